This design comes from an exercise in tuning for small area, a short achievable clock period and few clock cycles on the open sky130 flow, not from production work.
Where RTL was checked, it was by simulation tests only, not by an equivalence proof against the original.
Order is by start time. A run may have started before the one above it ended, and the first run may already hold edits.
Some runs may be left out. An edit can pass the tests and still lose a function that they never use.
The RTL of runs 5 to 11, 17, 22 to 24 and 32 was laid out without a check of its function.
Power and IR drop assume default switching activity.

==> design.v <==
package read_bmap_row_pkg;
    typedef logic [31:0] fix16_t;
    typedef logic [15:0] pixel_t;
    typedef enum logic [1:0] {
        ST_IDLE,
        ST_ISSUE,
        ST_DRAIN
    } state_t;
    typedef struct packed {
        logic last;
        logic reuse;
        logic upper;
    } tag_t;
    function automatic logic [15:0] hw_sel(input logic [31:0] word, input logic upper);
        hw_sel = upper ? word[31:16] : word[15:0];
    endfunction
endpackage
module read_bmap_fifo #(
    parameter int DEPTH = 4,
    parameter int WIDTH = 32
) (
    input  logic             clk,
    input  logic             rst,
    input  logic             push,
    input  logic [WIDTH-1:0] din,
    input  logic             pop,
    output logic [WIDTH-1:0] dout,
    output logic             empty
);
    localparam int AW = (DEPTH > 1) ? $clog2(DEPTH) : 1;
    logic [WIDTH-1:0] r_mem [DEPTH];
    logic [AW-1:0]    r_wr;
    logic [AW-1:0]    r_rd;
    logic [AW:0]      r_cnt;
    logic             w_full;
    logic             w_push;
    logic             w_pop;
    function automatic logic [AW-1:0] nxt(input logic [AW-1:0] p);
        nxt = (p == AW'(DEPTH - 1)) ? '0 : p + AW'(1);
    endfunction
    assign empty  = (r_cnt == '0);
    assign w_full = (r_cnt == (AW+1)'(DEPTH));
    assign w_pop  = pop && !empty;
    assign w_push = push && (!w_full || w_pop);
    assign dout   = r_mem[r_rd];
    always_ff @(posedge clk) begin
        if (rst) begin
            r_wr  <= '0;
            r_rd  <= '0;
            r_cnt <= '0;
        end else begin
            if (w_push) r_wr <= nxt(r_wr);
            if (w_pop)  r_rd <= nxt(r_rd);
            r_cnt <= r_cnt + (AW+1)'(w_push) - (AW+1)'(w_pop);
        end
    end
    always_ff @(posedge clk) begin
        if (w_push) r_mem[r_wr] <= din;
    end
endmodule
module read_bmap_row #(
    parameter int DATA_WIDTH  = 32,
    parameter int ADDR_WIDTH  = 32,
    parameter int PIXEL_WIDTH = 16,
    parameter int PIPE_LEN    = 4
) (
    input  logic                   aclk,
    input  logic                   areset,
    input  logic                   req,
    input  logic [ADDR_WIDTH-1:0]  fb_base_in,
    input  logic [31:0]            wmod_in,
    input  logic [31:0]            xcur_in,
    input  logic [31:0]            ycur_in,
    input  logic [31:0]            hdx_in,
    input  logic [31:0]            hdy_in,
    input  logic [31:0]            cnt_in,
    output logic                   mem_req,
    output logic                   mem_we,
    output logic [ADDR_WIDTH-1:0]  mem_addr,
    output logic [DATA_WIDTH-1:0]  mem_wdata,
    input  logic [DATA_WIDTH-1:0]  mem_rdata,
    input  logic                   mem_resp,
    output logic [PIXEL_WIDTH-1:0] pixel,
    output logic                   pix_valid,
    input  logic                   pix_ready,
    output logic                   pix_last,
    output logic                   busy,
    output logic                   done
);
    localparam int CW = $clog2(PIPE_LEN + 1);
    read_bmap_row_pkg::state_t                r_state;
    logic [ADDR_WIDTH-1:0] r_base;
    logic [31:0]           r_wmod;
    read_bmap_row_pkg::fix16_t                r_x;
    read_bmap_row_pkg::fix16_t                r_y;
    read_bmap_row_pkg::fix16_t                r_hdx;
    read_bmap_row_pkg::fix16_t                r_hdy;
    logic [31:0]           r_cnt;
    logic [31:0]           r_issued;
    logic [31:0]           r_acc;
    logic [CW-1:0]         r_infl;
    logic                  r_mem_req;
    logic [ADDR_WIDTH-1:0] r_mem_addr;
    logic                  r_busy;
    logic                  r_done;
    logic [DATA_WIDTH-1:0] r_held;
    logic [31:0]           w_prod;
    logic [ADDR_WIDTH-1:0] w_byte;
    logic [ADDR_WIDTH-1:0] w_waddr;
    logic                  w_reuse;
    logic                  w_issue;
    logic                  w_accept;
    logic                  w_pix_vld;
    read_bmap_row_pkg::tag_t                  w_tag_in;
    read_bmap_row_pkg::tag_t                  w_tag;
    logic                  w_tag_empty;
    logic [DATA_WIDTH-1:0] w_dat;
    logic                  w_dat_empty;
    logic [DATA_WIDTH-1:0] w_word;
    read_bmap_row_pkg::pixel_t                w_pix;
    assign w_prod  = 32'(r_y[31:16]) * r_wmod;
    assign w_byte  = r_base + ADDR_WIDTH'(w_prod) + ADDR_WIDTH'({r_x[31:16], 1'b0});
    assign w_waddr = w_byte >> 2;
    assign w_reuse = 1'b0;
    assign w_issue  = (r_state == read_bmap_row_pkg::ST_ISSUE) && ((r_infl < CW'(PIPE_LEN)) || w_accept);
    assign w_accept = w_pix_vld && pix_ready;
    assign w_tag_in.last  = (r_issued == r_cnt - 32'd1);
    assign w_tag_in.reuse = w_reuse;
    assign w_tag_in.upper = w_byte[1];
    read_bmap_fifo #(.DEPTH(PIPE_LEN), .WIDTH(3)) u_tag_fifo (
        .clk   (aclk),
        .rst   (areset),
        .push  (w_issue),
        .din   (w_tag_in),
        .pop   (w_accept),
        .dout  (w_tag),
        .empty (w_tag_empty)
    );
    read_bmap_fifo #(.DEPTH(PIPE_LEN), .WIDTH(DATA_WIDTH)) u_dat_fifo (
        .clk   (aclk),
        .rst   (areset),
        .push  (mem_resp && (r_state != read_bmap_row_pkg::ST_IDLE)),
        .din   (mem_rdata),
        .pop   (w_accept && !w_tag.reuse),
        .dout  (w_dat),
        .empty (w_dat_empty)
    );
    assign w_pix_vld = !w_tag_empty && (w_tag.reuse || !w_dat_empty);
    assign w_word    = w_tag.reuse ? r_held : w_dat;
    assign w_pix     = read_bmap_row_pkg::hw_sel(32'(w_word), w_tag.upper);
    assign pixel     = w_pix_vld ? PIXEL_WIDTH'(w_pix) : '0;
    assign pix_valid = w_pix_vld;
    assign pix_last  = w_pix_vld && w_tag.last;
    assign mem_req   = r_mem_req;
    assign mem_addr  = r_mem_addr;
    assign mem_we    = 1'b0;
    assign mem_wdata = '0;
    assign busy      = r_busy;
    assign done      = r_done;
    always_ff @(posedge aclk) begin
        if (areset) begin
            r_state    <= read_bmap_row_pkg::ST_IDLE;
            r_base     <= '0;
            r_wmod     <= '0;
            r_x        <= '0;
            r_y        <= '0;
            r_hdx      <= '0;
            r_hdy      <= '0;
            r_cnt      <= '0;
            r_issued   <= '0;
            r_acc      <= '0;
            r_infl     <= '0;
            r_mem_req  <= 1'b0;
            r_mem_addr <= '0;
            r_busy     <= 1'b0;
            r_done     <= 1'b0;
            r_held     <= '0;
        end else begin
            r_done    <= 1'b0;
            r_mem_req <= 1'b0;
            r_infl    <= r_infl + CW'(w_issue) - CW'(w_accept);
            if (w_accept && !w_tag.reuse) r_held <= w_dat;
            if (w_accept) r_acc <= r_acc + 32'd1;
            if (w_issue) begin
                r_x       <= r_x + r_hdx;
                r_y       <= r_y + r_hdy;
                r_issued  <= r_issued + 32'd1;
                r_mem_req <= !w_reuse;
                if (!w_reuse) r_mem_addr <= w_waddr;
            end
            case (r_state)
                read_bmap_row_pkg::ST_IDLE: begin
                    if (req) begin
                        r_base   <= fb_base_in;
                        r_wmod   <= wmod_in;
                        r_x      <= xcur_in;
                        r_y      <= ycur_in;
                        r_hdx    <= hdx_in;
                        r_hdy    <= hdy_in;
                        r_cnt    <= cnt_in;
                        r_issued <= '0;
                        r_acc    <= '0;
                        r_busy   <= 1'b1;
                        r_state  <= (cnt_in == 32'd0) ? read_bmap_row_pkg::ST_DRAIN : read_bmap_row_pkg::ST_ISSUE;
                    end
                end
                read_bmap_row_pkg::ST_ISSUE: begin
                    if (w_issue && (r_issued + 32'd1 == r_cnt)) r_state <= read_bmap_row_pkg::ST_DRAIN;
                end
                read_bmap_row_pkg::ST_DRAIN: begin
                    if (r_acc + 32'(w_accept) == r_cnt) begin
                        r_state <= read_bmap_row_pkg::ST_IDLE;
                        r_busy  <= 1'b0;
                        r_done  <= 1'b1;
                    end
                end
                default: r_state <= read_bmap_row_pkg::ST_IDLE;
            endcase
        end
    end
endmodule
==> run.sh <==
#!/bin/bash
# synth_recipe.tcl (not shown) runs the flow's synth.tcl, then flattens the netlist and writes it again
# the make line also repeats each setting of config.mk as NAME=value (left out here)
make -C /OpenROAD-flow-scripts/flow DESIGN_CONFIG=/design/flow/config.mk WORK_HOME=/design/flow/orfs CLKGATE_MAP_FILE= SYNTH_SCRIPT=/design/flow/synth_recipe.tcl finish
==> config.mk <==
export PLATFORM = sky130hd
export DESIGN_NAME = read_bmap_row
export DESIGN_NICKNAME = read_bmap_row
export VERILOG_FILES = /design/flow/design.v
export SDC_FILE = /design/flow/constraint.sdc
export NUM_CORES = 4
export LEC_CHECK = 0
export CAP_MARGIN = 20
export CORE_MARGIN = 2
export CORE_UTILIZATION = 40
export SLEW_MARGIN = 20
==> constraint.sdc <==
create_clock -name core_clock -period 8.0 [get_ports {aclk}]
set_input_delay 1.6000 -clock core_clock [delete_from_list [all_inputs] [get_ports {aclk}]]
set_output_delay 1.6000 -clock core_clock [all_outputs]
set_load 0.01 [all_outputs]
==> out/metrics.json, run 1 <==
{
  "run_status": "timing/DRC/antenna clean",
  "setup-tns-final_ns": 0,
  "finalCriticalPeriod_ns": 7.03,
  "synth_edf_count": 136,
  "async_reset_ff_frac": 0,
  "core_area_mm2": 0.0932,
  "grt_pass1_vias": 29353,
  "grt_pass1_wl_um": 170000,
  "viasPerCell": 5.16,
  "yosys.area.top_type_share": 0.189,
  "totalWireLength_um": 109000,
  "crit_fanout": 18,
  "post-route-drc-count": 0,
  "dr_total_vias": 29429,
  "grt_antenna_before_repair": 9,
  "postSynthRegisterBits": 480,
  "hold_buffers": 0,
  "floorplan.die_area_mm2": 0.0962,
  "report.final.setup_viol": 0,
  "slew_headroom": 0.333,
  "die_x_um": 310,
  "grt_max_degree": 134,
  "dpl_cell_area_mm2": 0.0414,
  "std_cell_rows": 112,
  "die_y_um": 310,
  "largest_register_ff_count": 128,
  "crit_arrival_ns": 7.61,
  "yosys_top_cell_by_area": "fa_1",
  "latest_clock_arrival_within_the_worst_skew_pair_ns": 0.67,
  "area_growth_syn_to_layout_pct": 15.4,
  "gr-usage-all-layers": 0.228,
  "postCtsSetupRepairBufs": 0,
  "post-route-cell-area_mm2": 0.0433,
  "type_of_the_most_critical_hold_path": "register to register",
  "numPortBuffers": 311,
  "avgRoutedWirePerCell_um": 19.1,
  "detail_route.first_pass.iterations": 5,
  "nNetsFinal": 5183,
  "cts_max_level": 2,
  "finalWeightedCongestion": 0.920,
  "tritoncts": "built",
  "post-place-cells": 5601,
  "clkSlewWorstSetupHoldPaths_ns": 0.06,
  "peakVddDrop_v": 0.000151,
  "power.total_uw": 8240,
  "cts-root-to-sink-buffers": 3,
  "timing_max_transition_violations_final": 0,
  "yosysWarningCount": 3,
  "max-cap-violations": 0,
  "seqCellArea_mm2": 0.0110,
  "finalHoldViolCount": 0,
  "synthCells": 4244,
  "io_pins": 347,
  "cts_buffers": 55,
  "max_slew.worst_pin.slew_ns": 1.00,
  "floorplan.initialDensity": 0.403,
  "multiInputGateArea_mm2": 0.0236,
  "antenna_left": 0,
  "critPathRequiredTime_ns": 8.58,
  "synth_seq_area_share": 0.292,
  "syn-cell-area_mm2": 0.0375,
  "drt_first_iter_violations": 2179,
  "setup.worst_path.end_class": "register",
  "post-synth-top-count-cell": "nand2_1",
  "synth.avg_cell_area_um2": 8.84,
  "detailedPlacementHpwl_um": 83800,
  "holdWs_ns": 0.452,
  "power-per-cell-area_mw_per_mm2": 190,
  "path_class": "register to register",
  "synth_ff_type": "dfxtp_1",
  "cellLeakagePower_uw": 0.0179,
  "worst_clock_skew_ns": 0.0287,
  "count_of_filler_cells_inserted_in_the_layout": 9031,
  "clock_sinks": 480,
  "ys_top_cells_by_area": "fa_1 19%, dfxtp_1 18%, edfxtp_1 11%",
  "fmax_mhz": 142,
  "cts-resized-gates": 0,
  "min_period_over_period": 0.879,
  "synth.lib_cells_used.distinct": 93,
  "cts-root-buf": "clkbuf_16",
  "post_synth_most_frequent_cells": "789 x nand2_1, 477 x inv_1, 354 x fa_1",
  "final_cell_count_no_fill": 5703,
  "grt.overflow.total": 0,
  "critPathLaunchType": "register",
  "rsz0062_at_grt": "no",
  "drive_above_1_share": 0.0475
}
## layout make-up
class	instances	area share
Inverter	478	0.0415
Tap cell	1254	0.0363
Antenna cell	5	0.000289
Sequential cell	480	0.254
Clock inverter	24	0.00691
Multi-Input combinational cell	3034	0.546
Timing Repair Buffer	355	0.0803
Clock buffer	73	0.0352
## per-layer routing
layer	routed length, µm	track usage
met4	2430	0.0553
met2	48100	0.356
met3	8910	0.0627
met5	71	0
met1	49500	0.314
## final timing paths
path,slack (ns),to,cells after the start,start
min,0.45,r_mem_addr[10],2,r_mem_addr[10]
max,0.97,r_mem_addr[29],20,r_y[17]
min reg2reg,0.45,r_mem_addr[10],2,r_mem_addr[10]
max reg2reg,0.97,r_mem_addr[29],20,r_y[17]
## where the power goes
| group | internal, µW | switching, µW |
|---|---|---|
| logic | 1150 | 1550 |
| clock network | 1500 | 1100 |
| registers | 2680 | 251 |
| total | 5340 | 2900 |
## worst max-delay path: stages, from the launching register on
cell and delay [ns]:
dfxtp_1 0.90, buf_4 0.35, and2_1 0.18, fa_1 0.44, fa_1 0.49, ha_1 0.20
fa_1 0.47, fa_1 0.54, inv_1 0.05, fa_1 0.47, inv_1 0.05, ha_1 0.22
or3_1 0.39, o311ai_1 0.66, o31ai_1 0.27, o21ai_1 0.29, o21ai_1 0.14, o22ai_1 0.22
nor2b_1 0.10, or3_1 0.35, a31oi_1 0.16
## placed cells by master, fill, tap and decap left out, types with 28 or more instances in the layout
cell type,instances
xnor2_1,149
nand3_1,48
clkdlybuf4s50_1,310
edfxtp_1,136
and3_1,29
a21o_1,44
buf_4,42
nor4_1,28
a21oi_1,314
mux4_2,34
and2_1,178
xor2_1,103
nand2_1,788
clkbuf_16,55
a211oi_1,36
dfxtp_1,343
nand4_1,39
inv_1,476
conb_1,35
ha_1,164
fa_1,354
or3_1,31
o21ai_0,77
a311oi_1,35
mux2i_1,33
nor3_1,39
nor2_1,220
## metrics by stage
stage,utilization,setup slack [ns]
after CTS,0.464,1.10
after global placement,0.445,1.10
after detailed placement,0.445,1.07
after global routing,0.464,0.677
final,0.464,0.970
after floorplan,-,1.80
## logic make-up after synthesis
logic type	synth area share
AOI/OAI and AO/OA	0.106
xor gates and xnor gates	0.0588
adders and majority gates	0.244
buffers and inverters	0.0817
DFF	0.292
muxes	0.0292
other	0.000100
and+or+nand+nor	0.188
Testbench counts, summed over its fixed seeds: cycles 39,002.
==> run 2: changes to the inputs <==
==> design.v (replaced) <==
module read_bmap_row #(
    parameter int DATA_WIDTH  = 32,
    parameter int ADDR_WIDTH  = 32,
    parameter int PIXEL_WIDTH = 16,
    parameter int PIPE_LEN    = 8
) (
    input  logic                   aclk,
    input  logic                   areset,
    input  logic                   req,
    input  logic [ADDR_WIDTH-1:0]  fb_base_in,
    input  logic [31:0]            wmod_in,
    input  logic [31:0]            xcur_in,
    input  logic [31:0]            ycur_in,
    input  logic [31:0]            hdx_in,
    input  logic [31:0]            hdy_in,
    input  logic [31:0]            cnt_in,
    output logic                   mem_req,
    output logic                   mem_we,
    output logic [ADDR_WIDTH-1:0]  mem_addr,
    output logic [DATA_WIDTH-1:0]  mem_wdata,
    input  logic [DATA_WIDTH-1:0]  mem_rdata,
    input  logic                   mem_resp,
    output logic [PIXEL_WIDTH-1:0] pixel,
    output logic                   pix_valid,
    input  logic                   pix_ready,
    output logic                   pix_last,
    output logic                   busy,
    output logic                   done
);
    localparam int AW = $clog2(PIPE_LEN);
    localparam logic [2:0] S_IDLE  = 3'd0;
    localparam logic [2:0] S_INIT  = 3'd1;    
    localparam logic [2:0] S_MAC   = 3'd2;    
    localparam logic [2:0] S_RUN   = 3'd3;    
    localparam logic [2:0] S_SLOW  = 3'd4;    
    localparam logic [2:0] S_DRAIN = 3'd5;    
    localparam logic [2:0] S_ZERO  = 3'd6;    
    logic [2:0]  r_st;
    logic        r_busy;
    logic        r_done;
    logic        r_mem_req;
    logic [31:0] r_x;       
    logic [31:0] r_y;       
    logic [31:0] r_hdx;
    logic [31:0] r_hdy;
    logic [31:0] r_w;       
    logic [31:0] r_p;       
    logic [31:0] r_r;       
    logic [31:0] r_cnt;     
    logic [16:0] r_m;       
    logic        r_mp;      
    logic        r_dz, r_dp, r_dm;    
    logic        r_fc, r_fco;         
    logic [PIXEL_WIDTH-1:0] r_dat [PIPE_LEN];
    logic [PIPE_LEN-1:0]    r_up;
    logic [PIPE_LEN-1:0]    r_lst;
    logic [AW:0]            r_wp;     
    logic [AW:0]            r_rp;     
    logic [AW:0]            r_hp;     
    logic [32:0] w_ysum;
    logic        w_c, w_co;
    logic        w_hz, w_hm, w_hp1;
    assign w_ysum = {1'b0, r_y} + {1'b0, r_hdy};
    assign w_co   = w_ysum[32];
    assign w_c    = w_ysum[16] ^ r_y[16] ^ r_hdy[16];
    assign w_hz   = (r_hdy[31:16] == 16'h0000);
    assign w_hm   = (r_hdy[31:16] == 16'hFFFF);
    assign w_hp1  = (r_hdy[31:16] == 16'h0001);
    logic [15:0] w_s;
    assign w_s = r_hdy[31:16] + {15'd0, r_fc};
    logic w_full, w_issue, w_pop, w_pvld, w_fast, w_mlast, w_mac;
    assign w_full  = (r_wp[AW] != r_hp[AW]) && (r_wp[AW-1:0] == r_hp[AW-1:0]);
    assign w_issue = (r_st == S_RUN) && !w_full;
    assign w_pvld  = (r_rp != r_hp);
    assign w_pop   = w_pvld && pix_ready;
    assign w_fast  = r_dz || r_dp || r_dm;
    assign w_mac   = (r_st == S_INIT) || (r_st == S_MAC) || (r_st == S_SLOW);
    assign w_mlast = (r_m[16:1] == 16'h0000) || (r_m[16:1] == 16'hFFFF);
    logic [31:0] w_mul;
    logic [31:0] w_op;
    logic        w_inv;
    assign w_mul = (r_st == S_SLOW) ? r_w : r_r;
    always_comb begin
        w_op  = 32'd0;
        w_inv = 1'b0;
        if (w_mac) begin
            case ({r_m[1:0], r_mp})
                3'b001, 3'b010: w_op = w_mul;
                3'b011:         w_op = {w_mul[30:0], 1'b0};
                3'b100:         w_op = {w_mul[30:0], 1'b0};
                3'b101, 3'b110: w_op = w_mul;
                default:        w_op = 32'd0;
            endcase
            w_inv = r_m[1] && !(r_m[0] && r_mp);
        end else begin
            w_op  = (r_dp || r_dm) ? r_w : 32'd0;
            w_inv = r_dm;
        end
    end
    logic [31:0] w_pnext;
    assign w_pnext = r_p + (w_inv ? ~w_op : w_op) + {31'd0, w_inv};
    logic [31:0] w_byte;
    assign w_byte = r_p + {15'd0, r_x[31:16], 1'b0};
    always_ff @(posedge aclk) begin
        if (areset) begin
            r_st      <= S_IDLE;
            r_busy    <= 1'b0;
            r_done    <= 1'b0;
            r_mem_req <= 1'b0;
            r_wp      <= '0;
            r_rp      <= '0;
            r_hp      <= '0;
        end else begin
            r_done    <= 1'b0;
            r_mem_req <= w_issue;
            if (w_issue) r_wp <= r_wp + 1'b1;
            if (mem_resp) r_rp <= r_rp + 1'b1;
            if (w_pop) r_hp <= r_hp + 1'b1;
            if (w_pop && r_lst[r_hp[AW-1:0]]) begin
                r_done <= 1'b1;
                r_busy <= 1'b0;
                r_st   <= S_IDLE;
            end
            case (r_st)
                S_IDLE: begin
                    if (req) begin
                        r_busy <= 1'b1;
                        r_st   <= (cnt_in == 32'd0) ? S_ZERO : S_INIT;
                    end
                end
                S_INIT, S_MAC, S_SLOW: begin
                    if (w_mlast) r_st <= S_RUN;
                    else         r_st <= S_MAC;
                end
                S_RUN: begin
                    if (w_issue) begin
                        if (r_cnt == 32'd1) r_st <= S_DRAIN;
                        else if (!w_fast)   r_st <= S_SLOW;
                    end
                end
                S_ZERO: begin
                    r_done <= 1'b1;
                    r_busy <= 1'b0;
                    r_st   <= S_IDLE;
                end
                default: ;
            endcase
        end
    end
    always_ff @(posedge aclk) begin
        if (!r_busy) begin
            r_x   <= xcur_in;
            r_y   <= ycur_in;
            r_hdx <= hdx_in;
            r_hdy <= hdy_in;
            r_w   <= wmod_in;
            r_p   <= fb_base_in;
            r_r   <= wmod_in;
            r_cnt <= cnt_in;
            r_m   <= {1'b0, ycur_in[31:16]};
            r_mp  <= 1'b0;
        end else begin
            if (w_mac) begin
                r_p  <= w_pnext;
                r_r  <= {w_mul[29:0], 2'b00};
                r_m  <= {{2{r_m[16]}}, r_m[16:2]};
                r_mp <= r_m[1];
            end
            if (r_st == S_INIT || w_issue) begin
                r_y   <= w_ysum[31:0];
                r_fc  <= w_c;
                r_fco <= w_co;
                r_dz  <= (w_hz && !w_c) || (w_hm && w_c);
                r_dp  <= (w_hz && w_c && !w_co) || (w_hp1 && !w_c && !w_co);
                r_dm  <= w_hm && !w_c && w_co;
            end
            if (w_issue) begin
                r_x   <= r_x + r_hdx;
                r_cnt <= r_cnt - 32'd1;
                r_r   <= {2'b00, w_byte[31:2]};
                if (w_fast) r_p <= w_pnext;
                r_m   <= {r_fco, w_s};
                r_mp  <= 1'b0;
            end
        end
    end
    always_ff @(posedge aclk) begin
        if (w_issue) begin
            r_up[r_wp[AW-1:0]]  <= w_byte[1];
            r_lst[r_wp[AW-1:0]] <= (r_cnt == 32'd1);
        end
        if (mem_resp)
            r_dat[r_rp[AW-1:0]] <= r_up[r_rp[AW-1:0]] ? mem_rdata[31:16] : mem_rdata[15:0];
    end
    assign mem_req   = r_mem_req;
    assign mem_addr  = {2'b00, r_r[29:0]};
    assign mem_we    = 1'b0;
    assign mem_wdata = '0;
    assign pixel     = r_dat[r_hp[AW-1:0]];
    assign pix_valid = w_pvld;
    assign pix_last  = r_lst[r_hp[AW-1:0]];
    assign busy      = r_busy;
    assign done      = r_done;
endmodule
==> run 2 against run 1 <==
Against the previous run: synthesized area fell by 32%; first-iteration DRC count is 40% lower; critical endpoint is now r_p[28]; clock skew increased by 0.014 ns; wire length decreased by 36%; global-route usage fell by 2.1 points; critical path depth fell by 2; design area shrank 28%; clock power is 3% lower.
==> out/metrics.json, run 2 <==
{
  "die_x": {"value": 257, "unit": "µm", "change": "-17%"},
  "hold_buffers": {"value": 0, "change": "unchanged"},
  "fmax": {"value": 176, "unit": "MHz", "change": "+24%"},
  "floorplan.die_area": {"value": 0.0663, "unit": "mm²", "change": "-31%"},
  "setup-tns-final": {"value": 0, "unit": "ns", "change": "unchanged"},
  "yosysWarningCount": {"value": 1, "change": "-2"},
  "detail_route.first_pass.iterations": {"value": 5, "change": "unchanged"},
  "worst_clock_skew": {"value": 0.0432, "unit": "ns", "change": "+0.0145 ns"},
  "antenna_left": {"value": 0, "change": "unchanged"},
  "dpl_cell_area": {"value": 0.0294, "unit": "mm²", "change": "-29%"},
  "cts-root-to-sink-buffers": {"value": 3, "change": "unchanged"},
  "synth.avg_cell_area": {"value": 11.2, "unit": "µm²", "change": "+26%"},
  "postCtsSetupRepairBufs": {"value": 0, "change": "unchanged"},
  "die_y": {"value": 257, "unit": "µm", "change": "-17%"},
  "crit_arrival": {"value": 6.14, "unit": "ns", "change": "-1.47 ns"},
  "critPathLaunchType": "register",
  "gr-usage-all-layers": {"value": 0.208, "change": "-0.0208"},
  "tritoncts": "built",
  "clkSlewWorstSetupHoldPaths": {"value": 0.06, "unit": "ns", "change": "about the same"},
  "crit_fanout": {"value": 19, "change": "+1"},
  "slew_headroom": {"value": 0.267, "change": "-0.0659"},
  "nNetsFinal": {"value": 2943, "change": "-43%"},
  "synth.lib_cells_used.distinct": {"value": 78, "change": "-16%"},
  "grt_antenna_before_repair": {"value": 5, "change": "-4"},
  "area_growth_syn_to_layout_pct": 21.6,
  "synth_ff_type": "edfxtp_1",
  "floorplan.initialDensity": {"value": 0.406, "change": "+0.00313"},
  "clock_sinks": {"value": 444, "change": "-7.5%"},
  "peakVddDrop": {"value": 0.000169, "unit": "V", "change": "+12%"},
  "latest_clock_arrival_within_the_worst_skew_pair": {"value": 0.61, "unit": "ns", "change": "-0.06 ns"},
  "ys_top_cells_by_area": "edfxtp_1 45%, ha_1 5.9%, xnor2_1 4.3%",
  "syn-cell-area": {"value": 0.0257, "unit": "mm²", "change": "-32%"},
  "synth_seq_area_share": {"value": 0.498, "change": "+0.205"},
  "holdWs": {"value": 0.515, "unit": "ns", "change": "+0.0631 ns"},
  "grt_pass1_wl": {"value": 108000, "unit": "µm", "change": "-36%"},
  "yosys.area.top_type_share": {"value": 0.455, "change": "+0.266"},
  "yosys_top_cell_by_area": "edfxtp_1",
  "grt.overflow.total": {"value": 0, "change": "unchanged"},
  "post_synth_most_frequent_cells": "389 x edfxtp_1, 203 x nor2_1, 186 x a21oi_1",
  "path_class": "register to register",
  "numPortBuffers": {"value": 311, "change": "unchanged"},
  "cellLeakagePower": {"value": 0.0113, "unit": "µW", "change": "-37%"},
  "run_status": "timing/DRC/antenna clean",
  "largest_register_ff_count": {"value": 128, "change": "unchanged"},
  "avgRoutedWirePerCell": {"value": 20.3, "unit": "µm", "change": "+6.1%"},
  "finalHoldViolCount": {"value": 0, "change": "unchanged"},
  "min_period_over_period": {"value": 0.709, "change": "-0.170"},
  "post-route-cell-area": {"value": 0.0312, "unit": "mm²", "change": "-28%"},
  "utilization": {"value": 0.493, "change": "+0.0288"},
  "finalWeightedCongestion": {"value": 0.879, "change": "-4.4%"},
  "synthCells": {"value": 2301, "change": "-46%"},
  "type_of_the_most_critical_hold_path": "register to register",
  "power.total": {"value": 9120, "unit": "µW", "change": "+11%"},
  "viasPerCell": {"value": 5.46, "change": "+5.9%"},
  "setup.worst_path.end_class": "register",
  "cts_buffers": {"value": 52, "change": "-5.5%"},
  "max_slew.worst_pin.slew": {"value": 1.10, "unit": "ns", "change": "+0.0991 ns"},
  "max-cap-violations": {"value": 0, "change": "unchanged"},
  "post-synth-top-count-cell": "edfxtp_1",
  "min-delay-start": "r_fco",
  "synth_edf_count": {"value": 389, "change": "+190%"},
  "finalCriticalPeriod": {"value": 5.67, "unit": "ns", "change": "-1.36 ns"},
  "detailedPlacementHpwl": {"value": 50300, "unit": "µm", "change": "-40%"},
  "report.final.setup_viol": {"value": 0, "change": "unchanged"},
  "timing.critical_path.from": "r_st[1]",
  "regToRegStartpoint": "r_st[1]",
  "cts-root-buf": "clkbuf_16",
  "drt_first_iter_violations": {"value": 1313, "change": "-40%"},
  "totalWireLength": {"value": 69900, "unit": "µm", "change": "-36%"},
  "setup.reg_to_reg.worst_slack": {"value": 2.33, "unit": "ns", "change": "+1.36 ns"},
  "drive_above_1_share": {"value": 0.101, "change": "+0.0537"},
  "grt_max_degree": {"value": 101, "change": "-25%"},
  "core_area": {"value": 0.0633, "unit": "mm²", "change": "-32%"},
  "critPathRequiredTime": {"value": 8.47, "unit": "ns", "change": "-0.11 ns"},
  "dr_total_vias": {"value": 18834, "change": "-36%"},
  "io_pins": {"value": 347, "change": "unchanged"},
  "postSynthRegisterBits": {"value": 444, "change": "-7.5%"},
  "cts_max_level": {"value": 2, "change": "unchanged"},
  "async_reset_ff_frac": {"value": 0, "change": "unchanged"},
  "timing_max_transition_violations_final": {"value": 0, "change": "unchanged"},
  "post-route-drc-count": {"value": 0, "change": "unchanged"},
  "rsz0062_at_grt": "no",
  "cts-resized-gates": {"value": 0, "change": "unchanged"},
  "std_cell_rows": {"value": 92, "change": "-18%"},
  "grt_pass1_vias": {"value": 18858, "change": "-36%"},
  "power-per-cell-area": {"value": 292, "unit": "mW/mm²", "change": "+53%"},
  "layout_common_cells": "389 x edfxtp_1, 311 x clkdlybuf4s50_1, 196 x nor2_1",
  "layout.cells.most_common": "edfxtp_1"
}
## run 2: metal layers
metal | track usage | routed length (µm) | part of all wire | up-vias
li1 | - | - | - | 9052
met1 | 0.279 | 30600 | 0.44 | 9085
met2 | 0.334 | 32200 | 0.46 | 575
met3 | 0.0437 | 5030 | 0.072 | 114
met4 | 0.0700 | 2090 | 0.030 | 8
met5 | 0 | 61 | 0.00087 | -
## run 2: worst paths after layout
kind / to / cells past startpoint
setup / recovery: r_p[28] / 18
hold / removal: r_m[16] / 2
setup reg to reg: r_p[28] / 18
hold reg to reg: r_m[16] / 2
## run 2: logic make-up (layout without fill, tap and decap cells)
group	count (synthesis)	after routing	synth area share
xor gates and xnor gates	190	190	0.0648
other	1	37	0.000146
and+or+nand+nor	593	593	0.107
muxes	166	166	0.0869
buffers and inverters	215	480	0.0414
AOI/OAI and AO/OA	567	567	0.140
DFF	444	444	0.498
adders and majority gates	125	125	0.0621
## run 2: cell type report
class	instances	area, µm²
antenna	2	5.00
clock buffer	77	1510
clock inverter	20	332
fill	5621	32100
inverter	51	196
multi-input combinational	1676	12100
sequential	444	12800
tap	846	1060
timing repair buffer	332	3280
## run 2: power by group
part           switching (µW)  leakage, µW  internal, µW  total, µW
Combinational            1810      0.00615          1540       3350
Sequential                289      0.00424          2950       3240
Clock                     999     0.000878          1530       2530
Total                    3100       0.0113          6020       9120
## run 2: worst max-delay path, stage by stage (launching register included)
cell and delay, ns:
dfxtp_1 0.58, nor3b_1 0.56, a21o_1 0.20, mux2i_2 0.50
inv_1 0.39, buf_4 0.36, xnor2_1 0.17, ha_1 0.34
nor2b_1 0.17, o31a_1 0.25, o21ai_0 0.32, a21o_1 0.20
a21oi_1 0.10, a311o_1 0.37, a221oi_1 0.28, o21bai_1 0.17
a31oi_1 0.23, xor2_1 0.18, o221ai_1 0.12
## run 2: metrics by stage
stage                     cells  worst slack, ns
after detailed placement   3348             2.36
final                      3448             2.33
after global placement     3348             2.48
after global routing       3447             1.83
after floorplan            2335             3.18
after CTS                  3445             2.31
Testbench counts for the RTL of run 2, summed over its fixed seeds: cycles 30,306.
==> run 3: changes to the inputs <==
--- a/config.mk
+++ b/config.mk
@@ -9,3 +9,4 @@
 export CORE_MARGIN = 2
-export CORE_UTILIZATION = 40
+export CORE_UTILIZATION = 65
+export CTS_BUF_LIST = sky130_fd_sc_hd__clkbuf_4 sky130_fd_sc_hd__clkbuf_8
 export SLEW_MARGIN = 20
==> run 3 against run 2 <==
Against the previous run: count of clock-buffer cells in the layout rose by 35; critical path depth unchanged; synthesized area is the same; via count increased by 3.6%; utilization is 29 points higher; non-clock buffer count rose by 3; clock power decreased by 23%; hold slack worse by 0.0085 ns.
==> out/metrics.json, run 3 <==
{
  "die_x": {"value": 203, "unit": "µm", "change": "-21%"},
  "io_pins": {"value": 347, "change": "unchanged"},
  "drive_above_1_share": {"value": 0.115, "change": "+0.0141"},
  "async_reset_ff_frac": {"value": 0, "change": "unchanged"},
  "reg2reg_depth": {"value": 18, "change": "unchanged"},
  "tritoncts": "built",
  "peakVddDrop": {"value": 0.000208, "unit": "V", "change": "+23%"},
  "setup-tns-final": {"value": 0, "unit": "ns", "change": "unchanged"},
  "detail_route.first_pass.iterations": {"value": 6, "change": "+1"},
  "gr-usage-all-layers": {"value": 0.319, "change": "+0.111"},
  "type_of_the_most_critical_hold_path": "register to register",
  "grt_pass1_vias": {"value": 19680, "change": "+4.4%"},
  "viasPerCell": {"value": 6.18, "change": "+13%"},
  "synth_simple_gate_area_share": {"value": 0.107, "change": "unchanged"},
  "synthCells": {"value": 2301, "change": "unchanged"},
  "run_status": "timing/DRC/antenna clean",
  "drt_first_iter_violations": {"value": 1544, "change": "+18%"},
  "cts-root-buf": "clkbuf_8",
  "synth_comb_area_leader": "compound AO/OA/AOI/OAI gates",
  "hold_buffers": {"value": 0, "change": "unchanged"},
  "postCtsSetupRepairBufs": {"value": 0, "change": "unchanged"},
  "worst_clock_skew": {"value": 0.0212, "unit": "ns", "change": "-0.0220 ns"},
  "rr_endpoint": "r_p[30]",
  "cts-root-to-sink-buffers": {"value": 3, "change": "unchanged"},
  "detailedPlacementHpwl": {"value": 47500, "unit": "µm", "change": "-5.7%"},
  "cts-resized-gates": {"value": 0, "change": "unchanged"},
  "setup.reg_to_reg.worst_slack": {"value": 2.79, "unit": "ns", "change": "+0.47 ns"},
  "path_class": "register to register",
  "grt.overflow.total": {"value": 0, "change": "unchanged"},
  "cts_buffers": {"value": 74, "change": "+42%"},
  "crit_arrival": {"value": 5.69, "unit": "ns", "change": "-0.45 ns"},
  "cellLeakagePower": {"value": 0.0112, "unit": "µW", "change": "-1.1%"},
  "floorplan.initialDensity": {"value": 0.661, "change": "+0.256"},
  "synth_seq_area_share": {"value": 0.498, "change": "unchanged"},
  "hold-path-cell-count": {"value": 2, "change": "unchanged"},
  "postSynthRegisterBits": {"value": 444, "change": "unchanged"},
  "holdWs": {"value": 0.506, "unit": "ns", "change": "-0.00849 ns"},
  "min-delay-start": "r_m[16]",
  "regToRegStartpoint": "r_st[1]",
  "report.final.setup_viol": {"value": 0, "change": "unchanged"},
  "setup.worst_path.end_class": "register",
  "post_synth_xor_area_fraction": {"value": 0.0648, "change": "unchanged"},
  "synth_ff_type": "edfxtp_1",
  "power-per-cell-area": {"value": 282, "unit": "mW/mm²", "change": "-3.6%"},
  "area_fraction_in_compound_gates_after_synthesis": {"value": 0.140, "change": "unchanged"},
  "latest_clock_arrival_within_the_worst_skew_pair": {"value": 0.64, "unit": "ns", "change": "+0.03 ns"},
  "synth.avg_cell_area": {"value": 11.2, "unit": "µm²", "change": "unchanged"},
  "totalWireLength": {"value": 66100, "unit": "µm", "change": "-5.5%"},
  "min_period_over_period": {"value": 0.651, "change": "-0.0584"},
  "timing.critical_path.from": "r_st[1]",
  "antenna_left": {"value": 0, "change": "unchanged"},
  "post_synth_mux_area_share": {"value": 0.0869, "change": "unchanged"},
  "grt_pass1_wl": {"value": 103000, "unit": "µm", "change": "-4.7%"},
  "yosysWarningCount": {"value": 1, "change": "unchanged"},
  "critPathLaunchType": "register",
  "die_y": {"value": 203, "unit": "µm", "change": "-21%"},
  "layout_common_cells": "389 x edfxtp_1, 311 x clkdlybuf4s50_1, 201 x nor2_1",
  "crit_fanout": {"value": 29, "change": "+10"},
  "grt_antenna_before_repair": {"value": 8, "change": "+3"},
  "max-cap-violations": {"value": 0, "change": "unchanged"},
  "layout.cells.most_common": "edfxtp_1",
  "post-route-drc-count": {"value": 0, "change": "unchanged"},
  "utilization": {"value": 0.783, "change": "+0.289"},
  "nNetsFinal": {"value": 2968, "change": "+0.85%"},
  "std_cell_rows": {"value": 72, "change": "-22%"},
  "largest_register_ff_count": {"value": 128, "change": "unchanged"},
  "slew_headroom": {"value": 0.231, "change": "-0.0357"},
  "rsz0062_at_grt": "no",
  "cts_max_level": {"value": 3, "change": "+1"},
  "yosys.area.top_type_share": {"value": 0.455, "change": "unchanged"},
  "post_synth_fa_ha_maj_area_fraction": {"value": 0.0621, "change": "unchanged"},
  "count_of_filler_cells_inserted_in_the_layout": {"value": 2472, "change": "-56%"},
  "syn-cell-area": {"value": 0.0257, "unit": "mm²", "change": "unchanged"},
  "fmax": {"value": 192, "unit": "MHz", "change": "+9.0%"},
  "finalHoldViolCount": {"value": 0, "change": "unchanged"},
  "post-place-cells": {"value": 3024, "change": "-9.7%"},
  "avgRoutedWirePerCell": {"value": 20.9, "unit": "µm", "change": "+3.2%"},
  "critPathRequiredTime": {"value": 8.48, "unit": "ns", "change": "about the same"},
  "dr_total_vias": {"value": 19521, "change": "+3.6%"},
  "synth.lib_cells_used.distinct": {"value": 78, "change": "unchanged"},
  "core_area": {"value": 0.0388, "unit": "mm²", "change": "-39%"},
  "post-synth-top-count-cell": "edfxtp_1",
  "synth_edf_count": {"value": 389, "change": "unchanged"},
  "floorplan.die_area": {"value": 0.0411, "unit": "mm²", "change": "-38%"},
  "post_synth_most_frequent_cells": "389 x edfxtp_1, 203 x nor2_1, 186 x a21oi_1",
  "post-route-cell-area": {"value": 0.0304, "unit": "mm²", "change": "-2.7%"},
  "clock_sinks": {"value": 444, "change": "unchanged"},
  "area_growth_syn_to_layout_pct": 18.3,
  "yosys_top_cell_by_area": "edfxtp_1",
  "numPortBuffers": {"value": 311, "change": "unchanged"},
  "grt_max_degree": {"value": 102, "change": "+0.99%"},
  "timing_max_transition_violations_final": {"value": 0, "change": "unchanged"},
  "finalWeightedCongestion": {"value": 0.914, "change": "+4.0%"},
  "final_cell_count_no_fill": {"value": 3160, "change": "-8.4%"},
  "clkSlewWorstSetupHoldPaths": {"value": 0.06, "unit": "ns", "change": "about the same"},
  "max_slew.worst_pin.slew": {"value": 1.15, "unit": "ns", "change": "+0.0494 ns"},
  "dpl_cell_area": {"value": 0.0290, "unit": "mm²", "change": "-1.4%"},
  "ys_top_cells_by_area": "edfxtp_1 45%, ha_1 5.9%, xnor2_1 4.3%",
  "finalCriticalPeriod": {"value": 5.21, "unit": "ns", "change": "-0.467 ns"},
  "hold-path-endpoint": "r_m[16]"
}
run 3: cell types whose count changed in the layout (fill, tap and decap cells not counted), sizes merged:
cell,change
clkinvlp,+1
buf,+3
clkbuf,+35
bufinv,-7
clkinv,+5
diode,+3
run 3: cell type report:
| class | count | area, µm² | area share |
|---|---|---|---|
| inverter | 51 | 196 | 0.00646 |
| sequential | 444 | 12800 | 0.421 |
| clock inverter | 19 | 103 | 0.00338 |
| tap | 518 | 648 | 0.0213 |
| timing repair buffer | 335 | 3290 | 0.108 |
| antenna | 5 | 12.5 | 0.000412 |
| clock buffer | 112 | 1310 | 0.0431 |
| multi-input combinational | 1676 | 12000 | 0.396 |
run 3: kinds of logic after synthesis:
family	after synthesis
xor+xnor	190
simple gates	593
flops	444
other cells	1
mux	166
buf+inv	215
compound gates	567
fa+ha+maj	125
run 3: critical path: stages, from the launching register on:
cell,delay [ns]
dfxtp_1,0.58
nor3b_1,0.51
a21o_1,0.19
mux2i_2,0.47
inv_1,0.09
buf_4,0.31
xnor2_1,0.20
ha_1,0.35
nor2b_1,0.18
o31a_1,0.26
o21ai_0,0.29
a21o_1,0.20
a21oi_1,0.10
a311o_1,0.38
a221oi_1,0.30
o21bai_1,0.17
a311oi_1,0.29
a41o_1,0.13
a31oi_1,0.08
run 3: where the power goes:
part / switching (µW) / internal (µW)
registers: 295 / 2950
clock network: 905 / 1040
logic: 1820 / 1540
total: 3020 / 5540
run 3: worst max path at each step:
stage              end  cells past startpoint
3_5_place_dp   r_p[28]                     18
3_3_place_gp   r_p[28]                     18
4_1_cts        r_p[28]                     18
6_report       r_p[30]                     18
2_1_floorplan  r_p[28]                     21
5_1_grt        r_p[28]                     18
run 3: per-stage QoR:
step / worst slack (ns) / power [µW]
5_1_grt: 2.33 / 9030
4_1_cts: 2.82 / 8550
3_3_place_gp: 2.98 / 6470
3_5_place_dp: 2.86 / 6590
6_report: 2.79 / 8560
2_1_floorplan: 3.18 / 5700
run 3: layer usage:
metal / share of wire / GRT usage / vias to the layer above
met5: 0.0011 / 0 / -
met4: 0.033 / 0.117 / 10
met3: 0.082 / 0.0717 / 159
met2: 0.49 / 0.541 / 841
met1: 0.40 / 0.402 / 9387
li1: - / - / 9124
==> run 4: changes to the inputs <==
--- a/config.mk
+++ b/config.mk
@@ -7,6 +7,6 @@
 export LEC_CHECK = 0
+export ABC_AREA = 1
 export CAP_MARGIN = 20
 export CORE_MARGIN = 2
-export CORE_UTILIZATION = 65
-export CTS_BUF_LIST = sky130_fd_sc_hd__clkbuf_4 sky130_fd_sc_hd__clkbuf_8
+export CORE_UTILIZATION = 40
 export SLEW_MARGIN = 20
==> run 4 against run 3 <==
Against the previous run: critical endpoint is now pixel[2]; global-route usage fell by 9.2 points; power fell by 0.23%; design area up 5.6%; maximum frequency down 3.7%; clock skew up 0.013 ns; combinational power is 8.6% lower; largest power group is now registers.
==> out/metrics.json, run 4 <==
{
  "run_status": "timing/DRC/antenna clean",
  "std_cell_rows": {"value": 94, "change": "+31%"},
  "synth_seq_area_share": {"value": 0.480, "change": "-0.0181"},
  "post_synth_most_frequent_cells": "563 x nand2_1, 389 x edfxtp_1, 331 x nor2_1",
  "setup-tns-final": {"value": 0, "unit": "ns", "change": "unchanged"},
  "dpl_cell_area": {"value": 0.0303, "unit": "mm²", "change": "+4.6%"},
  "fmax": {"value": 185, "unit": "MHz", "change": "-3.7%"},
  "drive_above_1_share": {"value": 0.0595, "change": "-0.0558"},
  "async_reset_ff_frac": {"value": 0, "change": "unchanged"},
  "path_common_cell": "buf_4",
  "core_area": {"value": 0.0659, "unit": "mm²", "change": "+70%"},
  "timing_max_transition_violations_final": {"value": 0, "change": "unchanged"},
  "rsz0062_at_grt": "no",
  "largest_register_ff_count": {"value": 128, "change": "unchanged"},
  "yosysWarningCount": {"value": 1, "change": "unchanged"},
  "crit_arrival": {"value": 3.81, "unit": "ns", "change": "-1.88 ns"},
  "grt_antenna_before_repair": {"value": 16, "change": "+8"},
  "critPathLaunchType": "register",
  "crit_path_cell_trace": "buf_4, clkinv_1, buf_4, o21ai_0, o22ai_1, nor2_1, a31oi_1, clkdlybuf4s50_1",
  "drt_first_iter_violations": {"value": 1720, "change": "+11%"},
  "post-synth-top-count-cell": "nand2_1",
  "cts_buffers": {"value": 51, "change": "-31%"},
  "layout_setup_ws": {"value": 2.59, "unit": "ns", "change": "-0.201 ns"},
  "avgRoutedWirePerCell": {"value": 18.9, "unit": "µm", "change": "-9.5%"},
  "synth_edf_count": {"value": 389, "change": "unchanged"},
  "grt_pass1_vias": {"value": 22186, "change": "+13%"},
  "io_pins": {"value": 347, "change": "unchanged"},
  "cts_max_level": {"value": 2, "change": "-1"},
  "hold_buffers": {"value": 0, "change": "unchanged"},
  "tritoncts": "built",
  "cellLeakagePower": {"value": 0.0129, "unit": "µW", "change": "+16%"},
  "detailedPlacementHpwl": {"value": 58800, "unit": "µm", "change": "+24%"},
  "max-cap-violations": {"value": 0, "change": "unchanged"},
  "synthCells": {"value": 3012, "change": "+31%"},
  "post-route-cell-area": {"value": 0.0321, "unit": "mm²", "change": "+5.6%"},
  "timing.critical_path.max_delay_family": "buffers and inverters",
  "synth_ff_type": "edfxtp_1",
  "cp_peak_stage_delay": {"value": 0.76, "unit": "ns", "change": "+0.18 ns"},
  "detail_route.first_pass.iterations": {"value": 6, "change": "unchanged"},
  "layout.cells.most_common": "nand2_1",
  "clkSlewWorstSetupHoldPaths": {"value": 0.06, "unit": "ns", "change": "about the same"},
  "finalCriticalPeriod": {"value": 5.41, "unit": "ns", "change": "+0.201 ns"},
  "type_of_the_most_critical_hold_path": "register to register",
  "post-route-drc-count": {"value": 0, "change": "unchanged"},
  "cpMaxStageDelayCell": "clkinv_1",
  "crit_fanout": {"value": 65, "change": "+120%"},
  "finalHoldViolCount": {"value": 0, "change": "unchanged"},
  "floorplan.initialDensity": {"value": 0.405, "change": "-0.257"},
  "die_y": {"value": 262, "unit": "µm", "change": "+29%"},
  "report.final.setup_viol": {"value": 0, "change": "unchanged"},
  "setup.reg_to_reg.worst_slack": {"value": 2.83, "unit": "ns", "change": "+0.04 ns"},
  "cts-root-to-sink-buffers": {"value": 3, "change": "unchanged"},
  "numPortBuffers": {"value": 311, "change": "unchanged"},
  "synth.avg_cell_area": {"value": 8.85, "unit": "µm²", "change": "-21%"},
  "synth.lib_cells_used.distinct": {"value": 70, "change": "-10%"},
  "grt_pass1_wl": {"value": 122000, "unit": "µm", "change": "+18%"},
  "grt_max_degree": {"value": 144, "change": "+41%"},
  "latest_clock_arrival_within_the_worst_skew_pair": {"value": 0.63, "unit": "ns", "change": "about the same"},
  "postSynthRegisterBits": {"value": 444, "change": "unchanged"},
  "yosys.area.top_type_share": {"value": 0.438, "change": "-0.0165"},
  "cts-resized-gates": {"value": 0, "change": "unchanged"},
  "gr-usage-all-layers": {"value": 0.227, "change": "-0.0919"},
  "die_x": {"value": 262, "unit": "µm", "change": "+29%"},
  "holdWs": {"value": 0.442, "unit": "ns", "change": "-0.0643 ns"},
  "worst_clock_skew": {"value": 0.0346, "unit": "ns", "change": "+0.0134 ns"},
  "postCtsSetupRepairBufs": {"value": 0, "change": "unchanged"},
  "area_growth_syn_to_layout_pct": 20.3,
  "totalWireLength": {"value": 79200, "unit": "µm", "change": "+20%"},
  "setup.worst_path.end_class": "output pin",
  "pre_cts_ws": {"value": 2.96, "unit": "ns", "change": "+0.0959 ns"},
  "cts-root-buf": "clkbuf_16",
  "dr_total_vias": {"value": 22495, "change": "+15%"},
  "critPathRequiredTime": {"value": 6.40, "unit": "ns", "change": "-2.08 ns"},
  "max_slew.worst_pin.slew": {"value": 1.18, "unit": "ns", "change": "+0.0317 ns"},
  "clock_sinks": {"value": 444, "change": "unchanged"},
  "slew_headroom": {"value": 0.213, "change": "-0.0184"},
  "layout_common_cells": "561 x nand2_1, 389 x edfxtp_1, 322 x nor2_1",
  "peakVddDrop": {"value": 0.000150, "unit": "V", "change": "-28%"},
  "floorplan.die_area": {"value": 0.0687, "unit": "mm²", "change": "+67%"},
  "syn-cell-area": {"value": 0.0267, "unit": "mm²", "change": "+3.8%"},
  "yosys_top_cell_by_area": "edfxtp_1",
  "finalWeightedCongestion": {"value": 0.926, "change": "+1.3%"},
  "viasPerCell": {"value": 5.38, "change": "-13%"},
  "nNetsFinal": {"value": 3657, "change": "+23%"},
  "power.total": {"value": 8540, "unit": "µW", "change": "-0.23%"},
  "power-per-cell-area": {"value": 266, "unit": "mW/mm²", "change": "-5.5%"},
  "critPathBufInv": {"value": 4, "change": "+2"},
  "min_period_over_period": {"value": 0.676, "change": "+0.0252"},
  "grt.overflow.total": {"value": 0, "change": "unchanged"},
  "ys_top_cells_by_area": "edfxtp_1 44%, nand2_1 7.9%, ha_1 5.7%",
  "path_class": "register to output pin",
  "antenna_left": {"value": 0, "change": "unchanged"}
}
run 4: changes by cell type after synthesis, moves of 22 or more:
cell	previous run	this run
nand2_1	160	563
o21ai_0	91	295
inv_1	48	228
nor2_1	203	331
xnor2_1	127	34
nand3_1	25	109
mux2_2	89	16
a21o_1	59	17
mux4_2	36	0
xor2_1	63	86
nand2b_1	22	0
run 4: routing by layer:
| metal | vias up | track usage | wire length, µm |
|---|---|---|---|
| li1 | 10994 | - | - |
| met3 | 146 | 0.0416 | 5350 |
| met1 | 10578 | 0.311 | 35600 |
| met5 | - | 0 | 136 |
| met2 | 757 | 0.360 | 35600 |
| met4 | 20 | 0.0794 | 2500 |
run 4: path summary, 6_finish.rpt:
check                                 to  startpoint  cells past startpoint
worst max register to register   r_p[30]     r_st[0]                     19
worst max-delay path            pixel[2]    register                      8
worst min register to register   r_m[16]       r_fco                      2
worst min-delay path             r_m[16]       r_fco                      2
run 4: final cells by class:
| type | instances | area [µm²] |
|---|---|---|
| Tap cell | 864 | 1080 |
| Fill cell | 6318 | 33800 |
| Antenna cell | 4 | 10.0 |
| Clock buffer | 61 | 1310 |
| Inverter | 239 | 906 |
| Timing Repair Buffer | 332 | 3310 |
| Multi-Input combinational cell | 2203 | 12300 |
| Clock inverter | 34 | 388 |
| Sequential cell | 444 | 12800 |
run 4: metrics by stage:
step,utilization,cells
after global placement,0.460,4079
after global routing,0.487,4181
after CTS,0.486,4174
after detailed placement,0.460,4079
after floorplan,-,3046
final,0.487,4181
run 4: cells by family (layout without fill, tap and decap cells):
kind of cell / Yosys count / count (layout) / synth area share
AND/OR/NAND/NOR: 1147 / 1147 / 0.181
AO/OA/AOI/OAI: 734 / 734 / 0.157
flip-flops: 444 / 444 / 0.480
buffers and inverters: 399 / 666 / 0.0664
adder cells (fa/ha/maj): 125 / 125 / 0.0598
XOR/XNOR: 120 / 120 / 0.0394
multiplexers: 42 / 42 / 0.0165
other: 1 / 39 / 0.000141
run 4: power breakdown:
| group | switching [µW] | total, µW | internal (µW) | leakage, µW |
|---|---|---|---|---|
| Combinational | 1920 | 3070 | 1150 | 0.00780 |
| Clock | 1000 | 2380 | 1380 | 0.000816 |
| Sequential | 216 | 3090 | 2870 | 0.00429 |
| Total | 3130 | 8540 | 5400 | 0.0129 |
run 4: worst min-delay path: cells and delay by family, from the launching register on:
kind	cells	cell delay, ns
flip-flops	1	0.32
AND/OR/NAND/NOR	2	0.10
==> run 5: changes to the inputs <==
==> design.v (replaced) <==
module read_bmap_row #(
    parameter int DATA_WIDTH  = 32,
    parameter int ADDR_WIDTH  = 32,
    parameter int PIXEL_WIDTH = 16,
    parameter int PIPE_LEN    = 8
) (
    input  logic                   aclk,
    input  logic                   areset,
    input  logic                   req,
    input  logic [ADDR_WIDTH-1:0]  fb_base_in,
    input  logic [31:0]            wmod_in,
    input  logic [31:0]            xcur_in,
    input  logic [31:0]            ycur_in,
    input  logic [31:0]            hdx_in,
    input  logic [31:0]            hdy_in,
    input  logic [31:0]            cnt_in,
    output logic                   mem_req,
    output logic                   mem_we,
    output logic [ADDR_WIDTH-1:0]  mem_addr,
    output logic [DATA_WIDTH-1:0]  mem_wdata,
    input  logic [DATA_WIDTH-1:0]  mem_rdata,
    input  logic                   mem_resp,
    output logic [PIXEL_WIDTH-1:0] pixel,
    output logic                   pix_valid,
    input  logic                   pix_ready,
    output logic                   pix_last,
    output logic                   busy,
    output logic                   done
);
    localparam int AW = $clog2(PIPE_LEN);
    logic        r_init;    
    logic        r_mac;     
    logic        r_slow;    
    logic        r_run;     
    logic        r_zero;    
    logic        r_busy;
    logic        r_done;
    logic        r_mem_req;
    logic [31:0] r_x;       
    logic [31:0] r_y;       
    logic [31:0] r_hdx;
    logic [31:0] r_hdy;
    logic [31:0] r_w;       
    logic [31:0] r_p;       
    logic [31:0] r_r;       
    logic [31:0] r_cnt;     
    logic        r_last;    
    logic [16:0] r_m;       
    logic        r_mp;      
    logic        r_dp, r_dm;          
    logic        r_fast;              
    logic        r_fc, r_fco;         
    logic [PIXEL_WIDTH-1:0] r_dat [PIPE_LEN];
    logic [PIPE_LEN-1:0]    r_up;
    logic [PIPE_LEN-1:0]    r_lst;
    logic [AW:0]            r_wp;     
    logic [AW:0]            r_rp;     
    logic [AW:0]            r_hp;     
    logic                   r_full;   
    logic                   r_pv;     
    logic [32:0] w_ysum;
    logic        w_c, w_co;
    logic        w_hz, w_hm, w_hp1;
    logic        w_dz, w_dp, w_dm;
    assign w_ysum = {1'b0, r_y} + {1'b0, r_hdy};
    assign w_co   = w_ysum[32];
    assign w_c    = w_ysum[16] ^ r_y[16] ^ r_hdy[16];
    assign w_hz   = (r_hdy[31:16] == 16'h0000);
    assign w_hm   = (r_hdy[31:16] == 16'hFFFF);
    assign w_hp1  = (r_hdy[31:16] == 16'h0001);
    assign w_dz   = (w_hz && !w_c) || (w_hm && w_c);
    assign w_dp   = (w_hz && w_c && !w_co) || (w_hp1 && !w_c && !w_co);
    assign w_dm   = w_hm && !w_c && w_co;
    logic [15:0] w_s;
    assign w_s = r_hdy[31:16] + {15'd0, r_fc};
    logic w_issue, w_pop, w_mlast, w_mul_any;
    assign w_issue   = r_run && !r_full;
    assign w_pop     = r_pv && pix_ready;
    assign w_mul_any = r_init || r_mac || r_slow;
    assign w_mlast   = (r_m[16:1] == 16'h0000) || (r_m[16:1] == 16'hFFFF);
    logic w_one, w_two, w_inv;
    always_comb begin
        if (w_mul_any) begin
            w_one = r_m[0] ^ r_mp;
            w_two = (r_m[1] && !r_m[0] && !r_mp) || (!r_m[1] && r_m[0] && r_mp);
            w_inv = r_m[1] && !(r_m[0] && r_mp);
        end else begin
            w_one = r_dp || r_dm;
            w_two = 1'b0;
            w_inv = r_dm;
        end
    end
    logic [31:0] w_mul;
    logic [31:0] w_op;
    logic [31:0] w_pnext;
    assign w_mul   = r_mac ? r_r : r_w;
    assign w_op    = ({32{w_one}} & w_mul) | ({32{w_two}} & {w_mul[30:0], 1'b0});
    assign w_pnext = r_p + (w_op ^ {32{w_inv}}) + {31'd0, w_inv};
    logic [31:0] w_byte;
    assign w_byte = r_p + {15'd0, r_x[31:16], 1'b0};
    logic [AW:0] w_wp_n, w_rp_n, w_hp_n;
    assign w_wp_n = r_wp + {{AW{1'b0}}, w_issue};
    assign w_rp_n = r_rp + {{AW{1'b0}}, mem_resp};
    assign w_hp_n = r_hp + {{AW{1'b0}}, w_pop};
    always_ff @(posedge aclk) begin
        if (areset) begin
            r_init    <= 1'b0;
            r_mac     <= 1'b0;
            r_slow    <= 1'b0;
            r_run     <= 1'b0;
            r_zero    <= 1'b0;
            r_busy    <= 1'b0;
            r_done    <= 1'b0;
            r_mem_req <= 1'b0;
            r_wp      <= '0;
            r_rp      <= '0;
            r_hp      <= '0;
            r_full    <= 1'b0;
            r_pv      <= 1'b0;
        end else begin
            r_mem_req <= w_issue;
            r_wp      <= w_wp_n;
            r_rp      <= w_rp_n;
            r_hp      <= w_hp_n;
            r_full    <= (w_wp_n[AW] != w_hp_n[AW]) && (w_wp_n[AW-1:0] == w_hp_n[AW-1:0]);
            r_pv      <= (w_rp_n != w_hp_n);
            r_done    <= (w_pop && r_lst[r_hp[AW-1:0]]) || r_zero;
            if ((w_pop && r_lst[r_hp[AW-1:0]]) || r_zero) r_busy <= 1'b0;
            else if (req) r_busy <= 1'b1;
            r_init <= !r_busy && req && (cnt_in != 32'd0);
            r_zero <= !r_busy && req && (cnt_in == 32'd0);
            if (w_mul_any) begin
                r_mac <= !w_mlast;
                r_run <= w_mlast;
            end
            r_slow <= w_issue && !r_last && !r_fast;
            if (w_issue && (r_last || !r_fast)) r_run <= 1'b0;
        end
    end
    always_ff @(posedge aclk) begin
        if (!r_busy) begin
            r_x    <= xcur_in;
            r_y    <= ycur_in;
            r_hdx  <= hdx_in;
            r_hdy  <= hdy_in;
            r_w    <= wmod_in;
            r_p    <= fb_base_in;
            r_r    <= wmod_in;
            r_cnt  <= cnt_in;
            r_last <= (cnt_in == 32'd1);
            r_m    <= {1'b0, ycur_in[31:16]};
            r_mp   <= 1'b0;
        end else begin
            if (w_mul_any) begin
                r_p  <= w_pnext;
                r_r  <= {w_mul[29:0], 2'b00};
                r_m  <= {{2{r_m[16]}}, r_m[16:2]};
                r_mp <= r_m[1];
            end
            if (r_init || w_issue) begin
                r_y    <= w_ysum[31:0];
                r_fc   <= w_c;
                r_fco  <= w_co;
                r_dp   <= w_dp;
                r_dm   <= w_dm;
                r_fast <= w_dz || w_dp || w_dm;
            end
            if (w_issue) begin
                r_x    <= r_x + r_hdx;
                r_cnt  <= r_cnt - 32'd1;
                r_last <= (r_cnt == 32'd2);
                r_r    <= {2'b00, w_byte[31:2]};
                if (r_fast) r_p <= w_pnext;
                r_m    <= {r_fco, w_s};
                r_mp   <= 1'b0;
            end
        end
    end
    always_ff @(posedge aclk) begin
        if (w_issue) begin
            r_up[r_wp[AW-1:0]]  <= w_byte[1];
            r_lst[r_wp[AW-1:0]] <= r_last;
        end
        if (mem_resp)
            r_dat[r_rp[AW-1:0]] <= r_up[r_rp[AW-1:0]] ? mem_rdata[31:16] : mem_rdata[15:0];
    end
    assign mem_req   = r_mem_req;
    assign mem_addr  = {2'b00, r_r[29:0]};
    assign mem_we    = 1'b0;
    assign mem_wdata = '0;
    assign pixel     = r_dat[r_hp[AW-1:0]];
    assign pix_valid = r_pv;
    assign pix_last  = r_lst[r_hp[AW-1:0]];
    assign busy      = r_busy;
    assign done      = r_done;
endmodule
==> flow/run.sh (new file) <==
#!/bin/bash
# Standard layout, with the port buffers made of the smallest buffer cell.
cp standard.sh standard.sh.log.txt 2>/dev/null
export BUFFER_PORTS_ARGS="-buffer_cell sky130_fd_sc_hd__buf_1"
bash standard.sh > standard.log 2>&1
==> standard.sh (new file) <==
#!/bin/bash
# synth_recipe.tcl (not shown) runs the flow's synth.tcl, then flattens the netlist and writes it again
# the make line also repeats each setting of config.mk as NAME=value (left out here)
make -C /OpenROAD-flow-scripts/flow DESIGN_CONFIG=/design/flow/config.mk WORK_HOME=/design/flow/orfs CLKGATE_MAP_FILE= SYNTH_SCRIPT=/design/flow/synth_recipe.tcl "${@:-finish}"
--- a/config.mk
+++ b/config.mk
@@ -7,6 +7,6 @@
 export LEC_CHECK = 0
-export ABC_AREA = 1
 export CAP_MARGIN = 20
 export CORE_MARGIN = 2
-export CORE_UTILIZATION = 40
+export CORE_UTILIZATION = 65
+export CTS_BUF_LIST = sky130_fd_sc_hd__clkbuf_4 sky130_fd_sc_hd__clkbuf_8
 export SLEW_MARGIN = 20
removed: run.sh
==> run 5 against run 4 <==
Against the previous run: via count is 15% lower; hold slack better by 0.062 ns; global-route usage is 8.1 points higher; combinational power hardly changed; sequential share of layout area is 5.2 points higher; synthesized cell count is 25% lower; highest routed layer unchanged.
==> out/metrics.json, run 5 <==
{
  "setup.worst_path.end_class": "register",
  "finalCriticalPeriod": {"value": 4.96, "unit": "ns", "change": "-0.445 ns"},
  "totalWireLength": {"value": 64000, "unit": "µm", "change": "-19%"},
  "dr_total_vias": {"value": 19094, "change": "-15%"},
  "postCtsSetupRepairBufs": {"value": 0, "change": "unchanged"},
  "async_reset_ff_frac": {"value": 0, "change": "unchanged"},
  "holdWs": {"value": 0.504, "unit": "ns", "change": "+0.0620 ns"},
  "antenna_left": {"value": 0, "change": "unchanged"},
  "grt.overflow.total": {"value": 0, "change": "unchanged"},
  "path_class": "register to register",
  "timing_max_transition_violations_final": {"value": 0, "change": "unchanged"},
  "cellInternalPower": {"value": 5350, "unit": "µW", "change": "-1.0%"},
  "synth_edf_count": {"value": 390, "change": "+0.26%"},
  "clkSlewWorstSetupHoldPaths": {"value": 0.06, "unit": "ns", "change": "about the same"},
  "crit_fanout": {"value": 34, "change": "-48%"},
  "cts_buffers": {"value": 76, "change": "+49%"},
  "netSwitchingFraction": {"value": 0.360, "change": "-0.00742"},
  "max_slew.worst_pin.slew": {"value": 1.11, "unit": "ns", "change": "-0.0712 ns"},
  "area_growth_syn_to_layout_pct": 11.3,
  "post_synth_fa_ha_maj_area_fraction": {"value": 0.0643, "change": "+0.00445"},
  "tritoncts": "built",
  "regToRegStartpoint": "r_mac",
  "worst_clock_skew": {"value": 0.0279, "unit": "ns", "change": "-0.00671 ns"},
  "cts-resized-gates": {"value": 0, "change": "unchanged"},
  "synth_seq_area_share": {"value": 0.502, "change": "+0.0220"},
  "synth.avg_cell_area": {"value": 11.3, "unit": "µm²", "change": "+28%"},
  "synth_ff_type": "edfxtp_1",
  "fmax": {"value": 202, "unit": "MHz", "change": "+9.0%"},
  "layout_common_cells": "390 x edfxtp_1, 311 x buf_1, 199 x a21oi_1",
  "drive_above_1_share": {"value": 0.121, "change": "+0.0612"},
  "path_common_cell": "buf_4",
  "yosys.area.top_type_share": {"value": 0.458, "change": "+0.0195"},
  "latest_clock_arrival_within_the_worst_skew_pair": {"value": 0.64, "unit": "ns", "change": "about the same"},
  "cpMaxStageDelayCell": "o31ai_1",
  "cts_max_level": {"value": 3, "change": "+1"},
  "setup-tns-final": {"value": 0, "unit": "ns", "change": "unchanged"},
  "timing.critical_path.from": "r_mac",
  "cp_peak_stage_delay": {"value": 0.54, "unit": "ns", "change": "-0.22 ns"},
  "crit_arrival": {"value": 5.48, "unit": "ns", "change": "+1.67 ns"},
  "power-per-cell-area": {"value": 293, "unit": "mW/mm²", "change": "+10%"},
  "finalHoldViolCount": {"value": 0, "change": "unchanged"},
  "share_comb_of_total_power": {"value": 0.370, "change": "+0.010"},
  "post_synth_xor_area_fraction": {"value": 0.0580, "change": "+0.0186"},
  "post-synth-top-count-cell": "edfxtp_1",
  "floorplan.initialDensity": {"value": 0.660, "change": "+0.256"},
  "die_y": {"value": 202, "unit": "µm", "change": "-23%"},
  "timing.critical_path.max_delay_family": "compound AO/OA/AOI/OAI gates",
  "ys_top_cells_by_area": "edfxtp_1 46%, ha_1 6.1%, dfxtp_1 4.4%",
  "io_pins": {"value": 347, "change": "unchanged"},
  "crit_path_cell_trace": "buf_4, or3_1, mux2i_4, buf_4, xor2_1, inv_1, fa_1, nor2b_1, o31a_1, a21oi_1, o21ai_1, a311oi_1, o31ai_1, a31oi_1, nor3_1, a211oi_1",
  "die_x": {"value": 202, "unit": "µm", "change": "-23%"},
  "finalWeightedCongestion": {"value": 0.920, "change": "-0.57%"},
  "drt_first_iter_violations": {"value": 1393, "change": "-19%"},
  "yosys_top_cell_by_area": "edfxtp_1",
  "clock_sinks": {"value": 446, "change": "+0.45%"},
  "viasPerCell": {"value": 6.07, "change": "+13%"},
  "floorplan.die_area": {"value": 0.0410, "unit": "mm²", "change": "-40%"},
  "synth.lib_cells_used.distinct": {"value": 87, "change": "+24%"},
  "hold_buffers": {"value": 0, "change": "unchanged"},
  "cts-root-buf": "clkbuf_8",
  "post-route-drc-count": {"value": 0, "change": "unchanged"},
  "critPathRequiredTime": {"value": 8.51, "unit": "ns", "change": "+2.11 ns"},
  "type_of_the_most_critical_hold_path": "register to register",
  "std_cell_rows": {"value": 72, "change": "-23%"},
  "power_frac_seq": {"value": 0.377, "change": "+0.015"},
  "detailedPlacementHpwl": {"value": 46200, "unit": "µm", "change": "-21%"},
  "min_period_over_period": {"value": 0.620, "change": "-0.0556"},
  "report.final.setup_viol": {"value": 0, "change": "unchanged"},
  "nNetsFinal": {"value": 2947, "change": "-19%"},
  "critPathBufInv": {"value": 3, "change": "-1"},
  "gr-usage-all-layers": {"value": 0.308, "change": "+0.0808"},
  "count_of_filler_cells_inserted_in_the_layout": {"value": 2764, "change": "-56%"},
  "core_area": {"value": 0.0387, "unit": "mm²", "change": "-41%"},
  "synthCells": {"value": 2265, "change": "-25%"},
  "synth_simple_gate_area_share": {"value": 0.117, "change": "-0.0643"},
  "yosysWarningCount": {"value": 1, "change": "unchanged"},
  "postSynthRegisterBits": {"value": 446, "change": "+0.45%"},
  "power_switching": {"value": 3010, "unit": "µW", "change": "-4.1%"},
  "grt_antenna_before_repair": {"value": 11, "change": "-5"},
  "rsz0062_at_grt": "no",
  "power.total": {"value": 8350, "unit": "µW", "change": "-2.1%"},
  "grt_max_degree": {"value": 89, "change": "-38%"},
  "syn-cell-area": {"value": 0.0256, "unit": "mm²", "change": "-4.0%"},
  "post_synth_mux_area_share": {"value": 0.0843, "change": "+0.0678"},
  "critPathLaunchType": "register",
  "post_synth_most_frequent_cells": "390 x edfxtp_1, 200 x a21oi_1, 200 x nor2_1",
  "slew_headroom": {"value": 0.260, "change": "+0.0475"},
  "clockPowerShare": {"value": 0.253, "change": "-0.026"},
  "synth_comb_area_leader": "compound AO/OA/AOI/OAI gates",
  "layout.cells.most_common": "edfxtp_1",
  "cellLeakagePower": {"value": 0.0105, "unit": "µW", "change": "-19%"},
  "grt_pass1_vias": {"value": 18692, "change": "-16%"},
  "min-delay-start": "r_mp",
  "run_status": "timing/DRC/antenna clean",
  "avgRoutedWirePerCell": {"value": 20.4, "unit": "µm", "change": "+7.5%"},
  "detail_route.first_pass.iterations": {"value": 6, "change": "unchanged"},
  "largest_register_ff_count": {"value": 128, "change": "unchanged"},
  "peakVddDrop": {"value": 0.000201, "unit": "V", "change": "+34%"},
  "grt_pass1_wl": {"value": 99000, "unit": "µm", "change": "-19%"},
  "numPortBuffers": {"value": 311, "change": "unchanged"},
  "max-cap-violations": {"value": 0, "change": "unchanged"},
  "cts-root-to-sink-buffers": {"value": 3, "change": "unchanged"},
  "area_fraction_in_compound_gates_after_synthesis": {"value": 0.136, "change": "-0.0210"}
}
run 5: cell families (layout without fill, tap and decap cells):
family / Yosys count / after routing
XOR/XNOR: 168 / 168
AO/OA/AOI/OAI: 549 / 549
flip-flops: 446 / 446
buffers and inverters: 195 / 515
adder cells (fa/ha/maj): 129 / 129
multiplexers: 157 / 157
AND/OR/NAND/NOR: 620 / 620
other: 1 / 43
run 5: cell type report:
class                           count  area, µm²  area share
Clock inverter                     42        295      0.0104
Tap cell                          518        648      0.0228
Timing Repair Buffer              330       1310      0.0460
Multi-Input combinational cell   1658      11900       0.419
Sequential cell                   446      12800       0.451
Clock buffer                       98       1250      0.0441
Antenna cell                        8       20.0    0.000703
Inverter                           45        174     0.00611
run 5: power by group through the flow:
stage | clock network, µW | registers, µW | logic [µW]
floorplan | 0 | 3100 | 2380
global placement | 0 | 3170 | 2940
detailed placement | 0 | 3190 | 3020
CTS | 2130 | 3140 | 3050
global route | 2220 | 3180 | 3410
finish | 2110 | 3150 | 3090
run 5: path summary, 6_finish.rpt:
check / endpoint / depth (start not counted) / slack [ns]
worst max-delay path: r_p[30] / 16 / 3.04
worst min-delay path: r_mp / 2 / 0.50
worst max register to register: r_p[30] / 16 / 3.04
worst min register to register: r_mp / 2 / 0.50
run 5: worst min-delay path, cell delays in order (launching register included):
cell and delay (ns):
dfxtp_1 0.33, nand2_1 0.07, a21oi_1 0.06
run 5: metal layers:
metal | part of all wire | wire length (µm) | global-route usage | up-vias
met5 | 0.0011 | 72 | 0 | -
met1 | 0.43 | 27500 | 0.424 | 9092
met3 | 0.087 | 5550 | 0.0679 | 112
li1 | - | - | - | 9088
met4 | 0.022 | 1410 | 0.100 | 10
met2 | 0.46 | 29500 | 0.488 | 792
run 5: metrics by stage:
step	setup WS [ns]	cell area, µm²	utilization	cells
floorplan	3.10	25700	-	2299
global placement	3.16	26900	0.695	2997
detailed placement	3.08	26900	0.695	2997
CTS	3.07	28500	0.735	3137
global route	2.65	28500	0.735	3140
finish	3.04	28500	0.735	3145
==> run 6: changes to the inputs <==
==> run.sh (new file) <==
#!/bin/bash
# synth_recipe.tcl (not shown) runs the flow's synth.tcl, then flattens the netlist and writes it again
# the make line also repeats each setting of config.mk as NAME=value (left out here)
make -C /OpenROAD-flow-scripts/flow DESIGN_CONFIG=/design/flow/config.mk WORK_HOME=/design/flow/orfs CLKGATE_MAP_FILE= SYNTH_SCRIPT=/design/flow/synth_recipe.tcl finish
removed: flow/run.sh
removed: standard.sh
==> run 6 against run 5 <==
Against the previous run: still clean on timing, DRC and antenna; power increased by 1.4%; worst setup slack improved by 0.25 ns; synthesized cell count is the same; combinational power grew 5%; count of clock-buffer cells in the layout up 3; synthesized area unchanged; critical path depth is 1 lower; wire length up 5.3%; flip-flop and latch count did not move; non-clock buffer count is the same; sequential share of layout area is 2.8 points lower; via count rose by 3.0%; critical endpoint unchanged.
==> out/metrics.json, run 6 <==
{
  "postCtsSetupRepairBufs": {"value": 0, "change": "unchanged"},
  "postSynthRegisterBits": {"value": 446, "change": "unchanged"},
  "count_of_filler_cells_inserted_in_the_layout": {"value": 2471, "change": "-11%"},
  "tritoncts": "built",
  "floorplan.initialDensity": {"value": 0.660, "change": "unchanged"},
  "yosys.area.top_type_share": {"value": 0.458, "change": "unchanged"},
  "antenna_left": {"value": 0, "change": "unchanged"},
  "floorplan.die_area": {"value": 0.0410, "unit": "mm²", "change": "unchanged"},
  "post_synth_most_frequent_cells": "390 x edfxtp_1, 200 x a21oi_1, 200 x nor2_1",
  "synth.avg_cell_area": {"value": 11.3, "unit": "µm²", "change": "unchanged"},
  "max-cap-violations": {"value": 0, "change": "unchanged"},
  "slew_headroom": {"value": 0.259, "change": "-0.000919"},
  "yosysWarningCount": {"value": 1, "change": "unchanged"},
  "totalWireLength": {"value": 67500, "unit": "µm", "change": "+5.3%"},
  "peakVddDrop": {"value": 0.000195, "unit": "V", "change": "-2.8%"},
  "critPathRequiredTime": {"value": 8.52, "unit": "ns", "change": "about the same"},
  "post-synth-top-count-cell": "edfxtp_1",
  "io_pins": {"value": 347, "change": "unchanged"},
  "crit_fanout": {"value": 33, "change": "-2.9%"},
  "viasPerCell": {"value": 6.27, "change": "+3.2%"},
  "dr_total_vias": {"value": 19667, "change": "+3.0%"},
  "finalHoldViolCount": {"value": 0, "change": "unchanged"},
  "timing_max_transition_violations_final": {"value": 0, "change": "unchanged"},
  "post-route-drc-count": {"value": 0, "change": "unchanged"},
  "cp_peak_stage_delay": {"value": 0.50, "unit": "ns", "change": "-0.04 ns"},
  "fmax": {"value": 212, "unit": "MHz", "change": "+5.2%"},
  "worst_clock_skew": {"value": 0.0425, "unit": "ns", "change": "+0.0146 ns"},
  "report.final.setup_viol": {"value": 0, "change": "unchanged"},
  "crit_arrival": {"value": 5.24, "unit": "ns", "change": "-0.24 ns"},
  "numPortBuffers": {"value": 311, "change": "unchanged"},
  "type_of_the_most_critical_hold_path": "register to register",
  "holdWs": {"value": 0.502, "unit": "ns", "change": "-0.00221 ns"},
  "cts_buffers": {"value": 75, "change": "-1.3%"},
  "rsz0062_at_grt": "no",
  "finalWeightedCongestion": {"value": 0.926, "change": "+0.66%"},
  "core_area": {"value": 0.0387, "unit": "mm²", "change": "unchanged"},
  "cts-root-to-sink-buffers": {"value": 3, "change": "unchanged"},
  "latest_clock_arrival_within_the_worst_skew_pair": {"value": 0.65, "unit": "ns", "change": "about the same"},
  "path_class": "register to register",
  "die_y": {"value": 202, "unit": "µm", "change": "unchanged"},
  "setup-tns-final": {"value": 0, "unit": "ns", "change": "unchanged"},
  "yosys_top_cell_by_area": "edfxtp_1",
  "clkSlewWorstSetupHoldPaths": {"value": 0.06, "unit": "ns", "change": "about the same"},
  "max_slew.worst_pin.slew": {"value": 1.11, "unit": "ns", "change": "+0.00138 ns"},
  "clock_sinks": {"value": 446, "change": "unchanged"},
  "finalCriticalPeriod": {"value": 4.72, "unit": "ns", "change": "-0.246 ns"},
  "power.total": {"value": 8470, "unit": "µW", "change": "+1.4%"},
  "setup.worst_path.end_class": "register",
  "cellLeakagePower": {"value": 0.0113, "unit": "µW", "change": "+7.6%"},
  "power-per-cell-area": {"value": 279, "unit": "mW/mm²", "change": "-4.9%"},
  "synth.lib_cells_used.distinct": {"value": 87, "change": "unchanged"},
  "nNetsFinal": {"value": 2946, "change": "-0.034%"},
  "synth_edf_count": {"value": 390, "change": "unchanged"},
  "grt_antenna_before_repair": {"value": 13, "change": "+2"},
  "synth_seq_area_share": {"value": 0.502, "change": "unchanged"},
  "ys_top_cells_by_area": "edfxtp_1 46%, ha_1 6.1%, dfxtp_1 4.4%",
  "die_x": {"value": 202, "unit": "µm", "change": "unchanged"},
  "grt.overflow.total": {"value": 0, "change": "unchanged"},
  "seqCellArea": {"value": 0.0128, "unit": "mm²", "change": "unchanged"},
  "drt_first_iter_violations": {"value": 1751, "change": "+26%"},
  "synth_ff_type": "edfxtp_1",
  "detail_route.first_pass.iterations": {"value": 5, "change": "-1"},
  "min_period_over_period": {"value": 0.589, "change": "-0.0308"},
  "synthCells": {"value": 2265, "change": "unchanged"},
  "avgRoutedWirePerCell": {"value": 21.5, "unit": "µm", "change": "+5.6%"},
  "async_reset_ff_frac": {"value": 0, "change": "unchanged"},
  "layout_common_cells": "390 x edfxtp_1, 311 x clkdlybuf4s50_1, 199 x a21oi_1",
  "drive_above_1_share": {"value": 0.118, "change": "-0.00274"},
  "area_growth_syn_to_layout_pct": 18.7,
  "std_cell_rows": {"value": 72, "change": "unchanged"},
  "hold_buffers": {"value": 0, "change": "unchanged"},
  "grt_max_degree": {"value": 82, "change": "-7.9%"},
  "cpMaxStageDelayCell": "o31ai_1",
  "cts-root-buf": "clkbuf_8",
  "critPathLaunchType": "register",
  "layout.cells.most_common": "edfxtp_1",
  "syn-cell-area": {"value": 0.0256, "unit": "mm²", "change": "unchanged"},
  "multiInputGateArea": {"value": 0.0119, "unit": "mm²", "change": "about the same"},
  "crit_path_cell_trace": "buf_4, nor3_4, mux2_4, o21a_1, or2_2, fa_1, nor2b_1, o31a_1, a21oi_1, o21ai_1, a311oi_1, o31ai_1, a31oi_1, nor3_1, a211oi_1",
  "gr-usage-all-layers": {"value": 0.326, "change": "+0.0179"},
  "grt_pass1_wl": {"value": 104000, "unit": "µm", "change": "+5.0%"},
  "cts_max_level": {"value": 3, "change": "unchanged"},
  "run_status": "timing/DRC/antenna clean",
  "grt_pass1_vias": {"value": 19241, "change": "+2.9%"},
  "largest_register_ff_count": {"value": 128, "change": "unchanged"},
  "detailedPlacementHpwl": {"value": 48200, "unit": "µm", "change": "+4.2%"},
  "cts-resized-gates": {"value": 0, "change": "unchanged"}
}
==> run 6: kinds of logic (layout without fill, tap and decap cells) <==
group | count (synthesis) | count (layout) | synth area share
simple gates | 620 | 620 | 0.117
compound gates | 549 | 549 | 0.136
flops | 446 | 446 | 0.502
buf+inv | 195 | 508 | 0.0388
xor+xnor | 168 | 168 | 0.0580
mux | 157 | 157 | 0.0843
fa+ha+maj | 129 | 129 | 0.0643
other cells | 1 | 43 | 0.000147
==> run 6: critical path, delay by kind of cell (launching register included) <==
kind                     cells  cell delay (ns)
buffers and inverters        1             0.28
flip-flops                   1             0.32
multiplexers                 1             0.44
AND/OR/NAND/NOR              4             1.12
AO/OA/AOI/OAI                8             2.02
adder cells (fa/ha/maj)      1             0.41
==> run 6: path summary, 6_finish.rpt <==
| path | depth (start not counted) | endpoint | slack, ns | startpoint |
|---|---|---|---|---|
| hold reg to reg | 2 | r_p[15] | 0.50 | r_p[15] |
| setup / recovery | 15 | r_p[30] | 3.28 | r_mac |
| setup reg to reg | 15 | r_p[30] | 3.28 | r_mac |
| hold / removal | 2 | r_p[15] | 0.50 | r_p[15] |
==> run 6: area by class of cell <==
class	instances	share of cell area
diodes	8	0.000659
clock buffers	101	0.0421
clock inverters	32	0.00684
inverters	45	0.00573
multi-input cells	1658	0.393
flip-flops and latches	446	0.423
well taps	518	0.0213
repair buffers	330	0.107
==> run 6: where the power goes <==
group / switching [µW] / internal [µW] / total, µW
logic: 1820 / 1430 / 3250
registers: 237 / 2930 / 3160
clock network: 950 / 1100 / 2050
==> run 6: metal layers <==
| metal | GRT usage | share of wire | up-vias | routed length, µm |
|---|---|---|---|---|
| met1 | 0.441 | 0.40 | 9439 | 27200 |
| met2 | 0.527 | 0.47 | 1010 | 31800 |
| met5 | 0 | 0.0014 | - | 95 |
| li1 | - | - | 9082 | - |
| met4 | 0.117 | 0.025 | 14 | 1700 |
| met3 | 0.0634 | 0.099 | 122 | 6680 |
==> run 6: stage by stage <==
step | area (µm²) | utilization | setup slack [ns] | instances
final | 30400 | 0.784 | 3.28 | 3138
after detailed placement | 28900 | 0.745 | 3.35 | 2997
after floorplan | 25700 | - | 3.10 | 2299
after CTS | 30300 | 0.783 | 3.28 | 3130
after global routing | 30400 | 0.784 | 2.92 | 3134
after global placement | 28900 | 0.745 | 3.50 | 2997
==> run 7: changes to the inputs <==
--- a/design.v
+++ b/design.v
@@ -35,2 +35,3 @@
     logic        r_zero;    
+    logic        r_drain;   
     logic        r_busy;
@@ -54,3 +55,2 @@
     logic [PIPE_LEN-1:0]    r_up;
-    logic [PIPE_LEN-1:0]    r_lst;
     logic [AW:0]            r_wp;     
@@ -75,5 +75,6 @@
     assign w_s = r_hdy[31:16] + {15'd0, r_fc};
-    logic w_issue, w_pop, w_mlast, w_mul_any;
+    logic w_issue, w_pop, w_mlast, w_mul_any, w_plast;
     assign w_issue   = r_run && !r_full;
     assign w_pop     = r_pv && pix_ready;
+    assign w_plast   = r_drain && (r_hp + 1'b1 == r_wp);
     assign w_mul_any = r_init || r_mac || r_slow;
@@ -111,2 +112,3 @@
             r_zero    <= 1'b0;
+            r_drain   <= 1'b0;
             r_busy    <= 1'b0;
@@ -126,5 +128,7 @@
             r_pv      <= (w_rp_n != w_hp_n);
-            r_done    <= (w_pop && r_lst[r_hp[AW-1:0]]) || r_zero;
-            if ((w_pop && r_lst[r_hp[AW-1:0]]) || r_zero) r_busy <= 1'b0;
+            r_done    <= (w_pop && w_plast) || r_zero;
+            if ((w_pop && w_plast) || r_zero) r_busy <= 1'b0;
             else if (req) r_busy <= 1'b1;
+            if (w_pop && w_plast) r_drain <= 1'b0;
+            else if (w_issue && r_last) r_drain <= 1'b1;
             r_init <= !r_busy && req && (cnt_in != 32'd0);
@@ -181,3 +185,2 @@
             r_up[r_wp[AW-1:0]]  <= w_byte[1];
-            r_lst[r_wp[AW-1:0]] <= r_last;
         end
@@ -192,3 +195,3 @@
     assign pix_valid = r_pv;
-    assign pix_last  = r_lst[r_hp[AW-1:0]];
+    assign pix_last  = w_plast;
     assign busy      = r_busy;
==> flow/run.sh (new file) <==
#!/bin/bash
# Standard layout, with the port buffers made of the smallest buffer cell.
cp standard.sh standard.sh.log.txt 2>/dev/null
export BUFFER_PORTS_ARGS="-buffer_cell sky130_fd_sc_hd__buf_1"
bash standard.sh > standard.log 2>&1
==> standard.sh (new file) <==
#!/bin/bash
# synth_recipe.tcl (not shown) runs the flow's synth.tcl, then flattens the netlist and writes it again
# the make line also repeats each setting of config.mk as NAME=value (left out here)
make -C /OpenROAD-flow-scripts/flow DESIGN_CONFIG=/design/flow/config.mk WORK_HOME=/design/flow/orfs CLKGATE_MAP_FILE= SYNTH_SCRIPT=/design/flow/synth_recipe.tcl "${@:-finish}"
--- a/config.mk
+++ b/config.mk
@@ -11,2 +11,3 @@
 export CTS_BUF_LIST = sky130_fd_sc_hd__clkbuf_4 sky130_fd_sc_hd__clkbuf_8
+export SETUP_SLACK_MARGIN = 4.5
 export SLEW_MARGIN = 20
removed: run.sh
==> run 7 against run 6 <==
Against the previous run: still clean; utilization down 0.67 points; largest power group unchanged; first-iteration DRC count up 0.23%; clock power about the same; global-route usage down 0.36 points; cell count up 3.0%; non-clock buffer count up 90.
==> out/metrics.json, run 7 <==
{
  "run_status": "timing/DRC/antenna clean",
  "final_cell_count_no_fill": {"value": 3232, "change": "+3.0%"},
  "peakVddDrop": {"value": 0.000183, "unit": "V", "change": "-6.4%"},
  "post-place-cells": {"value": 3004, "change": "+0.23%"},
  "antenna_left": {"value": 0, "change": "unchanged"},
  "netSwitchingFraction": {"value": 0.348, "change": "-0.00770"},
  "latest_clock_arrival_within_the_worst_skew_pair": {"value": 0.65, "unit": "ns", "change": "about the same"},
  "timing.critical_path.max_delay_family": "buffers and inverters",
  "synth.lib_cells_used.distinct": {"value": 74, "change": "-15%"},
  "cts-root-buf": "clkbuf_8",
  "post-synth-top-count-cell": "edfxtp_1",
  "yosys_top_cell_by_area": "edfxtp_1",
  "grt_pass1_wl": {"value": 103000, "unit": "µm", "change": "-0.99%"},
  "ys_top_cells_by_area": "edfxtp_1 45%, ha_1 6.2%, dfxtp_1 4.5%",
  "floorplan.die_area": {"value": 0.0407, "unit": "mm²", "change": "-0.58%"},
  "core_area": {"value": 0.0386, "unit": "mm²", "change": "-0.23%"},
  "max_slew.worst_pin.slew": {"value": 1.11, "unit": "ns", "change": "+0.000893 ns"},
  "numPortBuffers": {"value": 311, "change": "unchanged"},
  "critPathLaunchType": "register",
  "clkSlewWorstSetupHoldPaths": {"value": 0.06, "unit": "ns", "change": "about the same"},
  "layout_common_cells": "382 x edfxtp_1, 300 x buf_1, 179 x nor2_1",
  "cellInternalPower": {"value": 5340, "unit": "µW", "change": "-2.3%"},
  "seqCellArea": {"value": 0.0126, "unit": "mm²", "change": "-1.7%"},
  "path_class": "register to register",
  "avgRoutedWirePerCell": {"value": 21.1, "unit": "µm", "change": "-1.8%"},
  "slew_headroom": {"value": 0.258, "change": "-0.000596"},
  "std_cell_rows": {"value": 72, "change": "unchanged"},
  "io_pins": {"value": 347, "change": "unchanged"},
  "finalHoldViolCount": {"value": 0, "change": "unchanged"},
  "setup.worst_path.end_class": "register",
  "clock_sinks": {"value": 439, "change": "-1.6%"},
  "die_x": {"value": 202, "unit": "µm", "change": "-0.29%"},
  "grt.overflow.total": {"value": 0, "change": "unchanged"},
  "synth_seq_area_share": {"value": 0.496, "change": "-0.00570"},
  "cellLeakagePower": {"value": 0.0112, "unit": "µW", "change": "-0.23%"},
  "power_frac_seq": {"value": 0.369, "change": "-0.005"},
  "timing_max_transition_violations_final": {"value": 0, "change": "unchanged"},
  "post_synth_most_frequent_cells": "382 x edfxtp_1, 188 x nor2_1, 175 x a21oi_1",
  "largest_register_ff_count": {"value": 128, "change": "unchanged"},
  "critPathRequiredTime": {"value": 8.57, "unit": "ns", "change": "+0.05 ns"},
  "viasPerCell": {"value": 6.19, "change": "-1.2%"},
  "type_of_the_most_critical_hold_path": "register to register",
  "path_common_cell": "buf_6",
  "clockPowerShare": {"value": 0.247, "change": "+0.005"},
  "fmax": {"value": 260, "unit": "MHz", "change": "+23%"},
  "power_switching": {"value": 2840, "unit": "µW", "change": "-5.5%"},
  "postSynthRegisterBits": {"value": 439, "change": "-1.6%"},
  "report.final.setup_viol": {"value": 0, "change": "unchanged"},
  "count_of_filler_cells_inserted_in_the_layout": {"value": 2530, "change": "+2.4%"},
  "cp_peak_stage_delay": {"value": 0.37, "unit": "ns", "change": "-0.13 ns"},
  "dr_total_vias": {"value": 20005, "change": "+1.7%"},
  "layout.cells.most_common": "edfxtp_1",
  "hold_buffers": {"value": 0, "change": "unchanged"},
  "multiInputGateArea": {"value": 0.0126, "unit": "mm²", "change": "+5.4%"},
  "power-per-cell-area": {"value": 272, "unit": "mW/mm²", "change": "-2.4%"},
  "crit_fanout": {"value": 5, "change": "-85%"},
  "synthCells": {"value": 2275, "change": "+0.44%"},
  "grt_max_degree": {"value": 158, "change": "+93%"},
  "drive_above_1_share": {"value": 0.175, "change": "+0.0572"},
  "finalWeightedCongestion": {"value": 0.918, "change": "-0.93%"},
  "syn-cell-area": {"value": 0.0254, "unit": "mm²", "change": "-0.59%"},
  "cts_max_level": {"value": 3, "change": "unchanged"},
  "grt_antenna_before_repair": {"value": 4, "change": "-9"},
  "nNetsFinal": {"value": 3044, "change": "+3.3%"},
  "post-route-drc-count": {"value": 0, "change": "unchanged"},
  "detail_route.first_pass.iterations": {"value": 7, "change": "+2"},
  "min_period_over_period": {"value": 0.480, "change": "-0.109"},
  "totalWireLength": {"value": 68200, "unit": "µm", "change": "+1.2%"},
  "critPathBufInv": {"value": 8, "change": "+7"},
  "floorplan.initialDensity": {"value": 0.658, "change": "-0.00235"},
  "yosysWarningCount": {"value": 1, "change": "unchanged"},
  "synth_ff_type": "edfxtp_1",
  "share_comb_of_total_power": {"value": 0.385, "change": "about the same"},
  "async_reset_ff_frac": {"value": 0, "change": "unchanged"},
  "synth.avg_cell_area": {"value": 11.2, "unit": "µm²", "change": "-1.0%"},
  "rsz0062_at_grt": "yes",
  "cpMaxStageDelayCell": "dfxtp_4",
  "max-cap-violations": {"value": 0, "change": "unchanged"},
  "crit_path_cell_trace": "nor3_4, mux2i_4, buf_6, buf_6, buf_6, buf_16, buf_4, o22ai_1, xnor2_1, ha_1, a21oi_1, o21ai_2, a22oi_2, o21ai_2, buf_4, buf_6, buf_6, xnor2_2, nand2_1, a21oi_1",
  "cts_buffers": {"value": 74, "change": "-1.3%"},
  "area_growth_syn_to_layout_pct": 18.1,
  "gr-usage-all-layers": {"value": 0.322, "change": "-0.00360"},
  "yosys.area.top_type_share": {"value": 0.451, "change": "-0.00674"},
  "crit_arrival": {"value": 4.42, "unit": "ns", "change": "-0.82 ns"},
  "grt_pass1_vias": {"value": 19484, "change": "+1.3%"},
  "detailedPlacementHpwl": {"value": 44000, "unit": "µm", "change": "-8.7%"},
  "tritoncts": "built",
  "finalCriticalPeriod": {"value": 3.84, "unit": "ns", "change": "-0.873 ns"},
  "setup-tns-final": {"value": 0, "unit": "ns", "change": "unchanged"},
  "die_y": {"value": 202, "unit": "µm", "change": "-0.29%"},
  "synth_edf_count": {"value": 382, "change": "-2.1%"},
  "setup.reg_to_reg.worst_slack": {"value": 4.16, "unit": "ns", "change": "+0.87 ns"},
  "cts-root-to-sink-buffers": {"value": 3, "change": "unchanged"},
  "worst_clock_skew": {"value": 0.0336, "unit": "ns", "change": "-0.00887 ns"},
  "drt_first_iter_violations": {"value": 1755, "change": "+0.23%"}
}
[run 7: layout make-up]
cell class	count	share of cell area
antenna	1	0.0000833
clock buffer	100	0.0412
clock inverter	36	0.00754
inverter	51	0.00654
multi-input combinational	1667	0.419
sequential	439	0.420
tap	518	0.0216
timing repair buffer	420	0.0837
[run 7: cell families (layout without fill, tap and decap cells)]
kind of cell / count (synthesis) / in the layout / share of synthesized area
DFF: 439 / 439 / 0.496
other: 1 / 36 / 0.000147
adders and majority gates: 130 / 130 / 0.0651
AOI/OAI and AO/OA: 551 / 553 / 0.137
xor gates and xnor gates: 186 / 186 / 0.0640
and+or+nand+nor: 601 / 601 / 0.112
buffers and inverters: 205 / 607 / 0.0399
muxes: 162 / 162 / 0.0853
[run 7: final timing paths]
path / cells past startpoint / from / to
max: 20 / r_mac / r_p[26]
min: 1 / r_zero / r_busy
max reg2reg: 20 / r_mac / r_p[26]
min reg2reg: 1 / r_zero / r_busy
[run 7: power groups by stage]
| stage | registers (µW) | logic [µW] | clock network, µW |
|---|---|---|---|
| final | 3010 | 3150 | 2020 |
| after global routing | 3030 | 3410 | 2140 |
| after CTS | 3000 | 2870 | 2030 |
| after detailed placement | 3050 | 2560 | 0 |
| after global placement | 3040 | 2500 | 0 |
| after floorplan | 2970 | 2040 | 0 |
[run 7: repair_timing]
item | CTS | global route
cloned | 11 | 4
setup buffers | 52 | 24
pin swaps | 32 | 66
endpoints found under the setup margin | 53 | 59
gates resized for setup | 107 | 80
[run 7: routing by layer]
| layer | wire (µm) | track usage |
|---|---|---|
| met4 | 2640 | 0.126 |
| met2 | 31500 | 0.511 |
| met3 | 6600 | 0.0811 |
| met5 | 42 | 0 |
| met1 | 27500 | 0.429 |
[run 7: metrics by stage]
| stage | hold slack (ns) | worst slack, ns | utilization | cell area (µm²) | total power, µW |
|---|---|---|---|---|---|
| after floorplan | 0.400 | 4.35 | - | 25700 | 5020 |
| after global placement | 0.410 | 3.63 | 0.694 | 26800 | 5540 |
| after detailed placement | 0.409 | 3.48 | 0.694 | 26800 | 5600 |
| after CTS | 0.429 | 4.16 | 0.761 | 29400 | 7900 |
| after global routing | 0.464 | 3.97 | 0.777 | 30000 | 8580 |
| final | 0.462 | 4.16 | 0.777 | 30000 | 8180 |
==> run 8: changes to the inputs <==
--- a/config.mk
+++ b/config.mk
@@ -11,3 +11,3 @@
 export CTS_BUF_LIST = sky130_fd_sc_hd__clkbuf_4 sky130_fd_sc_hd__clkbuf_8
-export SETUP_SLACK_MARGIN = 4.5
+export SETUP_SLACK_MARGIN = 3.5
 export SLEW_MARGIN = 20
==> run 8 against run 7 <==
Against the previous run: non-clock buffer count is 87 lower; cell count shrank 2.9%; die area is the same; sequential share of layout area is 2.5 points higher; synthesized cell count stayed put; clock skew shrank 0.0077 ns; critical path type unchanged; first-iteration DRC count is 23% lower; hold slack worse by 0.021 ns; register-to-register slack worse by 0.44 ns; wire length is 7.8% lower.
==> out/metrics.json, run 8 <==
{
  "cts-root-buf": "clkbuf_8",
  "floorplan.die_area": {"value": 0.0407, "unit": "mm²", "change": "unchanged"},
  "critPathBufInv": {"value": 2, "change": "-6"},
  "synth.lib_cells_used.distinct": {"value": 74, "change": "unchanged"},
  "cpMaxStageDelayCell": "or4b_1",
  "finalCriticalPeriod": {"value": 4.28, "unit": "ns", "change": "+0.438 ns"},
  "clock_sinks": {"value": 439, "change": "unchanged"},
  "std_cell_rows": {"value": 72, "change": "unchanged"},
  "die_y": {"value": 202, "unit": "µm", "change": "unchanged"},
  "ys_top_cells_by_area": "edfxtp_1 45%, ha_1 6.2%, dfxtp_1 4.5%",
  "worst_clock_skew": {"value": 0.0259, "unit": "ns", "change": "-0.00769 ns"},
  "timing.critical_path.max_delay_family": "compound AO/OA/AOI/OAI gates",
  "synth_edf_count": {"value": 382, "change": "unchanged"},
  "max-cap-violations": {"value": 0, "change": "unchanged"},
  "type_of_the_most_critical_hold_path": "register to register",
  "post-place-cells": {"value": 3004, "change": "unchanged"},
  "post_synth_most_frequent_cells": "382 x edfxtp_1, 188 x nor2_1, 175 x a21oi_1",
  "layout.cells.most_common": "edfxtp_1",
  "grt_pass1_wl": {"value": 98900, "unit": "µm", "change": "-3.9%"},
  "detailedPlacementHpwl": {"value": 44400, "unit": "µm", "change": "+0.87%"},
  "report.final.setup_viol": {"value": 0, "change": "unchanged"},
  "reg2reg_depth": {"value": 16, "change": "-20%"},
  "setup-tns-final": {"value": 0, "unit": "ns", "change": "unchanged"},
  "crit_path_cell_trace": "buf_8, or3_4, o21ai_2, buf_6, o22ai_1, xnor2_1, ha_1, a21o_1, a21o_1, a21oi_1, o211ai_2, o2111a_1, o21a_1, o21a_1, or4b_1, a21oi_1",
  "die_x": {"value": 202, "unit": "µm", "change": "unchanged"},
  "synth.avg_cell_area": {"value": 11.2, "unit": "µm²", "change": "unchanged"},
  "synth_ff_type": "edfxtp_1",
  "fmax": {"value": 234, "unit": "MHz", "change": "-10%"},
  "yosys.area.top_type_share": {"value": 0.451, "change": "unchanged"},
  "power.total": {"value": 7620, "unit": "µW", "change": "-6.8%"},
  "tritoncts": "built",
  "min_period_over_period": {"value": 0.535, "change": "+0.0548"},
  "count_of_filler_cells_inserted_in_the_layout": {"value": 2796, "change": "+11%"},
  "core_area": {"value": 0.0386, "unit": "mm²", "change": "unchanged"},
  "gr-usage-all-layers": {"value": 0.308, "change": "-0.0140"},
  "totalWireLength": {"value": 62900, "unit": "µm", "change": "-7.8%"},
  "latest_clock_arrival_within_the_worst_skew_pair": {"value": 0.68, "unit": "ns", "change": "+0.03 ns"},
  "synthCells": {"value": 2275, "change": "unchanged"},
  "grt_pass1_vias": {"value": 19018, "change": "-2.4%"},
  "cp.depth": {"value": 16, "change": "-20%"},
  "yosysWarningCount": {"value": 1, "change": "unchanged"},
  "grt_antenna_before_repair": {"value": 6, "change": "+2"},
  "setup.worst_path.end_class": "register",
  "grt.overflow.total": {"value": 0, "change": "unchanged"},
  "cts_buffers": {"value": 75, "change": "+1.4%"},
  "power-per-cell-area": {"value": 269, "unit": "mW/mm²", "change": "-1.2%"},
  "cts_max_level": {"value": 3, "change": "unchanged"},
  "synth_seq_area_share": {"value": 0.496, "change": "unchanged"},
  "crit_fanout": {"value": 34, "change": "+29"},
  "rsz0062_at_grt": "no",
  "numPortBuffers": {"value": 311, "change": "unchanged"},
  "clkSlewWorstSetupHoldPaths": {"value": 0.06, "unit": "ns", "change": "about the same"},
  "drive_above_1_share": {"value": 0.112, "change": "-0.0628"},
  "final_cell_count_no_fill": {"value": 3139, "change": "-2.9%"},
  "cellLeakagePower": {"value": 0.0105, "unit": "µW", "change": "-7.0%"},
  "dr_total_vias": {"value": 19125, "change": "-4.4%"},
  "post-synth-top-count-cell": "edfxtp_1",
  "finalWeightedCongestion": {"value": 0.929, "change": "+1.2%"},
  "postSynthRegisterBits": {"value": 439, "change": "unchanged"},
  "seqCellArea": {"value": 0.0126, "unit": "mm²", "change": "about the same"},
  "io_pins": {"value": 347, "change": "unchanged"},
  "nNetsFinal": {"value": 2956, "change": "-2.9%"},
  "floorplan.initialDensity": {"value": 0.658, "change": "unchanged"},
  "timing_max_transition_violations_final": {"value": 0, "change": "unchanged"},
  "cts-root-to-sink-buffers": {"value": 3, "change": "unchanged"},
  "layout_common_cells": "382 x edfxtp_1, 311 x buf_1, 182 x nor2_1",
  "path_class": "register to register",
  "post-route-drc-count": {"value": 0, "change": "unchanged"},
  "run_status": "timing/DRC/antenna clean",
  "antenna_left": {"value": 0, "change": "unchanged"},
  "syn-cell-area": {"value": 0.0254, "unit": "mm²", "change": "unchanged"},
  "cp_peak_stage_delay": {"value": 0.52, "unit": "ns", "change": "+0.15 ns"},
  "area_growth_syn_to_layout_pct": 11.4,
  "finalHoldViolCount": {"value": 0, "change": "unchanged"},
  "peakVddDrop": {"value": 0.000190, "unit": "V", "change": "+4.1%"},
  "slew_headroom": {"value": 0.252, "change": "-0.00696"},
  "drt_first_iter_violations": {"value": 1357, "change": "-23%"},
  "largest_register_ff_count": {"value": 128, "change": "unchanged"},
  "yosys_top_cell_by_area": "edfxtp_1",
  "hold-path-cell-count": {"value": 1, "change": "unchanged"},
  "async_reset_ff_frac": {"value": 0, "change": "unchanged"},
  "viasPerCell": {"value": 6.09, "change": "-1.6%"},
  "crit_arrival": {"value": 4.89, "unit": "ns", "change": "+0.47 ns"},
  "detail_route.first_pass.iterations": {"value": 5, "change": "-2"},
  "max_slew.worst_pin.slew": {"value": 1.11, "unit": "ns", "change": "-0.000106 ns"},
  "avgRoutedWirePerCell": {"value": 20.0, "unit": "µm", "change": "-5.1%"},
  "critPathLaunchType": "register",
  "critPathRequiredTime": {"value": 8.60, "unit": "ns", "change": "+0.03 ns"},
  "grt_max_degree": {"value": 154, "change": "-2.5%"},
  "multiInputGateArea": {"value": 0.0120, "unit": "mm²", "change": "-4.5%"}
}
## run 8: cells by family after synthesis
group | share of synthesized area
AND/OR/NAND/NOR | 0.112
AO/OA/AOI/OAI | 0.137
flip-flops | 0.496
buffers and inverters | 0.0399
XOR/XNOR | 0.0640
multiplexers | 0.0853
adder cells (fa/ha/maj) | 0.0651
other | 0.000147
## run 8: what timing repair did
action	in CTS	in global routing
hold buffers	0	0
endpoints found under the setup margin	16	11
cloned	0	0
gates resized for setup	5	12
setup buffers	0	2
pin swaps	0	2
## run 8: final timing paths
kind,startpoint,to,slack (ns)
worst max register to register,r_mac,r_p[31],3.72
worst max-delay path,r_mac,r_p[31],3.72
worst min register to register,r_zero,r_busy,0.44
worst min-delay path,r_zero,r_busy,0.44
## run 8: layout make-up
cell class | instances | area share
diodes | 2 | 0.000177
clock buffers | 103 | 0.0456
clock inverters | 28 | 0.00636
inverters | 51 | 0.00693
multi-input cells | 1665 | 0.424
flip-flops and latches | 439 | 0.445
well taps | 518 | 0.0229
repair buffers | 333 | 0.0489
## run 8: metrics by stage
step | util | hold slack, ns | instance area, µm² | worst slack, ns
final | 0.733 | 0.441 | 28300 | 3.72
after CTS | 0.732 | 0.430 | 28300 | 3.46
after global routing | 0.733 | 0.448 | 28300 | 3.54
after detailed placement | 0.693 | 0.407 | 26800 | 3.19
after floorplan | - | 0.400 | 25600 | 3.71
after global placement | 0.693 | 0.403 | 26800 | 3.29
## run 8: power by group
| group | switching (µW) | internal (µW) |
|---|---|---|
| logic | 1500 | 1120 |
| clock network | 937 | 1060 |
| registers | 193 | 2820 |
| total | 2630 | 5000 |
## run 8: layer usage
| layer | global-route usage | wire length (µm) | vias up | share of wire |
|---|---|---|---|---|
| li1 | - | - | 9098 | - |
| met4 | 0.126 | 2140 | 10 | 0.034 |
| met5 | 0 | 52 | - | 0.00083 |
| met3 | 0.0809 | 5140 | 150 | 0.082 |
| met1 | 0.395 | 25800 | 9150 | 0.41 |
| met2 | 0.499 | 29700 | 717 | 0.47 |
==> run 9: changes to the inputs <==
--- a/design.v
+++ b/design.v
@@ -4,3 +4,3 @@
     parameter int PIXEL_WIDTH = 16,
-    parameter int PIPE_LEN    = 8
+    parameter int PIPE_LEN    = 8     
 ) (
@@ -30,2 +30,4 @@
     localparam int AW = $clog2(PIPE_LEN);
+    localparam int RN = PIPE_LEN - 1;        
+    localparam int RW = $clog2(RN);
     logic        r_init;    
@@ -53,9 +55,14 @@
     logic        r_fc, r_fco;         
-    logic [PIXEL_WIDTH-1:0] r_dat [PIPE_LEN];
+    logic        r_sw1, r_sw2, r_sr1, r_sr2, r_inv;
+    logic [PIXEL_WIDTH-1:0] r_od;     
+    logic                   r_ov;     
+    logic                   r_ol;     
+    logic [PIXEL_WIDTH-1:0] r_dat [RN];
+    logic [RW:0]            r_rp;     
+    logic [RW:0]            r_hp;     
     logic [PIPE_LEN-1:0]    r_up;
     logic [AW:0]            r_wp;     
-    logic [AW:0]            r_rp;     
-    logic [AW:0]            r_hp;     
+    logic [AW:0]            r_rc;     
+    logic [AW:0]            r_occ;    
     logic                   r_full;   
-    logic                   r_pv;     
     logic [32:0] w_ysum;
@@ -77,18 +84,6 @@
     assign w_issue   = r_run && !r_full;
-    assign w_pop     = r_pv && pix_ready;
-    assign w_plast   = r_drain && (r_hp + 1'b1 == r_wp);
+    assign w_pop     = r_ov && pix_ready;
+    assign w_plast   = r_ol;
     assign w_mul_any = r_init || r_mac || r_slow;
     assign w_mlast   = (r_m[16:1] == 16'h0000) || (r_m[16:1] == 16'hFFFF);
-    logic w_one, w_two, w_inv;
-    always_comb begin
-        if (w_mul_any) begin
-            w_one = r_m[0] ^ r_mp;
-            w_two = (r_m[1] && !r_m[0] && !r_mp) || (!r_m[1] && r_m[0] && r_mp);
-            w_inv = r_m[1] && !(r_m[0] && r_mp);
-        end else begin
-            w_one = r_dp || r_dm;
-            w_two = 1'b0;
-            w_inv = r_dm;
-        end
-    end
     logic [31:0] w_mul;
@@ -97,10 +92,47 @@
     assign w_mul   = r_mac ? r_r : r_w;
-    assign w_op    = ({32{w_one}} & w_mul) | ({32{w_two}} & {w_mul[30:0], 1'b0});
-    assign w_pnext = r_p + (w_op ^ {32{w_inv}}) + {31'd0, w_inv};
+    assign w_op    = ({32{r_sw1}} & r_w) | ({32{r_sw2}} & {r_w[30:0], 1'b0})
+                   | ({32{r_sr1}} & r_r) | ({32{r_sr2}} & {r_r[30:0], 1'b0});
+    assign w_pnext = r_p + (w_op ^ {32{r_inv}}) + {31'd0, r_inv};
+    logic [2:0] w_dig;
+    logic       w_dig_r, w_dig_on;
+    logic       w_ndp, w_ndm;
+    assign w_ndp = (r_init || w_issue) ? w_dp : r_dp;
+    assign w_ndm = (r_init || w_issue) ? w_dm : r_dm;
+    always_comb begin
+        w_dig_on = 1'b1;
+        w_dig_r  = 1'b0;
+        w_dig    = 3'b000;
+        if (!r_busy) begin
+            w_dig = {ycur_in[17:16], 1'b0};
+        end else if (w_mul_any && !w_mlast) begin
+            w_dig   = r_m[3:1];
+            w_dig_r = 1'b1;
+        end else if (w_issue && !r_last && !r_fast) begin
+            w_dig = {w_s[1:0], 1'b0};
+        end else begin
+            w_dig_on = 1'b0;
+        end
+    end
     logic [31:0] w_byte;
     assign w_byte = r_p + {15'd0, r_x[31:16], 1'b0};
-    logic [AW:0] w_wp_n, w_rp_n, w_hp_n;
-    assign w_wp_n = r_wp + {{AW{1'b0}}, w_issue};
-    assign w_rp_n = r_rp + {{AW{1'b0}}, mem_resp};
-    assign w_hp_n = r_hp + {{AW{1'b0}}, w_pop};
+    function automatic logic [RW:0] rinc(input logic [RW:0] p);
+        rinc = (p[RW-1:0] == RW'(RN - 1)) ? {~p[RW], {RW{1'b0}}} : p + 1'b1;
+    endfunction
+    logic [PIXEL_WIDTH-1:0] w_half;
+    logic w_rempty, w_resp_o, w_resp_ring, w_ring_o, w_ov_n, w_drain_n, w_ol_n;
+    logic [RW:0] w_rp_n, w_hp_n;
+    logic [AW:0] w_wp_n, w_rc_n, w_occ_n;
+    assign w_half      = r_up[r_rc[AW-1:0]] ? mem_rdata[31:16] : mem_rdata[15:0];
+    assign w_rempty    = (r_rp == r_hp);
+    assign w_resp_o    = mem_resp && w_rempty && (!r_ov || w_pop);
+    assign w_resp_ring = mem_resp && !w_resp_o;
+    assign w_ring_o    = w_pop && !w_rempty;
+    assign w_ov_n      = (r_ov && !w_pop) || w_ring_o || w_resp_o;
+    assign w_rp_n      = w_resp_ring ? rinc(r_rp) : r_rp;
+    assign w_hp_n      = w_ring_o ? rinc(r_hp) : r_hp;
+    assign w_wp_n      = r_wp + {{AW{1'b0}}, w_issue};
+    assign w_rc_n      = r_rc + {{AW{1'b0}}, mem_resp};
+    assign w_occ_n     = r_occ + {{AW{1'b0}}, w_issue} - {{AW{1'b0}}, w_pop};
+    assign w_drain_n   = (w_pop && r_ol) ? 1'b0 : (r_drain || (w_issue && r_last));
+    assign w_ol_n      = w_ov_n && w_drain_n && (w_rp_n == w_hp_n) && (w_rc_n == w_wp_n);
     always_ff @(posedge aclk) begin
@@ -113,2 +145,6 @@
             r_drain   <= 1'b0;
+            r_ov      <= 1'b0;
+            r_ol      <= 1'b0;
+            r_rc      <= '0;
+            r_occ     <= '0;
             r_busy    <= 1'b0;
@@ -120,3 +156,2 @@
             r_full    <= 1'b0;
-            r_pv      <= 1'b0;
         end else begin
@@ -124,6 +159,10 @@
             r_wp      <= w_wp_n;
+            r_rc      <= w_rc_n;
             r_rp      <= w_rp_n;
             r_hp      <= w_hp_n;
-            r_full    <= (w_wp_n[AW] != w_hp_n[AW]) && (w_wp_n[AW-1:0] == w_hp_n[AW-1:0]);
-            r_pv      <= (w_rp_n != w_hp_n);
+            r_occ     <= w_occ_n;
+            r_full    <= (w_occ_n == (AW+1)'(PIPE_LEN));
+            r_ov      <= w_ov_n;
+            r_ol      <= w_ol_n;
+            r_drain   <= w_drain_n;
             r_done    <= (w_pop && w_plast) || r_zero;
@@ -131,4 +170,2 @@
             else if (req) r_busy <= 1'b1;
-            if (w_pop && w_plast) r_drain <= 1'b0;
-            else if (w_issue && r_last) r_drain <= 1'b1;
             r_init <= !r_busy && req && (cnt_in != 32'd0);
@@ -183,2 +220,17 @@
     always_ff @(posedge aclk) begin
+        if (w_dig_on) begin
+            r_sw1 <= !w_dig_r && (w_dig[1] ^ w_dig[0]);
+            r_sr1 <=  w_dig_r && (w_dig[1] ^ w_dig[0]);
+            r_sw2 <= !w_dig_r && ((w_dig[2] && !w_dig[1] && !w_dig[0]) || (!w_dig[2] && w_dig[1] && w_dig[0]));
+            r_sr2 <=  w_dig_r && ((w_dig[2] && !w_dig[1] && !w_dig[0]) || (!w_dig[2] && w_dig[1] && w_dig[0]));
+            r_inv <= w_dig[2] && !(w_dig[1] && w_dig[0]);
+        end else begin
+            r_sw1 <= w_ndp || w_ndm;
+            r_sr1 <= 1'b0;
+            r_sw2 <= 1'b0;
+            r_sr2 <= 1'b0;
+            r_inv <= w_ndm;
+        end
+    end
+    always_ff @(posedge aclk) begin
         if (w_issue) begin
@@ -186,4 +238,5 @@
         end
-        if (mem_resp)
-            r_dat[r_rp[AW-1:0]] <= r_up[r_rp[AW-1:0]] ? mem_rdata[31:16] : mem_rdata[15:0];
+        if (w_resp_ring) r_dat[r_rp[RW-1:0]] <= w_half;
+        if (w_ring_o)    r_od <= r_dat[r_hp[RW-1:0]];
+        else if (w_resp_o) r_od <= w_half;
     end
@@ -193,4 +246,4 @@
     assign mem_wdata = '0;
-    assign pixel     = r_dat[r_hp[AW-1:0]];
-    assign pix_valid = r_pv;
+    assign pixel     = r_od;
+    assign pix_valid = r_ov;
     assign pix_last  = w_plast;
--- a/config.mk
+++ b/config.mk
@@ -11,3 +11,3 @@
 export CTS_BUF_LIST = sky130_fd_sc_hd__clkbuf_4 sky130_fd_sc_hd__clkbuf_8
-export SETUP_SLACK_MARGIN = 3.5
+export SETUP_SLACK_MARGIN = 5
 export SLEW_MARGIN = 20
==> run 9 against run 8 <==
Against the previous run: flip-flop and latch count increased by 12; power increased by 19%; synthesized cell count increased by 7.6%; critical path depth decreased by 2; clock power increased by 3%; die area increased by 4.5%; combinational power increased by 45%; clock skew increased by 0.0060 ns; still clean on timing, DRC and antenna; wire length increased by 16%; worst setup slack improved by 0.76 ns; non-clock buffer count increased by 124.
==> out/metrics.json, run 9 <==
{
  "area_growth_syn_to_layout_pct": 19.6,
  "drt_first_iter_violations": {"value": 2002, "change": "+48%"},
  "hold_buffers": {"value": 0, "change": "unchanged"},
  "yosys_top_cell_by_area": "edfxtp_1",
  "ys_top_cells_by_area": "edfxtp_1 43%, ha_1 6.0%, dfxtp_1 5.3%",
  "grt_max_degree": {"value": 193, "change": "+25%"},
  "numPortBuffers": {"value": 311, "change": "unchanged"},
  "drive_above_1_share": {"value": 0.203, "change": "+0.0911"},
  "finalHoldViolCount": {"value": 0, "change": "unchanged"},
  "synth_ff_type": "edfxtp_1",
  "finalCriticalPeriod": {"value": 3.52, "unit": "ns", "change": "-0.761 ns"},
  "syn-cell-area": {"value": 0.0266, "unit": "mm²", "change": "+4.6%"},
  "detail_route.first_pass.iterations": {"value": 6, "change": "+1"},
  "crit_arrival": {"value": 4.09, "unit": "ns", "change": "-0.80 ns"},
  "std_cell_rows": {"value": 74, "change": "+2.8%"},
  "utilization": {"value": 0.783, "change": "+0.0493"},
  "setup-tns-final": {"value": 0, "unit": "ns", "change": "unchanged"},
  "timing_max_transition_violations_final": {"value": 0, "change": "unchanged"},
  "share_comb_of_total_power": {"value": 0.418, "change": "+0.075"},
  "nNetsFinal": {"value": 3237, "change": "+9.5%"},
  "clock_sinks": {"value": 451, "change": "+2.7%"},
  "detailedPlacementHpwl": {"value": 47100, "unit": "µm", "change": "+6.1%"},
  "netSwitchingFraction": {"value": 0.366, "change": "+0.0214"},
  "post_synth_most_frequent_cells": "381 x edfxtp_1, 216 x a21oi_1, 211 x nor2_1",
  "run_status": "timing/DRC/antenna clean",
  "grt.overflow.total": {"value": 0, "change": "unchanged"},
  "grt_pass1_wl": {"value": 108000, "unit": "µm", "change": "+9.5%"},
  "synthCells": {"value": 2448, "change": "+7.6%"},
  "crit_fanout": {"value": 6, "change": "-82%"},
  "die_x": {"value": 206, "unit": "µm", "change": "+2.2%"},
  "layout_common_cells": "381 x edfxtp_1, 296 x buf_1, 201 x nor2_1",
  "cts_max_level": {"value": 3, "change": "unchanged"},
  "layout.cells.most_common": "edfxtp_1",
  "synth_edf_count": {"value": 381, "change": "-0.26%"},
  "synth_seq_area_share": {"value": 0.483, "change": "-0.0129"},
  "holdWs": {"value": 0.457, "unit": "ns", "change": "+0.0164 ns"},
  "min-delay-start": "r_zero",
  "antenna_left": {"value": 0, "change": "unchanged"},
  "setup.worst_path.end_class": "register",
  "avgRoutedWirePerCell": {"value": 21.2, "unit": "µm", "change": "+5.8%"},
  "clkSlewWorstSetupHoldPaths": {"value": 0.06, "unit": "ns", "change": "about the same"},
  "viasPerCell": {"value": 6.24, "change": "+2.4%"},
  "post-synth-top-count-cell": "edfxtp_1",
  "max-cap-violations": {"value": 0, "change": "unchanged"},
  "cellInternalPower": {"value": 5750, "unit": "µW", "change": "+15%"},
  "cts_buffers": {"value": 77, "change": "+2.7%"},
  "rsz0062_at_grt": "yes",
  "report.final.setup_viol": {"value": 0, "change": "unchanged"},
  "cellLeakagePower": {"value": 0.0117, "unit": "µW", "change": "+11%"},
  "slew_headroom": {"value": 0.288, "change": "+0.0360"},
  "max_slew.worst_pin.slew": {"value": 1.07, "unit": "ns", "change": "-0.0435 ns"},
  "peakVddDrop": {"value": 0.000208, "unit": "V", "change": "+9.4%"},
  "power-per-cell-area": {"value": 285, "unit": "mW/mm²", "change": "+6.0%"},
  "die_y": {"value": 206, "unit": "µm", "change": "+2.2%"},
  "postSynthRegisterBits": {"value": 451, "change": "+2.7%"},
  "power.total": {"value": 9070, "unit": "µW", "change": "+19%"},
  "io_pins": {"value": 347, "change": "unchanged"},
  "critPathLaunchType": "register",
  "path_class": "register to register",
  "core_area": {"value": 0.0406, "unit": "mm²", "change": "+5.2%"},
  "power_frac_seq": {"value": 0.354, "change": "-0.041"},
  "tritoncts": "built",
  "setup.reg_to_reg.worst_slack": {"value": 4.48, "unit": "ns", "change": "+0.76 ns"},
  "totalWireLength": {"value": 73000, "unit": "µm", "change": "+16%"},
  "synth.lib_cells_used.distinct": {"value": 86, "change": "+16%"},
  "dr_total_vias": {"value": 21494, "change": "+12%"},
  "yosysWarningCount": {"value": 1, "change": "unchanged"},
  "critPathRequiredTime": {"value": 8.57, "unit": "ns", "change": "-0.03 ns"},
  "count_of_filler_cells_inserted_in_the_layout": {"value": 2605, "change": "-6.8%"},
  "post-route-drc-count": {"value": 0, "change": "unchanged"},
  "cts-root-buf": "clkbuf_8",
  "cts-root-to-sink-buffers": {"value": 3, "change": "unchanged"},
  "regToRegStartpoint": "r_sr1",
  "fmax": {"value": 284, "unit": "MHz", "change": "+22%"},
  "largest_register_ff_count": {"value": 112, "change": "-13%"},
  "gr-usage-all-layers": {"value": 0.328, "change": "+0.0205"},
  "min_period_over_period": {"value": 0.440, "change": "-0.0951"},
  "synth.avg_cell_area": {"value": 10.9, "unit": "µm²", "change": "-2.8%"},
  "grt_pass1_vias": {"value": 20527, "change": "+7.9%"},
  "clockPowerShare": {"value": 0.228, "change": "-0.034"},
  "latest_clock_arrival_within_the_worst_skew_pair": {"value": 0.68, "unit": "ns", "change": "about the same"},
  "yosys.area.top_type_share": {"value": 0.430, "change": "-0.0208"},
  "floorplan.die_area": {"value": 0.0425, "unit": "mm²", "change": "+4.5%"},
  "finalWeightedCongestion": {"value": 0.939, "change": "+1.0%"},
  "grt_antenna_before_repair": {"value": 7, "change": "+1"},
  "type_of_the_most_critical_hold_path": "register to register",
  "power_switching": {"value": 3320, "unit": "µW", "change": "+26%"},
  "floorplan.initialDensity": {"value": 0.654, "change": "-0.00387"},
  "async_reset_ff_frac": {"value": 0, "change": "unchanged"},
  "timing.critical_path.from": "r_sr1",
  "worst_clock_skew": {"value": 0.0319, "unit": "ns", "change": "+0.00599 ns"}
}
==> run 9: cell types whose count changed after synthesis, sizes merged, moves of 13 or more <==
cell	before	now
a21oi	175	216
a22o	0	34
a221oi	1	34
o22ai	31	3
o21ai	91	115
nor2	188	211
clkbuf	69	88
mux2	88	71
mux4	34	18
dfxtp	57	70
mux2i	40	53
nor3	45	32
==> run 9: worst paths after layout <==
path              endpoint  cells after the start
setup / recovery   r_p[30]                     14
hold / removal      r_done                      2
setup reg to reg   r_p[30]                     14
hold reg to reg     r_done                      2
==> run 9: cell families (layout without fill, tap and decap cells) <==
kind of cell / after synthesis / count (layout) / synth area share
compound gates: 667 / 667 / 0.164
simple gates: 637 / 637 / 0.117
flops: 451 / 451 / 0.483
buf+inv: 224 / 648 / 0.0422
xor+xnor: 193 / 193 / 0.0636
mux: 142 / 142 / 0.0653
fa+ha+maj: 133 / 133 / 0.0640
other cells: 1 / 41 / 0.000141
==> run 9: through the flow <==
step,area (µm²),setup slack (ns),std cells
detailed placement,28000,3.80,3165
global route,31800,4.36,3438
floorplan,27000,4.68,2482
CTS,30700,4.54,3385
global placement,28000,3.87,3165
finish,31800,4.48,3444
==> run 9: power groups by stage <==
| stage | Combinational [µW] | Sequential, µW | Clock (µW) |
|---|---|---|---|
| 6_report | 3790 | 3210 | 2070 |
| 5_1_grt | 4100 | 3230 | 2180 |
| 4_1_cts | 3300 | 3190 | 2080 |
| 3_5_place_dp | 2870 | 3260 | 0 |
| 3_3_place_gp | 2810 | 3250 | 0 |
| 2_1_floorplan | 2340 | 3130 | 0 |
==> run 9: critical path: stages (launching register included) <==
cell and delay [ns]:
dfxtp_4 0.37, buf_6 0.13, a22o_1 0.21, a221oi_2 0.22
xnor2_1 0.13, ha_1 0.34, o211a_1 0.23, o31ai_4 0.11
a2111o_1 0.47, a2111oi_4 0.48, o21ai_2 0.12, a21oi_2 0.15
xnor2_1 0.12, o21ai_1 0.07, mux2_4 0.27
==> run 9: layout make-up <==
cell class	instances	area, µm²	area share
clock inverter	30	163	0.00511
timing repair buffer	457	2600	0.0816
multi-input combinational	1807	14000	0.439
tap	532	666	0.0209
antenna	6	15.0	0.000472
inverter	49	189	0.00594
sequential	451	12900	0.405
clock buffer	112	1340	0.0422
==> run 9: repair_timing <==
action | CTS | global route
resized for setup | 128 | 158
setup buffers | 77 | 52
pin swaps | 75 | 100
cloned | 1 | 1
endpoints found under the setup margin | 161 | 76
==> run 9: per-layer routing <==
metal,track usage,share of wire,vias up,wire length (µm)
li1,-,-,9995,-
met1,0.417,0.39,10330,28500
met2,0.538,0.48,934,35000
met3,0.0705,0.086,225,6250
met4,0.154,0.044,10,3210
met5,0,0.00093,-,68
==> run 10: changes to the inputs <==
--- a/config.mk
+++ b/config.mk
@@ -11,3 +11,3 @@
 export CTS_BUF_LIST = sky130_fd_sc_hd__clkbuf_4 sky130_fd_sc_hd__clkbuf_8
-export SETUP_SLACK_MARGIN = 5
+export SETUP_SLACK_MARGIN = 4.5
 export SLEW_MARGIN = 20
==> run 10 against run 9 <==
Against the previous run: clock power is 5% higher; synthesized area stayed put; wire length fell by 6.7%; critical path type unchanged; via count is 3.6% lower; flip-flop and latch count did not move; sequential power about the same; still clean.
==> out/metrics.json, run 10 <==
{
  "run_status": "timing/DRC/antenna clean",
  "clock_sinks": {"value": 451, "change": "unchanged"},
  "yosys.area.top_type_share": {"value": 0.430, "change": "unchanged"},
  "cts_max_level": {"value": 3, "change": "unchanged"},
  "postSynthRegisterBits": {"value": 451, "change": "unchanged"},
  "path_class": "register to register",
  "setup.reg_to_reg.worst_slack": {"value": 4.44, "unit": "ns", "change": "-0.04 ns"},
  "gr-usage-all-layers": {"value": 0.318, "change": "-0.0105"},
  "cpMaxStageDelayCell": "dfxtp_4",
  "finalCriticalPeriod": {"value": 3.56, "unit": "ns", "change": "+0.0376 ns"},
  "timing.critical_path.max_delay_family": "compound AO/OA/AOI/OAI gates",
  "crit_arrival": {"value": 4.18, "unit": "ns", "change": "+0.09 ns"},
  "peakVddDrop": {"value": 0.000202, "unit": "V", "change": "-2.9%"},
  "rsz0062_at_grt": "yes",
  "critPathRequiredTime": {"value": 8.62, "unit": "ns", "change": "+0.05 ns"},
  "type_of_the_most_critical_hold_path": "register to register",
  "synth.lib_cells_used.distinct": {"value": 86, "change": "unchanged"},
  "numPortBuffers": {"value": 311, "change": "unchanged"},
  "viasPerCell": {"value": 6.19, "change": "-0.83%"},
  "avgRoutedWirePerCell": {"value": 20.4, "unit": "µm", "change": "-4.0%"},
  "std_cell_rows": {"value": 74, "change": "unchanged"},
  "synthCells": {"value": 2448, "change": "unchanged"},
  "synth_ff_type": "edfxtp_1",
  "synth.avg_cell_area": {"value": 10.9, "unit": "µm²", "change": "unchanged"},
  "cts_buffers": {"value": 77, "change": "unchanged"},
  "rr_endpoint": "r_p[31]",
  "post_synth_most_frequent_cells": "381 x edfxtp_1, 216 x a21oi_1, 211 x nor2_1",
  "max_slew.worst_pin.slew": {"value": 1.09, "unit": "ns", "change": "+0.0176 ns"},
  "count_of_filler_cells_inserted_in_the_layout": {"value": 2922, "change": "+12%"},
  "worst_clock_skew": {"value": 0.0408, "unit": "ns", "change": "+0.00883 ns"},
  "timing_max_transition_violations_final": {"value": 0, "change": "unchanged"},
  "die_y": {"value": 206, "unit": "µm", "change": "unchanged"},
  "syn-cell-area": {"value": 0.0266, "unit": "mm²", "change": "unchanged"},
  "cellLeakagePower": {"value": 0.0109, "unit": "µW", "change": "-6.1%"},
  "crit_path_cell_trace": "buf_6, a22o_1, a221oi_2, xnor2_1, ha_2, buf_4, o21a_1, o21a_1, o41a_1, a211oi_2, buf_4, o311ai_2, a21oi_2, o21ai_1, mux2_2, nand3_1",
  "grt.overflow.total": {"value": 0, "change": "unchanged"},
  "detailedPlacementHpwl": {"value": 47400, "unit": "µm", "change": "+0.73%"},
  "post-route-drc-count": {"value": 0, "change": "unchanged"},
  "cts-root-to-sink-buffers": {"value": 3, "change": "unchanged"},
  "layout_common_cells": "381 x edfxtp_1, 311 x buf_1, 211 x a21oi_1",
  "floorplan.initialDensity": {"value": 0.654, "change": "unchanged"},
  "finalHoldViolCount": {"value": 0, "change": "unchanged"},
  "yosys_top_cell_by_area": "edfxtp_1",
  "async_reset_ff_frac": {"value": 0, "change": "unchanged"},
  "regToRegStartpoint": "r_sr1",
  "holdWs": {"value": 0.455, "unit": "ns", "change": "-0.00226 ns"},
  "totalWireLength": {"value": 68200, "unit": "µm", "change": "-6.7%"},
  "cp_peak_stage_delay": {"value": 0.38, "unit": "ns", "change": "-0.10 ns"},
  "cp.depth": {"value": 16, "change": "+2"},
  "nNetsFinal": {"value": 3143, "change": "-2.9%"},
  "dr_total_vias": {"value": 20715, "change": "-3.6%"},
  "crit_fanout": {"value": 6, "change": "unchanged"},
  "grt_max_degree": {"value": 171, "change": "-11%"},
  "largest_register_ff_count": {"value": 112, "change": "unchanged"},
  "slew_headroom": {"value": 0.277, "change": "-0.0109"},
  "drt_first_iter_violations": {"value": 1704, "change": "-15%"},
  "io_pins": {"value": 347, "change": "unchanged"},
  "layout_setup_ws": {"value": 4.44, "unit": "ns", "change": "-0.0376 ns"},
  "yosysWarningCount": {"value": 1, "change": "unchanged"},
  "report.final.setup_viol": {"value": 0, "change": "unchanged"},
  "antenna_left": {"value": 0, "change": "unchanged"},
  "latest_clock_arrival_within_the_worst_skew_pair": {"value": 0.68, "unit": "ns", "change": "about the same"},
  "seqCellArea": {"value": 0.0129, "unit": "mm²", "change": "about the same"},
  "setup.worst_path.end_class": "register",
  "multiInputGateArea": {"value": 0.0131, "unit": "mm²", "change": "-6.3%"},
  "power-per-cell-area": {"value": 283, "unit": "mW/mm²", "change": "-0.68%"},
  "cts-root-buf": "clkbuf_8",
  "clkSlewWorstSetupHoldPaths": {"value": 0.06, "unit": "ns", "change": "about the same"},
  "core_area": {"value": 0.0406, "unit": "mm²", "change": "unchanged"},
  "critPathBufInv": {"value": 3, "change": "+2"},
  "post-synth-top-count-cell": "edfxtp_1",
  "setup-tns-final": {"value": 0, "unit": "ns", "change": "unchanged"},
  "die_x": {"value": 206, "unit": "µm", "change": "unchanged"},
  "tritoncts": "built",
  "area_growth_syn_to_layout_pct": 13.0,
  "floorplan.die_area": {"value": 0.0425, "unit": "mm²", "change": "unchanged"},
  "utilization": {"value": 0.740, "change": "-0.0430"},
  "detail_route.first_pass.iterations": {"value": 5, "change": "-1"},
  "pre_cts_ws": {"value": 3.28, "unit": "ns", "change": "-0.519 ns"},
  "critPathCapture": "r_p[31]",
  "hold_buffers": {"value": 0, "change": "unchanged"},
  "max-cap-violations": {"value": 0, "change": "unchanged"},
  "timing.critical_path.from": "r_sr1",
  "reg2reg_depth": {"value": 16, "change": "+2"},
  "synth_edf_count": {"value": 381, "change": "unchanged"},
  "critPathLaunchType": "register",
  "finalWeightedCongestion": {"value": 0.964, "change": "+2.7%"},
  "grt_pass1_vias": {"value": 20012, "change": "-2.5%"},
  "min_period_over_period": {"value": 0.445, "change": "+0.00470"},
  "layout.cells.most_common": "edfxtp_1",
  "drive_above_1_share": {"value": 0.129, "change": "-0.0743"},
  "grt_antenna_before_repair": {"value": 8, "change": "+1"},
  "fmax": {"value": 281, "unit": "MHz", "change": "-1.1%"},
  "synth_seq_area_share": {"value": 0.483, "change": "unchanged"},
  "ys_top_cells_by_area": "edfxtp_1 43%, ha_1 6.0%, dfxtp_1 5.3%",
  "grt_pass1_wl": {"value": 105000, "unit": "µm", "change": "-3.0%"}
}
[run 10: cell counts after synthesis]
Identical to the previous run, type by type.
[run 10: where the power goes]
part	internal (µW)	switching [µW]
Clock	1200	968
Sequential	2930	274
Combinational	1370	1770
Total	5500	3010
[run 10: layout make-up]
type,count,share of cell area
clock inverter,26,0.00662
multi-input combinational,1807,0.435
sequential,451,0.428
tap,532,0.0221
antenna,3,0.000250
clock buffer,116,0.0469
inverter,49,0.00645
timing repair buffer,363,0.0542
[run 10: cells by family (layout without fill, tap and decap cells)]
logic type | Yosys count | after routing | share of synthesized area
buffers and inverters | 224 | 554 | 0.0422
other | 1 | 38 | 0.000141
XOR/XNOR | 193 | 193 | 0.0636
AND/OR/NAND/NOR | 637 | 637 | 0.117
flip-flops | 451 | 451 | 0.483
adder cells (fa/ha/maj) | 133 | 133 | 0.0640
multiplexers | 142 | 142 | 0.0653
AO/OA/AOI/OAI | 667 | 667 | 0.164
[run 10: metrics by stage]
stage          instances  power [µW]  cell area, µm²
3_3_place_gp        3159        6010           27800
3_5_place_dp        3159        6080           27800
5_1_grt             3345        8990           30100
4_1_cts             3339        8410           29800
2_1_floorplan       2482        5400           26700
6_report            3347        8510           30100
[run 10: worst min path at each step]
stage	start	cells after the start	to
floorplan	r_zero	2	r_done
global placement	r_zero	2	r_done
detailed placement	r_zero	2	r_done
CTS	r_zero	2	r_done
global route	r_zero	2	r_done
finish	r_zero	2	r_done
[run 10: tightest hold or removal path, cell delays in order, from the launching register on]
cell     delay [ns]
dfxtp_1        0.31
a21oi_1        0.04
nor2_1         0.07
[run 10: layer usage]
metal  up-vias  part of all wire  global-route usage
li1       9802                 -                   -
met2       860              0.48               0.524
met1      9871              0.40               0.397
met3       172             0.081              0.0815
met5         -            0.0010                   0
met4        10             0.043               0.139
[run 10: timing repair]
action                                  4_1_cts  5_1_grt
pin swaps                                    22       18
setup buffers                                38        4
endpoints found under the setup margin       31       30
gates resized for setup                      42       32
==> run 11: changes to the inputs <==
--- a/design.v
+++ b/design.v
@@ -67,2 +67,21 @@
     logic                   r_full;   
+    function automatic logic [31:0] pfx_add32(input logic [31:0] a, input logic [31:0] b,
+                                              input logic cin);
+        logic [31:0] p, g, gg, pp, ng, np;
+        p  = a ^ b;
+        g  = a & b;
+        gg = {g[31:1], g[0] | (p[0] & cin)};
+        pp = p;
+        for (int d = 1; d < 32; d = d * 2) begin
+            ng = gg;
+            np = pp;
+            for (int i = d; i < 32; i++) begin
+                ng[i] = gg[i] | (pp[i] & gg[i-d]);
+                np[i] = pp[i] & pp[i-d];
+            end
+            gg = ng;
+            pp = np;
+        end
+        pfx_add32 = p ^ {gg[30:0], cin};
+    endfunction
     logic [32:0] w_ysum;
@@ -94,3 +113,3 @@
                    | ({32{r_sr1}} & r_r) | ({32{r_sr2}} & {r_r[30:0], 1'b0});
-    assign w_pnext = r_p + (w_op ^ {32{r_inv}}) + {31'd0, r_inv};
+    assign w_pnext = pfx_add32(r_p, w_op ^ {32{r_inv}}, r_inv);
     logic [2:0] w_dig;
==> run 11 against run 10 <==
Against the previous run: still clean; count of clock-buffer cells in the layout fell by 15; clock power down 3%; cell count is 0.39% lower; critical path depth is 6 lower; synthesized area shrank 0.33%; first-iteration DRC count increased by 2.2%; maximum frequency up 3.8%; worst setup slack better by 0.13 ns; global-route usage is 0.23 points lower; flip-flop and latch count is the same; via count increased by 0.34%; sequential share of layout area rose by 0.57 points.
==> out/metrics.json, run 11 <==
{
  "run_status": "timing/DRC/antenna clean",
  "grt.overflow.total": {"value": 0, "change": "unchanged"},
  "slew_headroom": {"value": 0.257, "change": "-0.0196"},
  "path_common_cell": "a21o_1",
  "area_growth_syn_to_layout_pct": 11.9,
  "worst_clock_skew": {"value": 0.0317, "unit": "ns", "change": "-0.00910 ns"},
  "async_reset_ff_frac": {"value": 0, "change": "unchanged"},
  "cellLeakagePower": {"value": 0.0109, "unit": "µW", "change": "-0.61%"},
  "report.final.setup_viol": {"value": 0, "change": "unchanged"},
  "largest_register_ff_count": {"value": 112, "change": "unchanged"},
  "pre_cts_ws": {"value": 3.93, "unit": "ns", "change": "+0.649 ns"},
  "critPathLaunchType": "register",
  "die_y": {"value": 206, "unit": "µm", "change": "-0.16%"},
  "detail_route.first_pass.iterations": {"value": 7, "change": "+2"},
  "hold-path-cell-count": {"value": 2, "change": "unchanged"},
  "critPathBufInv": {"value": 0, "change": "-3"},
  "antenna_left": {"value": 0, "change": "unchanged"},
  "finalWeightedCongestion": {"value": 0.966, "change": "+0.17%"},
  "crit_fanout": {"value": 7, "change": "+1"},
  "synth_ff_type": "edfxtp_1",
  "rr_endpoint": "r_r[27]",
  "max-cap-violations": {"value": 0, "change": "unchanged"},
  "avgRoutedWirePerCell": {"value": 20.4, "unit": "µm", "change": "+0.22%"},
  "setup.reg_to_reg.worst_slack": {"value": 4.57, "unit": "ns", "change": "+0.13 ns"},
  "synth_edf_count": {"value": 381, "change": "unchanged"},
  "numPortBuffers": {"value": 311, "change": "unchanged"},
  "cts-root-buf": "clkbuf_8",
  "type_of_the_most_critical_hold_path": "register to register",
  "setup-tns-final": {"value": 0, "unit": "ns", "change": "unchanged"},
  "floorplan.initialDensity": {"value": 0.663, "change": "+0.00829"},
  "yosys.area.top_type_share": {"value": 0.432, "change": "+0.00142"},
  "max_slew.worst_pin.slew": {"value": 1.11, "unit": "ns", "change": "+0.0294 ns"},
  "yosys_top_cell_by_area": "edfxtp_1",
  "cts_max_level": {"value": 3, "change": "unchanged"},
  "latest_clock_arrival_within_the_worst_skew_pair": {"value": 0.67, "unit": "ns", "change": "about the same"},
  "grt_max_degree": {"value": 94, "change": "-45%"},
  "detailedPlacementHpwl": {"value": 47500, "unit": "µm", "change": "+0.12%"},
  "peakVddDrop": {"value": 0.000299, "unit": "V", "change": "+48%"},
  "crit_path_cell_trace": "ha_1, a21o_1, a21o_1, a2111oi_0, o21ai_1, a41o_1, a31oi_4, and3b_1, xnor2_1, o221ai_1",
  "finalCriticalPeriod": {"value": 3.43, "unit": "ns", "change": "-0.130 ns"},
  "io_pins": {"value": 347, "change": "unchanged"},
  "drt_first_iter_violations": {"value": 1742, "change": "+2.2%"},
  "synth_seq_area_share": {"value": 0.485, "change": "+0.00160"},
  "floorplan.die_area": {"value": 0.0424, "unit": "mm²", "change": "-0.32%"},
  "synthCells": {"value": 2454, "change": "+0.25%"},
  "regToRegStartpoint": "r_x[23]",
  "die_x": {"value": 206, "unit": "µm", "change": "-0.16%"},
  "cts-root-to-sink-buffers": {"value": 3, "change": "unchanged"},
  "viasPerCell": {"value": 6.23, "change": "+0.73%"},
  "grt_pass1_vias": {"value": 20256, "change": "+1.2%"},
  "fmax": {"value": 292, "unit": "MHz", "change": "+3.8%"},
  "tritoncts": "built",
  "multiInputGateArea": {"value": 0.0129, "unit": "mm²", "change": "-1.3%"},
  "hold_buffers": {"value": 0, "change": "unchanged"},
  "post-route-drc-count": {"value": 0, "change": "unchanged"},
  "cp_peak_stage_delay": {"value": 0.44, "unit": "ns", "change": "+0.06 ns"},
  "min_period_over_period": {"value": 0.428, "change": "-0.0163"},
  "reg2reg_depth": {"value": 10, "change": "-6"},
  "seqCellArea": {"value": 0.0129, "unit": "mm²", "change": "about the same"},
  "cpMaxStageDelayCell": "edfxtp_1",
  "layout_common_cells": "381 x edfxtp_1, 311 x buf_1, 230 x nor2_1",
  "power-per-cell-area": {"value": 281, "unit": "mW/mm²", "change": "-0.86%"},
  "layout_setup_ws": {"value": 4.57, "unit": "ns", "change": "+0.130 ns"},
  "clkSlewWorstSetupHoldPaths": {"value": 0.06, "unit": "ns", "change": "about the same"},
  "synth.lib_cells_used.distinct": {"value": 82, "change": "-4.7%"},
  "timing.critical_path.max_delay_family": "compound AO/OA/AOI/OAI gates",
  "synth.avg_cell_area": {"value": 10.8, "unit": "µm²", "change": "-0.57%"},
  "totalWireLength": {"value": 68100, "unit": "µm", "change": "-0.17%"},
  "syn-cell-area": {"value": 0.0265, "unit": "mm²", "change": "-0.33%"},
  "path_class": "register to register",
  "timing_max_transition_violations_final": {"value": 0, "change": "unchanged"},
  "post_synth_most_frequent_cells": "381 x edfxtp_1, 231 x nor2_1, 209 x a21oi_1",
  "ys_top_cells_by_area": "edfxtp_1 43%, ha_1 6.0%, dfxtp_1 5.3%",
  "rsz0062_at_grt": "yes",
  "grt_antenna_before_repair": {"value": 9, "change": "+1"},
  "drive_above_1_share": {"value": 0.105, "change": "-0.0243"},
  "std_cell_rows": {"value": 73, "change": "-1.4%"},
  "dr_total_vias": {"value": 20785, "change": "+0.34%"},
  "post-synth-top-count-cell": "edfxtp_1",
  "clock_sinks": {"value": 451, "change": "unchanged"},
  "postSynthRegisterBits": {"value": 451, "change": "unchanged"},
  "hold-path-endpoint": "r_m[16]",
  "core_area": {"value": 0.0400, "unit": "mm²", "change": "-1.6%"},
  "yosysWarningCount": {"value": 1, "change": "unchanged"},
  "gr-usage-all-layers": {"value": 0.315, "change": "-0.00234"},
  "finalHoldViolCount": {"value": 0, "change": "unchanged"},
  "setup.worst_path.end_class": "register",
  "count_of_filler_cells_inserted_in_the_layout": {"value": 2920, "change": "-0.068%"},
  "crit_arrival": {"value": 3.81, "unit": "ns", "change": "-0.37 ns"},
  "min-delay-start": "r_m[16]",
  "critPathRequiredTime": {"value": 8.38, "unit": "ns", "change": "-0.24 ns"},
  "cts_buffers": {"value": 78, "change": "+1.3%"},
  "layout.cells.most_common": "edfxtp_1",
  "nNetsFinal": {"value": 3138, "change": "-0.16%"},
  "grt_pass1_wl": {"value": 105000, "unit": "µm", "change": "-0.31%"}
}
==> run 11: repair_timing <==
| item | CTS | global route |
|---|---|---|
| setup buffers | 0 | 22 |
| pin swaps | 1 | 14 |
| endpoints found under the hold margin | 0 | 0 |
| resized for setup | 11 | 23 |
| endpoints found under the setup margin | 22 | 30 |
==> run 11: tightest hold or removal path, cell delays in order (launching register included) <==
cell and delay [ns]:
dfxtp_1 0.34, nand2_1 0.07, a21oi_1 0.06
==> run 11: final cells by class <==
class / instances / area share
well taps: 525 / 0.0221
diodes: 3 / 0.000253
multi-input cells: 1815 / 0.435
clock inverters: 40 / 0.00945
flip-flops and latches: 451 / 0.434
clock buffers: 101 / 0.0424
inverters: 46 / 0.00599
repair buffers: 353 / 0.0505
==> run 11: logic make-up (layout without fill, tap and decap cells) <==
kind of cell,count (synthesis),in the layout,synth area share
mux,143,143,0.0658
simple gates,651,651,0.116
fa+ha+maj,132,132,0.0637
xor+xnor,184,184,0.0613
buf+inv,222,540,0.0407
other cells,1,38,0.000141
flops,451,451,0.485
compound gates,670,670,0.168
==> run 11: report_power, final <==
part / internal (µW) / leakage (µW) / total (µW) / switching, µW
Combinational: 1280 / 0.00577 / 3020 / 1740
Clock: 1140 / 0.000813 / 2110 / 975
Sequential: 2930 / 0.00430 / 3200 / 268
Total: 5350 / 0.0109 / 8330 / 2980
==> run 11: worst max path at each step <==
stage | start | endpoint | slack [ns] | cells past startpoint
after detailed placement | pix_ready | r_ol | 3.93 | 9
after CTS | r_r[8] | r_p[29] | 4.50 | 13
after global routing | r_r[8] | r_p[29] | 4.40 | 13
after floorplan | pix_ready | r_dat[0][0] | 4.03 | 3
final | r_x[23] | r_r[27] | 4.57 | 10
after global placement | pix_ready | r_ol | 4.01 | 9
==> run 11: per-stage QoR <==
step / area (µm²) / power, µW / cells / hold slack (ns) / util
2_1_floorplan: 26700 / 5410 / 2488 / 0.420 / -
3_3_place_gp: 27800 / 6000 / 3168 / 0.477 / 0.695
3_5_place_dp: 27800 / 6090 / 3168 / 0.512 / 0.695
4_1_cts: 29400 / 8220 / 3309 / 0.524 / 0.734
5_1_grt: 29600 / 8790 / 3331 / 0.547 / 0.741
6_report: 29700 / 8330 / 3334 / 0.520 / 0.741
==> run 11: metal layers <==
metal,track usage,vias to the layer above,wire length [µm]
li1,-,9807,-
met1,0.403,9861,27300
met2,0.515,914,32200
met3,0.0801,187,6030
met4,0.128,16,2460
met5,0,-,103
==> run 12: changes to the inputs <==
--- a/design.v
+++ b/design.v
@@ -67,3 +67,3 @@
     logic                   r_full;   
-    function automatic logic [31:0] pfx_add32(input logic [31:0] a, input logic [31:0] b,
+    function automatic logic [32:0] pfx_add32(input logic [31:0] a, input logic [31:0] b,
                                               input logic cin);
@@ -84,3 +84,3 @@
         end
-        pfx_add32 = p ^ {gg[30:0], cin};
+        pfx_add32 = {gg[31], p ^ {gg[30:0], cin}};
     endfunction
@@ -90,3 +90,3 @@
     logic        w_dz, w_dp, w_dm;
-    assign w_ysum = {1'b0, r_y} + {1'b0, r_hdy};
+    assign w_ysum = pfx_add32(r_y, r_hdy, 1'b0);
     assign w_co   = w_ysum[32];
@@ -113,3 +113,5 @@
                    | ({32{r_sr1}} & r_r) | ({32{r_sr2}} & {r_r[30:0], 1'b0});
-    assign w_pnext = pfx_add32(r_p, w_op ^ {32{r_inv}}, r_inv);
+    logic [32:0] w_psum;
+    assign w_psum  = pfx_add32(r_p, w_op ^ {32{r_inv}}, r_inv);
+    assign w_pnext = w_psum[31:0];
     logic [2:0] w_dig;
@@ -135,3 +137,6 @@
     logic [31:0] w_byte;
-    assign w_byte = r_p + {15'd0, r_x[31:16], 1'b0};
+    logic [32:0] w_bsum, w_xsum;
+    assign w_bsum = pfx_add32(r_p, {15'd0, r_x[31:16], 1'b0}, 1'b0);
+    assign w_byte = w_bsum[31:0];
+    assign w_xsum = pfx_add32(r_x, r_hdx, 1'b0);
     function automatic logic [RW:0] rinc(input logic [RW:0] p);
@@ -228,3 +233,3 @@
             if (w_issue) begin
-                r_x    <= r_x + r_hdx;
+                r_x    <= w_xsum[31:0];
                 r_cnt  <= r_cnt - 32'd1;
--- a/config.mk
+++ b/config.mk
@@ -11,3 +11,3 @@
 export CTS_BUF_LIST = sky130_fd_sc_hd__clkbuf_4 sky130_fd_sc_hd__clkbuf_8
-export SETUP_SLACK_MARGIN = 4.5
+export SETUP_SLACK_MARGIN = 4.8
 export SLEW_MARGIN = 20
==> run 12 against run 11 <==
Against the previous run: still clean on timing, DRC and antenna; hold slack worse by 0.0046 ns; flip-flop and latch count stayed put; largest power group is now combinational logic; clock skew is 0.013 ns higher; sequential share of layout area shrank 1.4 points; cell count increased by 1.4%.
==> out/metrics.json, run 12 <==
{
  "run_status": "timing/DRC/antenna clean",
  "layout_setup_ws": {"value": 4.58, "unit": "ns", "change": "+0.0121 ns"},
  "viasPerCell": {"value": 6.22, "change": "-0.22%"},
  "pre_cts_ws": {"value": 3.72, "unit": "ns", "change": "-0.215 ns"},
  "hold-path-endpoint": "r_m[16]",
  "dr_total_vias": {"value": 21037, "change": "+1.2%"},
  "drive_above_1_share": {"value": 0.162, "change": "+0.0576"},
  "synth_ff_type": "edfxtp_1",
  "die_y": {"value": 206, "unit": "µm", "change": "about the same"},
  "core_area": {"value": 0.0400, "unit": "mm²", "change": "unchanged"},
  "numPortBuffers": {"value": 311, "change": "unchanged"},
  "synth_seq_area_share": {"value": 0.484, "change": "about the same"},
  "layout.cells.most_common": "edfxtp_1",
  "io_pins": {"value": 347, "change": "unchanged"},
  "rsz0062_at_grt": "yes",
  "yosys_top_cell_by_area": "edfxtp_1",
  "reg2reg_depth": {"value": 13, "change": "+3"},
  "rr_endpoint": "r_p[28]",
  "crit_arrival": {"value": 4.02, "unit": "ns", "change": "+0.21 ns"},
  "grt_pass1_wl": {"value": 106000, "unit": "µm", "change": "+1.4%"},
  "detailedPlacementHpwl": {"value": 47900, "unit": "µm", "change": "+0.80%"},
  "std_cell_rows": {"value": 73, "change": "unchanged"},
  "finalHoldViolCount": {"value": 0, "change": "unchanged"},
  "clkSlewWorstSetupHoldPaths": {"value": 0.06, "unit": "ns", "change": "about the same"},
  "critPathLaunchType": "register",
  "synth.avg_cell_area": {"value": 10.8, "unit": "µm²", "change": "+0.31%"},
  "worst_clock_skew": {"value": 0.0449, "unit": "ns", "change": "+0.0133 ns"},
  "largest_register_ff_count": {"value": 112, "change": "unchanged"},
  "cellInternalPower": {"value": 5600, "unit": "µW", "change": "+4.8%"},
  "post-synth-top-count-cell": "edfxtp_1",
  "post_synth_most_frequent_cells": "381 x edfxtp_1, 219 x nor2_1, 201 x a21oi_1",
  "power_frac_seq": {"value": 0.361, "change": "-0.023"},
  "critPathRequiredTime": {"value": 8.60, "unit": "ns", "change": "+0.22 ns"},
  "syn-cell-area": {"value": 0.0265, "unit": "mm²", "change": "about the same"},
  "drt_first_iter_violations": {"value": 1809, "change": "+3.8%"},
  "cts_max_level": {"value": 3, "change": "unchanged"},
  "report.final.setup_viol": {"value": 0, "change": "unchanged"},
  "antenna_left": {"value": 0, "change": "unchanged"},
  "path_class": "register to register",
  "setup-tns-final": {"value": 0, "unit": "ns", "change": "unchanged"},
  "grt_antenna_before_repair": {"value": 9, "change": "unchanged"},
  "floorplan.die_area": {"value": 0.0424, "unit": "mm²", "change": "about the same"},
  "share_comb_of_total_power": {"value": 0.400, "change": "+0.037"},
  "timing.critical_path.from": "r_w[0]",
  "power-per-cell-area": {"value": 288, "unit": "mW/mm²", "change": "+2.7%"},
  "synth_edf_count": {"value": 381, "change": "unchanged"},
  "floorplan.initialDensity": {"value": 0.663, "change": "about the same"},
  "async_reset_ff_frac": {"value": 0, "change": "unchanged"},
  "gr-usage-all-layers": {"value": 0.320, "change": "+0.00473"},
  "min-delay-start": "r_m[16]",
  "finalWeightedCongestion": {"value": 0.936, "change": "-3.1%"},
  "cellLeakagePower": {"value": 0.0111, "unit": "µW", "change": "+1.8%"},
  "regToRegStartpoint": "r_w[0]",
  "max_slew.worst_pin.slew": {"value": 1.06, "unit": "ns", "change": "-0.0574 ns"},
  "detail_route.first_pass.iterations": {"value": 5, "change": "-2"},
  "timing_max_transition_violations_final": {"value": 0, "change": "unchanged"},
  "fmax": {"value": 293, "unit": "MHz", "change": "+0.35%"},
  "finalCriticalPeriod": {"value": 3.42, "unit": "ns", "change": "-0.0121 ns"},
  "cts-root-buf": "clkbuf_8",
  "totalWireLength": {"value": 70100, "unit": "µm", "change": "+3.0%"},
  "grt_max_degree": {"value": 96, "change": "+2.1%"},
  "ys_top_cells_by_area": "edfxtp_1 43%, ha_1 6.0%, dfxtp_1 5.3%",
  "type_of_the_most_critical_hold_path": "register to register",
  "seqCellArea": {"value": 0.0129, "unit": "mm²", "change": "about the same"},
  "avgRoutedWirePerCell": {"value": 20.7, "unit": "µm", "change": "+1.5%"},
  "yosysWarningCount": {"value": 1, "change": "unchanged"},
  "cts-root-to-sink-buffers": {"value": 3, "change": "unchanged"},
  "max-cap-violations": {"value": 0, "change": "unchanged"},
  "netSwitchingFraction": {"value": 0.366, "change": "+0.00794"},
  "crit_fanout": {"value": 5, "change": "-2"},
  "multiInputGateArea": {"value": 0.0135, "unit": "mm²", "change": "+4.4%"},
  "synth.lib_cells_used.distinct": {"value": 84, "change": "+2.4%"},
  "latest_clock_arrival_within_the_worst_skew_pair": {"value": 0.67, "unit": "ns", "change": "about the same"},
  "slew_headroom": {"value": 0.290, "change": "+0.0328"},
  "power_switching": {"value": 3230, "unit": "µW", "change": "+8.4%"},
  "yosys.area.top_type_share": {"value": 0.432, "change": "about the same"},
  "clockPowerShare": {"value": 0.239, "change": "-0.014"},
  "nNetsFinal": {"value": 3182, "change": "+1.4%"},
  "area_growth_syn_to_layout_pct": 15.6,
  "layout_common_cells": "381 x edfxtp_1, 311 x buf_1, 214 x nor2_1",
  "postSynthRegisterBits": {"value": 451, "change": "unchanged"},
  "cts_buffers": {"value": 78, "change": "unchanged"},
  "synthCells": {"value": 2447, "change": "-0.29%"},
  "power.total": {"value": 8830, "unit": "µW", "change": "+6.1%"},
  "setup.worst_path.end_class": "register",
  "grt_pass1_vias": {"value": 20370, "change": "+0.56%"},
  "grt.overflow.total": {"value": 0, "change": "unchanged"},
  "min_period_over_period": {"value": 0.427, "change": "-0.00151"},
  "post-route-drc-count": {"value": 0, "change": "unchanged"},
  "die_x": {"value": 206, "unit": "µm", "change": "about the same"},
  "tritoncts": "built",
  "hold-path-cell-count": {"value": 2, "change": "unchanged"},
  "count_of_filler_cells_inserted_in_the_layout": {"value": 2733, "change": "-6.4%"},
  "clock_sinks": {"value": 451, "change": "unchanged"},
  "peakVddDrop": {"value": 0.000226, "unit": "V", "change": "-25%"},
  "setup.reg_to_reg.worst_slack": {"value": 4.58, "unit": "ns", "change": "about the same"}
}
## run 12: cell families (layout without fill, tap and decap cells)
| logic type | after synthesis | in the layout | share of synthesized area |
|---|---|---|---|
| adder cells (fa/ha/maj) | 132 | 132 | 0.0637 |
| other | 1 | 41 | 0.000141 |
| flip-flops | 451 | 451 | 0.484 |
| multiplexers | 148 | 148 | 0.0679 |
| AND/OR/NAND/NOR | 666 | 666 | 0.120 |
| AO/OA/AOI/OAI | 645 | 645 | 0.161 |
| XOR/XNOR | 186 | 186 | 0.0620 |
| buffers and inverters | 218 | 588 | 0.0402 |
## run 12: power groups by stage
stage,sequential (µW),clock [µW],combinational [µW]
6_report,3190,2110,3530
3_5_place_dp,3240,0,2970
4_1_cts,3180,2140,3300
3_3_place_gp,3230,0,2900
2_1_floorplan,3120,0,2360
5_1_grt,3210,2240,3850
## run 12: per-layer routing
| metal | vias to the layer above | GRT usage | part of all wire |
|---|---|---|---|
| li1 | 9904 | - | - |
| met3 | 183 | 0.0727 | 0.078 |
| met5 | - | 0 | 0.00078 |
| met2 | 861 | 0.523 | 0.48 |
| met4 | 8 | 0.140 | 0.043 |
| met1 | 10081 | 0.411 | 0.40 |
## run 12: worst max path at each step
stage                     slack [ns]  cells past startpoint           to
final                           4.58                     13      r_p[28]
after global routing            4.43                     15      r_p[28]
after CTS                       4.69                     11        r_inv
after detailed placement        3.72                     12      r_p[28]
after global placement          3.89                     14      r_p[28]
after floorplan                 4.66                      5  r_dat[0][0]
## run 12: final cells by class
class,count,share of cell area
clock inverters,35,0.00764
clock buffers,107,0.0430
inverters,45,0.00568
multi-input cells,1812,0.440
diodes,6,0.000490
flip-flops and latches,451,0.420
well taps,525,0.0214
repair buffers,401,0.0620
## run 12: repair_timing
| action | CTS | global route |
|---|---|---|
| setup buffers | 52 | 18 |
| hold buffers | 0 | 0 |
| endpoints found under the setup margin | 51 | 113 |
| pin swaps | 42 | 39 |
| resized for setup | 86 | 67 |
## run 12: through the flow
| stage | cell area, µm² | std cells | hold WS [ns] | util |
|---|---|---|---|---|
| 2_1_floorplan | 26700 | 2481 | 0.420 | - |
| 3_3_place_gp | 27800 | 3164 | 0.482 | 0.696 |
| 3_5_place_dp | 27800 | 3164 | 0.492 | 0.696 |
| 4_1_cts | 30200 | 3358 | 0.511 | 0.754 |
| 5_1_grt | 30600 | 3380 | 0.550 | 0.766 |
| 6_report | 30600 | 3382 | 0.515 | 0.766 |
## run 12: worst max-delay path, cell delays in order, from the launching register on
cell and delay (ns):
edfxtp_1 0.47, a22oi_2 0.39, mux2i_1 0.17, fa_2 0.41
nand2b_4 0.18, a211oi_4 0.24, nor4_2 0.08, buf_4 0.15
a211oi_4 0.32, nor2_4 0.10, o21ai_2 0.17, a31oi_1 0.12
or3b_2 0.48, nand4_1 0.10
Testbench counts for the RTL of run 12, summed over its fixed seeds: cycles 30,306.
==> run 13: changes to the inputs <==
--- a/config.mk
+++ b/config.mk
@@ -10,4 +10,6 @@
 export CORE_UTILIZATION = 65
-export CTS_BUF_LIST = sky130_fd_sc_hd__clkbuf_4 sky130_fd_sc_hd__clkbuf_8
-export SETUP_SLACK_MARGIN = 4.8
+export CTS_BUF_LIST = sky130_fd_sc_hd__clkbuf_8
+export CTS_CLUSTER_DIAMETER = 60
+export CTS_CLUSTER_SIZE = 16
+export SETUP_SLACK_MARGIN = 4.5
 export SLEW_MARGIN = 20
==> run 13 against run 12 <==
Against the previous run: synthesized cell count stayed put; worst setup slack worse by 0.022 ns; non-clock buffer count shrank 49; register-to-register slack worse by 0.02 ns; critical endpoint is now r_p[30]; power fell by 11%; largest power group unchanged; highest routed layer unchanged; maximum frequency down 0.65%.
==> out/metrics.json, run 13 <==
{
  "detail_route.first_pass.iterations": {"value": 6, "change": "+1"},
  "power.total": {"value": 7870, "unit": "µW", "change": "-11%"},
  "multiInputGateArea": {"value": 0.0132, "unit": "mm²", "change": "-2.4%"},
  "clockPowerShare": {"value": 0.184, "change": "-0.055"},
  "cellLeakagePower": {"value": 0.0105, "unit": "µW", "change": "-5.6%"},
  "peakVddDrop": {"value": 0.000197, "unit": "V", "change": "-13%"},
  "share_comb_of_total_power": {"value": 0.413, "change": "+0.013"},
  "std_cell_rows": {"value": 73, "change": "unchanged"},
  "setup-tns-final": {"value": 0, "unit": "ns", "change": "unchanged"},
  "finalCriticalPeriod": {"value": 3.44, "unit": "ns", "change": "+0.0225 ns"},
  "timing.critical_path.max_delay_family": "compound AO/OA/AOI/OAI gates",
  "hold_buffers": {"value": 0, "change": "unchanged"},
  "numPortBuffers": {"value": 311, "change": "unchanged"},
  "core_area": {"value": 0.0400, "unit": "mm²", "change": "unchanged"},
  "crit_path_cell_trace": "buf_12, a22o_1, a221oi_2, xnor2_1, ha_1, o21ai_2, a211oi_4, nor4_4, a211oi_2, o21ai_2, a211oi_1, or4_1, a31oi_1, a21oi_1",
  "postSynthRegisterBits": {"value": 451, "change": "unchanged"},
  "drive_above_1_share": {"value": 0.107, "change": "-0.0556"},
  "post-route-drc-count": {"value": 0, "change": "unchanged"},
  "holdWs": {"value": 0.520, "unit": "ns", "change": "+0.00465 ns"},
  "antenna_left": {"value": 0, "change": "unchanged"},
  "finalWeightedCongestion": {"value": 0.929, "change": "-0.75%"},
  "power_switching": {"value": 2960, "unit": "µW", "change": "-8.4%"},
  "synth.lib_cells_used.distinct": {"value": 84, "change": "unchanged"},
  "post-route-cell-area": {"value": 0.0292, "unit": "mm²", "change": "-4.6%"},
  "min_period_over_period": {"value": 0.430, "change": "+0.00281"},
  "clock_sinks": {"value": 451, "change": "unchanged"},
  "detailedPlacementHpwl": {"value": 48000, "unit": "µm", "change": "+0.30%"},
  "slew_headroom": {"value": 0.362, "change": "+0.0721"},
  "synth_ff_type": "edfxtp_1",
  "netSwitchingFraction": {"value": 0.376, "change": "+0.0105"},
  "final_cell_count_no_fill": {"value": 3262, "change": "-3.5%"},
  "nNetsFinal": {"value": 3095, "change": "-2.7%"},
  "crit_arrival": {"value": 3.94, "unit": "ns", "change": "-0.08 ns"},
  "power-per-cell-area": {"value": 269, "unit": "mW/mm²", "change": "-6.6%"},
  "latest_clock_arrival_within_the_worst_skew_pair": {"value": 0.65, "unit": "ns", "change": "-0.02 ns"},
  "cp_peak_stage_delay": {"value": 0.42, "unit": "ns", "change": "-0.06 ns"},
  "cts-root-buf": "clkbuf_8",
  "setup.worst_path.end_class": "register",
  "count_of_filler_cells_inserted_in_the_layout": {"value": 2899, "change": "+6.1%"},
  "totalWireLength": {"value": 66000, "unit": "µm", "change": "-5.9%"},
  "post_synth_most_frequent_cells": "381 x edfxtp_1, 219 x nor2_1, 201 x a21oi_1",
  "ys_top_cells_by_area": "edfxtp_1 43%, ha_1 6.0%, dfxtp_1 5.3%",
  "cts-root-to-sink-buffers": {"value": 3, "change": "unchanged"},
  "synth_seq_area_share": {"value": 0.484, "change": "unchanged"},
  "critPathBufInv": {"value": 1, "change": "unchanged"},
  "finalHoldViolCount": {"value": 0, "change": "unchanged"},
  "fmax": {"value": 291, "unit": "MHz", "change": "-0.65%"},
  "io_pins": {"value": 347, "change": "unchanged"},
  "max-cap-violations": {"value": 0, "change": "unchanged"},
  "worst_clock_skew": {"value": 0.0453, "unit": "ns", "change": "+0.000373 ns"},
  "power_frac_seq": {"value": 0.403, "change": "+0.042"},
  "layout.cells.most_common": "edfxtp_1",
  "rsz0062_at_grt": "yes",
  "timing_max_transition_violations_final": {"value": 0, "change": "unchanged"},
  "gr-usage-all-layers": {"value": 0.304, "change": "-0.0159"},
  "cts_max_level": {"value": 2, "change": "-1"},
  "cts_buffers": {"value": 40, "change": "-49%"},
  "cpMaxStageDelayCell": "or4_1",
  "grt_antenna_before_repair": {"value": 5, "change": "-4"},
  "tritoncts": "built",
  "synth_edf_count": {"value": 381, "change": "unchanged"},
  "yosysWarningCount": {"value": 1, "change": "unchanged"},
  "seqCellArea": {"value": 0.0129, "unit": "mm²", "change": "-0.11%"},
  "floorplan.die_area": {"value": 0.0424, "unit": "mm²", "change": "unchanged"},
  "post-place-cells": {"value": 3170, "change": "+0.19%"},
  "max_slew.worst_pin.slew": {"value": 0.957, "unit": "ns", "change": "-0.100 ns"},
  "path_common_cell": "o21ai_2",
  "area_growth_syn_to_layout_pct": 10.2,
  "cellInternalPower": {"value": 4910, "unit": "µW", "change": "-12%"},
  "post-synth-top-count-cell": "edfxtp_1",
  "critPathRequiredTime": {"value": 8.51, "unit": "ns", "change": "-0.09 ns"},
  "yosys.area.top_type_share": {"value": 0.432, "change": "unchanged"},
  "dr_total_vias": {"value": 20366, "change": "-3.2%"},
  "floorplan.initialDensity": {"value": 0.663, "change": "unchanged"},
  "viasPerCell": {"value": 6.24, "change": "+0.37%"},
  "yosys_top_cell_by_area": "edfxtp_1",
  "die_y": {"value": 206, "unit": "µm", "change": "unchanged"},
  "setup.reg_to_reg.worst_slack": {"value": 4.56, "unit": "ns", "change": "-0.02 ns"},
  "clkSlewWorstSetupHoldPaths": {"value": 0.11, "unit": "ns", "change": "+0.05 ns"},
  "syn-cell-area": {"value": 0.0265, "unit": "mm²", "change": "unchanged"},
  "drt_first_iter_violations": {"value": 1600, "change": "-12%"},
  "grt_pass1_vias": {"value": 19451, "change": "-4.5%"},
  "critPathLaunchType": "register",
  "synthCells": {"value": 2447, "change": "unchanged"},
  "report.final.setup_viol": {"value": 0, "change": "unchanged"},
  "grt_max_degree": {"value": 97, "change": "+1.0%"},
  "dpl_cell_area": {"value": 0.0278, "unit": "mm²", "change": "about the same"},
  "path_class": "register to register",
  "avgRoutedWirePerCell": {"value": 20.2, "unit": "µm", "change": "-2.4%"},
  "grt.overflow.total": {"value": 0, "change": "unchanged"},
  "crit_fanout": {"value": 16, "change": "+11"},
  "die_x": {"value": 206, "unit": "µm", "change": "unchanged"},
  "run_status": "timing/DRC/antenna clean",
  "synth.avg_cell_area": {"value": 10.8, "unit": "µm²", "change": "unchanged"},
  "async_reset_ff_frac": {"value": 0, "change": "unchanged"},
  "grt_pass1_wl": {"value": 101000, "unit": "µm", "change": "-4.5%"},
  "layout_common_cells": "381 x edfxtp_1, 311 x buf_1, 216 x nor2_1",
  "largest_register_ff_count": {"value": 112, "change": "unchanged"},
  "type_of_the_most_critical_hold_path": "register to register"
}
==> run 13: worst min-delay path, cell delays in order (launching register included) <==
cell,delay [ns]
dfxtp_1,0.35
nand2_1,0.07
a21oi_1,0.06
==> run 13: power by group through the flow <==
stage                     clock [µW]  sequential [µW]  combinational, µW
final                           1450             3170               3250
after global routing            1550             3200               3570
after CTS                       1470             3160               3100
after detailed placement           0             3210               2970
after global placement             0             3200               2910
after floorplan                    0             3120               2340
==> run 13: routing by layer <==
layer / vias to the layer above / GRT usage / part of all wire
met4: 4 / 0.119 / 0.036
met3: 133 / 0.0523 / 0.073
met1: 9780 / 0.395 / 0.40
met5: - / 0 / 0.00039
li1: 9670 / - / -
met2: 779 / 0.511 / 0.49
==> run 13: cells by family after synthesis <==
logic type	count (synthesis)	synth area share
fa+ha+maj	132	0.0637
buf+inv	218	0.0402
simple gates	666	0.120
flops	451	0.484
xor+xnor	186	0.0620
other cells	1	0.000141
mux	148	0.0679
compound gates	645	0.161
==> run 13: timing repair <==
item,in CTS,in global routing
setup endpoints to repair,20,27
cloned,0,1
setup buffers,7,7
pin swaps,11,28
resized for setup,34,58
==> run 13: per-stage QoR <==
step           utilization  setup WS (ns)
2_1_floorplan            -           4.36
3_3_place_gp         0.696           3.97
3_5_place_dp         0.696           3.88
4_1_cts              0.722           4.43
5_1_grt              0.731           4.39
6_report             0.731           4.56
==> run 13: worst paths after layout <==
path              depth (start not counted)    start  endpoint
hold / removal                            2  r_m[16]   r_m[16]
setup / recovery                         14    r_sr1   r_p[30]
hold reg to reg                           2  r_m[16]   r_m[16]
setup reg to reg                         14    r_sr1   r_p[30]
==> run 13: cell type report <==
cell class	instances	share of cell area
clock inverter	33	0.00938
timing repair buffer	352	0.0527
inverter	45	0.00595
multi-input combinational	1812	0.450
antenna	3	0.000257
tap	525	0.0225
clock buffer	41	0.0193
sequential	451	0.440
==> run 14: changes to the inputs <==
--- a/config.mk
+++ b/config.mk
@@ -10,5 +10,3 @@
 export CORE_UTILIZATION = 65
-export CTS_BUF_LIST = sky130_fd_sc_hd__clkbuf_8
-export CTS_CLUSTER_DIAMETER = 60
-export CTS_CLUSTER_SIZE = 16
+export CTS_BUF_LIST = sky130_fd_sc_hd__clkbuf_4 sky130_fd_sc_hd__clkbuf_8
 export SETUP_SLACK_MARGIN = 4.5
==> run 14 against run 13 <==
Against the previous run: clock skew is 0.020 ns lower; wire length rose by 1.3%; register-to-register slack better by 0.03 ns; die area did not move; largest cell class unchanged.
==> out/metrics.json, run 14 <==
{
  "run_status": "timing/DRC/antenna clean",
  "numPortBuffers": {"value": 311, "change": "unchanged"},
  "post-route-drc-count": {"value": 0, "change": "unchanged"},
  "gr-usage-all-layers": {"value": 0.309, "change": "+0.00466"},
  "regToRegStartpoint": "r_y[0]",
  "timing.critical_path.from": "r_y[0]",
  "cts-root-to-sink-buffers": {"value": 3, "change": "unchanged"},
  "slew_headroom": {"value": 0.351, "change": "-0.0112"},
  "cts_max_level": {"value": 3, "change": "+1"},
  "crit_path_cell_trace": "ha_1, fa_1, a211o_1, a2111oi_4, nor4_2, o2111a_1, a211oi_4, xnor2_2, xnor2_2, o31ai_2, o2bb2ai_1",
  "layout_setup_ws": {"value": 4.59, "unit": "ns", "change": "+0.0325 ns"},
  "synth_ff_type": "edfxtp_1",
  "cts_buffers": {"value": 77, "change": "+93%"},
  "hold_buffers": {"value": 0, "change": "unchanged"},
  "largest_register_ff_count": {"value": 112, "change": "unchanged"},
  "worst_clock_skew": {"value": 0.0257, "unit": "ns", "change": "-0.0196 ns"},
  "nNetsFinal": {"value": 3129, "change": "+1.1%"},
  "synth.avg_cell_area": {"value": 10.8, "unit": "µm²", "change": "unchanged"},
  "cellLeakagePower": {"value": 0.0108, "unit": "µW", "change": "+2.9%"},
  "pre_cts_ws": {"value": 3.88, "unit": "ns", "change": "unchanged"},
  "synthCells": {"value": 2447, "change": "unchanged"},
  "tritoncts": "built",
  "grt_pass1_vias": {"value": 19889, "change": "+2.3%"},
  "clock_sinks": {"value": 451, "change": "unchanged"},
  "max_slew.worst_pin.slew": {"value": 0.974, "unit": "ns", "change": "+0.0168 ns"},
  "count_of_filler_cells_inserted_in_the_layout": {"value": 2819, "change": "-2.8%"},
  "latest_clock_arrival_within_the_worst_skew_pair": {"value": 0.64, "unit": "ns", "change": "about the same"},
  "cp_peak_stage_delay": {"value": 0.44, "unit": "ns", "change": "+0.02 ns"},
  "min_period_over_period": {"value": 0.426, "change": "-0.00406"},
  "totalWireLength": {"value": 66800, "unit": "µm", "change": "+1.3%"},
  "setup-tns-final": {"value": 0, "unit": "ns", "change": "unchanged"},
  "postSynthRegisterBits": {"value": 451, "change": "unchanged"},
  "die_y": {"value": 206, "unit": "µm", "change": "unchanged"},
  "multiInputGateArea": {"value": 0.0132, "unit": "mm²", "change": "unchanged"},
  "fmax": {"value": 294, "unit": "MHz", "change": "+0.95%"},
  "die_x": {"value": 206, "unit": "µm", "change": "unchanged"},
  "layout_common_cells": "381 x edfxtp_1, 311 x buf_1, 217 x nor2_1",
  "critPathLaunchType": "register",
  "io_pins": {"value": 347, "change": "unchanged"},
  "synth_edf_count": {"value": 381, "change": "unchanged"},
  "area_growth_syn_to_layout_pct": 12.5,
  "std_cell_rows": {"value": 73, "change": "unchanged"},
  "drt_first_iter_violations": {"value": 1683, "change": "+5.2%"},
  "core_area": {"value": 0.0400, "unit": "mm²", "change": "unchanged"},
  "crit_fanout": {"value": 4, "change": "-12"},
  "peakVddDrop": {"value": 0.000187, "unit": "V", "change": "-5.3%"},
  "yosys_top_cell_by_area": "edfxtp_1",
  "cts-root-buf": "clkbuf_8",
  "clkSlewWorstSetupHoldPaths": {"value": 0.06, "unit": "ns", "change": "-0.05 ns"},
  "max-cap-violations": {"value": 0, "change": "unchanged"},
  "path_common_cell": "xnor2_2",
  "post_synth_most_frequent_cells": "381 x edfxtp_1, 219 x nor2_1, 201 x a21oi_1",
  "detailedPlacementHpwl": {"value": 48000, "unit": "µm", "change": "unchanged"},
  "timing_max_transition_violations_final": {"value": 0, "change": "unchanged"},
  "layout.cells.most_common": "edfxtp_1",
  "cpMaxStageDelayCell": "fa_1",
  "min-delay-start": "r_m[16]",
  "critPathRequiredTime": {"value": 8.53, "unit": "ns", "change": "+0.02 ns"},
  "post-synth-top-count-cell": "edfxtp_1",
  "report.final.setup_viol": {"value": 0, "change": "unchanged"},
  "finalWeightedCongestion": {"value": 0.929, "change": "unchanged"},
  "grt.overflow.total": {"value": 0, "change": "unchanged"},
  "crit_arrival": {"value": 3.93, "unit": "ns", "change": "about the same"},
  "type_of_the_most_critical_hold_path": "register to register",
  "drive_above_1_share": {"value": 0.126, "change": "+0.0195"},
  "floorplan.initialDensity": {"value": 0.663, "change": "unchanged"},
  "grt_pass1_wl": {"value": 103000, "unit": "µm", "change": "+1.5%"},
  "synth.lib_cells_used.distinct": {"value": 84, "change": "unchanged"},
  "path_class": "register to register",
  "synth_seq_area_share": {"value": 0.484, "change": "unchanged"},
  "finalCriticalPeriod": {"value": 3.41, "unit": "ns", "change": "-0.0325 ns"},
  "yosys.area.top_type_share": {"value": 0.432, "change": "unchanged"},
  "rsz0062_at_grt": "yes",
  "avgRoutedWirePerCell": {"value": 20.1, "unit": "µm", "change": "-0.54%"},
  "antenna_left": {"value": 0, "change": "unchanged"},
  "yosysWarningCount": {"value": 1, "change": "unchanged"},
  "dr_total_vias": {"value": 20551, "change": "+0.91%"},
  "async_reset_ff_frac": {"value": 0, "change": "unchanged"},
  "detail_route.first_pass.iterations": {"value": 6, "change": "unchanged"},
  "grt_max_degree": {"value": 97, "change": "unchanged"},
  "finalHoldViolCount": {"value": 0, "change": "unchanged"},
  "viasPerCell": {"value": 6.18, "change": "-0.94%"},
  "seqCellArea": {"value": 0.0129, "unit": "mm²", "change": "unchanged"},
  "floorplan.die_area": {"value": 0.0424, "unit": "mm²", "change": "unchanged"},
  "power-per-cell-area": {"value": 283, "unit": "mW/mm²", "change": "+5.0%"},
  "ys_top_cells_by_area": "edfxtp_1 43%, ha_1 6.0%, dfxtp_1 5.3%",
  "setup.worst_path.end_class": "register",
  "syn-cell-area": {"value": 0.0265, "unit": "mm²", "change": "unchanged"},
  "grt_antenna_before_repair": {"value": 5, "change": "unchanged"}
}
==> run 14: cell counts after synthesis <==
No cell type changed its count.
==> run 14: layout make-up <==
type,instances,share of cell area
Sequential cell,451,0.431
Multi-Input combinational cell,1812,0.441
Timing Repair Buffer,349,0.0511
Clock inverter,29,0.00537
Antenna cell,3,0.000252
Inverter,45,0.00583
Clock buffer,109,0.0438
Tap cell,525,0.0220
==> run 14: per-layer routing <==
metal,global-route usage,vias to the layer above,share of wire
met5,0,-,0.00046
met4,0.127,4,0.035
met3,0.0593,148,0.072
met2,0.519,768,0.49
met1,0.394,9859,0.40
li1,-,9772,-
==> run 14: logic make-up (layout without fill, tap and decap cells) <==
family,after synthesis,after routing,synth area share
simple gates,666,666,0.120
compound gates,645,645,0.161
flops,451,451,0.484
buf+inv,218,532,0.0402
xor+xnor,186,186,0.0620
mux,148,148,0.0679
fa+ha+maj,132,132,0.0637
other cells,1,38,0.000141
==> run 14: path summary, 6_finish.rpt <==
kind,to,slack [ns],depth (start not counted)
worst max register to register,r_inv,4.59,11
worst max-delay path,r_inv,4.59,11
worst min-delay path,r_m[16],0.51,2
worst min register to register,r_m[16],0.51,2
==> run 14: report_power, final <==
part	total, µW	leakage, µW	internal (µW)	switching [µW]
clock network	2000	0.000790	1060	944
registers	3180	0.00430	2930	251
logic	3250	0.00567	1380	1880
==> run 14: timing repair <==
item / 4_1_cts / 5_1_grt
setup endpoints to repair: 20 / 31
pin swaps: 9 / 19
gates resized for setup: 35 / 56
cloned: 0 / 1
setup buffers: 7 / 4
==> run 14: metrics by stage <==
step / hold slack, ns / utilization / std cells / total power, µW / area, µm²
2_1_floorplan: 0.420 / - / 2481 / 5460 / 26700
3_3_place_gp: 0.479 / 0.696 / 3170 / 6110 / 27800
3_5_place_dp: 0.491 / 0.696 / 3170 / 6180 / 27800
4_1_cts: 0.504 / 0.738 / 3315 / 8310 / 29500
5_1_grt: 0.545 / 0.746 / 3323 / 8910 / 29800
6_report: 0.506 / 0.746 / 3323 / 8440 / 29800
==> run 14: worst max-delay path, delay by kind of cell, from the launching register on <==
kind                     cells  cell delay (ns)
flip-flops                   1             0.36
AND/OR/NAND/NOR              1             0.15
XOR/XNOR                     2             0.32
adder cells (fa/ha/maj)      2             0.69
AO/OA/AOI/OAI                6             1.79
==> run 15: changes to the inputs <==
--- a/design.v
+++ b/design.v
@@ -4,3 +4,3 @@
     parameter int PIXEL_WIDTH = 16,
-    parameter int PIPE_LEN    = 8     
+    parameter int PIPE_LEN    = 7     
 ) (
@@ -62,3 +62,3 @@
     logic [RW:0]            r_hp;     
-    logic [PIPE_LEN-1:0]    r_up;
+    logic [(1<<AW)-1:0]     r_up;
     logic [AW:0]            r_wp;     
@@ -102,3 +102,3 @@
     logic w_issue, w_pop, w_mlast, w_mul_any, w_plast;
-    assign w_issue   = r_run && !r_full;
+    assign w_issue   = r_run && (!r_full || w_pop);
     assign w_pop     = r_ov && pix_ready;
@@ -212,3 +212,2 @@
             r_p    <= fb_base_in;
-            r_r    <= wmod_in;
             r_cnt  <= cnt_in;
--- a/config.mk
+++ b/config.mk
@@ -9,4 +9,6 @@
 export CORE_MARGIN = 2
-export CORE_UTILIZATION = 65
-export CTS_BUF_LIST = sky130_fd_sc_hd__clkbuf_4 sky130_fd_sc_hd__clkbuf_8
+export CORE_UTILIZATION = 85
+export CTS_BUF_LIST = sky130_fd_sc_hd__clkbuf_8
+export CTS_CLUSTER_DIAMETER = 60
+export CTS_CLUSTER_SIZE = 16
 export SETUP_SLACK_MARGIN = 4.5
==> run 15 against run 14 <==
Against the previous run: the flow now stops in global routing (5_1_grt); synthesized area fell by 4.9%; synthesized cell count down 4.8%.
==> out/metrics.json, run 15 <==
{
  "worst_endpoint": "r_p[31]$_DFF_P_/D",
  "syn-cell-area": {"value": 0.0252, "unit": "mm²", "change": "-4.9%"},
  "synth_edf_count": {"value": 365, "change": "-4.2%"},
  "yosysWarningCount": {"value": 1, "change": "unchanged"},
  "cts-root-buf": "clkbuf_8",
  "floorplan.initialDensity": {"value": 0.857, "change": "+0.195"},
  "grt_antenna_before_repair": 17,
  "cts_max_level": {"value": 2, "change": "-1"},
  "die_y": {"value": 176, "unit": "µm", "change": "-14%"},
  "synth_ff_type": "edfxtp_1",
  "io_pins": {"value": 347, "change": "unchanged"},
  "area_fraction_in_compound_gates_after_synthesis": {"value": 0.148, "change": "-0.0138"},
  "synthCells": {"value": 2329, "change": "-4.8%"},
  "synth_simple_gate_area_share": {"value": 0.123, "change": "+0.00234"},
  "ys_top_cells_by_area": "edfxtp_1 43%, ha_1 6.3%, dfxtp_1 5.6%",
  "grt.overflow.total": 97,
  "die_x": {"value": 176, "unit": "µm", "change": "-14%"},
  "numPortBuffers": {"value": 311, "change": "unchanged"},
  "failed_stage": "global routing (5_1_grt)",
  "cts-root-to-sink-buffers": {"value": 3, "change": "unchanged"},
  "postSynthRegisterBits": {"value": 435, "change": "-3.5%"},
  "error_message": "[ERROR GRT-0232] Routing congestion too high. Check the congestion heatmap in the GUI.",
  "synth_comb_area_leader": "compound AO/OA/AOI/OAI gates",
  "synth.lib_cells_used.distinct": {"value": 92, "change": "+9.5%"},
  "detailedPlacementHpwl": {"value": 45000, "unit": "µm", "change": "-6.3%"},
  "std_cell_rows": {"value": 63, "change": "-14%"},
  "cts_buffers": {"value": 37, "change": "-52%"},
  "gr-usage-all-layers": 0.808,
  "yosys_top_cell_by_area": "edfxtp_1",
  "post_synth_xor_area_fraction": {"value": 0.0684, "change": "+0.00643"},
  "async_reset_ff_frac": {"value": 0, "change": "unchanged"},
  "worst-ep-kind": "sequential cell input",
  "synth.avg_cell_area": {"value": 10.8, "unit": "µm²", "change": "about the same"},
  "post_synth_fa_ha_maj_area_fraction": {"value": 0.0670, "change": "+0.00329"},
  "pre_cts_ws": {"value": 3.63, "unit": "ns", "change": "-0.253 ns"},
  "synth_seq_area_share": {"value": 0.490, "change": "+0.00597"},
  "grt_max_degree": 104,
  "finalWeightedCongestion": {"value": 0.943, "change": "+1.5%"},
  "post-synth-top-count-cell": "edfxtp_1",
  "post_synth_mux_area_share": {"value": 0.0619, "change": "-0.00592"},
  "post_synth_most_frequent_cells": "365 x edfxtp_1, 203 x nor2_1, 194 x a21oi_1",
  "yosys.area.top_type_share": {"value": 0.435, "change": "+0.00324"},
  "run_status": "stopped before the end",
  "clock_sinks": {"value": 435, "change": "-3.5%"}
}
==> run 15: cells by family after synthesis <==
family | after synthesis
AOI/OAI and AO/OA | 572
xor gates and xnor gates | 197
buffers and inverters | 210
DFF | 435
and+or+nand+nor | 657
adders and majority gates | 132
other | 1
muxes | 125
==> run 15: power groups by stage <==
stage | Combinational (µW) | Clock (µW) | Sequential [µW]
after global placement | 2410 | 0 | 3030
after floorplan | 2060 | 0 | 2960
after CTS | 2780 | 1330 | 3010
after detailed placement | 2600 | 0 | 3050
==> run 15: layer usage <==
layer,GRT overflow,global-route usage
met5,0,0.463
met2,49,0.953
met3,4,0.682
met1,1,0.807
met4,43,0.777
==> run 15: worst max-delay path by stage <==
| stage | startpoint | to | slack, ns |
|---|---|---|---|
| floorplan | pix_ready | r_ol | 4.51 |
| global placement | r_sw1 | r_p[30] | 3.84 |
| detailed placement | r_sw1 | r_p[30] | 3.63 |
| CTS | r_sr1 | r_p[30] | 4.37 |
==> run 15: metrics by stage <==
step	cells	instance area, µm²	hold slack, ns	utilization
global placement	2930	26400	0.436	0.897
floorplan	2363	25400	0.420	-
CTS	3016	27500	0.505	0.936
detailed placement	2930	26400	0.479	0.897
==> run 15: timing repair <==
action                     4_1_cts
setup endpoints to repair      120
gates cloned                     3
hold buffers                     0
setup buffers                   17
gates resized for setup         43
pin swaps                       20
Testbench counts for the RTL of run 15, summed over its fixed seeds: cycles 30,202.
==> run 16: changes to the inputs <==
--- a/config.mk
+++ b/config.mk
@@ -9,3 +9,3 @@
 export CORE_MARGIN = 2
-export CORE_UTILIZATION = 85
+export CORE_UTILIZATION = 75
 export CTS_BUF_LIST = sky130_fd_sc_hd__clkbuf_8
==> run 16 against run 15 <==
Against the previous run: the run now finishes clean; synthesized cell count did not move; synthesized area did not move.
==> out/metrics.json, run 16 <==
{
  "grt_pass1_vias": 19347,
  "count_of_filler_cells_inserted_in_the_layout": 1985,
  "crit_fanout": 16,
  "seqCellArea_mm2": 0.0124,
  "clkSlewWorstSetupHoldPaths_ns": 0.10,
  "run_status": "timing/DRC/antenna clean",
  "floorplan.die_area_mm2": 0.0351,
  "avgRoutedWirePerCell_um": 19.6,
  "area_growth_syn_to_layout_pct": 10.6,
  "peakVddDrop_v": 0.000229,
  "slew_headroom": 0.259,
  "drt_first_iter_violations": 1822,
  "die_y": {"value": 187, "unit": "µm", "change": "+6.3%"},
  "finalCriticalPeriod_ns": 3.65,
  "grt.overflow.total": 0,
  "io_pins": {"value": 347, "change": "unchanged"},
  "largest_register_ff_count": 96,
  "post_synth_most_frequent_cells": "365 x edfxtp_1, 203 x nor2_1, 194 x a21oi_1",
  "critPathLaunchType": "register",
  "synth_seq_area_share": {"value": 0.490, "change": "unchanged"},
  "cts_buffers": {"value": 39, "change": "+5.4%"},
  "finalHoldViolCount": 0,
  "utilization": 0.838,
  "totalWireLength_um": 60700,
  "numPortBuffers": {"value": 311, "change": "unchanged"},
  "multiInputGateArea_mm2": 0.0123,
  "gr-usage-all-layers": 0.331,
  "regToRegStartpoint": "r_sr1",
  "synth_ff_type": "edfxtp_1",
  "yosys_top_cell_by_area": "edfxtp_1",
  "viasPerCell": 6.38,
  "synth.avg_cell_area": {"value": 10.8, "unit": "µm²", "change": "unchanged"},
  "layout_common_cells": "365 x edfxtp_1, 311 x buf_1, 199 x nor2_1",
  "worst_clock_skew_ns": 0.0431,
  "report.final.setup_viol": 0,
  "async_reset_ff_frac": {"value": 0, "change": "unchanged"},
  "antenna_left": 0,
  "post-route-drc-count": 0,
  "tritoncts": "built",
  "min_period_over_period": 0.456,
  "detail_route.first_pass.iterations": 8,
  "ys_top_cells_by_area": "edfxtp_1 43%, ha_1 6.3%, dfxtp_1 5.6%",
  "type_of_the_most_critical_hold_path": "register to register",
  "hold_buffers": {"value": 0, "change": "unchanged"},
  "hold-path-cell-count": 2,
  "power.total_uw": 7200,
  "min-delay-start": "r_zero",
  "setup-tns-final_ns": 0,
  "die_x": {"value": 187, "unit": "µm", "change": "+6.3%"},
  "std_cell_rows": {"value": 67, "change": "+6.3%"},
  "syn-cell-area": {"value": 0.0252, "unit": "mm²", "change": "unchanged"},
  "setup.reg_to_reg.worst_slack_ns": 4.35,
  "drive_above_1_share": 0.0990,
  "rsz0062_at_grt": "yes",
  "detailedPlacementHpwl": {"value": 40600, "unit": "µm", "change": "-9.7%"},
  "cts-root-buf": "clkbuf_8",
  "post-place-cells": {"value": 2987, "change": "+1.9%"},
  "grt_max_degree": 83,
  "timing_max_transition_violations_final": 0,
  "grt_antenna_before_repair": 3,
  "dr_total_vias": 19696,
  "rr_endpoint": "r_p[30]",
  "post-synth-top-count-cell": "edfxtp_1",
  "floorplan.initialDensity": {"value": 0.757, "change": "-0.0999"},
  "final_cell_count_no_fill": 3088,
  "layout.cells.most_common": "edfxtp_1",
  "clock_sinks": {"value": 435, "change": "unchanged"},
  "setup.worst_path.end_class": "register",
  "synthCells": {"value": 2329, "change": "unchanged"},
  "finalWeightedCongestion": {"value": 0.943, "change": "unchanged"},
  "fmax_mhz": 274,
  "path_class": "register to register",
  "hold-path-endpoint": "r_done",
  "max-cap-violations": 0,
  "cts-root-to-sink-buffers": {"value": 3, "change": "unchanged"},
  "cts_max_level": {"value": 2, "change": "unchanged"},
  "synth_edf_count": {"value": 365, "change": "unchanged"},
  "core_area_mm2": 0.0333,
  "synth.lib_cells_used.distinct": {"value": 92, "change": "unchanged"},
  "reg2reg_depth": 15,
  "latest_clock_arrival_within_the_worst_skew_pair_ns": 0.66,
  "postSynthRegisterBits": {"value": 435, "change": "unchanged"},
  "nNetsFinal": 2999,
  "crit_arrival_ns": 4.16,
  "yosys.area.top_type_share": {"value": 0.435, "change": "unchanged"},
  "yosysWarningCount": {"value": 1, "change": "unchanged"},
  "critPathRequiredTime_ns": 8.51,
  "cellLeakagePower_uw": 0.0102,
  "power-per-cell-area_mw_per_mm2": 258,
  "grt_pass1_wl_um": 93900,
  "max_slew.worst_pin.slew_ns": 1.11
}
-- run 16: cell counts after synthesis --
No cell type changed its count.
-- run 16: cell type report --
type,instances,share of cell area
inverters,57,0.00804
flip-flops and latches,435,0.444
clock buffers,41,0.0202
multi-input cells,1718,0.441
diodes,4,0.000359
repair buffers,355,0.0589
well taps,448,0.0201
clock inverters,30,0.00750
-- run 16: cells by family after synthesis --
kind of cell | after synthesis | synth area share
flip-flops | 435 | 0.490
AND/OR/NAND/NOR | 657 | 0.123
XOR/XNOR | 197 | 0.0684
AO/OA/AOI/OAI | 572 | 0.148
adder cells (fa/ha/maj) | 132 | 0.0670
buffers and inverters | 210 | 0.0419
multiplexers | 125 | 0.0619
other | 1 | 0.000149
-- run 16: layer usage --
metal / GRT usage / up-vias / routed length (µm)
met1: 0.417 / 9357 / 23300
met5: 0 / - / 11
met2: 0.567 / 982 / 29900
met4: 0.138 / 2 / 2150
met3: 0.0574 / 188 / 5330
li1: - / 9167 / -
-- run 16: critical path, cell delays in order (launching register included) --
cell      delay (ns)
dfxtp_4         0.38
buf_12          0.15
a22o_1          0.22
a221oi_2        0.19
xnor2_1         0.15
ha_1            0.26
nor2b_2         0.17
o21ai_2         0.14
a21oi_2         0.09
o311a_1         0.33
a41o_1          0.28
a41o_1          0.25
a2111o_1        0.47
a21oi_2         0.17
mux2i_1         0.19
nand3_1         0.08
-- run 16: per-stage QoR --
step	setup WS [ns]	area [µm²]	hold WS, ns
floorplan	4.51	25400	0.420
global placement	3.58	26400	0.438
detailed placement	3.42	26400	0.452
CTS	4.29	27400	0.451
global route	4.23	27900	0.493
finish	4.35	27900	0.438
-- run 16: how the worst max path moves through the flow --
stage | end | cells after the start | slack [ns] | from
floorplan | r_ol | 13 | 4.51 | pix_ready
global placement | r_sw1 | 10 | 3.58 | pix_ready
detailed placement | r_p[28] | 10 | 3.42 | pix_ready
finish | r_p[30] | 15 | 4.35 | r_sr1
CTS | r_p[26] | 15 | 4.29 | r_sr1
global route | r_p[30] | 15 | 4.23 | r_sr1
-- run 16: report_power, final --
part / internal, µW / total (µW) / leakage (µW) / switching, µW
logic: 1250 / 2850 / 0.00562 / 1590
clock network: 557 / 1340 / 0.000446 / 783
registers: 2790 / 3010 / 0.00412 / 223
-- run 16: repair_timing --
| action | CTS | global route |
|---|---|---|
| pin swaps | 8 | 33 |
| cloned | 0 | 2 |
| setup buffers | 4 | 19 |
| endpoints found under the setup margin | 120 | 89 |
| hold endpoints to repair | 0 | 0 |
| gates resized for setup | 27 | 58 |
==> run 17: changes to the inputs <==
--- a/design.v
+++ b/design.v
@@ -211,3 +211,2 @@
             r_w    <= wmod_in;
-            r_p    <= fb_base_in;
             r_cnt  <= cnt_in;
@@ -218,3 +217,2 @@
             if (w_mul_any) begin
-                r_p  <= w_pnext;
                 r_r  <= {w_mul[29:0], 2'b00};
@@ -236,3 +234,2 @@
                 r_r    <= {2'b00, w_byte[31:2]};
-                if (r_fast) r_p <= w_pnext;
                 r_m    <= {r_fco, w_s};
@@ -241,2 +238,6 @@
         end
+    end
+    always_ff @(posedge aclk) begin
+        if (!r_busy || w_mul_any || (w_issue && r_fast))
+            r_p <= r_busy ? w_pnext : fb_base_in;
     end
--- a/config.mk
+++ b/config.mk
@@ -9,3 +9,3 @@
 export CORE_MARGIN = 2
-export CORE_UTILIZATION = 75
+export CORE_UTILIZATION = 65
 export CTS_BUF_LIST = sky130_fd_sc_hd__clkbuf_8
==> run 17 against run 16 <==
Against the previous run: flip-flop and latch count stayed put; hold slack better by 0.074 ns; count of clock-buffer cells in the layout is 2 lower; critical path type unchanged; critical endpoint is now r_p[27]; highest routed layer unchanged.
==> out/metrics.json, run 17 <==
{
  "min_period_over_period": {"value": 0.452, "change": "-0.00426"},
  "area_fraction_in_compound_gates_after_synthesis": {"value": 0.146, "change": "-0.00121"},
  "yosys.area.top_type_share": {"value": 0.470, "change": "+0.0347"},
  "core_area": {"value": 0.0386, "unit": "mm²", "change": "+16%"},
  "slew_headroom": {"value": 0.257, "change": "-0.00124"},
  "critPathRequiredTime": {"value": 8.40, "unit": "ns", "change": "-0.11 ns"},
  "synth_comb_area_leader": "compound AO/OA/AOI/OAI gates",
  "drt_first_iter_violations": {"value": 1206, "change": "-34%"},
  "clock_sinks": {"value": 435, "change": "unchanged"},
  "timing_max_transition_violations_final": {"value": 0, "change": "unchanged"},
  "io_pins": {"value": 347, "change": "unchanged"},
  "tritoncts": "built",
  "detail_route.first_pass.iterations": {"value": 5, "change": "-3"},
  "setup-tns-final": {"value": 0, "unit": "ns", "change": "unchanged"},
  "max-cap-violations": {"value": 0, "change": "unchanged"},
  "nNetsFinal": {"value": 2903, "change": "-3.2%"},
  "floorplan.initialDensity": {"value": 0.657, "change": "-0.100"},
  "run_status": "timing/DRC/antenna clean",
  "grt_antenna_before_repair": {"value": 9, "change": "+6"},
  "utilization": {"value": 0.729, "change": "-0.108"},
  "post-route-cell-area": {"value": 0.0282, "unit": "mm²", "change": "+1.1%"},
  "post_synth_fa_ha_maj_area_fraction": {"value": 0.0655, "change": "-0.00147"},
  "antenna_left": {"value": 0, "change": "unchanged"},
  "post-route-drc-count": {"value": 0, "change": "unchanged"},
  "worst_clock_skew": {"value": 0.0163, "unit": "ns", "change": "-0.0269 ns"},
  "area_growth_syn_to_layout_pct": 11.0,
  "finalWeightedCongestion": {"value": 0.899, "change": "-4.6%"},
  "dpl_cell_area": {"value": 0.0268, "unit": "mm²", "change": "+1.4%"},
  "synth_seq_area_share": {"value": 0.499, "change": "+0.00909"},
  "avgRoutedWirePerCell": {"value": 19.6, "unit": "µm", "change": "about the same"},
  "critPathLaunchType": "register",
  "busiest_layer": "met2",
  "synth.lib_cells_used.distinct": {"value": 95, "change": "+3.3%"},
  "cts-root-to-sink-buffers": {"value": 3, "change": "unchanged"},
  "die_x": {"value": 202, "unit": "µm", "change": "+7.6%"},
  "floorplan.die_area": {"value": 0.0407, "unit": "mm²", "change": "+16%"},
  "layout_common_cells": "397 x edfxtp_1, 311 x buf_1, 155 x nor2_1",
  "synth_simple_gate_area_share": {"value": 0.109, "change": "-0.0135"},
  "clkSlewWorstSetupHoldPaths": {"value": 0.10, "unit": "ns", "change": "about the same"},
  "crit_fanout": {"value": 8, "change": "-8"},
  "global_route.usage.met3": {"value": 0.0549, "change": "-0.00250"},
  "type_of_the_most_critical_hold_path": "register to register",
  "setup.reg_to_reg.worst_slack": {"value": 4.38, "unit": "ns", "change": "+0.03 ns"},
  "grt.overflow.total": {"value": 0, "change": "unchanged"},
  "finalCriticalPeriod": {"value": 3.62, "unit": "ns", "change": "-0.0340 ns"},
  "grt_max_degree": {"value": 100, "change": "+20%"},
  "synth_ff_type": "edfxtp_1",
  "crit_arrival": {"value": 4.01, "unit": "ns", "change": "-0.15 ns"},
  "async_reset_ff_frac": {"value": 0, "change": "unchanged"},
  "std_cell_rows": {"value": 72, "change": "+7.5%"},
  "grt_pass1_vias": {"value": 18329, "change": "-5.3%"},
  "hold_buffers": {"value": 0, "change": "unchanged"},
  "peakVddDrop": {"value": 0.000194, "unit": "V", "change": "-15%"},
  "numPortBuffers": {"value": 311, "change": "unchanged"},
  "finalHoldViolCount": {"value": 0, "change": "unchanged"},
  "cts_buffers": {"value": 38, "change": "-2.6%"},
  "synth.avg_cell_area": {"value": 11.4, "unit": "µm²", "change": "+5.1%"},
  "met2_usage": {"value": 0.479, "change": "-0.0886"},
  "fmax": {"value": 277, "unit": "MHz", "change": "+0.94%"},
  "grt_util_met1": {"value": 0.391, "change": "-0.0268"},
  "synth_edf_count": {"value": 397, "change": "+8.8%"},
  "synthCells": {"value": 2233, "change": "-4.1%"},
  "totalWireLength": {"value": 60200, "unit": "µm", "change": "-0.83%"},
  "post-synth-top-count-cell": "edfxtp_1",
  "drive_above_1_share": {"value": 0.123, "change": "+0.0242"},
  "latest_clock_arrival_within_the_worst_skew_pair": {"value": 0.64, "unit": "ns", "change": "-0.02 ns"},
  "viasPerCell": {"value": 6.10, "change": "-4.3%"},
  "post_synth_mux_area_share": {"value": 0.0693, "change": "+0.00734"},
  "post_synth_most_frequent_cells": "397 x edfxtp_1, 158 x a21oi_1, 158 x nor2_1",
  "syn-cell-area": {"value": 0.0254, "unit": "mm²", "change": "+0.72%"},
  "yosys_top_cell_by_area": "edfxtp_1",
  "cellLeakagePower": {"value": 0.0101, "unit": "µW", "change": "-1.3%"},
  "largest_register_ff_count": {"value": 96, "change": "unchanged"},
  "cts-root-buf": "clkbuf_8",
  "yosysWarningCount": {"value": 1, "change": "unchanged"},
  "dr_total_vias": {"value": 18706, "change": "-5.0%"},
  "gr-usage-all-layers": {"value": 0.292, "change": "-0.0391"},
  "ys_top_cells_by_area": "edfxtp_1 47%, ha_1 6.2%, xnor2_1 4.7%",
  "post_synth_xor_area_fraction": {"value": 0.0692, "change": "+0.000740"},
  "die_y": {"value": 202, "unit": "µm", "change": "+7.6%"},
  "postSynthRegisterBits": {"value": 435, "change": "unchanged"},
  "report.final.setup_viol": {"value": 0, "change": "unchanged"},
  "power-per-cell-area": {"value": 285, "unit": "mW/mm²", "change": "+10%"},
  "setup.worst_path.end_class": "register",
  "detailedPlacementHpwl": {"value": 42200, "unit": "µm", "change": "+3.8%"},
  "rsz0062_at_grt": "yes",
  "cts_max_level": {"value": 2, "change": "unchanged"},
  "grt_pass1_wl": {"value": 94800, "unit": "µm", "change": "+0.90%"},
  "layout.cells.most_common": "edfxtp_1",
  "max_slew.worst_pin.slew": {"value": 1.11, "unit": "ns", "change": "+0.00186 ns"},
  "path_class": "register to register"
}
## run 17: cell count changes in the layout (fill, tap and decap cells not counted), moves of 9 or more
cell and delta:
buf_4 +9, nor2_1 -44, nor4_1 -11, nand2_1 -26
a21oi_1 -32, mux2_2 +26, o21ai_1 -24, dfxtp_1 -31
mux2_1 -10, inv_1 -9, edfxtp_1 +32
## run 17: cells by family after synthesis
family,Yosys count
AO/OA/AOI/OAI,545
XOR/XNOR,199
adder cells (fa/ha/maj),130
buffers and inverters,207
flip-flops,435
multiplexers,142
other,1
AND/OR/NAND/NOR,574
## run 17: cell type report
class / count / area, µm²
Antenna cell: 6 / 15.0
Clock buffer: 39 / 537
Clock inverter: 30 / 270
Fill cell: 2801 / 10500
Inverter: 50 / 200
Multi-Input combinational cell: 1625 / 12200
Sequential cell: 435 / 12700
Tap cell: 518 / 648
Timing Repair Buffer: 362 / 1650
## run 17: path summary, 6_finish.rpt
path	to	cells past startpoint	from
worst min register to register	r_rp[0]	2	r_rp[0]
worst max-delay path	r_p[27]	14	r_sr2
worst min-delay path	r_rp[0]	2	r_rp[0]
worst max register to register	r_p[27]	14	r_sr2
## run 17: per-layer routing
metal / wire [µm] / part of all wire / vias to the layer above
met3: 4600 / 0.076 / 118
met5: 55 / 0.00091 / -
met2: 28700 / 0.48 / 668
li1: - / - / 8944
met4: 1770 / 0.029 / 8
met1: 25100 / 0.42 / 8968
## run 17: what timing repair did
action,4_1_cts,5_1_grt
endpoints found under the hold margin,0,0
gates cloned,0,2
resized for setup,21,47
setup buffers,7,22
setup endpoints to repair,89,100
pin swaps,6,22
## run 17: stage by stage
step	setup slack [ns]	total power, µW	std cells	hold slack [ns]
final	4.38	8020	3065	0.512
after detailed placement	3.48	6330	2959	0.504
after global routing	4.25	8520	3059	0.542
after CTS	4.34	7810	3035	0.518
after global placement	3.55	6240	2958	0.489
after floorplan	4.04	5630	2267	0.420
## run 17: where the power goes
part	leakage, µW	total [µW]	switching [µW]	internal (µW)
Combinational	0.00543	3470	1900	1570
Clock	0.000445	1390	791	603
Sequential	0.00418	3160	265	2890
Total	0.0101	8020	2950	5070
## run 17: critical path: stages, from the launching register on
cell,delay (ns)
dfxtp_4,0.37
buf_12,0.14
a22o_1,0.18
a221oi_2,0.20
xnor2_1,0.10
ha_1,0.34
a21o_1,0.18
a221oi_2,0.32
and3_1,0.25
a21oi_4,0.08
a221o_1,0.33
a311oi_2,0.34
o21ai_1,0.12
xor2_1,0.16
mux2_2,0.26
==> run 18: changes to the inputs <==
--- a/design.v
+++ b/design.v
@@ -211,2 +211,3 @@
             r_w    <= wmod_in;
+            r_p    <= fb_base_in;
             r_cnt  <= cnt_in;
@@ -217,2 +218,3 @@
             if (w_mul_any) begin
+                r_p  <= w_pnext;
                 r_r  <= {w_mul[29:0], 2'b00};
@@ -234,2 +236,3 @@
                 r_r    <= {2'b00, w_byte[31:2]};
+                if (r_fast) r_p <= w_pnext;
                 r_m    <= {r_fco, w_s};
@@ -238,6 +241,2 @@
         end
-    end
-    always_ff @(posedge aclk) begin
-        if (!r_busy || w_mul_any || (w_issue && r_fast))
-            r_p <= r_busy ? w_pnext : fb_base_in;
     end
==> run 18 against run 17 <==
Against the previous run: power fell by 12%; sequential power decreased by 5%; first-iteration DRC count is 8.5% higher; non-clock buffer count shrank 17; count of clock-buffer cells in the layout up 1; maximum frequency increased by 1.3%; combinational power fell by about 20%; worst setup slack improved by 0.047 ns; die area fell by 0.70%; via count increased by 0.96%; cell count grew 2.6%; largest cell class unchanged; highest routed layer unchanged.
==> out/metrics.json, run 18 <==
{
  "run_status": "timing/DRC/antenna clean",
  "drt_first_iter_violations": {"value": 1309, "change": "+8.5%"},
  "cellLeakagePower": {"value": 0.0101, "unit": "µW", "change": "+0.53%"},
  "post-place-cells": {"value": 3060, "change": "+3.4%"},
  "setup.reg_to_reg.worst_slack": {"value": 4.43, "unit": "ns", "change": "+0.05 ns"},
  "finalWeightedCongestion": {"value": 0.929, "change": "+3.3%"},
  "dpl_cell_area": {"value": 0.0266, "unit": "mm²", "change": "-0.83%"},
  "post-route-cell-area": {"value": 0.0278, "unit": "mm²", "change": "-1.4%"},
  "async_reset_ff_frac": {"value": 0, "change": "unchanged"},
  "reg2reg_depth": {"value": 15, "change": "+1"},
  "crit_arrival": {"value": 4.08, "unit": "ns", "change": "+0.07 ns"},
  "finalHoldViolCount": {"value": 0, "change": "unchanged"},
  "type_of_the_most_critical_hold_path": "register to register",
  "grt.overflow.total": {"value": 0, "change": "unchanged"},
  "die_y": {"value": 201, "unit": "µm", "change": "-0.35%"},
  "post_synth_fa_ha_maj_area_fraction": {"value": 0.0670, "change": "+0.00147"},
  "slew_headroom": {"value": 0.326, "change": "+0.0684"},
  "path_class": "register to register",
  "max_slew.worst_pin.slew": {"value": 1.01, "unit": "ns", "change": "-0.104 ns"},
  "totalWireLength": {"value": 59000, "unit": "µm", "change": "-1.9%"},
  "io_pins": {"value": 347, "change": "unchanged"},
  "clkSlewWorstSetupHoldPaths": {"value": 0.10, "unit": "ns", "change": "about the same"},
  "cts-root-to-sink-buffers": {"value": 3, "change": "unchanged"},
  "detail_route.first_pass.iterations": {"value": 6, "change": "+1"},
  "critPathRequiredTime": {"value": 8.51, "unit": "ns", "change": "+0.11 ns"},
  "ys_top_cells_by_area": "edfxtp_1 43%, ha_1 6.3%, dfxtp_1 5.6%",
  "finalCriticalPeriod": {"value": 3.57, "unit": "ns", "change": "-0.0475 ns"},
  "synth_simple_gate_area_share": {"value": 0.123, "change": "+0.0135"},
  "synth_comb_area_leader": "compound AO/OA/AOI/OAI gates",
  "drive_above_1_share": {"value": 0.0925, "change": "-0.0306"},
  "rsz0062_at_grt": "yes",
  "clock_sinks": {"value": 435, "change": "unchanged"},
  "avgRoutedWirePerCell": {"value": 18.8, "unit": "µm", "change": "-4.4%"},
  "regToRegStartpoint": "r_sr1",
  "layout_setup_ws": {"value": 4.43, "unit": "ns", "change": "+0.0475 ns"},
  "post-route-drc-count": {"value": 0, "change": "unchanged"},
  "post_synth_mux_area_share": {"value": 0.0619, "change": "-0.00734"},
  "floorplan.die_area": {"value": 0.0404, "unit": "mm²", "change": "-0.70%"},
  "min_period_over_period": {"value": 0.446, "change": "-0.00594"},
  "grt_antenna_before_repair": {"value": 3, "change": "-6"},
  "yosys.area.top_type_share": {"value": 0.435, "change": "-0.0347"},
  "die_x": {"value": 201, "unit": "µm", "change": "-0.35%"},
  "fmax": {"value": 280, "unit": "MHz", "change": "+1.3%"},
  "hold-path-endpoint": "r_done",
  "postSynthRegisterBits": {"value": 435, "change": "unchanged"},
  "area_growth_syn_to_layout_pct": 10.3,
  "latest_clock_arrival_within_the_worst_skew_pair": {"value": 0.63, "unit": "ns", "change": "about the same"},
  "synth.lib_cells_used.distinct": {"value": 92, "change": "-3.2%"},
  "dr_total_vias": {"value": 18886, "change": "+0.96%"},
  "yosysWarningCount": {"value": 1, "change": "unchanged"},
  "synth_edf_count": {"value": 365, "change": "-8.1%"},
  "utilization": {"value": 0.723, "change": "-0.00650"},
  "post-synth-top-count-cell": "edfxtp_1",
  "viasPerCell": {"value": 6.00, "change": "-1.6%"},
  "core_area": {"value": 0.0385, "unit": "mm²", "change": "-0.47%"},
  "worst_clock_skew": {"value": 0.0243, "unit": "ns", "change": "+0.00797 ns"},
  "max-cap-violations": {"value": 0, "change": "unchanged"},
  "largest_register_ff_count": {"value": 96, "change": "unchanged"},
  "final_cell_count_no_fill": {"value": 3146, "change": "+2.6%"},
  "antenna_left": {"value": 0, "change": "unchanged"},
  "tritoncts": "built",
  "post_synth_xor_area_fraction": {"value": 0.0684, "change": "-0.000740"},
  "yosys_top_cell_by_area": "edfxtp_1",
  "layout_common_cells": "365 x edfxtp_1, 311 x buf_1, 199 x nor2_1",
  "syn-cell-area": {"value": 0.0252, "unit": "mm²", "change": "-0.72%"},
  "synthCells": {"value": 2329, "change": "+4.3%"},
  "synth_ff_type": "edfxtp_1",
  "report.final.setup_viol": {"value": 0, "change": "unchanged"},
  "detailedPlacementHpwl": {"value": 41000, "unit": "µm", "change": "-2.8%"},
  "crit_fanout": {"value": 16, "change": "+8"},
  "grt_pass1_wl": {"value": 93700, "unit": "µm", "change": "-1.1%"},
  "cts-root-buf": "clkbuf_8",
  "cts_max_level": {"value": 2, "change": "unchanged"},
  "rr_endpoint": "r_p[30]",
  "pre_cts_ws": {"value": 3.71, "unit": "ns", "change": "+0.233 ns"},
  "timing_max_transition_violations_final": {"value": 0, "change": "unchanged"},
  "setup.worst_path.end_class": "register",
  "area_fraction_in_compound_gates_after_synthesis": {"value": 0.148, "change": "+0.00121"},
  "grt_pass1_vias": {"value": 18559, "change": "+1.3%"},
  "numPortBuffers": {"value": 311, "change": "unchanged"},
  "std_cell_rows": {"value": 72, "change": "unchanged"},
  "floorplan.initialDensity": {"value": 0.655, "change": "-0.00167"},
  "cts_buffers": {"value": 39, "change": "+2.6%"},
  "power-per-cell-area": {"value": 255, "unit": "mW/mm²", "change": "-10%"},
  "synth_seq_area_share": {"value": 0.490, "change": "-0.00909"},
  "synth.avg_cell_area": {"value": 10.8, "unit": "µm²", "change": "-4.8%"},
  "layout.cells.most_common": "edfxtp_1",
  "nNetsFinal": {"value": 2989, "change": "+3.0%"},
  "hold-path-cell-count": {"value": 2, "change": "unchanged"},
  "setup-tns-final": {"value": 0, "unit": "ns", "change": "unchanged"},
  "critPathLaunchType": "register",
  "peakVddDrop": {"value": 0.000180, "unit": "V", "change": "-7.0%"},
  "min-delay-start": "r_zero",
  "grt_max_degree": {"value": 90, "change": "-10%"},
  "post_synth_most_frequent_cells": "365 x edfxtp_1, 203 x nor2_1, 194 x a21oi_1",
  "gr-usage-all-layers": {"value": 0.288, "change": "-0.00388"}
}
## run 18: changes by cell type after synthesis, sizes merged, moves of 19 or more
cell / previous run / this run
nand2: 153 / 177
dfxtp: 38 / 70
mux2: 87 / 68
o21ai: 93 / 113
nor2: 158 / 203
a21oi: 161 / 196
edfxtp: 397 / 365
## run 18: final cells by class
cell class	count	area (µm²)
repair buffers	345	1520
flip-flops and latches	435	12400
diodes	2	5.00
multi-input cells	1718	12300
clock inverters	31	210
clock buffers	40	551
well taps	518	648
fillers	2903	10700
inverters	57	219
## run 18: report_power, final
part | internal [µW] | total (µW) | switching, µW | leakage [µW]
Clock | 546 | 1330 | 788 | 0.000431
Sequential | 2790 | 2990 | 205 | 0.00412
Combinational | 1230 | 2760 | 1530 | 0.00556
## run 18: metal layers
metal  up-vias  share of wire  global-route usage
li1       9131              -                   -
met5         -        0.00019                   0
met3       118          0.067              0.0510
met1      9011           0.42               0.382
met4         2          0.033               0.106
met2       624           0.48               0.476
## run 18: cell families after synthesis
kind of cell               after synthesis
AOI/OAI and AO/OA                      572
xor gates and xnor gates               197
other                                    1
buffers and inverters                  210
muxes                                  125
adders and majority gates              132
DFF                                    435
and+or+nand+nor                        657
## run 18: metrics by stage
| stage | power (µW) | hold WS (ns) |
|---|---|---|
| finish | 7090 | 0.469 |
| global route | 7540 | 0.524 |
| CTS | 6970 | 0.486 |
| detailed placement | 5580 | 0.467 |
| global placement | 5500 | 0.442 |
| floorplan | 5030 | 0.420 |
## run 18: timing repair
item | CTS | global route
endpoints found under the setup margin | 36 | 61
setup buffers | 6 | 6
cloned | 0 | 1
hold endpoints to repair | 0 | 0
pin swaps | 8 | 15
hold buffers | 0 | 0
gates resized for setup | 19 | 51
## run 18: worst max path at each step
stage          slack (ns)  endpoint  cells past startpoint  startpoint
5_1_grt              4.27   r_p[30]                     15       r_sr1
6_report             4.43   r_p[30]                     15       r_sr1
3_3_place_gp         3.84   r_p[28]                     10   pix_ready
2_1_floorplan        4.51      r_ol                     13   pix_ready
4_1_cts              4.44   r_p[30]                     15       r_sr1
3_5_place_dp         3.71   r_p[28]                     10   pix_ready
## run 18: worst max-delay path, cell delays in order (launching register included)
cell      delay [ns]
dfxtp_4         0.39
buf_12          0.16
a22o_1          0.22
a221oi_2        0.20
xnor2_1         0.10
ha_1            0.32
nor2b_1         0.15
o21ai_2         0.16
a21oi_2         0.08
o311a_1         0.33
a41o_1          0.28
a41o_1          0.21
a2111o_1        0.40
a21oi_2         0.16
mux2i_1         0.19
nand3_1         0.08
Testbench counts for the RTL of run 18, summed over its fixed seeds: cycles 30,202.
==> run 19: changes to the inputs <==
--- a/config.mk
+++ b/config.mk
@@ -13,2 +13,3 @@
 export CTS_CLUSTER_SIZE = 16
+export PLACE_DENSITY = 0.75
 export SETUP_SLACK_MARGIN = 4.5
==> run 19 against run 18 <==
Against the previous run: still clean; synthesized cell count is the same; maximum frequency grew 0.25%; clock skew grew 0.0060 ns; sequential power is essentially flat; critical path depth is the same; power grew 2.5%; register-to-register slack is essentially flat; largest power group unchanged.
==> out/metrics.json, run 19 <==
{
  "io_pins": {"value": 347, "change": "unchanged"},
  "path_class": "register to register",
  "clkSlewWorstSetupHoldPaths": {"value": 0.11, "unit": "ns", "change": "about the same"},
  "viasPerCell": {"value": 6.03, "change": "+0.44%"},
  "crit_arrival": {"value": 4.08, "unit": "ns", "change": "about the same"},
  "postSynthRegisterBits": {"value": 435, "change": "unchanged"},
  "report.final.setup_viol": {"value": 0, "change": "unchanged"},
  "floorplan.die_area": {"value": 0.0404, "unit": "mm²", "change": "unchanged"},
  "cts_buffers": {"value": 39, "change": "unchanged"},
  "setup-tns-final": {"value": 0, "unit": "ns", "change": "unchanged"},
  "cp_peak_stage_delay": {"value": 0.42, "unit": "ns", "change": "+0.02 ns"},
  "synth.avg_cell_area": {"value": 10.8, "unit": "µm²", "change": "unchanged"},
  "nNetsFinal": {"value": 3010, "change": "+0.70%"},
  "setup.worst_path.end_class": "register",
  "min-delay-start": "r_zero",
  "finalCriticalPeriod": {"value": 3.56, "unit": "ns", "change": "-0.00895 ns"},
  "cts-root-buf": "clkbuf_8",
  "core_area": {"value": 0.0385, "unit": "mm²", "change": "unchanged"},
  "critPathRequiredTime": {"value": 8.52, "unit": "ns", "change": "about the same"},
  "area_growth_syn_to_layout_pct": 11.7,
  "floorplan.initialDensity": {"value": 0.655, "change": "unchanged"},
  "finalWeightedCongestion": {"value": 0.941, "change": "+1.3%"},
  "timing_max_transition_violations_final": {"value": 0, "change": "unchanged"},
  "clock_sinks": {"value": 435, "change": "unchanged"},
  "timing.critical_path.max_delay_family": "compound AO/OA/AOI/OAI gates",
  "dr_total_vias": {"value": 19108, "change": "+1.2%"},
  "min_period_over_period": {"value": 0.445, "change": "-0.00112"},
  "grt_pass1_vias": {"value": 18823, "change": "+1.4%"},
  "latest_clock_arrival_within_the_worst_skew_pair": {"value": 0.64, "unit": "ns", "change": "about the same"},
  "peakVddDrop": {"value": 0.000172, "unit": "V", "change": "-4.5%"},
  "final_cell_count_no_fill": {"value": 3169, "change": "+0.73%"},
  "grt.overflow.total": {"value": 0, "change": "unchanged"},
  "cpMaxStageDelayCell": "a2111o_1",
  "post-synth-top-count-cell": "edfxtp_1",
  "numPortBuffers": {"value": 311, "change": "unchanged"},
  "avgRoutedWirePerCell": {"value": 19.1, "unit": "µm", "change": "+1.6%"},
  "slew_headroom": {"value": 0.268, "change": "-0.0577"},
  "post_synth_most_frequent_cells": "365 x edfxtp_1, 203 x nor2_1, 194 x a21oi_1",
  "max-cap-violations": {"value": 0, "change": "unchanged"},
  "grt_max_degree": {"value": 101, "change": "+12%"},
  "yosys.area.top_type_share": {"value": 0.435, "change": "unchanged"},
  "fmax": {"value": 281, "unit": "MHz", "change": "+0.25%"},
  "drive_above_1_share": {"value": 0.108, "change": "+0.0151"},
  "detail_route.first_pass.iterations": {"value": 5, "change": "-1"},
  "crit_fanout": {"value": 6, "change": "-10"},
  "drt_first_iter_violations": {"value": 1461, "change": "+12%"},
  "regToRegStartpoint": "r_sr1",
  "totalWireLength": {"value": 60400, "unit": "µm", "change": "+2.3%"},
  "post-route-cell-area": {"value": 0.0282, "unit": "mm²", "change": "+1.3%"},
  "synth_edf_count": {"value": 365, "change": "unchanged"},
  "yosys_top_cell_by_area": "edfxtp_1",
  "post-place-cells": {"value": 3059, "change": "-0.033%"},
  "std_cell_rows": {"value": 72, "change": "unchanged"},
  "critPathLaunchType": "register",
  "ys_top_cells_by_area": "edfxtp_1 43%, ha_1 6.3%, dfxtp_1 5.6%",
  "grt_antenna_before_repair": {"value": 4, "change": "+1"},
  "die_y": {"value": 201, "unit": "µm", "change": "unchanged"},
  "detailedPlacementHpwl": {"value": 40700, "unit": "µm", "change": "-0.74%"},
  "synth_seq_area_share": {"value": 0.490, "change": "unchanged"},
  "async_reset_ff_frac": {"value": 0, "change": "unchanged"},
  "synth.lib_cells_used.distinct": {"value": 92, "change": "unchanged"},
  "layout_common_cells": "365 x edfxtp_1, 311 x buf_1, 198 x nor2_1",
  "worst_clock_skew": {"value": 0.0303, "unit": "ns", "change": "+0.00604 ns"},
  "critPathBufInv": {"value": 2, "change": "+1"},
  "largest_register_ff_count": {"value": 96, "change": "unchanged"},
  "post-route-drc-count": {"value": 0, "change": "unchanged"},
  "synth_ff_type": "edfxtp_1",
  "crit_path_cell_trace": "buf_12, buf_8, a22o_1, a221oi_2, xnor2_1, ha_2, and2_1, a41oi_1, a21oi_1, a211o_1, a41o_1, a2111o_1, a21oi_2, mux2i_1, nand3_1",
  "finalHoldViolCount": {"value": 0, "change": "unchanged"},
  "gr-usage-all-layers": {"value": 0.292, "change": "+0.00403"},
  "cellLeakagePower": {"value": 0.0103, "unit": "µW", "change": "+1.7%"},
  "synthCells": {"value": 2329, "change": "unchanged"},
  "utilization": {"value": 0.732, "change": "+0.00927"},
  "timing.critical_path.from": "r_sr1",
  "grt_pass1_wl": {"value": 95100, "unit": "µm", "change": "+1.5%"},
  "type_of_the_most_critical_hold_path": "register to register",
  "syn-cell-area": {"value": 0.0252, "unit": "mm²", "change": "unchanged"},
  "dpl_cell_area": {"value": 0.0266, "unit": "mm²", "change": "about the same"},
  "yosysWarningCount": {"value": 1, "change": "unchanged"},
  "run_status": "timing/DRC/antenna clean",
  "antenna_left": {"value": 0, "change": "unchanged"},
  "layout.cells.most_common": "edfxtp_1",
  "cts_max_level": {"value": 2, "change": "unchanged"},
  "cts-root-to-sink-buffers": {"value": 3, "change": "unchanged"},
  "rsz0062_at_grt": "yes",
  "power-per-cell-area": {"value": 258, "unit": "mW/mm²", "change": "+1.2%"},
  "die_x": {"value": 201, "unit": "µm", "change": "unchanged"},
  "tritoncts": "built",
  "max_slew.worst_pin.slew": {"value": 1.10, "unit": "ns", "change": "+0.0877 ns"},
  "holdWs": {"value": 0.459, "unit": "ns", "change": "-0.00919 ns"}
}
run 19: worst paths after layout:
| path | cells past startpoint | end | slack [ns] |
|---|---|---|---|
| worst max-delay path | 15 | r_p[30] | 4.44 |
| worst min-delay path | 2 | r_done | 0.46 |
| worst max register to register | 15 | r_p[30] | 4.44 |
| worst min register to register | 2 | r_done | 0.46 |
run 19: cells by family after synthesis:
group,count (synthesis),share of synthesized area
compound gates,572,0.148
xor+xnor,197,0.0684
fa+ha+maj,132,0.0670
buf+inv,210,0.0419
flops,435,0.490
mux,125,0.0619
other cells,1,0.000149
simple gates,657,0.123
run 19: power by group:
group	switching (µW)	total (µW)	leakage [µW]	internal [µW]
registers	204	2990	0.00412	2790
logic	1590	2870	0.00569	1280
clock network	807	1400	0.000462	597
run 19: routing by layer:
metal  track usage  vias up  share of wire
li1              -     9197              -
met1         0.380     9105           0.41
met2         0.490      675           0.49
met3        0.0557      127          0.071
met4         0.102        4          0.030
met5             0        -        0.00045
run 19: worst reg2reg max path, stage by stage, from the launching register on:
cell,delay [ns]
dfxtp_4,0.39
buf_12,0.15
buf_8,0.14
a22o_1,0.22
a221oi_2,0.19
xnor2_1,0.19
ha_2,0.35
and2_1,0.18
a41oi_1,0.21
a21oi_1,0.09
a211o_1,0.27
a41o_1,0.24
a2111o_1,0.42
a21oi_2,0.15
mux2i_1,0.19
nand3_1,0.08
run 19: final cells by class:
| cell class | instances | area (µm²) |
|---|---|---|
| sequential | 435 | 12400 |
| multi-input combinational | 1718 | 12300 |
| fill | 2834 | 10300 |
| timing repair buffer | 366 | 1760 |
| tap | 518 | 648 |
| clock buffer | 41 | 564 |
| clock inverter | 31 | 255 |
| inverter | 57 | 226 |
| antenna | 3 | 7.51 |
run 19: repair_timing:
action / in CTS / in global routing
pin swaps: 13 / 32
endpoints found under the setup margin: 94 / 95
hold buffers: 0 / 0
gates cloned: 1 / 1
endpoints found under the hold margin: 0 / 0
gates resized for setup: 48 / 49
setup buffers: 17 / 16
run 19: metrics by stage:
step / worst slack (ns) / total power [µW]
floorplan: 4.51 / 5030
global placement: 3.48 / 5500
detailed placement: 3.42 / 5590
CTS: 4.38 / 7100
global route: 4.28 / 7700
finish: 4.44 / 7270
==> run 20: changes to the inputs <==
==> flow/run.sh (replaced) <==
#!/bin/bash
# Standard layout, with the port buffers made of the smallest buffer cell.
export BUFFER_PORTS_ARGS="-buffer_cell sky130_fd_sc_hd__buf_1"
bash standard.sh > standard.log 2>&1
--- a/config.mk
+++ b/config.mk
@@ -13,4 +13,3 @@
 export CTS_CLUSTER_SIZE = 16
-export PLACE_DENSITY = 0.75
-export SETUP_SLACK_MARGIN = 4.5
+export SETUP_SLACK_MARGIN = 4.7
 export SLEW_MARGIN = 20
==> run 20 against run 19 <==
Against the previous run: design area up 0.73%; largest power group unchanged; clock power down 6%; register-to-register slack better by 0.08 ns; worst setup slack better by 0.076 ns; synthesized area unchanged; global-route usage up 0.34 points; clock skew down 0.0065 ns.
==> out/metrics.json, run 20 <==
{
  "run_status": "timing/DRC/antenna clean",
  "finalHoldViolCount": {"value": 0, "change": "unchanged"},
  "post-synth-top-count-cell": "edfxtp_1",
  "report.final.setup_viol": {"value": 0, "change": "unchanged"},
  "detailedPlacementHpwl": {"value": 41300, "unit": "µm", "change": "+1.4%"},
  "worst_clock_skew": {"value": 0.0238, "unit": "ns", "change": "-0.00645 ns"},
  "finalWeightedCongestion": {"value": 0.931, "change": "-1.1%"},
  "die_x": {"value": 201, "unit": "µm", "change": "unchanged"},
  "fmax": {"value": 287, "unit": "MHz", "change": "+2.2%"},
  "nNetsFinal": {"value": 3024, "change": "+0.47%"},
  "latest_clock_arrival_within_the_worst_skew_pair": {"value": 0.64, "unit": "ns", "change": "about the same"},
  "core_area": {"value": 0.0385, "unit": "mm²", "change": "unchanged"},
  "grt_pass1_wl": {"value": 95900, "unit": "µm", "change": "+0.81%"},
  "synth_simple_gate_area_share": {"value": 0.123, "change": "unchanged"},
  "post-route-drc-count": {"value": 0, "change": "unchanged"},
  "postSynthRegisterBits": {"value": 435, "change": "unchanged"},
  "yosysWarningCount": {"value": 1, "change": "unchanged"},
  "cts-root-to-sink-buffers": {"value": 3, "change": "unchanged"},
  "critPathRequiredTime": {"value": 8.51, "unit": "ns", "change": "about the same"},
  "post_synth_most_frequent_cells": "365 x edfxtp_1, 203 x nor2_1, 194 x a21oi_1",
  "grt_max_degree": {"value": 96, "change": "-5.0%"},
  "detail_route.first_pass.iterations": {"value": 6, "change": "+1"},
  "rsz0062_at_grt": "yes",
  "floorplan.initialDensity": {"value": 0.655, "change": "unchanged"},
  "drt_first_iter_violations": {"value": 1438, "change": "-1.6%"},
  "synth_seq_area_share": {"value": 0.490, "change": "unchanged"},
  "area_fraction_in_compound_gates_after_synthesis": {"value": 0.148, "change": "unchanged"},
  "dr_total_vias": {"value": 19536, "change": "+2.2%"},
  "synth_ff_type": "edfxtp_1",
  "ys_top_cells_by_area": "edfxtp_1 43%, ha_1 6.3%, dfxtp_1 5.6%",
  "avgRoutedWirePerCell": {"value": 19.3, "unit": "µm", "change": "+1.3%"},
  "post_synth_mux_area_share": {"value": 0.0619, "change": "unchanged"},
  "syn-cell-area": {"value": 0.0252, "unit": "mm²", "change": "unchanged"},
  "critPathLaunchType": "register",
  "finalCriticalPeriod": {"value": 3.48, "unit": "ns", "change": "-0.0760 ns"},
  "grt_antenna_before_repair": {"value": 4, "change": "unchanged"},
  "cts_max_level": {"value": 2, "change": "unchanged"},
  "yosys_top_cell_by_area": "edfxtp_1",
  "totalWireLength": {"value": 61400, "unit": "µm", "change": "+1.6%"},
  "max_slew.worst_pin.slew": {"value": 1.07, "unit": "ns", "change": "-0.0315 ns"},
  "post_synth_fa_ha_maj_area_fraction": {"value": 0.0670, "change": "unchanged"},
  "synth.avg_cell_area": {"value": 10.8, "unit": "µm²", "change": "unchanged"},
  "tritoncts": "built",
  "power-per-cell-area": {"value": 257, "unit": "mW/mm²", "change": "-0.36%"},
  "slew_headroom": {"value": 0.288, "change": "+0.0203"},
  "cellLeakagePower": {"value": 0.0103, "unit": "µW", "change": "+0.31%"},
  "antenna_left": {"value": 0, "change": "unchanged"},
  "floorplan.die_area": {"value": 0.0404, "unit": "mm²", "change": "unchanged"},
  "yosys.area.top_type_share": {"value": 0.435, "change": "unchanged"},
  "drive_above_1_share": {"value": 0.126, "change": "+0.0180"},
  "type_of_the_most_critical_hold_path": "register to register",
  "setup.worst_path.end_class": "register",
  "crit_fanout": {"value": 7, "change": "+1"},
  "layout_setup_ws": {"value": 4.52, "unit": "ns", "change": "+0.0760 ns"},
  "post_synth_xor_area_fraction": {"value": 0.0684, "change": "unchanged"},
  "async_reset_ff_frac": {"value": 0, "change": "unchanged"},
  "hold_buffers": {"value": 0, "change": "unchanged"},
  "min_period_over_period": {"value": 0.435, "change": "-0.00950"},
  "largest_register_ff_count": {"value": 96, "change": "unchanged"},
  "path_class": "register to register",
  "die_y": {"value": 201, "unit": "µm", "change": "unchanged"},
  "crit_arrival": {"value": 3.99, "unit": "ns", "change": "-0.09 ns"},
  "peakVddDrop": {"value": 0.000226, "unit": "V", "change": "+31%"},
  "pre_cts_ws": {"value": 3.60, "unit": "ns", "change": "+0.172 ns"},
  "synth_edf_count": {"value": 365, "change": "unchanged"},
  "clock_sinks": {"value": 435, "change": "unchanged"},
  "io_pins": {"value": 347, "change": "unchanged"},
  "clkSlewWorstSetupHoldPaths": {"value": 0.10, "unit": "ns", "change": "about the same"},
  "std_cell_rows": {"value": 72, "change": "unchanged"},
  "grt.overflow.total": {"value": 0, "change": "unchanged"},
  "synth.lib_cells_used.distinct": {"value": 92, "change": "unchanged"},
  "power.total": {"value": 7290, "unit": "µW", "change": "+0.36%"},
  "post-place-cells": {"value": 3055, "change": "-0.13%"},
  "layout.cells.most_common": "edfxtp_1",
  "synth_comb_area_leader": "compound AO/OA/AOI/OAI gates",
  "layout_common_cells": "365 x edfxtp_1, 311 x buf_1, 198 x nor2_1",
  "numPortBuffers": {"value": 311, "change": "unchanged"},
  "synthCells": {"value": 2329, "change": "unchanged"},
  "cts-root-buf": "clkbuf_8",
  "viasPerCell": {"value": 6.15, "change": "+1.9%"},
  "cts_buffers": {"value": 38, "change": "-2.6%"},
  "area_growth_syn_to_layout_pct": 12.5,
  "final_cell_count_no_fill": {"value": 3179, "change": "+0.32%"},
  "setup-tns-final": {"value": 0, "unit": "ns", "change": "unchanged"},
  "gr-usage-all-layers": {"value": 0.295, "change": "+0.00339"},
  "max-cap-violations": {"value": 0, "change": "unchanged"},
  "grt_pass1_vias": {"value": 18714, "change": "-0.58%"},
  "timing_max_transition_violations_final": {"value": 0, "change": "unchanged"}
}
-- run 20: cell types whose count changed in the layout (fill, tap and decap cells not counted), moves of 4 or more --
cell     before  now
o21ai_2       6   11
buf_6         4    9
inv_1        66   62
ha_1        124  120
o21ai_1      33   27
xnor2_1     132  128
a21oi_1     184  176
buf_4        39   55
a21oi_2       9   17
xnor2_2       1    5
-- run 20: through the flow --
stage	instance area (µm²)	hold WS, ns	utilization
2_1_floorplan	25500	0.420	-
3_3_place_gp	26600	0.437	0.691
3_5_place_dp	26600	0.441	0.691
4_1_cts	27900	0.466	0.724
5_1_grt	28400	0.475	0.737
6_report	28400	0.448	0.737
-- run 20: where the power goes --
part           internal [µW]  total (µW)  switching (µW)
clock network            515        1310             795
logic                   1350        2980            1630
registers               2790        3000             215
total                   4660        7290            2640
-- run 20: worst paths after layout --
path,start,to,slack [ns],depth (start not counted)
worst max-delay path,r_sr1,r_p[30],4.52,15
worst min register to register,r_zero,r_done,0.45,2
worst max register to register,r_sr1,r_p[30],4.52,15
worst min-delay path,r_zero,r_done,0.45,2
-- run 20: cell type report --
cell class	count	area, µm²
fillers	2848	10100
flip-flops and latches	435	12400
repair inverters	1	11.3
repair buffers	380	1770
diodes	3	7.51
inverters	57	245
well taps	518	648
multi-input cells	1718	12600
clock buffers	40	551
clock inverters	27	184
-- run 20: what timing repair did --
action	4_1_cts	5_1_grt
endpoints found under the setup margin	90	68
setup buffers	29	23
gates resized for setup	65	63
cloned	0	2
pin swaps	21	47
-- run 20: layer usage --
| metal | vias to the layer above | track usage | part of all wire |
|---|---|---|---|
| met5 | - | 0 | 0 |
| met4 | 0 | 0.101 | 0.031 |
| met3 | 141 | 0.0500 | 0.074 |
| met2 | 753 | 0.489 | 0.48 |
| met1 | 9429 | 0.396 | 0.42 |
| li1 | 9213 | - | - |
-- run 20: cells by family (layout without fill, tap and decap cells) --
family / after synthesis / count (layout)
fa+ha+maj: 132 / 132
other cells: 1 / 38
xor+xnor: 197 / 197
buf+inv: 210 / 505
flops: 435 / 435
compound gates: 572 / 572
simple gates: 657 / 657
mux: 125 / 125
-- run 20: critical path, stage by stage (launching register included) --
cell      delay (ns)
dfxtp_4         0.41
buf_6           0.16
a22o_1          0.21
a221oi_2        0.21
xnor2_1         0.19
ha_1            0.33
a21oi_1         0.15
o21ai_1         0.09
a21oi_1         0.19
nand2_1         0.08
a41o_1          0.25
a41o_1          0.22
a2111o_1        0.42
a21oi_2         0.16
mux2i_1         0.19
nand3_1         0.09
==> run 21: changes to the inputs <==
--- a/config.mk
+++ b/config.mk
@@ -13,3 +13,3 @@
 export CTS_CLUSTER_SIZE = 16
-export SETUP_SLACK_MARGIN = 4.7
+export SETUP_SLACK_MARGIN = 4.3
 export SLEW_MARGIN = 20
==> run 21 against run 20 <==
Against the previous run: still clean on timing, DRC and antenna; die area unchanged; hold slack gained 0.015 ns; cell count fell by 1.0%; first-iteration DRC count rose by 13%; critical path depth unchanged; flip-flop and latch count stayed put; maximum frequency shrank 5.5%; utilization fell by 2.0 points; wire length shrank 0.91%; critical path type unchanged; critical endpoint unchanged; largest cell class is now flip-flops and latches; largest power group unchanged.
==> out/metrics.json, run 21 <==
{
  "run_status": "timing/DRC/antenna clean",
  "detailedPlacementHpwl": {"value": 42200, "unit": "µm", "change": "+2.3%"},
  "ys_top_cells_by_area": "edfxtp_1 43%, ha_1 6.3%, dfxtp_1 5.6%",
  "reg2reg_depth": {"value": 15, "change": "unchanged"},
  "crit_arrival": {"value": 4.21, "unit": "ns", "change": "+0.22 ns"},
  "post-place-cells": {"value": 3057, "change": "+0.065%"},
  "detail_route.first_pass.iterations": {"value": 6, "change": "unchanged"},
  "syn-cell-area": {"value": 0.0252, "unit": "mm²", "change": "unchanged"},
  "std_cell_rows": {"value": 72, "change": "unchanged"},
  "largest_register_ff_count": {"value": 96, "change": "unchanged"},
  "worst_clock_skew": {"value": 0.0223, "unit": "ns", "change": "-0.00154 ns"},
  "grt_max_degree": {"value": 93, "change": "-3.1%"},
  "final_cell_count_no_fill": {"value": 3147, "change": "-1.0%"},
  "max-cap-violations": {"value": 0, "change": "unchanged"},
  "finalHoldViolCount": {"value": 0, "change": "unchanged"},
  "synth.lib_cells_used.distinct": {"value": 92, "change": "unchanged"},
  "clock_sinks": {"value": 435, "change": "unchanged"},
  "synth_seq_area_share": {"value": 0.490, "change": "unchanged"},
  "report.final.setup_viol": {"value": 0, "change": "unchanged"},
  "grt_antenna_before_repair": {"value": 8, "change": "+4"},
  "tritoncts": "built",
  "gr-usage-all-layers": {"value": 0.296, "change": "+0.000790"},
  "layout.cells.most_common": "edfxtp_1",
  "post_synth_most_frequent_cells": "365 x edfxtp_1, 203 x nor2_1, 194 x a21oi_1",
  "antenna_left": {"value": 0, "change": "unchanged"},
  "hold-path-cell-count": {"value": 2, "change": "unchanged"},
  "async_reset_ff_frac": {"value": 0, "change": "unchanged"},
  "core_area": {"value": 0.0385, "unit": "mm²", "change": "unchanged"},
  "die_y": {"value": 201, "unit": "µm", "change": "unchanged"},
  "area_growth_syn_to_layout_pct": 9.50,
  "floorplan.die_area": {"value": 0.0404, "unit": "mm²", "change": "unchanged"},
  "nNetsFinal": {"value": 2983, "change": "-1.4%"},
  "critPathLaunchType": "register",
  "yosysWarningCount": {"value": 1, "change": "unchanged"},
  "numPortBuffers": {"value": 311, "change": "unchanged"},
  "finalWeightedCongestion": {"value": 0.912, "change": "-2.1%"},
  "synth.avg_cell_area": {"value": 10.8, "unit": "µm²", "change": "unchanged"},
  "grt_pass1_vias": {"value": 18609, "change": "-0.56%"},
  "slew_headroom": {"value": 0.253, "change": "-0.0350"},
  "cts_max_level": {"value": 2, "change": "unchanged"},
  "setup.worst_path.end_class": "register",
  "post-route-drc-count": {"value": 0, "change": "unchanged"},
  "grt_pass1_wl": {"value": 95800, "unit": "µm", "change": "-0.12%"},
  "fmax": {"value": 271, "unit": "MHz", "change": "-5.5%"},
  "synthCells": {"value": 2329, "change": "unchanged"},
  "type_of_the_most_critical_hold_path": "register to register",
  "post-synth-top-count-cell": "edfxtp_1",
  "yosys.area.top_type_share": {"value": 0.435, "change": "unchanged"},
  "min_period_over_period": {"value": 0.461, "change": "+0.0255"},
  "avgRoutedWirePerCell": {"value": 19.3, "unit": "µm", "change": "about the same"},
  "grt.overflow.total": {"value": 0, "change": "unchanged"},
  "latest_clock_arrival_within_the_worst_skew_pair": {"value": 0.63, "unit": "ns", "change": "about the same"},
  "yosys_top_cell_by_area": "edfxtp_1",
  "synth_edf_count": {"value": 365, "change": "unchanged"},
  "drt_first_iter_violations": {"value": 1629, "change": "+13%"},
  "die_x": {"value": 201, "unit": "µm", "change": "unchanged"},
  "timing_max_transition_violations_final": {"value": 0, "change": "unchanged"},
  "dr_total_vias": {"value": 19042, "change": "-2.5%"},
  "max_slew.worst_pin.slew": {"value": 1.12, "unit": "ns", "change": "+0.0524 ns"},
  "setup-tns-final": {"value": 0, "unit": "ns", "change": "unchanged"},
  "critPathRequiredTime": {"value": 8.53, "unit": "ns", "change": "+0.02 ns"},
  "rsz0062_at_grt": "yes",
  "cts_buffers": {"value": 39, "change": "+2.6%"},
  "viasPerCell": {"value": 6.05, "change": "-1.5%"},
  "io_pins": {"value": 347, "change": "unchanged"},
  "crit_fanout": {"value": 16, "change": "+9"},
  "peakVddDrop": {"value": 0.000181, "unit": "V", "change": "-20%"},
  "cellLeakagePower": {"value": 0.0101, "unit": "µW", "change": "-2.3%"},
  "layout_common_cells": "365 x edfxtp_1, 311 x buf_1, 199 x nor2_1",
  "drive_above_1_share": {"value": 0.0805, "change": "-0.0451"},
  "path_class": "register to register",
  "totalWireLength": {"value": 60900, "unit": "µm", "change": "-0.91%"},
  "cts-root-buf": "clkbuf_8",
  "cts-root-to-sink-buffers": {"value": 3, "change": "unchanged"},
  "power-per-cell-area": {"value": 254, "unit": "mW/mm²", "change": "-1.1%"},
  "floorplan.initialDensity": {"value": 0.655, "change": "unchanged"},
  "clkSlewWorstSetupHoldPaths": {"value": 0.10, "unit": "ns", "change": "about the same"},
  "synth_ff_type": "edfxtp_1",
  "postSynthRegisterBits": {"value": 435, "change": "unchanged"},
  "finalCriticalPeriod": {"value": 3.69, "unit": "ns", "change": "+0.204 ns"}
}
## run 21: cell counts after synthesis
Identical to the previous run, type by type.
## run 21: per-layer routing
layer,vias up,GRT usage,part of all wire
li1,9145,-,-
met1,9112,0.396,0.42
met2,673,0.485,0.47
met3,110,0.0578,0.075
met4,2,0.103,0.031
met5,-,0,0.00021
## run 21: path summary, 6_finish.rpt
path,end,slack (ns),start
max,r_p[30],4.31,r_sr1
min,r_done,0.46,r_zero
max reg2reg,r_p[30],4.31,r_sr1
min reg2reg,r_done,0.46,r_zero
## run 21: timing repair
item,CTS,global route
endpoints found under the hold margin,0,0
setup buffers,3,4
hold buffers,0,0
pin swaps,4,10
setup endpoints to repair,9,18
resized for setup,9,24
gates cloned,0,2
## run 21: metrics by stage
stage	hold WS [ns]	total power (µW)	setup WS (ns)	utilization	area, µm²
finish	0.462	7020	4.31	0.718	27600
global route	0.525	7460	4.15	0.717	27600
CTS	0.465	6990	4.28	0.712	27400
detailed placement	0.453	5590	3.16	0.690	26500
global placement	0.443	5510	3.27	0.689	26500
floorplan	0.420	5020	4.35	-	25300
## run 21: cell families (layout without fill, tap and decap cells)
| family | after synthesis | count (layout) | share of synthesized area |
|---|---|---|---|
| other | 1 | 44 | 0.000149 |
| flip-flops | 435 | 435 | 0.490 |
| AND/OR/NAND/NOR | 657 | 657 | 0.123 |
| AO/OA/AOI/OAI | 572 | 572 | 0.148 |
| XOR/XNOR | 197 | 197 | 0.0684 |
| multiplexers | 125 | 125 | 0.0619 |
| buffers and inverters | 210 | 467 | 0.0419 |
| adder cells (fa/ha/maj) | 132 | 132 | 0.0670 |
## run 21: cell type report
cell class | instances | area (µm²)
Fill cell | 2917 | 10900
Antenna cell | 9 | 22.5
Inverter | 57 | 219
Clock buffer | 43 | 592
Timing Repair Buffer | 339 | 1480
Tap cell | 518 | 648
Multi-Input combinational cell | 1718 | 12000
Clock inverter | 28 | 206
Sequential cell | 435 | 12400
## run 21: worst max-delay path: stages, from the launching register on
cell	delay, ns
dfxtp_4	0.37
buf_12	0.15
a22o_1	0.23
a221oi_2	0.21
xnor2_1	0.11
ha_1	0.30
nor2b_1	0.16
o21ai_2	0.15
a21oi_2	0.08
o311a_1	0.37
a41o_1	0.28
a41o_1	0.22
a2111o_1	0.46
a21oi_2	0.17
mux2i_1	0.21
nand3_1	0.09
## run 21: power by group
part	leakage (µW)	switching (µW)	internal, µW
clock network	0.000452	801	579
logic	0.00549	1480	1160
registers	0.00412	218	2790
==> run 22: changes to the inputs <==
--- a/design.v
+++ b/design.v
@@ -99,4 +99,2 @@
     assign w_dm   = w_hm && !w_c && w_co;
-    logic [15:0] w_s;
-    assign w_s = r_hdy[31:16] + {15'd0, r_fc};
     logic w_issue, w_pop, w_mlast, w_mul_any, w_plast;
@@ -131,3 +129,3 @@
         end else if (w_issue && !r_last && !r_fast) begin
-            w_dig = {w_s[1:0], 1'b0};
+            w_dig = {r_hdy[17:16], r_fc};
         end else begin
@@ -160,3 +158,3 @@
     assign w_drain_n   = (w_pop && r_ol) ? 1'b0 : (r_drain || (w_issue && r_last));
-    assign w_ol_n      = w_ov_n && w_drain_n && (w_rp_n == w_hp_n) && (w_rc_n == w_wp_n);
+    assign w_ol_n      = w_ov_n && w_drain_n && (w_occ_n == (AW+1)'(1));
     always_ff @(posedge aclk) begin
@@ -237,4 +235,4 @@
                 if (r_fast) r_p <= w_pnext;
-                r_m    <= {r_fco, w_s};
-                r_mp   <= 1'b0;
+                r_m    <= {r_fco, r_hdy[31:16]};
+                r_mp   <= r_fc;
             end
--- a/config.mk
+++ b/config.mk
@@ -13,3 +13,3 @@
 export CTS_CLUSTER_SIZE = 16
-export SETUP_SLACK_MARGIN = 4.3
+export SETUP_SLACK_MARGIN = 4.5
 export SLEW_MARGIN = 20
==> run 22 against run 21 <==
Against the previous run: critical path depth fell by 4; via count is 0.50% higher; flip-flop and latch count increased by 1; count of clock-buffer cells in the layout decreased by 2; register-to-register slack improved by 0.05 ns; maximum frequency up 1.3%; critical path type unchanged; critical endpoint is now r_dm; highest routed layer unchanged.
==> out/metrics.json, run 22 <==
{
  "nNetsFinal": {"value": 2976, "change": "-0.23%"},
  "grt_antenna_before_repair": {"value": 8, "change": "unchanged"},
  "cellLeakagePower": {"value": 0.0103, "unit": "µW", "change": "+1.8%"},
  "ys_top_cells_by_area": "edfxtp_1 44%, ha_1 6.3%, dfxtp_1 5.7%",
  "share_comb_of_total_power": {"value": 0.401, "change": "+0.026"},
  "dpl_cell_area": {"value": 0.0263, "unit": "mm²", "change": "-0.74%"},
  "detailedPlacementHpwl": {"value": 42700, "unit": "µm", "change": "+1.1%"},
  "netSwitchingFraction": {"value": 0.358, "change": "+0.00317"},
  "timing.critical_path.max_delay_family": "compound AO/OA/AOI/OAI gates",
  "die_x": {"value": 200, "unit": "µm", "change": "-0.54%"},
  "type_of_the_most_critical_hold_path": "register to register",
  "holdWs": {"value": 0.489, "unit": "ns", "change": "+0.0264 ns"},
  "yosysWarningCount": {"value": 1, "change": "unchanged"},
  "critPathRequiredTime": {"value": 8.39, "unit": "ns", "change": "-0.14 ns"},
  "dr_total_vias": {"value": 19137, "change": "+0.50%"},
  "met2_routed_wl": {"value": 27600, "unit": "µm", "change": "-3.9%"},
  "cts-root-to-sink-buffers": {"value": 3, "change": "unchanged"},
  "power_switching": {"value": 2640, "unit": "µW", "change": "+5.8%"},
  "pre_cts_ws": {"value": 3.48, "unit": "ns", "change": "+0.322 ns"},
  "largest_register_ff_count": {"value": 96, "change": "unchanged"},
  "cellInternalPower": {"value": 4720, "unit": "µW", "change": "+4.3%"},
  "io_pins": {"value": 347, "change": "unchanged"},
  "worst_clock_skew": {"value": 0.0271, "unit": "ns", "change": "+0.00483 ns"},
  "viasPerCell": {"value": 6.12, "change": "+1.1%"},
  "synthCells": {"value": 2294, "change": "-1.5%"},
  "cpMaxStageDelayCell": "or4b_4",
  "post-synth-top-count-cell": "edfxtp_1",
  "gr-usage-all-layers": {"value": 0.296, "change": "about the same"},
  "synth.avg_cell_area": {"value": 10.9, "unit": "µm²", "change": "+0.42%"},
  "die_y": {"value": 200, "unit": "µm", "change": "-0.54%"},
  "floorplan.die_area": {"value": 0.0399, "unit": "mm²", "change": "-1.1%"},
  "cts-root-buf": "clkbuf_8",
  "setup.worst_path.end_class": "register",
  "totalWireLength": {"value": 60900, "unit": "µm", "change": "about the same"},
  "layout_common_cells": "365 x edfxtp_1, 311 x buf_1, 199 x nor2_1",
  "syn-cell-area": {"value": 0.0249, "unit": "mm²", "change": "-1.1%"},
  "synth_seq_area_share": {"value": 0.497, "change": "+0.00619"},
  "drive_above_1_share": {"value": 0.125, "change": "+0.0446"},
  "post_synth_most_frequent_cells": "365 x edfxtp_1, 205 x nor2_1, 197 x a21oi_1",
  "slew_headroom": {"value": 0.270, "change": "+0.0166"},
  "layout.cells.most_common": "edfxtp_1",
  "power_frac_seq": {"value": 0.404, "change": "-0.024"},
  "clkSlewWorstSetupHoldPaths": {"value": 0.10, "unit": "ns", "change": "about the same"},
  "postSynthRegisterBits": {"value": 436, "change": "+0.23%"},
  "setup.reg_to_reg.worst_slack": {"value": 4.36, "unit": "ns", "change": "+0.05 ns"},
  "post-route-cell-area": {"value": 0.0281, "unit": "mm²", "change": "+1.7%"},
  "crit_path_cell_trace": "ha_2, fa_2, a21o_1, a21o_1, a211o_1, a221oi_4, a21oi_2, or4b_4, and2_4, xor3_2, a32o_2",
  "finalCriticalPeriod": {"value": 3.64, "unit": "ns", "change": "-0.0470 ns"},
  "max-cap-violations": {"value": 0, "change": "unchanged"},
  "synth_edf_count": {"value": 365, "change": "unchanged"},
  "grt_max_degree": {"value": 97, "change": "+4.3%"},
  "area_growth_syn_to_layout_pct": 12.6,
  "finalWeightedCongestion": {"value": 0.898, "change": "-1.4%"},
  "detailroute.wirelength.met3": {"value": 4930, "unit": "µm", "change": "+8.6%"},
  "min_period_over_period": {"value": 0.455, "change": "-0.00587"},
  "avgRoutedWirePerCell": {"value": 19.5, "unit": "µm", "change": "+0.61%"},
  "grt_pass1_wl": {"value": 92500, "unit": "µm", "change": "-3.5%"},
  "latest_clock_arrival_within_the_worst_skew_pair": {"value": 0.63, "unit": "ns", "change": "about the same"},
  "path_class": "register to register",
  "antenna_left": {"value": 0, "change": "unchanged"},
  "grt.overflow.total": {"value": 0, "change": "unchanged"},
  "yosys.area.top_type_share": {"value": 0.440, "change": "+0.00478"},
  "critPathBufInv": {"value": 0, "change": "-1"},
  "floorplan.initialDensity": {"value": 0.660, "change": "+0.00510"},
  "drt_first_iter_violations": {"value": 1488, "change": "-8.7%"},
  "numPortBuffers": {"value": 311, "change": "unchanged"},
  "finalHoldViolCount": {"value": 0, "change": "unchanged"},
  "crit_arrival": {"value": 4.03, "unit": "ns", "change": "-0.18 ns"},
  "report.final.setup_viol": {"value": 0, "change": "unchanged"},
  "synth.lib_cells_used.distinct": {"value": 73, "change": "-21%"},
  "clockPowerShare": {"value": 0.195, "change": "-0.002"},
  "route.layer.met1.wl": {"value": 26500, "unit": "µm", "change": "+2.9%"},
  "detail_route.first_pass.iterations": {"value": 6, "change": "unchanged"},
  "top_layer": "met5",
  "peakVddDrop": {"value": 0.000191, "unit": "V", "change": "+5.3%"},
  "cts_max_level": {"value": 2, "change": "unchanged"},
  "async_reset_ff_frac": {"value": 0, "change": "unchanged"},
  "yosys_top_cell_by_area": "edfxtp_1",
  "clock_sinks": {"value": 436, "change": "+0.23%"},
  "rsz0062_at_grt": "yes",
  "core_area": {"value": 0.0378, "unit": "mm²", "change": "-1.9%"},
  "power-per-cell-area": {"value": 262, "unit": "mW/mm²", "change": "+3.1%"},
  "std_cell_rows": {"value": 71, "change": "-1.4%"},
  "grt_pass1_vias": {"value": 18029, "change": "-3.1%"},
  "cts_buffers": {"value": 39, "change": "unchanged"},
  "tritoncts": "built",
  "max_slew.worst_pin.slew": {"value": 1.09, "unit": "ns", "change": "-0.0248 ns"},
  "setup-tns-final": {"value": 0, "unit": "ns", "change": "unchanged"},
  "path_common_cell": "a21o_1",
  "critPathLaunchType": "register",
  "cp_peak_stage_delay": {"value": 0.52, "unit": "ns", "change": "+0.06 ns"},
  "post-route-drc-count": {"value": 0, "change": "unchanged"},
  "utilization": {"value": 0.744, "change": "+0.0262"},
  "crit_fanout": {"value": 4, "change": "-12"},
  "synth_ff_type": "edfxtp_1",
  "run_status": "timing/DRC/antenna clean",
  "timing_max_transition_violations_final": {"value": 0, "change": "unchanged"},
  "fmax": {"value": 275, "unit": "MHz", "change": "+1.3%"},
  "layout_setup_ws": {"value": 4.36, "unit": "ns", "change": "+0.0470 ns"}
}
## run 22: cell types whose count changed in the layout (fill, tap and decap cells not counted), moves of 11 or more
| cell | delta |
|---|---|
| a21o_1 | +16 |
| a221oi_2 | +16 |
| xnor2_1 | -24 |
| nand3_1 | -20 |
| buf_4 | +29 |
| mux2_2 | +11 |
| o21ai_1 | -31 |
| xor2_1 | -12 |
| a31oi_1 | +13 |
| a221oi_1 | -14 |
## run 22: power by group through the flow
stage                     Clock, µW  Sequential, µW  Combinational [µW]
final                          1430            2980                2950
after detailed placement          0            3020                2550
after global routing           1530            3000                3240
after CTS                      1460            2970                2690
after floorplan                   0            2950                2030
after global placement            0            3010                2500
## run 22: timing repair
action                                  4_1_cts  5_1_grt
endpoints found under the setup margin       46       38
hold buffers                                  0        0
setup buffers                                20       20
cloned                                        1        2
pin swaps                                    23       50
gates resized for setup                      44       78
## run 22: path summary, 6_finish.rpt
path | startpoint | end | cells past startpoint
max | r_y[0] | r_dm | 11
min reg2reg | r_zero | r_done | 2
max reg2reg | r_y[0] | r_dm | 11
min | r_zero | r_done | 2
## run 22: metrics by stage
| step | instances | total power (µW) |
|---|---|---|
| floorplan | 2328 | 4990 |
| global placement | 3011 | 5510 |
| detailed placement | 3012 | 5570 |
| CTS | 3103 | 7120 |
| global route | 3128 | 7770 |
| finish | 3129 | 7360 |
## run 22: cell type report
class	instances	area, µm²
Inverter	60	233
Timing Repair Buffer	373	1760
Clock inverter	29	270
Multi-Input combinational cell	1675	12200
Fill cell	2697	9670
Clock buffer	41	564
Antenna cell	4	10.0
Sequential cell	436	12400
Tap cell	511	639
## run 22: worst min-delay path: stages (launching register included)
cell and delay [ns]:
dfxtp_1 0.32, a21oi_1 0.05, nor2_1 0.08
## run 22: routing by layer
layer | vias to the layer above | track usage
met5 | - | 0
met2 | 804 | 0.463
met3 | 112 | 0.0447
met1 | 9107 | 0.420
met4 | 8 | 0.110
li1 | 9106 | -
## run 22: kinds of logic after synthesis
kind of cell             Yosys count  synth area share
AO/OA/AOI/OAI                    597             0.155
XOR/XNOR                         165            0.0586
adder cells (fa/ha/maj)          130            0.0667
buffers and inverters            217            0.0425
flip-flops                       436             0.497
multiplexers                     122            0.0615
other                              1          0.000150
AND/OR/NAND/NOR                  626             0.119
==> run 23: changes to the inputs <==
--- a/config.mk
+++ b/config.mk
@@ -13,3 +13,3 @@
 export CTS_CLUSTER_SIZE = 16
-export SETUP_SLACK_MARGIN = 4.5
+export SETUP_SLACK_MARGIN = 4.7
 export SLEW_MARGIN = 20
==> run 23 against run 22 <==
Against the previous run: still clean; first-iteration DRC count down 10%; global-route usage is essentially flat; clock power is essentially flat; maximum frequency is 0.24% lower; combinational power grew 2%; utilization is 0.60 points higher; register-to-register slack about the same; largest power group is now combinational logic.
==> out/metrics.json, run 23 <==
{
  "post_synth_most_frequent_cells": "365 x edfxtp_1, 205 x nor2_1, 197 x a21oi_1",
  "worst_clock_skew": {"value": 0.0277, "unit": "ns", "change": "+0.000597 ns"},
  "setup.worst_path.end_class": "register",
  "timing_max_transition_violations_final": {"value": 0, "change": "unchanged"},
  "finalHoldViolCount": {"value": 0, "change": "unchanged"},
  "type_of_the_most_critical_hold_path": "register to register",
  "dr_total_vias": {"value": 19167, "change": "+0.16%"},
  "nNetsFinal": {"value": 2982, "change": "+0.20%"},
  "tritoncts": "built",
  "area_growth_syn_to_layout_pct": 13.5,
  "timing.critical_path.max_delay_family": "compound AO/OA/AOI/OAI gates",
  "report.final.setup_viol": {"value": 0, "change": "unchanged"},
  "hold_buffers": {"value": 0, "change": "unchanged"},
  "post-synth-top-count-cell": "edfxtp_1",
  "largest_register_ff_count": {"value": 96, "change": "unchanged"},
  "syn-cell-area": {"value": 0.0249, "unit": "mm²", "change": "unchanged"},
  "grt_antenna_before_repair": {"value": 3, "change": "-5"},
  "grt_pass1_vias": {"value": 18017, "change": "-0.067%"},
  "cts-root-to-sink-buffers": {"value": 3, "change": "unchanged"},
  "viasPerCell": {"value": 6.12, "change": "about the same"},
  "path_class": "register to register",
  "synth.lib_cells_used.distinct": {"value": 73, "change": "unchanged"},
  "core_area": {"value": 0.0378, "unit": "mm²", "change": "unchanged"},
  "critPathLaunchType": "register",
  "floorplan.initialDensity": {"value": 0.660, "change": "unchanged"},
  "layout_setup_ws": {"value": 4.35, "unit": "ns", "change": "-0.00860 ns"},
  "holdWs": {"value": 0.463, "unit": "ns", "change": "-0.0261 ns"},
  "reg2reg_depth": {"value": 14, "change": "+3"},
  "antenna_left": {"value": 0, "change": "unchanged"},
  "floorplan.die_area": {"value": 0.0399, "unit": "mm²", "change": "unchanged"},
  "postSynthRegisterBits": {"value": 436, "change": "unchanged"},
  "yosys_top_cell_by_area": "edfxtp_1",
  "run_status": "timing/DRC/antenna clean",
  "clkSlewWorstSetupHoldPaths": {"value": 0.10, "unit": "ns", "change": "about the same"},
  "post-route-cell-area": {"value": 0.0283, "unit": "mm²", "change": "+0.81%"},
  "rsz0062_at_grt": "yes",
  "synth_seq_area_share": {"value": 0.497, "change": "unchanged"},
  "layout_common_cells": "365 x edfxtp_1, 311 x buf_1, 201 x nor2_1",
  "setup-tns-final": {"value": 0, "unit": "ns", "change": "unchanged"},
  "power-per-cell-area": {"value": 263, "unit": "mW/mm²", "change": "+0.42%"},
  "dpl_cell_area": {"value": 0.0264, "unit": "mm²", "change": "+0.13%"},
  "max_slew.worst_pin.slew": {"value": 1.05, "unit": "ns", "change": "-0.0425 ns"},
  "die_y": {"value": 200, "unit": "µm", "change": "unchanged"},
  "slew_headroom": {"value": 0.298, "change": "+0.0284"},
  "latest_clock_arrival_within_the_worst_skew_pair": {"value": 0.64, "unit": "ns", "change": "about the same"},
  "critPathBufInv": {"value": 0, "change": "unchanged"},
  "crit_path_cell_trace": "a22o_1, a221oi_2, xnor2_1, ha_2, nor3_4, o41ai_2, a21o_1, a22oi_2, o31a_1, o21a_1, o211ai_1, a21oi_1, or4_1, a31oi_1",
  "detail_route.first_pass.iterations": {"value": 6, "change": "unchanged"},
  "io_pins": {"value": 347, "change": "unchanged"},
  "critPathRequiredTime": {"value": 8.57, "unit": "ns", "change": "+0.18 ns"},
  "peakVddDrop": {"value": 0.000182, "unit": "V", "change": "-4.6%"},
  "cts_buffers": {"value": 38, "change": "-2.6%"},
  "grt.overflow.total": {"value": 0, "change": "unchanged"},
  "totalWireLength": {"value": 60500, "unit": "µm", "change": "-0.56%"},
  "min_period_over_period": {"value": 0.456, "change": "+0.00108"},
  "utilization": {"value": 0.750, "change": "+0.00600"},
  "finalCriticalPeriod": {"value": 3.65, "unit": "ns", "change": "+0.00860 ns"},
  "cp.depth": {"value": 14, "change": "+3"},
  "std_cell_rows": {"value": 71, "change": "unchanged"},
  "grt_pass1_wl": {"value": 92500, "unit": "µm", "change": "about the same"},
  "drt_first_iter_violations": {"value": 1338, "change": "-10%"},
  "max-cap-violations": {"value": 0, "change": "unchanged"},
  "async_reset_ff_frac": {"value": 0, "change": "unchanged"},
  "finalWeightedCongestion": {"value": 0.911, "change": "+1.4%"},
  "crit_fanout": {"value": 14, "change": "+10"},
  "post-route-drc-count": {"value": 0, "change": "unchanged"},
  "grt_max_degree": {"value": 87, "change": "-10%"},
  "detailedPlacementHpwl": {"value": 42100, "unit": "µm", "change": "-1.4%"},
  "synth.avg_cell_area": {"value": 10.9, "unit": "µm²", "change": "unchanged"},
  "cts_max_level": {"value": 2, "change": "unchanged"},
  "avgRoutedWirePerCell": {"value": 19.3, "unit": "µm", "change": "-0.62%"},
  "cpMaxStageDelayCell": "dfxtp_4",
  "cp_peak_stage_delay": {"value": 0.42, "unit": "ns", "change": "-0.10 ns"},
  "fmax": {"value": 274, "unit": "MHz", "change": "-0.24%"},
  "clock_sinks": {"value": 436, "change": "unchanged"},
  "pre_cts_ws": {"value": 3.47, "unit": "ns", "change": "-0.00859 ns"},
  "die_x": {"value": 200, "unit": "µm", "change": "unchanged"},
  "synth_ff_type": "edfxtp_1",
  "yosysWarningCount": {"value": 1, "change": "unchanged"},
  "synth_edf_count": {"value": 365, "change": "unchanged"},
  "drive_above_1_share": {"value": 0.134, "change": "+0.00931"},
  "layout.cells.most_common": "edfxtp_1",
  "synthCells": {"value": 2294, "change": "unchanged"},
  "cellLeakagePower": {"value": 0.0103, "unit": "µW", "change": "+0.64%"},
  "ys_top_cells_by_area": "edfxtp_1 44%, ha_1 6.3%, dfxtp_1 5.7%",
  "hold-path-cell-count": {"value": 2, "change": "unchanged"},
  "crit_arrival": {"value": 4.22, "unit": "ns", "change": "+0.19 ns"},
  "yosys.area.top_type_share": {"value": 0.440, "change": "unchanged"},
  "cts-root-buf": "clkbuf_8",
  "gr-usage-all-layers": {"value": 0.296, "change": "about the same"},
  "numPortBuffers": {"value": 311, "change": "unchanged"}
}
## run 23: cell counts after synthesis
Identical to the previous run, type by type.
## run 23: cell families after synthesis
logic type	share of synthesized area
compound gates	0.155
mux	0.0615
other cells	0.000150
xor+xnor	0.0586
flops	0.497
buf+inv	0.0425
fa+ha+maj	0.0667
simple gates	0.119
## run 23: metal layers
metal	vias to the layer above	share of wire	track usage
met5	-	0.00046	0
met4	4	0.027	0.0936
met3	105	0.090	0.0605
met2	816	0.46	0.460
met1	9134	0.43	0.420
li1	9108	-	-
## run 23: through the flow
stage | power, µW | instances
3_5_place_dp | 5580 | 3009
2_1_floorplan | 5000 | 2328
5_1_grt | 7880 | 3131
6_report | 7450 | 3131
4_1_cts | 7260 | 3116
3_3_place_gp | 5510 | 3008
## run 23: final timing paths
kind,start,endpoint,slack (ns)
worst max-delay path,r_sr1,r_p[31],4.35
worst min-delay path,r_zero,r_done,0.46
worst max register to register,r_sr1,r_p[31],4.35
worst min register to register,r_zero,r_done,0.46
## run 23: area by class of cell
cell class	count	area (µm²)
multi-input combinational	1676	12400
sequential	436	12400
inverter	60	235
fill	2713	9450
clock buffer	43	592
clock inverter	25	258
timing repair buffer	379	1800
tap	511	639
antenna	1	2.50
## run 23: tightest hold or removal path: cells and delay by family, from the launching register on
kind,cells,cell delay (ns)
AO/OA/AOI/OAI,1,0.04
AND/OR/NAND/NOR,1,0.07
flip-flops,1,0.32
## run 23: repair_timing
action	CTS	global route
setup buffers	38	13
cloned	1	1
pin swaps	43	46
gates resized for setup	80	67
setup endpoints to repair	86	70
## run 23: where the power goes
| group | total, µW | switching, µW | internal [µW] |
|---|---|---|---|
| Sequential | 2990 | 206 | 2780 |
| Combinational | 3010 | 1660 | 1350 |
| Clock | 1450 | 788 | 667 |
| Total | 7450 | 2650 | 4800 |
==> run 24: changes to the inputs <==
--- a/design.v
+++ b/design.v
@@ -90,11 +90,16 @@
     logic        w_dz, w_dp, w_dm;
-    assign w_ysum = pfx_add32(r_y, r_hdy, 1'b0);
-    assign w_co   = w_ysum[32];
-    assign w_c    = w_ysum[16] ^ r_y[16] ^ r_hdy[16];
-    assign w_hz   = (r_hdy[31:16] == 16'h0000);
-    assign w_hm   = (r_hdy[31:16] == 16'hFFFF);
-    assign w_hp1  = (r_hdy[31:16] == 16'h0001);
-    assign w_dz   = (w_hz && !w_c) || (w_hm && w_c);
-    assign w_dp   = (w_hz && w_c && !w_co) || (w_hp1 && !w_c && !w_co);
-    assign w_dm   = w_hm && !w_c && w_co;
+    logic [16:0] w_yfs;
+    logic        w_yones, w_yzero;
+    assign w_ysum  = pfx_add32(r_y, r_hdy, 1'b0);
+    assign w_co    = w_ysum[32];
+    assign w_yfs   = {1'b0, r_y[15:0]} + {1'b0, r_hdy[15:0]};
+    assign w_c     = w_yfs[16];
+    assign w_hz    = (r_hdy[31:16] == 16'h0000);
+    assign w_hm    = (r_hdy[31:16] == 16'hFFFF);
+    assign w_hp1   = (r_hdy[31:16] == 16'h0001);
+    assign w_yones = (r_y[31:16] == 16'hFFFF);
+    assign w_yzero = (r_y[31:16] == 16'h0000);
+    assign w_dz    = (w_hz && !w_c) || (w_hm && w_c);
+    assign w_dp    = (w_hz && w_c && !w_yones) || (w_hp1 && !w_c && !w_yones);
+    assign w_dm    = w_hm && !w_c && !w_yzero;
     logic w_issue, w_pop, w_mlast, w_mul_any, w_plast;
--- a/config.mk
+++ b/config.mk
@@ -13,3 +13,3 @@
 export CTS_CLUSTER_SIZE = 16
-export SETUP_SLACK_MARGIN = 4.7
+export SETUP_SLACK_MARGIN = 4.5
 export SLEW_MARGIN = 20
==> run 24 against run 23 <==
Against the previous run: global-route usage is 0.49 points higher; worst setup slack gained 0.073 ns; clock power fell by 4%; via count is 0.77% higher; maximum frequency rose by 2.0%; flip-flop and latch count unchanged; combinational power hardly changed; critical path depth is 2 higher; register-to-register slack better by 0.07 ns; clock skew rose by 0.0017 ns; power down 1.0%; wire length rose by 3.0%; largest cell class unchanged; largest power group unchanged.
==> out/metrics.json, run 24 <==
{
  "run_status": "timing/DRC/antenna clean",
  "cellLeakagePower": {"value": 0.0100, "unit": "µW", "change": "-2.7%"},
  "report.final.setup_viol": {"value": 0, "change": "unchanged"},
  "drt_first_iter_violations": {"value": 1647, "change": "+23%"},
  "postSynthRegisterBits": {"value": 436, "change": "unchanged"},
  "std_cell_rows": {"value": 71, "change": "unchanged"},
  "detailedPlacementHpwl": {"value": 43900, "unit": "µm", "change": "+4.3%"},
  "floorplan.initialDensity": {"value": 0.662, "change": "+0.00166"},
  "synth_seq_area_share": {"value": 0.494, "change": "-0.00241"},
  "die_y": {"value": 200, "unit": "µm", "change": "+0.24%"},
  "rsz0062_at_grt": "yes",
  "ys_top_cells_by_area": "edfxtp_1 44%, ha_1 6.3%, dfxtp_1 5.7%",
  "cts-root-to-sink-buffers": {"value": 3, "change": "unchanged"},
  "utilization": {"value": 0.736, "change": "-0.0136"},
  "grt_pass1_wl": {"value": 97000, "unit": "µm", "change": "+4.9%"},
  "gr-usage-all-layers": {"value": 0.301, "change": "+0.00486"},
  "core_area": {"value": 0.0378, "unit": "mm²", "change": "+0.24%"},
  "power_switching": {"value": 2700, "unit": "µW", "change": "+1.9%"},
  "drive_above_1_share": {"value": 0.108, "change": "-0.0265"},
  "antenna_left": {"value": 0, "change": "unchanged"},
  "detail_route.first_pass.iterations": {"value": 7, "change": "+1"},
  "cts_max_level": {"value": 2, "change": "unchanged"},
  "clock_sinks": {"value": 436, "change": "unchanged"},
  "synthCells": {"value": 2317, "change": "+1.0%"},
  "clockPowerShare": {"value": 0.188, "change": "-0.007"},
  "worst_clock_skew": {"value": 0.0295, "unit": "ns", "change": "+0.00173 ns"},
  "floorplan.die_area": {"value": 0.0401, "unit": "mm²", "change": "+0.48%"},
  "async_reset_ff_frac": {"value": 0, "change": "unchanged"},
  "yosys.area.top_type_share": {"value": 0.437, "change": "-0.00213"},
  "grt.overflow.total": {"value": 0, "change": "unchanged"},
  "critPathRequiredTime": {"value": 8.53, "unit": "ns", "change": "-0.04 ns"},
  "holdWs": {"value": 0.422, "unit": "ns", "change": "-0.0403 ns"},
  "power_frac_seq": {"value": 0.406, "change": "+0.005"},
  "setup.worst_path.end_class": "register",
  "totalWireLength": {"value": 62400, "unit": "µm", "change": "+3.0%"},
  "tritoncts": "built",
  "largest_register_ff_count": {"value": 96, "change": "unchanged"},
  "seqCellArea": {"value": 0.0124, "unit": "mm²", "change": "about the same"},
  "yosys_top_cell_by_area": "edfxtp_1",
  "max_slew.worst_pin.slew": {"value": 1.10, "unit": "ns", "change": "+0.0437 ns"},
  "count_of_filler_cells_inserted_in_the_layout": {"value": 2812, "change": "+3.6%"},
  "multiInputGateArea": {"value": 0.0122, "unit": "mm²", "change": "-1.8%"},
  "cts-root-buf": "clkbuf_8",
  "path_class": "register to register",
  "avgRoutedWirePerCell": {"value": 19.9, "unit": "µm", "change": "+2.8%"},
  "post-synth-top-count-cell": "edfxtp_1",
  "post-route-drc-count": {"value": 0, "change": "unchanged"},
  "cts_buffers": {"value": 38, "change": "unchanged"},
  "layout_setup_ws": {"value": 4.42, "unit": "ns", "change": "+0.0730 ns"},
  "slew_headroom": {"value": 0.269, "change": "-0.0294"},
  "die_x": {"value": 200, "unit": "µm", "change": "+0.24%"},
  "hold_buffers": {"value": 0, "change": "unchanged"},
  "synth_ff_type": "edfxtp_1",
  "setup-tns-final": {"value": 0, "unit": "ns", "change": "unchanged"},
  "crit_fanout": {"value": 16, "change": "+2"},
  "finalHoldViolCount": {"value": 0, "change": "unchanged"},
  "numPortBuffers": {"value": 311, "change": "unchanged"},
  "nNetsFinal": {"value": 2985, "change": "+0.10%"},
  "post_synth_most_frequent_cells": "365 x edfxtp_1, 212 x nor2_1, 200 x a21oi_1",
  "finalWeightedCongestion": {"value": 0.938, "change": "+3.0%"},
  "peakVddDrop": {"value": 0.000150, "unit": "V", "change": "-18%"},
  "layout.cells.most_common": "edfxtp_1",
  "layout_common_cells": "365 x edfxtp_1, 311 x buf_1, 208 x nor2_1",
  "syn-cell-area": {"value": 0.0251, "unit": "mm²", "change": "+0.49%"},
  "crit_arrival": {"value": 4.10, "unit": "ns", "change": "-0.12 ns"},
  "pre_cts_ws": {"value": 3.80, "unit": "ns", "change": "+0.327 ns"},
  "finalCriticalPeriod": {"value": 3.58, "unit": "ns", "change": "-0.0730 ns"},
  "hold-path-cell-count": {"value": 1, "change": "-1"},
  "power-per-cell-area": {"value": 265, "unit": "mW/mm²", "change": "+0.55%"},
  "reg2reg_depth": {"value": 16, "change": "+2"},
  "grt_max_degree": {"value": 93, "change": "+6.9%"},
  "netSwitchingFraction": {"value": 0.367, "change": "+0.0106"},
  "clkSlewWorstSetupHoldPaths": {"value": 0.10, "unit": "ns", "change": "about the same"},
  "synth_edf_count": {"value": 365, "change": "unchanged"},
  "yosysWarningCount": {"value": 1, "change": "unchanged"},
  "critPathLaunchType": "register",
  "fmax": {"value": 280, "unit": "MHz", "change": "+2.0%"},
  "min_period_over_period": {"value": 0.447, "change": "-0.00912"},
  "type_of_the_most_critical_hold_path": "register to register",
  "grt_antenna_before_repair": {"value": 6, "change": "+3"},
  "max-cap-violations": {"value": 0, "change": "unchanged"},
  "area_growth_syn_to_layout_pct": 11.2,
  "synth.avg_cell_area": {"value": 10.8, "unit": "µm²", "change": "-0.51%"},
  "io_pins": {"value": 347, "change": "unchanged"},
  "grt_pass1_vias": {"value": 18353, "change": "+1.9%"},
  "share_comb_of_total_power": {"value": 0.406, "change": "+0.002"},
  "synth.lib_cells_used.distinct": {"value": 83, "change": "+14%"},
  "timing_max_transition_violations_final": {"value": 0, "change": "unchanged"},
  "dr_total_vias": {"value": 19314, "change": "+0.77%"},
  "cellInternalPower": {"value": 4670, "unit": "µW", "change": "-2.7%"},
  "viasPerCell": {"value": 6.15, "change": "+0.51%"},
  "latest_clock_arrival_within_the_worst_skew_pair": {"value": 0.63, "unit": "ns", "change": "about the same"}
}
run 24: cell types whose count changed after synthesis, moves of 6 or more:
cell / delta
a31oi_1: -9
and2_1: -6
nor4_1: +9
nor2_1: +7
nor2b_1: +9
nor3_1: +12
o21ai_0: -7
xnor2_1: +21
o21ai_1: +22
xor2_1: -11
run 24: power groups by stage:
stage | Combinational, µW | Sequential, µW | Clock (µW)
5_1_grt | 3280 | 3020 | 1490
2_1_floorplan | 2120 | 2970 | 0
4_1_cts | 2790 | 2980 | 1410
3_5_place_dp | 2690 | 3030 | 0
3_3_place_gp | 2630 | 3020 | 0
6_report | 3000 | 2990 | 1390
run 24: kinds of logic after synthesis:
family	share of synthesized area
adders and majority gates	0.0673
buffers and inverters	0.0415
AOI/OAI and AO/OA	0.153
muxes	0.0626
and+or+nand+nor	0.120
xor gates and xnor gates	0.0608
DFF	0.494
other	0.000150
run 24: worst paths after layout:
path | startpoint | slack [ns] | endpoint
max | r_sr1 | 4.42 | r_p[29]
min | r_zero | 0.42 | r_busy
max reg2reg | r_sr1 | 4.42 | r_p[29]
min reg2reg | r_zero | 0.42 | r_busy
run 24: timing repair:
item,CTS,global route
pin swaps,10,24
gates resized for setup,31,43
endpoints found under the setup margin,23,32
setup buffers,7,18
cloned,0,2
run 24: stage by stage:
step	total power, µW	cell area, µm²	cells
floorplan	5090	25200	2351
global placement	5640	26400	3036
detailed placement	5720	26400	3036
CTS	7180	27400	3113
global route	7790	27900	3139
finish	7380	27900	3139
run 24: routing by layer:
metal / vias to the layer above / part of all wire / GRT usage
met1: 9194 / 0.43 / 0.430
li1: 9149 / - / -
met2: 853 / 0.46 / 0.468
met5: - / 0.00043 / 0
met3: 114 / 0.087 / 0.0560
met4: 4 / 0.028 / 0.0974
run 24: critical path: stages, from the launching register on:
cell and delay [ns]:
dfxtp_4 0.38, buf_12 0.15, a22o_1 0.22, a221oi_2 0.28, xnor2_1 0.18, ha_2 0.33, a211oi_2 0.22, nor2_2 0.08
o41ai_2 0.37, or2_4 0.20, o2111a_2 0.23, buf_4 0.11, o31ai_2 0.07, a221oi_2 0.30, o21ai_1 0.13, xnor2_1 0.17
o21ai_1 0.07
run 24: area by class of cell:
cell class                      instances  share of cell area
Clock buffer                           43              0.0212
Clock inverter                         27             0.00755
Antenna cell                            5            0.000449
Tap cell                              511              0.0229
Inverter                               56             0.00772
Timing Repair Buffer                  358              0.0587
Multi-Input combinational cell       1703               0.436
Sequential cell                       436               0.445
==> run 25: changes to the inputs <==
--- a/design.v
+++ b/design.v
@@ -55,3 +55,4 @@
     logic        r_fc, r_fco;         
-    logic        r_sw1, r_sw2, r_sr1, r_sr2, r_inv;
+    logic [31:0] r_opx;
+    logic        r_inv;
     logic [PIXEL_WIDTH-1:0] r_od;     
@@ -111,9 +112,6 @@
     logic [31:0] w_mul;
-    logic [31:0] w_op;
     logic [31:0] w_pnext;
     assign w_mul   = r_mac ? r_r : r_w;
-    assign w_op    = ({32{r_sw1}} & r_w) | ({32{r_sw2}} & {r_w[30:0], 1'b0})
-                   | ({32{r_sr1}} & r_r) | ({32{r_sr2}} & {r_r[30:0], 1'b0});
     logic [32:0] w_psum;
-    assign w_psum  = pfx_add32(r_p, w_op ^ {32{r_inv}}, r_inv);
+    assign w_psum  = pfx_add32(r_p, r_opx, r_inv);
     assign w_pnext = w_psum[31:0];
@@ -245,16 +243,11 @@
     end
-    always_ff @(posedge aclk) begin
-        if (w_dig_on) begin
-            r_sw1 <= !w_dig_r && (w_dig[1] ^ w_dig[0]);
-            r_sr1 <=  w_dig_r && (w_dig[1] ^ w_dig[0]);
-            r_sw2 <= !w_dig_r && ((w_dig[2] && !w_dig[1] && !w_dig[0]) || (!w_dig[2] && w_dig[1] && w_dig[0]));
-            r_sr2 <=  w_dig_r && ((w_dig[2] && !w_dig[1] && !w_dig[0]) || (!w_dig[2] && w_dig[1] && w_dig[0]));
-            r_inv <= w_dig[2] && !(w_dig[1] && w_dig[0]);
-        end else begin
-            r_sw1 <= w_ndp || w_ndm;
-            r_sr1 <= 1'b0;
-            r_sw2 <= 1'b0;
-            r_sr2 <= 1'b0;
-            r_inv <= w_ndm;
-        end
+    logic        w_one, w_two, w_neg;
+    logic [31:0] w_base;
+    assign w_one  = w_dig_on ? (w_dig[1] ^ w_dig[0]) : (w_ndp || w_ndm);
+    assign w_two  = w_dig_on && ((w_dig[2] && !w_dig[1] && !w_dig[0]) || (!w_dig[2] && w_dig[1] && w_dig[0]));
+    assign w_neg  = w_dig_on ? (w_dig[2] && !(w_dig[1] && w_dig[0])) : w_ndm;
+    assign w_base = !r_busy ? wmod_in : (w_dig_r ? {w_mul[29:0], 2'b00} : r_w);
+    always_ff @(posedge aclk) begin
+        r_opx <= (({32{w_one}} & w_base) | ({32{w_two}} & {w_base[30:0], 1'b0})) ^ {32{w_neg}};
+        r_inv <= w_neg;
     end
--- a/config.mk
+++ b/config.mk
@@ -13,3 +13,3 @@
 export CTS_CLUSTER_SIZE = 16
-export SETUP_SLACK_MARGIN = 4.5
+export SETUP_SLACK_MARGIN = 4.8
 export SLEW_MARGIN = 20
==> run 25 against run 24 <==
Against the previous run: die area rose by 1.7%; cell count up 1.7%; critical path type is now primary input to register; wire length up 5.5%; register-to-register slack gained 0.33 ns; sequential power grew 6.7%; non-clock buffer count up 30; worst setup slack improved by 0.28 ns; first-iteration DRC count shrank 1.7%; clock skew barely moved; combinational power up 9.3%.
==> out/metrics.json, run 25 <==
{
  "run_status": "timing/DRC/antenna clean",
  "max_slew.worst_pin.slew": {"value": 1.07, "unit": "ns", "change": "-0.0262 ns"},
  "cts_max_level": {"value": 2, "change": "unchanged"},
  "post-synth-top-count-cell": "edfxtp_1",
  "die_x": {"value": 202, "unit": "µm", "change": "+0.85%"},
  "layout_setup_ws": {"value": 4.70, "unit": "ns", "change": "+0.275 ns"},
  "cts-root-to-sink-buffers": {"value": 3, "change": "unchanged"},
  "tritoncts": "built",
  "path_class": "primary input to register",
  "ys_top_cells_by_area": "edfxtp_1 43%, dfxtp_1 7.8%, ha_1 6.0%",
  "floorplan.initialDensity": {"value": 0.660, "change": "-0.00243"},
  "timing_max_transition_violations_final": {"value": 0, "change": "unchanged"},
  "detail_route.first_pass.iterations": {"value": 6, "change": "-1"},
  "die_y": {"value": 202, "unit": "µm", "change": "+0.85%"},
  "synth_ff_type": "edfxtp_1",
  "synth_edf_count": {"value": 363, "change": "-0.55%"},
  "synth_simple_gate_area_share": {"value": 0.119, "change": "-0.00192"},
  "area_growth_syn_to_layout_pct": 15.9,
  "grt_antenna_before_repair": {"value": 4, "change": "-2"},
  "count_of_filler_cells_inserted_in_the_layout": {"value": 2671, "change": "-5.0%"},
  "min_period_over_period": {"value": 0.413, "change": "-0.0344"},
  "synth.avg_cell_area": {"value": 11.1, "unit": "µm²", "change": "+2.5%"},
  "max-cap-violations": {"value": 0, "change": "unchanged"},
  "clockPowerShare": {"value": 0.177, "change": "-0.011"},
  "largest_register_ff_count": {"value": 96, "change": "unchanged"},
  "utilization": {"value": 0.764, "change": "+0.0282"},
  "syn-cell-area": {"value": 0.0255, "unit": "mm²", "change": "+1.7%"},
  "dr_total_vias": {"value": 19426, "change": "+0.58%"},
  "synth_comb_area_leader": "compound AO/OA/AOI/OAI gates",
  "cellInternalPower": {"value": 4970, "unit": "µW", "change": "+6.4%"},
  "share_comb_of_total_power": {"value": 0.417, "change": "+0.011"},
  "netSwitchingFraction": {"value": 0.368, "change": "+0.00102"},
  "latest_clock_arrival_within_the_worst_skew_pair": {"value": 0.65, "unit": "ns", "change": "+0.02 ns"},
  "nNetsFinal": {"value": 3030, "change": "+1.5%"},
  "clkSlewWorstSetupHoldPaths": {"value": 0.10, "unit": "ns", "change": "about the same"},
  "setup-tns-final": {"value": 0, "unit": "ns", "change": "unchanged"},
  "crit_arrival": {"value": 3.83, "unit": "ns", "change": "-0.27 ns"},
  "report.final.setup_viol": {"value": 0, "change": "unchanged"},
  "cts_buffers": {"value": 39, "change": "+2.6%"},
  "avgRoutedWirePerCell": {"value": 20.6, "unit": "µm", "change": "+3.8%"},
  "fmax": {"value": 303, "unit": "MHz", "change": "+8.3%"},
  "finalCriticalPeriod": {"value": 3.30, "unit": "ns", "change": "-0.275 ns"},
  "post-route-cell-area": {"value": 0.0295, "unit": "mm²", "change": "+6.0%"},
  "layout_common_cells": "363 x edfxtp_1, 310 x buf_1, 248 x nor2_1",
  "yosys_top_cell_by_area": "edfxtp_1",
  "totalWireLength": {"value": 65800, "unit": "µm", "change": "+5.5%"},
  "hold_buffers": {"value": 0, "change": "unchanged"},
  "core_area": {"value": 0.0386, "unit": "mm²", "change": "+2.1%"},
  "post_synth_fa_ha_maj_area_fraction": {"value": 0.0655, "change": "-0.00184"},
  "holdWs": {"value": 0.488, "unit": "ns", "change": "+0.0652 ns"},
  "worst_clock_skew": {"value": 0.0292, "unit": "ns", "change": "-0.000279 ns"},
  "critPathRequiredTime": {"value": 8.53, "unit": "ns", "change": "about the same"},
  "rsz0062_at_grt": "yes",
  "power_switching": {"value": 2890, "unit": "µW", "change": "+6.8%"},
  "layout.cells.most_common": "edfxtp_1",
  "drive_above_1_share": {"value": 0.146, "change": "+0.0382"},
  "post_synth_mux_area_share": {"value": 0.0874, "change": "+0.0248"},
  "synthCells": {"value": 2299, "change": "-0.78%"},
  "numPortBuffers": {"value": 311, "change": "unchanged"},
  "async_reset_ff_frac": {"value": 0, "change": "unchanged"},
  "hold-path-cell-count": {"value": 2, "change": "+1"},
  "type_of_the_most_critical_hold_path": "register to register",
  "crit_fanout": {"value": 8, "change": "-8"},
  "cts-root-buf": "clkbuf_8",
  "post-route-drc-count": {"value": 0, "change": "unchanged"},
  "synth.lib_cells_used.distinct": {"value": 86, "change": "+3.6%"},
  "post_synth_xor_area_fraction": {"value": 0.0594, "change": "-0.00139"},
  "synth_seq_area_share": {"value": 0.505, "change": "+0.0111"},
  "grt_pass1_wl": {"value": 101000, "unit": "µm", "change": "+3.9%"},
  "dpl_cell_area": {"value": 0.0270, "unit": "mm²", "change": "+2.2%"},
  "drt_first_iter_violations": {"value": 1619, "change": "-1.7%"},
  "reg2reg_depth": {"value": 14, "change": "-2"},
  "antenna_left": {"value": 0, "change": "unchanged"},
  "cellLeakagePower": {"value": 0.0107, "unit": "µW", "change": "+6.6%"},
  "clock_sinks": {"value": 462, "change": "+6.0%"},
  "viasPerCell": {"value": 6.09, "change": "-1.1%"},
  "finalHoldViolCount": {"value": 0, "change": "unchanged"},
  "power_frac_seq": {"value": 0.406, "change": "about the same"},
  "grt_max_degree": {"value": 101, "change": "+8.6%"},
  "grt.overflow.total": {"value": 0, "change": "unchanged"},
  "yosys.area.top_type_share": {"value": 0.428, "change": "-0.00987"},
  "post_synth_most_frequent_cells": "363 x edfxtp_1, 258 x nor2_1, 209 x a21oi_1",
  "postSynthRegisterBits": {"value": 462, "change": "+6.0%"},
  "yosysWarningCount": {"value": 1, "change": "unchanged"},
  "peakVddDrop": {"value": 0.000225, "unit": "V", "change": "+50%"},
  "setup.worst_path.end_class": "register",
  "finalWeightedCongestion": {"value": 0.880, "change": "-6.2%"},
  "power-per-cell-area": {"value": 266, "unit": "mW/mm²", "change": "+0.47%"},
  "io_pins": {"value": 347, "change": "unchanged"},
  "detailedPlacementHpwl": {"value": 42900, "unit": "µm", "change": "-2.4%"},
  "slew_headroom": {"value": 0.287, "change": "+0.0177"},
  "floorplan.die_area": {"value": 0.0408, "unit": "mm²", "change": "+1.7%"},
  "grt_pass1_vias": {"value": 19419, "change": "+5.8%"},
  "std_cell_rows": {"value": 72, "change": "+1.4%"},
  "gr-usage-all-layers": {"value": 0.313, "change": "+0.0119"},
  "critPathLaunchType": "primary input",
  "area_fraction_in_compound_gates_after_synthesis": {"value": 0.130, "change": "-0.0231"},
  "pre_cts_ws": {"value": 2.42, "unit": "ns", "change": "-1.38 ns"}
}
[run 25: area by class of cell]
class	count	area (µm²)	area share
sequential	462	12900	0.436
timing repair buffer	388	2060	0.0696
tap	518	648	0.0219
clock buffer	42	578	0.0196
timing repair inverter	2	17.5	0.000593
inverter	46	198	0.00669
antenna	3	7.51	0.000254
multi-input combinational	1701	13000	0.439
clock inverter	29	189	0.00640
[run 25: power groups by stage]
stage	sequential, µW	combinational (µW)	clock (µW)
after floorplan	3170	2160	0
after global placement	3220	2620	0
after detailed placement	3230	2710	0
after CTS	3180	2950	1400
after global routing	3220	3580	1490
final	3190	3280	1390
[run 25: path summary, 6_finish.rpt]
kind	from	end	slack, ns
worst max register to register	r_hdy[0]	r_opx[24]	4.75
worst min-delay path	r_p[0]	r_p[0]	0.49
worst min register to register	r_p[0]	r_p[0]	0.49
worst max-delay path	pix_ready	r_opx[24]	4.70
[run 25: kinds of logic (layout without fill, tap and decap cells)]
kind of cell,after synthesis,count (layout)
buffers and inverters,172,507
AOI/OAI and AO/OA,515,517
adders and majority gates,130,130
and+or+nand+nor,655,655
DFF,462,462
muxes,191,191
other,1,38
xor gates and xnor gates,173,173
[run 25: metrics by stage]
step,power (µW),cells
after detailed placement,5940,3051
final,7860,3191
after global placement,5850,3051
after CTS,7530,3166
after global routing,8280,3189
after floorplan,5330,2333
[run 25: what timing repair did]
| item | 4_1_cts | 5_1_grt |
|---|---|---|
| hold endpoints to repair | 0 | 0 |
| gates resized for setup | 68 | 125 |
| setup buffers | 37 | 17 |
| endpoints found under the setup margin | 233 | 76 |
| gates cloned | 7 | 4 |
| pin swaps | 32 | 81 |
[run 25: per-layer routing]
metal  up-vias  global-route usage  wire (µm)
met5         -                   0         15
met1      9355               0.401      26400
met3       150              0.0589       4890
li1       9172                   -          -
met4         2               0.110       2120
met2       747               0.533      32400
[run 25: worst max-delay path: stages]
cell and delay [ns]:
buf_6 0.09, nand2_4 0.04, nand2_1 0.06, and2_4 0.15, buf_12 0.13, inv_16 0.04, nor3_4 0.18, buf_4 0.16
nand3b_1 0.10, a31o_1 0.28, and4_4 0.22, a21oi_4 0.14, buf_6 0.15, clkbuf_16 0.20, o22ai_4 0.10, xnor2_2 0.18
Testbench counts for the RTL of run 25, summed over its fixed seeds: cycles 30,202.
==> run 26: changes to the inputs <==
--- a/config.mk
+++ b/config.mk
@@ -13,3 +13,3 @@
 export CTS_CLUSTER_SIZE = 16
-export SETUP_SLACK_MARGIN = 4.8
+export SETUP_SLACK_MARGIN = 4.5
 export SLEW_MARGIN = 20
==> run 26 against run 25 <==
Against the previous run: still clean; synthesized area did not move; cell count decreased by 1.3%; first-iteration DRC count is 11% lower; maximum frequency shrank 2.3%; utilization decreased by 3.7 points; sequential share of layout area rose by 2.2 points; hold slack got worse by 0.055 ns; count of clock-buffer cells in the layout decreased by 4; largest cell class is now flip-flops and latches.
==> out/metrics.json, run 26 <==
{
  "critPathRequiredTime": {"value": 6.40, "unit": "ns", "change": "-2.13 ns"},
  "layout_common_cells": "363 x edfxtp_1, 310 x buf_1, 256 x nor2_1",
  "dr_total_vias": {"value": 18875, "change": "-2.8%"},
  "multiInputGateArea": {"value": 0.0121, "unit": "mm²", "change": "-6.4%"},
  "report.final.setup_viol": {"value": 0, "change": "unchanged"},
  "antenna_left": {"value": 0, "change": "unchanged"},
  "setup.reg_to_reg.worst_slack": {"value": 4.63, "unit": "ns", "change": "-0.12 ns"},
  "crit_path_cell_trace": "buf_1",
  "detail_route.first_pass.iterations": {"value": 5, "change": "-1"},
  "drive_above_1_share": {"value": 0.0967, "change": "-0.0493"},
  "clock_sinks": {"value": 462, "change": "unchanged"},
  "latest_clock_arrival_within_the_worst_skew_pair": {"value": 0.66, "unit": "ns", "change": "about the same"},
  "numPortBuffers": {"value": 311, "change": "unchanged"},
  "drt_first_iter_violations": {"value": 1439, "change": "-11%"},
  "cts-root-buf": "clkbuf_8",
  "critPathBufInv": {"value": 1, "change": "-5"},
  "yosys.area.top_type_share": {"value": 0.428, "change": "unchanged"},
  "synth_edf_count": {"value": 363, "change": "unchanged"},
  "peakVddDrop": {"value": 0.000211, "unit": "V", "change": "-6.0%"},
  "cts-root-to-sink-buffers": {"value": 3, "change": "unchanged"},
  "seqCellArea": {"value": 0.0129, "unit": "mm²", "change": "unchanged"},
  "viasPerCell": {"value": 5.99, "change": "-1.6%"},
  "type_of_the_most_critical_hold_path": "register to register",
  "synth_seq_area_share": {"value": 0.505, "change": "unchanged"},
  "cp_peak_stage_delay": {"value": 0.91, "unit": "ns", "change": "+0.63 ns"},
  "core_area": {"value": 0.0386, "unit": "mm²", "change": "unchanged"},
  "setup.worst_path.end_class": "output pin",
  "post-route-drc-count": {"value": 0, "change": "unchanged"},
  "share_comb_of_total_power": {"value": 0.388, "change": "-0.029"},
  "tritoncts": "built",
  "fmax": {"value": 296, "unit": "MHz", "change": "-2.3%"},
  "netSwitchingFraction": {"value": 0.361, "change": "-0.00607"},
  "max-cap-violations": {"value": 0, "change": "unchanged"},
  "timing.critical_path.max_delay_family": "flip-flops",
  "crit_arrival": {"value": 1.78, "unit": "ns", "change": "-2.05 ns"},
  "min_period_over_period": {"value": 0.422, "change": "+0.00977"},
  "detailedPlacementHpwl": {"value": 43700, "unit": "µm", "change": "+2.0%"},
  "yosys_top_cell_by_area": "edfxtp_1",
  "synthCells": {"value": 2299, "change": "unchanged"},
  "max_slew.worst_pin.slew": {"value": 1.05, "unit": "ns", "change": "-0.0205 ns"},
  "crit_fanout": {"value": 54, "change": "+46"},
  "synth.lib_cells_used.distinct": {"value": 86, "change": "unchanged"},
  "async_reset_ff_frac": {"value": 0, "change": "unchanged"},
  "syn-cell-area": {"value": 0.0255, "unit": "mm²", "change": "unchanged"},
  "worst_clock_skew": {"value": 0.0539, "unit": "ns", "change": "+0.0247 ns"},
  "synth_ff_type": "edfxtp_1",
  "hold_buffers": {"value": 0, "change": "unchanged"},
  "layout.cells.most_common": "edfxtp_1",
  "yosysWarningCount": {"value": 1, "change": "unchanged"},
  "rsz0062_at_grt": "no",
  "die_y": {"value": 202, "unit": "µm", "change": "unchanged"},
  "grt_antenna_before_repair": {"value": 11, "change": "+7"},
  "gr-usage-all-layers": {"value": 0.297, "change": "-0.0153"},
  "largest_register_ff_count": {"value": 96, "change": "unchanged"},
  "die_x": {"value": 202, "unit": "µm", "change": "unchanged"},
  "count_of_filler_cells_inserted_in_the_layout": {"value": 2848, "change": "+6.6%"},
  "cts_buffers": {"value": 38, "change": "-2.6%"},
  "finalHoldViolCount": {"value": 0, "change": "unchanged"},
  "totalWireLength": {"value": 61700, "unit": "µm", "change": "-6.3%"},
  "std_cell_rows": {"value": 72, "change": "unchanged"},
  "run_status": "timing/DRC/antenna clean",
  "synth.avg_cell_area": {"value": 11.1, "unit": "µm²", "change": "unchanged"},
  "slew_headroom": {"value": 0.300, "change": "+0.0135"},
  "power-per-cell-area": {"value": 263, "unit": "mW/mm²", "change": "-0.95%"},
  "area_growth_syn_to_layout_pct": 10.3,
  "floorplan.die_area": {"value": 0.0408, "unit": "mm²", "change": "unchanged"},
  "grt_pass1_vias": {"value": 18501, "change": "-4.7%"},
  "ys_top_cells_by_area": "edfxtp_1 43%, dfxtp_1 7.8%, ha_1 6.0%",
  "cellLeakagePower": {"value": 0.0103, "unit": "µW", "change": "-4.0%"},
  "floorplan.initialDensity": {"value": 0.660, "change": "unchanged"},
  "nNetsFinal": {"value": 2986, "change": "-1.5%"},
  "io_pins": {"value": 347, "change": "unchanged"},
  "path_class": "register to output pin",
  "finalCriticalPeriod": {"value": 3.38, "unit": "ns", "change": "+0.0782 ns"},
  "grt_max_degree": {"value": 89, "change": "-12%"},
  "postSynthRegisterBits": {"value": 462, "change": "unchanged"},
  "grt.overflow.total": {"value": 0, "change": "unchanged"},
  "power_frac_seq": {"value": 0.432, "change": "+0.026"},
  "cellInternalPower": {"value": 4730, "unit": "µW", "change": "-4.8%"},
  "cpMaxStageDelayCell": "dfxtp_4",
  "post_synth_most_frequent_cells": "363 x edfxtp_1, 258 x nor2_1, 209 x a21oi_1",
  "timing_max_transition_violations_final": {"value": 0, "change": "unchanged"},
  "power_switching": {"value": 2680, "unit": "µW", "change": "-7.3%"},
  "post-synth-top-count-cell": "edfxtp_1",
  "clkSlewWorstSetupHoldPaths": {"value": 0.10, "unit": "ns", "change": "about the same"},
  "finalWeightedCongestion": {"value": 0.900, "change": "+2.2%"},
  "setup-tns-final": {"value": 0, "unit": "ns", "change": "unchanged"},
  "avgRoutedWirePerCell": {"value": 19.6, "unit": "µm", "change": "-5.1%"},
  "holdWs": {"value": 0.433, "unit": "ns", "change": "-0.0546 ns"},
  "grt_pass1_wl": {"value": 96400, "unit": "µm", "change": "-4.3%"},
  "critPathLaunchType": "register",
  "cts_max_level": {"value": 2, "change": "unchanged"},
  "clockPowerShare": {"value": 0.180, "change": "+0.003"}
}
-- run 26: cell counts after synthesis --
Identical to the previous run, type by type.
-- run 26: per-layer routing --
metal / GRT usage / wire [µm] / part of all wire
met1: 0.405 / 26400 / 0.43
met3: 0.0482 / 4050 / 0.066
met4: 0.0982 / 1710 / 0.028
met5: 0 / 60 / 0.00097
met2: 0.490 / 29500 / 0.48
-- run 26: area by class of cell --
class | count | area share
antenna | 7 | 0.000623
clock inverter | 32 | 0.00748
timing repair buffer | 346 | 0.0529
tap | 518 | 0.0231
multi-input combinational | 1700 | 0.431
sequential | 462 | 0.459
clock buffer | 38 | 0.0186
inverter | 46 | 0.00676
timing repair inverter | 2 | 0.000623
-- run 26: final timing paths --
check	from	endpoint	cells past startpoint
max	r_busy	busy	1
min	r_zero	r_busy	1
max reg2reg	r_y[0]	r_y[30]	12
min reg2reg	r_zero	r_busy	1
-- run 26: kinds of logic (layout without fill, tap and decap cells) --
logic type,Yosys count,count (layout),share of synthesized area
xor+xnor,173,173,0.0594
buf+inv,172,464,0.0338
simple gates,655,655,0.119
other cells,1,42,0.000147
compound gates,515,516,0.130
flops,462,462,0.505
mux,191,191,0.0874
fa+ha+maj,130,130,0.0655
-- run 26: through the flow --
step                      std cells   util  setup WS [ns]  instance area, µm²  total power, µW
final                          3151  0.728           4.62               28100             7410
after global placement         3057  0.699           3.45               27000             5860
after CTS                      3134  0.721           4.51               27900             7310
after global routing           3149  0.727           4.41               28100             7860
after detailed placement       3057  0.699           3.22               27000             5940
after floorplan                2333      -           3.97               25700             5320
-- run 26: what timing repair did --
action | in CTS | in global routing
resized for setup | 13 | 27
pin swaps | 5 | 11
endpoints found under the setup margin | 43 | 57
setup buffers | 6 | 8
gates cloned | 1 | 2
-- run 26: power groups by stage --
stage	clock [µW]	sequential, µW	combinational [µW]
floorplan	0	3170	2160
global placement	0	3240	2620
detailed placement	0	3240	2690
CTS	1360	3190	2760
global route	1450	3230	3180
finish	1340	3200	2870
==> run 27: changes to the inputs <==
--- a/config.mk
+++ b/config.mk
@@ -9,3 +9,3 @@
 export CORE_MARGIN = 2
-export CORE_UTILIZATION = 65
+export CORE_UTILIZATION = 58
 export CTS_BUF_LIST = sky130_fd_sc_hd__clkbuf_8
==> run 27 against run 26 <==
Against the previous run: synthesized cell count unchanged; global-route usage down 2.6 points; critical endpoint is now r_p[30]; still clean; first-iteration DRC count down 6.9%; hold slack better by 0.061 ns; critical path type is now register to register; highest routed layer unchanged; sequential power about the same; sequential share of layout area down 0.34 points; largest cell class unchanged.
==> out/metrics.json, run 27 <==
{
  "numPortBuffers": {"value": 311, "change": "unchanged"},
  "max_slew.worst_pin.slew": {"value": 1.02, "unit": "ns", "change": "-0.0295 ns"},
  "detail_route.first_pass.iterations": {"value": 5, "change": "unchanged"},
  "viasPerCell": {"value": 5.83, "change": "-2.7%"},
  "floorplan.initialDensity": {"value": 0.589, "change": "-0.0704"},
  "io_pins": {"value": 347, "change": "unchanged"},
  "hold_buffers": {"value": 0, "change": "unchanged"},
  "count_of_filler_cells_inserted_in_the_layout": {"value": 3485, "change": "+22%"},
  "setup-tns-final": {"value": 0, "unit": "ns", "change": "unchanged"},
  "area_growth_syn_to_layout_pct": 11.1,
  "post_synth_most_frequent_cells": "363 x edfxtp_1, 258 x nor2_1, 209 x a21oi_1",
  "critPathRequiredTime": {"value": 8.54, "unit": "ns", "change": "+2.14 ns"},
  "cellLeakagePower": {"value": 0.0103, "unit": "µW", "change": "-0.12%"},
  "dpl_cell_area": {"value": 0.0271, "unit": "mm²", "change": "+0.42%"},
  "critPathLaunchType": "register",
  "synthCells": {"value": 2299, "change": "unchanged"},
  "latest_clock_arrival_within_the_worst_skew_pair": {"value": 0.66, "unit": "ns", "change": "about the same"},
  "report.final.setup_viol": {"value": 0, "change": "unchanged"},
  "layout.cells.most_common": "edfxtp_1",
  "gr-usage-all-layers": {"value": 0.271, "change": "-0.0264"},
  "synth_seq_area_share": {"value": 0.505, "change": "unchanged"},
  "grt_max_degree": {"value": 85, "change": "-4.5%"},
  "std_cell_rows": {"value": 76, "change": "+5.6%"},
  "worst_clock_skew": {"value": 0.0335, "unit": "ns", "change": "-0.0204 ns"},
  "async_reset_ff_frac": {"value": 0, "change": "unchanged"},
  "crit_fanout": {"value": 4, "change": "-93%"},
  "largest_register_ff_count": {"value": 96, "change": "unchanged"},
  "dr_total_vias": {"value": 18721, "change": "-0.82%"},
  "min_period_over_period": {"value": 0.432, "change": "+0.00988"},
  "finalHoldViolCount": {"value": 0, "change": "unchanged"},
  "run_status": "timing/DRC/antenna clean",
  "ys_top_cells_by_area": "edfxtp_1 43%, dfxtp_1 7.8%, ha_1 6.0%",
  "timing.critical_path.max_delay_family": "compound AO/OA/AOI/OAI gates",
  "avgRoutedWirePerCell": {"value": 19.3, "unit": "µm", "change": "-1.4%"},
  "grt_pass1_wl": {"value": 96000, "unit": "µm", "change": "-0.49%"},
  "floorplan.die_area": {"value": 0.0456, "unit": "mm²", "change": "+12%"},
  "max-cap-violations": {"value": 0, "change": "unchanged"},
  "peakVddDrop": {"value": 0.000170, "unit": "V", "change": "-19%"},
  "cts-root-to-sink-buffers": {"value": 3, "change": "unchanged"},
  "synth_edf_count": {"value": 363, "change": "unchanged"},
  "core_area": {"value": 0.0433, "unit": "mm²", "change": "+12%"},
  "grt_pass1_vias": {"value": 18065, "change": "-2.4%"},
  "critPathBufInv": {"value": 1, "change": "unchanged"},
  "yosys.area.top_type_share": {"value": 0.428, "change": "unchanged"},
  "synth_ff_type": "edfxtp_1",
  "type_of_the_most_critical_hold_path": "register to register",
  "finalCriticalPeriod": {"value": 3.46, "unit": "ns", "change": "+0.0790 ns"},
  "detailedPlacementHpwl": {"value": 43800, "unit": "µm", "change": "+0.11%"},
  "synth.avg_cell_area": {"value": 11.1, "unit": "µm²", "change": "unchanged"},
  "cts_max_level": {"value": 2, "change": "unchanged"},
  "die_y": {"value": 214, "unit": "µm", "change": "+5.7%"},
  "cpMaxStageDelayCell": "or4_1",
  "cts_buffers": {"value": 41, "change": "+7.9%"},
  "path_class": "register to register",
  "antenna_left": {"value": 0, "change": "unchanged"},
  "slew_headroom": {"value": 0.320, "change": "+0.0199"},
  "power.total": {"value": 7570, "unit": "µW", "change": "+2.2%"},
  "crit_path_cell_trace": "fa_2, inv_1, fa_1, and2b_2, o31ai_2, a21oi_2, a41o_1, a41o_1, a21oi_4, o31ai_4, a211oi_4, or4_1, and3_1",
  "cts-root-buf": "clkbuf_8",
  "grt.overflow.total": {"value": 0, "change": "unchanged"},
  "clock_sinks": {"value": 462, "change": "unchanged"},
  "post-route-cell-area": {"value": 0.0283, "unit": "mm²", "change": "+0.75%"},
  "clkSlewWorstSetupHoldPaths": {"value": 0.10, "unit": "ns", "change": "about the same"},
  "tritoncts": "built",
  "totalWireLength": {"value": 62000, "unit": "µm", "change": "+0.58%"},
  "power-per-cell-area": {"value": 267, "unit": "mW/mm²", "change": "+1.5%"},
  "synth.lib_cells_used.distinct": {"value": 86, "change": "unchanged"},
  "postSynthRegisterBits": {"value": 462, "change": "unchanged"},
  "drt_first_iter_violations": {"value": 1339, "change": "-6.9%"},
  "drive_above_1_share": {"value": 0.100, "change": "+0.00343"},
  "cp_peak_stage_delay": {"value": 0.48, "unit": "ns", "change": "-0.43 ns"},
  "nNetsFinal": {"value": 2983, "change": "-0.10%"},
  "timing_max_transition_violations_final": {"value": 0, "change": "unchanged"},
  "fmax": {"value": 289, "unit": "MHz", "change": "-2.3%"},
  "grt_antenna_before_repair": {"value": 8, "change": "-3"},
  "crit_arrival": {"value": 4.00, "unit": "ns", "change": "+2.22 ns"},
  "setup.worst_path.end_class": "register",
  "die_x": {"value": 214, "unit": "µm", "change": "+5.7%"},
  "path_common_cell": "a41o_1",
  "post-synth-top-count-cell": "edfxtp_1",
  "rsz0062_at_grt": "yes",
  "syn-cell-area": {"value": 0.0255, "unit": "mm²", "change": "unchanged"},
  "yosysWarningCount": {"value": 1, "change": "unchanged"},
  "post-route-drc-count": {"value": 0, "change": "unchanged"},
  "finalWeightedCongestion": {"value": 0.885, "change": "-1.6%"},
  "yosys_top_cell_by_area": "edfxtp_1",
  "layout_common_cells": "363 x edfxtp_1, 310 x buf_1, 255 x nor2_1"
}
run 27: cell counts after synthesis:
Identical to the previous run, type by type.
run 27: repair_timing:
action                                  CTS  global route
setup buffers                             7             5
pin swaps                                 6             8
endpoints found under the setup margin   47            51
resized for setup                        14            24
cloned                                    1             0
run 27: area by class of cell:
type                    instances  area (µm²)  share of cell area
multi-input cells            1700       12100               0.428
well taps                     585         732              0.0258
flip-flops and latches        462       12900               0.455
repair buffers                342        1520              0.0535
diodes                          2        5.00            0.000177
clock inverters                33         279             0.00985
inverters                      46         189             0.00667
clock buffers                  43         592              0.0209
run 27: layer usage:
layer	wire length [µm]	global-route usage	vias to the layer above	part of all wire
met3	3400	0.0387	109	0.055
met2	28500	0.435	552	0.46
met1	28300	0.379	8976	0.46
met4	1830	0.0946	12	0.030
li1	-	-	9072	-
met5	81	0	-	0.0013
run 27: worst min-delay path, cell delays in order, from the launching register on:
cell	delay (ns)
dfxtp_2	0.34
nand2_1	0.06
a31oi_1	0.07
run 27: power breakdown:
| part | internal [µW] | leakage [µW] | total (µW) | switching [µW] |
|---|---|---|---|---|
| sequential | 2970 | 0.00434 | 3200 | 231 |
| clock | 627 | 0.000475 | 1500 | 870 |
| combinational | 1250 | 0.00545 | 2870 | 1620 |
run 27: path summary, 6_finish.rpt:
| path | from | endpoint | slack, ns | depth (start not counted) |
|---|---|---|---|---|
| hold reg to reg | r_p[0] | r_p[0] | 0.49 | 2 |
| setup reg to reg | r_opx[0] | r_p[30] | 4.54 | 13 |
| hold / removal | r_p[0] | r_p[0] | 0.49 | 2 |
| setup / recovery | r_opx[0] | r_p[30] | 4.54 | 13 |
run 27: through the flow:
| stage | instances | hold slack, ns | utilization | worst slack, ns |
|---|---|---|---|---|
| 4_1_cts | 3206 | 0.510 | 0.651 | 4.46 |
| 3_3_place_gp | 3121 | 0.466 | 0.626 | 3.47 |
| 2_1_floorplan | 2333 | 0.400 | - | 3.97 |
| 5_1_grt | 3212 | 0.518 | 0.655 | 4.44 |
| 3_5_place_dp | 3122 | 0.472 | 0.627 | 3.35 |
| 6_report | 3213 | 0.494 | 0.655 | 4.54 |
run 27: cell families (layout without fill, tap and decap cells):
group / count (synthesis) / in the layout / share of synthesized area
other cells: 1 / 37 / 0.000147
simple gates: 655 / 655 / 0.119
mux: 191 / 191 / 0.0874
flops: 462 / 462 / 0.505
xor+xnor: 173 / 173 / 0.0594
fa+ha+maj: 130 / 130 / 0.0655
buf+inv: 172 / 464 / 0.0338
compound gates: 515 / 516 / 0.130
==> run 28: changes to the inputs <==
--- a/config.mk
+++ b/config.mk
@@ -9,3 +9,3 @@
 export CORE_MARGIN = 2
-export CORE_UTILIZATION = 58
+export CORE_UTILIZATION = 65
 export CTS_BUF_LIST = sky130_fd_sc_hd__clkbuf_8
@@ -13,3 +13,3 @@
 export CTS_CLUSTER_SIZE = 16
-export SETUP_SLACK_MARGIN = 4.5
+export SETUP_SLACK_MARGIN = 4.6
 export SLEW_MARGIN = 20
==> run 28 against run 27 <==
Against the previous run: worst setup slack better by 0.070 ns; hold slack worse by 0.054 ns; sequential power hardly changed; via count is 0.67% higher; design area grew 0.59%; critical path depth grew 3; wire length shrank 0.93%; clock skew increased by 0.0060 ns; power is 0.72% lower; maximum frequency is 2.1% higher; cell count fell by 1.6%; die area decreased by 11%.
==> out/metrics.json, run 28 <==
{
  "viasPerCell": {"value": 5.96, "change": "+2.3%"},
  "peakVddDrop": {"value": 0.000295, "unit": "V", "change": "+73%"},
  "run_status": "timing/DRC/antenna clean",
  "synth_seq_area_share": {"value": 0.505, "change": "unchanged"},
  "reg2reg_depth": {"value": 11, "change": "-2"},
  "antenna_left": {"value": 0, "change": "unchanged"},
  "max-cap-violations": {"value": 0, "change": "unchanged"},
  "ys_top_cells_by_area": "edfxtp_1 43%, dfxtp_1 7.8%, ha_1 6.0%",
  "dr_total_vias": {"value": 18847, "change": "+0.67%"},
  "dpl_cell_area": {"value": 0.0270, "unit": "mm²", "change": "-0.40%"},
  "async_reset_ff_frac": {"value": 0, "change": "unchanged"},
  "std_cell_rows": {"value": 72, "change": "-5.3%"},
  "die_x": {"value": 202, "unit": "µm", "change": "-5.4%"},
  "final_cell_count_no_fill": {"value": 3162, "change": "-1.6%"},
  "rsz0062_at_grt": "no",
  "cp.depth": {"value": 16, "change": "+3"},
  "totalWireLength": {"value": 61500, "unit": "µm", "change": "-0.93%"},
  "power-per-cell-area": {"value": 264, "unit": "mW/mm²", "change": "-1.3%"},
  "synth.lib_cells_used.distinct": {"value": 86, "change": "unchanged"},
  "tritoncts": "built",
  "slew_headroom": {"value": 0.370, "change": "+0.0502"},
  "drt_first_iter_violations": {"value": 1133, "change": "-15%"},
  "syn-cell-area": {"value": 0.0255, "unit": "mm²", "change": "unchanged"},
  "detail_route.first_pass.iterations": {"value": 5, "change": "unchanged"},
  "numPortBuffers": {"value": 311, "change": "unchanged"},
  "grt_pass1_vias": {"value": 18328, "change": "+1.5%"},
  "clock_sinks": {"value": 462, "change": "unchanged"},
  "crit_path_cell_trace": "buf_6, nand2_4, nand2_2, and2_4, buf_12, clkinv_16, nor3_4, nand2_1, o21ai_2, nand2_2, inv_2, ha_4, o22ai_4, clkbuf_16, o22ai_1, xnor2_1",
  "path_class": "primary input to register",
  "grt_pass1_wl": {"value": 95000, "unit": "µm", "change": "-1.0%"},
  "cts_max_level": {"value": 2, "change": "unchanged"},
  "fmax": {"value": 295, "unit": "MHz", "change": "+2.1%"},
  "cellLeakagePower": {"value": 0.0104, "unit": "µW", "change": "+0.97%"},
  "finalCriticalPeriod": {"value": 3.39, "unit": "ns", "change": "-0.0704 ns"},
  "floorplan.initialDensity": {"value": 0.660, "change": "+0.0704"},
  "grt_antenna_before_repair": {"value": 10, "change": "+2"},
  "critPathRequiredTime": {"value": 8.54, "unit": "ns", "change": "about the same"},
  "utilization": {"value": 0.737, "change": "+0.0826"},
  "max_slew.worst_pin.slew": {"value": 0.943, "unit": "ns", "change": "-0.0755 ns"},
  "postSynthRegisterBits": {"value": 462, "change": "unchanged"},
  "crit_fanout": {"value": 7, "change": "+3"},
  "post-synth-top-count-cell": "edfxtp_1",
  "detailedPlacementHpwl": {"value": 43300, "unit": "µm", "change": "-1.2%"},
  "latest_clock_arrival_within_the_worst_skew_pair": {"value": 0.65, "unit": "ns", "change": "about the same"},
  "hold-path-cell-count": {"value": 1, "change": "-1"},
  "cts_buffers": {"value": 39, "change": "-4.9%"},
  "largest_register_ff_count": {"value": 96, "change": "unchanged"},
  "type_of_the_most_critical_hold_path": "register to register",
  "synthCells": {"value": 2299, "change": "unchanged"},
  "yosys_top_cell_by_area": "edfxtp_1",
  "io_pins": {"value": 347, "change": "unchanged"},
  "worst_clock_skew": {"value": 0.0395, "unit": "ns", "change": "+0.00598 ns"},
  "cts-root-to-sink-buffers": {"value": 3, "change": "unchanged"},
  "post-place-cells": {"value": 3056, "change": "-2.1%"},
  "cpMaxStageDelayCell": "o22ai_4",
  "report.final.setup_viol": {"value": 0, "change": "unchanged"},
  "finalWeightedCongestion": {"value": 0.898, "change": "+1.4%"},
  "count_of_filler_cells_inserted_in_the_layout": {"value": 2786, "change": "-20%"},
  "area_growth_syn_to_layout_pct": 11.8,
  "die_y": {"value": 202, "unit": "µm", "change": "-5.4%"},
  "synth.avg_cell_area": {"value": 11.1, "unit": "µm²", "change": "unchanged"},
  "critPathLaunchType": "primary input",
  "clkSlewWorstSetupHoldPaths": {"value": 0.11, "unit": "ns", "change": "about the same"},
  "avgRoutedWirePerCell": {"value": 19.4, "unit": "µm", "change": "+0.67%"},
  "hold_buffers": {"value": 0, "change": "unchanged"},
  "cts-root-buf": "clkbuf_8",
  "layout.cells.most_common": "edfxtp_1",
  "setup.reg_to_reg.worst_slack": {"value": 4.69, "unit": "ns", "change": "+0.15 ns"},
  "critPathBufInv": {"value": 5, "change": "+4"},
  "finalHoldViolCount": {"value": 0, "change": "unchanged"},
  "path_common_cell": "nand2_2",
  "synth_ff_type": "edfxtp_1",
  "grt.overflow.total": {"value": 0, "change": "unchanged"},
  "post-route-cell-area": {"value": 0.0285, "unit": "mm²", "change": "+0.59%"},
  "timing.critical_path.max_delay_family": "simple AND/OR/NAND/NOR gates",
  "crit_arrival": {"value": 3.93, "unit": "ns", "change": "-0.07 ns"},
  "setup-tns-final": {"value": 0, "unit": "ns", "change": "unchanged"},
  "grt_max_degree": {"value": 82, "change": "-3.5%"},
  "core_area": {"value": 0.0386, "unit": "mm²", "change": "-11%"},
  "post_synth_most_frequent_cells": "363 x edfxtp_1, 258 x nor2_1, 209 x a21oi_1",
  "timing_max_transition_violations_final": {"value": 0, "change": "unchanged"},
  "cp_peak_stage_delay": {"value": 0.29, "unit": "ns", "change": "-0.19 ns"},
  "drive_above_1_share": {"value": 0.112, "change": "+0.0118"},
  "synth_edf_count": {"value": 363, "change": "unchanged"},
  "yosys.area.top_type_share": {"value": 0.428, "change": "unchanged"},
  "gr-usage-all-layers": {"value": 0.294, "change": "+0.0233"},
  "setup.worst_path.end_class": "register",
  "post-route-drc-count": {"value": 0, "change": "unchanged"},
  "nNetsFinal": {"value": 3003, "change": "+0.67%"},
  "layout_common_cells": "363 x edfxtp_1, 310 x buf_1, 256 x nor2_1",
  "min_period_over_period": {"value": 0.423, "change": "-0.00880"},
  "yosysWarningCount": {"value": 1, "change": "unchanged"},
  "floorplan.die_area": {"value": 0.0408, "unit": "mm²", "change": "-11%"}
}
[run 28: cell counts after synthesis]
No cell type changed its count.
[run 28: path summary, 6_finish.rpt]
path              startpoint       end
hold reg to reg       r_zero    r_busy
hold / removal        r_zero    r_busy
setup / recovery   pix_ready  r_opx[9]
setup reg to reg     r_m[15]  r_opx[9]
[run 28: layout make-up]
cell class / count / area, µm² / area share
flip-flops and latches: 462 / 12900 / 0.452
multi-input cells: 1700 / 12200 / 0.429
repair buffers: 362 / 1700 / 0.0598
well taps: 518 / 648 / 0.0227
clock buffers: 42 / 578 / 0.0203
inverters: 46 / 208 / 0.00729
clock inverters: 22 / 193 / 0.00676
repair inverters: 2 / 22.5 / 0.000790
diodes: 8 / 20.0 / 0.000703
[run 28: logic make-up (layout without fill, tap and decap cells)]
logic type,count (synthesis),count (layout),share of synthesized area
multiplexers,191,191,0.0874
buffers and inverters,172,474,0.0338
adder cells (fa/ha/maj),130,130,0.0655
XOR/XNOR,173,173,0.0594
AO/OA/AOI/OAI,515,516,0.130
flip-flops,462,462,0.505
AND/OR/NAND/NOR,655,655,0.119
other,1,43,0.000147
[run 28: repair_timing]
item / CTS / global route
setup endpoints to repair: 161 / 128
resized for setup: 20 / 48
pin swaps: 5 / 25
cloned: 3 / 3
setup buffers: 10 / 17
[run 28: metrics by stage]
stage | total power [µW] | setup WS (ns) | hold slack, ns
finish | 7520 | 4.61 | 0.440
detailed placement | 5930 | 2.50 | 0.430
global route | 7950 | 4.51 | 0.465
floorplan | 5320 | 3.97 | 0.400
global placement | 5840 | 2.82 | 0.416
CTS | 7390 | 4.61 | 0.447
[run 28: routing by layer]
metal  routed length [µm]  global-route usage  vias to the layer above
li1                     -                   -                     9101
met1                25900               0.396                     9013
met2                29000               0.478                      623
met3                 4750              0.0606                      106
met4                 1750               0.101                        4
met5                   29                   0                        -
[run 28: power breakdown]
part           internal [µW]  switching [µW]  total (µW)
clock network            569             834        1400
registers               2970             225        3200
logic                   1290            1630        2920
total                   4830            2690        7520
==> run 29: changes to the inputs <==
--- a/config.mk
+++ b/config.mk
@@ -11,5 +11,5 @@
 export CTS_BUF_LIST = sky130_fd_sc_hd__clkbuf_8
-export CTS_CLUSTER_DIAMETER = 60
-export CTS_CLUSTER_SIZE = 16
-export SETUP_SLACK_MARGIN = 4.6
+export CTS_CLUSTER_DIAMETER = 50
+export CTS_CLUSTER_SIZE = 12
+export SETUP_SLACK_MARGIN = 4.5
 export SLEW_MARGIN = 20
==> run 29 against run 28 <==
Against the previous run: die area is the same; count of clock-buffer cells in the layout grew 10; clock skew shrank 0.013 ns; register-to-register slack lost 0.04 ns; still clean; worst setup slack lost 0.0023 ns; combinational power shrank 2%; cell count grew 0.28%; global-route usage grew 0.42 points; non-clock buffer count shrank 18; hold slack lost 0.013 ns.
==> out/metrics.json, run 29 <==
{
  "run_status": "timing/DRC/antenna clean",
  "rsz0062_at_grt": "yes",
  "ys_top_cells_by_area": "edfxtp_1 43%, dfxtp_1 7.8%, ha_1 6.0%",
  "tritoncts": "built",
  "grt.overflow.total": {"value": 0, "change": "unchanged"},
  "layout_setup_ws": {"value": 4.61, "unit": "ns", "change": "-0.00233 ns"},
  "utilization": {"value": 0.734, "change": "-0.00324"},
  "dr_total_vias": {"value": 19011, "change": "+0.87%"},
  "grt_pass1_wl": {"value": 97000, "unit": "µm", "change": "+2.2%"},
  "critPathBufInv": {"value": 1, "change": "-4"},
  "syn-cell-area": {"value": 0.0255, "unit": "mm²", "change": "unchanged"},
  "type_of_the_most_critical_hold_path": "register to register",
  "cp_peak_stage_delay": {"value": 0.90, "unit": "ns", "change": "+0.61 ns"},
  "timing_max_transition_violations_final": {"value": 0, "change": "unchanged"},
  "crit_arrival": {"value": 1.79, "unit": "ns", "change": "-2.14 ns"},
  "nNetsFinal": {"value": 2995, "change": "-0.27%"},
  "post_synth_most_frequent_cells": "363 x edfxtp_1, 258 x nor2_1, 209 x a21oi_1",
  "pre_cts_ws": {"value": 3.22, "unit": "ns", "change": "+0.719 ns"},
  "path_class": "register to output pin",
  "critPathLaunchType": "register",
  "final_cell_count_no_fill": {"value": 3171, "change": "+0.28%"},
  "die_x": {"value": 202, "unit": "µm", "change": "unchanged"},
  "crit_path_cell_trace": "buf_1",
  "area_growth_syn_to_layout_pct": 11.3,
  "core_area": {"value": 0.0386, "unit": "mm²", "change": "unchanged"},
  "floorplan.initialDensity": {"value": 0.660, "change": "unchanged"},
  "drive_above_1_share": {"value": 0.101, "change": "-0.0110"},
  "critPathRequiredTime": {"value": 6.40, "unit": "ns", "change": "-2.14 ns"},
  "yosys.area.top_type_share": {"value": 0.428, "change": "unchanged"},
  "layout_common_cells": "363 x edfxtp_1, 310 x buf_1, 256 x nor2_1",
  "async_reset_ff_frac": {"value": 0, "change": "unchanged"},
  "synth.avg_cell_area": {"value": 11.1, "unit": "µm²", "change": "unchanged"},
  "timing.critical_path.max_delay_family": "flip-flops",
  "hold-path-endpoint": "r_busy",
  "floorplan.die_area": {"value": 0.0408, "unit": "mm²", "change": "unchanged"},
  "synth_edf_count": {"value": 363, "change": "unchanged"},
  "report.final.setup_viol": {"value": 0, "change": "unchanged"},
  "drt_first_iter_violations": {"value": 1437, "change": "+27%"},
  "synth.lib_cells_used.distinct": {"value": 86, "change": "unchanged"},
  "max-cap-violations": {"value": 0, "change": "unchanged"},
  "cellLeakagePower": {"value": 0.0104, "unit": "µW", "change": "+0.50%"},
  "largest_register_ff_count": {"value": 96, "change": "unchanged"},
  "finalCriticalPeriod": {"value": 3.39, "unit": "ns", "change": "+0.00233 ns"},
  "regToRegStartpoint": "r_p[0]",
  "slew_headroom": {"value": 0.277, "change": "-0.0937"},
  "clock_sinks": {"value": 462, "change": "unchanged"},
  "finalWeightedCongestion": {"value": 0.900, "change": "+0.16%"},
  "reg2reg_depth": {"value": 13, "change": "+2"},
  "cts-root-to-sink-buffers": {"value": 3, "change": "unchanged"},
  "post-route-drc-count": {"value": 0, "change": "unchanged"},
  "setup-tns-final": {"value": 0, "unit": "ns", "change": "unchanged"},
  "totalWireLength": {"value": 62200, "unit": "µm", "change": "+1.2%"},
  "synthCells": {"value": 2299, "change": "unchanged"},
  "die_y": {"value": 202, "unit": "µm", "change": "unchanged"},
  "post-place-cells": {"value": 3057, "change": "+0.033%"},
  "peakVddDrop": {"value": 0.000189, "unit": "V", "change": "-36%"},
  "grt_antenna_before_repair": {"value": 11, "change": "+1"},
  "antenna_left": {"value": 0, "change": "unchanged"},
  "cts-root-buf": "clkbuf_8",
  "clkSlewWorstSetupHoldPaths": {"value": 0.08, "unit": "ns", "change": "-0.03 ns"},
  "yosysWarningCount": {"value": 1, "change": "unchanged"},
  "numPortBuffers": {"value": 311, "change": "unchanged"},
  "cpMaxStageDelayCell": "dfxtp_4",
  "latest_clock_arrival_within_the_worst_skew_pair": {"value": 0.67, "unit": "ns", "change": "+0.02 ns"},
  "synth_ff_type": "edfxtp_1",
  "gr-usage-all-layers": {"value": 0.298, "change": "+0.00425"},
  "grt_max_degree": {"value": 89, "change": "+8.5%"},
  "fmax": {"value": 295, "unit": "MHz", "change": "about the same"},
  "crit_fanout": {"value": 54, "change": "+47"},
  "worst_clock_skew": {"value": 0.0266, "unit": "ns", "change": "-0.0129 ns"},
  "detailedPlacementHpwl": {"value": 43700, "unit": "µm", "change": "+1.1%"},
  "detail_route.first_pass.iterations": {"value": 7, "change": "+2"},
  "finalHoldViolCount": {"value": 0, "change": "unchanged"},
  "count_of_filler_cells_inserted_in_the_layout": {"value": 2803, "change": "+0.61%"},
  "grt_pass1_vias": {"value": 18607, "change": "+1.5%"},
  "post-synth-top-count-cell": "edfxtp_1",
  "cts_buffers": {"value": 49, "change": "+26%"},
  "hold-path-cell-count": {"value": 1, "change": "unchanged"},
  "synth_seq_area_share": {"value": 0.505, "change": "unchanged"},
  "yosys_top_cell_by_area": "edfxtp_1",
  "power-per-cell-area": {"value": 270, "unit": "mW/mm²", "change": "+2.3%"},
  "io_pins": {"value": 347, "change": "unchanged"},
  "setup.reg_to_reg.worst_slack": {"value": 4.65, "unit": "ns", "change": "-0.04 ns"},
  "layout.cells.most_common": "edfxtp_1",
  "timing.critical_path.from": "r_busy",
  "min_period_over_period": {"value": 0.424, "change": "about the same"},
  "std_cell_rows": {"value": 72, "change": "unchanged"},
  "postSynthRegisterBits": {"value": 462, "change": "unchanged"},
  "setup.worst_path.end_class": "output pin",
  "min-delay-start": "r_zero",
  "rr_endpoint": "r_p[30]",
  "avgRoutedWirePerCell": {"value": 19.6, "unit": "µm", "change": "+0.90%"},
  "viasPerCell": {"value": 6.00, "change": "+0.58%"},
  "cts_max_level": {"value": 2, "change": "unchanged"},
  "max_slew.worst_pin.slew": {"value": 1.08, "unit": "ns", "change": "+0.140 ns"}
}
run 29: worst max path at each step:
stage,cells after the start,to
floorplan,7,r_r[0]
global placement,14,r_opx[13]
detailed placement,14,r_opx[28]
CTS,15,r_opx[24]
global route,11,r_x[30]
finish,1,busy
run 29: report_power, final:
part           leakage [µW]  switching [µW]  total, µW  internal (µW)
Sequential          0.00434             225       3200           2970
Clock              0.000597             869       1580            715
Combinational       0.00548            1620       2870           1250
Total                0.0104            2720       7650           4940
run 29: layout make-up:
| cell class | instances | area, µm² | share of cell area |
|---|---|---|---|
| well taps | 518 | 648 | 0.0228 |
| repair buffers | 344 | 1490 | 0.0525 |
| clock buffers | 52 | 716 | 0.0252 |
| clock inverters | 40 | 280 | 0.00988 |
| inverters | 46 | 190 | 0.00670 |
| multi-input cells | 1700 | 12100 | 0.427 |
| diodes | 7 | 17.5 | 0.000617 |
| flip-flops and latches | 462 | 12900 | 0.454 |
| repair inverters | 2 | 17.5 | 0.000617 |
run 29: routing by layer:
layer	up-vias	global-route usage	share of wire	wire (µm)
met4	8	0.0903	0.028	1720
met1	9072	0.406	0.43	26500
met2	677	0.490	0.48	29600
met5	-	0	0.00087	54
li1	9114	-	-	-
met3	140	0.0559	0.069	4300
run 29: worst reg2reg max path, stage by stage, from the launching register on:
cell	delay (ns)
dfxtp_2	0.37
fa_2	0.25
inv_1	0.07
fa_2	0.33
and2b_2	0.24
o31ai_2	0.07
a21oi_2	0.18
a41o_1	0.23
a41o_1	0.28
a21oi_4	0.11
o31ai_4	0.37
a211oi_4	0.13
or4_1	0.48
and3_1	0.15
run 29: timing repair:
| item | 4_1_cts | 5_1_grt |
|---|---|---|
| gates resized for setup | 13 | 26 |
| endpoints found under the setup margin | 46 | 59 |
| setup buffers | 3 | 9 |
| hold endpoints to repair | 0 | 0 |
| pin swaps | 5 | 12 |
| hold buffers | 0 | 0 |
| gates cloned | 1 | 2 |
run 29: through the flow:
step	total power (µW)	hold slack [ns]	area (µm²)
after floorplan	5320	0.400	25700
final	7650	0.428	28400
after CTS	7560	0.426	28100
after global routing	8110	0.434	28400
after detailed placement	5940	0.410	27000
after global placement	5860	0.403	27000
run 29: logic make-up after synthesis:
group	count (synthesis)	synth area share
xor+xnor	173	0.0594
buf+inv	172	0.0338
flops	462	0.505
compound gates	515	0.130
other cells	1	0.000147
mux	191	0.0874
fa+ha+maj	130	0.0655
simple gates	655	0.119
==> run 30: changes to the inputs <==
--- a/config.mk
+++ b/config.mk
@@ -12,3 +12,3 @@
 export CTS_CLUSTER_DIAMETER = 50
-export CTS_CLUSTER_SIZE = 12
+export CTS_CLUSTER_SIZE = 20
 export SETUP_SLACK_MARGIN = 4.5
==> run 30 against run 29 <==
Against the previous run: first-iteration DRC count is 1.9% higher; count of clock-buffer cells in the layout is 5 lower; utilization is 0.13 points higher; still clean on timing, DRC and antenna; non-clock buffer count is 2 lower; maximum frequency is 0.21% lower; wire length is 0.56% lower; critical endpoint unchanged; design area is 0.17% higher; hold slack hardly changed; clock power is 8% higher; synthesized area stayed put; sequential power hardly changed.
==> out/metrics.json, run 30 <==
{
  "post-synth-top-count-cell": "edfxtp_1",
  "latest_clock_arrival_within_the_worst_skew_pair": {"value": 0.66, "unit": "ns", "change": "about the same"},
  "regToRegStartpoint": "r_y[0]",
  "power-per-cell-area": {"value": 273, "unit": "mW/mm²", "change": "+1.2%"},
  "grt_pass1_wl": {"value": 97000, "unit": "µm", "change": "about the same"},
  "yosys.area.top_type_share": {"value": 0.428, "change": "unchanged"},
  "cp.depth": {"value": 1, "change": "unchanged"},
  "cts-root-to-sink-buffers": {"value": 3, "change": "unchanged"},
  "global_route.usage.met3": {"value": 0.0482, "change": "-0.00774"},
  "dr_total_vias": {"value": 18917, "change": "-0.49%"},
  "layout.cells.most_common": "edfxtp_1",
  "cts_max_level": {"value": 2, "change": "unchanged"},
  "hold-path-endpoint": "r_busy",
  "timing.critical_path.max_delay_family": "flip-flops",
  "finalCriticalPeriod": {"value": 3.40, "unit": "ns", "change": "+0.00728 ns"},
  "detail_route.first_pass.iterations": {"value": 5, "change": "-2"},
  "path_class": "register to output pin",
  "cellLeakagePower": {"value": 0.0103, "unit": "µW", "change": "-0.74%"},
  "worst_clock_skew": {"value": 0.0488, "unit": "ns", "change": "+0.0222 ns"},
  "drive_above_1_share": {"value": 0.105, "change": "+0.00388"},
  "max-cap-violations": {"value": 0, "change": "unchanged"},
  "yosysWarningCount": {"value": 1, "change": "unchanged"},
  "synth.lib_cells_used.distinct": {"value": 86, "change": "unchanged"},
  "setup.worst_path.end_class": "output pin",
  "min-delay-start": "r_zero",
  "grt_antenna_before_repair": {"value": 11, "change": "unchanged"},
  "viasPerCell": {"value": 5.99, "change": "-0.12%"},
  "grt_pass1_vias": {"value": 18527, "change": "-0.43%"},
  "crit_path_cell_trace": "buf_1",
  "core_area": {"value": 0.0386, "unit": "mm²", "change": "unchanged"},
  "gr-usage-all-layers": {"value": 0.298, "change": "about the same"},
  "slew_headroom": {"value": 0.289, "change": "+0.0126"},
  "detailedPlacementHpwl": {"value": 43700, "unit": "µm", "change": "unchanged"},
  "rsz0062_at_grt": "no",
  "synth_edf_count": {"value": 363, "change": "unchanged"},
  "fmax": {"value": 294, "unit": "MHz", "change": "-0.21%"},
  "std_cell_rows": {"value": 72, "change": "unchanged"},
  "syn-cell-area": {"value": 0.0255, "unit": "mm²", "change": "unchanged"},
  "die_x": {"value": 202, "unit": "µm", "change": "unchanged"},
  "ys_top_cells_by_area": "edfxtp_1 43%, dfxtp_1 7.8%, ha_1 6.0%",
  "yosys_top_cell_by_area": "edfxtp_1",
  "critPathRequiredTime": {"value": 6.40, "unit": "ns", "change": "about the same"},
  "hold-path-cell-count": {"value": 1, "change": "unchanged"},
  "crit_fanout": {"value": 54, "change": "unchanged"},
  "area_growth_syn_to_layout_pct": 11.5,
  "synthCells": {"value": 2299, "change": "unchanged"},
  "setup-tns-final": {"value": 0, "unit": "ns", "change": "unchanged"},
  "seqCellArea": {"value": 0.0129, "unit": "mm²", "change": "about the same"},
  "finalHoldViolCount": {"value": 0, "change": "unchanged"},
  "grt_util_met1": {"value": 0.405, "change": "-0.00113"},
  "multiInputGateArea": {"value": 0.0121, "unit": "mm²", "change": "about the same"},
  "clock_sinks": {"value": 462, "change": "unchanged"},
  "totalWireLength": {"value": 61800, "unit": "µm", "change": "-0.56%"},
  "finalWeightedCongestion": {"value": 0.900, "change": "unchanged"},
  "largest_register_ff_count": {"value": 96, "change": "unchanged"},
  "async_reset_ff_frac": {"value": 0, "change": "unchanged"},
  "crit_arrival": {"value": 1.80, "unit": "ns", "change": "about the same"},
  "holdWs": {"value": 0.427, "unit": "ns", "change": "-0.000248 ns"},
  "io_pins": {"value": 347, "change": "unchanged"},
  "cts_buffers": {"value": 44, "change": "-10%"},
  "die_y": {"value": 202, "unit": "µm", "change": "unchanged"},
  "post-route-drc-count": {"value": 0, "change": "unchanged"},
  "reg2reg_depth": {"value": 12, "change": "-1"},
  "cts-root-buf": "clkbuf_8",
  "tritoncts": "built",
  "critPathLaunchType": "register",
  "min_period_over_period": {"value": 0.425, "change": "+0.000910"},
  "floorplan.initialDensity": {"value": 0.660, "change": "unchanged"},
  "dpl_cell_area": {"value": 0.0270, "unit": "mm²", "change": "unchanged"},
  "grt_max_degree": {"value": 89, "change": "unchanged"},
  "met2_usage": {"value": 0.490, "change": "about the same"},
  "peakVddDrop": {"value": 0.000227, "unit": "V", "change": "+20%"},
  "floorplan.die_area": {"value": 0.0408, "unit": "mm²", "change": "unchanged"},
  "count_of_filler_cells_inserted_in_the_layout": {"value": 2793, "change": "-0.36%"},
  "timing_max_transition_violations_final": {"value": 0, "change": "unchanged"},
  "busiest_layer": "met2",
  "antenna_left": {"value": 0, "change": "unchanged"},
  "post-route-cell-area": {"value": 0.0284, "unit": "mm²", "change": "+0.17%"},
  "grt.overflow.total": {"value": 0, "change": "unchanged"},
  "cp_peak_stage_delay": {"value": 0.92, "unit": "ns", "change": "+0.02 ns"},
  "type_of_the_most_critical_hold_path": "register to register",
  "report.final.setup_viol": {"value": 0, "change": "unchanged"},
  "nNetsFinal": {"value": 2988, "change": "-0.23%"},
  "synth_ff_type": "edfxtp_1",
  "clkSlewWorstSetupHoldPaths": {"value": 0.11, "unit": "ns", "change": "+0.03 ns"},
  "cpMaxStageDelayCell": "dfxtp_4",
  "rr_endpoint": "r_y[30]",
  "drt_first_iter_violations": {"value": 1465, "change": "+1.9%"},
  "synth_seq_area_share": {"value": 0.505, "change": "unchanged"},
  "numPortBuffers": {"value": 311, "change": "unchanged"},
  "avgRoutedWirePerCell": {"value": 19.6, "unit": "µm", "change": "-0.19%"},
  "synth.avg_cell_area": {"value": 11.1, "unit": "µm²", "change": "unchanged"},
  "setup.reg_to_reg.worst_slack": {"value": 4.64, "unit": "ns", "change": "about the same"},
  "run_status": "timing/DRC/antenna clean",
  "max_slew.worst_pin.slew": {"value": 1.06, "unit": "ns", "change": "-0.0189 ns"},
  "layout_common_cells": "363 x edfxtp_1, 310 x buf_1, 256 x nor2_1",
  "critPathBufInv": {"value": 1, "change": "unchanged"},
  "postSynthRegisterBits": {"value": 462, "change": "unchanged"},
  "post_synth_most_frequent_cells": "363 x edfxtp_1, 258 x nor2_1, 209 x a21oi_1"
}
==> run 30: cell counts after synthesis <==
Identical to the previous run, type by type.
==> run 30: routing by layer <==
layer | vias up | share of wire
met1 | 9048 | 0.43
met4 | 6 | 0.029
met3 | 123 | 0.069
met5 | - | 0.00070
met2 | 653 | 0.47
li1 | 9087 | -
==> run 30: cell families (layout without fill, tap and decap cells) <==
group                    count (synthesis)  after routing  share of synthesized area
AND/OR/NAND/NOR                        655            655                      0.119
AO/OA/AOI/OAI                          515            516                      0.130
flip-flops                             462            462                      0.505
multiplexers                           191            191                     0.0874
XOR/XNOR                               173            173                     0.0594
buffers and inverters                  172            472                     0.0338
adder cells (fa/ha/maj)                130            130                     0.0655
other                                    1             42                   0.000147
==> run 30: final cells by class <==
type                    count  share of cell area
inverters                  46             0.00669
repair buffers            342              0.0510
clock buffers              47              0.0228
diodes                      7            0.000616
well taps                 518              0.0228
clock inverters            35              0.0152
multi-input cells        1700               0.427
flip-flops and latches    462               0.454
repair inverters            2            0.000616
==> run 30: what timing repair did <==
action	CTS	global route
pin swaps	5	7
setup buffers	5	5
endpoints found under the setup margin	44	58
gates resized for setup	15	23
hold buffers	0	0
cloned	1	2
==> run 30: through the flow <==
step	total power (µW)	util	setup WS [ns]	cells
floorplan	5320	-	3.97	2333
global placement	5860	0.699	3.45	3057
detailed placement	5940	0.699	3.22	3057
CTS	7680	0.730	4.52	3145
global route	8210	0.735	4.49	3157
finish	7760	0.735	4.60	3159
==> run 30: power breakdown <==
group          leakage, µW  internal [µW]  total [µW]  switching [µW]
Combinational      0.00547           1240        2860            1620
Clock             0.000535            766        1700             935
Sequential         0.00434           2970        3200             227
Total               0.0103           4980        7760            2790
==> run 30: worst max-delay path by stage <==
stage	start	end	slack [ns]
after floorplan	pix_ready	r_r[0]	3.97
after global placement	pix_ready	r_opx[13]	3.45
after detailed placement	pix_ready	r_opx[28]	3.22
after CTS	r_p[0]	r_p[30]	4.52
after global routing	r_y[0]	r_y[30]	4.49
final	r_busy	busy	4.60
==> run 31: changes to the inputs <==
==> flow/run.sh (replaced) <==
#!/bin/bash
# Standard layout, with the port buffers made of the smallest buffer cell and the
# timing repair free to resize cells across footprints.
export BUFFER_PORTS_ARGS="-buffer_cell sky130_fd_sc_hd__buf_1"
bash standard.sh MATCH_CELL_FOOTPRINT=0 finish > standard.log 2>&1
--- a/config.mk
+++ b/config.mk
@@ -11,4 +11,4 @@
 export CTS_BUF_LIST = sky130_fd_sc_hd__clkbuf_8
-export CTS_CLUSTER_DIAMETER = 50
-export CTS_CLUSTER_SIZE = 20
+export CTS_CLUSTER_DIAMETER = 60
+export CTS_CLUSTER_SIZE = 16
 export SETUP_SLACK_MARGIN = 4.5
==> run 31 against run 30 <==
Against the previous run: maximum frequency increased by 0.54%; synthesized area did not move; critical path type unchanged; hold slack better by 0.0057 ns; cell count shrank 0.25%; still clean; combinational power about the same; highest routed layer unchanged; global-route usage is 0.099 points lower; critical path depth unchanged; sequential power about the same.
==> out/metrics.json, run 31 <==
{
  "dr_total_vias": {"value": 18875, "change": "-0.22%"},
  "timing_max_transition_violations_final": {"value": 0, "change": "unchanged"},
  "synth_simple_gate_area_share": {"value": 0.119, "change": "unchanged"},
  "busiest_layer": "met2",
  "holdWs": {"value": 0.433, "unit": "ns", "change": "+0.00570 ns"},
  "post-place-cells": {"value": 3057, "change": "unchanged"},
  "cts_max_level": {"value": 2, "change": "unchanged"},
  "viasPerCell": {"value": 5.99, "change": "about the same"},
  "max_slew.worst_pin.slew": {"value": 1.05, "unit": "ns", "change": "-0.0165 ns"},
  "std_cell_rows": {"value": 72, "change": "unchanged"},
  "finalCriticalPeriod": {"value": 3.38, "unit": "ns", "change": "-0.0182 ns"},
  "regToRegStartpoint": "r_y[0]",
  "path_class": "register to output pin",
  "avgRoutedWirePerCell": {"value": 19.6, "unit": "µm", "change": "about the same"},
  "async_reset_ff_frac": {"value": 0, "change": "unchanged"},
  "latest_clock_arrival_within_the_worst_skew_pair": {"value": 0.66, "unit": "ns", "change": "about the same"},
  "slew_headroom": {"value": 0.300, "change": "+0.0110"},
  "synth.avg_cell_area": {"value": 11.1, "unit": "µm²", "change": "unchanged"},
  "gr-usage-all-layers": {"value": 0.297, "change": "-0.000994"},
  "rsz0062_at_grt": "no",
  "core_area": {"value": 0.0386, "unit": "mm²", "change": "unchanged"},
  "clkSlewWorstSetupHoldPaths": {"value": 0.10, "unit": "ns", "change": "about the same"},
  "report.final.setup_viol": {"value": 0, "change": "unchanged"},
  "io_pins": {"value": 347, "change": "unchanged"},
  "crit_fanout": {"value": 54, "change": "unchanged"},
  "final_cell_count_no_fill": {"value": 3151, "change": "-0.25%"},
  "totalWireLength": {"value": 61700, "unit": "µm", "change": "-0.26%"},
  "timing.critical_path.from": "r_busy",
  "post-synth-top-count-cell": "edfxtp_1",
  "layout_setup_ws": {"value": 4.62, "unit": "ns", "change": "+0.0182 ns"},
  "finalWeightedCongestion": {"value": 0.900, "change": "unchanged"},
  "cellLeakagePower": {"value": 0.0103, "unit": "µW", "change": "-0.61%"},
  "count_of_filler_cells_inserted_in_the_layout": {"value": 2848, "change": "+2.0%"},
  "numPortBuffers": {"value": 311, "change": "unchanged"},
  "setup-tns-final": {"value": 0, "unit": "ns", "change": "unchanged"},
  "grt_antenna_before_repair": {"value": 11, "change": "unchanged"},
  "cp.depth": {"value": 1, "change": "unchanged"},
  "global_route.usage.met3": {"value": 0.0482, "change": "unchanged"},
  "critPathLaunchType": "register",
  "setup.reg_to_reg.worst_slack": {"value": 4.63, "unit": "ns", "change": "about the same"},
  "critPathRequiredTime": {"value": 6.40, "unit": "ns", "change": "about the same"},
  "post_synth_most_frequent_cells": "363 x edfxtp_1, 258 x nor2_1, 209 x a21oi_1",
  "detailedPlacementHpwl": {"value": 43700, "unit": "µm", "change": "unchanged"},
  "cts-root-to-sink-buffers": {"value": 3, "change": "unchanged"},
  "postSynthRegisterBits": {"value": 462, "change": "unchanged"},
  "grt_util_met1": {"value": 0.405, "change": "-0.000544"},
  "peakVddDrop": {"value": 0.000211, "unit": "V", "change": "-6.9%"},
  "post_synth_xor_area_fraction": {"value": 0.0594, "change": "unchanged"},
  "grt_pass1_wl": {"value": 96400, "unit": "µm", "change": "-0.55%"},
  "tritoncts": "built",
  "synthCells": {"value": 2299, "change": "unchanged"},
  "synth_comb_area_leader": "compound AO/OA/AOI/OAI gates",
  "post_synth_mux_area_share": {"value": 0.0874, "change": "unchanged"},
  "run_status": "timing/DRC/antenna clean",
  "clock_sinks": {"value": 462, "change": "unchanged"},
  "fmax": {"value": 296, "unit": "MHz", "change": "+0.54%"},
  "power.total": {"value": 7410, "unit": "µW", "change": "-4.6%"},
  "pre_cts_ws": {"value": 3.22, "unit": "ns", "change": "unchanged"},
  "type_of_the_most_critical_hold_path": "register to register",
  "antenna_left": {"value": 0, "change": "unchanged"},
  "drt_first_iter_violations": {"value": 1439, "change": "-1.8%"},
  "synth_ff_type": "edfxtp_1",
  "detail_route.first_pass.iterations": {"value": 5, "change": "unchanged"},
  "reg2reg_depth": {"value": 12, "change": "unchanged"},
  "grt.overflow.total": {"value": 0, "change": "unchanged"},
  "ys_top_cells_by_area": "edfxtp_1 43%, dfxtp_1 7.8%, ha_1 6.0%",
  "synth.lib_cells_used.distinct": {"value": 86, "change": "unchanged"},
  "synth_edf_count": {"value": 363, "change": "unchanged"},
  "syn-cell-area": {"value": 0.0255, "unit": "mm²", "change": "unchanged"},
  "die_x": {"value": 202, "unit": "µm", "change": "unchanged"},
  "yosys_top_cell_by_area": "edfxtp_1",
  "nNetsFinal": {"value": 2986, "change": "-0.067%"},
  "max-cap-violations": {"value": 0, "change": "unchanged"},
  "yosys.area.top_type_share": {"value": 0.428, "change": "unchanged"},
  "crit_arrival": {"value": 1.78, "unit": "ns", "change": "-0.02 ns"},
  "cp_peak_stage_delay": {"value": 0.91, "unit": "ns", "change": "about the same"},
  "met2_usage": {"value": 0.490, "change": "about the same"},
  "crit_path_cell_trace": "buf_1",
  "hold-path-cell-count": {"value": 1, "change": "unchanged"},
  "post-route-drc-count": {"value": 0, "change": "unchanged"},
  "hold_buffers": {"value": 0, "change": "unchanged"},
  "hold-path-endpoint": "r_busy",
  "layout.cells.most_common": "edfxtp_1",
  "floorplan.die_area": {"value": 0.0408, "unit": "mm²", "change": "unchanged"},
  "grt_max_degree": {"value": 89, "change": "unchanged"},
  "area_fraction_in_compound_gates_after_synthesis": {"value": 0.130, "change": "unchanged"},
  "critPathBufInv": {"value": 1, "change": "unchanged"},
  "min-delay-start": "r_zero",
  "min_period_over_period": {"value": 0.422, "change": "-0.00228"},
  "cpMaxStageDelayCell": "dfxtp_4",
  "layout_common_cells": "363 x edfxtp_1, 310 x buf_1, 256 x nor2_1",
  "yosysWarningCount": {"value": 1, "change": "unchanged"},
  "die_y": {"value": 202, "unit": "µm", "change": "unchanged"},
  "floorplan.initialDensity": {"value": 0.660, "change": "unchanged"},
  "power-per-cell-area": {"value": 263, "unit": "mW/mm²", "change": "-3.6%"},
  "timing.critical_path.max_delay_family": "flip-flops",
  "area_growth_syn_to_layout_pct": 10.3,
  "cts-root-buf": "clkbuf_8",
  "largest_register_ff_count": {"value": 96, "change": "unchanged"},
  "cts_buffers": {"value": 38, "change": "-14%"},
  "synth_seq_area_share": {"value": 0.505, "change": "unchanged"},
  "post_synth_fa_ha_maj_area_fraction": {"value": 0.0655, "change": "unchanged"},
  "rr_endpoint": "r_y[30]",
  "worst_clock_skew": {"value": 0.0539, "unit": "ns", "change": "+0.00514 ns"},
  "finalHoldViolCount": {"value": 0, "change": "unchanged"},
  "drive_above_1_share": {"value": 0.0967, "change": "-0.00806"},
  "grt_pass1_vias": {"value": 18501, "change": "-0.14%"},
  "setup.worst_path.end_class": "output pin"
}
## run 31: cell counts after synthesis
No cell type changed its count.
## run 31: repair_timing
action / 4_1_cts / 5_1_grt
resized for setup: 14 / 27
setup buffers: 6 / 8
pin swaps: 5 / 11
gates cloned: 1 / 2
setup endpoints to repair: 43 / 57
## run 31: worst register-to-register path: stages (launching register included)
cell and delay, ns:
edfxtp_1 0.38, ha_1 0.25, fa_2 0.40, a211oi_4 0.31, o21ai_2 0.15, nand4_1 0.17
a21oi_1 0.12, o211ai_2 0.23, a32oi_2 0.18, a211o_1 0.31, a31oi_2 0.24, xnor2_1 0.12
mux2_2 0.27
## run 31: report_power, final
part / switching [µW] / leakage (µW) / internal, µW
Sequential: 227 / 0.00434 / 2970
Combinational: 1620 / 0.00549 / 1250
Clock: 832 / 0.000449 / 505
Total: 2680 / 0.0103 / 4730
## run 31: layout make-up
type                    instances  area [µm²]  area share
diodes                          7        17.5    0.000623
clock buffers                  38         523      0.0186
clock inverters                32         210     0.00748
inverters                      46         190     0.00676
multi-input cells            1700       12100       0.431
flip-flops and latches        462       12900       0.459
well taps                     518         648      0.0231
repair buffers                346        1490      0.0529
repair inverters                2        17.5    0.000623
## run 31: worst max-delay path by stage
stage                 to
3_5_place_dp   r_opx[28]
5_1_grt          r_y[30]
3_3_place_gp   r_opx[13]
2_1_floorplan     r_r[0]
4_1_cts          r_p[30]
6_report            busy
## run 31: metal layers
| layer | wire length, µm | vias to the layer above |
|---|---|---|
| met1 | 26400 | 9086 |
| met4 | 1710 | 8 |
| met2 | 29500 | 599 |
| met3 | 4050 | 116 |
| met5 | 60 | - |
| li1 | - | 9066 |
## run 31: kinds of logic after synthesis
| logic type | count (synthesis) |
|---|---|
| muxes | 191 |
| AOI/OAI and AO/OA | 515 |
| adders and majority gates | 130 |
| xor gates and xnor gates | 173 |
| and+or+nand+nor | 655 |
| DFF | 462 |
| other | 1 |
| buffers and inverters | 172 |
## run 31: through the flow
step,cell area (µm²),util
2_1_floorplan,25700,-
5_1_grt,28100,0.727
6_report,28100,0.728
3_3_place_gp,27000,0.699
3_5_place_dp,27000,0.699
4_1_cts,27900,0.721
==> run 32: changes to the inputs <==
--- a/design.v
+++ b/design.v
@@ -87,2 +87,11 @@
     endfunction
+    function automatic logic [32:0] csel_add32(input logic [31:0] a, input logic [31:0] b,
+                                               input logic cin);
+        logic [16:0] lo;
+        logic [16:0] h0, h1;
+        lo = pfx_add32({16'd0, a[15:0]}, {16'd0, b[15:0]}, cin);
+        h0 = pfx_add32({16'd0, a[31:16]}, {16'd0, b[31:16]}, 1'b0);
+        h1 = pfx_add32({16'd0, a[31:16]}, {16'd0, b[31:16]}, 1'b1);
+        csel_add32 = {lo[16] ? h1 : h0, lo[15:0]};
+    endfunction
     logic [32:0] w_ysum;
@@ -93,3 +102,3 @@
     logic        w_yones, w_yzero;
-    assign w_ysum  = pfx_add32(r_y, r_hdy, 1'b0);
+    assign w_ysum  = csel_add32(r_y, r_hdy, 1'b0);
     assign w_co    = w_ysum[32];
@@ -115,3 +124,3 @@
     logic [32:0] w_psum;
-    assign w_psum  = pfx_add32(r_p, r_opx, r_inv);
+    assign w_psum  = csel_add32(r_p, r_opx, r_inv);
     assign w_pnext = w_psum[31:0];
@@ -139,5 +148,5 @@
     logic [32:0] w_bsum, w_xsum;
-    assign w_bsum = pfx_add32(r_p, {15'd0, r_x[31:16], 1'b0}, 1'b0);
+    assign w_bsum = csel_add32(r_p, {15'd0, r_x[31:16], 1'b0}, 1'b0);
     assign w_byte = w_bsum[31:0];
-    assign w_xsum = pfx_add32(r_x, r_hdx, 1'b0);
+    assign w_xsum = csel_add32(r_x, r_hdx, 1'b0);
     function automatic logic [RW:0] rinc(input logic [RW:0] p);
==> flow/run.sh (replaced) <==
#!/bin/bash
# Standard layout, with the port buffers made of the smallest buffer cell.
export BUFFER_PORTS_ARGS="-buffer_cell sky130_fd_sc_hd__buf_1"
bash standard.sh > standard.log 2>&1
==> run 32 against run 31 <==
Against the previous run: still clean on timing, DRC and antenna; design area is 0.97% lower; register-to-register slack worse by 0.03 ns; first-iteration DRC count is 11% lower; synthesized cell count is 2.7% lower; cell count is 2.0% lower; die area is 2.0% lower; utilization is 1.0 points higher; maximum frequency is 2.2% lower; non-clock buffer count is 9 higher; count of clock-buffer cells in the layout is 1 lower; clock skew is 0.022 ns lower; sequential share of layout area is 0.43 points higher; critical endpoint is now r_opx[17]; largest cell class unchanged; largest power group unchanged.
==> out/metrics.json, run 32 <==
{
  "setup.worst_path.end_class": "register",
  "drive_above_1_share": {"value": 0.0976, "change": "+0.000864"},
  "grt_pass1_wl": {"value": 89700, "unit": "µm", "change": "-7.0%"},
  "syn-cell-area": {"value": 0.0250, "unit": "mm²", "change": "-2.1%"},
  "finalHoldViolCount": {"value": 0, "change": "unchanged"},
  "grt.overflow.total": {"value": 0, "change": "unchanged"},
  "grt_max_degree": {"value": 212, "change": "+140%"},
  "area_growth_syn_to_layout_pct": 11.5,
  "critPathRequiredTime": {"value": 8.51, "unit": "ns", "change": "+2.11 ns"},
  "clkSlewWorstSetupHoldPaths": {"value": 0.10, "unit": "ns", "change": "about the same"},
  "power_switching": {"value": 2470, "unit": "µW", "change": "-7.9%"},
  "ys_top_cells_by_area": "edfxtp_1 44%, dfxtp_1 7.9%, ha_1 6.4%",
  "cellInternalPower": {"value": 4740, "unit": "µW", "change": "+0.29%"},
  "max_slew.worst_pin.slew": {"value": 1.02, "unit": "ns", "change": "-0.0240 ns"},
  "antenna_left": {"value": 0, "change": "unchanged"},
  "path_class": "primary input to register",
  "viasPerCell": {"value": 5.93, "change": "-1.0%"},
  "core_area": {"value": 0.0378, "unit": "mm²", "change": "-2.3%"},
  "cts-root-buf": "clkbuf_8",
  "finalCriticalPeriod": {"value": 3.45, "unit": "ns", "change": "+0.0758 ns"},
  "detail_route.first_pass.iterations": {"value": 7, "change": "+2"},
  "hold-path-cell-count": {"value": 1, "change": "unchanged"},
  "io_pins": {"value": 347, "change": "unchanged"},
  "layout_common_cells": "363 x edfxtp_1, 311 x buf_1, 243 x nor2_1",
  "type_of_the_most_critical_hold_path": "register to register",
  "clock_sinks": {"value": 462, "change": "unchanged"},
  "largest_register_ff_count": {"value": 96, "change": "unchanged"},
  "die_x": {"value": 200, "unit": "µm", "change": "-1.0%"},
  "avgRoutedWirePerCell": {"value": 19.0, "unit": "µm", "change": "-3.0%"},
  "numPortBuffers": {"value": 311, "change": "unchanged"},
  "crit_fanout": {"value": 13, "change": "-76%"},
  "netSwitchingFraction": {"value": 0.342, "change": "-0.0195"},
  "tritoncts": "built",
  "yosys.area.top_type_share": {"value": 0.437, "change": "+0.00902"},
  "die_y": {"value": 200, "unit": "µm", "change": "-1.0%"},
  "post-synth-top-count-cell": "edfxtp_1",
  "min_period_over_period": {"value": 0.432, "change": "+0.00947"},
  "max-cap-violations": {"value": 0, "change": "unchanged"},
  "worst_clock_skew": {"value": 0.0321, "unit": "ns", "change": "-0.0219 ns"},
  "synth_edf_count": {"value": 363, "change": "unchanged"},
  "setup.reg_to_reg.worst_slack": {"value": 4.60, "unit": "ns", "change": "-0.03 ns"},
  "share_comb_of_total_power": {"value": 0.360, "change": "-0.028"},
  "floorplan.initialDensity": {"value": 0.661, "change": "+0.00163"},
  "report.final.setup_viol": {"value": 0, "change": "unchanged"},
  "std_cell_rows": {"value": 71, "change": "-1.4%"},
  "latest_clock_arrival_within_the_worst_skew_pair": {"value": 0.64, "unit": "ns", "change": "-0.02 ns"},
  "synth_seq_area_share": {"value": 0.516, "change": "+0.0107"},
  "detailedPlacementHpwl": {"value": 40000, "unit": "µm", "change": "-8.6%"},
  "cellLeakagePower": {"value": 0.0103, "unit": "µW", "change": "-0.33%"},
  "finalWeightedCongestion": {"value": 0.899, "change": "about the same"},
  "synth.lib_cells_used.distinct": {"value": 80, "change": "-7.0%"},
  "hold-path-endpoint": "r_busy",
  "clockPowerShare": {"value": 0.196, "change": "+0.016"},
  "run_status": "timing/DRC/antenna clean",
  "post-route-drc-count": {"value": 0, "change": "unchanged"},
  "critPathLaunchType": "primary input",
  "reg2reg_depth": {"value": 13, "change": "+1"},
  "postSynthRegisterBits": {"value": 462, "change": "unchanged"},
  "cts_buffers": {"value": 37, "change": "-2.6%"},
  "rr_endpoint": "r_y[31]",
  "layout_setup_ws": {"value": 4.55, "unit": "ns", "change": "-0.0758 ns"},
  "async_reset_ff_frac": {"value": 0, "change": "unchanged"},
  "post_synth_most_frequent_cells": "363 x edfxtp_1, 247 x nor2_1, 218 x a21oi_1",
  "regToRegStartpoint": "r_hdy[0]",
  "synth.avg_cell_area": {"value": 11.2, "unit": "µm²", "change": "+0.60%"},
  "totalWireLength": {"value": 58600, "unit": "µm", "change": "-4.9%"},
  "power_frac_seq": {"value": 0.444, "change": "+0.012"},
  "grt_pass1_vias": {"value": 17373, "change": "-6.1%"},
  "yosys_top_cell_by_area": "edfxtp_1",
  "rsz0062_at_grt": "yes",
  "setup-tns-final": {"value": 0, "unit": "ns", "change": "unchanged"},
  "fmax": {"value": 289, "unit": "MHz", "change": "-2.2%"},
  "min-delay-start": "r_zero",
  "crit_arrival": {"value": 3.96, "unit": "ns", "change": "+2.18 ns"},
  "nNetsFinal": {"value": 2939, "change": "-1.6%"},
  "yosysWarningCount": {"value": 1, "change": "unchanged"},
  "synthCells": {"value": 2238, "change": "-2.7%"},
  "floorplan.die_area": {"value": 0.0400, "unit": "mm²", "change": "-2.0%"},
  "peakVddDrop": {"value": 0.000182, "unit": "V", "change": "-14%"},
  "layout.cells.most_common": "edfxtp_1",
  "timing_max_transition_violations_final": {"value": 0, "change": "unchanged"},
  "power.total": {"value": 7210, "unit": "µW", "change": "-2.7%"},
  "gr-usage-all-layers": {"value": 0.288, "change": "-0.00951"},
  "cts_max_level": {"value": 2, "change": "unchanged"},
  "power-per-cell-area": {"value": 259, "unit": "mW/mm²", "change": "-1.7%"},
  "grt_antenna_before_repair": {"value": 8, "change": "-3"},
  "cts-root-to-sink-buffers": {"value": 3, "change": "unchanged"},
  "drt_first_iter_violations": {"value": 1281, "change": "-11%"},
  "dr_total_vias": {"value": 18310, "change": "-3.0%"},
  "pre_cts_ws": {"value": 2.82, "unit": "ns", "change": "-0.400 ns"},
  "slew_headroom": {"value": 0.316, "change": "+0.0160"},
  "hold_buffers": {"value": 0, "change": "unchanged"},
  "synth_ff_type": "edfxtp_1"
}
run 32: cell types whose count changed after synthesis, sizes merged, moves of 7 or more:
| cell | delta |
|---|---|
| nor2 | -11 |
| a21o | -16 |
| and4 | +10 |
| nand3 | -10 |
| xnor2 | -8 |
| nor3 | -7 |
| nand2 | -13 |
| o21ai | -10 |
| inv | +15 |
run 32: how the worst max path moves through the flow:
| stage | slack, ns | end | startpoint | cells after the start |
|---|---|---|---|---|
| 2_1_floorplan | 4.51 | r_opx[10] | pix_ready | 11 |
| 3_3_place_gp | 2.95 | r_opx[22] | pix_ready | 13 |
| 3_5_place_dp | 2.82 | r_opx[3] | pix_ready | 13 |
| 4_1_cts | 4.51 | r_r[27] | r_x[17] | 11 |
| 5_1_grt | 4.47 | r_y[31] | r_hdy[0] | 13 |
| 6_report | 4.55 | r_opx[17] | pix_ready | 14 |
run 32: power by group through the flow:
stage	logic [µW]	clock network [µW]	registers [µW]
2_1_floorplan	1950	0	3170
3_3_place_gp	2360	0	3230
3_5_place_dp	2430	0	3240
4_1_cts	2500	1450	3190
5_1_grt	2890	1520	3230
6_report	2590	1420	3200
run 32: kinds of logic (layout without fill, tap and decap cells):
kind of cell             Yosys count  count (layout)  share of synthesized area
buffers and inverters            185             482                     0.0343
multiplexers                     183             183                     0.0862
flip-flops                       462             462                      0.516
XOR/XNOR                         168             168                     0.0589
AND/OR/NAND/NOR                  626             627                      0.119
other                              1              40                   0.000150
adder cells (fa/ha/maj)          134             134                     0.0689
AO/OA/AOI/OAI                    479             481                      0.117
run 32: layout make-up:
class,instances,area [µm²]
Clock inverter,29,275
Tap cell,511,639
Antenna cell,5,12.5
Sequential cell,462,12900
Clock buffer,37,509
Fill cell,2796,9910
Timing Repair Buffer,355,1670
Multi-Input combinational cell,1628,11600
Inverter,61,234
run 32: worst max-delay path, stage by stage:
cell	delay [ns]
buf_1	0.13
nand2_2	0.11
nand2_4	0.12
nand2_8	0.11
buf_16	0.19
nor3_4	0.16
nand3b_1	0.11
a31oi_1	0.28
ha_1	0.27
nand2b_2	0.24
o31ai_4	0.13
clkbuf_16	0.23
o22ai_1	0.10
xnor2_1	0.15
run 32: metal layers:
| metal | track usage | part of all wire | vias to the layer above |
|---|---|---|---|
| met5 | 0 | 0.00046 | - |
| met4 | 0.0957 | 0.027 | 4 |
| met3 | 0.0526 | 0.070 | 94 |
| met2 | 0.470 | 0.47 | 587 |
| met1 | 0.392 | 0.43 | 8783 |
| li1 | - | - | 8842 |
run 32: through the flow:
stage | cell area [µm²] | utilization | hold WS, ns | cells
finish | 27800 | 0.737 | 0.444 | 3088
global route | 27800 | 0.737 | 0.461 | 3085
CTS | 27500 | 0.729 | 0.449 | 3064
detailed placement | 26500 | 0.702 | 0.431 | 2989
global placement | 26500 | 0.702 | 0.420 | 2989
floorplan | 25100 | - | 0.400 | 2272
run 32: repair_timing:
action                                  4_1_cts  5_1_grt
resized for setup                            22       21
setup buffers                                 6       15
endpoints found under the setup margin      110       64
gates cloned                                  3        3
pin swaps                                     8       18
==> run 33: changes to the inputs <==
--- a/design.v
+++ b/design.v
@@ -87,11 +87,2 @@
     endfunction
-    function automatic logic [32:0] csel_add32(input logic [31:0] a, input logic [31:0] b,
-                                               input logic cin);
-        logic [16:0] lo;
-        logic [16:0] h0, h1;
-        lo = pfx_add32({16'd0, a[15:0]}, {16'd0, b[15:0]}, cin);
-        h0 = pfx_add32({16'd0, a[31:16]}, {16'd0, b[31:16]}, 1'b0);
-        h1 = pfx_add32({16'd0, a[31:16]}, {16'd0, b[31:16]}, 1'b1);
-        csel_add32 = {lo[16] ? h1 : h0, lo[15:0]};
-    endfunction
     logic [32:0] w_ysum;
@@ -102,3 +93,3 @@
     logic        w_yones, w_yzero;
-    assign w_ysum  = csel_add32(r_y, r_hdy, 1'b0);
+    assign w_ysum  = pfx_add32(r_y, r_hdy, 1'b0);
     assign w_co    = w_ysum[32];
@@ -124,3 +115,3 @@
     logic [32:0] w_psum;
-    assign w_psum  = csel_add32(r_p, r_opx, r_inv);
+    assign w_psum  = pfx_add32(r_p, r_opx, r_inv);
     assign w_pnext = w_psum[31:0];
@@ -148,5 +139,5 @@
     logic [32:0] w_bsum, w_xsum;
-    assign w_bsum = csel_add32(r_p, {15'd0, r_x[31:16], 1'b0}, 1'b0);
+    assign w_bsum = pfx_add32(r_p, {15'd0, r_x[31:16], 1'b0}, 1'b0);
     assign w_byte = w_bsum[31:0];
-    assign w_xsum = csel_add32(r_x, r_hdx, 1'b0);
+    assign w_xsum = pfx_add32(r_x, r_hdx, 1'b0);
     function automatic logic [RW:0] rinc(input logic [RW:0] p);
--- a/config.mk
+++ b/config.mk
@@ -7,3 +7,3 @@
 export LEC_CHECK = 0
-export CAP_MARGIN = 20
+export CAP_MARGIN = 5
 export CORE_MARGIN = 2
@@ -14,2 +14,2 @@
 export SETUP_SLACK_MARGIN = 4.5
-export SLEW_MARGIN = 20
+export SLEW_MARGIN = 5
==> run 33 against run 32 <==
Against the previous run: flip-flop and latch count stayed put; clock skew up 0.024 ns; hold slack lost 0.016 ns; combinational power is 11% higher.
==> out/metrics.json, run 33 <==
{
  "syn-cell-area": {"value": 0.0255, "unit": "mm²", "change": "+2.1%"},
  "die_x": {"value": 202, "unit": "µm", "change": "+1.0%"},
  "std_cell_rows": {"value": 72, "change": "+1.4%"},
  "latest_clock_arrival_within_the_worst_skew_pair": {"value": 0.66, "unit": "ns", "change": "+0.02 ns"},
  "cts_max_level": {"value": 2, "change": "unchanged"},
  "min_period_over_period": {"value": 0.423, "change": "-0.00861"},
  "power_frac_seq": {"value": 0.432, "change": "-0.012"},
  "yosys.area.top_type_share": {"value": 0.428, "change": "-0.00902"},
  "setup-tns-final": {"value": 0, "unit": "ns", "change": "unchanged"},
  "post_synth_most_frequent_cells": "363 x edfxtp_1, 258 x nor2_1, 209 x a21oi_1",
  "layout.cells.most_common": "edfxtp_1",
  "synth_seq_area_share": {"value": 0.505, "change": "-0.0107"},
  "share_comb_of_total_power": {"value": 0.388, "change": "+0.028"},
  "max_slew.worst_pin.slew": {"value": 1.15, "unit": "ns", "change": "+0.121 ns"},
  "synth_ff_type": "edfxtp_1",
  "setup.worst_path.end_class": "output pin",
  "nNetsFinal": {"value": 2986, "change": "+1.6%"},
  "fmax": {"value": 295, "unit": "MHz", "change": "+2.0%"},
  "largest_register_ff_count": {"value": 96, "change": "unchanged"},
  "utilization": {"value": 0.727, "change": "-0.0101"},
  "synth.lib_cells_used.distinct": {"value": 86, "change": "+7.5%"},
  "cts-root-to-sink-buffers": {"value": 3, "change": "unchanged"},
  "finalWeightedCongestion": {"value": 0.900, "change": "about the same"},
  "postSynthRegisterBits": {"value": 462, "change": "unchanged"},
  "grt.overflow.total": {"value": 0, "change": "unchanged"},
  "critPathRequiredTime": {"value": 6.40, "unit": "ns", "change": "-2.11 ns"},
  "antenna_left": {"value": 0, "change": "unchanged"},
  "clock_sinks": {"value": 462, "change": "unchanged"},
  "tritoncts": "built",
  "die_y": {"value": 202, "unit": "µm", "change": "+1.0%"},
  "grt_antenna_before_repair": {"value": 11, "change": "+3"},
  "setup.reg_to_reg.worst_slack": {"value": 4.63, "unit": "ns", "change": "+0.03 ns"},
  "cpMaxStageDelayCell": "dfxtp_4",
  "critPathLaunchType": "register",
  "detail_route.first_pass.iterations": {"value": 5, "change": "-2"},
  "grt_max_degree": {"value": 89, "change": "-58%"},
  "viasPerCell": {"value": 5.98, "change": "+0.83%"},
  "async_reset_ff_frac": {"value": 0, "change": "unchanged"},
  "cellInternalPower": {"value": 4730, "unit": "µW", "change": "-0.29%"},
  "grt_pass1_wl": {"value": 96400, "unit": "µm", "change": "+7.5%"},
  "crit_arrival": {"value": 1.79, "unit": "ns", "change": "-2.17 ns"},
  "max-cap-violations": {"value": 0, "change": "unchanged"},
  "peakVddDrop": {"value": 0.000211, "unit": "V", "change": "+16%"},
  "floorplan.die_area": {"value": 0.0408, "unit": "mm²", "change": "+2.1%"},
  "layout_common_cells": "363 x edfxtp_1, 310 x buf_1, 256 x nor2_1",
  "cts-root-buf": "clkbuf_8",
  "floorplan.initialDensity": {"value": 0.660, "change": "-0.00163"},
  "slew_headroom": {"value": 0.221, "change": "-0.0947"},
  "synth.avg_cell_area": {"value": 11.1, "unit": "µm²", "change": "-0.60%"},
  "finalCriticalPeriod": {"value": 3.39, "unit": "ns", "change": "-0.0688 ns"},
  "finalHoldViolCount": {"value": 0, "change": "unchanged"},
  "gr-usage-all-layers": {"value": 0.297, "change": "+0.00951"},
  "synthCells": {"value": 2299, "change": "+2.7%"},
  "cp_peak_stage_delay": {"value": 0.91, "unit": "ns", "change": "+0.63 ns"},
  "io_pins": {"value": 347, "change": "unchanged"},
  "post-synth-top-count-cell": "edfxtp_1",
  "run_status": "timing/DRC/antenna clean",
  "path_class": "register to output pin",
  "core_area": {"value": 0.0386, "unit": "mm²", "change": "+2.4%"},
  "cts_buffers": {"value": 38, "change": "+2.7%"},
  "yosys_top_cell_by_area": "edfxtp_1",
  "dr_total_vias": {"value": 18844, "change": "+2.9%"},
  "netSwitchingFraction": {"value": 0.362, "change": "+0.0196"},
  "report.final.setup_viol": {"value": 0, "change": "unchanged"},
  "clockPowerShare": {"value": 0.180, "change": "-0.016"},
  "synth_edf_count": {"value": 363, "change": "unchanged"},
  "area_growth_syn_to_layout_pct": 10.3,
  "crit_path_cell_trace": "buf_1",
  "power-per-cell-area": {"value": 264, "unit": "mW/mm²", "change": "+1.8%"},
  "clkSlewWorstSetupHoldPaths": {"value": 0.10, "unit": "ns", "change": "about the same"},
  "yosysWarningCount": {"value": 1, "change": "unchanged"},
  "power_switching": {"value": 2680, "unit": "µW", "change": "+8.7%"},
  "ys_top_cells_by_area": "edfxtp_1 43%, dfxtp_1 7.8%, ha_1 6.0%",
  "rsz0062_at_grt": "no",
  "cellLeakagePower": {"value": 0.0103, "unit": "µW", "change": "+0.32%"},
  "detailedPlacementHpwl": {"value": 43700, "unit": "µm", "change": "+9.4%"},
  "drive_above_1_share": {"value": 0.0967, "change": "-0.000864"},
  "numPortBuffers": {"value": 311, "change": "unchanged"},
  "avgRoutedWirePerCell": {"value": 19.6, "unit": "µm", "change": "+3.1%"},
  "totalWireLength": {"value": 61700, "unit": "µm", "change": "+5.3%"},
  "worst_clock_skew": {"value": 0.0560, "unit": "ns", "change": "+0.0239 ns"},
  "type_of_the_most_critical_hold_path": "register to register",
  "post-route-drc-count": {"value": 0, "change": "unchanged"},
  "grt_pass1_vias": {"value": 18501, "change": "+6.5%"},
  "critPathBufInv": {"value": 1, "change": "-2"},
  "timing_max_transition_violations_final": {"value": 0, "change": "unchanged"},
  "timing.critical_path.max_delay_family": "flip-flops",
  "crit_fanout": {"value": 54, "change": "+41"},
  "drt_first_iter_violations": {"value": 1464, "change": "+14%"}
}
## run 33: cell types whose count changed after synthesis, moves of 5 or more
cell      change
xnor2_1       +8
nor2_1       +11
nor3_1        +6
and4_1       -10
nand3_1      +11
nand2_1      +13
mux2i_1       +6
clkbuf_1      -7
inv_1        -15
o21ai_1       +5
o21bai_1      +5
a21o_1       +15
a21oi_1       -9
## run 33: logic make-up (layout without fill, tap and decap cells)
group	count (synthesis)	after routing	share of synthesized area
AO/OA/AOI/OAI	515	516	0.130
XOR/XNOR	173	173	0.0594
adder cells (fa/ha/maj)	130	130	0.0655
buffers and inverters	172	464	0.0338
flip-flops	462	462	0.505
multiplexers	191	191	0.0874
other	1	43	0.000147
AND/OR/NAND/NOR	655	655	0.119
## run 33: cell type report
type / count / area [µm²]
repair inverters: 2 / 17.5
well taps: 518 / 648
clock buffers: 38 / 523
flip-flops and latches: 462 / 12900
multi-input cells: 1700 / 12100
clock inverters: 32 / 210
repair buffers: 346 / 1490
fillers: 2850 / 10500
diodes: 8 / 20.0
inverters: 46 / 190
## run 33: repair_timing
action,in CTS,in global routing
pin swaps,5,11
endpoints found under the setup margin,43,57
setup buffers,6,8
gates cloned,1,2
resized for setup,13,27
hold buffers,0,0
## run 33: routing by layer
| layer | wire, µm | GRT usage |
|---|---|---|
| met1 | 26300 | 0.405 |
| met2 | 29600 | 0.490 |
| met4 | 1650 | 0.0982 |
| met3 | 4150 | 0.0482 |
| met5 | 60 | 0 |
## run 33: path summary, 6_finish.rpt
path / depth (start not counted) / from / to
max: 1 / r_busy / busy
min: 1 / r_zero / r_busy
max reg2reg: 12 / r_y[0] / r_y[30]
min reg2reg: 1 / r_zero / r_busy
## run 33: through the flow
| step | instance area (µm²) | std cells | power, µW | setup WS (ns) | hold slack [ns] |
|---|---|---|---|---|---|
| 6_report | 28100 | 3152 | 7410 | 4.61 | 0.429 |
| 5_1_grt | 28100 | 3149 | 7850 | 4.41 | 0.455 |
| 4_1_cts | 27900 | 3134 | 7310 | 4.51 | 0.433 |
| 3_5_place_dp | 27000 | 3057 | 5940 | 3.22 | 0.410 |
| 3_3_place_gp | 27000 | 3057 | 5860 | 3.45 | 0.403 |
| 2_1_floorplan | 25700 | 2333 | 5320 | 3.97 | 0.400 |
## run 33: power groups by stage
stage | combinational [µW] | sequential (µW) | clock [µW]
3_3_place_gp | 2620 | 3240 | 0
6_report | 2870 | 3200 | 1340
5_1_grt | 3180 | 3230 | 1450
4_1_cts | 2760 | 3190 | 1360
2_1_floorplan | 2160 | 3170 | 0
3_5_place_dp | 2690 | 3240 | 0
Testbench counts for the RTL of run 33, summed over its fixed seeds: cycles 30,202.
==> run 34: changes to the inputs <==
--- a/config.mk
+++ b/config.mk
@@ -7,3 +7,3 @@
 export LEC_CHECK = 0
-export CAP_MARGIN = 5
+export CAP_MARGIN = 20
 export CORE_MARGIN = 2
@@ -13,3 +13,4 @@
 export CTS_CLUSTER_SIZE = 16
+export GPL_ROUTABILITY_DRIVEN = 0
 export SETUP_SLACK_MARGIN = 4.5
-export SLEW_MARGIN = 5
+export SLEW_MARGIN = 20
==> run 34 against run 33 <==
Against the previous run: still clean on timing, DRC and antenna; synthesized area unchanged; global-route usage decreased by 0.093 points; register-to-register slack about the same; cell count decreased by 0.16%; wire length decreased by 1.3%; via count decreased by 0.12%; clock power increased by 13%; sequential power about the same; combinational power about the same; sequential share of layout area decreased by 0.26 points; synthesized cell count unchanged; power increased by 1.9%; highest routed layer unchanged.
==> out/metrics.json, run 34 <==
{
  "run_status": "timing/DRC/antenna clean",
  "grt_antenna_before_repair": {"value": 5, "change": "-6"},
  "yosys.area.top_type_share": {"value": 0.428, "change": "unchanged"},
  "floorplan.initialDensity": {"value": 0.660, "change": "unchanged"},
  "setup.worst_path.end_class": "register",
  "antenna_left": {"value": 0, "change": "unchanged"},
  "std_cell_rows": {"value": 72, "change": "unchanged"},
  "crit_path_cell_trace": "clkbuf_2, nand2_4, nand2_1, and2_4, buf_12, inv_12, nor3_4, nand2_1, o21ai_1, nand2_1, inv_1, ha_1, o22ai_4, buf_12, o22ai_1, xnor2_1",
  "latest_clock_arrival_within_the_worst_skew_pair": {"value": 0.66, "unit": "ns", "change": "about the same"},
  "layout.cells.most_common": "edfxtp_1",
  "cts-root-buf": "clkbuf_8",
  "type_of_the_most_critical_hold_path": "register to register",
  "power_frac_seq": {"value": 0.422, "change": "-0.010"},
  "pre_cts_ws": {"value": 2.57, "unit": "ns", "change": "-0.654 ns"},
  "cellInternalPower": {"value": 4880, "unit": "µW", "change": "+3.1%"},
  "synth_seq_area_share": {"value": 0.505, "change": "unchanged"},
  "die_x": {"value": 202, "unit": "µm", "change": "unchanged"},
  "crit_arrival": {"value": 4.02, "unit": "ns", "change": "+2.23 ns"},
  "power_switching": {"value": 2670, "unit": "µW", "change": "-0.17%"},
  "netSwitchingFraction": {"value": 0.354, "change": "-0.00750"},
  "grt_pass1_vias": {"value": 18814, "change": "+1.7%"},
  "setup-tns-final": {"value": 0, "unit": "ns", "change": "unchanged"},
  "slew_headroom": {"value": 0.314, "change": "+0.0927"},
  "worst_clock_skew": {"value": 0.0437, "unit": "ns", "change": "-0.0122 ns"},
  "ys_top_cells_by_area": "edfxtp_1 43%, dfxtp_1 7.8%, ha_1 6.0%",
  "drt_first_iter_violations": {"value": 1294, "change": "-12%"},
  "postSynthRegisterBits": {"value": 462, "change": "unchanged"},
  "cpMaxStageDelayCell": "ha_1",
  "cp_peak_stage_delay": {"value": 0.30, "unit": "ns", "change": "-0.61 ns"},
  "avgRoutedWirePerCell": {"value": 19.4, "unit": "µm", "change": "-1.2%"},
  "cts-root-to-sink-buffers": {"value": 3, "change": "unchanged"},
  "max_slew.worst_pin.slew": {"value": 1.03, "unit": "ns", "change": "-0.118 ns"},
  "detailedPlacementHpwl": {"value": 43000, "unit": "µm", "change": "-1.6%"},
  "rsz0062_at_grt": "yes",
  "yosysWarningCount": {"value": 1, "change": "unchanged"},
  "totalWireLength": {"value": 60900, "unit": "µm", "change": "-1.3%"},
  "post-route-drc-count": {"value": 0, "change": "unchanged"},
  "path_common_cell": "nand2_1",
  "grt_max_degree": {"value": 86, "change": "-3.4%"},
  "async_reset_ff_frac": {"value": 0, "change": "unchanged"},
  "synth_ff_type": "edfxtp_1",
  "finalCriticalPeriod": {"value": 3.48, "unit": "ns", "change": "+0.0933 ns"},
  "peakVddDrop": {"value": 0.000220, "unit": "V", "change": "+4.2%"},
  "timing_max_transition_violations_final": {"value": 0, "change": "unchanged"},
  "antennaDiodeCount": {"value": 0, "change": "-8"},
  "core_area": {"value": 0.0386, "unit": "mm²", "change": "unchanged"},
  "cellLeakagePower": {"value": 0.0103, "unit": "µW", "change": "+0.48%"},
  "largest_register_ff_count": {"value": 96, "change": "unchanged"},
  "utilization": {"value": 0.731, "change": "+0.00401"},
  "io_pins": {"value": 347, "change": "unchanged"},
  "area_growth_syn_to_layout_pct": 10.9,
  "critPathRequiredTime": {"value": 8.54, "unit": "ns", "change": "+2.14 ns"},
  "grt_pass1_wl": {"value": 96600, "unit": "µm", "change": "+0.18%"},
  "hold_buffers": {"value": 0, "change": "unchanged"},
  "drive_above_1_share": {"value": 0.100, "change": "+0.00331"},
  "max-cap-violations": {"value": 0, "change": "unchanged"},
  "critPathBufInv": {"value": 5, "change": "+4"},
  "grt.overflow.total": {"value": 0, "change": "unchanged"},
  "viasPerCell": {"value": 5.98, "change": "about the same"},
  "synth_edf_count": {"value": 363, "change": "unchanged"},
  "yosys_top_cell_by_area": "edfxtp_1",
  "final_cell_count_no_fill": {"value": 3147, "change": "-0.16%"},
  "clkSlewWorstSetupHoldPaths": {"value": 0.11, "unit": "ns", "change": "about the same"},
  "dr_total_vias": {"value": 18821, "change": "-0.12%"},
  "layout_setup_ws": {"value": 4.52, "unit": "ns", "change": "-0.0933 ns"},
  "fmax": {"value": 287, "unit": "MHz", "change": "-2.7%"},
  "power-per-cell-area": {"value": 267, "unit": "mW/mm²", "change": "+1.4%"},
  "layout_common_cells": "363 x edfxtp_1, 310 x buf_1, 257 x nor2_1",
  "nNetsFinal": {"value": 2987, "change": "+0.033%"},
  "post_synth_most_frequent_cells": "363 x edfxtp_1, 258 x nor2_1, 209 x a21oi_1",
  "syn-cell-area": {"value": 0.0255, "unit": "mm²", "change": "unchanged"},
  "critPathLaunchType": "primary input",
  "cts_buffers": {"value": 40, "change": "+5.3%"},
  "cts_max_level": {"value": 2, "change": "unchanged"},
  "path_class": "primary input to register",
  "numPortBuffers": {"value": 311, "change": "unchanged"},
  "tritoncts": "built",
  "finalHoldViolCount": {"value": 0, "change": "unchanged"},
  "timing.critical_path.max_delay_family": "simple AND/OR/NAND/NOR gates",
  "detail_route.first_pass.iterations": {"value": 5, "change": "unchanged"},
  "post-synth-top-count-cell": "edfxtp_1",
  "post-place-cells": {"value": 3057, "change": "unchanged"},
  "min_period_over_period": {"value": 0.435, "change": "+0.0117"},
  "synth.avg_cell_area": {"value": 11.1, "unit": "µm²", "change": "unchanged"},
  "synth.lib_cells_used.distinct": {"value": 86, "change": "unchanged"},
  "gr-usage-all-layers": {"value": 0.296, "change": "-0.000925"},
  "floorplan.die_area": {"value": 0.0408, "unit": "mm²", "change": "unchanged"},
  "share_comb_of_total_power": {"value": 0.378, "change": "-0.010"},
  "clock_sinks": {"value": 462, "change": "unchanged"},
  "die_y": {"value": 202, "unit": "µm", "change": "unchanged"},
  "clockPowerShare": {"value": 0.199, "change": "+0.019"},
  "crit_fanout": {"value": 51, "change": "-5.6%"},
  "synthCells": {"value": 2299, "change": "unchanged"},
  "report.final.setup_viol": {"value": 0, "change": "unchanged"}
}
-- run 34: kinds of logic after synthesis --
| group | Yosys count | share of synthesized area |
|---|---|---|
| flip-flops | 462 | 0.505 |
| adder cells (fa/ha/maj) | 130 | 0.0655 |
| other | 1 | 0.000147 |
| XOR/XNOR | 173 | 0.0594 |
| buffers and inverters | 172 | 0.0338 |
| multiplexers | 191 | 0.0874 |
| AO/OA/AOI/OAI | 515 | 0.130 |
| AND/OR/NAND/NOR | 655 | 0.119 |
-- run 34: timing repair --
action	in CTS	in global routing
resized for setup	14	20
pin swaps	3	10
setup buffers	3	9
cloned	2	1
setup endpoints to repair	142	63
-- run 34: final timing paths --
check               to  slack [ns]  cells past startpoint  startpoint
min             r_busy        0.43                      1      r_zero
max          r_opx[12]        4.52                     16   pix_ready
max reg2reg    r_p[30]        4.64                     13      r_p[0]
min reg2reg     r_busy        0.43                      1      r_zero
-- run 34: through the flow --
step	area [µm²]	hold slack [ns]	total power (µW)
floorplan	25700	0.400	5320
global route	28300	0.459	8010
detailed placement	27000	0.414	5920
global placement	27000	0.407	5840
finish	28300	0.426	7550
CTS	28000	0.432	7470
-- run 34: final cells by class --
class                      count  area (µm²)
clock buffer                  43         592
tap                          518         648
timing repair buffer         347        1560
inverter                      46         194
fill                        2796       10400
clock inverter                31         297
sequential                   462       12900
multi-input combinational   1700       12100
-- run 34: power groups by stage --
| stage | combinational, µW | sequential (µW) | clock (µW) |
|---|---|---|---|
| floorplan | 2160 | 3170 | 0 |
| global placement | 2610 | 3230 | 0 |
| detailed placement | 2690 | 3230 | 0 |
| CTS | 2750 | 3180 | 1540 |
| global route | 3170 | 3220 | 1630 |
| finish | 2860 | 3190 | 1510 |
-- run 34: layer usage --
metal  wire length, µm  up-vias  part of all wire  global-route usage
li1                  -     9076                 -                   -
met5                67        -            0.0011                   0
met4              1710       10             0.028              0.0927
met1             26200     8967              0.43               0.400
met2             28800      639              0.47               0.488
met3              4160      129             0.068              0.0559
==> run 35: changes to the inputs <==
--- a/config.mk
+++ b/config.mk
@@ -7,2 +7,3 @@
 export LEC_CHECK = 0
+export ABC_AREA = 1
 export CAP_MARGIN = 20
@@ -13,3 +14,2 @@
 export CTS_CLUSTER_SIZE = 16
-export GPL_ROUTABILITY_DRIVEN = 0
 export SETUP_SLACK_MARGIN = 4.5
==> run 35 against run 34 <==
Against the previous run: critical path depth grew 3; cell count grew 33%; worst setup slack gained 0.12 ns; utilization shrank 1.8 points; count of clock-buffer cells in the layout grew 1; register-to-register slack gained 0.16 ns; via count grew 31%; critical endpoint is now r_opx[15]; largest power group unchanged.
==> out/metrics.json, run 35 <==
{
  "crit_arrival": {"value": 3.93, "unit": "ns", "change": "-0.09 ns"},
  "post_synth_xor_area_fraction": {"value": 0.0261, "change": "-0.0333"},
  "floorplan.initialDensity": {"value": 0.657, "change": "-0.00302"},
  "yosys_top_cell_by_area": "edfxtp_1",
  "grt_max_degree": {"value": 129, "change": "+50%"},
  "hold_buffers": {"value": 0, "change": "unchanged"},
  "synth.avg_cell_area": {"value": 8.24, "unit": "µm²", "change": "-26%"},
  "cp_peak_stage_delay": {"value": 0.25, "unit": "ns", "change": "-0.05 ns"},
  "std_cell_rows": {"value": 75, "change": "+4.2%"},
  "share_comb_of_total_power": {"value": 0.352, "change": "-0.026"},
  "path_common_cell": "nand2_1",
  "latest_clock_arrival_within_the_worst_skew_pair": {"value": 0.68, "unit": "ns", "change": "+0.02 ns"},
  "report.final.setup_viol": {"value": 0, "change": "unchanged"},
  "totalWireLength": {"value": 75800, "unit": "µm", "change": "+24%"},
  "path_class": "primary input to register",
  "largest_register_ff_count": {"value": 96, "change": "unchanged"},
  "yosysWarningCount": {"value": 1, "change": "unchanged"},
  "cts_max_level": {"value": 2, "change": "unchanged"},
  "grt_antenna_before_repair": {"value": 10, "change": "+5"},
  "synth_edf_count": {"value": 363, "change": "unchanged"},
  "postSynthRegisterBits": {"value": 462, "change": "unchanged"},
  "post_synth_most_frequent_cells": "808 x nand2_1, 404 x nor2_1, 363 x edfxtp_1",
  "tritoncts": "built",
  "critPathRequiredTime": {"value": 8.56, "unit": "ns", "change": "+0.02 ns"},
  "gr-usage-all-layers": {"value": 0.335, "change": "+0.0384"},
  "die_y": {"value": 210, "unit": "µm", "change": "+3.8%"},
  "power-per-cell-area": {"value": 240, "unit": "mW/mm²", "change": "-10%"},
  "timing_max_transition_violations_final": {"value": 0, "change": "unchanged"},
  "setup.worst_path.end_class": "register",
  "fmax": {"value": 297, "unit": "MHz", "change": "+3.5%"},
  "clkSlewWorstSetupHoldPaths": {"value": 0.10, "unit": "ns", "change": "about the same"},
  "synth_simple_gate_area_share": {"value": 0.250, "change": "+0.131"},
  "synth_seq_area_share": {"value": 0.469, "change": "-0.0366"},
  "layout_common_cells": "806 x nand2_1, 403 x nor2_1, 363 x edfxtp_1",
  "utilization": {"value": 0.713, "change": "-0.0179"},
  "cts-root-buf": "clkbuf_8",
  "avgRoutedWirePerCell": {"value": 18.1, "unit": "µm", "change": "-6.3%"},
  "netSwitchingFraction": {"value": 0.386, "change": "+0.0321"},
  "grt.overflow.total": {"value": 0, "change": "unchanged"},
  "slew_headroom": {"value": 0.296, "change": "-0.0179"},
  "synth_comb_area_leader": "simple AND/OR/NAND/NOR gates",
  "grt_pass1_wl": {"value": 117000, "unit": "µm", "change": "+21%"},
  "critPathLaunchType": "primary input",
  "dr_total_vias": {"value": 24584, "change": "+31%"},
  "viasPerCell": {"value": 5.88, "change": "-1.7%"},
  "syn-cell-area": {"value": 0.0275, "unit": "mm²", "change": "+7.8%"},
  "post_synth_fa_ha_maj_area_fraction": {"value": 0.0604, "change": "-0.00510"},
  "cellInternalPower": {"value": 4400, "unit": "µW", "change": "-9.9%"},
  "type_of_the_most_critical_hold_path": "register to register",
  "yosys.area.top_type_share": {"value": 0.397, "change": "-0.0309"},
  "crit_fanout": {"value": 33, "change": "-35%"},
  "seqCellArea": {"value": 0.0129, "unit": "mm²", "change": "about the same"},
  "post_synth_mux_area_share": {"value": 0.00109, "change": "-0.0863"},
  "clockPowerShare": {"value": 0.204, "change": "+0.005"},
  "ys_top_cells_by_area": "edfxtp_1 40%, nand2_1 11%, dfxtp_1 7.2%",
  "grt_pass1_vias": {"value": 22557, "change": "+20%"},
  "antenna_left": {"value": 0, "change": "unchanged"},
  "worst_clock_skew": {"value": 0.0540, "unit": "ns", "change": "+0.0102 ns"},
  "io_pins": {"value": 347, "change": "unchanged"},
  "synth_ff_type": "edfxtp_1",
  "die_x": {"value": 210, "unit": "µm", "change": "+3.8%"},
  "layout.cells.most_common": "nand2_1",
  "run_status": "timing/DRC/antenna clean",
  "detailedPlacementHpwl": {"value": 55900, "unit": "µm", "change": "+30%"},
  "count_of_filler_cells_inserted_in_the_layout": {"value": 3360, "change": "+20%"},
  "nNetsFinal": {"value": 3995, "change": "+34%"},
  "cpMaxStageDelayCell": "buf_8",
  "max-cap-violations": {"value": 0, "change": "unchanged"},
  "numPortBuffers": {"value": 311, "change": "unchanged"},
  "cts-root-to-sink-buffers": {"value": 3, "change": "unchanged"},
  "finalWeightedCongestion": 0.970,
  "async_reset_ff_frac": {"value": 0, "change": "unchanged"},
  "holdWs": {"value": 0.464, "unit": "ns", "change": "+0.0385 ns"},
  "detail_route.first_pass.iterations": {"value": 7, "change": "+2"},
  "finalHoldViolCount": {"value": 0, "change": "unchanged"},
  "max_slew.worst_pin.slew": {"value": 1.05, "unit": "ns", "change": "+0.0260 ns"},
  "peakVddDrop": {"value": 0.000181, "unit": "V", "change": "-18%"},
  "crit_path_cell_trace": "buf_1, nand2_1, nand2_1, nand2_4, buf_12, nor2_2, nand2_2, clkinv_1, nand2_1, nand2_1, nand3_1, and2_4, inv_1, ha_1, o21ai_2, buf_8, inv_4, nand2_1, nand2_1",
  "drt_first_iter_violations": {"value": 2591, "change": "+100%"},
  "core_area": {"value": 0.0419, "unit": "mm²", "change": "+8.3%"},
  "cellLeakagePower": {"value": 0.0125, "unit": "µW", "change": "+21%"},
  "power_frac_seq": {"value": 0.444, "change": "+0.022"},
  "setup-tns-final": {"value": 0, "unit": "ns", "change": "unchanged"},
  "multiInputGateArea": {"value": 0.0130, "unit": "mm²", "change": "+7.2%"},
  "synthCells": {"value": 3337, "change": "+45%"},
  "drive_above_1_share": {"value": 0.0520, "change": "-0.0481"},
  "power_switching": {"value": 2770, "unit": "µW", "change": "+3.4%"},
  "post-synth-top-count-cell": "nand2_1",
  "area_fraction_in_compound_gates_after_synthesis": {"value": 0.126, "change": "-0.00375"},
  "cts_buffers": {"value": 40, "change": "unchanged"},
  "min_period_over_period": {"value": 0.420, "change": "-0.0146"},
  "area_growth_syn_to_layout_pct": 8.66,
  "post-route-drc-count": {"value": 0, "change": "unchanged"},
  "clock_sinks": {"value": 462, "change": "unchanged"},
  "floorplan.die_area": {"value": 0.0439, "unit": "mm²", "change": "+7.6%"},
  "synth.lib_cells_used.distinct": {"value": 58, "change": "-33%"},
  "rsz0062_at_grt": "no",
  "finalCriticalPeriod": {"value": 3.36, "unit": "ns", "change": "-0.117 ns"}
}
==> run 35: changes by cell type in the layout (fill, tap and decap cells not counted), sizes merged, moves of 25 or more <==
cell and change:
a21o -39, a21oi -43, inv +244, mux2 -73
mux2i -97, nand2 +672, nand3 +198, nor2 +154
o21ai +242, or2 +25, xnor2 -86
==> run 35: final cells by class <==
| cell class | instances | area share |
|---|---|---|
| diodes | 5 | 0.000419 |
| clock buffers | 44 | 0.0203 |
| clock inverters | 29 | 0.00767 |
| inverters | 292 | 0.0372 |
| multi-input cells | 2478 | 0.434 |
| flip-flops and latches | 462 | 0.432 |
| well taps | 539 | 0.0226 |
| repair buffers | 331 | 0.0462 |
==> run 35: repair_timing <==
item | CTS | global route
pin swaps | 0 | 0
gates resized for setup | 6 | 10
gates cloned | 0 | 2
setup buffers | 0 | 0
endpoints found under the setup margin | 34 | 36
==> run 35: logic make-up (layout without fill, tap and decap cells) <==
kind of cell | Yosys count | in the layout
buffers and inverters | 431 | 696
AO/OA/AOI/OAI | 629 | 629
other | 1 | 40
adder cells (fa/ha/maj) | 129 | 129
AND/OR/NAND/NOR | 1600 | 1600
XOR/XNOR | 82 | 82
multiplexers | 3 | 3
flip-flops | 462 | 462
==> run 35: path summary, 6_finish.rpt <==
| check | slack (ns) | depth (start not counted) | endpoint | start |
|---|---|---|---|---|
| setup / recovery | 4.64 | 19 | r_opx[15] | pix_ready |
| hold / removal | 0.46 | 2 | r_done | r_zero |
| setup reg to reg | 4.80 | 13 | r_opx[0] | r_mac |
| hold reg to reg | 0.46 | 2 | r_done | r_zero |
==> run 35: per-stage QoR <==
stage	std cells	area (µm²)	total power (µW)	setup slack, ns
after floorplan	3371	27700	4970	4.01
after global placement	4100	28900	5590	3.38
after detailed placement	4100	28900	5660	3.13
after CTS	4173	29700	7100	4.51
after global routing	4175	29800	7570	4.51
final	4180	29900	7160	4.64
==> run 35: layer usage <==
layer | vias to the layer above | global-route usage | share of wire
met2 | 1268 | 0.517 | 0.44
met4 | 10 | 0.0809 | 0.024
met1 | 11341 | 0.486 | 0.43
met3 | 136 | 0.0705 | 0.11
met5 | - | 0 | 0.00086
li1 | 11829 | - | -
==> run 35: power by group through the flow <==
stage | Combinational, µW | Clock [µW] | Sequential (µW)
3_3_place_gp | 2370 | 0 | 3210
6_report | 2520 | 1460 | 3180
5_1_grt | 2820 | 1550 | 3200
2_1_floorplan | 1840 | 0 | 3120
4_1_cts | 2460 | 1470 | 3170
3_5_place_dp | 2440 | 0 | 3220
==> run 35: worst max-delay path, delay by kind of cell <==
family                   cells  cell delay, ns
AO/OA/AOI/OAI                1            0.17
buffers and inverters        6            0.84
adder cells (fa/ha/maj)      1            0.21
AND/OR/NAND/NOR             11            1.08

## re-timing with driven ports
Ports are ideal in the flow. The routed layouts listed here were re-timed in OpenROAD. Step 1 assumes that a clkbuf_16 drives the clock port and a buf_2 every other input. Step 2 adds t to the input delays and takes it off the output delays; t is the mean of the earliest and latest rising clock arrival at the registers after step 1. Input paths then give back, and output paths get back, about the clock's delay inside the block. Three values: ideal ports, drivers, drivers and shift; two values: the first two.
run | t (ns) | setup slack, ns | slew at the worst register clock pin (ns)
run 1 | 0.728 | 0.970 / 0.970 / 0.970 | 0.08 / 0.08
run 2 | 0.653 | 2.327 / 2.327 / 2.327 | 0.06 / 0.06
run 3 | 0.679 | 2.795 / 2.795 / 2.795 | 0.07 / 0.07
run 4 | 0.672 | 2.593 / 2.532 / 2.830 | 0.06 / 0.06
run 5 | 0.680 | 3.038 / 3.038 / 3.038 | 0.07 / 0.07
run 6 | 0.691 | 3.284 / 3.284 / 3.284 | 0.07 / 0.07
run 7 | 0.685 | 4.157 / 4.110 / 4.157 | 0.07 / 0.07
run 8 | 0.719 | 3.719 / 3.719 / 3.719 | 0.07 / 0.07
run 9 | 0.734 | 4.480 / 4.480 / 4.390 | 0.07 / 0.07
run 10 | 0.717 | 4.442 / 4.442 / 4.056 | 0.07 / 0.07
run 11 | 0.706 | 4.573 / 4.573 / 4.233 | 0.07 / 0.07
run 12 | 0.699 | 4.585 / 4.585 / 4.243 | 0.07 / 0.07
run 13 | 0.685 | 4.562 / 4.562 / 4.221 | 0.11 / 0.11
run 14 | 0.684 | 4.595 / 4.595 / 4.231 | 0.07 / 0.07
run 16 | 0.688 | 4.350 / 4.350 / 3.962 | 0.10 / 0.10
run 17 | 0.684 | 4.384 / 4.384 / 3.972 | 0.10 / 0.10
run 18 | 0.675 | 4.432 / 4.432 / 3.958 | 0.10 / 0.10
run 19 | 0.679 | 4.441 / 4.441 / 4.056 | 0.11 / 0.11
run 20 | 0.679 | 4.517 / 4.517 / 4.218 | 0.11 / 0.11
run 21 | 0.679 | 4.312 / 4.312 / 3.717 | 0.11 / 0.11
run 22 | 0.674 | 4.359 / 4.359 / 3.749 | 0.10 / 0.10
run 23 | 0.682 | 4.351 / 4.351 / 4.080 | 0.10 / 0.10
run 24 | 0.667 | 4.424 / 4.424 / 4.073 | 0.11 / 0.11
run 25 | 0.689 | 4.699 / 4.682 / 3.993 | 0.11 / 0.11
run 26 | 0.688 | 4.621 / 4.568 / 3.951 | 0.11 / 0.11
run 27 | 0.695 | 4.542 / 4.542 / 4.040 | 0.11 / 0.11
run 28 | 0.689 | 4.612 / 4.604 / 3.934 | 0.11 / 0.11
run 29 | 0.710 | 4.610 / 4.556 / 3.936 | 0.09 / 0.09
run 30 | 0.684 | 4.603 / 4.551 / 3.934 | 0.12 / 0.12
run 31 | 0.688 | 4.621 / 4.568 / 3.951 | 0.11 / 0.11
run 32 | 0.681 | 4.545 / 4.576 / 3.895 | 0.11 / 0.11
run 33 | 0.689 | 4.614 / 4.561 / 3.953 | 0.11 / 0.11
run 34 | 0.696 | 4.521 / 4.534 / 3.838 | 0.11 / 0.11
run 35 | 0.706 | 4.638 / 4.607 / 3.963 | 0.11 / 0.11
After both steps setup and hold are still met in every run listed. The setup slack of run 25, which loses most, moves by -0.017 ns with the drivers and by -0.706 ns with both steps.
